This is an optimization exercise on Yosys and OpenROAD, whose aim is small area, a short achievable clock period and few clock cycles per item, not a production implementation.
At most, simulation tests tie the RTL to the original design; equivalence was not proved.
Order is by start time. A run may have started before the one above it ended, and the first run may already hold edits.
Not every run is shown, and edits may drop behaviour that the tests do not exercise.
No functional check of the RTL was part of run 2.

==> design/flow/design.v <==
package mdo_pkg;
  localparam int unsigned COORD_W = 16;
  localparam int unsigned SUM_ABS_W  = 23;
  localparam int unsigned SUM_SQ_W   = 40;
  localparam int unsigned SUM_CUBE_W = 56;
  localparam int unsigned DIST_W     = 36;
  localparam int unsigned CHEB_W     = 16;
  localparam int unsigned SQ_FRAC_SHIFT   = 32;
  localparam int unsigned CUBE_FRAC_SHIFT = 48;
  localparam int unsigned ROOT_ITERS = DIST_W;
  localparam int unsigned ITER_W     = $clog2(ROOT_ITERS);
  localparam int unsigned MAX_LEN_DEF     = 128;
  localparam int unsigned COORD_WIDTH_DEF = 16;
  typedef enum logic [2:0] {
    ST_IDLE,
    ST_SQ,
    ST_CUBE,
    ST_ACC,
    ST_RSTART,
    ST_ROOT,
    ST_EMIT
  } mdo_state_t;
  typedef struct packed {
    logic load;       
    logic mul_sq;     
    logic mul_cube;   
    logic acc;        
    logic clear;      
  } acc_ctrl_t;
endpackage
import mdo_pkg::*;
module mdo_accum #(
  parameter int unsigned MAX_LEN     = mdo_pkg::MAX_LEN_DEF,
  parameter int unsigned COORD_WIDTH = mdo_pkg::COORD_WIDTH_DEF
) (
  input  logic                             clk,
  input  logic                             rst,
  input  mdo_pkg::acc_ctrl_t               ctrl,
  input  logic [mdo_pkg::COORD_W-1:0]      x_coord,
  input  logic [mdo_pkg::COORD_W-1:0]      y_coord,
  output logic [mdo_pkg::SUM_ABS_W-1:0]    sum_abs,
  output logic [mdo_pkg::SUM_SQ_W-1:0]     sum_square,
  output logic [mdo_pkg::SUM_CUBE_W-1:0]   sum_cube,
  output logic [COORD_WIDTH-1:0]           max_abs,
  output logic                             saturated
);
  localparam int unsigned CW    = COORD_WIDTH;
  localparam int unsigned CNT_W = $clog2(MAX_LEN + 1);
  logic signed [CW:0]    x_ext, y_ext, diff;
  logic [CW:0]           diff_neg;
  logic [CW-1:0]         abs_in;
  logic [CW-1:0]         a_reg;
  logic [2*CW-1:0]       sq_reg;
  logic [3*CW-1:0]       cube_reg;
  logic [2*CW-1:0]       mul_a;
  logic [3*CW-1:0]       product;
  logic [CNT_W-1:0]      pair_count;
  logic                  full_run;
  logic [SUM_ABS_W:0]    abs_add;
  logic [SUM_SQ_W:0]     sq_add;
  logic [SUM_CUBE_W:0]   cube_add;
  assign x_ext    = {x_coord[CW-1], x_coord[CW-1:0]};
  assign y_ext    = {y_coord[CW-1], y_coord[CW-1:0]};
  assign diff     = x_ext - y_ext;
  assign diff_neg = -diff;
  assign abs_in   = diff[CW] ? diff_neg[CW-1:0] : diff[CW-1:0];
  assign mul_a   = ctrl.mul_cube ? sq_reg : (2*CW)'(a_reg);
  assign product = (3*CW)'(mul_a) * (3*CW)'(a_reg);
  assign full_run = (pair_count >= CNT_W'(MAX_LEN));
  assign abs_add  = {1'b0, sum_abs}    + (SUM_ABS_W+1)'(a_reg);
  assign sq_add   = {1'b0, sum_square} + (SUM_SQ_W+1)'(sq_reg);
  assign cube_add = {1'b0, sum_cube}   + (SUM_CUBE_W+1)'(cube_reg);
  always_ff @(posedge clk) begin
    if (ctrl.load) begin
      a_reg <= abs_in;
    end
    if (ctrl.mul_sq) begin
      sq_reg <= product[2*CW-1:0];
    end
    if (ctrl.mul_cube) begin
      cube_reg <= product;
    end
  end
  always_ff @(posedge clk) begin
    if (rst || ctrl.clear) begin
      sum_abs    <= '0;
      sum_square <= '0;
      sum_cube   <= '0;
      max_abs    <= '0;
      pair_count <= '0;
      saturated  <= 1'b0;
    end else begin
      if (ctrl.load && (abs_in > max_abs)) begin
        max_abs <= abs_in;
      end
      if (ctrl.acc) begin
        if (full_run) begin
          saturated  <= 1'b1;
          sum_abs    <= '1;
          sum_square <= '1;
          sum_cube   <= '1;
        end else begin
          pair_count <= pair_count + 1'b1;
          sum_abs    <= abs_add[SUM_ABS_W]   ? '1 : abs_add[SUM_ABS_W-1:0];
          sum_square <= sq_add[SUM_SQ_W]     ? '1 : sq_add[SUM_SQ_W-1:0];
          sum_cube   <= cube_add[SUM_CUBE_W] ? '1 : cube_add[SUM_CUBE_W-1:0];
          if (abs_add[SUM_ABS_W] || sq_add[SUM_SQ_W] || cube_add[SUM_CUBE_W]) begin
            saturated <= 1'b1;
          end
        end
      end
    end
  end
endmodule
import mdo_pkg::*;
module mdo_roots (
  input  logic                            clk,
  input  logic                            rst,
  input  logic                            start,
  input  logic [mdo_pkg::SUM_SQ_W-1:0]    sum_square,
  input  logic [mdo_pkg::SUM_CUBE_W-1:0]  sum_cube,
  output logic                            done,
  output logic [mdo_pkg::DIST_W-1:0]      euclidean_dist,
  output logic [mdo_pkg::DIST_W-1:0]      cubic_dist
);
  localparam int unsigned RAD2_W = 2 * DIST_W;         
  localparam int unsigned REM2_W = DIST_W + 2;
  localparam int unsigned RAD3_W = 3 * DIST_W;         
  localparam int unsigned Y2_W   = 2 * DIST_W;
  localparam int unsigned B_W    = Y2_W + 3;
  localparam int unsigned REM3_W = B_W + 2;
  localparam int unsigned PAD3_W = RAD3_W - SUM_CUBE_W - CUBE_FRAC_SHIFT;
  logic                busy;
  logic                phase;      
  logic [ITER_W-1:0]   iter;
  logic [RAD2_W-1:0]   rad2;
  logic [REM2_W-1:0]   rem2;
  logic [DIST_W-1:0]   root2;
  logic [REM2_W+1:0]   rem2_sh, trial2, diff2;
  logic                take2;
  logic [RAD3_W-1:0]   rad3;
  logic [REM3_W-1:0]   rem3;
  logic [DIST_W-1:0]   root3;
  logic [Y2_W-1:0]     root3_sq;
  logic [B_W-1:0]      b_reg, b_sum, b_calc;
  logic                take3;
  assign rem2_sh = {rem2, rad2[RAD2_W-1 -: 2]};
  assign trial2  = {2'b00, root2, 2'b01};
  assign diff2   = rem2_sh - trial2;
  assign take2   = (rem2_sh >= trial2);
  assign b_sum  = B_W'({root3_sq[Y2_W-3:0], 2'b00}) + B_W'({root3[DIST_W-2:0], 1'b0});
  assign b_calc = {b_sum[B_W-2:0], 1'b0} + b_sum + B_W'(1);
  assign take3  = (rem3 >= REM3_W'(b_reg));
  assign done           = busy && phase && (iter == ITER_W'(ROOT_ITERS - 1));
  assign euclidean_dist = root2;
  assign cubic_dist     = root3;
  always_ff @(posedge clk) begin
    if (rst) begin
      busy  <= 1'b0;
      phase <= 1'b0;
      iter  <= '0;
    end else if (start) begin
      busy  <= 1'b1;
      phase <= 1'b0;
      iter  <= '0;
    end else if (busy) begin
      phase <= ~phase;
      if (phase) begin
        iter <= iter + 1'b1;
        if (done) begin
          busy <= 1'b0;
        end
      end
    end
  end
  always_ff @(posedge clk) begin
    if (start) begin
      rad2     <= {sum_square, {SQ_FRAC_SHIFT{1'b0}}};
      rem2     <= '0;
      root2    <= '0;
      rad3     <= {{PAD3_W{1'b0}}, sum_cube, {CUBE_FRAC_SHIFT{1'b0}}};
      rem3     <= '0;
      root3    <= '0;
      root3_sq <= '0;
    end else if (busy) begin
      if (!phase) begin
        rem3     <= {rem3[REM3_W-4:0], rad3[RAD3_W-1 -: 3]};
        rad3     <= {rad3[RAD3_W-4:0], 3'b000};
        root3    <= {root3[DIST_W-2:0], 1'b0};
        root3_sq <= {root3_sq[Y2_W-3:0], 2'b00};
        b_reg    <= b_calc;
      end else begin
        rad2 <= {rad2[RAD2_W-3:0], 2'b00};
        if (take2) begin
          rem2  <= diff2[REM2_W-1:0];
          root2 <= {root2[DIST_W-2:0], 1'b1};
        end else begin
          rem2  <= rem2_sh[REM2_W-1:0];
          root2 <= {root2[DIST_W-2:0], 1'b0};
        end
        if (take3) begin
          rem3     <= rem3 - REM3_W'(b_reg);
          root3    <= {root3[DIST_W-1:1], 1'b1};
          root3_sq <= root3_sq + Y2_W'({root3, 1'b1});
        end
      end
    end
  end
endmodule
import mdo_pkg::*;
module minkowski_distance_orders #(
  parameter int unsigned MAX_LEN     = mdo_pkg::MAX_LEN_DEF,
  parameter int unsigned COORD_WIDTH = mdo_pkg::COORD_WIDTH_DEF
) (
  input  logic          clk,
  input  logic          rst,
  input  logic          s_tvalid,
  output logic          s_tready,
  input  logic [31:0]   s_tdata,    
  input  logic          s_tlast,    
  output logic          m_tvalid,
  input  logic          m_tready,
  output logic [111:0]  m_tdata,    
  output logic          m_tuser     
);
  mdo_pkg::mdo_state_t            state, state_next;
  mdo_pkg::acc_ctrl_t            ctrl;
  logic                    accept;
  logic                    last_reg;
  logic                    root_start;
  logic                    root_done;
  logic                    out_load;
  logic [SUM_ABS_W-1:0]    sum_abs;
  logic [SUM_SQ_W-1:0]     sum_square;
  logic [SUM_CUBE_W-1:0]   sum_cube;
  logic [COORD_WIDTH-1:0]  max_abs;
  logic                    saturated;
  logic [DIST_W-1:0]       euclid;
  logic [DIST_W-1:0]       cubic;
  logic [SUM_ABS_W-1:0]    manhattan_dist;
  logic [DIST_W-1:0]       euclidean_dist;
  logic [DIST_W-1:0]       cubic_dist;
  logic [CHEB_W-1:0]       chebyshev_dist;
  logic                    overflow;
  assign accept = s_tvalid && s_tready;
  mdo_accum #(
    .MAX_LEN     (MAX_LEN),
    .COORD_WIDTH (COORD_WIDTH)
  ) u_accum (
    .clk        (clk),
    .rst        (rst),
    .ctrl       (ctrl),
    .x_coord    (s_tdata[COORD_W-1:0]),
    .y_coord    (s_tdata[2*COORD_W-1:COORD_W]),
    .sum_abs    (sum_abs),
    .sum_square (sum_square),
    .sum_cube   (sum_cube),
    .max_abs    (max_abs),
    .saturated  (saturated)
  );
  mdo_roots u_roots (
    .clk            (clk),
    .rst            (rst),
    .start          (root_start),
    .sum_square     (sum_square),
    .sum_cube       (sum_cube),
    .done           (root_done),
    .euclidean_dist (euclid),
    .cubic_dist     (cubic)
  );
  always_comb begin
    state_next = state;
    unique case (state)
      ST_IDLE:   if (accept) state_next = ST_SQ;
      ST_SQ:     state_next = ST_CUBE;
      ST_CUBE:   state_next = ST_ACC;
      ST_ACC:    state_next = last_reg ? ST_RSTART : ST_IDLE;
      ST_RSTART: state_next = ST_ROOT;
      ST_ROOT:   if (root_done) state_next = ST_EMIT;
      ST_EMIT:   if (out_load) state_next = ST_IDLE;
      default:   state_next = ST_IDLE;
    endcase
  end
  always_comb begin
    s_tready      = (state == ST_IDLE);
    ctrl.load     = (state == ST_IDLE) && accept;
    ctrl.mul_sq   = (state == ST_SQ);
    ctrl.mul_cube = (state == ST_CUBE);
    ctrl.acc      = (state == ST_ACC);
    root_start    = (state == ST_RSTART);
    out_load      = (state == ST_EMIT) && (!m_tvalid || m_tready);
    ctrl.clear    = out_load;   
  end
  always_ff @(posedge clk) begin
    if (rst) begin
      state <= ST_IDLE;
    end else begin
      state <= state_next;
    end
  end
  always_ff @(posedge clk) begin
    if (accept) begin
      last_reg <= s_tlast;
    end
  end
  always_ff @(posedge clk) begin
    if (rst) begin
      m_tvalid <= 1'b0;
    end else if (out_load) begin
      m_tvalid <= 1'b1;
    end else if (m_tready) begin
      m_tvalid <= 1'b0;
    end
  end
  always_ff @(posedge clk) begin
    if (out_load) begin
      manhattan_dist <= sum_abs;
      euclidean_dist <= euclid;
      cubic_dist     <= cubic;
      chebyshev_dist <= CHEB_W'(max_abs);
      overflow       <= saturated;
    end
  end
  assign m_tdata = {1'b0, chebyshev_dist, cubic_dist, euclidean_dist, manhattan_dist};
  assign m_tuser = overflow;
endmodule
==> design/flow/run.sh <==
#!/bin/bash
# synth_recipe.tcl (not shown) runs the flow's synth.tcl, then flattens the netlist and writes it again
# the make line also repeats each setting of config.mk as NAME=value (left out here)
make -C /OpenROAD-flow-scripts/flow DESIGN_CONFIG=/design/flow/config.mk WORK_HOME=/design/flow/orfs CLKGATE_MAP_FILE= SYNTH_SCRIPT=/design/flow/synth_recipe.tcl finish
==> design/flow/config.mk <==
export PLATFORM = sky130hd
export DESIGN_NAME = minkowski_distance_orders
export DESIGN_NICKNAME = minkowski_distance_orders
export VERILOG_FILES = /design/flow/design.v
export SDC_FILE = /design/flow/constraint.sdc
export NUM_CORES = 4
export LEC_CHECK = 0
export CAP_MARGIN = 20
export CORE_MARGIN = 2
export CORE_UTILIZATION = 40
export SLEW_MARGIN = 20
==> design/flow/constraint.sdc <==
create_clock -name core_clock -period 10.0 [get_ports {clk}]
set_input_delay 2.0000 -clock core_clock [delete_from_list [all_inputs] [get_ports {clk}]]
set_output_delay 2.0000 -clock core_clock [all_outputs]
set_load 0.01 [all_outputs]
==> results by group, run 1 <==
STA
  • Clock skew: 24.99 ps
  • RSZ-0062 raised after global routing: false
  • Total Neg Setup Slack: 0 ps
  • Fin. max-slew vios: 0
  • Period utilisation layout: 88.73%
  • Tmin final: 8873 ps
  • Final setup vio count: 0
  • Slew at the pin closest to its max-slew limit: 1087 ps
  • Final Hold Viols: 0
  • Max Freq: 112.7 MHz
  • Slew Limit Headroom: 26.84%

Place
  • Port bufs: 150
  • GPL Wtd Cong: 0.9138
  • Post-DP HPWL: 141100 um
  • Placed Instances: 9882

Drt
  • Iteration-0 DRC Markers: 4070
  • Post-route DRC: 0
  • Post-route ant nets: 0
  • WL final: 188900 um
  • Vias per cell: 5.553
  • Routed length per instance: 18.79 um
  • Vias: 55.84k
  • DRT Pass-1 Iters: 6

GRT
  • Gr usage total: 21.57%
  • Vias in the first global route: 55.43k
  • Largest net degree at the start of global routing: 132
  • First-pass GRT wire length: 304300 um
  • Grt ovf: 0
  • Antenna violations before repair: 0

Final layout
  • Diodes inserted: 0
  • Layout cell share with drive strength beyond 1: 3.853%
  • Post-route insts no fill: 10.06k
  • Fill count: 16.62k
  • Final nets: 8729
  • Fin util: 44.02%
  • Layout area overhead: 9.620%
  • Highest-count cells in the layout ignoring fill and taps: nand2_1, inv_1, a21oi_1
  • Max reg flops: 77
  • Area used by multi-input combinational logic: 43870 sq um
  • Reg area: 19730 sq um
  • Commonest non-fill, non-tap cell in the layout: nand2_1

Floorplan
  • Core area: 168900 sq um
  • Die Ht: 415.8 um
  • Number of core rows: 151
  • Width of the die: 415.8 um
  • Initial Utilization: 40.16%
  • DIE AREA: 172900 sq um
  • Top Ports: 152

Synth
  • Yosys cell types: 93
  • Post-synth EDFFs: 379
  • Ys async rst share: 0%
  • Yosys top cell by area: edfxtp_1
  • Primary FF master, synth: dfxtp_1
  • Share of the yosys chip area belonging to registers: 29.09%
  • Post-synthesis simple-gate area fraction: 16.40%
  • Mux cell area share after synthesis: 1.909%
  • Compound-gate portion of the synthesized area: 18.84%
  • Adder-cell share of the synthesized area: 21.95%
  • Yosys Warn Count: 3
  • Post-synth top area share: 16.78%
  • Number of synthesized register bits: 796
  • Area share of xor/xnor cells in the synthesized design: 5.424%
  • Post-Synthesis Cell Area: 67830 sq um
  • Ranking of synthesized cells by area: edfxtp_1, fa_1, dfxtp_1
  • Largest family of logic cells by synthesized area: adder cells
  • Post-synthesis area per instance: 8.619 sq um
  • Post-Syn Instances: 7869

Clock network
  • H-Tree Depth: 3
  • Setup Buffers After CTS: 0
  • Longest Clk Path Bufs: 3
  • CTS tree: done
  • Hold buffers post-CTS: 0
  • CTS sink count: 796
  • Clock transition at path regs: 60 ps
  • CTS root buf: clkbuf_16
  • CTS resizes: 0
  • Worst-skew pair later-pin latency: 710 ps
  • CTS buffer count: 92

Min path
  • Worst hold path type: flip-flop to flip-flop

Critical path
  • Startpoint Class: flip-flop
  • Crit end category: flip-flop
  • CP Class: flip-flop to flip-flop
  • CP required: 10460 ps
  • Crit path max fanout: 20
  • CP arrival: 9330 ps

Outcome
  • Status: no timing/DRC/antenna violations

Job
  • Number of max-cap violations: 0
==> Yosys cell counts (all sizes together) (161+ instances only) <==
cell,number
inv,733
o21ai,402
a21oi,715
clkbuf,385
a21o,265
fa,426
ha,508
and2,161
xnor2,253
edfxtp,379
dfxtp,417
nand2,1098
xor2,167
nor2,424
and3,174
==> final cells by class <==
cell class,count,share of cell area [%]
multi-input cells,5925,59.01
flip-flops and latches,796,26.54
well taps,2218,3.733
inverters,734,3.709
clock buffers,122,3.495
repair buffers,209,2.632
clock inverters,52,0.8852
==> logic make-up after synthesis <==
kind of cell,Yosys count
compound gates,2033
xor+xnor,420
fa+ha+maj,934
buf+inv,1148
flops,796
mux,129
other cells,1
simple gates,2408
==> worst max-delay path, cell delays in order (launching register included) <==
cell	delay, ps
dfxtp_1	570
nor2_1	90
buf_4	220
nand2_1	400
inv_4	210
nand2_1	110
nand2_1	340
and2_1	330
fa_1	510
inv_1	60
fa_1	570
fa_1	460
fa_1	490
inv_1	50
fa_1	520
inv_1	50
fa_1	530
inv_1	40
ha_1	340
a41oi_1	260
nor4b_1	520
o211ai_1	220
a311oi_1	670
o21ai_0	250
a21oi_1	320
a211o_1	260
a21oi_1	100
xnor2_1	120
==> worst paths after layout <==
| kind | from | end | slack [ps] | cells after the start |
|---|---|---|---|---|
| worst max-delay path | state[0] | u_accum.cube_reg[46] | 1130 | 27 |
| worst min-delay path | u_accum.max_abs[6] | chebyshev_dist[6] | 460 | 0 |
| worst max register to register | state[0] | u_accum.cube_reg[46] | 1130 | 27 |
| worst min register to register | u_accum.max_abs[6] | chebyshev_dist[6] | 460 | 0 |
==> stage by stage <==
step           cell area (sq um)  setup WS, ps  hold slack, ps
4_1_cts                    74340          1187           454.6
3_3_place_gp               71080          1482           448.9
5_1_grt                    74350         561.3           469.9
6_report                   74350          1127           458.5
3_5_place_dp               71090          1231           444.9
2_1_floorplan              67830          1124           426.3
==> routing by layer <==
metal	track usage, %	vias to the layer above	wire (um)
met4	6.367	0	5688
met2	35.59	1430	87470
met1	29.73	27008	87000
met3	2.368	310	8757
met5	0	-	0
li1	-	27095	-
Testbench counts, summed over its fixed seeds: cycles 47,384, items 384.
Power of run 1 is not shown: the default activity estimate is doubtful for this run.
==> run 2, diff against run 1 <==
==> design/flow/design.v (replaced) <==
package mdo_pkg;
  localparam int unsigned COORD_W    = 16;
  localparam int unsigned SUM_ABS_W  = 23;
  localparam int unsigned SUM_SQ_W   = 40;
  localparam int unsigned SUM_CUBE_W = 56;
  localparam int unsigned DIST_W     = 36;
  localparam int unsigned CHEB_W     = 16;
  localparam int unsigned ACC_SQ_W   = 39;
  localparam int unsigned ACC_CUBE_W = 55;
  localparam int unsigned MAX_LEN_DEF     = 128;
  localparam int unsigned COORD_WIDTH_DEF = 16;
endpackage
import mdo_pkg::*;
module mdo_accum (
  input  logic                    clk,
  input  logic                    rst,
  input  logic                    s_tvalid,
  output logic                    s_tready,
  input  logic [31:0]             s_tdata,
  input  logic                    s_tlast,
  input  logic                    take,        
  output logic                    full,        
  output logic [SUM_ABS_W-1:0]    sum_abs,
  output logic [SUM_SQ_W-1:0]     sum_sq,      
  output logic [SUM_CUBE_W-1:0]   sum_cube,    
  output logic [COORD_W-1:0]      max_abs,
  output logic                    ovf
);
  logic        ph;           
  logic        nf;           
  logic        adv;          
  logic        blk;
  logic        v0, l0, f0;
  logic [15:0] x0, y0;
  logic        v1, l1, f1;
  logic [15:0] d1;
  logic        v2, l2, f2;
  logic [15:0] d2;
  logic [31:0] q2;
  logic [31:0] ps, pc;       
  logic        hv, hl;       
  logic [7:0]  cnt;
  logic signed [16:0] df;
  logic [15:0] dabs;
  logic [15:0] mop;
  assign blk      = v1 && f1 && (full || (v2 && l2));
  assign adv      = ph && !blk;
  assign s_tready = adv;
  assign df   = $signed({x0[15], x0}) - $signed({y0[15], y0});
  assign dabs = df[16] ? 16'(-df) : df[15:0];
  assign mop  = ph ? q2[31:16] : q2[15:0];
  logic [31:0] csa_s, csa_c, sq_s, sq_c;
  mdo_mul16cs u_mul (.a(d2), .b(mop), .p_s(csa_s), .p_c(csa_c));
  mdo_sq16cs  u_sq  (.d(d1), .q_s(sq_s), .q_c(sq_c));
  always_ff @(posedge clk) begin
    if (rst) begin
      ph <= 1'b0;
      nf <= 1'b1;
      v0 <= 1'b0;
      v1 <= 1'b0;
      v2 <= 1'b0;
      hv <= 1'b0;
      full <= 1'b0;
    end else begin
      ph <= !ph;
      if (adv) begin
        v0 <= s_tvalid;
        if (s_tvalid) nf <= s_tlast;
        v1 <= v0;
        v2 <= v1;
      end else if (ph) begin
        v2 <= 1'b0;
      end
      if (ph) hv <= v2;
      else    hv <= 1'b0;
      if (take) full <= 1'b0;
      else if (!ph && hv && hl) full <= 1'b1;
    end
  end
  always_ff @(posedge clk) begin
    if (adv) begin
      x0 <= s_tdata[15:0];
      y0 <= s_tdata[31:16];
      l0 <= s_tlast;
      f0 <= nf;
      d1 <= dabs;
      l1 <= l0;
      f1 <= f0;
      d2 <= d1;
      q2 <= sq_s + sq_c;
      l2 <= l1;
      f2 <= f1;
    end
    ps <= csa_s;
    pc <= csa_c;
    if (ph) hl <= l2;
  end
  logic        sat;          
  logic [SUM_CUBE_W-1:0] cz, ca, cb, cs, ck, cn;
  assign sat = ovf || cnt[7];
  assign cz = (ph && f2) ? '0 : sum_cube;
  assign ca = ph ? SUM_CUBE_W'(ps) : SUM_CUBE_W'({ps, 16'h0000});
  assign cb = ph ? SUM_CUBE_W'(pc) : SUM_CUBE_W'({pc, 16'h0000});
  assign cs = cz ^ ca ^ cb;
  assign ck = (cz & ca) | (cz & cb) | (ca & cb);
  assign cn = cs + {ck[SUM_CUBE_W-2:0], 1'b0};
  always_ff @(posedge clk) begin
    if (!ph && v2) begin
      if (f2) begin
        sum_abs <= SUM_ABS_W'(d2);
        sum_sq  <= SUM_SQ_W'(q2);
        max_abs <= d2;
        cnt     <= 8'd1;
        ovf     <= 1'b0;
      end else begin
        sum_abs <= sat ? '1 : sum_abs + SUM_ABS_W'(d2);
        sum_sq  <= sat ? '1 : sum_sq + SUM_SQ_W'(q2);
        if (d2 > max_abs) max_abs <= d2;
        if (sat) ovf <= 1'b1;
        else     cnt <= cnt + 8'd1;
      end
    end
    if ((ph && v2) || (!ph && hv)) begin
      sum_cube <= (ovf && !(ph && f2)) ? '1 : cn;
    end
  end
endmodule
module mdo_mul16cs (
  input  logic [15:0] a,
  input  logic [15:0] b,
  output logic [31:0] p_s,
  output logic [31:0] p_c
);
  wire m1, m2, m3, m4, m5, m6, m7, m8, m9, m10, m11, m12, m13, m14, m15, m16, m17, m18, m19, m20, m21, m22, m23, m24, m25, m26, m27, m28, m29, m30, m31, m32, m33, m34, m35, m36, m37, m38, m39, m40, m41, m42, m43, m44, m45, m46, m47, m48, m49, m50, m51, m52, m53, m54, m55, m56, m57, m58, m59, m60, m61, m62, m63, m64, m65, m66, m67, m68, m69, m70, m71, m72, m73, m74, m75, m76, m77, m78, m79, m80, m81, m82, m83, m84, m85, m86, m87, m88, m89, m90, m91, m92, m93, m94, m95, m96, m97, m98, m99, m100, m101, m102, m103, m104, m105, m106, m107, m108, m109, m110, m111, m112, m113, m114, m115, m116, m117, m118, m119, m120, m121, m122, m123, m124, m125, m126, m127, m128, m129, m130, m131, m132, m133, m134, m135, m136, m137, m138, m139, m140, m141, m142, m143, m144, m145, m146, m147, m148, m149, m150, m151, m152, m153, m154, m155, m156, m157, m158, m159, m160, m161, m162, m163, m164, m165, m166, m167, m168, m169, m170, m171, m172, m173, m174, m175, m176, m177, m178, m179, m180, m181, m182, m183, m184, m185, m186, m187, m188, m189, m190, m191, m192, m193, m194, m195, m196, m197, m198, m199, m200, m201, m202, m203, m204, m205, m206, m207, m208, m209, m210, m211, m212, m213, m214, m215, m216, m217, m218, m219, m220, m221, m222, m223, m224, m225, m226, m227, m228, m229, m230, m231, m232, m233, m234, m235, m236, m237, m238, m239, m240, m241, m242, m243, m244, m245, m246, m247, m248, m249, m250, m251, m252, m253, m254, m255, m256, m257, m258, m259, m260, m261, m262, m263, m264, m265, m266, m267, m268, m269, m270, m271, m272, m273, m274, m275, m276, m277, m278, m279, m280, m281, m282, m283, m284, m285, m286, m287, m288, m289, m290, m291, m292, m293, m294, m295, m296, m297, m298, m299, m300, m301, m302, m303, m304, m305, m306, m307, m308, m309, m310, m311, m312, m313, m314, m315, m316, m317, m318, m319, m320, m321, m322, m323, m324, m325, m326, m327, m328, m329, m330, m331, m332, m333, m334, m335, m336, m337, m338, m339, m340, m341, m342, m343, m344, m345, m346, m347, m348, m349, m350, m351, m352, m353, m354, m355, m356, m357, m358, m359, m360, m361, m362, m363, m364, m365, m366, m367, m368, m369, m370, m371, m372, m373, m374, m375, m376, m377, m378, m379, m380, m381, m382, m383, m384, m385, m386, m387, m388, m389, m390, m391, m392, m393, m394, m395, m396, m397, m398, m399, m400, m401, m402, m403, m404, m405, m406, m407, m408, m409, m410, m411, m412, m413, m414, m415, m416, m417, m418, m419, m420;
  assign m1 = (a[0] & b[13]) ^ (a[1] & b[12]);
  assign m2 = (a[0] & b[13]) & (a[1] & b[12]);
  assign m3 = (a[0] & b[14]) ^ (a[1] & b[13]) ^ (a[2] & b[12]);
  assign m4 = ((a[0] & b[14]) & (a[1] & b[13])) | ((a[0] & b[14]) & (a[2] & b[12])) | ((a[1] & b[13]) & (a[2] & b[12]));
  assign m5 = (a[3] & b[11]) ^ (a[4] & b[10]);
  assign m6 = (a[3] & b[11]) & (a[4] & b[10]);
  assign m7 = (a[0] & b[15]) ^ (a[1] & b[14]) ^ (a[2] & b[13]);
  assign m8 = ((a[0] & b[15]) & (a[1] & b[14])) | ((a[0] & b[15]) & (a[2] & b[13])) | ((a[1] & b[14]) & (a[2] & b[13]));
  assign m9 = (a[3] & b[12]) ^ (a[4] & b[11]) ^ (a[5] & b[10]);
  assign m10 = ((a[3] & b[12]) & (a[4] & b[11])) | ((a[3] & b[12]) & (a[5] & b[10])) | ((a[4] & b[11]) & (a[5] & b[10]));
  assign m11 = (a[6] & b[9]) ^ (a[7] & b[8]);
  assign m12 = (a[6] & b[9]) & (a[7] & b[8]);
  assign m13 = (a[1] & b[15]) ^ (a[2] & b[14]) ^ (a[3] & b[13]);
  assign m14 = ((a[1] & b[15]) & (a[2] & b[14])) | ((a[1] & b[15]) & (a[3] & b[13])) | ((a[2] & b[14]) & (a[3] & b[13]));
  assign m15 = (a[4] & b[12]) ^ (a[5] & b[11]) ^ (a[6] & b[10]);
  assign m16 = ((a[4] & b[12]) & (a[5] & b[11])) | ((a[4] & b[12]) & (a[6] & b[10])) | ((a[5] & b[11]) & (a[6] & b[10]));
  assign m17 = (a[7] & b[9]) ^ (a[8] & b[8]);
  assign m18 = (a[7] & b[9]) & (a[8] & b[8]);
  assign m19 = (a[2] & b[15]) ^ (a[3] & b[14]) ^ (a[4] & b[13]);
  assign m20 = ((a[2] & b[15]) & (a[3] & b[14])) | ((a[2] & b[15]) & (a[4] & b[13])) | ((a[3] & b[14]) & (a[4] & b[13]));
  assign m21 = (a[5] & b[12]) ^ (a[6] & b[11]) ^ (a[7] & b[10]);
  assign m22 = ((a[5] & b[12]) & (a[6] & b[11])) | ((a[5] & b[12]) & (a[7] & b[10])) | ((a[6] & b[11]) & (a[7] & b[10]));
  assign m23 = (a[3] & b[15]) ^ (a[4] & b[14]) ^ (a[5] & b[13]);
  assign m24 = ((a[3] & b[15]) & (a[4] & b[14])) | ((a[3] & b[15]) & (a[5] & b[13])) | ((a[4] & b[14]) & (a[5] & b[13]));
  assign m25 = (a[0] & b[9]) ^ (a[1] & b[8]);
  assign m26 = (a[0] & b[9]) & (a[1] & b[8]);
  assign m27 = (a[0] & b[10]) ^ (a[1] & b[9]) ^ (a[2] & b[8]);
  assign m28 = ((a[0] & b[10]) & (a[1] & b[9])) | ((a[0] & b[10]) & (a[2] & b[8])) | ((a[1] & b[9]) & (a[2] & b[8]));
  assign m29 = (a[3] & b[7]) ^ (a[4] & b[6]);
  assign m30 = (a[3] & b[7]) & (a[4] & b[6]);
  assign m31 = (a[0] & b[11]) ^ (a[1] & b[10]) ^ (a[2] & b[9]);
  assign m32 = ((a[0] & b[11]) & (a[1] & b[10])) | ((a[0] & b[11]) & (a[2] & b[9])) | ((a[1] & b[10]) & (a[2] & b[9]));
  assign m33 = (a[3] & b[8]) ^ (a[4] & b[7]) ^ (a[5] & b[6]);
  assign m34 = ((a[3] & b[8]) & (a[4] & b[7])) | ((a[3] & b[8]) & (a[5] & b[6])) | ((a[4] & b[7]) & (a[5] & b[6]));
  assign m35 = (a[6] & b[5]) ^ (a[7] & b[4]);
  assign m36 = (a[6] & b[5]) & (a[7] & b[4]);
  assign m37 = (a[0] & b[12]) ^ (a[1] & b[11]) ^ (a[2] & b[10]);
  assign m38 = ((a[0] & b[12]) & (a[1] & b[11])) | ((a[0] & b[12]) & (a[2] & b[10])) | ((a[1] & b[11]) & (a[2] & b[10]));
  assign m39 = (a[3] & b[9]) ^ (a[4] & b[8]) ^ (a[5] & b[7]);
  assign m40 = ((a[3] & b[9]) & (a[4] & b[8])) | ((a[3] & b[9]) & (a[5] & b[7])) | ((a[4] & b[8]) & (a[5] & b[7]));
  assign m41 = (a[6] & b[6]) ^ (a[7] & b[5]) ^ (a[8] & b[4]);
  assign m42 = ((a[6] & b[6]) & (a[7] & b[5])) | ((a[6] & b[6]) & (a[8] & b[4])) | ((a[7] & b[5]) & (a[8] & b[4]));
  assign m43 = (a[9] & b[3]) ^ (a[10] & b[2]);
  assign m44 = (a[9] & b[3]) & (a[10] & b[2]);
  assign m45 = m1 ^ (a[2] & b[11]) ^ (a[3] & b[10]);
  assign m46 = (m1 & (a[2] & b[11])) | (m1 & (a[3] & b[10])) | ((a[2] & b[11]) & (a[3] & b[10]));
  assign m47 = (a[4] & b[9]) ^ (a[5] & b[8]) ^ (a[6] & b[7]);
  assign m48 = ((a[4] & b[9]) & (a[5] & b[8])) | ((a[4] & b[9]) & (a[6] & b[7])) | ((a[5] & b[8]) & (a[6] & b[7]));
  assign m49 = (a[7] & b[6]) ^ (a[8] & b[5]) ^ (a[9] & b[4]);
  assign m50 = ((a[7] & b[6]) & (a[8] & b[5])) | ((a[7] & b[6]) & (a[9] & b[4])) | ((a[8] & b[5]) & (a[9] & b[4]));
  assign m51 = (a[10] & b[3]) ^ (a[11] & b[2]) ^ (a[12] & b[1]);
  assign m52 = ((a[10] & b[3]) & (a[11] & b[2])) | ((a[10] & b[3]) & (a[12] & b[1])) | ((a[11] & b[2]) & (a[12] & b[1]));
  assign m53 = m3 ^ m5 ^ (a[5] & b[9]);
  assign m54 = (m3 & m5) | (m3 & (a[5] & b[9])) | (m5 & (a[5] & b[9]));
  assign m55 = (a[6] & b[8]) ^ (a[7] & b[7]) ^ (a[8] & b[6]);
  assign m56 = ((a[6] & b[8]) & (a[7] & b[7])) | ((a[6] & b[8]) & (a[8] & b[6])) | ((a[7] & b[7]) & (a[8] & b[6]));
  assign m57 = (a[9] & b[5]) ^ (a[10] & b[4]) ^ (a[11] & b[3]);
  assign m58 = ((a[9] & b[5]) & (a[10] & b[4])) | ((a[9] & b[5]) & (a[11] & b[3])) | ((a[10] & b[4]) & (a[11] & b[3]));
  assign m59 = (a[12] & b[2]) ^ (a[13] & b[1]) ^ (a[14] & b[0]);
  assign m60 = ((a[12] & b[2]) & (a[13] & b[1])) | ((a[12] & b[2]) & (a[14] & b[0])) | ((a[13] & b[1]) & (a[14] & b[0]));
  assign m61 = m7 ^ m9 ^ m11;
  assign m62 = (m7 & m9) | (m7 & m11) | (m9 & m11);
  assign m63 = (a[8] & b[7]) ^ (a[9] & b[6]) ^ (a[10] & b[5]);
  assign m64 = ((a[8] & b[7]) & (a[9] & b[6])) | ((a[8] & b[7]) & (a[10] & b[5])) | ((a[9] & b[6]) & (a[10] & b[5]));
  assign m65 = (a[11] & b[4]) ^ (a[12] & b[3]) ^ (a[13] & b[2]);
  assign m66 = ((a[11] & b[4]) & (a[12] & b[3])) | ((a[11] & b[4]) & (a[13] & b[2])) | ((a[12] & b[3]) & (a[13] & b[2]));
  assign m67 = (a[14] & b[1]) ^ (a[15] & b[0]) ^ m4;
  assign m68 = ((a[14] & b[1]) & (a[15] & b[0])) | ((a[14] & b[1]) & m4) | ((a[15] & b[0]) & m4);
  assign m69 = m13 ^ m15 ^ m17;
  assign m70 = (m13 & m15) | (m13 & m17) | (m15 & m17);
  assign m71 = (a[9] & b[7]) ^ (a[10] & b[6]) ^ (a[11] & b[5]);
  assign m72 = ((a[9] & b[7]) & (a[10] & b[6])) | ((a[9] & b[7]) & (a[11] & b[5])) | ((a[10] & b[6]) & (a[11] & b[5]));
  assign m73 = (a[12] & b[4]) ^ (a[13] & b[3]) ^ (a[14] & b[2]);
  assign m74 = ((a[12] & b[4]) & (a[13] & b[3])) | ((a[12] & b[4]) & (a[14] & b[2])) | ((a[13] & b[3]) & (a[14] & b[2]));
  assign m75 = (a[15] & b[1]) ^ m8 ^ m10;
  assign m76 = ((a[15] & b[1]) & m8) | ((a[15] & b[1]) & m10) | (m8 & m10);
  assign m77 = m19 ^ m21 ^ (a[8] & b[9]);
  assign m78 = (m19 & m21) | (m19 & (a[8] & b[9])) | (m21 & (a[8] & b[9]));
  assign m79 = (a[9] & b[8]) ^ (a[10] & b[7]) ^ (a[11] & b[6]);
  assign m80 = ((a[9] & b[8]) & (a[10] & b[7])) | ((a[9] & b[8]) & (a[11] & b[6])) | ((a[10] & b[7]) & (a[11] & b[6]));
  assign m81 = (a[12] & b[5]) ^ (a[13] & b[4]) ^ (a[14] & b[3]);
  assign m82 = ((a[12] & b[5]) & (a[13] & b[4])) | ((a[12] & b[5]) & (a[14] & b[3])) | ((a[13] & b[4]) & (a[14] & b[3]));
  assign m83 = (a[15] & b[2]) ^ m14 ^ m16;
  assign m84 = ((a[15] & b[2]) & m14) | ((a[15] & b[2]) & m16) | (m14 & m16);
  assign m85 = m23 ^ (a[6] & b[12]) ^ (a[7] & b[11]);
  assign m86 = (m23 & (a[6] & b[12])) | (m23 & (a[7] & b[11])) | ((a[6] & b[12]) & (a[7] & b[11]));
  assign m87 = (a[8] & b[10]) ^ (a[9] & b[9]) ^ (a[10] & b[8]);
  assign m88 = ((a[8] & b[10]) & (a[9] & b[9])) | ((a[8] & b[10]) & (a[10] & b[8])) | ((a[9] & b[9]) & (a[10] & b[8]));
  assign m89 = (a[11] & b[7]) ^ (a[12] & b[6]) ^ (a[13] & b[5]);
  assign m90 = ((a[11] & b[7]) & (a[12] & b[6])) | ((a[11] & b[7]) & (a[13] & b[5])) | ((a[12] & b[6]) & (a[13] & b[5]));
  assign m91 = (a[14] & b[4]) ^ (a[15] & b[3]) ^ m20;
  assign m92 = ((a[14] & b[4]) & (a[15] & b[3])) | ((a[14] & b[4]) & m20) | ((a[15] & b[3]) & m20);
  assign m93 = (a[4] & b[15]) ^ (a[5] & b[14]) ^ (a[6] & b[13]);
  assign m94 = ((a[4] & b[15]) & (a[5] & b[14])) | ((a[4] & b[15]) & (a[6] & b[13])) | ((a[5] & b[14]) & (a[6] & b[13]));
  assign m95 = (a[7] & b[12]) ^ (a[8] & b[11]) ^ (a[9] & b[10]);
  assign m96 = ((a[7] & b[12]) & (a[8] & b[11])) | ((a[7] & b[12]) & (a[9] & b[10])) | ((a[8] & b[11]) & (a[9] & b[10]));
  assign m97 = (a[10] & b[9]) ^ (a[11] & b[8]) ^ (a[12] & b[7]);
  assign m98 = ((a[10] & b[9]) & (a[11] & b[8])) | ((a[10] & b[9]) & (a[12] & b[7])) | ((a[11] & b[8]) & (a[12] & b[7]));
  assign m99 = (a[13] & b[6]) ^ (a[14] & b[5]) ^ (a[15] & b[4]);
  assign m100 = ((a[13] & b[6]) & (a[14] & b[5])) | ((a[13] & b[6]) & (a[15] & b[4])) | ((a[14] & b[5]) & (a[15] & b[4]));
  assign m101 = (a[5] & b[15]) ^ (a[6] & b[14]) ^ (a[7] & b[13]);
  assign m102 = ((a[5] & b[15]) & (a[6] & b[14])) | ((a[5] & b[15]) & (a[7] & b[13])) | ((a[6] & b[14]) & (a[7] & b[13]));
  assign m103 = (a[8] & b[12]) ^ (a[9] & b[11]) ^ (a[10] & b[10]);
  assign m104 = ((a[8] & b[12]) & (a[9] & b[11])) | ((a[8] & b[12]) & (a[10] & b[10])) | ((a[9] & b[11]) & (a[10] & b[10]));
  assign m105 = (a[11] & b[9]) ^ (a[12] & b[8]) ^ (a[13] & b[7]);
  assign m106 = ((a[11] & b[9]) & (a[12] & b[8])) | ((a[11] & b[9]) & (a[13] & b[7])) | ((a[12] & b[8]) & (a[13] & b[7]));
  assign m107 = (a[6] & b[15]) ^ (a[7] & b[14]) ^ (a[8] & b[13]);
  assign m108 = ((a[6] & b[15]) & (a[7] & b[14])) | ((a[6] & b[15]) & (a[8] & b[13])) | ((a[7] & b[14]) & (a[8] & b[13]));
  assign m109 = (a[9] & b[12]) ^ (a[10] & b[11]) ^ (a[11] & b[10]);
  assign m110 = ((a[9] & b[12]) & (a[10] & b[11])) | ((a[9] & b[12]) & (a[11] & b[10])) | ((a[10] & b[11]) & (a[11] & b[10]));
  assign m111 = (a[7] & b[15]) ^ (a[8] & b[14]) ^ (a[9] & b[13]);
  assign m112 = ((a[7] & b[15]) & (a[8] & b[14])) | ((a[7] & b[15]) & (a[9] & b[13])) | ((a[8] & b[14]) & (a[9] & b[13]));
  assign m113 = (a[0] & b[6]) ^ (a[1] & b[5]);
  assign m114 = (a[0] & b[6]) & (a[1] & b[5]);
  assign m115 = (a[0] & b[7]) ^ (a[1] & b[6]) ^ (a[2] & b[5]);
  assign m116 = ((a[0] & b[7]) & (a[1] & b[6])) | ((a[0] & b[7]) & (a[2] & b[5])) | ((a[1] & b[6]) & (a[2] & b[5]));
  assign m117 = (a[3] & b[4]) ^ (a[4] & b[3]);
  assign m118 = (a[3] & b[4]) & (a[4] & b[3]);
  assign m119 = (a[0] & b[8]) ^ (a[1] & b[7]) ^ (a[2] & b[6]);
  assign m120 = ((a[0] & b[8]) & (a[1] & b[7])) | ((a[0] & b[8]) & (a[2] & b[6])) | ((a[1] & b[7]) & (a[2] & b[6]));
  assign m121 = (a[3] & b[5]) ^ (a[4] & b[4]) ^ (a[5] & b[3]);
  assign m122 = ((a[3] & b[5]) & (a[4] & b[4])) | ((a[3] & b[5]) & (a[5] & b[3])) | ((a[4] & b[4]) & (a[5] & b[3]));
  assign m123 = (a[6] & b[2]) ^ (a[7] & b[1]);
  assign m124 = (a[6] & b[2]) & (a[7] & b[1]);
  assign m125 = m25 ^ (a[2] & b[7]) ^ (a[3] & b[6]);
  assign m126 = (m25 & (a[2] & b[7])) | (m25 & (a[3] & b[6])) | ((a[2] & b[7]) & (a[3] & b[6]));
  assign m127 = (a[4] & b[5]) ^ (a[5] & b[4]) ^ (a[6] & b[3]);
  assign m128 = ((a[4] & b[5]) & (a[5] & b[4])) | ((a[4] & b[5]) & (a[6] & b[3])) | ((a[5] & b[4]) & (a[6] & b[3]));
  assign m129 = (a[7] & b[2]) ^ (a[8] & b[1]) ^ (a[9] & b[0]);
  assign m130 = ((a[7] & b[2]) & (a[8] & b[1])) | ((a[7] & b[2]) & (a[9] & b[0])) | ((a[8] & b[1]) & (a[9] & b[0]));
  assign m131 = m27 ^ m29 ^ (a[5] & b[5]);
  assign m132 = (m27 & m29) | (m27 & (a[5] & b[5])) | (m29 & (a[5] & b[5]));
  assign m133 = (a[6] & b[4]) ^ (a[7] & b[3]) ^ (a[8] & b[2]);
  assign m134 = ((a[6] & b[4]) & (a[7] & b[3])) | ((a[6] & b[4]) & (a[8] & b[2])) | ((a[7] & b[3]) & (a[8] & b[2]));
  assign m135 = (a[9] & b[1]) ^ (a[10] & b[0]) ^ m26;
  assign m136 = ((a[9] & b[1]) & (a[10] & b[0])) | ((a[9] & b[1]) & m26) | ((a[10] & b[0]) & m26);
  assign m137 = m31 ^ m33 ^ m35;
  assign m138 = (m31 & m33) | (m31 & m35) | (m33 & m35);
  assign m139 = (a[8] & b[3]) ^ (a[9] & b[2]) ^ (a[10] & b[1]);
  assign m140 = ((a[8] & b[3]) & (a[9] & b[2])) | ((a[8] & b[3]) & (a[10] & b[1])) | ((a[9] & b[2]) & (a[10] & b[1]));
  assign m141 = (a[11] & b[0]) ^ m28 ^ m30;
  assign m142 = ((a[11] & b[0]) & m28) | ((a[11] & b[0]) & m30) | (m28 & m30);
  assign m143 = m37 ^ m39 ^ m41;
  assign m144 = (m37 & m39) | (m37 & m41) | (m39 & m41);
  assign m145 = m43 ^ (a[11] & b[1]) ^ (a[12] & b[0]);
  assign m146 = (m43 & (a[11] & b[1])) | (m43 & (a[12] & b[0])) | ((a[11] & b[1]) & (a[12] & b[0]));
  assign m147 = m32 ^ m34 ^ m36;
  assign m148 = (m32 & m34) | (m32 & m36) | (m34 & m36);
  assign m149 = m45 ^ m47 ^ m49;
  assign m150 = (m45 & m47) | (m45 & m49) | (m47 & m49);
  assign m151 = m51 ^ (a[13] & b[0]) ^ m38;
  assign m152 = (m51 & (a[13] & b[0])) | (m51 & m38) | ((a[13] & b[0]) & m38);
  assign m153 = m40 ^ m42 ^ m44;
  assign m154 = (m40 & m42) | (m40 & m44) | (m42 & m44);
  assign m155 = m53 ^ m55 ^ m57;
  assign m156 = (m53 & m55) | (m53 & m57) | (m55 & m57);
  assign m157 = m59 ^ m2 ^ m46;
  assign m158 = (m59 & m2) | (m59 & m46) | (m2 & m46);
  assign m159 = m48 ^ m50 ^ m52;
  assign m160 = (m48 & m50) | (m48 & m52) | (m50 & m52);
  assign m161 = m61 ^ m63 ^ m65;
  assign m162 = (m61 & m63) | (m61 & m65) | (m63 & m65);
  assign m163 = m67 ^ m6 ^ m54;
  assign m164 = (m67 & m6) | (m67 & m54) | (m6 & m54);
  assign m165 = m56 ^ m58 ^ m60;
  assign m166 = (m56 & m58) | (m56 & m60) | (m58 & m60);
  assign m167 = m69 ^ m71 ^ m73;
  assign m168 = (m69 & m71) | (m69 & m73) | (m71 & m73);
  assign m169 = m75 ^ m12 ^ m62;
  assign m170 = (m75 & m12) | (m75 & m62) | (m12 & m62);
  assign m171 = m64 ^ m66 ^ m68;
  assign m172 = (m64 & m66) | (m64 & m68) | (m66 & m68);
  assign m173 = m77 ^ m79 ^ m81;
  assign m174 = (m77 & m79) | (m77 & m81) | (m79 & m81);
  assign m175 = m83 ^ m18 ^ m70;
  assign m176 = (m83 & m18) | (m83 & m70) | (m18 & m70);
  assign m177 = m72 ^ m74 ^ m76;
  assign m178 = (m72 & m74) | (m72 & m76) | (m74 & m76);
  assign m179 = m85 ^ m87 ^ m89;
  assign m180 = (m85 & m87) | (m85 & m89) | (m87 & m89);
  assign m181 = m91 ^ m22 ^ m78;
  assign m182 = (m91 & m22) | (m91 & m78) | (m22 & m78);
  assign m183 = m80 ^ m82 ^ m84;
  assign m184 = (m80 & m82) | (m80 & m84) | (m82 & m84);
  assign m185 = m93 ^ m95 ^ m97;
  assign m186 = (m93 & m95) | (m93 & m97) | (m95 & m97);
  assign m187 = m99 ^ m24 ^ m86;
  assign m188 = (m99 & m24) | (m99 & m86) | (m24 & m86);
  assign m189 = m88 ^ m90 ^ m92;
  assign m190 = (m88 & m90) | (m88 & m92) | (m90 & m92);
  assign m191 = m101 ^ m103 ^ m105;
  assign m192 = (m101 & m103) | (m101 & m105) | (m103 & m105);
  assign m193 = (a[14] & b[6]) ^ (a[15] & b[5]) ^ m94;
  assign m194 = ((a[14] & b[6]) & (a[15] & b[5])) | ((a[14] & b[6]) & m94) | ((a[15] & b[5]) & m94);
  assign m195 = m96 ^ m98 ^ m100;
  assign m196 = (m96 & m98) | (m96 & m100) | (m98 & m100);
  assign m197 = m107 ^ m109 ^ (a[12] & b[9]);
  assign m198 = (m107 & m109) | (m107 & (a[12] & b[9])) | (m109 & (a[12] & b[9]));
  assign m199 = (a[13] & b[8]) ^ (a[14] & b[7]) ^ (a[15] & b[6]);
  assign m200 = ((a[13] & b[8]) & (a[14] & b[7])) | ((a[13] & b[8]) & (a[15] & b[6])) | ((a[14] & b[7]) & (a[15] & b[6]));
  assign m201 = m102 ^ m104 ^ m106;
  assign m202 = (m102 & m104) | (m102 & m106) | (m104 & m106);
  assign m203 = m111 ^ (a[10] & b[12]) ^ (a[11] & b[11]);
  assign m204 = (m111 & (a[10] & b[12])) | (m111 & (a[11] & b[11])) | ((a[10] & b[12]) & (a[11] & b[11]));
  assign m205 = (a[12] & b[10]) ^ (a[13] & b[9]) ^ (a[14] & b[8]);
  assign m206 = ((a[12] & b[10]) & (a[13] & b[9])) | ((a[12] & b[10]) & (a[14] & b[8])) | ((a[13] & b[9]) & (a[14] & b[8]));
  assign m207 = (a[15] & b[7]) ^ m108 ^ m110;
  assign m208 = ((a[15] & b[7]) & m108) | ((a[15] & b[7]) & m110) | (m108 & m110);
  assign m209 = (a[8] & b[15]) ^ (a[9] & b[14]) ^ (a[10] & b[13]);
  assign m210 = ((a[8] & b[15]) & (a[9] & b[14])) | ((a[8] & b[15]) & (a[10] & b[13])) | ((a[9] & b[14]) & (a[10] & b[13]));
  assign m211 = (a[11] & b[12]) ^ (a[12] & b[11]) ^ (a[13] & b[10]);
  assign m212 = ((a[11] & b[12]) & (a[12] & b[11])) | ((a[11] & b[12]) & (a[13] & b[10])) | ((a[12] & b[11]) & (a[13] & b[10]));
  assign m213 = (a[14] & b[9]) ^ (a[15] & b[8]) ^ m112;
  assign m214 = ((a[14] & b[9]) & (a[15] & b[8])) | ((a[14] & b[9]) & m112) | ((a[15] & b[8]) & m112);
  assign m215 = (a[9] & b[15]) ^ (a[10] & b[14]) ^ (a[11] & b[13]);
  assign m216 = ((a[9] & b[15]) & (a[10] & b[14])) | ((a[9] & b[15]) & (a[11] & b[13])) | ((a[10] & b[14]) & (a[11] & b[13]));
  assign m217 = (a[12] & b[12]) ^ (a[13] & b[11]) ^ (a[14] & b[10]);
  assign m218 = ((a[12] & b[12]) & (a[13] & b[11])) | ((a[12] & b[12]) & (a[14] & b[10])) | ((a[13] & b[11]) & (a[14] & b[10]));
  assign m219 = (a[10] & b[15]) ^ (a[11] & b[14]) ^ (a[12] & b[13]);
  assign m220 = ((a[10] & b[15]) & (a[11] & b[14])) | ((a[10] & b[15]) & (a[12] & b[13])) | ((a[11] & b[14]) & (a[12] & b[13]));
  assign m221 = (a[0] & b[4]) ^ (a[1] & b[3]);
  assign m222 = (a[0] & b[4]) & (a[1] & b[3]);
  assign m223 = (a[0] & b[5]) ^ (a[1] & b[4]) ^ (a[2] & b[3]);
  assign m224 = ((a[0] & b[5]) & (a[1] & b[4])) | ((a[0] & b[5]) & (a[2] & b[3])) | ((a[1] & b[4]) & (a[2] & b[3]));
  assign m225 = (a[3] & b[2]) ^ (a[4] & b[1]);
  assign m226 = (a[3] & b[2]) & (a[4] & b[1]);
  assign m227 = m113 ^ (a[2] & b[4]) ^ (a[3] & b[3]);
  assign m228 = (m113 & (a[2] & b[4])) | (m113 & (a[3] & b[3])) | ((a[2] & b[4]) & (a[3] & b[3]));
  assign m229 = (a[4] & b[2]) ^ (a[5] & b[1]) ^ (a[6] & b[0]);
  assign m230 = ((a[4] & b[2]) & (a[5] & b[1])) | ((a[4] & b[2]) & (a[6] & b[0])) | ((a[5] & b[1]) & (a[6] & b[0]));
  assign m231 = m115 ^ m117 ^ (a[5] & b[2]);
  assign m232 = (m115 & m117) | (m115 & (a[5] & b[2])) | (m117 & (a[5] & b[2]));
  assign m233 = (a[6] & b[1]) ^ (a[7] & b[0]) ^ m114;
  assign m234 = ((a[6] & b[1]) & (a[7] & b[0])) | ((a[6] & b[1]) & m114) | ((a[7] & b[0]) & m114);
  assign m235 = m119 ^ m121 ^ m123;
  assign m236 = (m119 & m121) | (m119 & m123) | (m121 & m123);
  assign m237 = (a[8] & b[0]) ^ m116 ^ m118;
  assign m238 = ((a[8] & b[0]) & m116) | ((a[8] & b[0]) & m118) | (m116 & m118);
  assign m239 = m125 ^ m127 ^ m129;
  assign m240 = (m125 & m127) | (m125 & m129) | (m127 & m129);
  assign m241 = m120 ^ m122 ^ m124;
  assign m242 = (m120 & m122) | (m120 & m124) | (m122 & m124);
  assign m243 = m131 ^ m133 ^ m135;
  assign m244 = (m131 & m133) | (m131 & m135) | (m133 & m135);
  assign m245 = m126 ^ m128 ^ m130;
  assign m246 = (m126 & m128) | (m126 & m130) | (m128 & m130);
  assign m247 = m137 ^ m139 ^ m141;
  assign m248 = (m137 & m139) | (m137 & m141) | (m139 & m141);
  assign m249 = m132 ^ m134 ^ m136;
  assign m250 = (m132 & m134) | (m132 & m136) | (m134 & m136);
  assign m251 = m143 ^ m145 ^ m147;
  assign m252 = (m143 & m145) | (m143 & m147) | (m145 & m147);
  assign m253 = m138 ^ m140 ^ m142;
  assign m254 = (m138 & m140) | (m138 & m142) | (m140 & m142);
  assign m255 = m149 ^ m151 ^ m153;
  assign m256 = (m149 & m151) | (m149 & m153) | (m151 & m153);
  assign m257 = m144 ^ m146 ^ m148;
  assign m258 = (m144 & m146) | (m144 & m148) | (m146 & m148);
  assign m259 = m155 ^ m157 ^ m159;
  assign m260 = (m155 & m157) | (m155 & m159) | (m157 & m159);
  assign m261 = m150 ^ m152 ^ m154;
  assign m262 = (m150 & m152) | (m150 & m154) | (m152 & m154);
  assign m263 = m161 ^ m163 ^ m165;
  assign m264 = (m161 & m163) | (m161 & m165) | (m163 & m165);
  assign m265 = m156 ^ m158 ^ m160;
  assign m266 = (m156 & m158) | (m156 & m160) | (m158 & m160);
  assign m267 = m167 ^ m169 ^ m171;
  assign m268 = (m167 & m169) | (m167 & m171) | (m169 & m171);
  assign m269 = m162 ^ m164 ^ m166;
  assign m270 = (m162 & m164) | (m162 & m166) | (m164 & m166);
  assign m271 = m173 ^ m175 ^ m177;
  assign m272 = (m173 & m175) | (m173 & m177) | (m175 & m177);
  assign m273 = m168 ^ m170 ^ m172;
  assign m274 = (m168 & m170) | (m168 & m172) | (m170 & m172);
  assign m275 = m179 ^ m181 ^ m183;
  assign m276 = (m179 & m181) | (m179 & m183) | (m181 & m183);
  assign m277 = m174 ^ m176 ^ m178;
  assign m278 = (m174 & m176) | (m174 & m178) | (m176 & m178);
  assign m279 = m185 ^ m187 ^ m189;
  assign m280 = (m185 & m187) | (m185 & m189) | (m187 & m189);
  assign m281 = m180 ^ m182 ^ m184;
  assign m282 = (m180 & m182) | (m180 & m184) | (m182 & m184);
  assign m283 = m191 ^ m193 ^ m195;
  assign m284 = (m191 & m193) | (m191 & m195) | (m193 & m195);
  assign m285 = m186 ^ m188 ^ m190;
  assign m286 = (m186 & m188) | (m186 & m190) | (m188 & m190);
  assign m287 = m197 ^ m199 ^ m201;
  assign m288 = (m197 & m199) | (m197 & m201) | (m199 & m201);
  assign m289 = m192 ^ m194 ^ m196;
  assign m290 = (m192 & m194) | (m192 & m196) | (m194 & m196);
  assign m291 = m203 ^ m205 ^ m207;
  assign m292 = (m203 & m205) | (m203 & m207) | (m205 & m207);
  assign m293 = m198 ^ m200 ^ m202;
  assign m294 = (m198 & m200) | (m198 & m202) | (m200 & m202);
  assign m295 = m209 ^ m211 ^ m213;
  assign m296 = (m209 & m211) | (m209 & m213) | (m211 & m213);
  assign m297 = m204 ^ m206 ^ m208;
  assign m298 = (m204 & m206) | (m204 & m208) | (m206 & m208);
  assign m299 = m215 ^ m217 ^ (a[15] & b[9]);
  assign m300 = (m215 & m217) | (m215 & (a[15] & b[9])) | (m217 & (a[15] & b[9]));
  assign m301 = m210 ^ m212 ^ m214;
  assign m302 = (m210 & m212) | (m210 & m214) | (m212 & m214);
  assign m303 = m219 ^ (a[13] & b[12]) ^ (a[14] & b[11]);
  assign m304 = (m219 & (a[13] & b[12])) | (m219 & (a[14] & b[11])) | ((a[13] & b[12]) & (a[14] & b[11]));
  assign m305 = (a[15] & b[10]) ^ m216 ^ m218;
  assign m306 = ((a[15] & b[10]) & m216) | ((a[15] & b[10]) & m218) | (m216 & m218);
  assign m307 = (a[11] & b[15]) ^ (a[12] & b[14]) ^ (a[13] & b[13]);
  assign m308 = ((a[11] & b[15]) & (a[12] & b[14])) | ((a[11] & b[15]) & (a[13] & b[13])) | ((a[12] & b[14]) & (a[13] & b[13]));
  assign m309 = (a[14] & b[12]) ^ (a[15] & b[11]) ^ m220;
  assign m310 = ((a[14] & b[12]) & (a[15] & b[11])) | ((a[14] & b[12]) & m220) | ((a[15] & b[11]) & m220);
  assign m311 = (a[12] & b[15]) ^ (a[13] & b[14]) ^ (a[14] & b[13]);
  assign m312 = ((a[12] & b[15]) & (a[13] & b[14])) | ((a[12] & b[15]) & (a[14] & b[13])) | ((a[13] & b[14]) & (a[14] & b[13]));
  assign m313 = (a[0] & b[3]) ^ (a[1] & b[2]);
  assign m314 = (a[0] & b[3]) & (a[1] & b[2]);
  assign m315 = m221 ^ (a[2] & b[2]) ^ (a[3] & b[1]);
  assign m316 = (m221 & (a[2] & b[2])) | (m221 & (a[3] & b[1])) | ((a[2] & b[2]) & (a[3] & b[1]));
  assign m317 = m223 ^ m225 ^ (a[5] & b[0]);
  assign m318 = (m223 & m225) | (m223 & (a[5] & b[0])) | (m225 & (a[5] & b[0]));
  assign m319 = m227 ^ m229 ^ m224;
  assign m320 = (m227 & m229) | (m227 & m224) | (m229 & m224);
  assign m321 = m231 ^ m233 ^ m228;
  assign m322 = (m231 & m233) | (m231 & m228) | (m233 & m228);
  assign m323 = m235 ^ m237 ^ m232;
  assign m324 = (m235 & m237) | (m235 & m232) | (m237 & m232);
  assign m325 = m239 ^ m241 ^ m236;
  assign m326 = (m239 & m241) | (m239 & m236) | (m241 & m236);
  assign m327 = m243 ^ m245 ^ m240;
  assign m328 = (m243 & m245) | (m243 & m240) | (m245 & m240);
  assign m329 = m247 ^ m249 ^ m244;
  assign m330 = (m247 & m249) | (m247 & m244) | (m249 & m244);
  assign m331 = m251 ^ m253 ^ m248;
  assign m332 = (m251 & m253) | (m251 & m248) | (m253 & m248);
  assign m333 = m255 ^ m257 ^ m252;
  assign m334 = (m255 & m257) | (m255 & m252) | (m257 & m252);
  assign m335 = m259 ^ m261 ^ m256;
  assign m336 = (m259 & m261) | (m259 & m256) | (m261 & m256);
  assign m337 = m263 ^ m265 ^ m260;
  assign m338 = (m263 & m265) | (m263 & m260) | (m265 & m260);
  assign m339 = m267 ^ m269 ^ m264;
  assign m340 = (m267 & m269) | (m267 & m264) | (m269 & m264);
  assign m341 = m271 ^ m273 ^ m268;
  assign m342 = (m271 & m273) | (m271 & m268) | (m273 & m268);
  assign m343 = m275 ^ m277 ^ m272;
  assign m344 = (m275 & m277) | (m275 & m272) | (m277 & m272);
  assign m345 = m279 ^ m281 ^ m276;
  assign m346 = (m279 & m281) | (m279 & m276) | (m281 & m276);
  assign m347 = m283 ^ m285 ^ m280;
  assign m348 = (m283 & m285) | (m283 & m280) | (m285 & m280);
  assign m349 = m287 ^ m289 ^ m284;
  assign m350 = (m287 & m289) | (m287 & m284) | (m289 & m284);
  assign m351 = m291 ^ m293 ^ m288;
  assign m352 = (m291 & m293) | (m291 & m288) | (m293 & m288);
  assign m353 = m295 ^ m297 ^ m292;
  assign m354 = (m295 & m297) | (m295 & m292) | (m297 & m292);
  assign m355 = m299 ^ m301 ^ m296;
  assign m356 = (m299 & m301) | (m299 & m296) | (m301 & m296);
  assign m357 = m303 ^ m305 ^ m300;
  assign m358 = (m303 & m305) | (m303 & m300) | (m305 & m300);
  assign m359 = m307 ^ m309 ^ m304;
  assign m360 = (m307 & m309) | (m307 & m304) | (m309 & m304);
  assign m361 = m311 ^ (a[15] & b[12]) ^ m308;
  assign m362 = (m311 & (a[15] & b[12])) | (m311 & m308) | ((a[15] & b[12]) & m308);
  assign m363 = (a[13] & b[15]) ^ (a[14] & b[14]) ^ (a[15] & b[13]);
  assign m364 = ((a[13] & b[15]) & (a[14] & b[14])) | ((a[13] & b[15]) & (a[15] & b[13])) | ((a[14] & b[14]) & (a[15] & b[13]));
  assign m365 = (a[0] & b[2]) ^ (a[1] & b[1]);
  assign m366 = (a[0] & b[2]) & (a[1] & b[1]);
  assign m367 = m313 ^ (a[2] & b[1]) ^ (a[3] & b[0]);
  assign m368 = (m313 & (a[2] & b[1])) | (m313 & (a[3] & b[0])) | ((a[2] & b[1]) & (a[3] & b[0]));
  assign m369 = m315 ^ (a[4] & b[0]) ^ m314;
  assign m370 = (m315 & (a[4] & b[0])) | (m315 & m314) | ((a[4] & b[0]) & m314);
  assign m371 = m317 ^ m222 ^ m316;
  assign m372 = (m317 & m222) | (m317 & m316) | (m222 & m316);
  assign m373 = m319 ^ m226 ^ m318;
  assign m374 = (m319 & m226) | (m319 & m318) | (m226 & m318);
  assign m375 = m321 ^ m230 ^ m320;
  assign m376 = (m321 & m230) | (m321 & m320) | (m230 & m320);
  assign m377 = m323 ^ m234 ^ m322;
  assign m378 = (m323 & m234) | (m323 & m322) | (m234 & m322);
  assign m379 = m325 ^ m238 ^ m324;
  assign m380 = (m325 & m238) | (m325 & m324) | (m238 & m324);
  assign m381 = m327 ^ m242 ^ m326;
  assign m382 = (m327 & m242) | (m327 & m326) | (m242 & m326);
  assign m383 = m329 ^ m246 ^ m328;
  assign m384 = (m329 & m246) | (m329 & m328) | (m246 & m328);
  assign m385 = m331 ^ m250 ^ m330;
  assign m386 = (m331 & m250) | (m331 & m330) | (m250 & m330);
  assign m387 = m333 ^ m254 ^ m332;
  assign m388 = (m333 & m254) | (m333 & m332) | (m254 & m332);
  assign m389 = m335 ^ m258 ^ m334;
  assign m390 = (m335 & m258) | (m335 & m334) | (m258 & m334);
  assign m391 = m337 ^ m262 ^ m336;
  assign m392 = (m337 & m262) | (m337 & m336) | (m262 & m336);
  assign m393 = m339 ^ m266 ^ m338;
  assign m394 = (m339 & m266) | (m339 & m338) | (m266 & m338);
  assign m395 = m341 ^ m270 ^ m340;
  assign m396 = (m341 & m270) | (m341 & m340) | (m270 & m340);
  assign m397 = m343 ^ m274 ^ m342;
  assign m398 = (m343 & m274) | (m343 & m342) | (m274 & m342);
  assign m399 = m345 ^ m278 ^ m344;
  assign m400 = (m345 & m278) | (m345 & m344) | (m278 & m344);
  assign m401 = m347 ^ m282 ^ m346;
  assign m402 = (m347 & m282) | (m347 & m346) | (m282 & m346);
  assign m403 = m349 ^ m286 ^ m348;
  assign m404 = (m349 & m286) | (m349 & m348) | (m286 & m348);
  assign m405 = m351 ^ m290 ^ m350;
  assign m406 = (m351 & m290) | (m351 & m350) | (m290 & m350);
  assign m407 = m353 ^ m294 ^ m352;
  assign m408 = (m353 & m294) | (m353 & m352) | (m294 & m352);
  assign m409 = m355 ^ m298 ^ m354;
  assign m410 = (m355 & m298) | (m355 & m354) | (m298 & m354);
  assign m411 = m357 ^ m302 ^ m356;
  assign m412 = (m357 & m302) | (m357 & m356) | (m302 & m356);
  assign m413 = m359 ^ m306 ^ m358;
  assign m414 = (m359 & m306) | (m359 & m358) | (m306 & m358);
  assign m415 = m361 ^ m310 ^ m360;
  assign m416 = (m361 & m310) | (m361 & m360) | (m310 & m360);
  assign m417 = m363 ^ m312 ^ m362;
  assign m418 = (m363 & m312) | (m363 & m362) | (m312 & m362);
  assign m419 = (a[14] & b[15]) ^ (a[15] & b[14]) ^ m364;
  assign m420 = ((a[14] & b[15]) & (a[15] & b[14])) | ((a[14] & b[15]) & m364) | ((a[15] & b[14]) & m364);
  assign p_s = {1'b0, (a[15] & b[15]), m419, m417, m415, m413, m411, m409, m407, m405, m403, m401, m399, m397, m395, m393, m391, m389, m387, m385, m383, m381, m379, m377, m375, m373, m371, m369, m367, m365, (a[0] & b[1]), (a[0] & b[0])};
  assign p_c = {1'b0, m420, m418, m416, m414, m412, m410, m408, m406, m404, m402, m400, m398, m396, m394, m392, m390, m388, m386, m384, m382, m380, m378, m376, m374, m372, m370, m368, m366, (a[2] & b[0]), (a[1] & b[0]), 1'b0};
endmodule
module mdo_sq16cs (
  input  logic [15:0] d,
  output logic [31:0] q_s,
  output logic [31:0] q_c
);
  wire s1, s2, s3, s4, s5, s6, s7, s8, s9, s10, s11, s12, s13, s14, s15, s16, s17, s18, s19, s20, s21, s22, s23, s24, s25, s26, s27, s28, s29, s30, s31, s32, s33, s34, s35, s36, s37, s38, s39, s40, s41, s42, s43, s44, s45, s46, s47, s48, s49, s50, s51, s52, s53, s54, s55, s56, s57, s58, s59, s60, s61, s62, s63, s64, s65, s66, s67, s68, s69, s70, s71, s72, s73, s74, s75, s76, s77, s78, s79, s80, s81, s82, s83, s84, s85, s86, s87, s88, s89, s90, s91, s92, s93, s94, s95, s96, s97, s98, s99, s100, s101, s102, s103, s104, s105, s106, s107, s108, s109, s110, s111, s112, s113, s114, s115, s116, s117, s118, s119, s120, s121, s122, s123, s124, s125, s126, s127, s128, s129, s130, s131, s132, s133, s134, s135, s136, s137, s138, s139, s140, s141, s142, s143, s144, s145, s146, s147, s148, s149, s150, s151, s152, s153, s154, s155, s156, s157, s158, s159, s160, s161, s162, s163, s164, s165, s166, s167, s168, s169, s170, s171, s172, s173, s174, s175, s176, s177, s178, s179, s180, s181, s182;
  assign s1 = (d[0] & d[11]) ^ (d[1] & d[10]);
  assign s2 = (d[0] & d[11]) & (d[1] & d[10]);
  assign s3 = (d[0] & d[12]) ^ (d[1] & d[11]);
  assign s4 = (d[0] & d[12]) & (d[1] & d[11]);
  assign s5 = (d[0] & d[13]) ^ (d[1] & d[12]) ^ (d[2] & d[11]);
  assign s6 = ((d[0] & d[13]) & (d[1] & d[12])) | ((d[0] & d[13]) & (d[2] & d[11])) | ((d[1] & d[12]) & (d[2] & d[11]));
  assign s7 = (d[3] & d[10]) ^ (d[4] & d[9]);
  assign s8 = (d[3] & d[10]) & (d[4] & d[9]);
  assign s9 = (d[0] & d[14]) ^ (d[1] & d[13]) ^ (d[2] & d[12]);
  assign s10 = ((d[0] & d[14]) & (d[1] & d[13])) | ((d[0] & d[14]) & (d[2] & d[12])) | ((d[1] & d[13]) & (d[2] & d[12]));
  assign s11 = (d[3] & d[11]) ^ (d[4] & d[10]);
  assign s12 = (d[3] & d[11]) & (d[4] & d[10]);
  assign s13 = (d[0] & d[15]) ^ (d[1] & d[14]) ^ (d[2] & d[13]);
  assign s14 = ((d[0] & d[15]) & (d[1] & d[14])) | ((d[0] & d[15]) & (d[2] & d[13])) | ((d[1] & d[14]) & (d[2] & d[13]));
  assign s15 = (d[3] & d[12]) ^ (d[4] & d[11]) ^ (d[5] & d[10]);
  assign s16 = ((d[3] & d[12]) & (d[4] & d[11])) | ((d[3] & d[12]) & (d[5] & d[10])) | ((d[4] & d[11]) & (d[5] & d[10]));
  assign s17 = (d[6] & d[9]) ^ (d[7] & d[8]);
  assign s18 = (d[6] & d[9]) & (d[7] & d[8]);
  assign s19 = (d[1] & d[15]) ^ (d[2] & d[14]) ^ (d[3] & d[13]);
  assign s20 = ((d[1] & d[15]) & (d[2] & d[14])) | ((d[1] & d[15]) & (d[3] & d[13])) | ((d[2] & d[14]) & (d[3] & d[13]));
  assign s21 = (d[4] & d[12]) ^ (d[5] & d[11]) ^ (d[6] & d[10]);
  assign s22 = ((d[4] & d[12]) & (d[5] & d[11])) | ((d[4] & d[12]) & (d[6] & d[10])) | ((d[5] & d[11]) & (d[6] & d[10]));
  assign s23 = (d[2] & d[15]) ^ (d[3] & d[14]) ^ (d[4] & d[13]);
  assign s24 = ((d[2] & d[15]) & (d[3] & d[14])) | ((d[2] & d[15]) & (d[4] & d[13])) | ((d[3] & d[14]) & (d[4] & d[13]));
  assign s25 = (d[5] & d[12]) ^ (d[6] & d[11]) ^ (d[7] & d[10]);
  assign s26 = ((d[5] & d[12]) & (d[6] & d[11])) | ((d[5] & d[12]) & (d[7] & d[10])) | ((d[6] & d[11]) & (d[7] & d[10]));
  assign s27 = (d[3] & d[15]) ^ (d[4] & d[14]) ^ (d[5] & d[13]);
  assign s28 = ((d[3] & d[15]) & (d[4] & d[14])) | ((d[3] & d[15]) & (d[5] & d[13])) | ((d[4] & d[14]) & (d[5] & d[13]));
  assign s29 = (d[4] & d[15]) ^ (d[5] & d[14]) ^ (d[6] & d[13]);
  assign s30 = ((d[4] & d[15]) & (d[5] & d[14])) | ((d[4] & d[15]) & (d[6] & d[13])) | ((d[5] & d[14]) & (d[6] & d[13]));
  assign s31 = (d[0] & d[7]) ^ (d[1] & d[6]);
  assign s32 = (d[0] & d[7]) & (d[1] & d[6]);
  assign s33 = (d[0] & d[8]) ^ (d[1] & d[7]);
  assign s34 = (d[0] & d[8]) & (d[1] & d[7]);
  assign s35 = (d[0] & d[9]) ^ (d[1] & d[8]) ^ (d[2] & d[7]);
  assign s36 = ((d[0] & d[9]) & (d[1] & d[8])) | ((d[0] & d[9]) & (d[2] & d[7])) | ((d[1] & d[8]) & (d[2] & d[7]));
  assign s37 = (d[3] & d[6]) ^ (d[4] & d[5]);
  assign s38 = (d[3] & d[6]) & (d[4] & d[5]);
  assign s39 = (d[0] & d[10]) ^ (d[1] & d[9]) ^ (d[2] & d[8]);
  assign s40 = ((d[0] & d[10]) & (d[1] & d[9])) | ((d[0] & d[10]) & (d[2] & d[8])) | ((d[1] & d[9]) & (d[2] & d[8]));
  assign s41 = (d[3] & d[7]) ^ (d[4] & d[6]);
  assign s42 = (d[3] & d[7]) & (d[4] & d[6]);
  assign s43 = s1 ^ (d[2] & d[9]) ^ (d[3] & d[8]);
  assign s44 = (s1 & (d[2] & d[9])) | (s1 & (d[3] & d[8])) | ((d[2] & d[9]) & (d[3] & d[8]));
  assign s45 = (d[4] & d[7]) ^ (d[5] & d[6]) ^ d[6];
  assign s46 = ((d[4] & d[7]) & (d[5] & d[6])) | ((d[4] & d[7]) & d[6]) | ((d[5] & d[6]) & d[6]);
  assign s47 = s3 ^ (d[2] & d[10]) ^ (d[3] & d[9]);
  assign s48 = (s3 & (d[2] & d[10])) | (s3 & (d[3] & d[9])) | ((d[2] & d[10]) & (d[3] & d[9]));
  assign s49 = (d[4] & d[8]) ^ (d[5] & d[7]) ^ s2;
  assign s50 = ((d[4] & d[8]) & (d[5] & d[7])) | ((d[4] & d[8]) & s2) | ((d[5] & d[7]) & s2);
  assign s51 = s5 ^ s7 ^ (d[5] & d[8]);
  assign s52 = (s5 & s7) | (s5 & (d[5] & d[8])) | (s7 & (d[5] & d[8]));
  assign s53 = (d[6] & d[7]) ^ d[7] ^ s4;
  assign s54 = ((d[6] & d[7]) & d[7]) | ((d[6] & d[7]) & s4) | (d[7] & s4);
  assign s55 = s9 ^ s11 ^ (d[5] & d[9]);
  assign s56 = (s9 & s11) | (s9 & (d[5] & d[9])) | (s11 & (d[5] & d[9]));
  assign s57 = (d[6] & d[8]) ^ s6 ^ s8;
  assign s58 = ((d[6] & d[8]) & s6) | ((d[6] & d[8]) & s8) | (s6 & s8);
  assign s59 = s13 ^ s15 ^ s17;
  assign s60 = (s13 & s15) | (s13 & s17) | (s15 & s17);
  assign s61 = d[8] ^ s10 ^ s12;
  assign s62 = (d[8] & s10) | (d[8] & s12) | (s10 & s12);
  assign s63 = s19 ^ s21 ^ (d[7] & d[9]);
  assign s64 = (s19 & s21) | (s19 & (d[7] & d[9])) | (s21 & (d[7] & d[9]));
  assign s65 = s14 ^ s16 ^ s18;
  assign s66 = (s14 & s16) | (s14 & s18) | (s16 & s18);
  assign s67 = s23 ^ s25 ^ (d[8] & d[9]);
  assign s68 = (s23 & s25) | (s23 & (d[8] & d[9])) | (s25 & (d[8] & d[9]));
  assign s69 = d[9] ^ s20 ^ s22;
  assign s70 = (d[9] & s20) | (d[9] & s22) | (s20 & s22);
  assign s71 = s27 ^ (d[6] & d[12]) ^ (d[7] & d[11]);
  assign s72 = (s27 & (d[6] & d[12])) | (s27 & (d[7] & d[11])) | ((d[6] & d[12]) & (d[7] & d[11]));
  assign s73 = (d[8] & d[10]) ^ s24 ^ s26;
  assign s74 = ((d[8] & d[10]) & s24) | ((d[8] & d[10]) & s26) | (s24 & s26);
  assign s75 = s29 ^ (d[7] & d[12]) ^ (d[8] & d[11]);
  assign s76 = (s29 & (d[7] & d[12])) | (s29 & (d[8] & d[11])) | ((d[7] & d[12]) & (d[8] & d[11]));
  assign s77 = (d[9] & d[10]) ^ d[10] ^ s28;
  assign s78 = ((d[9] & d[10]) & d[10]) | ((d[9] & d[10]) & s28) | (d[10] & s28);
  assign s79 = (d[5] & d[15]) ^ (d[6] & d[14]) ^ (d[7] & d[13]);
  assign s80 = ((d[5] & d[15]) & (d[6] & d[14])) | ((d[5] & d[15]) & (d[7] & d[13])) | ((d[6] & d[14]) & (d[7] & d[13]));
  assign s81 = (d[8] & d[12]) ^ (d[9] & d[11]) ^ s30;
  assign s82 = ((d[8] & d[12]) & (d[9] & d[11])) | ((d[8] & d[12]) & s30) | ((d[9] & d[11]) & s30);
  assign s83 = (d[6] & d[15]) ^ (d[7] & d[14]) ^ (d[8] & d[13]);
  assign s84 = ((d[6] & d[15]) & (d[7] & d[14])) | ((d[6] & d[15]) & (d[8] & d[13])) | ((d[7] & d[14]) & (d[8] & d[13]));
  assign s85 = (d[9] & d[12]) ^ (d[10] & d[11]) ^ d[11];
  assign s86 = ((d[9] & d[12]) & (d[10] & d[11])) | ((d[9] & d[12]) & d[11]) | ((d[10] & d[11]) & d[11]);
  assign s87 = (d[7] & d[15]) ^ (d[8] & d[14]) ^ (d[9] & d[13]);
  assign s88 = ((d[7] & d[15]) & (d[8] & d[14])) | ((d[7] & d[15]) & (d[9] & d[13])) | ((d[8] & d[14]) & (d[9] & d[13]));
  assign s89 = (d[8] & d[15]) ^ (d[9] & d[14]) ^ (d[10] & d[13]);
  assign s90 = ((d[8] & d[15]) & (d[9] & d[14])) | ((d[8] & d[15]) & (d[10] & d[13])) | ((d[9] & d[14]) & (d[10] & d[13]));
  assign s91 = (d[0] & d[5]) ^ (d[1] & d[4]);
  assign s92 = (d[0] & d[5]) & (d[1] & d[4]);
  assign s93 = (d[0] & d[6]) ^ (d[1] & d[5]);
  assign s94 = (d[0] & d[6]) & (d[1] & d[5]);
  assign s95 = s31 ^ (d[2] & d[5]) ^ (d[3] & d[4]);
  assign s96 = (s31 & (d[2] & d[5])) | (s31 & (d[3] & d[4])) | ((d[2] & d[5]) & (d[3] & d[4]));
  assign s97 = s33 ^ (d[2] & d[6]) ^ (d[3] & d[5]);
  assign s98 = (s33 & (d[2] & d[6])) | (s33 & (d[3] & d[5])) | ((d[2] & d[6]) & (d[3] & d[5]));
  assign s99 = s35 ^ s37 ^ d[5];
  assign s100 = (s35 & s37) | (s35 & d[5]) | (s37 & d[5]);
  assign s101 = s39 ^ s41 ^ s36;
  assign s102 = (s39 & s41) | (s39 & s36) | (s41 & s36);
  assign s103 = s43 ^ s45 ^ s40;
  assign s104 = (s43 & s45) | (s43 & s40) | (s45 & s40);
  assign s105 = s47 ^ s49 ^ s44;
  assign s106 = (s47 & s49) | (s47 & s44) | (s49 & s44);
  assign s107 = s51 ^ s53 ^ s48;
  assign s108 = (s51 & s53) | (s51 & s48) | (s53 & s48);
  assign s109 = s55 ^ s57 ^ s52;
  assign s110 = (s55 & s57) | (s55 & s52) | (s57 & s52);
  assign s111 = s59 ^ s61 ^ s56;
  assign s112 = (s59 & s61) | (s59 & s56) | (s61 & s56);
  assign s113 = s63 ^ s65 ^ s60;
  assign s114 = (s63 & s65) | (s63 & s60) | (s65 & s60);
  assign s115 = s67 ^ s69 ^ s64;
  assign s116 = (s67 & s69) | (s67 & s64) | (s69 & s64);
  assign s117 = s71 ^ s73 ^ s68;
  assign s118 = (s71 & s73) | (s71 & s68) | (s73 & s68);
  assign s119 = s75 ^ s77 ^ s72;
  assign s120 = (s75 & s77) | (s75 & s72) | (s77 & s72);
  assign s121 = s79 ^ s81 ^ s76;
  assign s122 = (s79 & s81) | (s79 & s76) | (s81 & s76);
  assign s123 = s83 ^ s85 ^ s80;
  assign s124 = (s83 & s85) | (s83 & s80) | (s85 & s80);
  assign s125 = s87 ^ (d[10] & d[12]) ^ s84;
  assign s126 = (s87 & (d[10] & d[12])) | (s87 & s84) | ((d[10] & d[12]) & s84);
  assign s127 = s89 ^ (d[11] & d[12]) ^ d[12];
  assign s128 = (s89 & (d[11] & d[12])) | (s89 & d[12]) | ((d[11] & d[12]) & d[12]);
  assign s129 = (d[9] & d[15]) ^ (d[10] & d[14]) ^ (d[11] & d[13]);
  assign s130 = ((d[9] & d[15]) & (d[10] & d[14])) | ((d[9] & d[15]) & (d[11] & d[13])) | ((d[10] & d[14]) & (d[11] & d[13]));
  assign s131 = (d[10] & d[15]) ^ (d[11] & d[14]) ^ (d[12] & d[13]);
  assign s132 = ((d[10] & d[15]) & (d[11] & d[14])) | ((d[10] & d[15]) & (d[12] & d[13])) | ((d[11] & d[14]) & (d[12] & d[13]));
  assign s133 = (d[0] & d[3]) ^ (d[1] & d[2]);
  assign s134 = (d[0] & d[3]) & (d[1] & d[2]);
  assign s135 = (d[0] & d[4]) ^ (d[1] & d[3]);
  assign s136 = (d[0] & d[4]) & (d[1] & d[3]);
  assign s137 = s91 ^ (d[2] & d[3]) ^ d[3];
  assign s138 = (s91 & (d[2] & d[3])) | (s91 & d[3]) | ((d[2] & d[3]) & d[3]);
  assign s139 = s93 ^ (d[2] & d[4]) ^ s92;
  assign s140 = (s93 & (d[2] & d[4])) | (s93 & s92) | ((d[2] & d[4]) & s92);
  assign s141 = s95 ^ d[4] ^ s94;
  assign s142 = (s95 & d[4]) | (s95 & s94) | (d[4] & s94);
  assign s143 = s97 ^ s32 ^ s96;
  assign s144 = (s97 & s32) | (s97 & s96) | (s32 & s96);
  assign s145 = s99 ^ s34 ^ s98;
  assign s146 = (s99 & s34) | (s99 & s98) | (s34 & s98);
  assign s147 = s101 ^ s38 ^ s100;
  assign s148 = (s101 & s38) | (s101 & s100) | (s38 & s100);
  assign s149 = s103 ^ s42 ^ s102;
  assign s150 = (s103 & s42) | (s103 & s102) | (s42 & s102);
  assign s151 = s105 ^ s46 ^ s104;
  assign s152 = (s105 & s46) | (s105 & s104) | (s46 & s104);
  assign s153 = s107 ^ s50 ^ s106;
  assign s154 = (s107 & s50) | (s107 & s106) | (s50 & s106);
  assign s155 = s109 ^ s54 ^ s108;
  assign s156 = (s109 & s54) | (s109 & s108) | (s54 & s108);
  assign s157 = s111 ^ s58 ^ s110;
  assign s158 = (s111 & s58) | (s111 & s110) | (s58 & s110);
  assign s159 = s113 ^ s62 ^ s112;
  assign s160 = (s113 & s62) | (s113 & s112) | (s62 & s112);
  assign s161 = s115 ^ s66 ^ s114;
  assign s162 = (s115 & s66) | (s115 & s114) | (s66 & s114);
  assign s163 = s117 ^ s70 ^ s116;
  assign s164 = (s117 & s70) | (s117 & s116) | (s70 & s116);
  assign s165 = s119 ^ s74 ^ s118;
  assign s166 = (s119 & s74) | (s119 & s118) | (s74 & s118);
  assign s167 = s121 ^ s78 ^ s120;
  assign s168 = (s121 & s78) | (s121 & s120) | (s78 & s120);
  assign s169 = s123 ^ s82 ^ s122;
  assign s170 = (s123 & s82) | (s123 & s122) | (s82 & s122);
  assign s171 = s125 ^ s86 ^ s124;
  assign s172 = (s125 & s86) | (s125 & s124) | (s86 & s124);
  assign s173 = s127 ^ s88 ^ s126;
  assign s174 = (s127 & s88) | (s127 & s126) | (s88 & s126);
  assign s175 = s129 ^ s90 ^ s128;
  assign s176 = (s129 & s90) | (s129 & s128) | (s90 & s128);
  assign s177 = s131 ^ d[13] ^ s130;
  assign s178 = (s131 & d[13]) | (s131 & s130) | (d[13] & s130);
  assign s179 = (d[11] & d[15]) ^ (d[12] & d[14]) ^ s132;
  assign s180 = ((d[11] & d[15]) & (d[12] & d[14])) | ((d[11] & d[15]) & s132) | ((d[12] & d[14]) & s132);
  assign s181 = (d[12] & d[15]) ^ (d[13] & d[14]) ^ d[14];
  assign s182 = ((d[12] & d[15]) & (d[13] & d[14])) | ((d[12] & d[15]) & d[14]) | ((d[13] & d[14]) & d[14]);
  assign q_s = {1'b0, (d[14] & d[15]), (d[13] & d[15]), s181, s179, s177, s175, s173, s171, s169, s167, s165, s163, s161, s159, s157, s155, s153, s151, s149, s147, s145, s143, s141, s139, s137, s135, s133, (d[0] & d[2]), (d[0] & d[1]), 1'b0, d[0]};
  assign q_c = {1'b0, d[15], s182, s180, s178, s176, s174, s172, s170, s168, s166, s164, s162, s160, s158, s156, s154, s152, s150, s148, s146, s144, s142, s140, s138, s136, s134, d[2], 1'b0, d[1], 1'b0, 1'b0};
endmodule
import mdo_pkg::*;
module mdo_roots (
  input  logic                    clk,
  input  logic                    rst,
  input  logic                    load,
  input  logic [SUM_SQ_W-1:0]     sum_sq,      
  input  logic [SUM_CUBE_W-1:0]   sum_cube,    
  output logic                    last,        
  output logic [DIST_W-1:0]       euclid,
  output logic [DIST_W-1:0]       cubic
);
  localparam int unsigned LD    = 3;
  localparam int unsigned STEPS = 36 - LD;
  logic        busy;
  logic [5:0]  k;
  logic [39:0] rs;           
  logic [36:0] r2;
  logic [35:0] y2;
  logic [38:0] r2s, t2, d2;
  logic        b2;
  logic [55:0] rc;
  logic [70:0] r3;
  logic [70:0] t3;           
  logic [35:0] y3;
  logic [74:0] r3s, d3;
  logic        b3;
  logic [70:0] t3_0, t3_1;
  logic [1:0]  ly3;
  logic [5:0]  lr3;
  logic [6:0]  lt3;
  logic [2:0]  ly2;
  logic [3:0]  lr2;
  mdo_load_tables u_tab (
    .c_top (sum_cube[55:51]),
    .s_top (sum_sq[39:34]),
    .c_y   (ly3),
    .c_r   (lr3),
    .c_t   (lt3),
    .s_y   (ly2),
    .s_r   (lr2)
  );
  assign last = busy && (k == 6'(STEPS - 1));
  assign r2s = {r2[36:0], rs[39:38]};
  assign t2  = {1'b0, y2[35:0], 2'b01};
  assign d2  = r2s - t2;
  assign b2  = !d2[38];
  assign r3s = {1'b0, r3, rc[55:53]};
  assign d3  = r3s - {4'b0, t3};
  assign b3  = !d3[74];
  logic [70:0] a0, b0, c0, s0, k0, a1, b1, c1, s1, k1;
  assign a0 = {t3[68:0], 2'b10};
  assign b0 = ~(71'({y3[34:0], 3'b011}));
  assign c0 = ~(71'({y3[34:0], 2'b00}));
  assign s0 = a0 ^ b0 ^ c0;
  assign k0 = (a0 & b0) | (a0 & c0) | (b0 & c0);
  assign t3_0 = s0 + {k0[69:0], 1'b0};
  assign a1 = {t3[68:0], 2'b00};
  assign b1 = 71'({y3[34:0], 5'b01111});
  assign c1 = 71'({y3[34:0], 2'b00});
  assign s1 = a1 ^ b1 ^ c1;
  assign k1 = (a1 & b1) | (a1 & c1) | (b1 & c1);
  assign t3_1 = s1 + {k1[69:0], 1'b0};
  assign euclid = y2;
  assign cubic  = y3;
  always_ff @(posedge clk) begin
    if (rst) begin
      busy <= 1'b0;
    end else if (load) begin
      busy <= 1'b1;
    end else if (last) begin
      busy <= 1'b0;
    end
  end
  always_ff @(posedge clk) begin
    if (load) begin
      k  <= '0;
      rs <= {sum_sq[39-2*LD:0], {(2*LD){1'b0}}};
      r2 <= 37'(lr2);
      rc <= {sum_cube[59-3*LD:0], {(3*LD-4){1'b0}}};
      r3 <= 71'(lr3);
      t3 <= 71'(lt3);
    end else begin
      k  <= k + 6'd1;
      rs <= {rs[37:0], 2'b00};
      r2 <= b2 ? d2[36:0] : r2s[36:0];
      rc <= {rc[52:0], 3'b000};
      r3 <= b3 ? d3[70:0] : r3s[70:0];
      t3 <= b3 ? t3_1 : t3_0;
    end
  end
  always_ff @(posedge clk) begin
    if (load) begin
      y2 <= 36'(ly2);
      y3 <= 36'(ly3);
    end else if (busy) begin
      y2 <= {y2[34:0], b2};
      y3 <= {y3[34:0], b3};
    end
  end
endmodule
module mdo_load_tables (
  input  logic [4:0] c_top,    
  input  logic [5:0] s_top,    
  output logic [1:0] c_y,
  output logic [5:0] c_r,
  output logic [6:0] c_t,
  output logic [2:0] s_y,
  output logic [3:0] s_r
);
  assign c_y[0] =
      (c_top == 5'd1) |
      (c_top == 5'd2) |
      (c_top == 5'd3) |
      (c_top == 5'd4) |
      (c_top == 5'd5) |
      (c_top == 5'd6) |
      (c_top == 5'd7) |
      (c_top == 5'd27) |
      (c_top == 5'd28) |
      (c_top == 5'd29) |
      (c_top == 5'd30) |
      (c_top == 5'd31);
  assign c_y[1] =
      (c_top == 5'd8) |
      (c_top == 5'd9) |
      (c_top == 5'd10) |
      (c_top == 5'd11) |
      (c_top == 5'd12) |
      (c_top == 5'd13) |
      (c_top == 5'd14) |
      (c_top == 5'd15) |
      (c_top == 5'd16) |
      (c_top == 5'd17) |
      (c_top == 5'd18) |
      (c_top == 5'd19) |
      (c_top == 5'd20) |
      (c_top == 5'd21) |
      (c_top == 5'd22) |
      (c_top == 5'd23) |
      (c_top == 5'd24) |
      (c_top == 5'd25) |
      (c_top == 5'd26) |
      (c_top == 5'd27) |
      (c_top == 5'd28) |
      (c_top == 5'd29) |
      (c_top == 5'd30) |
      (c_top == 5'd31);
  assign c_r[0] =
      (c_top == 5'd2) |
      (c_top == 5'd4) |
      (c_top == 5'd6) |
      (c_top == 5'd9) |
      (c_top == 5'd11) |
      (c_top == 5'd13) |
      (c_top == 5'd15) |
      (c_top == 5'd17) |
      (c_top == 5'd19) |
      (c_top == 5'd21) |
      (c_top == 5'd23) |
      (c_top == 5'd25) |
      (c_top == 5'd28) |
      (c_top == 5'd30);
  assign c_r[1] =
      (c_top == 5'd3) |
      (c_top == 5'd4) |
      (c_top == 5'd7) |
      (c_top == 5'd10) |
      (c_top == 5'd11) |
      (c_top == 5'd14) |
      (c_top == 5'd15) |
      (c_top == 5'd18) |
      (c_top == 5'd19) |
      (c_top == 5'd22) |
      (c_top == 5'd23) |
      (c_top == 5'd26) |
      (c_top == 5'd29) |
      (c_top == 5'd30);
  assign c_r[2] =
      (c_top == 5'd5) |
      (c_top == 5'd6) |
      (c_top == 5'd7) |
      (c_top == 5'd12) |
      (c_top == 5'd13) |
      (c_top == 5'd14) |
      (c_top == 5'd15) |
      (c_top == 5'd20) |
      (c_top == 5'd21) |
      (c_top == 5'd22) |
      (c_top == 5'd23) |
      (c_top == 5'd31);
  assign c_r[3] =
      (c_top == 5'd16) |
      (c_top == 5'd17) |
      (c_top == 5'd18) |
      (c_top == 5'd19) |
      (c_top == 5'd20) |
      (c_top == 5'd21) |
      (c_top == 5'd22) |
      (c_top == 5'd23);
  assign c_r[4] =
      (c_top == 5'd24) |
      (c_top == 5'd25) |
      (c_top == 5'd26);
  assign c_r[5] = 1'b0;
  assign c_t[0] =
      (c_top == 5'd0) |
      (c_top == 5'd1) |
      (c_top == 5'd2) |
      (c_top == 5'd3) |
      (c_top == 5'd4) |
      (c_top == 5'd5) |
      (c_top == 5'd6) |
      (c_top == 5'd7) |
      (c_top == 5'd8) |
      (c_top == 5'd9) |
      (c_top == 5'd10) |
      (c_top == 5'd11) |
      (c_top == 5'd12) |
      (c_top == 5'd13) |
      (c_top == 5'd14) |
      (c_top == 5'd15) |
      (c_top == 5'd16) |
      (c_top == 5'd17) |
      (c_top == 5'd18) |
      (c_top == 5'd19) |
      (c_top == 5'd20) |
      (c_top == 5'd21) |
      (c_top == 5'd22) |
      (c_top == 5'd23) |
      (c_top == 5'd24) |
      (c_top == 5'd25) |
      (c_top == 5'd26) |
      (c_top == 5'd27) |
      (c_top == 5'd28) |
      (c_top == 5'd29) |
      (c_top == 5'd30) |
      (c_top == 5'd31);
  assign c_t[1] =
      (c_top == 5'd1) |
      (c_top == 5'd2) |
      (c_top == 5'd3) |
      (c_top == 5'd4) |
      (c_top == 5'd5) |
      (c_top == 5'd6) |
      (c_top == 5'd7) |
      (c_top == 5'd27) |
      (c_top == 5'd28) |
      (c_top == 5'd29) |
      (c_top == 5'd30) |
      (c_top == 5'd31);
  assign c_t[2] =
      (c_top == 5'd8) |
      (c_top == 5'd9) |
      (c_top == 5'd10) |
      (c_top == 5'd11) |
      (c_top == 5'd12) |
      (c_top == 5'd13) |
      (c_top == 5'd14) |
      (c_top == 5'd15) |
      (c_top == 5'd16) |
      (c_top == 5'd17) |
      (c_top == 5'd18) |
      (c_top == 5'd19) |
      (c_top == 5'd20) |
      (c_top == 5'd21) |
      (c_top == 5'd22) |
      (c_top == 5'd23) |
      (c_top == 5'd24) |
      (c_top == 5'd25) |
      (c_top == 5'd26) |
      (c_top == 5'd27) |
      (c_top == 5'd28) |
      (c_top == 5'd29) |
      (c_top == 5'd30) |
      (c_top == 5'd31);
  assign c_t[3] =
      (c_top == 5'd8) |
      (c_top == 5'd9) |
      (c_top == 5'd10) |
      (c_top == 5'd11) |
      (c_top == 5'd12) |
      (c_top == 5'd13) |
      (c_top == 5'd14) |
      (c_top == 5'd15) |
      (c_top == 5'd16) |
      (c_top == 5'd17) |
      (c_top == 5'd18) |
      (c_top == 5'd19) |
      (c_top == 5'd20) |
      (c_top == 5'd21) |
      (c_top == 5'd22) |
      (c_top == 5'd23) |
      (c_top == 5'd24) |
      (c_top == 5'd25) |
      (c_top == 5'd26) |
      (c_top == 5'd27) |
      (c_top == 5'd28) |
      (c_top == 5'd29) |
      (c_top == 5'd30) |
      (c_top == 5'd31);
  assign c_t[4] =
      (c_top == 5'd1) |
      (c_top == 5'd2) |
      (c_top == 5'd3) |
      (c_top == 5'd4) |
      (c_top == 5'd5) |
      (c_top == 5'd6) |
      (c_top == 5'd7) |
      (c_top == 5'd8) |
      (c_top == 5'd9) |
      (c_top == 5'd10) |
      (c_top == 5'd11) |
      (c_top == 5'd12) |
      (c_top == 5'd13) |
      (c_top == 5'd14) |
      (c_top == 5'd15) |
      (c_top == 5'd16) |
      (c_top == 5'd17) |
      (c_top == 5'd18) |
      (c_top == 5'd19) |
      (c_top == 5'd20) |
      (c_top == 5'd21) |
      (c_top == 5'd22) |
      (c_top == 5'd23) |
      (c_top == 5'd24) |
      (c_top == 5'd25) |
      (c_top == 5'd26) |
      (c_top == 5'd27) |
      (c_top == 5'd28) |
      (c_top == 5'd29) |
      (c_top == 5'd30) |
      (c_top == 5'd31);
  assign c_t[5] =
      (c_top == 5'd8) |
      (c_top == 5'd9) |
      (c_top == 5'd10) |
      (c_top == 5'd11) |
      (c_top == 5'd12) |
      (c_top == 5'd13) |
      (c_top == 5'd14) |
      (c_top == 5'd15) |
      (c_top == 5'd16) |
      (c_top == 5'd17) |
      (c_top == 5'd18) |
      (c_top == 5'd19) |
      (c_top == 5'd20) |
      (c_top == 5'd21) |
      (c_top == 5'd22) |
      (c_top == 5'd23) |
      (c_top == 5'd24) |
      (c_top == 5'd25) |
      (c_top == 5'd26) |
      (c_top == 5'd27) |
      (c_top == 5'd28) |
      (c_top == 5'd29) |
      (c_top == 5'd30) |
      (c_top == 5'd31);
  assign c_t[6] =
      (c_top == 5'd27) |
      (c_top == 5'd28) |
      (c_top == 5'd29) |
      (c_top == 5'd30) |
      (c_top == 5'd31);
  assign s_y[0] =
      (s_top == 6'd1) |
      (s_top == 6'd2) |
      (s_top == 6'd3) |
      (s_top == 6'd9) |
      (s_top == 6'd10) |
      (s_top == 6'd11) |
      (s_top == 6'd12) |
      (s_top == 6'd13) |
      (s_top == 6'd14) |
      (s_top == 6'd15) |
      (s_top == 6'd25) |
      (s_top == 6'd26) |
      (s_top == 6'd27) |
      (s_top == 6'd28) |
      (s_top == 6'd29) |
      (s_top == 6'd30) |
      (s_top == 6'd31) |
      (s_top == 6'd32) |
      (s_top == 6'd33) |
      (s_top == 6'd34) |
      (s_top == 6'd35) |
      (s_top == 6'd49) |
      (s_top == 6'd50) |
      (s_top == 6'd51) |
      (s_top == 6'd52) |
      (s_top == 6'd53) |
      (s_top == 6'd54) |
      (s_top == 6'd55) |
      (s_top == 6'd56) |
      (s_top == 6'd57) |
      (s_top == 6'd58) |
      (s_top == 6'd59) |
      (s_top == 6'd60) |
      (s_top == 6'd61) |
      (s_top == 6'd62) |
      (s_top == 6'd63);
  assign s_y[1] =
      (s_top == 6'd4) |
      (s_top == 6'd5) |
      (s_top == 6'd6) |
      (s_top == 6'd7) |
      (s_top == 6'd8) |
      (s_top == 6'd9) |
      (s_top == 6'd10) |
      (s_top == 6'd11) |
      (s_top == 6'd12) |
      (s_top == 6'd13) |
      (s_top == 6'd14) |
      (s_top == 6'd15) |
      (s_top == 6'd36) |
      (s_top == 6'd37) |
      (s_top == 6'd38) |
      (s_top == 6'd39) |
      (s_top == 6'd40) |
      (s_top == 6'd41) |
      (s_top == 6'd42) |
      (s_top == 6'd43) |
      (s_top == 6'd44) |
      (s_top == 6'd45) |
      (s_top == 6'd46) |
      (s_top == 6'd47) |
      (s_top == 6'd48) |
      (s_top == 6'd49) |
      (s_top == 6'd50) |
      (s_top == 6'd51) |
      (s_top == 6'd52) |
      (s_top == 6'd53) |
      (s_top == 6'd54) |
      (s_top == 6'd55) |
      (s_top == 6'd56) |
      (s_top == 6'd57) |
      (s_top == 6'd58) |
      (s_top == 6'd59) |
      (s_top == 6'd60) |
      (s_top == 6'd61) |
      (s_top == 6'd62) |
      (s_top == 6'd63);
  assign s_y[2] =
      (s_top == 6'd16) |
      (s_top == 6'd17) |
      (s_top == 6'd18) |
      (s_top == 6'd19) |
      (s_top == 6'd20) |
      (s_top == 6'd21) |
      (s_top == 6'd22) |
      (s_top == 6'd23) |
      (s_top == 6'd24) |
      (s_top == 6'd25) |
      (s_top == 6'd26) |
      (s_top == 6'd27) |
      (s_top == 6'd28) |
      (s_top == 6'd29) |
      (s_top == 6'd30) |
      (s_top == 6'd31) |
      (s_top == 6'd32) |
      (s_top == 6'd33) |
      (s_top == 6'd34) |
      (s_top == 6'd35) |
      (s_top == 6'd36) |
      (s_top == 6'd37) |
      (s_top == 6'd38) |
      (s_top == 6'd39) |
      (s_top == 6'd40) |
      (s_top == 6'd41) |
      (s_top == 6'd42) |
      (s_top == 6'd43) |
      (s_top == 6'd44) |
      (s_top == 6'd45) |
      (s_top == 6'd46) |
      (s_top == 6'd47) |
      (s_top == 6'd48) |
      (s_top == 6'd49) |
      (s_top == 6'd50) |
      (s_top == 6'd51) |
      (s_top == 6'd52) |
      (s_top == 6'd53) |
      (s_top == 6'd54) |
      (s_top == 6'd55) |
      (s_top == 6'd56) |
      (s_top == 6'd57) |
      (s_top == 6'd58) |
      (s_top == 6'd59) |
      (s_top == 6'd60) |
      (s_top == 6'd61) |
      (s_top == 6'd62) |
      (s_top == 6'd63);
  assign s_r[0] =
      (s_top == 6'd2) |
      (s_top == 6'd5) |
      (s_top == 6'd7) |
      (s_top == 6'd10) |
      (s_top == 6'd12) |
      (s_top == 6'd14) |
      (s_top == 6'd17) |
      (s_top == 6'd19) |
      (s_top == 6'd21) |
      (s_top == 6'd23) |
      (s_top == 6'd26) |
      (s_top == 6'd28) |
      (s_top == 6'd30) |
      (s_top == 6'd32) |
      (s_top == 6'd34) |
      (s_top == 6'd37) |
      (s_top == 6'd39) |
      (s_top == 6'd41) |
      (s_top == 6'd43) |
      (s_top == 6'd45) |
      (s_top == 6'd47) |
      (s_top == 6'd50) |
      (s_top == 6'd52) |
      (s_top == 6'd54) |
      (s_top == 6'd56) |
      (s_top == 6'd58) |
      (s_top == 6'd60) |
      (s_top == 6'd62);
  assign s_r[1] =
      (s_top == 6'd3) |
      (s_top == 6'd6) |
      (s_top == 6'd7) |
      (s_top == 6'd11) |
      (s_top == 6'd12) |
      (s_top == 6'd15) |
      (s_top == 6'd18) |
      (s_top == 6'd19) |
      (s_top == 6'd22) |
      (s_top == 6'd23) |
      (s_top == 6'd27) |
      (s_top == 6'd28) |
      (s_top == 6'd31) |
      (s_top == 6'd32) |
      (s_top == 6'd35) |
      (s_top == 6'd38) |
      (s_top == 6'd39) |
      (s_top == 6'd42) |
      (s_top == 6'd43) |
      (s_top == 6'd46) |
      (s_top == 6'd47) |
      (s_top == 6'd51) |
      (s_top == 6'd52) |
      (s_top == 6'd55) |
      (s_top == 6'd56) |
      (s_top == 6'd59) |
      (s_top == 6'd60) |
      (s_top == 6'd63);
  assign s_r[2] =
      (s_top == 6'd8) |
      (s_top == 6'd13) |
      (s_top == 6'd14) |
      (s_top == 6'd15) |
      (s_top == 6'd20) |
      (s_top == 6'd21) |
      (s_top == 6'd22) |
      (s_top == 6'd23) |
      (s_top == 6'd29) |
      (s_top == 6'd30) |
      (s_top == 6'd31) |
      (s_top == 6'd32) |
      (s_top == 6'd40) |
      (s_top == 6'd41) |
      (s_top == 6'd42) |
      (s_top == 6'd43) |
      (s_top == 6'd48) |
      (s_top == 6'd53) |
      (s_top == 6'd54) |
      (s_top == 6'd55) |
      (s_top == 6'd56) |
      (s_top == 6'd61) |
      (s_top == 6'd62) |
      (s_top == 6'd63);
  assign s_r[3] =
      (s_top == 6'd24) |
      (s_top == 6'd33) |
      (s_top == 6'd34) |
      (s_top == 6'd35) |
      (s_top == 6'd44) |
      (s_top == 6'd45) |
      (s_top == 6'd46) |
      (s_top == 6'd47) |
      (s_top == 6'd48) |
      (s_top == 6'd57) |
      (s_top == 6'd58) |
      (s_top == 6'd59) |
      (s_top == 6'd60) |
      (s_top == 6'd61) |
      (s_top == 6'd62) |
      (s_top == 6'd63);
endmodule
import mdo_pkg::*;
module minkowski_distance_orders #(
  parameter int unsigned MAX_LEN     = mdo_pkg::MAX_LEN_DEF,
  parameter int unsigned COORD_WIDTH = mdo_pkg::COORD_WIDTH_DEF
) (
  input  logic          clk,
  input  logic          rst,
  input  logic          s_tvalid,
  output logic          s_tready,
  input  logic [31:0]   s_tdata,    
  input  logic          s_tlast,    
  output logic          m_tvalid,
  input  logic          m_tready,
  output logic [111:0]  m_tdata,    
  output logic          m_tuser     
);
  logic                    full;
  logic                    take;
  logic                    root_last;
  logic [SUM_ABS_W-1:0]    sum_abs;
  logic [SUM_SQ_W-1:0]     sum_sq;
  logic [SUM_CUBE_W-1:0]   sum_cube;
  logic [COORD_W-1:0]      max_abs;
  logic                    ovf;
  logic                    busy;         
  logic [DIST_W-1:0]       euclid, cubic;
  logic [SUM_ABS_W-1:0]    manhattan_dist;
  logic [CHEB_W-1:0]       chebyshev_dist;
  logic                    overflow;
  mdo_accum u_accum (
    .clk      (clk),
    .rst      (rst),
    .s_tvalid (s_tvalid),
    .s_tready (s_tready),
    .s_tdata  (s_tdata),
    .s_tlast  (s_tlast),
    .take     (take),
    .full     (full),
    .sum_abs  (sum_abs),
    .sum_sq   (sum_sq),
    .sum_cube (sum_cube),
    .max_abs  (max_abs),
    .ovf      (ovf)
  );
  assign take = full && (!busy || (m_tvalid && m_tready));
  mdo_roots u_roots (
    .clk      (clk),
    .rst      (rst),
    .load     (take),
    .sum_sq   (sum_sq),
    .sum_cube (sum_cube),
    .last     (root_last),
    .euclid   (euclid),
    .cubic    (cubic)
  );
  always_ff @(posedge clk) begin
    if (rst) begin
      busy     <= 1'b0;
      m_tvalid <= 1'b0;
    end else begin
      if (take) begin
        busy <= 1'b1;
      end else if (m_tvalid && m_tready) begin
        busy <= 1'b0;
      end
      if (root_last) begin
        m_tvalid <= 1'b1;
      end else if (m_tready) begin
        m_tvalid <= 1'b0;
      end
    end
  end
  always_ff @(posedge clk) begin
    if (take) begin
      manhattan_dist <= sum_abs;
      chebyshev_dist <= max_abs;
      overflow       <= ovf;
    end
  end
  assign m_tdata = {1'b0, chebyshev_dist, cubic, euclid, manhattan_dist};
  assign m_tuser = overflow;
endmodule
==> run 2 against run 1 <==
- cell count shrank 21%
- core utilization grew 0.56 points
- die area shrank 19%
- flip-flop and latch count shrank 98
- setup slack gained 2900 ps
- still clean on timing, DRC and antenna
- critical endpoint is now u_accum.sum_cube[51]
- non-clock buffer count shrank 15
- cell area shrank 18%
- via count shrank 22%
- critical path type unchanged
- area after synthesis shrank 19%
- clock skew grew 13 ps
- sequential share of layout area grew 1.1 points
==> results by group, run 2 <==
Place
  • Placed Area: 58260 sq um (-18%)
  • Port bufs: 150 (unchanged)
  • Post-DP HPWL: 109800 um (-22%)
  • GPL Wtd Cong: 0.9275 (+1.5%)
  • Placed Instances: 7818 (-21%)

Critical path
  • CP arrival: 6450 ps (-2880 ps)
  • Worst R2R Start: u_accum.ph
  • CP cell instances: nand2_1 -> buf_4 -> buf_4 -> and2_1 -> fa_1 -> ha_1 -> inv_1 -> fa_1 -> nand2b_1 -> a211o_1 -> a21oi_1 -> o21bai_1 -> o31ai_1 -> a311o_1 -> a311o_1 -> a31oi_4 -> a21oi_2 -> a21boi_0 -> o31a_1
  • Slowest cell delay on critical path: 690 ps (+20 ps)
  • Crit end category: flip-flop
  • FF-to-FF path depth: 19 (-30%)
  • Launch point of the critical path: u_accum.ph
  • CP required: 10450 ps (about the same)
  • CP Class: flip-flop to flip-flop
  • Startpoint Class: flip-flop
  • Crit path max fanout: 41 (+110%)
  • Slowest CP cell: dfxtp_4

GRT
  • Grt ovf: 0 (unchanged)
  • Gr usage total: 21.11% (-0.46 points)
  • First-pass GRT wire length: 240000 um (-21%)
  • Antenna violations before repair: 6 (+6)
  • Largest net degree at the start of global routing: 139 (+5.3%)
  • Vias in the first global route: 43.40k (-22%)

Floorplan
  • DIE AREA: 140800 sq um (-19%)
  • Top Ports: 152 (unchanged)
  • Die Ht: 375.2 um (-9.8%)
  • Width of the die: 375.2 um (-9.8%)
  • Number of core rows: 136 (-9.9%)
  • Core area: 137200 sq um (-19%)
  • Initial Utilization: 40.19% (about the same)

Outcome
  • Status: no timing/DRC/antenna violations

Clock network
  • CTS tree: done
  • Hold buffers post-CTS: 0 (unchanged)
  • CTS resizes: 0 (unchanged)
  • CTS root buf: clkbuf_16
  • Longest Clk Path Bufs: 3 (unchanged)
  • CTS buffer count: 85 (-7.6%)
  • Setup Buffers After CTS: 0 (unchanged)
  • H-Tree Depth: 3 (unchanged)
  • Worst-skew pair later-pin latency: 710 ps (about the same)
  • Clock transition at path regs: 60 ps (about the same)
  • CTS sink count: 698 (-12%)

Synth
  • Yosys Warn Count: 3 (unchanged)
  • Ys async rst share: 0% (unchanged)
  • Ranking of synthesized cells by area: edfxtp_1, dfxtp_1, fa_1
  • Yosys top cell by area: edfxtp_1
  • Count leader, synth: nand2_1
  • Number of synthesized register bits: 698 (-12%)
  • Post-synth EDFFs: 290 (-23%)
  • Post-synthesis area per instance: 9.060 sq um (+5.1%)
  • Post-Syn Instances: 6084 (-23%)
  • Primary FF master, synth: dfxtp_1
  • Post-synth top area share: 15.80% (-0.98 points)
  • Share of the yosys chip area belonging to registers: 30.62% (+1.5 points)
  • Post-Synthesis Cell Area: 55120 sq um (-19%)
  • Yosys cell types: 97 (+4.3%)
  • Synth cell count leaders: nand2_1, inv_1, nor2_1

Final layout
  • Layout cell share with drive strength beyond 1: 4.447% (+0.59 points)
  • Layout area overhead: 10.92%
  • Commonest non-fill, non-tap cell in the layout: nand2_1
  • Highest-count cells in the layout ignoring fill and taps: nand2_1, inv_1, nor2_1
  • Diodes inserted: 0 (unchanged)
  • Final nets: 6915 (-21%)
  • Fill count: 13.39k (-19%)
  • Post-route insts no fill: 7978 (-21%)
  • Design area: 61140 sq um (-18%)

Drt
  • Post-route DRC: 0 (unchanged)
  • Vias per cell: 5.442 (-2.0%)
  • Routed length per instance: 18.74 um (-0.24%)
  • WL final: 149500 um (-21%)
  • Vias: 43.42k (-22%)
  • DRT Pass-1 Iters: 6 (unchanged)
  • Iteration-0 DRC Markers: 3122 (-23%)
  • Post-route ant nets: 0 (unchanged)

STA
  • Period utilisation layout: 59.99% (-29 points)
  • Total Neg Setup Slack: 0 ps (unchanged)
  • Final Hold Viols: 0 (unchanged)
  • Max Freq: 166.7 MHz (+48%)
  • Clock skew: 37.90 ps (+12.90 ps)
  • Slew at the pin closest to its max-slew limit: 1082 ps (-5.253 ps)
  • Tmin final: 5999 ps (-2874 ps)
  • Final setup vio count: 0 (unchanged)
  • Slew Limit Headroom: 27.86% (+1.0 points)
  • Fin. max-slew vios: 0 (unchanged)
  • RSZ-0062 raised after global routing: false

Min path
  • Worst hold path type: flip-flop to flip-flop
  • Worst hold stages: 2 (+2)
  • Hold_sp: u_roots.rs[19]

Job
  • Number of max-cap violations: 0 (unchanged)
-- run 2: cell count changes in the layout (fill, tap and decap cells not counted), moves of 71 or more --
cell	previous run	this run
xnor2_1	253	182
inv_1	732	511
nor2b_1	59	196
o21ai_0	394	213
edfxtp_1	379	290
ha_1	508	383
and3_1	174	59
nand2_1	1094	680
a21o_1	265	175
a21oi_1	712	421
-- run 2: cell families after synthesis --
family	share of synthesized area (%)
AOI/OAI and AO/OA	15.44
xor gates and xnor gates	4.719
DFF	30.62
muxes	3.182
and+or+nand+nor	18.07
buffers and inverters	5.323
other	0.01362
adders and majority gates	22.64
-- run 2: per-stage QoR --
step                      setup WS, ps  utilization [%]  hold WS, ps
after floorplan                   4368                -        398.9
after global placement            4213            42.48        403.2
after detailed placement          4108            42.48        405.4
after CTS                         4049            44.57        404.6
after global routing              3694            44.58        431.7
final                             4001            44.58        407.8
-- run 2: worst max-delay path: cells and delay by family, from the launching register on --
family	cells	cell delay (ps)
simple gates	3	520
flops	1	690
compound gates	10	2820
buf+inv	3	530
fa+ha+maj	3	1140
-- run 2: cell type report --
| cell class | count | area [sq um] | share of cell area [%] |
|---|---|---|---|
| repair buffers | 194 | 1832 | 2.996 |
| well taps | 1794 | 2245 | 3.671 |
| multi-input cells | 4616 | 35360 | 57.83 |
| clock inverters | 50 | 550.5 | 0.9005 |
| inverters | 516 | 1947 | 3.184 |
| flip-flops and latches | 698 | 16880 | 27.62 |
| clock buffers | 110 | 2323 | 3.800 |
-- run 2: worst paths after layout --
| check | endpoint | slack [ps] |
|---|---|---|
| max | u_accum.sum_cube[51] | 4000 |
| min | u_roots.rs[21] | 410 |
| min reg2reg | u_roots.rs[21] | 410 |
| max reg2reg | u_accum.sum_cube[51] | 4000 |
-- run 2: routing by layer --
metal | global-route usage (%) | wire (um) | part of all wire (%) | vias to the layer above
li1 | - | - | - | 21019
met1 | 28.74 | 68190 | 46 | 20950
met2 | 34.53 | 68680 | 46 | 1186
met3 | 3.024 | 8352 | 5.6 | 257
met4 | 6.789 | 4264 | 2.9 | 6
met5 | 0 | 43 | 0.029 | -
Power of run 2 is not shown: the default activity estimate is doubtful for this run.
==> run 3, diff against run 2 <==
--- a/design/flow/design.v
+++ b/design/flow/design.v
@@ -40,13 +40,13 @@
   logic [31:0] ps, pc;       
   logic        hv, hl;       
   logic [7:0]  cnt;
-  logic signed [16:0] df;
+  logic [16:0] df;
   logic [15:0] dabs;
   logic [15:0] mop;
   assign blk      = v1 && f1 && (full || (v2 && l2));
   assign adv      = ph && !blk;
   assign s_tready = adv;
-  assign df   = $signed({x0[15], x0}) - $signed({y0[15], y0});
+  assign df   = {x0[15], x0} - {y0[15], y0};
   assign dabs = df[16] ? 16'(-df) : df[15:0];
   assign mop  = ph ? q2[31:16] : q2[15:0];
   logic [31:0] csa_s, csa_c, sq_s, sq_c;
--- a/design/flow/config.mk
+++ b/design/flow/config.mk
@@ -5,6 +5,7 @@
 export SDC_FILE = /design/flow/constraint.sdc
 export NUM_CORES = 4
 export LEC_CHECK = 0
+export ABC_CLOCK_PERIOD_IN_PS = 3000
 export CAP_MARGIN = 20
 export CORE_MARGIN = 2
 export CORE_UTILIZATION = 40
==> run 3 against run 2 <==
- still clean
- cell count unchanged
- routed wire length stayed put
- global-route usage unchanged
- core utilization is the same
- critical path type unchanged
==> results by group, run 3 <==
STA
  • Max Freq: 166.7 MHz (unchanged)
  • Total Neg Setup Slack: 0 ps (unchanged)
  • RSZ-0062 raised after global routing: false
  • Clock skew: 37.90 ps (unchanged)
  • Final Hold Viols: 0 (unchanged)
  • Period utilisation layout: 59.99% (unchanged)
  • Slew at the pin closest to its max-slew limit: 1082 ps (unchanged)
  • Slew Limit Headroom: 27.86% (unchanged)
  • Final setup vio count: 0 (unchanged)
  • Tmin final: 5999 ps (unchanged)
  • Fin. max-slew vios: 0 (unchanged)

Clock network
  • CTS tree: done
  • Clock transition at path regs: 60 ps (about the same)
  • CTS resizes: 0 (unchanged)
  • Worst-skew pair later-pin latency: 710 ps (about the same)
  • CTS sink count: 698 (unchanged)
  • H-Tree Depth: 3 (unchanged)
  • CTS root buf: clkbuf_16
  • Longest Clk Path Bufs: 3 (unchanged)
  • Setup Buffers After CTS: 0 (unchanged)
  • Hold buffers post-CTS: 0 (unchanged)
  • CTS buffer count: 85 (unchanged)

Final layout
  • Fin util: 44.58% (unchanged)
  • Fill count: 13.39k (unchanged)
  • Area used by multi-input combinational logic: 35360 sq um (unchanged)
  • Layout area overhead: 10.92% (unchanged)
  • Diodes inserted: 0 (unchanged)
  • Post-route insts no fill: 7978 (unchanged)
  • Commonest non-fill, non-tap cell in the layout: nand2_1
  • Layout cell share with drive strength beyond 1: 4.447% (unchanged)
  • Highest-count cells in the layout ignoring fill and taps: nand2_1, inv_1, nor2_1
  • Final nets: 6915 (unchanged)
  • Reg area: 16880 sq um (unchanged)

GRT
  • Gr usage total: 21.11% (unchanged)
  • Largest net degree at the start of global routing: 139 (unchanged)
  • Grt ovf: 0 (unchanged)
  • Vias in the first global route: 43.40k (unchanged)
  • First-pass GRT wire length: 240000 um (unchanged)
  • Antenna violations before repair: 6 (unchanged)

Drt
  • Vias: 43.42k (unchanged)
  • Post-route DRC: 0 (unchanged)
  • WL final: 149500 um (unchanged)
  • Iteration-0 DRC Markers: 3122 (unchanged)
  • Vias per cell: 5.442 (unchanged)
  • DRT Pass-1 Iters: 6 (unchanged)
  • Routed length per instance: 18.74 um (unchanged)
  • Post-route ant nets: 0 (unchanged)

Synth
  • Ranking of synthesized cells by area: edfxtp_1, dfxtp_1, fa_1
  • Number of synthesized register bits: 698 (unchanged)
  • Post-synth top area share: 15.80% (unchanged)
  • Primary FF master, synth: dfxtp_1
  • Count leader, synth: nand2_1
  • Post-synth EDFFs: 290 (unchanged)
  • Synth cell count leaders: nand2_1, inv_1, nor2_1
  • Yosys top cell by area: edfxtp_1
  • Share of the yosys chip area belonging to registers: 30.62% (unchanged)
  • Yosys Warn Count: 3 (unchanged)
  • Yosys cell types: 97 (unchanged)
  • Post-Synthesis Cell Area: 55120 sq um (unchanged)
  • Ys async rst share: 0% (unchanged)
  • Post-Syn Instances: 6084 (unchanged)
  • Post-synthesis area per instance: 9.060 sq um (unchanged)

Outcome
  • Status: no timing/DRC/antenna violations

Floorplan
  • Die Ht: 375.2 um (unchanged)
  • Initial Utilization: 40.19% (unchanged)
  • Width of the die: 375.2 um (unchanged)
  • Core area: 137200 sq um (unchanged)
  • Top Ports: 152 (unchanged)
  • Number of core rows: 136 (unchanged)
  • DIE AREA: 140800 sq um (unchanged)

Place
  • GPL Wtd Cong: 0.9275 (unchanged)
  • Placed Instances: 7818 (unchanged)
  • Port bufs: 150 (unchanged)
  • Post-DP HPWL: 109800 um (unchanged)

Critical path
  • Worst R2R Start: u_accum.ph
  • Launch point of the critical path: u_accum.ph
  • Worst setup endpoint: u_accum.sum_cube[51]
  • Startpoint Class: flip-flop
  • End of the worst register-to-register path: u_accum.sum_cube[51]
  • CP required: 10450 ps (about the same)
  • Crit path max fanout: 41 (unchanged)
  • CP Class: flip-flop to flip-flop
  • CP arrival: 6450 ps (about the same)
  • Reg2Reg Setup Slack: 4000 ps (about the same)
  • FF-to-FF path depth: 19 (unchanged)
  • Crit end category: flip-flop

Min path
  • Worst hold path type: flip-flop to flip-flop

Job
  • Number of max-cap violations: 0 (unchanged)
[run 3: cell counts after synthesis]
Identical to the previous run, type by type.
[run 3: kinds of logic (layout without fill, tap and decap cells)]
group / count (synthesis) / in the layout / share of synthesized area, %
adders and majority gates: 767 / 767 / 22.64
DFF: 698 / 698 / 30.62
and+or+nand+nor: 2068 / 2068 / 18.07
other: 2 / 2 / 0.01362
AOI/OAI and AO/OA: 1311 / 1311 / 15.44
xor gates and xnor gates: 297 / 297 / 4.719
muxes: 171 / 171 / 3.182
buffers and inverters: 770 / 870 / 5.323
[run 3: layout make-up]
class / instances / share of cell area [%]
Tap cell: 1794 / 3.671
Sequential cell: 698 / 27.62
Multi-Input combinational cell: 4616 / 57.83
Clock inverter: 50 / 0.9005
Timing Repair Buffer: 194 / 2.996
Clock buffer: 110 / 3.800
Inverter: 516 / 3.184
[run 3: worst min path at each step]
| stage | cells after the start | endpoint | slack (ps) | from |
|---|---|---|---|---|
| 3_3_place_gp | 2 | u_roots.rs[36] | 400 | u_roots.rs[34] |
| 4_1_cts | 2 | u_roots.rs[21] | 400 | u_roots.rs[19] |
| 2_1_floorplan | 2 | u_roots.rc[10] | 400 | u_roots.rc[7] |
| 3_5_place_dp | 0 | u_accum.l2 | 410 | u_accum.l1 |
| 5_1_grt | 2 | u_roots.rs[22] | 430 | u_roots.rs[20] |
| 6_report | 2 | u_roots.rs[21] | 410 | u_roots.rs[19] |
[run 3: routing by layer]
metal	global-route usage (%)	vias to the layer above	wire (um)
met5	0	-	43
met4	6.789	6	4264
met3	3.024	257	8352
met2	34.53	1186	68680
met1	28.74	20950	68190
li1	-	21019	-
[run 3: worst max-delay path, stage by stage (launching register included)]
cell      delay (ps)
dfxtp_4          690
nand2_1          110
buf_4            210
buf_4            250
and2_1           230
fa_1             550
ha_1             190
inv_1             70
fa_1             400
nand2b_1         180
a211o_1          280
a21oi_1          290
o21bai_1         180
o31ai_1          490
a311o_1          360
a311o_1          380
a31oi_4          170
a21oi_2          290
a21boi_0         130
o31a_1           250
[run 3: per-stage QoR]
step	area (sq um)	hold WS, ps	worst slack [ps]
5_1_grt	61140	431.7	3694
3_5_place_dp	58260	405.4	4108
6_report	61140	407.8	4001
3_3_place_gp	58260	403.2	4213
2_1_floorplan	55120	398.9	4368
4_1_cts	61130	404.6	4049
Testbench counts for the RTL of run 3, summed over its fixed seeds: cycles 14,866, items 384.
Power of run 3 is not shown: the default activity estimate is doubtful for this run.
==> run 4, diff against run 3 <==
--- a/design/flow/design.v
+++ b/design/flow/design.v
@@ -30,8 +30,6 @@
   logic        nf;           
   logic        adv;          
   logic        blk;
-  logic        v0, l0, f0;
-  logic [15:0] x0, y0;
   logic        v1, l1, f1;
   logic [15:0] d1;
   logic        v2, l2, f2;
@@ -46,7 +44,7 @@
   assign blk      = v1 && f1 && (full || (v2 && l2));
   assign adv      = ph && !blk;
   assign s_tready = adv;
-  assign df   = {x0[15], x0} - {y0[15], y0};
+  assign df   = {s_tdata[15], s_tdata[15:0]} - {s_tdata[31], s_tdata[31:16]};
   assign dabs = df[16] ? 16'(-df) : df[15:0];
   assign mop  = ph ? q2[31:16] : q2[15:0];
   logic [31:0] csa_s, csa_c, sq_s, sq_c;
@@ -56,7 +54,6 @@
     if (rst) begin
       ph <= 1'b0;
       nf <= 1'b1;
-      v0 <= 1'b0;
       v1 <= 1'b0;
       v2 <= 1'b0;
       hv <= 1'b0;
@@ -64,9 +61,8 @@
     end else begin
       ph <= !ph;
       if (adv) begin
-        v0 <= s_tvalid;
+        v1 <= s_tvalid;
         if (s_tvalid) nf <= s_tlast;
-        v1 <= v0;
         v2 <= v1;
       end else if (ph) begin
         v2 <= 1'b0;
@@ -79,13 +75,9 @@
   end
   always_ff @(posedge clk) begin
     if (adv) begin
-      x0 <= s_tdata[15:0];
-      y0 <= s_tdata[31:16];
-      l0 <= s_tlast;
-      f0 <= nf;
       d1 <= dabs;
-      l1 <= l0;
-      f1 <= f0;
+      l1 <= s_tlast;
+      f1 <= nf;
       d2 <= d1;
       q2 <= sq_s + sq_c;
       l2 <= l1;
@@ -757,16 +749,16 @@
   output logic [DIST_W-1:0]       euclid,
   output logic [DIST_W-1:0]       cubic
 );
-  localparam int unsigned LD    = 3;
+  localparam int unsigned LD    = 5;    
   localparam int unsigned STEPS = 36 - LD;
   logic        busy;
   logic [5:0]  k;
-  logic [39:0] rs;           
+  logic [33:0] rs;           
   logic [36:0] r2;
   logic [35:0] y2;
   logic [38:0] r2s, t2, d2;
   logic        b2;
-  logic [55:0] rc;
+  logic [50:0] rc;
   logic [70:0] r3;
   logic [70:0] t3;           
   logic [35:0] y3;
@@ -787,12 +779,40 @@
     .s_y   (ly2),
     .s_r   (lr2)
   );
+  logic [8:0]  xa3;  logic [9:0]  da3;  logic ta3;  logic [7:0]  ra3;  logic [9:0]  ua3;
+  logic [10:0] xb3;  logic [11:0] db3;  logic tb3;  logic [9:0]  rb3;  logic [11:0] ub3;
+  logic [2:0]  ya3;
+  logic [5:0]  xa2, da2;  logic ta2;  logic [4:0] ra2;
+  logic [6:0]  xb2, db2;  logic tb2;  logic [5:0] rb2;
+  logic [3:0]  ya2;
+  assign xa3 = {lr3, sum_cube[50:48]};
+  assign da3 = {1'b0, xa3} - {3'b0, lt3};
+  assign ta3 = !da3[9];
+  assign ra3 = ta3 ? da3[7:0] : xa3[7:0];
+  assign ya3 = {ly3, ta3};
+  assign ua3 = ta3 ? ({1'b0, lt3, 2'b00} + 10'(36 * ly3) + 10'd15)
+                   : ({1'b0, lt3, 2'b00} - 10'(12 * ly3) - 10'd3);
+  assign xb3 = {ra3, sum_cube[47:45]};
+  assign db3 = {1'b0, xb3} - {2'b0, ua3};
+  assign tb3 = !db3[11];
+  assign rb3 = tb3 ? db3[9:0] : xb3[9:0];
+  assign ub3 = tb3 ? ({ua3, 2'b00} + 12'(36 * ya3) + 12'd15)
+                   : ({ua3, 2'b00} - 12'(12 * ya3) - 12'd3);
+  assign xa2 = {lr2, sum_sq[33:32]};
+  assign da2 = xa2 - {1'b0, ly2, 2'b01};
+  assign ta2 = !da2[5] && (xa2 >= {1'b0, ly2, 2'b01});
+  assign ra2 = ta2 ? da2[4:0] : xa2[4:0];
+  assign ya2 = {ly2, ta2};
+  assign xb2 = {ra2, sum_sq[31:30]};
+  assign db2 = xb2 - {1'b0, ya2, 2'b01};
+  assign tb2 = (xb2 >= {1'b0, ya2, 2'b01});
+  assign rb2 = tb2 ? db2[5:0] : xb2[5:0];
   assign last = busy && (k == 6'(STEPS - 1));
-  assign r2s = {r2[36:0], rs[39:38]};
+  assign r2s = {r2[36:0], rs[33:32]};
   assign t2  = {1'b0, y2[35:0], 2'b01};
   assign d2  = r2s - t2;
   assign b2  = !d2[38];
-  assign r3s = {1'b0, r3, rc[55:53]};
+  assign r3s = {1'b0, r3, rc[50:48]};
   assign d3  = r3s - {4'b0, t3};
   assign b3  = !d3[74];
   logic [70:0] a0, b0, c0, s0, k0, a1, b1, c1, s1, k1;
@@ -822,24 +842,24 @@
   always_ff @(posedge clk) begin
     if (load) begin
       k  <= '0;
-      rs <= {sum_sq[39-2*LD:0], {(2*LD){1'b0}}};
-      r2 <= 37'(lr2);
-      rc <= {sum_cube[59-3*LD:0], {(3*LD-4){1'b0}}};
-      r3 <= 71'(lr3);
-      t3 <= 71'(lt3);
+      rs <= {sum_sq[29:0], 4'b0000};
+      r2 <= 37'(rb2);
+      rc <= {sum_cube[44:0], 6'b000000};
+      r3 <= 71'(rb3);
+      t3 <= 71'(ub3);
     end else begin
       k  <= k + 6'd1;
-      rs <= {rs[37:0], 2'b00};
+      rs <= {rs[31:0], 2'b00};
       r2 <= b2 ? d2[36:0] : r2s[36:0];
-      rc <= {rc[52:0], 3'b000};
+      rc <= {rc[47:0], 3'b000};
       r3 <= b3 ? d3[70:0] : r3s[70:0];
       t3 <= b3 ? t3_1 : t3_0;
     end
   end
   always_ff @(posedge clk) begin
     if (load) begin
-      y2 <= 36'(ly2);
-      y3 <= 36'(ly3);
+      y2 <= 36'({ya2, tb2});
+      y3 <= 36'({ya3, tb3});
     end else if (busy) begin
       y2 <= {y2[34:0], b2};
       y3 <= {y3[34:0], b3};
@@ -1354,7 +1374,14 @@
   output logic          m_tuser     
 );
   logic                    full;
-  logic                    take;
+  logic                    move;         
+  logic                    take;         
+  logic                    bfull;
+  logic [SUM_ABS_W-1:0]    b_abs;
+  logic [SUM_SQ_W-1:0]     b_sq;
+  logic [SUM_CUBE_W-1:0]   b_cube;
+  logic [COORD_W-1:0]      b_max;
+  logic                    b_ovf;
   logic                    root_last;
   logic [SUM_ABS_W-1:0]    sum_abs;
   logic [SUM_SQ_W-1:0]     sum_sq;
@@ -1373,7 +1400,7 @@
     .s_tready (s_tready),
     .s_tdata  (s_tdata),
     .s_tlast  (s_tlast),
-    .take     (take),
+    .take     (move),
     .full     (full),
     .sum_abs  (sum_abs),
     .sum_sq   (sum_sq),
@@ -1381,13 +1408,32 @@
     .max_abs  (max_abs),
     .ovf      (ovf)
   );
-  assign take = full && (!busy || (m_tvalid && m_tready));
+  assign move = full && !bfull;
+  assign take = bfull && (!busy || (m_tvalid && m_tready));
+  always_ff @(posedge clk) begin
+    if (rst) begin
+      bfull <= 1'b0;
+    end else if (move) begin
+      bfull <= 1'b1;
+    end else if (take) begin
+      bfull <= 1'b0;
+    end
+  end
+  always_ff @(posedge clk) begin
+    if (move) begin
+      b_abs  <= sum_abs;
+      b_sq   <= sum_sq;
+      b_cube <= sum_cube;
+      b_max  <= max_abs;
+      b_ovf  <= ovf;
+    end
+  end
   mdo_roots u_roots (
     .clk      (clk),
     .rst      (rst),
     .load     (take),
-    .sum_sq   (sum_sq),
-    .sum_cube (sum_cube),
+    .sum_sq   (b_sq),
+    .sum_cube (b_cube),
     .last     (root_last),
     .euclid   (euclid),
     .cubic    (cubic)
@@ -1411,9 +1457,9 @@
   end
   always_ff @(posedge clk) begin
     if (take) begin
-      manhattan_dist <= sum_abs;
-      chebyshev_dist <= max_abs;
-      overflow       <= ovf;
+      manhattan_dist <= b_abs;
+      chebyshev_dist <= b_max;
+      overflow       <= b_ovf;
     end
   end
   assign m_tdata = {1'b0, chebyshev_dist, cubic, euclid, manhattan_dist};
--- a/design/flow/config.mk
+++ b/design/flow/config.mk
@@ -5,7 +5,6 @@
 export SDC_FILE = /design/flow/constraint.sdc
 export NUM_CORES = 4
 export LEC_CHECK = 0
-export ABC_CLOCK_PERIOD_IN_PS = 3000
 export CAP_MARGIN = 20
 export CORE_MARGIN = 2
 export CORE_UTILIZATION = 40
==> run 4 against run 3 <==
- still clean
- non-clock buffer count up 2
- clock-buffer cell count is 12 higher
- core utilization is 0.31 points higher
==> results by group, run 4 <==
STA
  • Total Neg Setup Slack: 0 ps (unchanged)
  • Slew Limit Headroom: 19.46% (-8.4 points)
  • Final setup vio count: 0 (unchanged)
  • Slew at the pin closest to its max-slew limit: 1208 ps (+126.1 ps)
  • RSZ-0062 raised after global routing: false
  • Max Freq: 155.0 MHz (-7.0%)
  • Period utilisation layout: 64.52% (+4.5 points)
  • Setup ws final: 3548 ps (-452.8 ps)
  • Fin. max-slew vios: 0 (unchanged)
  • Tmin final: 6452 ps (+452.8 ps)
  • Final Hold Viols: 0 (unchanged)
  • Clock skew: 48.31 ps (+10.41 ps)

Critical path
  • Reg2Reg Setup Slack: 3550 ps (-450 ps)
  • CP required: 10510 ps (+60 ps)
  • CP cell instances: or2_2 -> inv_1 -> o22ai_1 -> buf_4 -> fa_1 -> a21o_1 -> a21oi_1 -> o21a_1 -> o21ai_1 -> buf_4 -> inv_1 -> nand2_1 -> and3_1 -> or3_1 -> inv_1 -> ha_1 -> nand2_1 -> o21ai_0 -> nand4_1 -> nand2_1 -> o21ai_0 -> o211ai_1 -> o21ai_0
  • CP top delay family: simple AND/OR/NAND/NOR gates
  • Slowest CP cell: nand2_1
  • Worst R2R Start: b_cube[55]
  • End of the worst register-to-register path: u_roots.r3[2]
  • CP Class: flip-flop to flip-flop
  • Launch point of the critical path: b_cube[55]
  • FF-to-FF path depth: 23 (+4)
  • Crit path max fanout: 25 (-39%)
  • CP arrival: 6960 ps (+510 ps)
  • Slowest cell delay on critical path: 570 ps (-120 ps)
  • Crit end category: flip-flop
  • Startpoint Class: flip-flop
  • WP buf/inv: 5 (+2)

Synth
  • Post-Syn Instances: 6393 (+5.1%)
  • Ranking of synthesized cells by area: edfxtp_1, dfxtp_1, fa_1
  • Share of the yosys chip area belonging to registers: 33.06% (+2.4 points)
  • Count leader, synth: nand2_1
  • Yosys top cell by area: edfxtp_1
  • Post-Synthesis Cell Area: 59770 sq um (+8.4%)
  • Synth cell count leaders: nand2_1, inv_1, a21oi_1
  • Post-synth EDFFs: 396 (+37%)
  • Post-synth top area share: 19.89% (+4.1 points)
  • Post-synthesis area per instance: 9.350 sq um (+3.2%)
  • Yosys cell types: 97 (unchanged)
  • Ys async rst share: 0% (unchanged)
  • Yosys Warn Count: 3 (unchanged)
  • Primary FF master, synth: edfxtp_1
  • Number of synthesized register bits: 789 (+13%)

Clock network
  • Clock transition at path regs: 60 ps (about the same)
  • CTS tree: done
  • H-Tree Depth: 3 (unchanged)
  • Hold buffers post-CTS: 0 (unchanged)
  • Setup Buffers After CTS: 0 (unchanged)
  • CTS resizes: 0 (unchanged)
  • CTS root buf: clkbuf_16
  • Worst-skew pair later-pin latency: 720 ps (about the same)
  • Longest Clk Path Bufs: 3 (unchanged)
  • CTS buffer count: 93 (+9.4%)
  • CTS sink count: 789 (+13%)

Final layout
  • Fill count: 14.23k (+6.2%)
  • Commonest non-fill, non-tap cell in the layout: nand2_1
  • Biggest register: u_roots.r3
  • Layout cell share with drive strength beyond 1: 4.713% (+0.27 points)
  • Layout area overhead: 11.16%
  • Max reg flops: 71
  • Final nets: 7301 (+5.6%)
  • Highest-count cells in the layout ignoring fill and taps: nand2_1, inv_1, a21oi_1
  • Post-route insts no fill: 8447 (+5.9%)
  • Fin util: 44.89% (+0.31 points)

Place
  • GPL Wtd Cong: 0.9247 (-0.30%)
  • Port bufs: 150 (unchanged)
  • Placed Instances: 8269 (+5.8%)
  • Post-Place Worst Slack: 3604 ps (-504.0 ps)
  • Post-DP HPWL: 119800 um (+9.0%)

Drt
  • Vias: 45.98k (+5.9%)
  • WL final: 162800 um (+8.9%)
  • Iteration-0 DRC Markers: 2900 (-7.1%)
  • Vias per cell: 5.443 (about the same)
  • Routed length per instance: 19.28 um (+2.9%)
  • Post-route ant nets: 0 (unchanged)
  • Post-route DRC: 0 (unchanged)
  • DRT Pass-1 Iters: 6 (unchanged)

GRT
  • Vias in the first global route: 45.48k (+4.8%)
  • Gr busiest metal: met2
  • Grt ovf: 0 (unchanged)
  • First-pass GRT wire length: 258600 um (+7.7%)
  • Largest net degree at the start of global routing: 172 (+24%)
  • Gr usage total: 21.21% (+0.10 points)
  • Met3 usage: 4.074% (+1.0 points)
  • Antenna violations before repair: 5 (-1)
  • Met1 Usage GRT: 28.96% (+0.22 points)
  • Met2 Use GR: 34.07% (-0.46 points)

Min path
  • Worst hold stages: 2 (unchanged)
  • Worst Hold Path EP: u_roots.rc[24]
  • Hold_sp: u_roots.rc[21]
  • Worst hold path type: flip-flop to flip-flop

Floorplan
  • Number of core rows: 141 (+3.7%)
  • Initial Utilization: 40.38% (+0.19 points)
  • DIE AREA: 152500 sq um (+8.3%)
  • Width of the die: 390.6 um (+4.1%)
  • Die Ht: 390.6 um (+4.1%)
  • Top Ports: 152 (unchanged)
  • Core area: 148000 sq um (+7.9%)

Outcome
  • Status: no timing/DRC/antenna violations

Job
  • Number of max-cap violations: 0 (unchanged)
## run 4: cell count changes in the layout (fill, tap and decap cells not counted), moves of 18 or more
cell | previous run | this run
ha_1 | 383 | 441
nand2_1 | 680 | 700
mux2i_1 | 136 | 104
nor2b_1 | 196 | 230
xnor2_1 | 182 | 205
a21o_1 | 175 | 157
inv_1 | 511 | 538
o21ai_0 | 213 | 270
nor2_1 | 439 | 384
a21oi_1 | 421 | 448
xor2_1 | 115 | 135
edfxtp_1 | 290 | 396
## run 4: worst min-delay path: cells and delay by family (launching register included)
kind             cells  cell delay [ps]
and+or+nand+nor      2              110
DFF                  1              300
## run 4: area by class of cell
type / count / area [sq um] / share of cell area (%)
diodes: 3 / 7.507 / 0.01130
clock buffers: 122 / 2600 / 3.913
clock inverters: 53 / 691.9 / 1.041
inverters: 542 / 2042 / 3.073
multi-input cells: 4812 / 37060 / 55.77
flip-flops and latches: 789 / 19770 / 29.75
well taps: 1930 / 2415 / 3.634
repair buffers: 196 / 1867 / 2.809
## run 4: cells by family (layout without fill, tap and decap cells)
kind of cell / count (synthesis) / after routing / share of synthesized area (%)
simple gates: 2088 / 2088 / 17.09
other cells: 2 / 7 / 0.01256
compound gates: 1410 / 1410 / 15.11
buf+inv: 794 / 913 / 5.070
flops: 789 / 789 / 33.06
mux: 140 / 140 / 2.420
xor+xnor: 340 / 340 / 4.982
fa+ha+maj: 830 / 830 / 22.26
## run 4: worst max path at each step
| stage | end | slack (ps) | cells past startpoint |
|---|---|---|---|
| final | u_roots.r3[2] | 3550 | 23 |
| after floorplan | b_abs[0] | 3000 | 1 |
| after detailed placement | u_roots.r3[2] | 3600 | 23 |
| after global routing | u_roots.r3[2] | 2960 | 23 |
| after global placement | u_roots.r3[2] | 3770 | 23 |
| after CTS | u_roots.r3[2] | 3540 | 23 |
## run 4: per-stage QoR
step | hold slack [ps] | instance area (sq um)
2_1_floorplan | 398.9 | 59780
3_3_place_gp | 402.5 | 63130
3_5_place_dp | 404.0 | 63140
4_1_cts | 389.0 | 66430
5_1_grt | 420.7 | 66440
6_report | 399.4 | 66450
## run 4: per-layer routing
metal / part of all wire [%] / up-vias
met5: 0 / -
met4: 2.7 / 0
met3: 6.2 / 258
met2: 45 / 1196
met1: 46 / 22339
li1: - / 22186
Testbench counts for the RTL of run 4, summed over its fixed seeds: cycles 12,912, items 384.
Power of run 4 is not shown: the default activity estimate is doubtful for this run.
==> run 5, diff against run 4 <==
--- a/design/flow/design.v
+++ b/design/flow/design.v
@@ -749,7 +749,7 @@
   output logic [DIST_W-1:0]       euclid,
   output logic [DIST_W-1:0]       cubic
 );
-  localparam int unsigned LD    = 5;    
+  localparam int unsigned LD    = 4;    
   localparam int unsigned STEPS = 36 - LD;
   logic        busy;
   logic [5:0]  k;
@@ -842,11 +842,11 @@
   always_ff @(posedge clk) begin
     if (load) begin
       k  <= '0;
-      rs <= {sum_sq[29:0], 4'b0000};
-      r2 <= 37'(rb2);
-      rc <= {sum_cube[44:0], 6'b000000};
-      r3 <= 71'(rb3);
-      t3 <= 71'(ub3);
+      rs <= {sum_sq[31:0], 2'b00};
+      r2 <= 37'(ra2);
+      rc <= {sum_cube[47:0], 3'b000};
+      r3 <= 71'(ra3);
+      t3 <= 71'(ua3);
     end else begin
       k  <= k + 6'd1;
       rs <= {rs[31:0], 2'b00};
@@ -858,8 +858,8 @@
   end
   always_ff @(posedge clk) begin
     if (load) begin
-      y2 <= 36'({ya2, tb2});
-      y3 <= 36'({ya3, tb3});
+      y2 <= 36'(ya2);
+      y3 <= 36'(ya3);
     end else if (busy) begin
       y2 <= {y2[34:0], b2};
       y3 <= {y3[34:0], b3};
==> run 5 against run 4 <==
- fmax grew 4.2%
- routed wire length fell by 6.0%
- largest cell class unchanged
- non-clock buffer count down 4
- critical path type unchanged
- die area is 2.0% lower
- flip-flop and latch count is 5 higher
- global-route usage down 0.86 points
- sequential share of layout area grew 0.73 points
==> results by group, run 5 <==
Outcome
  • Status: no timing/DRC/antenna violations

Place
  • GPL Wtd Cong: 0.9022 (-2.4%)
  • Post-DP HPWL: 112400 um (-6.1%)
  • Port bufs: 150 (unchanged)
  • Placed Instances: 8095 (-2.1%)

Final layout
  • Biggest register: u_roots.r3
  • Highest-count cells in the layout ignoring fill and taps: nand2_1, inv_1, a21oi_1
  • Fin util: 44.73% (-0.16 points)
  • Commonest non-fill, non-tap cell in the layout: nand2_1
  • Max reg flops: 71 (unchanged)
  • Layout area overhead: 11.21% (about the same)
  • Layout cell share with drive strength beyond 1: 4.534% (-0.18 points)
  • Final nets: 7105 (-2.7%)
  • Post-route insts no fill: 8270 (-2.1%)

Critical path
  • CP top delay family: compound AO/OA/AOI/OAI gates
  • Crit path max fanout: 40 (+60%)
  • Most used cell, CP: fa_1
  • Crit end category: flip-flop
  • CP Class: flip-flop to flip-flop
  • CP required: 10430 ps (-80 ps)
  • Startpoint Class: flip-flop
  • Worst R2R Start: u_accum.ph
  • Slowest cell delay on critical path: 660 ps (+90 ps)
  • Launch point of the critical path: u_accum.ph
  • WP buf/inv: 1 (-4)
  • Slowest CP cell: dfxtp_4
  • CP cell instances: nand2_2 -> and2_1 -> fa_1 -> ha_1 -> inv_1 -> fa_1 -> nor2b_1 -> o31a_2 -> o221ai_1 -> a2111o_1 -> a2111oi_2 -> o21ai_1 -> a31oi_1 -> o31ai_1 -> nor3b_1 -> xor2_1 -> o21a_1
  • CP arrival: 6620 ps (-340 ps)

STA
  • Tmin final: 6192 ps (-260.2 ps)
  • Max Freq: 161.5 MHz (+4.2%)
  • Slew at the pin closest to its max-slew limit: 1048 ps (-160.6 ps)
  • Slew Limit Headroom: 30.17% (+11 points)
  • Final Hold Viols: 0 (unchanged)
  • RSZ-0062 raised after global routing: false
  • Final setup vio count: 0 (unchanged)
  • Total Neg Setup Slack: 0 ps (unchanged)
  • Period utilisation layout: 61.92% (-2.6 points)
  • Fin. max-slew vios: 0 (unchanged)
  • Clock skew: 39.55 ps (-8.764 ps)

Clock network
  • Setup Buffers After CTS: 0 (unchanged)
  • CTS buffer count: 94 (+1.1%)
  • CTS sink count: 794 (+0.63%)
  • CTS tree: done
  • Longest Clk Path Bufs: 3 (unchanged)
  • CTS root buf: clkbuf_16
  • CTS resizes: 0 (unchanged)
  • Worst-skew pair later-pin latency: 710 ps (about the same)
  • Clock transition at path regs: 60 ps (about the same)
  • H-Tree Depth: 3 (unchanged)
  • Hold buffers post-CTS: 0 (unchanged)

GRT
  • Gr usage total: 20.35% (-0.86 points)
  • Largest net degree at the start of global routing: 178 (+3.5%)
  • First-pass GRT wire length: 245800 um (-5.0%)
  • Grt ovf: 0 (unchanged)
  • Antenna violations before repair: 1 (-4)
  • Vias in the first global route: 44.28k (-2.6%)

Floorplan
  • Width of the die: 386.6 um (-1.0%)
  • Top Ports: 152 (unchanged)
  • Number of core rows: 140 (-0.71%)
  • DIE AREA: 149500 sq um (-2.0%)
  • Core area: 145600 sq um (-1.7%)
  • Initial Utilization: 40.22% (-0.16 points)
  • Die Ht: 386.6 um (-1.0%)

Drt
  • Routed length per instance: 18.52 um (-3.9%)
  • DRT Pass-1 Iters: 5 (-1)
  • Iteration-0 DRC Markers: 2841 (-2.0%)
  • WL final: 153100 um (-6.0%)
  • Vias: 44.41k (-3.4%)
  • Vias per cell: 5.370 (-1.3%)
  • Post-route DRC: 0 (unchanged)
  • Post-route ant nets: 0 (unchanged)

Min path
  • Hold_sp: u_accum.nf
  • Worst hold path type: flip-flop to flip-flop

Synth
  • Ranking of synthesized cells by area: edfxtp_1, dfxtp_1, fa_1
  • Post-synth EDFFs: 394 (-0.51%)
  • Post-synth top area share: 20.21% (+0.31 points)
  • Number of synthesized register bits: 794 (+0.63%)
  • Post-Syn Instances: 6223 (-2.7%)
  • Yosys cell types: 98 (+1.0%)
  • Synth cell count leaders: nand2_1, inv_1, a21oi_1
  • Post-synthesis area per instance: 9.409 sq um (+0.63%)
  • Post-Synthesis Cell Area: 58550 sq um (-2.0%)
  • Yosys top cell by area: edfxtp_1
  • Ys async rst share: 0% (unchanged)
  • Yosys Warn Count: 3 (unchanged)
  • Share of the yosys chip area belonging to registers: 33.88% (+0.83 points)
  • Count leader, synth: nand2_1
  • Primary FF master, synth: dfxtp_1

Job
  • Number of max-cap violations: 0 (unchanged)
-- run 5: cell types whose count changed after synthesis, sizes merged, moves of 19 or more --
cell	before	now
a21o	157	192
ha	441	408
o21ai	280	249
nor2	386	415
a211oi	81	53
inv	540	520
mux2i	104	124
nor2b	231	212
-- run 5: path summary, 6_finish.rpt --
path / cells past startpoint / slack [ps] / end
setup reg to reg: 17 / 3810 / u_accum.sum_cube[55]
setup / recovery: 17 / 3810 / u_accum.sum_cube[55]
hold / removal: 0 / 420 / u_accum.f1
hold reg to reg: 0 / 420 / u_accum.f1
-- run 5: metrics by stage --
stage | hold slack [ps] | area [sq um] | setup WS (ps)
3_3_place_gp | 403.6 | 61910 | 3603
3_5_place_dp | 404.5 | 61920 | 4001
6_report | 417.9 | 65110 | 3808
2_1_floorplan | 398.9 | 58560 | 2997
5_1_grt | 427.6 | 65110 | 3553
4_1_cts | 421.8 | 65110 | 3939
-- run 5: kinds of logic after synthesis --
| group | count (synthesis) | share of synthesized area (%) |
|---|---|---|
| simple gates | 2032 | 16.87 |
| compound gates | 1359 | 14.75 |
| fa+ha+maj | 794 | 21.92 |
| flops | 794 | 33.88 |
| buf+inv | 760 | 4.956 |
| xor+xnor | 325 | 4.862 |
| mux | 157 | 2.755 |
| other cells | 2 | 0.01283 |
-- run 5: worst register-to-register path: cells and delay by family (launching register included) --
family | cells | cell delay [ps]
AO/OA/AOI/OAI | 8 | 2500
AND/OR/NAND/NOR | 4 | 1470
adder cells (fa/ha/maj) | 3 | 1130
flip-flops | 1 | 660
XOR/XNOR | 1 | 100
buffers and inverters | 1 | 70
-- run 5: final cells by class --
| type | count | area, sq um |
|---|---|---|
| Inverter | 521 | 1963 |
| Timing Repair Buffer | 192 | 1829 |
| Antenna cell | 1 | 2.502 |
| Tap cell | 1917 | 2399 |
| Fill cell | 14031 | 80450 |
| Multi-Input combinational cell | 4671 | 35880 |
| Clock inverter | 51 | 600.6 |
| Sequential cell | 794 | 19850 |
| Clock buffer | 123 | 2595 |
-- run 5: routing by layer --
layer  global-route usage (%)  vias to the layer above  wire, um
met2                    33.99                     1086     71710
met3                    2.467                      216      7442
li1                         -                    21531         -
met4                    6.275                        0      4173
met5                        0                        -         0
met1                    27.50                    21579     69820
Testbench counts for the RTL of run 5, summed over its fixed seeds: cycles 13,181, items 384.
Power of run 5 is not shown: the default activity estimate is doubtful for this run.
--- run 6: outline of the changes from run 5 ---
design/flow/design.v: 1467 -> 1923 lines; modules unchanged: 3
  mdo_accum: edited, 106 -> 101 lines
  mdo_mul16x32cs: new, 878 lines, shown in part
  minkowski_distance_orders: edited, 107 -> 120 lines
  removed: mdo_mul16cs
==> module mdo_accum as of run 6 <==
module mdo_accum (
  input  logic                    clk,
  input  logic                    rst,
  input  logic                    s_tvalid,
  output logic                    s_tready,
  input  logic [31:0]             s_tdata,
  input  logic                    s_tlast,
  input  logic                    take,        
  output logic                    full,        
  output logic [SUM_ABS_W-1:0]    sum_abs,
  output logic [SUM_SQ_W-1:0]     sum_sq,      
  output logic [SUM_CUBE_W-1:0]   sum_cube,    
  output logic [COORD_W-1:0]      max_abs,
  output logic                    ovf
);
  logic        nf;           
  logic        adv;          
  logic        blk;
  logic        v1, l1, f1;
  logic [15:0] d1;
  logic        v2, l2, f2;
  logic [15:0] d2;
  logic [31:0] q2;
  logic [47:0] ps, pc;       
  logic        pv, pl, pf, pz;   
  logic [7:0]  cnt;
  logic        sat;          
  logic [16:0] df;
  logic [15:0] dabs;
  assign blk      = v2 && f2 && (full || (pv && pl));
  assign adv      = !blk;
  assign s_tready = adv;
  assign df   = {s_tdata[15], s_tdata[15:0]} - {s_tdata[31], s_tdata[31:16]};
  assign dabs = df[16] ? 16'(-df) : df[15:0];
  assign sat  = !f2 && (ovf || cnt[7]);
  logic [47:0] csa_s, csa_c;
  logic [31:0] sq_s, sq_c;
  mdo_mul16x32cs u_mul (.a(d2), .b(q2), .p_s(csa_s), .p_c(csa_c));
  mdo_sq16cs     u_sq  (.d(d1), .q_s(sq_s), .q_c(sq_c));
  always_ff @(posedge clk) begin
    if (rst) begin
      nf   <= 1'b1;
      v1   <= 1'b0;
      v2   <= 1'b0;
      pv   <= 1'b0;
      full <= 1'b0;
    end else begin
      if (adv) begin
        v1 <= s_tvalid;
        if (s_tvalid) nf <= s_tlast;
        v2 <= v1;
      end
      pv <= v2 && adv;
      if (take) full <= 1'b0;
      else if (pv && pl) full <= 1'b1;
    end
  end
  always_ff @(posedge clk) begin
    if (adv) begin
      d1 <= dabs;
      l1 <= s_tlast;
      f1 <= nf;
      d2 <= d1;
      q2 <= sq_s + sq_c;
      l2 <= l1;
      f2 <= f1;
    end
    ps <= csa_s;
    pc <= csa_c;
    pl <= l2;
    pf <= f2;
    pz <= sat;
  end
  logic [SUM_CUBE_W-1:0] cz, ca, cb, cs, ck, cn;
  assign cz = pf ? '0 : sum_cube;
  assign ca = SUM_CUBE_W'(ps);
  assign cb = SUM_CUBE_W'(pc);
  assign cs = cz ^ ca ^ cb;
  assign ck = (cz & ca) | (cz & cb) | (ca & cb);
  assign cn = cs + {ck[SUM_CUBE_W-2:0], 1'b0};
  always_ff @(posedge clk) begin
    if (v2 && adv) begin
      if (f2) begin
        sum_abs <= SUM_ABS_W'(d2);
        sum_sq  <= SUM_SQ_W'(q2);
        max_abs <= d2;
        cnt     <= 8'd1;
        ovf     <= 1'b0;
      end else begin
        sum_abs <= sat ? '1 : sum_abs + SUM_ABS_W'(d2);
        sum_sq  <= sat ? '1 : sum_sq + SUM_SQ_W'(q2);
        if (d2 > max_abs) max_abs <= d2;
        if (sat) ovf <= 1'b1;
        else     cnt <= cnt + 8'd1;
      end
    end
    if (pv) begin
      sum_cube <= pz ? '1 : cn;
    end
  end
endmodule
==> module mdo_mul16x32cs as of run 6, first 6 of 878 lines <==
module mdo_mul16x32cs (
  input  logic [15:0] a,
  input  logic [31:0] b,
  output logic [47:0] p_s,
  output logic [47:0] p_c
);
==> module minkowski_distance_orders as of run 6 <==
module minkowski_distance_orders #(
  parameter int unsigned MAX_LEN     = mdo_pkg::MAX_LEN_DEF,
  parameter int unsigned COORD_WIDTH = mdo_pkg::COORD_WIDTH_DEF
) (
  input  logic          clk,
  input  logic          rst,
  input  logic          s_tvalid,
  output logic          s_tready,
  input  logic [31:0]   s_tdata,    
  input  logic          s_tlast,    
  output logic          m_tvalid,
  input  logic          m_tready,
  output logic [111:0]  m_tdata,    
  output logic          m_tuser     
);
  logic                    full;
  logic                    move;         
  logic                    bfull;
  logic [SUM_ABS_W-1:0]    b_abs;
  logic [SUM_SQ_W-1:0]     b_sq;
  logic [SUM_CUBE_W-1:0]   b_cube;
  logic [COORD_W-1:0]      b_max;
  logic                    b_ovf;
  logic [SUM_ABS_W-1:0]    sum_abs;
  logic [SUM_SQ_W-1:0]     sum_sq;
  logic [SUM_CUBE_W-1:0]   sum_cube;
  logic [COORD_W-1:0]      max_abs;
  logic                    ovf;
  logic                    nin, nout;    
  logic                    out_take;
  logic [1:0]              take, busy, done, root_last;
  logic [DIST_W-1:0]       euclid [0:1];
  logic [DIST_W-1:0]       cubic  [0:1];
  logic [SUM_ABS_W-1:0]    manhattan_dist [0:1];
  logic [CHEB_W-1:0]       chebyshev_dist [0:1];
  logic [1:0]              overflow;
  mdo_accum u_accum (
    .clk      (clk),
    .rst      (rst),
    .s_tvalid (s_tvalid),
    .s_tready (s_tready),
    .s_tdata  (s_tdata),
    .s_tlast  (s_tlast),
    .take     (move),
    .full     (full),
    .sum_abs  (sum_abs),
    .sum_sq   (sum_sq),
    .sum_cube (sum_cube),
    .max_abs  (max_abs),
    .ovf      (ovf)
  );
  assign move = full && !bfull;
  always_ff @(posedge clk) begin
    if (move) begin
      b_abs  <= sum_abs;
      b_sq   <= sum_sq;
      b_cube <= sum_cube;
      b_max  <= max_abs;
      b_ovf  <= ovf;
    end
  end
  assign m_tvalid = nout ? done[1] : done[0];
  assign out_take = m_tvalid && m_tready;
  for (genvar j = 0; j < 2; j++) begin : g_unit
    assign take[j] = bfull && (nin == 1'(j)) &&
                     (!busy[j] || (out_take && nout == 1'(j)));
    mdo_roots u_roots (
      .clk      (clk),
      .rst      (rst),
      .load     (take[j]),
      .sum_sq   (b_sq),
      .sum_cube (b_cube),
      .last     (root_last[j]),
      .euclid   (euclid[j]),
      .cubic    (cubic[j])
    );
    always_ff @(posedge clk) begin
      if (rst) begin
        busy[j] <= 1'b0;
        done[j] <= 1'b0;
      end else begin
        if (take[j]) begin
          busy[j] <= 1'b1;
        end else if (out_take && nout == 1'(j)) begin
          busy[j] <= 1'b0;
        end
        if (root_last[j]) begin
          done[j] <= 1'b1;
        end else if (out_take && nout == 1'(j)) begin
          done[j] <= 1'b0;
        end
      end
    end
    always_ff @(posedge clk) begin
      if (take[j]) begin
        manhattan_dist[j] <= b_abs;
        chebyshev_dist[j] <= b_max;
        overflow[j]       <= b_ovf;
      end
    end
  end
  always_ff @(posedge clk) begin
    if (rst) begin
      bfull <= 1'b0;
      nin   <= 1'b0;
      nout  <= 1'b0;
    end else begin
      if (move) begin
        bfull <= 1'b1;
      end else if (|take) begin
        bfull <= 1'b0;
      end
      if (|take) nin <= !nin;
      if (out_take) nout <= !nout;
    end
  end
  assign m_tdata = nout ? {1'b0, chebyshev_dist[1], cubic[1], euclid[1], manhattan_dist[1]}
                        : {1'b0, chebyshev_dist[0], cubic[0], euclid[0], manhattan_dist[0]};
  assign m_tuser = nout ? overflow[1] : overflow[0];
endmodule
==> run 6 against run 5 <==
- non-clock buffer count is 28 higher
- flip-flop and latch count increased by 412
- global-route usage rose by 0.14 points
- critical endpoint is now g_unit[1].u_roots.t3[8]
- critical path depth is 3 lower
- register-to-register slack improved by 420 ps
- clock skew fell by 6.1 ps
- sequential share of layout area is 2.2 points lower
- core utilization is 0.61 points lower
- first-iteration DRC count increased by 62%
- fmax grew 7.3%
- critical path type unchanged
- synthesized cell count is 64% higher
==> results by group, run 6 <==
Outcome
  • Status: no timing/DRC/antenna violations

Critical path
  • FF-to-FF path depth: 14 (-3)
  • CP top delay family: simple AND/OR/NAND/NOR gates
  • CP cell instances: inv_1 -> ha_1 -> nand2_1 -> nor3_1 -> nand3_1 -> or2_2 -> a2111oi_2 -> o2111ai_1 -> a31oi_1 -> or2_4 -> buf_4 -> nor2_1 -> a211oi_1 -> a21oi_1
  • Instance count on the critical path: 14 (-3)
  • Reg2Reg Setup Slack: 4230 ps (+420 ps)
  • CP arrival: 6400 ps (-220 ps)
  • Launch point of the critical path: g_unit[1].u_roots.t3[39]
  • Worst R2R Start: g_unit[1].u_roots.t3[39]
  • Crit end category: flip-flop
  • CP Class: flip-flop to flip-flop
  • End of the worst register-to-register path: g_unit[1].u_roots.t3[8]
  • Startpoint Class: flip-flop
  • Slowest cell delay on critical path: 900 ps (+240 ps)
  • WP buf/inv: 2 (+1)
  • Worst setup endpoint: g_unit[1].u_roots.t3[8]
  • CP required: 10630 ps (+200 ps)
  • Crit path max fanout: 75 (+88%)
  • Slowest CP cell: or2_4

GRT
  • First-pass GRT wire length: 390500 um (+59%)
  • Antenna violations before repair: 2 (+1)
  • Gr usage total: 20.49% (+0.14 points)
  • Grt ovf: 0 (unchanged)
  • Largest net degree at the start of global routing: 169 (-5.1%)
  • Vias in the first global route: 71.95k (+62%)

Synth
  • Synth cell count leaders: nand2_1, inv_1, dfxtp_1
  • Share of the yosys chip area belonging to registers: 31.04% (-2.8 points)
  • Post-synth top area share: 16.67% (-3.5 points)
  • Yosys top cell by area: dfxtp_1
  • Yosys cell types: 103 (+5.1%)
  • Primary FF master, synth: dfxtp_1
  • Post-synthesis area per instance: 9.032 sq um (-4.0%)
  • Post-Syn Instances: 10.18k (+64%)
  • Yosys Warn Count: 9 (+6)
  • Post-synth EDFFs: 440 (+12%)
  • Count leader, synth: nand2_1
  • Ys async rst share: 0% (unchanged)
  • Number of synthesized register bits: 1206 (+52%)
  • Ranking of synthesized cells by area: dfxtp_1, fa_1, edfxtp_1
  • Post-Synthesis Cell Area: 91970 sq um (+57%)

Floorplan
  • Die Ht: 483.5 um (+25%)
  • Width of the die: 483.5 um (+25%)
  • Number of core rows: 176 (+26%)
  • DIE AREA: 233800 sq um (+56%)
  • Initial Utilization: 40.12% (-0.10 points)
  • Top Ports: 152 (unchanged)
  • Core area: 229200 sq um (+57%)

Place
  • GPL Wtd Cong: 0.9159 (+1.5%)
  • Post-DP HPWL: 178600 um (+59%)
  • Port bufs: 150 (unchanged)

Job
  • Number of max-cap violations: 0 (unchanged)

STA
  • Max Freq: 173.4 MHz (+7.3%)
  • Slew at the pin closest to its max-slew limit: 1216 ps (+168.9 ps)
  • Total Neg Setup Slack: 0 ps (unchanged)
  • Clock skew: 33.41 ps (-6.131 ps)
  • RSZ-0062 raised after global routing: false
  • Slew Limit Headroom: 18.91% (-11 points)
  • Period utilisation layout: 57.69% (-4.2 points)
  • Fin. max-slew vios: 0 (unchanged)
  • Final setup vio count: 0 (unchanged)
  • Tmin final: 5769 ps (-423.0 ps)
  • Final Hold Viols: 0 (unchanged)

Clock network
  • Clock transition at path regs: 60 ps (about the same)
  • CTS tree: done
  • CTS resizes: 0 (unchanged)
  • CTS root buf: clkbuf_16
  • CTS buffer count: 144 (+53%)
  • Hold buffers post-CTS: 0 (unchanged)
  • CTS sink count: 1206 (+52%)
  • Setup Buffers After CTS: 0 (unchanged)
  • Worst-skew pair later-pin latency: 800 ps (+90 ps)
  • Longest Clk Path Bufs: 3 (unchanged)
  • H-Tree Depth: 4 (+1)

Final layout
  • Commonest non-fill, non-tap cell in the layout: nand2_1
  • Biggest register: g_unit.u_roots.r3
  • Layout cell share with drive strength beyond 1: 4.226% (-0.31 points)
  • Max reg flops: 142 (+100%)
  • Layout area overhead: 9.979%
  • Final nets: 11.41k (+61%)
  • Fin util: 44.13% (-0.61 points)
  • Highest-count cells in the layout ignoring fill and taps: nand2_1, inv_1, dfxtp_1

Drt
  • Routed length per instance: 18.47 um (-0.26%)
  • Post-route DRC: 0 (unchanged)
  • Iteration-0 DRC Markers: 4606 (+62%)
  • Wire length on met3: 10550 um (+42%)
  • Vias: 71.54k (+61%)
  • Post-Route M1 WL: 111100 um (+59%)
  • DRT Pass-1 Iters: 5 (unchanged)
  • Top Layer Used: met4
  • Post-route ant nets: 0 (unchanged)
  • Vias per cell: 5.400 (+0.55%)
  • WL final: 244700 um (+60%)
  • Met2 wire length: 115500 um (+61%)

Min path
  • Worst hold path type: flip-flop to flip-flop
## run 6: cell count changes after synthesis, moves of 90 or more
cell	previous run	this run
nand2_1	684	1269
inv_1	519	928
and2_1	222	590
dfxtp_1	400	766
fa_1	386	662
a21oi_1	461	674
nor2_1	414	626
ha_1	408	609
o21ai_0	242	443
clkbuf_1	196	385
a21o_1	192	327
xnor2_1	194	322
mux2i_1	124	230
nor2b_1	212	122
## run 6: area by class of cell
type	count	area (sq um)
multi-input cells	7602	58300
repair buffers	220	2125
diodes	1	2.502
fillers	22069	128100
clock buffers	204	4165
well taps	3026	3786
inverters	930	3506
flip-flops and latches	1206	28560
clock inverters	60	704.4
## run 6: per-layer routing
metal | vias up | GRT usage, %
met4 | 0 | 6.804
met2 | 1667 | 34.59
met5 | - | 0
met1 | 35022 | 27.21
li1 | 34459 | -
met3 | 394 | 2.429
## run 6: stage by stage
stage	cell area, sq um	instances	hold slack (ps)	setup WS [ps]
floorplan	91980	10185	323.3	2997
global placement	96200	12981	323.8	3807
detailed placement	96250	12983	328.5	3937
CTS	101100	13247	342.5	4290
global route	101200	13249	356.5	3876
finish	101200	13249	340.9	4231
## run 6: worst min path at each step
stage | startpoint | end | cells past startpoint
after global placement | u_accum.l2 | u_accum.pl | 0
after detailed placement | u_accum.l2 | u_accum.pl | 0
after floorplan | u_accum.l2 | u_accum.pl | 0
final | u_accum.l2 | u_accum.pl | 0
after CTS | u_accum.l2 | u_accum.pl | 0
after global routing | u_accum.l2 | u_accum.pl | 0
## run 6: cell families after synthesis
| kind of cell | count (synthesis) | share of synthesized area [%] |
|---|---|---|
| AOI/OAI and AO/OA | 2171 | 15.09 |
| xor gates and xnor gates | 509 | 4.847 |
| adders and majority gates | 1271 | 22.69 |
| buffers and inverters | 1377 | 5.677 |
| DFF | 1206 | 31.04 |
| muxes | 275 | 3.054 |
| other | 2 | 0.008165 |
| and+or+nand+nor | 3372 | 17.60 |
Testbench counts for the RTL of run 6, summed over its fixed seeds: cycles 6,717, items 384.
Power of run 6 is not shown: default switching activity piles up to over one toggle a cycle in this logic, so the estimate is an artifact.
==> run 7, diff against run 6 <==
--- a/design/flow/design.v
+++ b/design/flow/design.v
@@ -18,14 +18,17 @@
   output logic                    s_tready,
   input  logic [31:0]             s_tdata,
   input  logic                    s_tlast,
-  input  logic                    take,        
-  output logic                    full,        
+  input  logic                    bfull,       
+  output logic                    move,        
+  output logic [SUM_CUBE_W-1:0]   cube_in,     
   output logic [SUM_ABS_W-1:0]    sum_abs,
   output logic [SUM_SQ_W-1:0]     sum_sq,      
   output logic [SUM_CUBE_W-1:0]   sum_cube,    
   output logic [COORD_W-1:0]      max_abs,
   output logic                    ovf
 );
+  logic        full;         
+  logic        done;         
   logic        nf;           
   logic        adv;          
   logic        blk;
@@ -38,14 +41,25 @@
   logic        pv, pl, pf, pz;   
   logic [7:0]  cnt;
   logic        sat;          
-  logic [16:0] df;
+  logic [16:0] df, dn;
   logic [15:0] dabs;
-  assign blk      = v2 && f2 && (full || (pv && pl));
+  assign done     = pv && pl;
+  assign move     = (done || full) && !bfull;
+  assign cube_in  = full ? sum_cube : (pz ? '1 : cn);
+  assign blk      = v2 && f2 && (full || (done && bfull));
   assign adv      = !blk;
   assign s_tready = adv;
   assign df   = {s_tdata[15], s_tdata[15:0]} - {s_tdata[31], s_tdata[31:16]};
-  assign dabs = df[16] ? 16'(-df) : df[15:0];
+  assign dn   = {s_tdata[31], s_tdata[31:16]} - {s_tdata[15], s_tdata[15:0]};
+  assign dabs = df[16] ? dn[15:0] : df[15:0];
   assign sat  = !f2 && (ovf || cnt[7]);
+  logic [SUM_CUBE_W-1:0] cz, ca, cb, cs, ck, cn;
+  assign cz = pf ? '0 : sum_cube;
+  assign ca = SUM_CUBE_W'(ps);
+  assign cb = SUM_CUBE_W'(pc);
+  assign cs = cz ^ ca ^ cb;
+  assign ck = (cz & ca) | (cz & cb) | (ca & cb);
+  assign cn = cs + {ck[SUM_CUBE_W-2:0], 1'b0};
   logic [47:0] csa_s, csa_c;
   logic [31:0] sq_s, sq_c;
   mdo_mul16x32cs u_mul (.a(d2), .b(q2), .p_s(csa_s), .p_c(csa_c));
@@ -64,8 +78,7 @@
         v2 <= v1;
       end
       pv <= v2 && adv;
-      if (take) full <= 1'b0;
-      else if (pv && pl) full <= 1'b1;
+      full <= (full || done) && bfull;
     end
   end
   always_ff @(posedge clk) begin
@@ -84,13 +97,6 @@
     pf <= f2;
     pz <= sat;
   end
-  logic [SUM_CUBE_W-1:0] cz, ca, cb, cs, ck, cn;
-  assign cz = pf ? '0 : sum_cube;
-  assign ca = SUM_CUBE_W'(ps);
-  assign cb = SUM_CUBE_W'(pc);
-  assign cs = cz ^ ca ^ cb;
-  assign ck = (cz & ca) | (cz & cb) | (ca & cb);
-  assign cn = cs + {ck[SUM_CUBE_W-2:0], 1'b0};
   always_ff @(posedge clk) begin
     if (v2 && adv) begin
       if (f2) begin
@@ -1185,7 +1191,8 @@
 module mdo_roots (
   input  logic                    clk,
   input  logic                    rst,
-  input  logic                    load,
+  input  logic                    load,        
+  input  logic                    load_w,      
   input  logic [SUM_SQ_W-1:0]     sum_sq,      
   input  logic [SUM_CUBE_W-1:0]   sum_cube,    
   output logic                    last,        
@@ -1283,7 +1290,7 @@
     end
   end
   always_ff @(posedge clk) begin
-    if (load) begin
+    if (load_w) begin
       k  <= '0;
       rs <= {sum_sq[31:0], 2'b00};
       r2 <= 37'(ra2);
@@ -1816,7 +1823,7 @@
   output logic [111:0]  m_tdata,    
   output logic          m_tuser     
 );
-  logic                    full;
+  logic [SUM_CUBE_W-1:0]   cube_in;
   logic                    move;         
   logic                    bfull;
   logic [SUM_ABS_W-1:0]    b_abs;
@@ -1832,6 +1839,7 @@
   logic                    nin, nout;    
   logic                    out_take;
   logic [1:0]              take, busy, done, root_last;
+  logic [1:0]              take_w;       
   logic [DIST_W-1:0]       euclid [0:1];
   logic [DIST_W-1:0]       cubic  [0:1];
   logic [SUM_ABS_W-1:0]    manhattan_dist [0:1];
@@ -1844,20 +1852,20 @@
     .s_tready (s_tready),
     .s_tdata  (s_tdata),
     .s_tlast  (s_tlast),
-    .take     (move),
-    .full     (full),
+    .bfull    (bfull),
+    .move     (move),
+    .cube_in  (cube_in),
     .sum_abs  (sum_abs),
     .sum_sq   (sum_sq),
     .sum_cube (sum_cube),
     .max_abs  (max_abs),
     .ovf      (ovf)
   );
-  assign move = full && !bfull;
   always_ff @(posedge clk) begin
     if (move) begin
       b_abs  <= sum_abs;
       b_sq   <= sum_sq;
-      b_cube <= sum_cube;
+      b_cube <= cube_in;
       b_max  <= max_abs;
       b_ovf  <= ovf;
     end
@@ -1867,10 +1875,13 @@
   for (genvar j = 0; j < 2; j++) begin : g_unit
     assign take[j] = bfull && (nin == 1'(j)) &&
                      (!busy[j] || (out_take && nout == 1'(j)));
+    assign take_w[j] = bfull && (nin == 1'(j)) &&
+                       (!busy[j] || (done[j] && nout == 1'(j)));
     mdo_roots u_roots (
       .clk      (clk),
       .rst      (rst),
       .load     (take[j]),
+      .load_w   (take_w[j]),
       .sum_sq   (b_sq),
       .sum_cube (b_cube),
       .last     (root_last[j]),
==> run 7 against run 6 <==
- core utilization rose by 0.062 points
- sequential share of layout area down 0.066 points
- critical path depth grew 1
- setup slack lost 300 ps
- hold slack gained 3.8 ps
==> results by group, run 7 <==
Min path
  • Worst Hold Path EP: u_accum.pl
  • Worst hold stages: 0 (unchanged)
  • Hold_sp: u_accum.l2
  • Worst hold path type: flip-flop to flip-flop

Final layout
  • Final nets: 11.38k (-0.30%)
  • Reg area: 28560 sq um (about the same)
  • Highest-count cells in the layout ignoring fill and taps: nand2_1, inv_1, dfxtp_1
  • Fill count: 22.17k (+0.46%)
  • Biggest register: g_unit.u_roots.r3
  • Layout area overhead: 10.02% (about the same)
  • Layout cell share with drive strength beyond 1: 4.710% (+0.48 points)
  • Area used by multi-input combinational logic: 58370 sq um (+0.11%)
  • Fin util: 44.19% (+0.062 points)
  • Design area: 101400 sq um (+0.24%)
  • Commonest non-fill, non-tap cell in the layout: nand2_1
  • Max reg flops: 142 (unchanged)
  • Post-route insts no fill: 13.20k (-0.38%)

STA
  • Final setup vio count: 0 (unchanged)
  • Slew at the pin closest to its max-slew limit: 1219 ps (+2.845 ps)
  • Final Hold Viols: 0 (unchanged)
  • Slew Limit Headroom: 18.72% (-0.19 points)
  • Fin. max-slew vios: 0 (unchanged)
  • Max Freq: 164.9 MHz (-4.9%)
  • RSZ-0062 raised after global routing: false
  • Total Neg Setup Slack: 0 ps (unchanged)
  • Period utilisation layout: 60.64% (+3.0 points)
  • Clock skew: 48.05 ps (+14.63 ps)
  • Tmin final: 6064 ps (+295.6 ps)

GRT
  • Vias in the first global route: 72.79k (+1.2%)
  • Antenna violations before repair: 7 (+5)
  • Grt ovf: 0 (unchanged)
  • First-pass GRT wire length: 398100 um (+2.0%)
  • Gr usage total: 20.91% (+0.42 points)
  • Largest net degree at the start of global routing: 176 (+4.1%)

Synth
  • Primary FF master, synth: dfxtp_1
  • Post-synthesis area per instance: 9.092 sq um (+0.66%)
  • Number of synthesized register bits: 1206 (unchanged)
  • Synth cell count leaders: nand2_1, inv_1, dfxtp_1
  • Yosys cell types: 99 (-3.9%)
  • Post-Syn Instances: 10.14k (-0.46%)
  • Yosys top cell by area: dfxtp_1
  • Count leader, synth: nand2_1
  • Ranking of synthesized cells by area: dfxtp_1, fa_1, edfxtp_1
  • Ys async rst share: 0% (unchanged)
  • Post-synth top area share: 16.64% (-0.033 points)
  • Post-synth EDFFs: 440 (unchanged)
  • Yosys Warn Count: 9 (unchanged)
  • Share of the yosys chip area belonging to registers: 30.98% (-0.062 points)
  • Post-Synthesis Cell Area: 92160 sq um (+0.20%)

Drt
  • Vias: 71.29k (-0.35%)
  • Vias per cell: 5.402 (about the same)
  • WL final: 247400 um (+1.1%)
  • DRT Pass-1 Iters: 5 (unchanged)
  • Post-route DRC: 0 (unchanged)
  • Routed length per instance: 18.75 um (+1.5%)
  • Post-route ant nets: 0 (unchanged)
  • Iteration-0 DRC Markers: 4330 (-6.0%)

Place
  • GPL Wtd Cong: 0.8824 (-3.7%)
  • Placed Area: 96400 sq um (+0.15%)
  • Post-DP HPWL: 179000 um (+0.22%)
  • Port bufs: 150 (unchanged)
  • Placed Instances: 12.93k (-0.39%)

Critical path
  • Worst R2R Start: u_accum.d1[2]
  • End of the worst register-to-register path: u_accum.q2[28]
  • CP Class: flip-flop to flip-flop
  • Crit end category: flip-flop
  • Reg2Reg Setup Slack: 3940 ps (-300 ps)
  • FF-to-FF path depth: 15 (+1)
  • CP required: 10680 ps (+50 ps)
  • Startpoint Class: flip-flop
  • CP arrival: 6750 ps (+350 ps)
  • Crit path max fanout: 19 (-75%)

Outcome
  • Status: no timing/DRC/antenna violations

Floorplan
  • Width of the die: 484.0 um (about the same)
  • Top Ports: 152 (unchanged)
  • Number of core rows: 176 (unchanged)
  • DIE AREA: 234300 sq um (+0.20%)
  • Die Ht: 484.0 um (about the same)
  • Initial Utilization: 40.16% (+0.042 points)
  • Core area: 229500 sq um (about the same)

Clock network
  • CTS sink count: 1206 (unchanged)
  • CTS root buf: clkbuf_16
  • CTS resizes: 0 (unchanged)
  • Setup Buffers After CTS: 0 (unchanged)
  • Longest Clk Path Bufs: 3 (unchanged)
  • CTS tree: done
  • Clock transition at path regs: 60 ps (about the same)
  • Worst-skew pair later-pin latency: 830 ps (+30 ps)
  • Hold buffers post-CTS: 0 (unchanged)
  • CTS buffer count: 145 (+0.69%)
  • H-Tree Depth: 4 (unchanged)

Job
  • Number of max-cap violations: 0 (unchanged)
-- run 7: how the worst max path moves through the flow --
stage,start,end,slack [ps]
5_1_grt,u_accum.d1[2],u_accum.q2[28],3700
6_report,u_accum.d1[2],u_accum.q2[28],3940
4_1_cts,u_accum.d1[2],u_accum.q2[28],4030
3_3_place_gp,u_accum.d1[2],u_accum.q2[28],4160
3_5_place_dp,u_accum.d1[2],u_accum.q2[28],4050
2_1_floorplan,u_accum.pv,b_abs[0],1790
-- run 7: final cells by class --
cell class	instances	share of cell area (%)
diodes	3	0.007404
clock buffers	196	3.956
clock inverters	65	0.8959
inverters	971	3.600
multi-input cells	7511	57.57
flip-flops and latches	1206	28.17
well taps	3026	3.734
repair buffers	220	2.071
-- run 7: cell families (layout without fill, tap and decap cells) --
family	after synthesis	after routing	synth area share (%)
compound gates	2183	2183	15.24
xor+xnor	504	504	4.798
fa+ha+maj	1286	1286	22.86
buf+inv	1421	1452	5.838
flops	1206	1206	30.98
mux	314	314	3.529
other cells	2	7	0.008149
simple gates	3220	3220	16.75
-- run 7: critical path, stage by stage, from the launching register on --
cell      delay (ps)
edfxtp_1         690
and2_1           320
fa_1             560
fa_1             430
fa_1             510
fa_1             440
ha_1             380
and3_1           190
and3_1           190
a221oi_1         370
a21oi_1          160
a41o_1           290
o41ai_1          490
o21ai_0          350
or4_1            460
nand4_1           90
-- run 7: metal layers --
metal  global-route usage (%)  wire length [um]
met1                    27.44            110900
met2                    35.42            117800
met3                    2.632             10430
met4                    7.224              8272
met5                        0                27
-- run 7: metrics by stage --
| stage | worst slack [ps] | hold WS (ps) |
|---|---|---|
| 5_1_grt | 3702 | 361.5 |
| 4_1_cts | 4028 | 347.4 |
| 3_3_place_gp | 4159 | 331.6 |
| 3_5_place_dp | 4050 | 329.7 |
| 2_1_floorplan | 1792 | 323.3 |
| 6_report | 3936 | 344.7 |
Testbench counts for the RTL of run 7, summed over its fixed seeds: cycles 6,611, items 384.
Power of run 7 is left out for the same reason.
==> run 8, diff against run 7 <==
--- a/design/flow/config.mk
+++ b/design/flow/config.mk
@@ -7,5 +7,5 @@
 export LEC_CHECK = 0
 export CAP_MARGIN = 20
 export CORE_MARGIN = 2
-export CORE_UTILIZATION = 40
+export CORE_UTILIZATION = 60
 export SLEW_MARGIN = 20
==> run 8 against run 7 <==
- area after synthesis is the same
- sequential share of layout area rose by 0.33 points
- still clean on timing, DRC and antenna
- critical endpoint unchanged
- critical path type unchanged
- largest cell class unchanged
- cell area shrank 1.2%
- first-iteration DRC count grew 24%
==> results by group, run 8 <==
Outcome
  • Status: no timing/DRC/antenna violations

Drt
  • Routed length per instance: 20.58 um (+9.8%)
  • Vias per cell: 5.911 (+9.4%)
  • Post-route ant nets: 0 (unchanged)
  • Vias: 72.14k (+1.2%)
  • Iteration-0 DRC Markers: 5352 (+24%)
  • Post-route DRC: 0 (unchanged)
  • WL final: 251100 um (+1.5%)
  • DRT Pass-1 Iters: 6 (+1)

Synth
  • Share of the yosys chip area belonging to registers: 30.98% (unchanged)
  • Post-synth top area share: 16.64% (unchanged)
  • Ys async rst share: 0% (unchanged)
  • Yosys top cell by area: dfxtp_1
  • Ranking of synthesized cells by area: dfxtp_1, fa_1, edfxtp_1
  • Post-synthesis area per instance: 9.092 sq um (unchanged)
  • Synth cell count leaders: nand2_1, inv_1, dfxtp_1
  • Yosys cell types: 99 (unchanged)
  • Post-Syn Instances: 10.14k (unchanged)
  • Adder-cell share of the synthesized area: 22.86% (unchanged)
  • Yosys Warn Count: 9 (unchanged)
  • Post-Synthesis Cell Area: 92160 sq um (unchanged)
  • Post-synth EDFFs: 440 (unchanged)
  • Post-synthesis simple-gate area fraction: 16.75% (unchanged)
  • Count leader, synth: nand2_1
  • Number of synthesized register bits: 1206 (unchanged)
  • Largest family of logic cells by synthesized area: adder cells
  • Primary FF master, synth: dfxtp_1
  • Area share of xor/xnor cells in the synthesized design: 4.798% (unchanged)
  • Mux cell area share after synthesis: 3.529% (unchanged)
  • Compound-gate portion of the synthesized area: 15.24% (unchanged)

Clock network
  • Hold buffers post-CTS: 0 (unchanged)
  • CTS sink count: 1206 (unchanged)
  • Longest Clk Path Bufs: 3 (unchanged)
  • CTS tree: done
  • Clock transition at path regs: 60 ps (about the same)
  • CTS root buf: clkbuf_16
  • Setup Buffers After CTS: 0 (unchanged)
  • Worst-skew pair later-pin latency: 810 ps (-20 ps)
  • H-Tree Depth: 4 (unchanged)
  • CTS buffer count: 141 (-2.8%)
  • CTS resizes: 0 (unchanged)

Final layout
  • Layout cell share with drive strength beyond 1: 4.826% (+0.12 points)
  • Diodes inserted: 0 (-3)
  • Final nets: 11.38k (+0.0088%)
  • Post-route insts no fill: 12.20k (-7.5%)
  • Max reg flops: 142 (unchanged)
  • Layout area overhead: 8.728%
  • Commonest non-fill, non-tap cell in the layout: nand2_1
  • Fill count: 12.79k (-42%)
  • Design area: 100200 sq um (-1.2%)
  • Biggest register: g_unit.u_roots.r3
  • Highest-count cells in the layout ignoring fill and taps: nand2_1, inv_1, dfxtp_1

Critical path
  • Startpoint Class: flip-flop
  • WP buf/inv: 0 (unchanged)
  • Crit end category: flip-flop
  • CP cell instances: and2_1 -> fa_1 -> fa_1 -> fa_1 -> fa_1 -> ha_1 -> and3_1 -> and3_1 -> a221oi_1 -> a21oi_1 -> a41o_1 -> o41ai_1 -> o21ai_0 -> or4_1 -> nand4_1
  • CP required: 10660 ps (-20 ps)
  • Slowest CP cell: edfxtp_1
  • CP top delay family: adder cells
  • Slowest cell delay on critical path: 650 ps (-40 ps)
  • CP Class: flip-flop to flip-flop
  • CP arrival: 6660 ps (-90 ps)
  • Most used cell, CP: fa_1
  • Crit path max fanout: 19 (unchanged)

STA
  • Setup ws final: 4003 ps (+66.62 ps)
  • Slew at the pin closest to its max-slew limit: 1210 ps (-9.445 ps)
  • RSZ-0062 raised after global routing: false
  • Final Hold Viols: 0 (unchanged)
  • Slew Limit Headroom: 19.35% (+0.63 points)
  • Fin. max-slew vios: 0 (unchanged)
  • Final setup vio count: 0 (unchanged)
  • Clock skew: 36.23 ps (-11.82 ps)
  • Tmin final: 5997 ps (-66.62 ps)
  • Period utilisation layout: 59.97% (-0.67 points)
  • Max Freq: 166.7 MHz (+1.1%)
  • Total Neg Setup Slack: 0 ps (unchanged)

Place
  • GPL Wtd Cong: 0.9710 (+10%)
  • Port bufs: 150 (unchanged)
  • Placed Area: 95150 sq um (-1.3%)
  • Post-Place Worst Slack: 4135 ps (+85.33 ps)
  • Placed Instances: 11.94k (-7.7%)
  • Post-DP HPWL: 180700 um (+1.0%)

GRT
  • Grt ovf: 0 (unchanged)
  • Antenna violations before repair: 5 (-2)
  • Largest net degree at the start of global routing: 167 (-5.1%)
  • Gr usage total: 32.13% (+11 points)
  • First-pass GRT wire length: 402100 um (+0.99%)
  • Vias in the first global route: 72.64k (-0.21%)

Floorplan
  • DIE AREA: 156700 sq um (-33%)
  • Number of core rows: 143 (-19%)
  • Core area: 152300 sq um (-34%)
  • Die Ht: 395.9 um (-18%)
  • Width of the die: 395.9 um (-18%)
  • Top Ports: 152 (unchanged)
  • Initial Utilization: 60.53% (+20 points)

Min path
  • Worst hold path type: flip-flop to flip-flop

Job
  • Number of max-cap violations: 0 (unchanged)
[run 8: cell counts after synthesis]
No cell type changed its count.
[run 8: final cells by class]
type,instances,area [sq um],share of cell area [%]
timing repair buffer,225,2176,2.171
multi-input combinational,7511,58360,58.24
inverter,971,3650,3.642
tap,2030,2540,2.535
sequential,1206,28560,28.50
clock buffer,186,3930,3.922
clock inverter,75,982.2,0.9802
[run 8: stage by stage]
step	hold WS, ps	utilization [%]
6_report	327.5	65.81
4_1_cts	330.5	65.71
3_3_place_gp	330.8	62.47
3_5_place_dp	333.4	62.49
2_1_floorplan	323.3	-
5_1_grt	347.4	65.81
[run 8: per-layer routing]
metal,global-route usage (%),wire [um],vias to the layer above
met2,52.81,117900,2099
met4,11.20,8281,2
met5,0,13,-
li1,-,-,34249
met1,43.04,109100,35350
met3,5.240,15760,442
[run 8: worst paths after layout]
path	from	end	slack, ps	cells past startpoint
worst max-delay path	u_accum.d1[2]	u_accum.q2[28]	4000	15
worst min-delay path	u_accum.l2	u_accum.pl	330	0
worst max register to register	u_accum.d1[2]	u_accum.q2[28]	4000	15
worst min register to register	u_accum.l2	u_accum.pl	330	0
[run 8: kinds of logic after synthesis]
| logic type | Yosys count |
|---|---|
| other | 2 |
| buffers and inverters | 1421 |
| XOR/XNOR | 504 |
| multiplexers | 314 |
| flip-flops | 1206 |
| AND/OR/NAND/NOR | 3220 |
| AO/OA/AOI/OAI | 2183 |
| adder cells (fa/ha/maj) | 1286 |
Power of run 8 is left out for the same reason.
==> run 9, diff against run 8 <==
--- a/design/flow/design.v
+++ b/design/flow/design.v
@@ -1218,6 +1218,7 @@
   logic [1:0]  ly3;
   logic [5:0]  lr3;
   logic [6:0]  lt3;
+  logic [9:0]  lt3_0, lt3_1;
   logic [2:0]  ly2;
   logic [3:0]  lr2;
   mdo_load_tables u_tab (
@@ -1226,37 +1227,26 @@
     .c_y   (ly3),
     .c_r   (lr3),
     .c_t   (lt3),
+    .c_t0  (lt3_0),
+    .c_t1  (lt3_1),
     .s_y   (ly2),
     .s_r   (lr2)
   );
   logic [8:0]  xa3;  logic [9:0]  da3;  logic ta3;  logic [7:0]  ra3;  logic [9:0]  ua3;
-  logic [10:0] xb3;  logic [11:0] db3;  logic tb3;  logic [9:0]  rb3;  logic [11:0] ub3;
   logic [2:0]  ya3;
   logic [5:0]  xa2, da2;  logic ta2;  logic [4:0] ra2;
-  logic [6:0]  xb2, db2;  logic tb2;  logic [5:0] rb2;
   logic [3:0]  ya2;
   assign xa3 = {lr3, sum_cube[50:48]};
   assign da3 = {1'b0, xa3} - {3'b0, lt3};
   assign ta3 = !da3[9];
   assign ra3 = ta3 ? da3[7:0] : xa3[7:0];
   assign ya3 = {ly3, ta3};
-  assign ua3 = ta3 ? ({1'b0, lt3, 2'b00} + 10'(36 * ly3) + 10'd15)
-                   : ({1'b0, lt3, 2'b00} - 10'(12 * ly3) - 10'd3);
-  assign xb3 = {ra3, sum_cube[47:45]};
-  assign db3 = {1'b0, xb3} - {2'b0, ua3};
-  assign tb3 = !db3[11];
-  assign rb3 = tb3 ? db3[9:0] : xb3[9:0];
-  assign ub3 = tb3 ? ({ua3, 2'b00} + 12'(36 * ya3) + 12'd15)
-                   : ({ua3, 2'b00} - 12'(12 * ya3) - 12'd3);
+  assign ua3 = ta3 ? lt3_1 : lt3_0;
   assign xa2 = {lr2, sum_sq[33:32]};
   assign da2 = xa2 - {1'b0, ly2, 2'b01};
   assign ta2 = !da2[5] && (xa2 >= {1'b0, ly2, 2'b01});
   assign ra2 = ta2 ? da2[4:0] : xa2[4:0];
   assign ya2 = {ly2, ta2};
-  assign xb2 = {ra2, sum_sq[31:30]};
-  assign db2 = xb2 - {1'b0, ya2, 2'b01};
-  assign tb2 = (xb2 >= {1'b0, ya2, 2'b01});
-  assign rb2 = tb2 ? db2[5:0] : xb2[5:0];
   assign last = busy && (k == 6'(STEPS - 1));
   assign r2s = {r2[36:0], rs[33:32]};
   assign t2  = {1'b0, y2[35:0], 2'b01};
@@ -1322,6 +1312,8 @@
   output logic [1:0] c_y,
   output logic [5:0] c_r,
   output logic [6:0] c_t,
+  output logic [9:0] c_t0,     
+  output logic [9:0] c_t1,     
   output logic [2:0] s_y,
   output logic [3:0] s_r
 );
@@ -1577,6 +1569,369 @@
       (c_top == 5'd27) |
       (c_top == 5'd28) |
       (c_top == 5'd29) |
+      (c_top == 5'd30) |
+      (c_top == 5'd31);
+  assign c_t0[0] =
+      (c_top == 5'd0) |
+      (c_top == 5'd1) |
+      (c_top == 5'd2) |
+      (c_top == 5'd3) |
+      (c_top == 5'd4) |
+      (c_top == 5'd5) |
+      (c_top == 5'd6) |
+      (c_top == 5'd7) |
+      (c_top == 5'd8) |
+      (c_top == 5'd9) |
+      (c_top == 5'd10) |
+      (c_top == 5'd11) |
+      (c_top == 5'd12) |
+      (c_top == 5'd13) |
+      (c_top == 5'd14) |
+      (c_top == 5'd15) |
+      (c_top == 5'd16) |
+      (c_top == 5'd17) |
+      (c_top == 5'd18) |
+      (c_top == 5'd19) |
+      (c_top == 5'd20) |
+      (c_top == 5'd21) |
+      (c_top == 5'd22) |
+      (c_top == 5'd23) |
+      (c_top == 5'd24) |
+      (c_top == 5'd25) |
+      (c_top == 5'd26) |
+      (c_top == 5'd27) |
+      (c_top == 5'd28) |
+      (c_top == 5'd29) |
+      (c_top == 5'd30) |
+      (c_top == 5'd31);
+  assign c_t0[1] = 1'b0;
+  assign c_t0[2] =
+      (c_top == 5'd1) |
+      (c_top == 5'd2) |
+      (c_top == 5'd3) |
+      (c_top == 5'd4) |
+      (c_top == 5'd5) |
+      (c_top == 5'd6) |
+      (c_top == 5'd7) |
+      (c_top == 5'd27) |
+      (c_top == 5'd28) |
+      (c_top == 5'd29) |
+      (c_top == 5'd30) |
+      (c_top == 5'd31);
+  assign c_t0[3] =
+      (c_top == 5'd1) |
+      (c_top == 5'd2) |
+      (c_top == 5'd3) |
+      (c_top == 5'd4) |
+      (c_top == 5'd5) |
+      (c_top == 5'd6) |
+      (c_top == 5'd7) |
+      (c_top == 5'd8) |
+      (c_top == 5'd9) |
+      (c_top == 5'd10) |
+      (c_top == 5'd11) |
+      (c_top == 5'd12) |
+      (c_top == 5'd13) |
+      (c_top == 5'd14) |
+      (c_top == 5'd15) |
+      (c_top == 5'd16) |
+      (c_top == 5'd17) |
+      (c_top == 5'd18) |
+      (c_top == 5'd19) |
+      (c_top == 5'd20) |
+      (c_top == 5'd21) |
+      (c_top == 5'd22) |
+      (c_top == 5'd23) |
+      (c_top == 5'd24) |
+      (c_top == 5'd25) |
+      (c_top == 5'd26);
+  assign c_t0[4] =
+      (c_top == 5'd1) |
+      (c_top == 5'd2) |
+      (c_top == 5'd3) |
+      (c_top == 5'd4) |
+      (c_top == 5'd5) |
+      (c_top == 5'd6) |
+      (c_top == 5'd7) |
+      (c_top == 5'd8) |
+      (c_top == 5'd9) |
+      (c_top == 5'd10) |
+      (c_top == 5'd11) |
+      (c_top == 5'd12) |
+      (c_top == 5'd13) |
+      (c_top == 5'd14) |
+      (c_top == 5'd15) |
+      (c_top == 5'd16) |
+      (c_top == 5'd17) |
+      (c_top == 5'd18) |
+      (c_top == 5'd19) |
+      (c_top == 5'd20) |
+      (c_top == 5'd21) |
+      (c_top == 5'd22) |
+      (c_top == 5'd23) |
+      (c_top == 5'd24) |
+      (c_top == 5'd25) |
+      (c_top == 5'd26) |
+      (c_top == 5'd27) |
+      (c_top == 5'd28) |
+      (c_top == 5'd29) |
+      (c_top == 5'd30) |
+      (c_top == 5'd31);
+  assign c_t0[5] =
+      (c_top == 5'd1) |
+      (c_top == 5'd2) |
+      (c_top == 5'd3) |
+      (c_top == 5'd4) |
+      (c_top == 5'd5) |
+      (c_top == 5'd6) |
+      (c_top == 5'd7);
+  assign c_t0[6] =
+      (c_top == 5'd8) |
+      (c_top == 5'd9) |
+      (c_top == 5'd10) |
+      (c_top == 5'd11) |
+      (c_top == 5'd12) |
+      (c_top == 5'd13) |
+      (c_top == 5'd14) |
+      (c_top == 5'd15) |
+      (c_top == 5'd16) |
+      (c_top == 5'd17) |
+      (c_top == 5'd18) |
+      (c_top == 5'd19) |
+      (c_top == 5'd20) |
+      (c_top == 5'd21) |
+      (c_top == 5'd22) |
+      (c_top == 5'd23) |
+      (c_top == 5'd24) |
+      (c_top == 5'd25) |
+      (c_top == 5'd26) |
+      (c_top == 5'd27) |
+      (c_top == 5'd28) |
+      (c_top == 5'd29) |
+      (c_top == 5'd30) |
+      (c_top == 5'd31);
+  assign c_t0[7] =
+      (c_top == 5'd8) |
+      (c_top == 5'd9) |
+      (c_top == 5'd10) |
+      (c_top == 5'd11) |
+      (c_top == 5'd12) |
+      (c_top == 5'd13) |
+      (c_top == 5'd14) |
+      (c_top == 5'd15) |
+      (c_top == 5'd16) |
+      (c_top == 5'd17) |
+      (c_top == 5'd18) |
+      (c_top == 5'd19) |
+      (c_top == 5'd20) |
+      (c_top == 5'd21) |
+      (c_top == 5'd22) |
+      (c_top == 5'd23) |
+      (c_top == 5'd24) |
+      (c_top == 5'd25) |
+      (c_top == 5'd26) |
+      (c_top == 5'd27) |
+      (c_top == 5'd28) |
+      (c_top == 5'd29) |
+      (c_top == 5'd30) |
+      (c_top == 5'd31);
+  assign c_t0[8] =
+      (c_top == 5'd27) |
+      (c_top == 5'd28) |
+      (c_top == 5'd29) |
+      (c_top == 5'd30) |
+      (c_top == 5'd31);
+  assign c_t0[9] = 1'b0;
+  assign c_t1[0] =
+      (c_top == 5'd0) |
+      (c_top == 5'd1) |
+      (c_top == 5'd2) |
+      (c_top == 5'd3) |
+      (c_top == 5'd4) |
+      (c_top == 5'd5) |
+      (c_top == 5'd6) |
+      (c_top == 5'd7) |
+      (c_top == 5'd8) |
+      (c_top == 5'd9) |
+      (c_top == 5'd10) |
+      (c_top == 5'd11) |
+      (c_top == 5'd12) |
+      (c_top == 5'd13) |
+      (c_top == 5'd14) |
+      (c_top == 5'd15) |
+      (c_top == 5'd16) |
+      (c_top == 5'd17) |
+      (c_top == 5'd18) |
+      (c_top == 5'd19) |
+      (c_top == 5'd20) |
+      (c_top == 5'd21) |
+      (c_top == 5'd22) |
+      (c_top == 5'd23) |
+      (c_top == 5'd24) |
+      (c_top == 5'd25) |
+      (c_top == 5'd26) |
+      (c_top == 5'd27) |
+      (c_top == 5'd28) |
+      (c_top == 5'd29) |
+      (c_top == 5'd30) |
+      (c_top == 5'd31);
+  assign c_t1[1] =
+      (c_top == 5'd0) |
+      (c_top == 5'd1) |
+      (c_top == 5'd2) |
+      (c_top == 5'd3) |
+      (c_top == 5'd4) |
+      (c_top == 5'd5) |
+      (c_top == 5'd6) |
+      (c_top == 5'd7) |
+      (c_top == 5'd8) |
+      (c_top == 5'd9) |
+      (c_top == 5'd10) |
+      (c_top == 5'd11) |
+      (c_top == 5'd12) |
+      (c_top == 5'd13) |
+      (c_top == 5'd14) |
+      (c_top == 5'd15) |
+      (c_top == 5'd16) |
+      (c_top == 5'd17) |
+      (c_top == 5'd18) |
+      (c_top == 5'd19) |
+      (c_top == 5'd20) |
+      (c_top == 5'd21) |
+      (c_top == 5'd22) |
+      (c_top == 5'd23) |
+      (c_top == 5'd24) |
+      (c_top == 5'd25) |
+      (c_top == 5'd26) |
+      (c_top == 5'd27) |
+      (c_top == 5'd28) |
+      (c_top == 5'd29) |
+      (c_top == 5'd30) |
+      (c_top == 5'd31);
+  assign c_t1[2] =
+      (c_top == 5'd1) |
+      (c_top == 5'd2) |
+      (c_top == 5'd3) |
+      (c_top == 5'd4) |
+      (c_top == 5'd5) |
+      (c_top == 5'd6) |
+      (c_top == 5'd7) |
+      (c_top == 5'd27) |
+      (c_top == 5'd28) |
+      (c_top == 5'd29) |
+      (c_top == 5'd30) |
+      (c_top == 5'd31);
+  assign c_t1[3] =
+      (c_top == 5'd1) |
+      (c_top == 5'd2) |
+      (c_top == 5'd3) |
+      (c_top == 5'd4) |
+      (c_top == 5'd5) |
+      (c_top == 5'd6) |
+      (c_top == 5'd7) |
+      (c_top == 5'd8) |
+      (c_top == 5'd9) |
+      (c_top == 5'd10) |
+      (c_top == 5'd11) |
+      (c_top == 5'd12) |
+      (c_top == 5'd13) |
+      (c_top == 5'd14) |
+      (c_top == 5'd15) |
+      (c_top == 5'd16) |
+      (c_top == 5'd17) |
+      (c_top == 5'd18) |
+      (c_top == 5'd19) |
+      (c_top == 5'd20) |
+      (c_top == 5'd21) |
+      (c_top == 5'd22) |
+      (c_top == 5'd23) |
+      (c_top == 5'd24) |
+      (c_top == 5'd25) |
+      (c_top == 5'd26);
+  assign c_t1[4] =
+      (c_top == 5'd0) |
+      (c_top == 5'd1) |
+      (c_top == 5'd2) |
+      (c_top == 5'd3) |
+      (c_top == 5'd4) |
+      (c_top == 5'd5) |
+      (c_top == 5'd6) |
+      (c_top == 5'd7) |
+      (c_top == 5'd27) |
+      (c_top == 5'd28) |
+      (c_top == 5'd29) |
+      (c_top == 5'd30) |
+      (c_top == 5'd31);
+  assign c_t1[5] =
+      (c_top == 5'd1) |
+      (c_top == 5'd2) |
+      (c_top == 5'd3) |
+      (c_top == 5'd4) |
+      (c_top == 5'd5) |
+      (c_top == 5'd6) |
+      (c_top == 5'd7) |
+      (c_top == 5'd27) |
+      (c_top == 5'd28) |
+      (c_top == 5'd29) |
+      (c_top == 5'd30) |
+      (c_top == 5'd31);
+  assign c_t1[6] =
+      (c_top == 5'd1) |
+      (c_top == 5'd2) |
+      (c_top == 5'd3) |
+      (c_top == 5'd4) |
+      (c_top == 5'd5) |
+      (c_top == 5'd6) |
+      (c_top == 5'd7) |
+      (c_top == 5'd8) |
+      (c_top == 5'd9) |
+      (c_top == 5'd10) |
+      (c_top == 5'd11) |
+      (c_top == 5'd12) |
+      (c_top == 5'd13) |
+      (c_top == 5'd14) |
+      (c_top == 5'd15) |
+      (c_top == 5'd16) |
+      (c_top == 5'd17) |
+      (c_top == 5'd18) |
+      (c_top == 5'd19) |
+      (c_top == 5'd20) |
+      (c_top == 5'd21) |
+      (c_top == 5'd22) |
+      (c_top == 5'd23) |
+      (c_top == 5'd24) |
+      (c_top == 5'd25) |
+      (c_top == 5'd26) |
+      (c_top == 5'd27) |
+      (c_top == 5'd28) |
+      (c_top == 5'd29) |
+      (c_top == 5'd30) |
+      (c_top == 5'd31);
+  assign c_t1[7] = 1'b0;
+  assign c_t1[8] =
+      (c_top == 5'd8) |
+      (c_top == 5'd9) |
+      (c_top == 5'd10) |
+      (c_top == 5'd11) |
+      (c_top == 5'd12) |
+      (c_top == 5'd13) |
+      (c_top == 5'd14) |
+      (c_top == 5'd15) |
+      (c_top == 5'd16) |
+      (c_top == 5'd17) |
+      (c_top == 5'd18) |
+      (c_top == 5'd19) |
+      (c_top == 5'd20) |
+      (c_top == 5'd21) |
+      (c_top == 5'd22) |
+      (c_top == 5'd23) |
+      (c_top == 5'd24) |
+      (c_top == 5'd25) |
+      (c_top == 5'd26);
+  assign c_t1[9] =
+      (c_top == 5'd27) |
+      (c_top == 5'd28) |
+      (c_top == 5'd29) |
       (c_top == 5'd30) |
       (c_top == 5'd31);
   assign s_y[0] =
--- a/design/flow/config.mk
+++ b/design/flow/config.mk
@@ -7,5 +7,5 @@
 export LEC_CHECK = 0
 export CAP_MARGIN = 20
 export CORE_MARGIN = 2
-export CORE_UTILIZATION = 60
+export CORE_UTILIZATION = 40
 export SLEW_MARGIN = 20
==> run 9 against run 8 <==
- sequential share of layout area down 0.23 points
- die area up 49%
- core utilization down 22 points
- largest cell class unchanged
- setup slack worse by 340 ps
- via count down 1.1%
==> results by group, run 9 <==
Outcome
  • Status: no timing/DRC/antenna violations

Clock network
  • CTS resizes: 0 (unchanged)
  • Worst-skew pair later-pin latency: 830 ps (+20 ps)
  • CTS sink count: 1208 (+0.17%)
  • H-Tree Depth: 4 (unchanged)
  • Longest Clk Path Bufs: 3 (unchanged)
  • Setup Buffers After CTS: 0 (unchanged)
  • CTS tree: done
  • Clock transition at path regs: 60 ps (about the same)
  • Hold buffers post-CTS: 0 (unchanged)
  • CTS root buf: clkbuf_16
  • CTS buffer count: 143 (+1.4%)

Drt
  • Wire length on met3: 11550 um (-27%)
  • Post-route ant nets: 0 (unchanged)
  • Routed length per instance: 18.58 um (-9.7%)
  • Post-route DRC: 0 (unchanged)
  • WL final: 245900 um (-2.1%)
  • Vias per cell: 5.391 (-8.8%)
  • DRT Pass-1 Iters: 6 (unchanged)
  • Post-Route M1 WL: 110200 um (+0.98%)
  • Met2 wire length: 117000 um (-0.81%)
  • Iteration-0 DRC Markers: 4061 (-24%)
  • Vias: 71.33k (-1.1%)
  • Top Layer Used: met5

Synth
  • Post-Synthesis Cell Area: 92030 sq um (-0.14%)
  • Count leader, synth: nand2_1
  • Ranking of synthesized cells by area: dfxtp_1, fa_1, edfxtp_1
  • Number of synthesized register bits: 1208 (+0.17%)
  • Yosys top cell by area: dfxtp_1
  • Yosys Warn Count: 9 (unchanged)
  • Post-synth top area share: 16.71% (+0.067 points)
  • Post-Syn Instances: 10.17k (+0.29%)
  • Synth cell count leaders: nand2_1, inv_1, dfxtp_1
  • Post-synthesis area per instance: 9.053 sq um (-0.43%)
  • Yosys cell types: 102 (+3.0%)
  • Primary FF master, synth: dfxtp_1
  • Post-synth EDFFs: 440 (unchanged)
  • Share of the yosys chip area belonging to registers: 31.06% (+0.087 points)
  • Ys async rst share: 0% (unchanged)

Place
  • Post-Place Worst Slack: 3719 ps (-415.9 ps)
  • Placed Instances: 12.97k (+8.7%)
  • GPL Wtd Cong: 0.9250 (-4.7%)
  • Port bufs: 150 (unchanged)
  • Post-DP HPWL: 180900 um (about the same)

Critical path
  • Worst R2R Start: u_accum.pf
  • Crit end category: flip-flop
  • Crit path max fanout: 34 (+15)
  • Reg2Reg Setup Slack: 3660 ps (-340 ps)
  • Startpoint Class: flip-flop
  • CP arrival: 6900 ps (+240 ps)
  • CP required: 10560 ps (-100 ps)
  • End of the worst register-to-register path: u_accum.sum_cube[50]
  • FF-to-FF path depth: 16 (+1)
  • CP Class: flip-flop to flip-flop

Final layout
  • Final nets: 11.40k (+0.21%)
  • Layout area overhead: 9.921%
  • Highest-count cells in the layout ignoring fill and taps: nand2_1, inv_1, dfxtp_1
  • Layout cell share with drive strength beyond 1: 4.626% (-0.20 points)
  • Post-route insts no fill: 13.23k (+8.4%)
  • Fin util: 44.09% (-22 points)
  • Commonest non-fill, non-tap cell in the layout: nand2_1

STA
  • Period utilisation layout: 63.42% (+3.4 points)
  • RSZ-0062 raised after global routing: false
  • Max Freq: 157.7 MHz (-5.4%)
  • Final setup vio count: 0 (unchanged)
  • Fin. max-slew vios: 0 (unchanged)
  • Slew at the pin closest to its max-slew limit: 1148 ps (-61.72 ps)
  • Final Hold Viols: 0 (unchanged)
  • Clock skew: 54.21 ps (+17.99 ps)
  • Slew Limit Headroom: 23.46% (+4.1 points)
  • Setup ws final: 3658 ps (-344.8 ps)
  • Total Neg Setup Slack: 0 ps (unchanged)
  • Tmin final: 6342 ps (+344.8 ps)

Floorplan
  • Initial Utilization: 40.11% (-20 points)
  • Width of the die: 483.7 um (+22%)
  • Number of core rows: 176 (+23%)
  • Die Ht: 483.7 um (+22%)
  • Top Ports: 152 (unchanged)
  • DIE AREA: 233900 sq um (+49%)
  • Core area: 229500 sq um (+51%)

Min path
  • Worst hold path type: flip-flop to flip-flop
  • Hold_sp: u_accum.l2
  • Worst Hold Path EP: u_accum.pl
  • Worst hold stages: 0 (unchanged)

GRT
  • Largest net degree at the start of global routing: 179 (+7.2%)
  • Gr usage total: 20.85% (-11 points)
  • Vias in the first global route: 73.49k (+1.2%)
  • Antenna violations before repair: 3 (-2)
  • First-pass GRT wire length: 399000 um (-0.78%)
  • Grt ovf: 0 (unchanged)

Job
  • Number of max-cap violations: 0 (unchanged)
-- run 9: changes by cell type after synthesis, sizes merged, moves of 25 or more --
cell / previous run / this run
xor2: 199 / 174
o21ai: 414 / 457
and3: 92 / 58
nor2: 585 / 625
nand2: 1233 / 1189
nor3: 99 / 133
nand2b: 86 / 125
a21o: 384 / 294
-- run 9: worst max path at each step --
stage / startpoint / endpoint / cells after the start
4_1_cts: u_accum.pf / u_accum.sum_cube[50] / 16
3_3_place_gp: u_accum.pf / u_accum.sum_cube[50] / 16
3_5_place_dp: u_accum.pf / u_accum.sum_cube[50] / 16
5_1_grt: u_accum.pf / u_accum.sum_cube[50] / 16
6_report: u_accum.pf / u_accum.sum_cube[50] / 16
2_1_floorplan: u_accum.pv / b_abs[0] / 2
-- run 9: stage by stage --
stage,hold WS [ps],area [sq um]
after CTS,352.2,101100
after global placement,337.0,96300
after global routing,371.2,101200
after detailed placement,334.9,96300
final,347.7,101200
after floorplan,323.3,92040
-- run 9: cells by family (layout without fill, tap and decap cells) --
kind of cell    Yosys count  count (layout)  synth area share [%]
compound gates         2167            2167                 14.94
xor+xnor                491             491                 4.673
fa+ha+maj              1277            1277                 22.77
buf+inv                1441            1477                 5.967
flops                  1208            1208                 31.06
mux                     301             301                 3.394
other cells               2               6              0.008161
simple gates           3278            3278                 17.19
-- run 9: cell type report --
type | instances | area, sq um
Fill cell | 22147 | 128300
Multi-Input combinational cell | 7518 | 58070
Sequential cell | 1208 | 28600
Clock buffer | 205 | 4078
Tap cell | 3026 | 3786
Inverter | 988 | 3714
Timing Repair Buffer | 231 | 2138
Clock inverter | 53 | 768.2
Antenna cell | 2 | 5.005
-- run 9: metal layers --
metal / up-vias / track usage, %
met3: 407 / 2.896
li1: 34393 / -
met2: 1706 / 35.42
met4: 2 / 6.283
met1: 34822 / 27.47
met5: - / 0
-- run 9: critical path, stage by stage (launching register included) --
cell      delay, ps
dfxtp_2         710
buf_4           480
nor2b_1         130
fa_1            600
ha_1            260
a211oi_1        320
o21ai_0         190
a211o_1         310
a41o_1          280
o311ai_1        820
a21boi_0        360
a21oi_1         340
o31ai_1         190
o31a_1          370
nand3_1         170
a21oi_1          60
or3b_2          430
Testbench counts for the RTL of run 9, summed over its fixed seeds: cycles 6,611, items 384.
Power of run 9 is left out for the same reason.
==> run 10: too many edits to list; what changed since run 9 <==
design/flow/design.v: 2289 -> 2544 lines; modules unchanged: 2
  mdo_accum: edited, 107 -> 99 lines
  mdo_mac16x32cs: new, 1084 lines, shown in part
  mdo_sqe16cs: new, 250 lines
  minkowski_distance_orders: edited, 124 -> 122 lines
  removed: mdo_mul16x32cs, mdo_sq16cs
==> module mdo_accum as of run 10 <==
module mdo_accum (
  input  logic                    clk,
  input  logic                    rst,
  input  logic                    s_tvalid,
  output logic                    s_tready,
  input  logic [31:0]             s_tdata,
  input  logic                    s_tlast,
  input  logic                    bfull,       
  output logic                    move,        
  output logic [SUM_ABS_W-1:0]    sum_abs,
  output logic [SUM_SQ_W-1:0]     sum_sq,      
  output logic [SUM_CUBE_W-1:0]   sum_cube,    
  output logic [COORD_W-1:0]      max_abs,
  output logic                    ovf
);
  logic        full;         
  logic        nf;           
  logic        adv;          
  logic        blk;
  logic        go;           
  logic        v1, l1, f1, n1;
  logic [15:0] e1;
  logic        v2, l2, f2;
  logic [15:0] d2;
  logic [31:0] qs2, qc2;
  logic        v3, l3, f3;
  logic [15:0] d3;
  logic [31:0] q3;
  logic [SUM_CUBE_W-1:0] cs, cc;   
  logic [7:0]  cnt;
  logic        sat;          
  logic [16:0] df;
  assign move     = full && !bfull;
  assign blk      = v3 && f3 && full && bfull;
  assign adv      = !blk;
  assign s_tready = adv;
  assign go       = v3 && adv;
  assign df  = {s_tdata[15], s_tdata[15:0]} - {s_tdata[31], s_tdata[31:16]};
  assign sat = !f3 && (ovf || cnt[7]);
  logic [31:0] sq_s, sq_c;
  logic [SUM_CUBE_W-1:0] ms, mc;
  mdo_sqe16cs    u_sq  (.e(e1), .n(n1), .q_s(sq_s), .q_c(sq_c));
  mdo_mac16x32cs u_mac (.a(d3), .b(q3),
                        .cs(f3 ? '0 : cs), .cc(f3 ? '0 : cc), .s(ms), .c(mc));
  always_ff @(posedge clk) begin
    if (rst) begin
      nf   <= 1'b1;
      v1   <= 1'b0;
      v2   <= 1'b0;
      v3   <= 1'b0;
      full <= 1'b0;
    end else begin
      if (adv) begin
        v1 <= s_tvalid;
        if (s_tvalid) nf <= s_tlast;
        v2 <= v1;
        v3 <= v2;
      end
      full <= (go && l3) || (full && !move);
    end
  end
  always_ff @(posedge clk) begin
    if (adv) begin
      e1  <= df[15:0] ^ {16{df[16]}};
      n1  <= df[16];
      l1  <= s_tlast;
      f1  <= nf;
      d2  <= e1 + 16'(n1);
      qs2 <= sq_s;
      qc2 <= sq_c;
      l2  <= l1;
      f2  <= f1;
      d3  <= d2;
      q3  <= qs2 + qc2;
      l3  <= l2;
      f3  <= f2;
    end
  end
  assign sum_cube = ovf ? '1 : cs + cc;
  always_ff @(posedge clk) begin
    if (go) begin
      cs <= ms;
      cc <= mc;
      if (f3) begin
        sum_abs <= SUM_ABS_W'(d3);
        sum_sq  <= SUM_SQ_W'(q3);
        max_abs <= d3;
        cnt     <= 8'd1;
        ovf     <= 1'b0;
      end else begin
        sum_abs <= sat ? '1 : sum_abs + SUM_ABS_W'(d3);
        sum_sq  <= sat ? '1 : sum_sq + SUM_SQ_W'(q3);
        if (d3 > max_abs) max_abs <= d3;
        if (sat) ovf <= 1'b1;
        else     cnt <= cnt + 8'd1;
      end
    end
  end
endmodule
==> module mdo_mac16x32cs as of run 10, first 8 of 1084 lines <==
module mdo_mac16x32cs (
  input  logic [15:0] a,
  input  logic [31:0] b,
  input  logic [55:0] cs,
  input  logic [55:0] cc,
  output logic [55:0] s,
  output logic [55:0] c
);
==> module mdo_sqe16cs as of run 10 <==
module mdo_sqe16cs (
  input  logic [15:0] e,
  input  logic n,
  output logic [31:0] q_s,
  output logic [31:0] q_c
);
  wire s1, s2, s3, s4, s5, s6, s7, s8, s9, s10, s11, s12, s13, s14, s15, s16, s17, s18, s19, s20, s21, s22, s23, s24, s25, s26, s27, s28, s29, s30, s31, s32, s33, s34, s35, s36, s37, s38, s39, s40, s41, s42, s43, s44, s45, s46, s47, s48, s49, s50, s51, s52, s53, s54, s55, s56, s57, s58, s59, s60, s61, s62, s63, s64, s65, s66, s67, s68, s69, s70, s71, s72, s73, s74, s75, s76, s77, s78, s79, s80, s81, s82, s83, s84, s85, s86, s87, s88, s89, s90, s91, s92, s93, s94, s95, s96, s97, s98, s99, s100, s101, s102, s103, s104, s105, s106, s107, s108, s109, s110, s111, s112, s113, s114, s115, s116, s117, s118, s119, s120, s121, s122, s123, s124, s125, s126, s127, s128, s129, s130, s131, s132, s133, s134, s135, s136, s137, s138, s139, s140, s141, s142, s143, s144, s145, s146, s147, s148, s149, s150, s151, s152, s153, s154, s155, s156, s157, s158, s159, s160, s161, s162, s163, s164, s165, s166, s167, s168, s169, s170, s171, s172, s173, s174, s175, s176, s177, s178, s179, s180, s181, s182, s183, s184, s185, s186, s187, s188, s189, s190, s191, s192, s193, s194, s195, s196, s197, s198, s199, s200, s201, s202, s203, s204, s205, s206, s207, s208, s209, s210, s211, s212, s213, s214, s215, s216, s217, s218, s219, s220, s221, s222, s223, s224, s225, s226, s227, s228, s229, s230, s231, s232, s233, s234, s235, s236, s237, s238, s239, s240;
  assign s1 = (e[0] & e[15]) ^ (e[1] & e[14]);
  assign s2 = (e[0] & e[15]) & (e[1] & e[14]);
  assign s3 = (e[0] & e[9]) ^ (e[1] & e[8]);
  assign s4 = (e[0] & e[9]) & (e[1] & e[8]);
  assign s5 = (e[0] & e[10]) ^ (e[1] & e[9]);
  assign s6 = (e[0] & e[10]) & (e[1] & e[9]);
  assign s7 = (e[0] & e[11]) ^ (e[1] & e[10]) ^ (e[2] & e[9]);
  assign s8 = ((e[0] & e[11]) & (e[1] & e[10])) | ((e[0] & e[11]) & (e[2] & e[9])) | ((e[1] & e[10]) & (e[2] & e[9]));
  assign s9 = (e[3] & e[8]) ^ (e[4] & e[7]);
  assign s10 = (e[3] & e[8]) & (e[4] & e[7]);
  assign s11 = (e[0] & e[12]) ^ (e[1] & e[11]) ^ (e[2] & e[10]);
  assign s12 = ((e[0] & e[12]) & (e[1] & e[11])) | ((e[0] & e[12]) & (e[2] & e[10])) | ((e[1] & e[11]) & (e[2] & e[10]));
  assign s13 = (e[3] & e[9]) ^ (e[4] & e[8]);
  assign s14 = (e[3] & e[9]) & (e[4] & e[8]);
  assign s15 = (e[0] & e[13]) ^ (e[1] & e[12]) ^ (e[2] & e[11]);
  assign s16 = ((e[0] & e[13]) & (e[1] & e[12])) | ((e[0] & e[13]) & (e[2] & e[11])) | ((e[1] & e[12]) & (e[2] & e[11]));
  assign s17 = (e[3] & e[10]) ^ (e[4] & e[9]) ^ (e[5] & e[8]);
  assign s18 = ((e[3] & e[10]) & (e[4] & e[9])) | ((e[3] & e[10]) & (e[5] & e[8])) | ((e[4] & e[9]) & (e[5] & e[8]));
  assign s19 = (e[6] & e[7]) ^ e[7];
  assign s20 = (e[6] & e[7]) & e[7];
  assign s21 = (e[0] & e[14]) ^ (e[1] & e[13]) ^ (e[2] & e[12]);
  assign s22 = ((e[0] & e[14]) & (e[1] & e[13])) | ((e[0] & e[14]) & (e[2] & e[12])) | ((e[1] & e[13]) & (e[2] & e[12]));
  assign s23 = (e[3] & e[11]) ^ (e[4] & e[10]) ^ (e[5] & e[9]);
  assign s24 = ((e[3] & e[11]) & (e[4] & e[10])) | ((e[3] & e[11]) & (e[5] & e[9])) | ((e[4] & e[10]) & (e[5] & e[9]));
  assign s25 = (e[6] & e[8]) ^ (n & e[14]);
  assign s26 = (e[6] & e[8]) & (n & e[14]);
  assign s27 = s1 ^ (e[2] & e[13]) ^ (e[3] & e[12]);
  assign s28 = (s1 & (e[2] & e[13])) | (s1 & (e[3] & e[12])) | ((e[2] & e[13]) & (e[3] & e[12]));
  assign s29 = (e[4] & e[11]) ^ (e[5] & e[10]) ^ (e[6] & e[9]);
  assign s30 = ((e[4] & e[11]) & (e[5] & e[10])) | ((e[4] & e[11]) & (e[6] & e[9])) | ((e[5] & e[10]) & (e[6] & e[9]));
  assign s31 = (e[7] & e[8]) ^ e[8] ^ (n & e[15]);
  assign s32 = ((e[7] & e[8]) & e[8]) | ((e[7] & e[8]) & (n & e[15])) | (e[8] & (n & e[15]));
  assign s33 = (e[1] & e[15]) ^ (e[2] & e[14]) ^ (e[3] & e[13]);
  assign s34 = ((e[1] & e[15]) & (e[2] & e[14])) | ((e[1] & e[15]) & (e[3] & e[13])) | ((e[2] & e[14]) & (e[3] & e[13]));
  assign s35 = (e[4] & e[12]) ^ (e[5] & e[11]) ^ (e[6] & e[10]);
  assign s36 = ((e[4] & e[12]) & (e[5] & e[11])) | ((e[4] & e[12]) & (e[6] & e[10])) | ((e[5] & e[11]) & (e[6] & e[10]));
  assign s37 = (e[7] & e[9]) ^ s2;
  assign s38 = (e[7] & e[9]) & s2;
  assign s39 = (e[2] & e[15]) ^ (e[3] & e[14]) ^ (e[4] & e[13]);
  assign s40 = ((e[2] & e[15]) & (e[3] & e[14])) | ((e[2] & e[15]) & (e[4] & e[13])) | ((e[3] & e[14]) & (e[4] & e[13]));
  assign s41 = (e[5] & e[12]) ^ (e[6] & e[11]) ^ (e[7] & e[10]);
  assign s42 = ((e[5] & e[12]) & (e[6] & e[11])) | ((e[5] & e[12]) & (e[7] & e[10])) | ((e[6] & e[11]) & (e[7] & e[10]));
  assign s43 = (e[8] & e[9]) ^ e[9];
  assign s44 = (e[8] & e[9]) & e[9];
  assign s45 = (e[3] & e[15]) ^ (e[4] & e[14]) ^ (e[5] & e[13]);
  assign s46 = ((e[3] & e[15]) & (e[4] & e[14])) | ((e[3] & e[15]) & (e[5] & e[13])) | ((e[4] & e[14]) & (e[5] & e[13]));
  assign s47 = (e[6] & e[12]) ^ (e[7] & e[11]);
  assign s48 = (e[6] & e[12]) & (e[7] & e[11]);
  assign s49 = (e[4] & e[15]) ^ (e[5] & e[14]) ^ (e[6] & e[13]);
  assign s50 = ((e[4] & e[15]) & (e[5] & e[14])) | ((e[4] & e[15]) & (e[6] & e[13])) | ((e[5] & e[14]) & (e[6] & e[13]));
  assign s51 = (e[7] & e[12]) ^ (e[8] & e[11]);
  assign s52 = (e[7] & e[12]) & (e[8] & e[11]);
  assign s53 = (e[5] & e[15]) ^ (e[6] & e[14]);
  assign s54 = (e[5] & e[15]) & (e[6] & e[14]);
  assign s55 = (e[6] & e[15]) ^ (e[7] & e[14]);
  assign s56 = (e[6] & e[15]) & (e[7] & e[14]);
  assign s57 = (e[0] & e[5]) ^ (e[1] & e[4]);
  assign s58 = (e[0] & e[5]) & (e[1] & e[4]);
  assign s59 = (e[0] & e[6]) ^ (e[1] & e[5]);
  assign s60 = (e[0] & e[6]) & (e[1] & e[5]);
  assign s61 = (e[0] & e[7]) ^ (e[1] & e[6]) ^ (e[2] & e[5]);
  assign s62 = ((e[0] & e[7]) & (e[1] & e[6])) | ((e[0] & e[7]) & (e[2] & e[5])) | ((e[1] & e[6]) & (e[2] & e[5]));
  assign s63 = (e[3] & e[4]) ^ e[4];
  assign s64 = (e[3] & e[4]) & e[4];
  assign s65 = (e[0] & e[8]) ^ (e[1] & e[7]) ^ (e[2] & e[6]);
  assign s66 = ((e[0] & e[8]) & (e[1] & e[7])) | ((e[0] & e[8]) & (e[2] & e[6])) | ((e[1] & e[7]) & (e[2] & e[6]));
  assign s67 = (e[3] & e[5]) ^ (n & e[8]);
  assign s68 = (e[3] & e[5]) & (n & e[8]);
  assign s69 = s3 ^ (e[2] & e[7]) ^ (e[3] & e[6]);
  assign s70 = (s3 & (e[2] & e[7])) | (s3 & (e[3] & e[6])) | ((e[2] & e[7]) & (e[3] & e[6]));
  assign s71 = (e[4] & e[5]) ^ e[5] ^ (n & e[9]);
  assign s72 = ((e[4] & e[5]) & e[5]) | ((e[4] & e[5]) & (n & e[9])) | (e[5] & (n & e[9]));
  assign s73 = s5 ^ (e[2] & e[8]) ^ (e[3] & e[7]);
  assign s74 = (s5 & (e[2] & e[8])) | (s5 & (e[3] & e[7])) | ((e[2] & e[8]) & (e[3] & e[7]));
  assign s75 = (e[4] & e[6]) ^ (n & e[10]) ^ s4;
  assign s76 = ((e[4] & e[6]) & (n & e[10])) | ((e[4] & e[6]) & s4) | ((n & e[10]) & s4);
  assign s77 = s7 ^ s9 ^ (e[5] & e[6]);
  assign s78 = (s7 & s9) | (s7 & (e[5] & e[6])) | (s9 & (e[5] & e[6]));
  assign s79 = e[6] ^ (n & e[11]) ^ s6;
  assign s80 = (e[6] & (n & e[11])) | (e[6] & s6) | ((n & e[11]) & s6);
  assign s81 = s11 ^ s13 ^ (e[5] & e[7]);
  assign s82 = (s11 & s13) | (s11 & (e[5] & e[7])) | (s13 & (e[5] & e[7]));
  assign s83 = (n & e[12]) ^ s8 ^ s10;
  assign s84 = ((n & e[12]) & s8) | ((n & e[12]) & s10) | (s8 & s10);
  assign s85 = s15 ^ s17 ^ s19;
  assign s86 = (s15 & s17) | (s15 & s19) | (s17 & s19);
  assign s87 = (n & e[13]) ^ s12 ^ s14;
  assign s88 = ((n & e[13]) & s12) | ((n & e[13]) & s14) | (s12 & s14);
  assign s89 = s21 ^ s23 ^ s25;
  assign s90 = (s21 & s23) | (s21 & s25) | (s23 & s25);
  assign s91 = s16 ^ s18 ^ s20;
  assign s92 = (s16 & s18) | (s16 & s20) | (s18 & s20);
  assign s93 = s27 ^ s29 ^ s31;
  assign s94 = (s27 & s29) | (s27 & s31) | (s29 & s31);
  assign s95 = s22 ^ s24 ^ s26;
  assign s96 = (s22 & s24) | (s22 & s26) | (s24 & s26);
  assign s97 = s33 ^ s35 ^ s37;
  assign s98 = (s33 & s35) | (s33 & s37) | (s35 & s37);
  assign s99 = s28 ^ s30 ^ s32;
  assign s100 = (s28 & s30) | (s28 & s32) | (s30 & s32);
  assign s101 = s39 ^ s41 ^ s43;
  assign s102 = (s39 & s41) | (s39 & s43) | (s41 & s43);
  assign s103 = s34 ^ s36 ^ s38;
  assign s104 = (s34 & s36) | (s34 & s38) | (s36 & s38);
  assign s105 = s45 ^ s47 ^ (e[8] & e[10]);
  assign s106 = (s45 & s47) | (s45 & (e[8] & e[10])) | (s47 & (e[8] & e[10]));
  assign s107 = s40 ^ s42 ^ s44;
  assign s108 = (s40 & s42) | (s40 & s44) | (s42 & s44);
  assign s109 = s49 ^ s51 ^ (e[9] & e[10]);
  assign s110 = (s49 & s51) | (s49 & (e[9] & e[10])) | (s51 & (e[9] & e[10]));
  assign s111 = e[10] ^ s46 ^ s48;
  assign s112 = (e[10] & s46) | (e[10] & s48) | (s46 & s48);
  assign s113 = s53 ^ (e[7] & e[13]) ^ (e[8] & e[12]);
  assign s114 = (s53 & (e[7] & e[13])) | (s53 & (e[8] & e[12])) | ((e[7] & e[13]) & (e[8] & e[12]));
  assign s115 = (e[9] & e[11]) ^ s50 ^ s52;
  assign s116 = ((e[9] & e[11]) & s50) | ((e[9] & e[11]) & s52) | (s50 & s52);
  assign s117 = s55 ^ (e[8] & e[13]) ^ (e[9] & e[12]);
  assign s118 = (s55 & (e[8] & e[13])) | (s55 & (e[9] & e[12])) | ((e[8] & e[13]) & (e[9] & e[12]));
  assign s119 = (e[10] & e[11]) ^ e[11] ^ s54;
  assign s120 = ((e[10] & e[11]) & e[11]) | ((e[10] & e[11]) & s54) | (e[11] & s54);
  assign s121 = (e[7] & e[15]) ^ (e[8] & e[14]) ^ (e[9] & e[13]);
  assign s122 = ((e[7] & e[15]) & (e[8] & e[14])) | ((e[7] & e[15]) & (e[9] & e[13])) | ((e[8] & e[14]) & (e[9] & e[13]));
  assign s123 = (e[10] & e[12]) ^ s56;
  assign s124 = (e[10] & e[12]) & s56;
  assign s125 = (e[8] & e[15]) ^ (e[9] & e[14]) ^ (e[10] & e[13]);
  assign s126 = ((e[8] & e[15]) & (e[9] & e[14])) | ((e[8] & e[15]) & (e[10] & e[13])) | ((e[9] & e[14]) & (e[10] & e[13]));
  assign s127 = (e[11] & e[12]) ^ e[12];
  assign s128 = (e[11] & e[12]) & e[12];
  assign s129 = (e[9] & e[15]) ^ (e[10] & e[14]);
  assign s130 = (e[9] & e[15]) & (e[10] & e[14]);
  assign s131 = (e[10] & e[15]) ^ (e[11] & e[14]);
  assign s132 = (e[10] & e[15]) & (e[11] & e[14]);
  assign s133 = (e[0] & e[3]) ^ (e[1] & e[2]);
  assign s134 = (e[0] & e[3]) & (e[1] & e[2]);
  assign s135 = (e[0] & e[4]) ^ (e[1] & e[3]);
  assign s136 = (e[0] & e[4]) & (e[1] & e[3]);
  assign s137 = s57 ^ (e[2] & e[3]) ^ e[3];
  assign s138 = (s57 & (e[2] & e[3])) | (s57 & e[3]) | ((e[2] & e[3]) & e[3]);
  assign s139 = s59 ^ (e[2] & e[4]) ^ (n & e[6]);
  assign s140 = (s59 & (e[2] & e[4])) | (s59 & (n & e[6])) | ((e[2] & e[4]) & (n & e[6]));
  assign s141 = s61 ^ s63 ^ (n & e[7]);
  assign s142 = (s61 & s63) | (s61 & (n & e[7])) | (s63 & (n & e[7]));
  assign s143 = s65 ^ s67 ^ s62;
  assign s144 = (s65 & s67) | (s65 & s62) | (s67 & s62);
  assign s145 = s69 ^ s71 ^ s66;
  assign s146 = (s69 & s71) | (s69 & s66) | (s71 & s66);
  assign s147 = s73 ^ s75 ^ s70;
  assign s148 = (s73 & s75) | (s73 & s70) | (s75 & s70);
  assign s149 = s77 ^ s79 ^ s74;
  assign s150 = (s77 & s79) | (s77 & s74) | (s79 & s74);
  assign s151 = s81 ^ s83 ^ s78;
  assign s152 = (s81 & s83) | (s81 & s78) | (s83 & s78);
  assign s153 = s85 ^ s87 ^ s82;
  assign s154 = (s85 & s87) | (s85 & s82) | (s87 & s82);
  assign s155 = s89 ^ s91 ^ s86;
  assign s156 = (s89 & s91) | (s89 & s86) | (s91 & s86);
  assign s157 = s93 ^ s95 ^ s90;
  assign s158 = (s93 & s95) | (s93 & s90) | (s95 & s90);
  assign s159 = s97 ^ s99 ^ s94;
  assign s160 = (s97 & s99) | (s97 & s94) | (s99 & s94);
  assign s161 = s101 ^ s103 ^ s98;
  assign s162 = (s101 & s103) | (s101 & s98) | (s103 & s98);
  assign s163 = s105 ^ s107 ^ s102;
  assign s164 = (s105 & s107) | (s105 & s102) | (s107 & s102);
  assign s165 = s109 ^ s111 ^ s106;
  assign s166 = (s109 & s111) | (s109 & s106) | (s111 & s106);
  assign s167 = s113 ^ s115 ^ s110;
  assign s168 = (s113 & s115) | (s113 & s110) | (s115 & s110);
  assign s169 = s117 ^ s119 ^ s114;
  assign s170 = (s117 & s119) | (s117 & s114) | (s119 & s114);
  assign s171 = s121 ^ s123 ^ s118;
  assign s172 = (s121 & s123) | (s121 & s118) | (s123 & s118);
  assign s173 = s125 ^ s127 ^ s122;
  assign s174 = (s125 & s127) | (s125 & s122) | (s127 & s122);
  assign s175 = s129 ^ (e[11] & e[13]) ^ s126;
  assign s176 = (s129 & (e[11] & e[13])) | (s129 & s126) | ((e[11] & e[13]) & s126);
  assign s177 = s131 ^ (e[12] & e[13]) ^ e[13];
  assign s178 = (s131 & (e[12] & e[13])) | (s131 & e[13]) | ((e[12] & e[13]) & e[13]);
  assign s179 = (e[11] & e[15]) ^ (e[12] & e[14]);
  assign s180 = (e[11] & e[15]) & (e[12] & e[14]);
  assign s181 = (e[12] & e[15]) ^ (e[13] & e[14]);
  assign s182 = (e[12] & e[15]) & (e[13] & e[14]);
  assign s183 = (e[0] & e[1]) ^ e[1];
  assign s184 = (e[0] & e[1]) & e[1];
  assign s185 = (e[0] & e[2]) ^ (n & e[2]);
  assign s186 = (e[0] & e[2]) & (n & e[2]);
  assign s187 = s133 ^ e[2] ^ (n & e[3]);
  assign s188 = (s133 & e[2]) | (s133 & (n & e[3])) | (e[2] & (n & e[3]));
  assign s189 = s135 ^ (n & e[4]) ^ s134;
  assign s190 = (s135 & (n & e[4])) | (s135 & s134) | ((n & e[4]) & s134);
  assign s191 = s137 ^ (n & e[5]) ^ s136;
  assign s192 = (s137 & (n & e[5])) | (s137 & s136) | ((n & e[5]) & s136);
  assign s193 = s139 ^ s58 ^ s138;
  assign s194 = (s139 & s58) | (s139 & s138) | (s58 & s138);
  assign s195 = s141 ^ s60 ^ s140;
  assign s196 = (s141 & s60) | (s141 & s140) | (s60 & s140);
  assign s197 = s143 ^ s64 ^ s142;
  assign s198 = (s143 & s64) | (s143 & s142) | (s64 & s142);
  assign s199 = s145 ^ s68 ^ s144;
  assign s200 = (s145 & s68) | (s145 & s144) | (s68 & s144);
  assign s201 = s147 ^ s72 ^ s146;
  assign s202 = (s147 & s72) | (s147 & s146) | (s72 & s146);
  assign s203 = s149 ^ s76 ^ s148;
  assign s204 = (s149 & s76) | (s149 & s148) | (s76 & s148);
  assign s205 = s151 ^ s80 ^ s150;
  assign s206 = (s151 & s80) | (s151 & s150) | (s80 & s150);
  assign s207 = s153 ^ s84 ^ s152;
  assign s208 = (s153 & s84) | (s153 & s152) | (s84 & s152);
  assign s209 = s155 ^ s88 ^ s154;
  assign s210 = (s155 & s88) | (s155 & s154) | (s88 & s154);
  assign s211 = s157 ^ s92 ^ s156;
  assign s212 = (s157 & s92) | (s157 & s156) | (s92 & s156);
  assign s213 = s159 ^ s96 ^ s158;
  assign s214 = (s159 & s96) | (s159 & s158) | (s96 & s158);
  assign s215 = s161 ^ s100 ^ s160;
  assign s216 = (s161 & s100) | (s161 & s160) | (s100 & s160);
  assign s217 = s163 ^ s104 ^ s162;
  assign s218 = (s163 & s104) | (s163 & s162) | (s104 & s162);
  assign s219 = s165 ^ s108 ^ s164;
  assign s220 = (s165 & s108) | (s165 & s164) | (s108 & s164);
  assign s221 = s167 ^ s112 ^ s166;
  assign s222 = (s167 & s112) | (s167 & s166) | (s112 & s166);
  assign s223 = s169 ^ s116 ^ s168;
  assign s224 = (s169 & s116) | (s169 & s168) | (s116 & s168);
  assign s225 = s171 ^ s120 ^ s170;
  assign s226 = (s171 & s120) | (s171 & s170) | (s120 & s170);
  assign s227 = s173 ^ s124 ^ s172;
  assign s228 = (s173 & s124) | (s173 & s172) | (s124 & s172);
  assign s229 = s175 ^ s128 ^ s174;
  assign s230 = (s175 & s128) | (s175 & s174) | (s128 & s174);
  assign s231 = s177 ^ s130 ^ s176;
  assign s232 = (s177 & s130) | (s177 & s176) | (s130 & s176);
  assign s233 = s179 ^ s132 ^ s178;
  assign s234 = (s179 & s132) | (s179 & s178) | (s132 & s178);
  assign s235 = s181 ^ e[14] ^ s180;
  assign s236 = (s181 & e[14]) | (s181 & s180) | (e[14] & s180);
  assign s237 = (e[13] & e[15]) ^ s182;
  assign s238 = (e[13] & e[15]) & s182;
  assign s239 = (e[14] & e[15]) ^ e[15];
  assign s240 = (e[14] & e[15]) & e[15];
  assign q_s = {s240, s239, s237, s235, s233, s231, s229, s227, s225, s223, s221, s219, s217, s215, s213, s211, s209, s207, s205, s203, s201, s199, s197, s195, s193, s191, s189, s187, s185, s183, (n & e[0]), e[0]};
  assign q_c = {1'b0, s238, s236, s234, s232, s230, s228, s226, s224, s222, s220, s218, s216, s214, s212, s210, s208, s206, s204, s202, s200, s198, s196, s194, s192, s190, s188, s186, s184, (n & e[1]), 1'b0, n};
endmodule
==> module minkowski_distance_orders, changes in run 10 <==
@@ -13,7 +13,6 @@
   output logic [111:0]  m_tdata,    
   output logic          m_tuser     
 );
-  logic [SUM_CUBE_W-1:0]   cube_in;
   logic                    move;         
   logic                    bfull;
   logic [SUM_ABS_W-1:0]    b_abs;
@@ -44,7 +43,6 @@
     .s_tlast  (s_tlast),
     .bfull    (bfull),
     .move     (move),
-    .cube_in  (cube_in),
     .sum_abs  (sum_abs),
     .sum_sq   (sum_sq),
     .sum_cube (sum_cube),
@@ -55,7 +53,7 @@
     if (move) begin
       b_abs  <= sum_abs;
       b_sq   <= sum_sq;
-      b_cube <= cube_in;
+      b_cube <= sum_cube;
       b_max  <= max_abs;
       b_ovf  <= ovf;
     end
--- a/design/flow/config.mk
+++ b/design/flow/config.mk
@@ -8,4 +8,5 @@
 export CAP_MARGIN = 20
 export CORE_MARGIN = 2
 export CORE_UTILIZATION = 40
+export SETUP_SLACK_MARGIN = 5
 export SLEW_MARGIN = 20
==> run 10 against run 9 <==
- synthesized cell count rose by 0.63%
- core utilization rose by 0.60 points
- clock-buffer cell count fell by 7
- first-iteration DRC count rose by 24%
- setup slack improved by 1500 ps
- area after synthesis rose by 3.1%
- non-clock buffer count rose by 8
- still clean
- global-route usage rose by 0.40 points
- largest cell class unchanged
- die area rose by 3.1%
- cell count rose by 2.0%
- routed wire length rose by 5.4%
- via count rose by 1.6%
- critical path type is now flip-flop to output port
==> results by group, run 10 <==
Outcome
  • Status: no timing/DRC/antenna violations

STA
  • Hold Slack: 394.9 ps (+47.22 ps)
  • Max Freq: 206.5 MHz (+31%)
  • Slew Limit Headroom: 9.003% (-14 points)
  • Fin. max-slew vios: 0 (unchanged)
  • Tmin final: 4843 ps (-1499 ps)
  • Clock skew: 72.01 ps (+17.80 ps)
  • RSZ-0062 raised after global routing: true
  • Period utilisation layout: 48.43% (-15 points)
  • Slew at the pin closest to its max-slew limit: 1354 ps (+205.6 ps)
  • Final setup vio count: 0 (unchanged)
  • Final Hold Viols: 0 (unchanged)
  • Total Neg Setup Slack: 0 ps (unchanged)

Final layout
  • Layout cell share with drive strength beyond 1: 4.729% (+0.10 points)
  • Final nets: 11.60k (+1.7%)
  • Commonest non-fill, non-tap cell in the layout: nand2_1
  • Fill count: 22.70k (+2.5%)
  • Design area: 105300 sq um (+4.1%)
  • Highest-count cells in the layout ignoring fill and taps: nand2_1, inv_1, fa_1
  • Layout area overhead: 10.94%

Critical path
  • CP Class: flip-flop to output port
  • Crit end category: output port
  • CP arrival: 2840 ps (-4060 ps)
  • Startpoint Class: flip-flop
  • Instance count on the critical path: 3 (-13)
  • CP required: 8000 ps (-2560 ps)
  • Slowest cell delay on critical path: 620 ps (-200 ps)
  • CP cell instances: buf_12 -> mux2_2 -> clkdlybuf4s50_1
  • Crit path max fanout: 58 (+71%)
  • Reg2Reg Setup Slack: 5160 ps (+1500 ps)
  • Slowest CP cell: clkdlybuf4s50_1
  • WP buf/inv: 2 (+1)
  • FF-to-FF path depth: 11 (-5)
  • CP top delay family: buffers and inverters

Synth
  • Post-synthesis area per instance: 9.278 sq um (+2.5%)
  • Synth cell count leaders: nand2_1, inv_1, fa_1
  • Post-Synthesis Cell Area: 94900 sq um (+3.1%)
  • Number of synthesized register bits: 1252 (+3.6%)
  • Count leader, synth: nand2_1
  • Post-Syn Instances: 10.23k (+0.63%)
  • Yosys Warn Count: 9 (unchanged)
  • Ys async rst share: 0% (unchanged)
  • Primary FF master, synth: dfxtp_1
  • Share of the yosys chip area belonging to registers: 32.51% (+1.4 points)
  • Post-synth top area share: 18.29% (+1.6 points)
  • Post-synth EDFFs: 578 (+31%)
  • Ranking of synthesized cells by area: edfxtp_1, fa_1, dfxtp_1
  • Yosys top cell by area: edfxtp_1
  • Yosys cell types: 98 (-3.9%)

Place
  • Placed Area: 99440 sq um (+3.3%)
  • Post-DP HPWL: 185700 um (+2.6%)
  • GPL Wtd Cong: 0.9240 (-0.11%)
  • Port bufs: 150 (unchanged)

Drt
  • Post-route DRC: 0 (unchanged)
  • DRT Pass-1 Iters: 6 (unchanged)
  • Routed length per instance: 19.21 um (+3.4%)
  • Post-route ant nets: 0 (unchanged)
  • Iteration-0 DRC Markers: 5031 (+24%)
  • Vias: 72.45k (+1.6%)
  • WL final: 259200 um (+5.4%)
  • Vias per cell: 5.370 (-0.40%)

Clock network
  • CTS sink count: 1252 (+3.6%)
  • Hold buffers post-CTS: 0 (unchanged)
  • H-Tree Depth: 4 (unchanged)
  • Clock transition at path regs: 60 ps (about the same)
  • CTS buffer count: 151 (+5.6%)
  • Worst-skew pair later-pin latency: 830 ps (about the same)
  • CTS tree: done
  • CTS root buf: clkbuf_16
  • Longest Clk Path Bufs: 3 (unchanged)

Floorplan
  • Core area: 235600 sq um (+2.7%)
  • Die Ht: 491.1 um (+1.5%)
  • Number of core rows: 178 (+1.1%)
  • Width of the die: 491.1 um (+1.5%)
  • Top Ports: 152 (unchanged)
  • DIE AREA: 241200 sq um (+3.1%)
  • Initial Utilization: 40.28% (+0.17 points)

GRT
  • Largest net degree at the start of global routing: 154 (-14%)
  • First-pass GRT wire length: 415000 um (+4.0%)
  • Vias in the first global route: 75.08k (+2.2%)
  • Grt ovf: 0 (unchanged)
  • Antenna violations before repair: 3 (unchanged)
  • Gr usage total: 21.25% (+0.40 points)

Job
  • Number of max-cap violations: 0 (unchanged)

Min path
  • Worst hold path type: flip-flop to flip-flop
  • Worst hold stages: 2 (+2)
==> run 10: cell count changes after synthesis, sizes merged, moves of 42 or more <==
cell	previous run	this run
and2	565	626
dfxtp	768	674
edfxtp	440	578
fa	663	740
mux2	88	42
nand2	1189	1293
o21ai	457	415
xnor2	317	370
==> run 10: area by class of cell <==
cell class	count	area [sq um]	share of cell area, %
multi-input combinational	7546	59020	56.06
sequential	1252	30860	29.31
clock buffer	198	4292	4.076
tap	3150	3941	3.743
inverter	1022	3851	3.658
timing repair buffer	239	2256	2.143
clock inverter	83	1059	1.005
antenna	2	5.005	0.004753
==> run 10: metrics by stage <==
step	instances	setup WS [ps]	util, %
2_1_floorplan	10231	516.1	-
5_1_grt	13491	4980	44.68
4_1_cts	13476	5004	44.55
3_5_place_dp	13187	4283	42.20
3_3_place_gp	13187	4294	42.20
6_report	13492	5157	44.68
==> run 10: logic make-up after synthesis <==
| kind of cell | Yosys count | share of synthesized area [%] |
|---|---|---|
| and+or+nand+nor | 3347 | 16.83 |
| muxes | 219 | 2.365 |
| DFF | 1252 | 32.51 |
| AOI/OAI and AO/OA | 2064 | 13.74 |
| adders and majority gates | 1353 | 23.69 |
| other | 2 | 0.007913 |
| buffers and inverters | 1437 | 5.727 |
| xor gates and xnor gates | 555 | 5.130 |
==> run 10: repair_timing <==
action,in CTS,in global routing
resized for setup,17,34
gates cloned,3,1
setup endpoints to repair,155,113
setup buffers,5,12
pin swaps,2,3
==> run 10: path summary, 6_finish.rpt <==
kind	startpoint	to
setup / recovery	nout	m_tdata[7]
hold / removal	g_unit[1].u_roots.rc[40]	g_unit[1].u_roots.rc[43]
setup reg to reg	u_accum.q3[18]	u_accum.cc[19]
hold reg to reg	g_unit[1].u_roots.rc[40]	g_unit[1].u_roots.rc[43]
==> run 10: metal layers <==
metal / up-vias / wire (um) / track usage (%)
li1: 34491 / - / -
met1: 35738 / 117400 / 28.63
met2: 1801 / 122200 / 35.60
met3: 417 / 12580 / 2.730
met4: 2 / 7028 / 6.273
met5: - / 10 / 0
==> run 10: worst register-to-register path, stage by stage, from the launching register on <==
cell	delay, ps
edfxtp_1	820
and2_1	350
fa_1	540
inv_1	90
fa_1	540
inv_1	50
fa_1	530
inv_1	60
fa_1	530
inv_1	50
fa_1	500
fa_1	480
Testbench counts for the RTL of run 10, summed over its fixed seeds: cycles 6,610, items 384.
Power of run 10 is left out for the same reason.
==> run 11, diff against run 10 <==
==> design/flow/design.v: back to that of run 9 <==
==> run 11 against run 10 <==
- clock skew is 20 ps lower
- fmax decreased by 11%
- global-route usage increased by 0.093 points
- setup slack worse by 580 ps
- synthesized cell count down 0.63%
==> results by group, run 11 <==
Drt
  • Vias per cell: 5.381 (+0.20%)
  • WL final: 254100 um (-2.0%)
  • Routed length per instance: 19.06 um (-0.78%)
  • Iteration-0 DRC Markers: 4685 (-6.9%)
  • Vias: 71.74k (-0.99%)
  • DRT Pass-1 Iters: 6 (unchanged)
  • Post-route ant nets: 0 (unchanged)
  • Post-route DRC: 0 (unchanged)

Synth
  • Post-synthesis simple-gate area fraction: 17.19% (+0.36 points)
  • Share of the yosys chip area belonging to registers: 31.06% (-1.4 points)
  • Area share of xor/xnor cells in the synthesized design: 4.673% (-0.46 points)
  • Post-synthesis area per instance: 9.053 sq um (-2.4%)
  • Ranking of synthesized cells by area: dfxtp_1, fa_1, edfxtp_1
  • Post-Syn Instances: 10.17k (-0.63%)
  • Number of synthesized register bits: 1208 (-3.5%)
  • Ys async rst share: 0% (unchanged)
  • Post-synth top area share: 16.71% (-1.6 points)
  • Adder-cell share of the synthesized area: 22.77% (-0.92 points)
  • Count leader, synth: nand2_1
  • Post-Synthesis Cell Area: 92030 sq um (-3.0%)
  • Synth cell count leaders: nand2_1, inv_1, dfxtp_1
  • Yosys top cell by area: dfxtp_1
  • Compound-gate portion of the synthesized area: 14.94% (+1.2 points)
  • Primary FF master, synth: dfxtp_1
  • Yosys cell types: 102 (+4.1%)
  • Post-synth EDFFs: 440 (-24%)
  • Yosys Warn Count: 9 (unchanged)
  • Mux cell area share after synthesis: 3.394% (+1.0 points)
  • Largest family of logic cells by synthesized area: adder cells

Clock network
  • CTS root buf: clkbuf_16
  • Hold buffers post-CTS: 0 (unchanged)
  • H-Tree Depth: 4 (unchanged)
  • CTS sink count: 1208 (-3.5%)
  • CTS buffer count: 148 (-2.0%)
  • Clock transition at path regs: 60 ps (about the same)
  • Worst-skew pair later-pin latency: 820 ps (about the same)
  • Longest Clk Path Bufs: 3 (unchanged)
  • CTS tree: done

Critical path
  • Startpoint Class: flip-flop
  • CP Class: flip-flop to flip-flop
  • CP required: 10550 ps (+2550 ps)
  • Reg2Reg Setup Slack: 4570 ps (-580 ps)
  • Crit path max fanout: 5 (-91%)
  • Crit end category: flip-flop
  • CP arrival: 5970 ps (+3130 ps)

Floorplan
  • Die Ht: 483.7 um (-1.5%)
  • Initial Utilization: 40.11% (-0.17 points)
  • Number of core rows: 176 (-1.1%)
  • DIE AREA: 233900 sq um (-3.0%)
  • Core area: 229500 sq um (-2.6%)
  • Top Ports: 152 (unchanged)
  • Width of the die: 483.7 um (-1.5%)

STA
  • Period utilisation layout: 54.28% (+5.8 points)
  • Clock skew: 52.09 ps (-19.93 ps)
  • Total Neg Setup Slack: 0 ps (unchanged)
  • Final setup vio count: 0 (unchanged)
  • Slew at the pin closest to its max-slew limit: 1141 ps (-213.1 ps)
  • Slew Limit Headroom: 23.96% (+15 points)
  • Max Freq: 184.2 MHz (-11%)
  • Final Hold Viols: 0 (unchanged)
  • Tmin final: 5428 ps (+584.6 ps)
  • Fin. max-slew vios: 0 (unchanged)
  • RSZ-0062 raised after global routing: true

Final layout
  • Final nets: 11.49k (-0.94%)
  • Highest-count cells in the layout ignoring fill and taps: nand2_1, inv_1, dfxtp_1
  • Layout area overhead: 11.52%
  • Layout cell share with drive strength beyond 1: 6.201% (+1.5 points)
  • Fill count: 22.03k (-2.9%)
  • Commonest non-fill, non-tap cell in the layout: nand2_1

Place
  • Post-DP HPWL: 183700 um (-1.1%)
  • GPL Wtd Cong: 0.9039 (-2.2%)
  • Port bufs: 150 (unchanged)

GRT
  • Gr usage total: 21.34% (+0.093 points)
  • First-pass GRT wire length: 404500 um (-2.5%)
  • Grt ovf: 0 (unchanged)
  • Vias in the first global route: 73.34k (-2.3%)
  • Largest net degree at the start of global routing: 172 (+12%)
  • Antenna violations before repair: 4 (+1)

Outcome
  • Status: no timing/DRC/antenna violations

Min path
  • Worst hold path type: flip-flop to flip-flop

Job
  • Number of max-cap violations: 0 (unchanged)
-- run 11: cell types whose count changed after synthesis, moves of 31 or more --
| cell | before | now |
|---|---|---|
| edfxtp_1 | 578 | 440 |
| fa_1 | 740 | 663 |
| or3_1 | 37 | 68 |
| inv_1 | 1019 | 986 |
| nand2_1 | 1293 | 1189 |
| buf_2 | 15 | 46 |
| o21ai_0 | 401 | 444 |
| and2_1 | 625 | 564 |
| mux2i_1 | 177 | 213 |
| dfxtp_1 | 674 | 768 |
| xnor2_1 | 370 | 317 |
| mux2_2 | 42 | 88 |
-- run 11: cells by family (layout without fill, tap and decap cells) --
family | Yosys count | after routing
compound gates | 2167 | 2169
xor+xnor | 491 | 491
fa+ha+maj | 1277 | 1277
buf+inv | 1441 | 1575
flops | 1208 | 1208
mux | 301 | 301
other cells | 2 | 5
simple gates | 3278 | 3280
-- run 11: final cells by class --
| type | instances | area [sq um] | share of cell area (%) |
|---|---|---|---|
| Multi-Input combinational cell | 7522 | 58630 | 57.13 |
| Tap cell | 3026 | 3786 | 3.689 |
| Inverter | 988 | 3721 | 3.626 |
| Clock buffer | 214 | 4259 | 4.150 |
| Timing Repair Buffer | 312 | 2892 | 2.818 |
| Clock inverter | 61 | 733.2 | 0.7144 |
| Sequential cell | 1208 | 28600 | 27.87 |
| Antenna cell | 1 | 2.502 | 0.002438 |
-- run 11: critical path, cell delays in order (launching register included) --
cell	delay [ps]
edfxtp_1	450
buf_4	180
and2_1	140
fa_1	510
fa_1	500
inv_1	60
fa_1	450
fa_1	490
inv_1	70
ha_4	270
and3_4	190
a221o_1	350
a21oi_2	220
a31oi_4	110
a211o_1	330
a2111oi_4	320
nor3_2	100
a21o_1	200
a21oi_2	150
xnor2_1	90
-- run 11: layer usage --
metal | global-route usage, % | up-vias | share of wire [%]
met5 | 0 | - | 0
met4 | 7.782 | 0 | 3.6
met3 | 2.544 | 477 | 4.4
met2 | 36.54 | 1711 | 48
met1 | 27.65 | 34951 | 44
li1 | - | 34596 | -
-- run 11: path summary, 6_finish.rpt --
kind | end | startpoint | depth (start not counted)
setup reg to reg | u_accum.q2[29] | u_accum.d1[2] | 19
setup / recovery | u_accum.q2[29] | u_accum.d1[2] | 19
hold / removal | u_accum.pl | u_accum.l2 | 0
hold reg to reg | u_accum.pl | u_accum.l2 | 0
-- run 11: timing repair --
action	4_1_cts	5_1_grt
gates cloned	2	2
endpoints found under the setup margin	281	118
setup buffers	65	29
gates resized for setup	46	71
pin swaps	15	29
-- run 11: through the flow --
step                      utilization, %  worst slack [ps]  cells  instance area [sq um]  hold WS, ps
after detailed placement           41.96              3851  12957                  96290        336.4
final                              44.73              4572  13332                 102600        346.9
after global routing               44.73              4377  13332                 102600        371.0
after CTS                          44.46              4604  13299                 102000        351.7
after global placement             41.96              3766  12957                  96280        338.1
after floorplan                        -              4785  10167                  92180        323.3
Testbench counts for the RTL of run 11, summed over its fixed seeds: cycles 6,611, items 384.
Power of run 11 is left out for the same reason.
==> run 12, diff against run 11 <==
==> design/flow/design.v: back to that of run 10 <==
--- a/design/flow/config.mk
+++ b/design/flow/config.mk
@@ -7,6 +7,6 @@
 export LEC_CHECK = 0
 export CAP_MARGIN = 20
 export CORE_MARGIN = 2
-export CORE_UTILIZATION = 40
+export CORE_UTILIZATION = 60
 export SETUP_SLACK_MARGIN = 5
 export SLEW_MARGIN = 20
==> run 12 against run 11 <==
- register-to-register slack gained 520 ps
- cell area grew 0.85%
- sequential share of layout area grew 1.9 points
- clock-buffer cell count shrank 9
- fmax grew 9.1%
- setup slack gained 450 ps
- routed wire length shrank 1.2%
- core utilization grew 21 points
- still clean on timing, DRC and antenna
- critical endpoint is now m_tdata[90]
- clock skew shrank 10 ps
- cell count shrank 7.1%
- first-iteration DRC count grew 8.6%
- largest cell class unchanged
==> results by group, run 12 <==
Final layout
  • Commonest non-fill, non-tap cell in the layout: nand2_1
  • Layout cell share with drive strength beyond 1: 4.425% (-1.8 points)
  • Layout area overhead: 9.057%
  • Final nets: 11.60k (+0.91%)
  • Reg area: 30870 sq um (+7.9%)
  • Highest-count cells in the layout ignoring fill and taps: nand2_1, inv_1, fa_1
  • Area used by multi-input combinational logic: 58920 sq um (+0.50%)
  • Fill count: 12.96k (-41%)

Drt
  • Vias per cell: 5.879 (+9.3%)
  • Post-route DRC: 0 (unchanged)
  • Vias: 72.82k (+1.5%)
  • WL final: 251100 um (-1.2%)
  • Routed length per instance: 20.27 um (+6.4%)
  • DRT Pass-1 Iters: 5 (-1)
  • Post-route ant nets: 0 (unchanged)
  • Iteration-0 DRC Markers: 5088 (+8.6%)

STA
  • Max Freq: 201.1 MHz (+9.1%)
  • Slew Limit Headroom: 23.39% (-0.57 points)
  • Slew at the pin closest to its max-slew limit: 1149 ps (+8.575 ps)
  • Fin. max-slew vios: 0 (unchanged)
  • Period utilisation layout: 49.73% (-4.5 points)
  • RSZ-0062 raised after global routing: true
  • Final setup vio count: 0 (unchanged)
  • Clock skew: 42.08 ps (-10.01 ps)
  • Final Hold Viols: 0 (unchanged)
  • Total Neg Setup Slack: 0 ps (unchanged)
  • Hold Slack: 407.0 ps (+60.12 ps)
  • Tmin final: 4973 ps (-454.3 ps)

Outcome
  • Status: no timing/DRC/antenna violations

Synth
  • Primary FF master, synth: dfxtp_1
  • Post-synth top area share: 18.29% (+1.6 points)
  • Yosys cell types: 98 (-3.9%)
  • Synth cell count leaders: nand2_1, inv_1, fa_1
  • Ranking of synthesized cells by area: edfxtp_1, fa_1, dfxtp_1
  • Count leader, synth: nand2_1
  • Ys async rst share: 0% (unchanged)
  • Post-synth EDFFs: 578 (+31%)
  • Share of the yosys chip area belonging to registers: 32.51% (+1.4 points)
  • Post-Syn Instances: 10.23k (+0.63%)
  • Number of synthesized register bits: 1252 (+3.6%)
  • Yosys Warn Count: 9 (unchanged)
  • Yosys top cell by area: edfxtp_1
  • Post-synthesis area per instance: 9.278 sq um (+2.5%)
  • Post-Synthesis Cell Area: 94900 sq um (+3.1%)

Min path
  • Worst hold path type: flip-flop to flip-flop

Clock network
  • CTS tree: done
  • Longest Clk Path Bufs: 3 (unchanged)
  • CTS buffer count: 147 (-0.68%)
  • Clock transition at path regs: 60 ps (about the same)
  • Worst-skew pair later-pin latency: 800 ps (-20 ps)
  • CTS root buf: clkbuf_16
  • H-Tree Depth: 4 (unchanged)
  • Hold buffers post-CTS: 0 (unchanged)
  • CTS sink count: 1252 (+3.6%)

GRT
  • First-pass GRT wire length: 402200 um (-0.56%)
  • Met3 usage: 4.515% (+2.0 points)
  • Antenna violations before repair: 1 (-3)
  • Met2 Use GR: 53.80% (+17 points)
  • Gr usage total: 31.12% (+9.8 points)
  • Vias in the first global route: 74.69k (+1.8%)
  • Grt ovf: 0 (unchanged)
  • Gr busiest metal: met2
  • Largest net degree at the start of global routing: 150 (-13%)
  • Met1 Usage GRT: 39.80% (+12 points)

Critical path
  • CP arrival: 2970 ps (-3000 ps)
  • Crit path max fanout: 42 (+37)
  • Startpoint Class: flip-flop
  • Crit end category: output port
  • CP required: 8000 ps (-2550 ps)
  • CP Class: flip-flop to output port

Floorplan
  • Width of the die: 401.7 um (-17%)
  • Top Ports: 152 (unchanged)
  • Number of core rows: 145 (-18%)
  • DIE AREA: 161400 sq um (-31%)
  • Die Ht: 401.7 um (-17%)
  • Initial Utilization: 60.61% (+21 points)
  • Core area: 156600 sq um (-32%)

Place
  • Post-DP HPWL: 181200 um (-1.3%)
  • GPL Wtd Cong: 0.9448 (+4.5%)
  • Port bufs: 150 (unchanged)

Job
  • Number of max-cap violations: 0 (unchanged)
==> run 12: changes by cell type after synthesis, moves of 53 or more <==
| cell | delta |
|---|---|
| xnor2_1 | +53 |
| fa_1 | +77 |
| and2_1 | +61 |
| edfxtp_1 | +138 |
| nand2_1 | +104 |
| dfxtp_1 | -94 |
==> run 12: layout make-up <==
cell class              count  share of cell area [%]
flip-flops and latches   1252                   29.82
clock inverters            63                  0.7822
well taps                2058                   2.488
diodes                      2                0.004836
repair buffers            241                   2.261
clock buffers             205                   3.991
inverters                1022                   3.725
multi-input cells        7544                   56.93
==> run 12: path summary, 6_finish.rpt <==
kind	startpoint	to	slack, ps	depth (start not counted)
worst max-delay path	nout	m_tdata[90]	5030	4
worst min-delay path	g_unit[1].u_roots.rs[25]	g_unit[1].u_roots.rs[27]	410	2
worst max register to register	u_accum.q3[29]	u_accum.cs[30]	5090	11
worst min register to register	g_unit[1].u_roots.rs[25]	g_unit[1].u_roots.rs[27]	410	2
==> run 12: routing by layer <==
metal  vias up  wire [um]
met5         -         12
met4         2       8876
met3       527      14300
met2      2176     123200
met1     35621     104700
li1      34494          -
==> run 12: metrics by stage <==
stage / cell area (sq um) / utilization, % / setup slack (ps) / cells
global route: 103500 / 66.10 / 4913 / 12385
detailed placement: 98110 / 62.66 / 4256 / 12098
CTS: 103200 / 65.92 / 4951 / 12371
global placement: 98110 / 62.66 / 4232 / 12098
finish: 103500 / 66.10 / 5027 / 12387
floorplan: 94940 / - / 516.1 / 10231
==> run 12: worst max-delay path: stages (launching register included) <==
cell and delay (ps):
dfxtp_4 460, buf_16 230, bufbuf_16 340, o21ai_0 470, clkdlybuf4s50_1 650
==> run 12: logic make-up (layout without fill, tap and decap cells) <==
logic type | after synthesis | after routing | synth area share, %
multiplexers | 219 | 219 | 2.365
AO/OA/AOI/OAI | 2064 | 2064 | 13.74
other | 2 | 6 | 0.007913
XOR/XNOR | 555 | 555 | 5.130
AND/OR/NAND/NOR | 3347 | 3349 | 16.83
flip-flops | 1252 | 1252 | 32.51
buffers and inverters | 1437 | 1531 | 5.727
adder cells (fa/ha/maj) | 1353 | 1353 | 23.69
==> run 12: repair_timing <==
item | CTS | global route
endpoints found under the hold margin | 0 | 0
gates cloned | 2 | 2
setup endpoints to repair | 96 | 96
pin swaps | 1 | 5
resized for setup | 19 | 30
setup buffers | 3 | 12
Testbench counts for the RTL of run 12, summed over its fixed seeds: cycles 6,610, items 384.
Power of run 12 is left out for the same reason.
==> run 13, diff against run 12 <==
--- a/design/flow/config.mk
+++ b/design/flow/config.mk
@@ -7,6 +7,6 @@
 export LEC_CHECK = 0
 export CAP_MARGIN = 20
 export CORE_MARGIN = 2
-export CORE_UTILIZATION = 60
+export CORE_UTILIZATION = 25
 export SETUP_SLACK_MARGIN = 5
 export SLEW_MARGIN = 20
==> run 13 against run 12 <==
- cell count grew 24%
- synthesized cell count is the same
- critical path depth decreased by 1
- die area rose by 140%
- largest cell class unchanged
- fmax rose by 1.6%
- flip-flop and latch count is the same
- cell area up 3.7%
- setup slack improved by 78 ps
- via count shrank 1.5%
- highest routed layer unchanged
- first-iteration DRC count is 0.71% lower
- sequential share of layout area fell by 1.1 points
- clock-buffer cell count decreased by 4
==> results by group, run 13 <==
Outcome
  • Status: no timing/DRC/antenna violations

Synth
  • Post-synth EDFFs: 578 (unchanged)
  • Number of synthesized register bits: 1252 (unchanged)
  • Post-Syn Instances: 10.23k (unchanged)
  • Primary FF master, synth: dfxtp_1
  • Post-Synthesis Cell Area: 94900 sq um (unchanged)
  • Yosys top cell by area: edfxtp_1
  • Post-synthesis area per instance: 9.278 sq um (unchanged)
  • Ys async rst share: 0% (unchanged)
  • Count leader, synth: nand2_1
  • Post-synth top area share: 18.29% (unchanged)
  • Synth cell count leaders: nand2_1, inv_1, fa_1
  • Share of the yosys chip area belonging to registers: 32.51% (unchanged)
  • Yosys Warn Count: 9 (unchanged)
  • Ranking of synthesized cells by area: edfxtp_1, fa_1, dfxtp_1
  • Yosys cell types: 98 (unchanged)

Critical path
  • CP cell instances: buf_16 -> o21ai_0 -> clkdlybuf4s50_1
  • CP required: 8000 ps (about the same)
  • Startpoint Class: flip-flop
  • Crit end category: output port
  • Slowest cell delay on critical path: 700 ps (+50 ps)
  • End of the worst register-to-register path: g_unit[1].u_roots.r3[55]
  • FF-to-FF path depth: 14 (+3)
  • CP Class: flip-flop to output port
  • Slowest CP cell: o21ai_0
  • Crit path max fanout: 84 (+100%)
  • Worst R2R Start: g_unit[1].u_roots.rc[48]
  • Reg2Reg Setup Slack: 5110 ps (+20 ps)
  • CP arrival: 2900 ps (-70 ps)

Clock network
  • H-Tree Depth: 4 (unchanged)
  • Worst-skew pair later-pin latency: 850 ps (+50 ps)
  • CTS sink count: 1252 (unchanged)
  • CTS tree: done
  • Clock transition at path regs: 60 ps (about the same)
  • CTS buffer count: 154 (+4.8%)
  • Longest Clk Path Bufs: 4 (+1)
  • Hold buffers post-CTS: 0 (unchanged)
  • CTS root buf: clkbuf_16

STA
  • Clock skew: 73.48 ps (+31.40 ps)
  • Slew Limit Headroom: 24.68% (+1.3 points)
  • Final Hold Viols: 0 (unchanged)
  • Slew at the pin closest to its max-slew limit: 1130 ps (-19.33 ps)
  • Total Neg Setup Slack: 0 ps (unchanged)
  • Period utilisation layout: 48.95% (-0.78 points)
  • Tmin final: 4895 ps (-77.93 ps)
  • RSZ-0062 raised after global routing: true
  • Fin. max-slew vios: 0 (unchanged)
  • Max Freq: 204.3 MHz (+1.6%)
  • Final setup vio count: 0 (unchanged)

Final layout
  • Layout area overhead: 13.06%
  • Highest-count cells in the layout ignoring fill and taps: nand2_1, inv_1, fa_1
  • Layout cell share with drive strength beyond 1: 4.533% (+0.11 points)
  • Reg area: 30860 sq um (about the same)
  • Fill count: 39.94k (+210%)
  • Final nets: 11.60k (+0.052%)
  • Area used by multi-input combinational logic: 58890 sq um (about the same)
  • Commonest non-fill, non-tap cell in the layout: nand2_1

Drt
  • Post-route ant nets: 0 (unchanged)
  • Post-route DRC: 0 (unchanged)
  • Routed length per instance: 16.58 um (-18%)
  • DRT Pass-1 Iters: 6 (+1)
  • Iteration-0 DRC Markers: 5052 (-0.71%)
  • Vias per cell: 4.672 (-21%)
  • Vias: 71.71k (-1.5%)
  • WL final: 254500 um (+1.4%)

Floorplan
  • Core area: 378300 sq um (+140%)
  • Width of the die: 620.1 um (+54%)
  • DIE AREA: 384600 sq um (+140%)
  • Top Ports: 152 (unchanged)
  • Die Ht: 620.1 um (+54%)
  • Initial Utilization: 25.08% (-36 points)
  • Number of core rows: 226 (+56%)

Place
  • GPL Wtd Cong: 0.8750 (-7.4%)
  • Port bufs: 150 (unchanged)
  • Post-DP HPWL: 180900 um (-0.19%)

Min path
  • Hold_sp: g_unit[1].u_roots.rc[4]
  • Worst Hold Path EP: g_unit[1].u_roots.rc[7]
  • Worst hold stages: 2 (unchanged)
  • Worst hold path type: flip-flop to flip-flop

GRT
  • Grt ovf: 0 (unchanged)
  • Antenna violations before repair: 7 (+6)
  • First-pass GRT wire length: 404800 um (+0.65%)
  • Vias in the first global route: 72.07k (-3.5%)
  • Gr usage total: 13.03% (-18 points)
  • Largest net degree at the start of global routing: 142 (-5.3%)

Job
  • Number of max-cap violations: 0 (unchanged)
[run 13: layout make-up]
class | instances | area share [%]
multi-input cells | 7543 | 54.88
flip-flops and latches | 1252 | 28.76
well taps | 5016 | 5.849
clock buffers | 201 | 4.048
inverters | 1022 | 3.589
repair buffers | 241 | 2.163
clock inverters | 66 | 0.6927
diodes | 6 | 0.01399
[run 13: cells by family (layout without fill, tap and decap cells)]
| logic type | after synthesis | after routing | synth area share [%] |
|---|---|---|---|
| AOI/OAI and AO/OA | 2064 | 2064 | 13.74 |
| xor gates and xnor gates | 555 | 555 | 5.130 |
| adders and majority gates | 1353 | 1353 | 23.69 |
| buffers and inverters | 1437 | 1530 | 5.727 |
| DFF | 1252 | 1252 | 32.51 |
| muxes | 219 | 219 | 2.365 |
| other | 2 | 10 | 0.007913 |
| and+or+nand+nor | 3347 | 3348 | 16.83 |
[run 13: worst max-delay path: cells and delay by family (launching register included)]
family	cells	cell delay (ps)
DFF	1	370
AOI/OAI and AO/OA	1	700
buffers and inverters	2	880
[run 13: what timing repair did]
item | in CTS | in global routing
setup endpoints to repair | 142 | 123
gates cloned | 0 | 1
gates resized for setup | 15 | 30
setup buffers | 10 | 6
pin swaps | 2 | 5
[run 13: worst max path at each step]
stage / start / to / slack, ps / depth (start not counted)
final: nout / m_tdata[78] / 5100 / 3
after global routing: g_unit[1].u_roots.rc[48] / g_unit[1].u_roots.t3[7] / 4870 / 15
after CTS: g_unit[0].u_roots.y3[1] / g_unit[0].u_roots.t3[64] / 5000 / 15
after detailed placement: s_tdata[16] / u_accum.e1[0] / 4310 / 16
after global placement: s_tdata[0] / u_accum.e1[0] / 4280 / 17
after floorplan: u_accum.f3 / u_accum.cc[10] / 520 / 4
[run 13: through the flow]
stage	hold slack, ps	utilization [%]	instances	instance area [sq um]	setup slack [ps]
floorplan	398.9	-	10231	94940	516.1
global placement	400.8	26.91	15057	101800	4276
detailed placement	404.5	26.91	15057	101800	4314
CTS	382.4	28.30	15334	107100	5001
global route	406.8	28.36	15341	107300	4873
finish	390.2	28.36	15347	107300	5105
[run 13: routing by layer]
layer	up-vias	GRT usage [%]	wire length [um]	share of wire, %
met1	35018	18.07	118900	47
met2	1809	21.22	115100	45
met3	354	2.041	15100	5.9
met4	2	2.916	5445	2.1
met5	-	0	7	0.0028
li1	34524	-	-	-
Power of run 13 is left out for the same reason.
==> run 14, diff against run 13 <==
--- a/design/flow/design.v
+++ b/design/flow/design.v
@@ -1460,15 +1460,15 @@
   localparam int unsigned STEPS = 36 - LD;
   logic        busy;
   logic [5:0]  k;
-  logic [33:0] rs;           
+  logic [31:0] rs;           
   logic [36:0] r2;
   logic [35:0] y2;
   logic [38:0] r2s, t2, d2;
   logic        b2;
-  logic [50:0] rc;
+  logic [47:0] rc;
   logic [70:0] r3;
   logic [70:0] t3;           
-  logic [35:0] y3;
+  logic [34:0] y3;           
   logic [74:0] r3s, d3;
   logic        b3;
   logic [70:0] t3_0, t3_1;
@@ -1505,11 +1505,11 @@
   assign ra2 = ta2 ? da2[4:0] : xa2[4:0];
   assign ya2 = {ly2, ta2};
   assign last = busy && (k == 6'(STEPS - 1));
-  assign r2s = {r2[36:0], rs[33:32]};
+  assign r2s = {r2[36:0], rs[31:30]};
   assign t2  = {1'b0, y2[35:0], 2'b01};
   assign d2  = r2s - t2;
   assign b2  = !d2[38];
-  assign r3s = {1'b0, r3, rc[50:48]};
+  assign r3s = {1'b0, r3, rc[47:45]};
   assign d3  = r3s - {4'b0, t3};
   assign b3  = !d3[74];
   logic [70:0] a0, b0, c0, s0, k0, a1, b1, c1, s1, k1;
@@ -1526,7 +1526,7 @@
   assign k1 = (a1 & b1) | (a1 & c1) | (b1 & c1);
   assign t3_1 = s1 + {k1[69:0], 1'b0};
   assign euclid = y2;
-  assign cubic  = y3;
+  assign cubic  = {1'b0, y3};
   always_ff @(posedge clk) begin
     if (rst) begin
       busy <= 1'b0;
@@ -1539,16 +1539,16 @@
   always_ff @(posedge clk) begin
     if (load_w) begin
       k  <= '0;
-      rs <= {sum_sq[31:0], 2'b00};
+      rs <= sum_sq[31:0];
       r2 <= 37'(ra2);
-      rc <= {sum_cube[47:0], 3'b000};
+      rc <= sum_cube[47:0];
       r3 <= 71'(ra3);
       t3 <= 71'(ua3);
     end else begin
       k  <= k + 6'd1;
-      rs <= {rs[31:0], 2'b00};
+      rs <= {rs[29:0], 2'b00};
       r2 <= b2 ? d2[36:0] : r2s[36:0];
-      rc <= {rc[47:0], 3'b000};
+      rc <= {rc[44:0], 3'b000};
       r3 <= b3 ? d3[70:0] : r3s[70:0];
       t3 <= b3 ? t3_1 : t3_0;
     end
@@ -1556,10 +1556,10 @@
   always_ff @(posedge clk) begin
     if (load) begin
       y2 <= 36'(ya2);
-      y3 <= 36'(ya3);
+      y3 <= 35'(ya3);
     end else if (busy) begin
       y2 <= {y2[34:0], b2};
-      y3 <= {y3[34:0], b3};
+      y3 <= {y3[33:0], b3};
     end
   end
 endmodule
--- a/design/flow/config.mk
+++ b/design/flow/config.mk
@@ -7,6 +7,6 @@
 export LEC_CHECK = 0
 export CAP_MARGIN = 20
 export CORE_MARGIN = 2
-export CORE_UTILIZATION = 25
+export CORE_UTILIZATION = 40
 export SETUP_SLACK_MARGIN = 5
 export SLEW_MARGIN = 20
==> run 14 against run 13 <==
- still clean
- flip-flop and latch count fell by 2
- fmax fell by 0.56%
- area after synthesis rose by 2.6%
- routed wire length rose by 6.3%
- sequential share of layout area fell by 0.11 points
- synthesized cell count rose by 3.2%
- setup slack got worse by 27 ps
- first-iteration DRC count rose by 8.9%
- die area fell by 36%
- register-to-register slack got worse by 30 ps
- critical path type is now flip-flop to flip-flop
- critical endpoint is now u_accum.cs[22]
- highest routed layer is now met4
==> results by group, run 14 <==
Synth
  • Post-synthesis area per instance: 9.222 sq um (-0.60%)
  • Post-synth top area share: 17.83% (-0.46 points)
  • Yosys Warn Count: 9 (unchanged)
  • Post-Syn Instances: 10.55k (+3.2%)
  • Post-synth EDFFs: 578 (unchanged)
  • Count leader, synth: nand2_1
  • Post-Synthesis Cell Area: 97330 sq um (+2.6%)
  • Primary FF master, synth: dfxtp_1
  • Yosys top cell by area: edfxtp_1
  • Ranking of synthesized cells by area: edfxtp_1, fa_1, dfxtp_1
  • Number of synthesized register bits: 1250 (-0.16%)
  • Yosys cell types: 123 (+26%)
  • Synth cell count leaders: nand2_1, inv_1, fa_1
  • Ys async rst share: 0% (unchanged)
  • Share of the yosys chip area belonging to registers: 31.66% (-0.85 points)

Critical path
  • Slowest CP cell: edfxtp_1
  • Startpoint Class: flip-flop
  • Slowest cell delay on critical path: 870 ps (+170 ps)
  • FF-to-FF path depth: 11 (-3)
  • Worst R2R Start: u_accum.q3[22]
  • CP required: 10550 ps (+2550 ps)
  • End of the worst register-to-register path: u_accum.cs[22]
  • Reg2Reg Setup Slack: 5080 ps (-30 ps)
  • Most used cell, CP: fa_1
  • Crit end category: flip-flop
  • Crit path max fanout: 18 (-79%)
  • CP arrival: 5470 ps (+2570 ps)
  • CP cell instances: and2_1 -> fa_1 -> inv_1 -> fa_1 -> inv_1 -> fa_1 -> inv_1 -> fa_1 -> inv_1 -> fa_1 -> fa_1
  • CP Class: flip-flop to flip-flop

Place
  • GPL Wtd Cong: 0.9216 (+5.3%)
  • Port bufs: 149 (-0.67%)
  • Post-DP HPWL: 193400 um (+6.9%)
  • Post-Place Worst Slack: 4070 ps (-243.9 ps)

Floorplan
  • DIE AREA: 247300 sq um (-36%)
  • Die Ht: 497.3 um (-20%)
  • Width of the die: 497.3 um (-20%)
  • Initial Utilization: 40.13% (+15 points)
  • Number of core rows: 181 (-20%)
  • Top Ports: 152 (unchanged)
  • Core area: 242500 sq um (-36%)

STA
  • Total Neg Setup Slack: 0 ps (unchanged)
  • Max Freq: 203.1 MHz (-0.56%)
  • Period utilisation layout: 49.23% (+0.27 points)
  • Final setup vio count: 0 (unchanged)
  • Slew Limit Headroom: 21.53% (-3.1 points)
  • Slew at the pin closest to its max-slew limit: 1177 ps (+47.18 ps)
  • Fin. max-slew vios: 0 (unchanged)
  • Tmin final: 4923 ps (+27.32 ps)
  • Setup ws final: 5077 ps (-27.32 ps)
  • Clock skew: 58.66 ps (-14.82 ps)
  • RSZ-0062 raised after global routing: true
  • Final Hold Viols: 0 (unchanged)

Clock network
  • Longest Clk Path Bufs: 3 (-1)
  • CTS tree: done
  • H-Tree Depth: 4 (unchanged)
  • CTS buffer count: 150 (-2.6%)
  • CTS sink count: 1250 (-0.16%)
  • Clock transition at path regs: 60 ps (about the same)
  • CTS root buf: clkbuf_16
  • Worst-skew pair later-pin latency: 840 ps (about the same)
  • Hold buffers post-CTS: 0 (unchanged)

GRT
  • Grt ovf: 0 (unchanged)
  • Vias in the first global route: 76.76k (+6.5%)
  • First-pass GRT wire length: 428300 um (+5.8%)
  • Gr usage total: 21.51% (+8.5 points)
  • Antenna violations before repair: 4 (-3)
  • Largest net degree at the start of global routing: 89 (-37%)

Min path
  • Worst hold stages: 2 (unchanged)
  • Hold_sp: g_unit[1].u_roots.rs[3]
  • Worst hold path type: flip-flop to flip-flop
  • Worst Hold Path EP: g_unit[1].u_roots.rs[5]

Final layout
  • Final nets: 11.90k (+2.6%)
  • Area used by multi-input combinational logic: 61070 sq um (+3.7%)
  • Commonest non-fill, non-tap cell in the layout: nand2_1
  • Fill count: 23.16k (-42%)
  • Layout area overhead: 10.52%
  • Highest-count cells in the layout ignoring fill and taps: nand2_1, inv_1, fa_1
  • Reg area: 30820 sq um (-0.12%)
  • Layout cell share with drive strength beyond 1: 5.075% (+0.54 points)

Drt
  • Vias per cell: 5.461 (+17%)
  • Iteration-0 DRC Markers: 5500 (+8.9%)
  • DRT Pass-1 Iters: 7 (+1)
  • Routed length per instance: 19.54 um (+18%)
  • Post-route ant nets: 0 (unchanged)
  • Vias: 75.61k (+5.4%)
  • WL final: 270500 um (+6.3%)
  • Post-route DRC: 0 (unchanged)

Job
  • Number of max-cap violations: 0 (unchanged)

Outcome
  • Status: no timing/DRC/antenna violations
## run 14: cell types whose count changed in the layout (fill, tap and decap cells not counted), sizes merged, moves of 17 or more
cell,before,now
and3,65,82
mux2i,177,214
nand2,1293,1241
nor2,612,637
nor3,118,199
nor4,36,61
o21a,78,101
o21ai,415,454
or3,37,59
xnor2,370,297
## run 14: what timing repair did
action	in CTS	in global routing
pin swaps	2	2
resized for setup	22	27
setup buffers	7	23
cloned	2	2
endpoints found under the setup margin	148	135
## run 14: logic make-up after synthesis
| logic type | share of synthesized area [%] |
|---|---|
| AOI/OAI and AO/OA | 14.45 |
| other | 0.007716 |
| xor gates and xnor gates | 4.400 |
| adders and majority gates | 23.10 |
| DFF | 31.66 |
| muxes | 2.687 |
| and+or+nand+nor | 17.81 |
| buffers and inverters | 5.889 |
## run 14: metal layers
layer	global-route usage [%]	up-vias	part of all wire [%]
met1	28.69	37234	44
met2	35.96	2081	47
li1	-	35844	-
met5	0	-	0
met3	2.820	449	5.1
met4	7.171	0	3.5
## run 14: area by class of cell
class / instances / share of cell area [%]
Sequential cell: 1250 / 28.65
Clock inverter: 73 / 0.9538
Clock buffer: 206 / 3.901
Multi-Input combinational cell: 7825 / 56.77
Inverter: 1032 / 3.623
Antenna cell: 4 / 0.009305
Tap cell: 3202 / 3.724
Timing Repair Buffer: 254 / 2.360
## run 14: worst max path at each step
| stage | from | to | slack (ps) | cells past startpoint |
|---|---|---|---|---|
| 3_5_place_dp | s_tdata[0] | u_accum.e1[14] | 4070 | 16 |
| 2_1_floorplan | u_accum.f3 | u_accum.cc[10] | 510 | 4 |
| 6_report | u_accum.q3[22] | u_accum.cs[22] | 5080 | 11 |
| 4_1_cts | nout | m_tdata[68] | 5010 | 3 |
| 5_1_grt | s_tdata[0] | u_accum.e1[13] | 4880 | 16 |
| 3_3_place_gp | s_tdata[0] | u_accum.e1[14] | 3900 | 16 |
## run 14: critical path: cells and delay by family (launching register included)
kind	cells	cell delay, ps
adders and majority gates	6	3160
buffers and inverters	4	250
DFF	1	870
and+or+nand+nor	1	370
## run 14: metrics by stage
step / cells / utilization [%] / cell area [sq um] / hold WS, ps
finish: 13846 / 44.35 / 107600 / 411.8
global route: 13843 / 44.35 / 107600 / 432.6
CTS: 13814 / 44.17 / 107100 / 404.5
detailed placement: 13526 / 41.93 / 101700 / 404.2
global placement: 13523 / 41.90 / 101600 / 403.6
floorplan: 10557 / - / 97350 / 398.9
Testbench counts for the RTL of run 14, summed over its fixed seeds: cycles 6,610, items 384.
Power of run 14 is left out for the same reason.
==> run 15, diff against run 14 <==
--- a/design/flow/design.v
+++ b/design/flow/design.v
@@ -1452,64 +1452,37 @@
   input  logic                    load_w,      
   input  logic [SUM_SQ_W-1:0]     sum_sq,      
   input  logic [SUM_CUBE_W-1:0]   sum_cube,    
+  input  logic [5:0]              i_r2,        
+  input  logic [4:0]              i_y2,        
+  input  logic [9:0]              i_r3,
+  input  logic [11:0]             i_t3,
+  input  logic [3:0]              i_y3,
   output logic                    last,        
   output logic [DIST_W-1:0]       euclid,
   output logic [DIST_W-1:0]       cubic
 );
-  localparam int unsigned LD    = 4;    
+  localparam int unsigned LD    = 5;    
   localparam int unsigned STEPS = 36 - LD;
   logic        busy;
   logic [5:0]  k;
-  logic [31:0] rs;           
+  logic [33:0] rs;           
   logic [36:0] r2;
   logic [35:0] y2;
   logic [38:0] r2s, t2, d2;
   logic        b2;
-  logic [47:0] rc;
+  logic [50:0] rc;
   logic [70:0] r3;
   logic [70:0] t3;           
-  logic [34:0] y3;           
+  logic [35:0] y3;
   logic [74:0] r3s, d3;
   logic        b3;
   logic [70:0] t3_0, t3_1;
-  logic [1:0]  ly3;
-  logic [5:0]  lr3;
-  logic [6:0]  lt3;
-  logic [9:0]  lt3_0, lt3_1;
-  logic [2:0]  ly2;
-  logic [3:0]  lr2;
-  mdo_load_tables u_tab (
-    .c_top (sum_cube[55:51]),
-    .s_top (sum_sq[39:34]),
-    .c_y   (ly3),
-    .c_r   (lr3),
-    .c_t   (lt3),
-    .c_t0  (lt3_0),
-    .c_t1  (lt3_1),
-    .s_y   (ly2),
-    .s_r   (lr2)
-  );
-  logic [8:0]  xa3;  logic [9:0]  da3;  logic ta3;  logic [7:0]  ra3;  logic [9:0]  ua3;
-  logic [2:0]  ya3;
-  logic [5:0]  xa2, da2;  logic ta2;  logic [4:0] ra2;
-  logic [3:0]  ya2;
-  assign xa3 = {lr3, sum_cube[50:48]};
-  assign da3 = {1'b0, xa3} - {3'b0, lt3};
-  assign ta3 = !da3[9];
-  assign ra3 = ta3 ? da3[7:0] : xa3[7:0];
-  assign ya3 = {ly3, ta3};
-  assign ua3 = ta3 ? lt3_1 : lt3_0;
-  assign xa2 = {lr2, sum_sq[33:32]};
-  assign da2 = xa2 - {1'b0, ly2, 2'b01};
-  assign ta2 = !da2[5] && (xa2 >= {1'b0, ly2, 2'b01});
-  assign ra2 = ta2 ? da2[4:0] : xa2[4:0];
-  assign ya2 = {ly2, ta2};
   assign last = busy && (k == 6'(STEPS - 1));
-  assign r2s = {r2[36:0], rs[31:30]};
+  assign r2s = {r2[36:0], rs[33:32]};
   assign t2  = {1'b0, y2[35:0], 2'b01};
   assign d2  = r2s - t2;
   assign b2  = !d2[38];
-  assign r3s = {1'b0, r3, rc[47:45]};
+  assign r3s = {1'b0, r3, rc[50:48]};
   assign d3  = r3s - {4'b0, t3};
   assign b3  = !d3[74];
   logic [70:0] a0, b0, c0, s0, k0, a1, b1, c1, s1, k1;
@@ -1526,7 +1499,7 @@
   assign k1 = (a1 & b1) | (a1 & c1) | (b1 & c1);
   assign t3_1 = s1 + {k1[69:0], 1'b0};
   assign euclid = y2;
-  assign cubic  = {1'b0, y3};
+  assign cubic  = y3;
   always_ff @(posedge clk) begin
     if (rst) begin
       busy <= 1'b0;
@@ -1539,30 +1512,98 @@
   always_ff @(posedge clk) begin
     if (load_w) begin
       k  <= '0;
-      rs <= sum_sq[31:0];
-      r2 <= 37'(ra2);
-      rc <= sum_cube[47:0];
-      r3 <= 71'(ra3);
-      t3 <= 71'(ua3);
+      rs <= {sum_sq[29:0], 4'b0000};
+      r2 <= 37'(i_r2);
+      rc <= {sum_cube[44:0], 6'b000000};
+      r3 <= 71'(i_r3);
+      t3 <= 71'(i_t3);
     end else begin
       k  <= k + 6'd1;
-      rs <= {rs[29:0], 2'b00};
+      rs <= {rs[31:0], 2'b00};
       r2 <= b2 ? d2[36:0] : r2s[36:0];
-      rc <= {rc[44:0], 3'b000};
+      rc <= {rc[47:0], 3'b000};
       r3 <= b3 ? d3[70:0] : r3s[70:0];
       t3 <= b3 ? t3_1 : t3_0;
     end
   end
   always_ff @(posedge clk) begin
     if (load) begin
-      y2 <= 36'(ya2);
-      y3 <= 35'(ya3);
+      y2 <= 36'(i_y2);
+      y3 <= 36'(i_y3);
     end else if (busy) begin
       y2 <= {y2[34:0], b2};
-      y3 <= {y3[33:0], b3};
+      y3 <= {y3[34:0], b3};
     end
   end
 endmodule
+import mdo_pkg::*;
+module mdo_init (
+  input  logic [SUM_SQ_W-1:0]     sum_sq,
+  input  logic [SUM_CUBE_W-1:0]   sum_cube,
+  output logic [5:0]              i_r2,
+  output logic [4:0]              i_y2,
+  output logic [9:0]              i_r3,
+  output logic [11:0]             i_t3,
+  output logic [3:0]              i_y3
+);
+  logic [1:0]  ly3;
+  logic [5:0]  lr3;
+  logic [6:0]  lt3;
+  logic [9:0]  lt3_0, lt3_1;
+  logic [10:0] lk3;
+  logic [11:0] lu3 [0:3];
+  logic [2:0]  ly2;
+  logic [3:0]  lr2;
+  mdo_load_tables u_tab (
+    .c_top (sum_cube[55:51]),
+    .s_top (sum_sq[39:34]),
+    .c_y   (ly3),
+    .c_r   (lr3),
+    .c_t   (lt3),
+    .c_t0  (lt3_0),
+    .c_t1  (lt3_1),
+    .c_k1  (lk3),
+    .c_u0  (lu3[0]),
+    .c_u1  (lu3[1]),
+    .c_u2  (lu3[2]),
+    .c_u3  (lu3[3]),
+    .s_y   (ly2),
+    .s_r   (lr2)
+  );
+  logic [8:0]  xa3;  logic [9:0]  da3;  logic ta3;  logic [7:0]  ra3;
+  logic [2:0]  ya3;
+  logic [5:0]  xa2, da2;  logic ta2;  logic [4:0] ra2;
+  logic [3:0]  ya2;
+  logic [11:0] xb3;  logic [12:0] db3_0, db3_1;  logic tb3;  logic [9:0]  rb3;
+  logic [11:0] ub3;
+  logic [6:0]  xb2, db2;  logic tb2;  logic [5:0] rb2;
+  assign xa3 = {lr3, sum_cube[50:48]};
+  assign da3 = {1'b0, xa3} - {3'b0, lt3};
+  assign ta3 = !da3[9];
+  assign ra3 = ta3 ? da3[7:0] : xa3[7:0];
+  assign ya3 = {ly3, ta3};
+  assign xa2 = {lr2, sum_sq[33:32]};
+  assign da2 = xa2 - {1'b0, ly2, 2'b01};
+  assign ta2 = !da2[5] && (xa2 >= {1'b0, ly2, 2'b01});
+  assign ra2 = ta2 ? da2[4:0] : xa2[4:0];
+  assign ya2 = {ly2, ta2};
+  assign xb3   = {xa3, sum_cube[47:45]};
+  assign db3_0 = {1'b0, xb3} - 13'(lt3_0);
+  assign db3_1 = {1'b0, xb3} - 13'(lk3);
+  assign tb3 = ta3 ? !db3_1[12] : !db3_0[12];
+  assign rb3 = tb3 ? (ta3 ? db3_1[9:0] : db3_0[9:0])
+                   : (ta3 ? {da3[6:0], sum_cube[47:45]} : xb3[9:0]);
+  assign ub3   = lu3[{ta3, tb3}];
+  assign xb2 = {ra2, sum_sq[31:30]};
+  assign db2 = xb2 - {1'b0, ya2, 2'b01};
+  assign tb2 = !db2[6];
+  assign rb2 = tb2 ? db2[5:0] : xb2[5:0];
+  assign i_r2 = rb2;
+  assign i_y2 = {ya2, tb2};
+  assign i_r3 = rb3;
+  assign i_t3 = ub3;
+  assign i_y3 = {ya3, tb3};
+endmodule
 module mdo_load_tables (
   input  logic [4:0] c_top,    
   input  logic [5:0] s_top,    
@@ -1571,6 +1612,11 @@
   output logic [6:0] c_t,
   output logic [9:0] c_t0,     
   output logic [9:0] c_t1,     
+  output logic [10:0] c_k1,     
+  output logic [11:0] c_u0,     
+  output logic [11:0] c_u1,     
+  output logic [11:0] c_u2,     
+  output logic [11:0] c_u3,     
   output logic [2:0] s_y,
   output logic [3:0] s_r
 );
@@ -2191,6 +2237,1011 @@
       (c_top == 5'd29) |
       (c_top == 5'd30) |
       (c_top == 5'd31);
+  assign c_k1[0] =
+      (c_top == 5'd0) |
+      (c_top == 5'd1) |
+      (c_top == 5'd2) |
+      (c_top == 5'd3) |
+      (c_top == 5'd4) |
+      (c_top == 5'd5) |
+      (c_top == 5'd6) |
+      (c_top == 5'd7) |
+      (c_top == 5'd8) |
+      (c_top == 5'd9) |
+      (c_top == 5'd10) |
+      (c_top == 5'd11) |
+      (c_top == 5'd12) |
+      (c_top == 5'd13) |
+      (c_top == 5'd14) |
+      (c_top == 5'd15) |
+      (c_top == 5'd16) |
+      (c_top == 5'd17) |
+      (c_top == 5'd18) |
+      (c_top == 5'd19) |
+      (c_top == 5'd20) |
+      (c_top == 5'd21) |
+      (c_top == 5'd22) |
+      (c_top == 5'd23) |
+      (c_top == 5'd24) |
+      (c_top == 5'd25) |
+      (c_top == 5'd26) |
+      (c_top == 5'd27) |
+      (c_top == 5'd28) |
+      (c_top == 5'd29) |
+      (c_top == 5'd30) |
+      (c_top == 5'd31);
+  assign c_k1[1] =
+      (c_top == 5'd0) |
+      (c_top == 5'd1) |
+      (c_top == 5'd2) |
+      (c_top == 5'd3) |
+      (c_top == 5'd4) |
+      (c_top == 5'd5) |
+      (c_top == 5'd6) |
+      (c_top == 5'd7) |
+      (c_top == 5'd8) |
+      (c_top == 5'd9) |
+      (c_top == 5'd10) |
+      (c_top == 5'd11) |
+      (c_top == 5'd12) |
+      (c_top == 5'd13) |
+      (c_top == 5'd14) |
+      (c_top == 5'd15) |
+      (c_top == 5'd16) |
+      (c_top == 5'd17) |
+      (c_top == 5'd18) |
+      (c_top == 5'd19) |
+      (c_top == 5'd20) |
+      (c_top == 5'd21) |
+      (c_top == 5'd22) |
+      (c_top == 5'd23) |
+      (c_top == 5'd24) |
+      (c_top == 5'd25) |
+      (c_top == 5'd26) |
+      (c_top == 5'd27) |
+      (c_top == 5'd28) |
+      (c_top == 5'd29) |
+      (c_top == 5'd30) |
+      (c_top == 5'd31);
+  assign c_k1[2] =
+      (c_top == 5'd1) |
+      (c_top == 5'd2) |
+      (c_top == 5'd3) |
+      (c_top == 5'd4) |
+      (c_top == 5'd5) |
+      (c_top == 5'd6) |
+      (c_top == 5'd7) |
+      (c_top == 5'd27) |
+      (c_top == 5'd28) |
+      (c_top == 5'd29) |
+      (c_top == 5'd30) |
+      (c_top == 5'd31);
+  assign c_k1[3] =
+      (c_top == 5'd0) |
+      (c_top == 5'd27) |
+      (c_top == 5'd28) |
+      (c_top == 5'd29) |
+      (c_top == 5'd30) |
+      (c_top == 5'd31);
+  assign c_k1[4] =
+      (c_top == 5'd0) |
+      (c_top == 5'd1) |
+      (c_top == 5'd2) |
+      (c_top == 5'd3) |
+      (c_top == 5'd4) |
+      (c_top == 5'd5) |
+      (c_top == 5'd6) |
+      (c_top == 5'd7) |
+      (c_top == 5'd8) |
+      (c_top == 5'd9) |
+      (c_top == 5'd10) |
+      (c_top == 5'd11) |
+      (c_top == 5'd12) |
+      (c_top == 5'd13) |
+      (c_top == 5'd14) |
+      (c_top == 5'd15) |
+      (c_top == 5'd16) |
+      (c_top == 5'd17) |
+      (c_top == 5'd18) |
+      (c_top == 5'd19) |
+      (c_top == 5'd20) |
+      (c_top == 5'd21) |
+      (c_top == 5'd22) |
+      (c_top == 5'd23) |
+      (c_top == 5'd24) |
+      (c_top == 5'd25) |
+      (c_top == 5'd26);
+  assign c_k1[5] =
+      (c_top == 5'd8) |
+      (c_top == 5'd9) |
+      (c_top == 5'd10) |
+      (c_top == 5'd11) |
+      (c_top == 5'd12) |
+      (c_top == 5'd13) |
+      (c_top == 5'd14) |
+      (c_top == 5'd15) |
+      (c_top == 5'd16) |
+      (c_top == 5'd17) |
+      (c_top == 5'd18) |
+      (c_top == 5'd19) |
+      (c_top == 5'd20) |
+      (c_top == 5'd21) |
+      (c_top == 5'd22) |
+      (c_top == 5'd23) |
+      (c_top == 5'd24) |
+      (c_top == 5'd25) |
+      (c_top == 5'd26) |
+      (c_top == 5'd27) |
+      (c_top == 5'd28) |
+      (c_top == 5'd29) |
+      (c_top == 5'd30) |
+      (c_top == 5'd31);
+  assign c_k1[6] =
+      (c_top == 5'd27) |
+      (c_top == 5'd28) |
+      (c_top == 5'd29) |
+      (c_top == 5'd30) |
+      (c_top == 5'd31);
+  assign c_k1[7] = 1'b0;
+  assign c_k1[8] =
+      (c_top == 5'd1) |
+      (c_top == 5'd2) |
+      (c_top == 5'd3) |
+      (c_top == 5'd4) |
+      (c_top == 5'd5) |
+      (c_top == 5'd6) |
+      (c_top == 5'd7) |
+      (c_top == 5'd8) |
+      (c_top == 5'd9) |
+      (c_top == 5'd10) |
+      (c_top == 5'd11) |
+      (c_top == 5'd12) |
+      (c_top == 5'd13) |
+      (c_top == 5'd14) |
+      (c_top == 5'd15) |
+      (c_top == 5'd16) |
+      (c_top == 5'd17) |
+      (c_top == 5'd18) |
+      (c_top == 5'd19) |
+      (c_top == 5'd20) |
+      (c_top == 5'd21) |
+      (c_top == 5'd22) |
+      (c_top == 5'd23) |
+      (c_top == 5'd24) |
+      (c_top == 5'd25) |
+      (c_top == 5'd26);
+  assign c_k1[9] =
+      (c_top == 5'd8) |
+      (c_top == 5'd9) |
+      (c_top == 5'd10) |
+      (c_top == 5'd11) |
+      (c_top == 5'd12) |
+      (c_top == 5'd13) |
+      (c_top == 5'd14) |
+      (c_top == 5'd15) |
+      (c_top == 5'd16) |
+      (c_top == 5'd17) |
+      (c_top == 5'd18) |
+      (c_top == 5'd19) |
+      (c_top == 5'd20) |
+      (c_top == 5'd21) |
+      (c_top == 5'd22) |
+      (c_top == 5'd23) |
+      (c_top == 5'd24) |
+      (c_top == 5'd25) |
+      (c_top == 5'd26) |
+      (c_top == 5'd27) |
+      (c_top == 5'd28) |
+      (c_top == 5'd29) |
+      (c_top == 5'd30) |
+      (c_top == 5'd31);
+  assign c_k1[10] =
+      (c_top == 5'd27) |
+      (c_top == 5'd28) |
+      (c_top == 5'd29) |
+      (c_top == 5'd30) |
+      (c_top == 5'd31);
+  assign c_u0[0] =
+      (c_top == 5'd0) |
+      (c_top == 5'd1) |
+      (c_top == 5'd2) |
+      (c_top == 5'd3) |
+      (c_top == 5'd4) |
+      (c_top == 5'd5) |
+      (c_top == 5'd6) |
+      (c_top == 5'd7) |
+      (c_top == 5'd8) |
+      (c_top == 5'd9) |
+      (c_top == 5'd10) |
+      (c_top == 5'd11) |
+      (c_top == 5'd12) |
+      (c_top == 5'd13) |
+      (c_top == 5'd14) |
+      (c_top == 5'd15) |
+      (c_top == 5'd16) |
+      (c_top == 5'd17) |
+      (c_top == 5'd18) |
+      (c_top == 5'd19) |
+      (c_top == 5'd20) |
+      (c_top == 5'd21) |
+      (c_top == 5'd22) |
+      (c_top == 5'd23) |
+      (c_top == 5'd24) |
+      (c_top == 5'd25) |
+      (c_top == 5'd26) |
+      (c_top == 5'd27) |
+      (c_top == 5'd28) |
+      (c_top == 5'd29) |
+      (c_top == 5'd30) |
+      (c_top == 5'd31);
+  assign c_u0[1] = 1'b0;
+  assign c_u0[2] = 1'b0;
+  assign c_u0[3] =
+      (c_top == 5'd1) |
+      (c_top == 5'd2) |
+      (c_top == 5'd3) |
+      (c_top == 5'd4) |
+      (c_top == 5'd5) |
+      (c_top == 5'd6) |
+      (c_top == 5'd7) |
+      (c_top == 5'd27) |
+      (c_top == 5'd28) |
+      (c_top == 5'd29) |
+      (c_top == 5'd30) |
+      (c_top == 5'd31);
+  assign c_u0[4] =
+      (c_top == 5'd1) |
+      (c_top == 5'd2) |
+      (c_top == 5'd3) |
+      (c_top == 5'd4) |
+      (c_top == 5'd5) |
+      (c_top == 5'd6) |
+      (c_top == 5'd7) |
+      (c_top == 5'd8) |
+      (c_top == 5'd9) |
+      (c_top == 5'd10) |
+      (c_top == 5'd11) |
+      (c_top == 5'd12) |
+      (c_top == 5'd13) |
+      (c_top == 5'd14) |
+      (c_top == 5'd15) |
+      (c_top == 5'd16) |
+      (c_top == 5'd17) |
+      (c_top == 5'd18) |
+      (c_top == 5'd19) |
+      (c_top == 5'd20) |
+      (c_top == 5'd21) |
+      (c_top == 5'd22) |
+      (c_top == 5'd23) |
+      (c_top == 5'd24) |
+      (c_top == 5'd25) |
+      (c_top == 5'd26);
+  assign c_u0[5] =
+      (c_top == 5'd8) |
+      (c_top == 5'd9) |
+      (c_top == 5'd10) |
+      (c_top == 5'd11) |
+      (c_top == 5'd12) |
+      (c_top == 5'd13) |
+      (c_top == 5'd14) |
+      (c_top == 5'd15) |
+      (c_top == 5'd16) |
+      (c_top == 5'd17) |
+      (c_top == 5'd18) |
+      (c_top == 5'd19) |
+      (c_top == 5'd20) |
+      (c_top == 5'd21) |
+      (c_top == 5'd22) |
+      (c_top == 5'd23) |
+      (c_top == 5'd24) |
+      (c_top == 5'd25) |
+      (c_top == 5'd26);
+  assign c_u0[6] =
+      (c_top == 5'd1) |
+      (c_top == 5'd2) |
+      (c_top == 5'd3) |
+      (c_top == 5'd4) |
+      (c_top == 5'd5) |
+      (c_top == 5'd6) |
+      (c_top == 5'd7);
+  assign c_u0[7] =
+      (c_top == 5'd1) |
+      (c_top == 5'd2) |
+      (c_top == 5'd3) |
+      (c_top == 5'd4) |
+      (c_top == 5'd5) |
+      (c_top == 5'd6) |
+      (c_top == 5'd7);
+  assign c_u0[8] =
+      (c_top == 5'd8) |
+      (c_top == 5'd9) |
+      (c_top == 5'd10) |
+      (c_top == 5'd11) |
+      (c_top == 5'd12) |
+      (c_top == 5'd13) |
+      (c_top == 5'd14) |
+      (c_top == 5'd15) |
+      (c_top == 5'd16) |
+      (c_top == 5'd17) |
+      (c_top == 5'd18) |
+      (c_top == 5'd19) |
+      (c_top == 5'd20) |
+      (c_top == 5'd21) |
+      (c_top == 5'd22) |
+      (c_top == 5'd23) |
+      (c_top == 5'd24) |
+      (c_top == 5'd25) |
+      (c_top == 5'd26) |
+      (c_top == 5'd27) |
+      (c_top == 5'd28) |
+      (c_top == 5'd29) |
+      (c_top == 5'd30) |
+      (c_top == 5'd31);
+  assign c_u0[9] =
+      (c_top == 5'd8) |
+      (c_top == 5'd9) |
+      (c_top == 5'd10) |
+      (c_top == 5'd11) |
+      (c_top == 5'd12) |
+      (c_top == 5'd13) |
+      (c_top == 5'd14) |
+      (c_top == 5'd15) |
+      (c_top == 5'd16) |
+      (c_top == 5'd17) |
+      (c_top == 5'd18) |
+      (c_top == 5'd19) |
+      (c_top == 5'd20) |
+      (c_top == 5'd21) |
+      (c_top == 5'd22) |
+      (c_top == 5'd23) |
+      (c_top == 5'd24) |
+      (c_top == 5'd25) |
+      (c_top == 5'd26) |
+      (c_top == 5'd27) |
+      (c_top == 5'd28) |
+      (c_top == 5'd29) |
+      (c_top == 5'd30) |
+      (c_top == 5'd31);
+  assign c_u0[10] =
+      (c_top == 5'd27) |
+      (c_top == 5'd28) |
+      (c_top == 5'd29) |
+      (c_top == 5'd30) |
+      (c_top == 5'd31);
+  assign c_u0[11] = 1'b0;
+  assign c_u1[0] =
+      (c_top == 5'd0) |
+      (c_top == 5'd1) |
+      (c_top == 5'd2) |
+      (c_top == 5'd3) |
+      (c_top == 5'd4) |
+      (c_top == 5'd5) |
+      (c_top == 5'd6) |
+      (c_top == 5'd7) |
+      (c_top == 5'd8) |
+      (c_top == 5'd9) |
+      (c_top == 5'd10) |
+      (c_top == 5'd11) |
+      (c_top == 5'd12) |
+      (c_top == 5'd13) |
+      (c_top == 5'd14) |
+      (c_top == 5'd15) |
+      (c_top == 5'd16) |
+      (c_top == 5'd17) |
+      (c_top == 5'd18) |
+      (c_top == 5'd19) |
+      (c_top == 5'd20) |
+      (c_top == 5'd21) |
+      (c_top == 5'd22) |
+      (c_top == 5'd23) |
+      (c_top == 5'd24) |
+      (c_top == 5'd25) |
+      (c_top == 5'd26) |
+      (c_top == 5'd27) |
+      (c_top == 5'd28) |
+      (c_top == 5'd29) |
+      (c_top == 5'd30) |
+      (c_top == 5'd31);
+  assign c_u1[1] =
+      (c_top == 5'd0) |
+      (c_top == 5'd1) |
+      (c_top == 5'd2) |
+      (c_top == 5'd3) |
+      (c_top == 5'd4) |
+      (c_top == 5'd5) |
+      (c_top == 5'd6) |
+      (c_top == 5'd7) |
+      (c_top == 5'd8) |
+      (c_top == 5'd9) |
+      (c_top == 5'd10) |
+      (c_top == 5'd11) |
+      (c_top == 5'd12) |
+      (c_top == 5'd13) |
+      (c_top == 5'd14) |
+      (c_top == 5'd15) |
+      (c_top == 5'd16) |
+      (c_top == 5'd17) |
+      (c_top == 5'd18) |
+      (c_top == 5'd19) |
+      (c_top == 5'd20) |
+      (c_top == 5'd21) |
+      (c_top == 5'd22) |
+      (c_top == 5'd23) |
+      (c_top == 5'd24) |
+      (c_top == 5'd25) |
+      (c_top == 5'd26) |
+      (c_top == 5'd27) |
+      (c_top == 5'd28) |
+      (c_top == 5'd29) |
+      (c_top == 5'd30) |
+      (c_top == 5'd31);
+  assign c_u1[2] = 1'b0;
+  assign c_u1[3] =
+      (c_top == 5'd1) |
+      (c_top == 5'd2) |
+      (c_top == 5'd3) |
+      (c_top == 5'd4) |
+      (c_top == 5'd5) |
+      (c_top == 5'd6) |
+      (c_top == 5'd7) |
+      (c_top == 5'd27) |
+      (c_top == 5'd28) |
+      (c_top == 5'd29) |
+      (c_top == 5'd30) |
+      (c_top == 5'd31);
+  assign c_u1[4] =
+      (c_top == 5'd0) |
+      (c_top == 5'd27) |
+      (c_top == 5'd28) |
+      (c_top == 5'd29) |
+      (c_top == 5'd30) |
+      (c_top == 5'd31);
+  assign c_u1[5] =
+      (c_top == 5'd27) |
+      (c_top == 5'd28) |
+      (c_top == 5'd29) |
+      (c_top == 5'd30) |
+      (c_top == 5'd31);
+  assign c_u1[6] =
+      (c_top == 5'd1) |
+      (c_top == 5'd2) |
+      (c_top == 5'd3) |
+      (c_top == 5'd4) |
+      (c_top == 5'd5) |
+      (c_top == 5'd6) |
+      (c_top == 5'd7);
+  assign c_u1[7] = 1'b0;
+  assign c_u1[8] =
+      (c_top == 5'd1) |
+      (c_top == 5'd2) |
+      (c_top == 5'd3) |
+      (c_top == 5'd4) |
+      (c_top == 5'd5) |
+      (c_top == 5'd6) |
+      (c_top == 5'd7);
+  assign c_u1[9] = 1'b0;
+  assign c_u1[10] =
+      (c_top == 5'd8) |
+      (c_top == 5'd9) |
+      (c_top == 5'd10) |
+      (c_top == 5'd11) |
+      (c_top == 5'd12) |
+      (c_top == 5'd13) |
+      (c_top == 5'd14) |
+      (c_top == 5'd15) |
+      (c_top == 5'd16) |
+      (c_top == 5'd17) |
+      (c_top == 5'd18) |
+      (c_top == 5'd19) |
+      (c_top == 5'd20) |
+      (c_top == 5'd21) |
+      (c_top == 5'd22) |
+      (c_top == 5'd23) |
+      (c_top == 5'd24) |
+      (c_top == 5'd25) |
+      (c_top == 5'd26);
+  assign c_u1[11] =
+      (c_top == 5'd27) |
+      (c_top == 5'd28) |
+      (c_top == 5'd29) |
+      (c_top == 5'd30) |
+      (c_top == 5'd31);
+  assign c_u2[0] =
+      (c_top == 5'd0) |
+      (c_top == 5'd1) |
+      (c_top == 5'd2) |
+      (c_top == 5'd3) |
+      (c_top == 5'd4) |
+      (c_top == 5'd5) |
+      (c_top == 5'd6) |
+      (c_top == 5'd7) |
+      (c_top == 5'd8) |
+      (c_top == 5'd9) |
+      (c_top == 5'd10) |
+      (c_top == 5'd11) |
+      (c_top == 5'd12) |
+      (c_top == 5'd13) |
+      (c_top == 5'd14) |
+      (c_top == 5'd15) |
+      (c_top == 5'd16) |
+      (c_top == 5'd17) |
+      (c_top == 5'd18) |
+      (c_top == 5'd19) |
+      (c_top == 5'd20) |
+      (c_top == 5'd21) |
+      (c_top == 5'd22) |
+      (c_top == 5'd23) |
+      (c_top == 5'd24) |
+      (c_top == 5'd25) |
+      (c_top == 5'd26) |
+      (c_top == 5'd27) |
+      (c_top == 5'd28) |
+      (c_top == 5'd29) |
+      (c_top == 5'd30) |
+      (c_top == 5'd31);
+  assign c_u2[1] = 1'b0;
+  assign c_u2[2] =
+      (c_top == 5'd0) |
+      (c_top == 5'd1) |
+      (c_top == 5'd2) |
+      (c_top == 5'd3) |
+      (c_top == 5'd4) |
+      (c_top == 5'd5) |
+      (c_top == 5'd6) |
+      (c_top == 5'd7) |
+      (c_top == 5'd8) |
+      (c_top == 5'd9) |
+      (c_top == 5'd10) |
+      (c_top == 5'd11) |
+      (c_top == 5'd12) |
+      (c_top == 5'd13) |
+      (c_top == 5'd14) |
+      (c_top == 5'd15) |
+      (c_top == 5'd16) |
+      (c_top == 5'd17) |
+      (c_top == 5'd18) |
+      (c_top == 5'd19) |
+      (c_top == 5'd20) |
+      (c_top == 5'd21) |
+      (c_top == 5'd22) |
+      (c_top == 5'd23) |
+      (c_top == 5'd24) |
+      (c_top == 5'd25) |
+      (c_top == 5'd26) |
+      (c_top == 5'd27) |
+      (c_top == 5'd28) |
+      (c_top == 5'd29) |
+      (c_top == 5'd30) |
+      (c_top == 5'd31);
+  assign c_u2[3] =
+      (c_top == 5'd0) |
+      (c_top == 5'd8) |
+      (c_top == 5'd9) |
+      (c_top == 5'd10) |
+      (c_top == 5'd11) |
+      (c_top == 5'd12) |
+      (c_top == 5'd13) |
+      (c_top == 5'd14) |
+      (c_top == 5'd15) |
+      (c_top == 5'd16) |
+      (c_top == 5'd17) |
+      (c_top == 5'd18) |
+      (c_top == 5'd19) |
+      (c_top == 5'd20) |
+      (c_top == 5'd21) |
+      (c_top == 5'd22) |
+      (c_top == 5'd23) |
+      (c_top == 5'd24) |
+      (c_top == 5'd25) |
+      (c_top == 5'd26);
+  assign c_u2[4] =
+      (c_top == 5'd0) |
+      (c_top == 5'd1) |
+      (c_top == 5'd2) |
+      (c_top == 5'd3) |
+      (c_top == 5'd4) |
+      (c_top == 5'd5) |
+      (c_top == 5'd6) |
+      (c_top == 5'd7);
+  assign c_u2[5] =
+      (c_top == 5'd0) |
+      (c_top == 5'd8) |
+      (c_top == 5'd9) |
+      (c_top == 5'd10) |
+      (c_top == 5'd11) |
+      (c_top == 5'd12) |
+      (c_top == 5'd13) |
+      (c_top == 5'd14) |
+      (c_top == 5'd15) |
+      (c_top == 5'd16) |
+      (c_top == 5'd17) |
+      (c_top == 5'd18) |
+      (c_top == 5'd19) |
+      (c_top == 5'd20) |
+      (c_top == 5'd21) |
+      (c_top == 5'd22) |
+      (c_top == 5'd23) |
+      (c_top == 5'd24) |
+      (c_top == 5'd25) |
+      (c_top == 5'd26);
+  assign c_u2[6] =
+      (c_top == 5'd1) |
+      (c_top == 5'd2) |
+      (c_top == 5'd3) |
+      (c_top == 5'd4) |
+      (c_top == 5'd5) |
+      (c_top == 5'd6) |
+      (c_top == 5'd7) |
+      (c_top == 5'd8) |
+      (c_top == 5'd9) |
+      (c_top == 5'd10) |
+      (c_top == 5'd11) |
+      (c_top == 5'd12) |
+      (c_top == 5'd13) |
+      (c_top == 5'd14) |
+      (c_top == 5'd15) |
+      (c_top == 5'd16) |
+      (c_top == 5'd17) |
+      (c_top == 5'd18) |
+      (c_top == 5'd19) |
+      (c_top == 5'd20) |
+      (c_top == 5'd21) |
+      (c_top == 5'd22) |
+      (c_top == 5'd23) |
+      (c_top == 5'd24) |
+      (c_top == 5'd25) |
+      (c_top == 5'd26);
+  assign c_u2[7] =
+      (c_top == 5'd1) |
+      (c_top == 5'd2) |
+      (c_top == 5'd3) |
+      (c_top == 5'd4) |
+      (c_top == 5'd5) |
+      (c_top == 5'd6) |
+      (c_top == 5'd7) |
+      (c_top == 5'd8) |
+      (c_top == 5'd9) |
+      (c_top == 5'd10) |
+      (c_top == 5'd11) |
+      (c_top == 5'd12) |
+      (c_top == 5'd13) |
+      (c_top == 5'd14) |
+      (c_top == 5'd15) |
+      (c_top == 5'd16) |
+      (c_top == 5'd17) |
+      (c_top == 5'd18) |
+      (c_top == 5'd19) |
+      (c_top == 5'd20) |
+      (c_top == 5'd21) |
+      (c_top == 5'd22) |
+      (c_top == 5'd23) |
+      (c_top == 5'd24) |
+      (c_top == 5'd25) |
+      (c_top == 5'd26) |
+      (c_top == 5'd27) |
+      (c_top == 5'd28) |
+      (c_top == 5'd29) |
+      (c_top == 5'd30) |
+      (c_top == 5'd31);
+  assign c_u2[8] =
+      (c_top == 5'd1) |
+      (c_top == 5'd2) |
+      (c_top == 5'd3) |
+      (c_top == 5'd4) |
+      (c_top == 5'd5) |
+      (c_top == 5'd6) |
+      (c_top == 5'd7) |
+      (c_top == 5'd27) |
+      (c_top == 5'd28) |
+      (c_top == 5'd29) |
+      (c_top == 5'd30) |
+      (c_top == 5'd31);
+  assign c_u2[9] = 1'b0;
+  assign c_u2[10] =
+      (c_top == 5'd8) |
+      (c_top == 5'd9) |
+      (c_top == 5'd10) |
+      (c_top == 5'd11) |
+      (c_top == 5'd12) |
+      (c_top == 5'd13) |
+      (c_top == 5'd14) |
+      (c_top == 5'd15) |
+      (c_top == 5'd16) |
+      (c_top == 5'd17) |
+      (c_top == 5'd18) |
+      (c_top == 5'd19) |
+      (c_top == 5'd20) |
+      (c_top == 5'd21) |
+      (c_top == 5'd22) |
+      (c_top == 5'd23) |
+      (c_top == 5'd24) |
+      (c_top == 5'd25) |
+      (c_top == 5'd26);
+  assign c_u2[11] =
+      (c_top == 5'd27) |
+      (c_top == 5'd28) |
+      (c_top == 5'd29) |
+      (c_top == 5'd30) |
+      (c_top == 5'd31);
+  assign c_u3[0] =
+      (c_top == 5'd0) |
+      (c_top == 5'd1) |
+      (c_top == 5'd2) |
+      (c_top == 5'd3) |
+      (c_top == 5'd4) |
+      (c_top == 5'd5) |
+      (c_top == 5'd6) |
+      (c_top == 5'd7) |
+      (c_top == 5'd8) |
+      (c_top == 5'd9) |
+      (c_top == 5'd10) |
+      (c_top == 5'd11) |
+      (c_top == 5'd12) |
+      (c_top == 5'd13) |
+      (c_top == 5'd14) |
+      (c_top == 5'd15) |
+      (c_top == 5'd16) |
+      (c_top == 5'd17) |
+      (c_top == 5'd18) |
+      (c_top == 5'd19) |
+      (c_top == 5'd20) |
+      (c_top == 5'd21) |
+      (c_top == 5'd22) |
+      (c_top == 5'd23) |
+      (c_top == 5'd24) |
+      (c_top == 5'd25) |
+      (c_top == 5'd26) |
+      (c_top == 5'd27) |
+      (c_top == 5'd28) |
+      (c_top == 5'd29) |
+      (c_top == 5'd30) |
+      (c_top == 5'd31);
+  assign c_u3[1] =
+      (c_top == 5'd0) |
+      (c_top == 5'd1) |
+      (c_top == 5'd2) |
+      (c_top == 5'd3) |
+      (c_top == 5'd4) |
+      (c_top == 5'd5) |
+      (c_top == 5'd6) |
+      (c_top == 5'd7) |
+      (c_top == 5'd8) |
+      (c_top == 5'd9) |
+      (c_top == 5'd10) |
+      (c_top == 5'd11) |
+      (c_top == 5'd12) |
+      (c_top == 5'd13) |
+      (c_top == 5'd14) |
+      (c_top == 5'd15) |
+      (c_top == 5'd16) |
+      (c_top == 5'd17) |
+      (c_top == 5'd18) |
+      (c_top == 5'd19) |
+      (c_top == 5'd20) |
+      (c_top == 5'd21) |
+      (c_top == 5'd22) |
+      (c_top == 5'd23) |
+      (c_top == 5'd24) |
+      (c_top == 5'd25) |
+      (c_top == 5'd26) |
+      (c_top == 5'd27) |
+      (c_top == 5'd28) |
+      (c_top == 5'd29) |
+      (c_top == 5'd30) |
+      (c_top == 5'd31);
+  assign c_u3[2] =
+      (c_top == 5'd0) |
+      (c_top == 5'd1) |
+      (c_top == 5'd2) |
+      (c_top == 5'd3) |
+      (c_top == 5'd4) |
+      (c_top == 5'd5) |
+      (c_top == 5'd6) |
+      (c_top == 5'd7) |
+      (c_top == 5'd8) |
+      (c_top == 5'd9) |
+      (c_top == 5'd10) |
+      (c_top == 5'd11) |
+      (c_top == 5'd12) |
+      (c_top == 5'd13) |
+      (c_top == 5'd14) |
+      (c_top == 5'd15) |
+      (c_top == 5'd16) |
+      (c_top == 5'd17) |
+      (c_top == 5'd18) |
+      (c_top == 5'd19) |
+      (c_top == 5'd20) |
+      (c_top == 5'd21) |
+      (c_top == 5'd22) |
+      (c_top == 5'd23) |
+      (c_top == 5'd24) |
+      (c_top == 5'd25) |
+      (c_top == 5'd26) |
+      (c_top == 5'd27) |
+      (c_top == 5'd28) |
+      (c_top == 5'd29) |
+      (c_top == 5'd30) |
+      (c_top == 5'd31);
+  assign c_u3[3] =
+      (c_top == 5'd0) |
+      (c_top == 5'd8) |
+      (c_top == 5'd9) |
+      (c_top == 5'd10) |
+      (c_top == 5'd11) |
+      (c_top == 5'd12) |
+      (c_top == 5'd13) |
+      (c_top == 5'd14) |
+      (c_top == 5'd15) |
+      (c_top == 5'd16) |
+      (c_top == 5'd17) |
+      (c_top == 5'd18) |
+      (c_top == 5'd19) |
+      (c_top == 5'd20) |
+      (c_top == 5'd21) |
+      (c_top == 5'd22) |
+      (c_top == 5'd23) |
+      (c_top == 5'd24) |
+      (c_top == 5'd25) |
+      (c_top == 5'd26);
+  assign c_u3[4] =
+      (c_top == 5'd0) |
+      (c_top == 5'd1) |
+      (c_top == 5'd2) |
+      (c_top == 5'd3) |
+      (c_top == 5'd4) |
+      (c_top == 5'd5) |
+      (c_top == 5'd6) |
+      (c_top == 5'd7);
+  assign c_u3[5] =
+      (c_top == 5'd0) |
+      (c_top == 5'd1) |
+      (c_top == 5'd2) |
+      (c_top == 5'd3) |
+      (c_top == 5'd4) |
+      (c_top == 5'd5) |
+      (c_top == 5'd6) |
+      (c_top == 5'd7) |
+      (c_top == 5'd8) |
+      (c_top == 5'd9) |
+      (c_top == 5'd10) |
+      (c_top == 5'd11) |
+      (c_top == 5'd12) |
+      (c_top == 5'd13) |
+      (c_top == 5'd14) |
+      (c_top == 5'd15) |
+      (c_top == 5'd16) |
+      (c_top == 5'd17) |
+      (c_top == 5'd18) |
+      (c_top == 5'd19) |
+      (c_top == 5'd20) |
+      (c_top == 5'd21) |
+      (c_top == 5'd22) |
+      (c_top == 5'd23) |
+      (c_top == 5'd24) |
+      (c_top == 5'd25) |
+      (c_top == 5'd26) |
+      (c_top == 5'd27) |
+      (c_top == 5'd28) |
+      (c_top == 5'd29) |
+      (c_top == 5'd30) |
+      (c_top == 5'd31);
+  assign c_u3[6] =
+      (c_top == 5'd0) |
+      (c_top == 5'd1) |
+      (c_top == 5'd2) |
+      (c_top == 5'd3) |
+      (c_top == 5'd4) |
+      (c_top == 5'd5) |
+      (c_top == 5'd6) |
+      (c_top == 5'd7) |
+      (c_top == 5'd8) |
+      (c_top == 5'd9) |
+      (c_top == 5'd10) |
+      (c_top == 5'd11) |
+      (c_top == 5'd12) |
+      (c_top == 5'd13) |
+      (c_top == 5'd14) |
+      (c_top == 5'd15) |
+      (c_top == 5'd16) |
+      (c_top == 5'd17) |
+      (c_top == 5'd18) |
+      (c_top == 5'd19) |
+      (c_top == 5'd20) |
+      (c_top == 5'd21) |
+      (c_top == 5'd22) |
+      (c_top == 5'd23) |
+      (c_top == 5'd24) |
+      (c_top == 5'd25) |
+      (c_top == 5'd26) |
+      (c_top == 5'd27) |
+      (c_top == 5'd28) |
+      (c_top == 5'd29) |
+      (c_top == 5'd30) |
+      (c_top == 5'd31);
+  assign c_u3[7] =
+      (c_top == 5'd8) |
+      (c_top == 5'd9) |
+      (c_top == 5'd10) |
+      (c_top == 5'd11) |
+      (c_top == 5'd12) |
+      (c_top == 5'd13) |
+      (c_top == 5'd14) |
+      (c_top == 5'd15) |
+      (c_top == 5'd16) |
+      (c_top == 5'd17) |
+      (c_top == 5'd18) |
+      (c_top == 5'd19) |
+      (c_top == 5'd20) |
+      (c_top == 5'd21) |
+      (c_top == 5'd22) |
+      (c_top == 5'd23) |
+      (c_top == 5'd24) |
+      (c_top == 5'd25) |
+      (c_top == 5'd26) |
+      (c_top == 5'd27) |
+      (c_top == 5'd28) |
+      (c_top == 5'd29) |
+      (c_top == 5'd30) |
+      (c_top == 5'd31);
+  assign c_u3[8] =
+      (c_top == 5'd8) |
+      (c_top == 5'd9) |
+      (c_top == 5'd10) |
+      (c_top == 5'd11) |
+      (c_top == 5'd12) |
+      (c_top == 5'd13) |
+      (c_top == 5'd14) |
+      (c_top == 5'd15) |
+      (c_top == 5'd16) |
+      (c_top == 5'd17) |
+      (c_top == 5'd18) |
+      (c_top == 5'd19) |
+      (c_top == 5'd20) |
+      (c_top == 5'd21) |
+      (c_top == 5'd22) |
+      (c_top == 5'd23) |
+      (c_top == 5'd24) |
+      (c_top == 5'd25) |
+      (c_top == 5'd26);
+  assign c_u3[9] =
+      (c_top == 5'd1) |
+      (c_top == 5'd2) |
+      (c_top == 5'd3) |
+      (c_top == 5'd4) |
+      (c_top == 5'd5) |
+      (c_top == 5'd6) |
+      (c_top == 5'd7) |
+      (c_top == 5'd27) |
+      (c_top == 5'd28) |
+      (c_top == 5'd29) |
+      (c_top == 5'd30) |
+      (c_top == 5'd31);
+  assign c_u3[10] =
+      (c_top == 5'd8) |
+      (c_top == 5'd9) |
+      (c_top == 5'd10) |
+      (c_top == 5'd11) |
+      (c_top == 5'd12) |
+      (c_top == 5'd13) |
+      (c_top == 5'd14) |
+      (c_top == 5'd15) |
+      (c_top == 5'd16) |
+      (c_top == 5'd17) |
+      (c_top == 5'd18) |
+      (c_top == 5'd19) |
+      (c_top == 5'd20) |
+      (c_top == 5'd21) |
+      (c_top == 5'd22) |
+      (c_top == 5'd23) |
+      (c_top == 5'd24) |
+      (c_top == 5'd25) |
+      (c_top == 5'd26);
+  assign c_u3[11] =
+      (c_top == 5'd27) |
+      (c_top == 5'd28) |
+      (c_top == 5'd29) |
+      (c_top == 5'd30) |
+      (c_top == 5'd31);
   assign s_y[0] =
       (s_top == 6'd1) |
       (s_top == 6'd2) |
@@ -2480,6 +3531,20 @@
       b_ovf  <= ovf;
     end
   end
+  logic [5:0]  i_r2;
+  logic [4:0]  i_y2;
+  logic [9:0]  i_r3;
+  logic [11:0] i_t3;
+  logic [3:0]  i_y3;
+  mdo_init u_init (
+    .sum_sq   (b_sq),
+    .sum_cube (b_cube),
+    .i_r2     (i_r2),
+    .i_y2     (i_y2),
+    .i_r3     (i_r3),
+    .i_t3     (i_t3),
+    .i_y3     (i_y3)
+  );
   assign m_tvalid = nout ? done[1] : done[0];
   assign out_take = m_tvalid && m_tready;
   for (genvar j = 0; j < 2; j++) begin : g_unit
@@ -2494,6 +3559,11 @@
       .load_w   (take_w[j]),
       .sum_sq   (b_sq),
       .sum_cube (b_cube),
+      .i_r2     (i_r2),
+      .i_y2     (i_y2),
+      .i_r3     (i_r3),
+      .i_t3     (i_t3),
+      .i_y3     (i_y3),
       .last     (root_last[j]),
       .euclid   (euclid[j]),
       .cubic    (cubic[j])
==> run 15 against run 14 <==
- still clean on timing, DRC and antenna
- flip-flop and latch count down 8
- setup slack lost 28 ps
- cell count about the same
- clock-buffer cell count fell by 9
- critical path type is now flip-flop to output port
- largest cell class unchanged
==> results by group, run 15 <==
Synth
  • Post-Synthesis Cell Area: 97110 sq um (-0.23%)
  • Post-synth EDFFs: 582 (+0.69%)
  • Synth cell count leaders: nand2_1, inv_1, fa_1
  • Post-Syn Instances: 10.55k (-0.085%)
  • Count leader, synth: nand2_1
  • Yosys Warn Count: 11 (+2)
  • Primary FF master, synth: dfxtp_1
  • Yosys cell types: 103 (-16%)
  • Number of synthesized register bits: 1242 (-0.64%)
  • Ranking of synthesized cells by area: edfxtp_1, fa_1, dfxtp_1
  • Yosys top cell by area: edfxtp_1
  • Ys async rst share: 0% (unchanged)
  • Post-synth top area share: 18.00% (+0.16 points)
  • Post-synthesis area per instance: 9.209 sq um (-0.14%)
  • Share of the yosys chip area belonging to registers: 31.60% (-0.052 points)

Clock network
  • CTS root buf: clkbuf_16
  • Hold buffers post-CTS: 0 (unchanged)
  • H-Tree Depth: 4 (unchanged)
  • Longest Clk Path Bufs: 3 (unchanged)
  • CTS tree: done
  • Clock transition at path regs: 50 ps (about the same)
  • CTS sink count: 1242 (-0.64%)
  • CTS buffer count: 148 (-1.3%)
  • Worst-skew pair later-pin latency: 820 ps (-20 ps)

Critical path
  • Slowest CP cell: o21ai_0
  • CP Class: flip-flop to output port
  • CP cell instances: buf_16 -> o21ai_0 -> clkdlybuf4s50_1
  • CP arrival: 2950 ps (-2520 ps)
  • CP required: 8000 ps (-2550 ps)
  • Crit path max fanout: 76 (+58)
  • Startpoint Class: flip-flop
  • WP buf/inv: 2 (-2)
  • CP top delay family: buffers and inverters
  • Crit end category: output port
  • Slowest cell delay on critical path: 690 ps (-180 ps)

Floorplan
  • Number of core rows: 180 (-0.55%)
  • Core area: 241000 sq um (-0.65%)
  • Top Ports: 152 (unchanged)
  • Initial Utilization: 40.30% (+0.17 points)
  • DIE AREA: 246700 sq um (-0.22%)
  • Width of the die: 496.7 um (-0.11%)
  • Die Ht: 496.7 um (-0.11%)

Drt
  • WL final: 271800 um (+0.49%)
  • Routed length per instance: 19.63 um (+0.50%)
  • DRT Pass-1 Iters: 8 (+1)
  • Vias per cell: 5.472 (+0.20%)
  • Iteration-0 DRC Markers: 5641 (+2.6%)
  • Vias: 75.75k (+0.19%)
  • Post-route ant nets: 0 (unchanged)
  • Post-route DRC: 0 (unchanged)

GRT
  • First-pass GRT wire length: 432400 um (+0.96%)
  • Gr usage total: 21.88% (+0.37 points)
  • Grt ovf: 0 (unchanged)
  • Largest net degree at the start of global routing: 181 (+100%)
  • Antenna violations before repair: 2 (-2)
  • Vias in the first global route: 77.56k (+1.0%)

STA
  • Clock skew: 56.37 ps (-2.285 ps)
  • RSZ-0062 raised after global routing: true
  • Final Hold Viols: 0 (unchanged)
  • Total Neg Setup Slack: 0 ps (unchanged)
  • Tmin final: 4950 ps (+27.63 ps)
  • Period utilisation layout: 49.50% (+0.28 points)
  • Slew Limit Headroom: 23.09% (+1.6 points)
  • Slew at the pin closest to its max-slew limit: 1125 ps (-52.49 ps)
  • Final setup vio count: 0 (unchanged)
  • Fin. max-slew vios: 0 (unchanged)
  • Hold Slack: 389.8 ps (-21.92 ps)
  • Max Freq: 202.0 MHz (-0.56%)

Final layout
  • Layout cell share with drive strength beyond 1: 4.712% (-0.36 points)
  • Post-route insts no fill: 13.84k (-0.014%)
  • Highest-count cells in the layout ignoring fill and taps: nand2_1, inv_1, fa_1
  • Fill count: 23.01k (-0.64%)
  • Commonest non-fill, non-tap cell in the layout: nand2_1
  • Layout area overhead: 10.40%
  • Final nets: 11.95k (+0.35%)
  • Design area: 107200 sq um (-0.34%)

Place
  • Placed Instances: 13.54k (+0.067%)
  • GPL Wtd Cong: 0.9539 (+3.5%)
  • Port bufs: 150 (+0.67%)
  • Post-DP HPWL: 196500 um (+1.6%)
  • Placed Area: 101600 sq um (about the same)

Outcome
  • Status: no timing/DRC/antenna violations

Job
  • Number of max-cap violations: 0 (unchanged)

Min path
  • Worst hold path type: flip-flop to flip-flop
## run 15: changes by cell type in the layout (fill, tap and decap cells not counted), sizes merged, moves of 20 or more
cell,delta
nand2b,-49
nor3,-46
xnor2,+45
inv,+39
nand3,+37
ha,+22
nor4,-20
## run 15: layer usage
| layer | vias up | part of all wire (%) | global-route usage (%) |
|---|---|---|---|
| li1 | 35908 | - | - |
| met2 | 2097 | 47 | 36.35 |
| met4 | 2 | 3.2 | 6.861 |
| met5 | - | 0.0055 | 0 |
| met1 | 37254 | 45 | 29.66 |
| met3 | 489 | 5.3 | 2.690 |
## run 15: final timing paths
kind                                  from                        to  slack (ps)  cells after the start
setup / recovery                      nout               m_tdata[93]        5050                      3
hold / removal    g_unit[1].u_roots.rc[23]  g_unit[1].u_roots.rc[26]         390                      2
setup reg to reg            u_accum.q3[17]            u_accum.cs[17]        5110                     11
hold reg to reg   g_unit[1].u_roots.rc[23]  g_unit[1].u_roots.rc[26]         390                      2
## run 15: metrics by stage
step / utilization (%) / worst slack, ps
after floorplan: - / 520.7
after global placement: 42.17 / 4220
after detailed placement: 42.17 / 4281
after CTS: 44.31 / 4925
after global routing: 44.48 / 4887
final: 44.49 / 5050
## run 15: final cells by class
class | instances | area, sq um | share of cell area (%)
multi-input combinational | 7820 | 61030 | 56.93
timing repair buffer | 257 | 2440 | 2.276
tap | 3185 | 3985 | 3.717
sequential | 1242 | 30700 | 28.64
inverter | 1063 | 4005 | 3.736
clock inverter | 75 | 985.9 | 0.9197
antenna | 5 | 12.51 | 0.01167
clock buffer | 197 | 4041 | 3.770
## run 15: kinds of logic after synthesis
group                      synth area share [%]
buffers and inverters                     5.873
AOI/OAI and AO/OA                         14.54
adders and majority gates                 23.47
and+or+nand+nor                           16.92
other                                  0.007734
DFF                                       31.60
muxes                                     2.764
xor gates and xnor gates                  4.825
## run 15: repair_timing
| item | 4_1_cts | 5_1_grt |
|---|---|---|
| endpoints found under the hold margin | 0 | 0 |
| pin swaps | 1 | 9 |
| gates cloned | 2 | 0 |
| gates resized for setup | 28 | 45 |
| setup buffers | 2 | 28 |
| endpoints found under the setup margin | 131 | 154 |
## run 15: worst register-to-register path, delay by kind of cell, from the launching register on
kind	cells	cell delay [ps]
buf+inv	4	240
simple gates	1	360
fa+ha+maj	6	3140
flops	1	840
Testbench counts for the RTL of run 15, summed over its fixed seeds: cycles 6,436, items 384.
Power of run 15 is left out for the same reason.

==> port drivers added, routing unchanged <==
No port has a modelled driver above. Below, the same layouts with a new extraction and two added sets of constraints. Step 1 (the two cells are an assumption about what drives the block):
set clk [get_ports {clk}]
set_driving_cell -lib_cell sky130_fd_sc_hd__clkbuf_16 $clk
set_driving_cell -lib_cell sky130_fd_sc_hd__buf_2 [delete_from_list [all_inputs] $clk]
Step 2 times the ports against the registers' clock, not the clock port: input delays grow and output delays shrink by t, the midpoint of the rising clock arrivals with the driver on. Three values: no drivers, after step 1, after step 2; two values: the first two.
run	t (ns)	setup slack, ns	worst data-port slew with drivers (ns)
run 1	0.776	1.127 / 1.127 / 1.127	0.05
run 2	0.766	4.001 / 4.001 / 4.001	0.09
run 3	0.766	4.001 / 4.001 / 4.001	0.09
run 4	0.774	3.548 / 3.548 / 3.548	0.10
run 5	0.764	3.808 / 3.808 / 3.808	0.03
run 6	0.865	4.231 / 4.231 / 3.929	0.08
run 7	0.891	3.936 / 3.936 / 3.936	0.12
run 8	0.877	4.003 / 4.003 / 4.003	0.08
run 9	0.879	3.658 / 3.658 / 3.658	0.06
run 10	0.877	5.157 / 5.072 / 4.471	0.03
run 11	0.880	4.572 / 4.572 / 4.421	0.06
run 12	0.855	5.027 / 4.946 / 4.458	0.04
run 13	0.904	5.105 / 5.015 / 4.401	0.14
run 14	0.905	5.077 / 4.989 / 4.289	0.06
run 15	0.893	5.050 / 4.951 / 4.464	0.04
After both steps every run listed still meets setup and hold. The setup slack of run 14, which loses most, moves by -0.088 ns with the drivers and by -0.788 ns with both steps.
